Source: an optimization exercise on an open RTL-to-GDS flow (aim: small area and a short achievable clock period). Production flows keep margins and buffers that such runs may drop.
RTL that was checked went through simulation tests only; none was proved equivalent to the original.
Order is by start time. A run may have started before the one above it ended, and the first run may already hold edits.
Some runs may be left out. An edit can pass the tests and still lose a function that they never use.
Only the layout flow was run in runs 2 to 5, 8, 11 and 15; the RTL was not checked for function there.

$ cat flow/config.mk
export PLATFORM = sky130hd
export DESIGN_NAME = pwl_transform_engine
export DESIGN_NICKNAME = pwl_transform_engine
export VERILOG_FILES = /design/flow/design.v
export SDC_FILE = /design/flow/constraint.sdc
export NUM_CORES = 4
export LEC_CHECK = 0
export CAP_MARGIN = 20
export CORE_MARGIN = 2
export CORE_UTILIZATION = 40
export SLEW_MARGIN = 20
$ cat flow/run.sh
#!/bin/bash
# synth_recipe.tcl (not shown) runs the flow's synth.tcl, then flattens the netlist and writes it again
# the make line also repeats each setting of config.mk as NAME=value (left out here)
make -C /OpenROAD-flow-scripts/flow DESIGN_CONFIG=/design/flow/config.mk WORK_HOME=/design/flow/orfs CLKGATE_MAP_FILE= SYNTH_SCRIPT=/design/flow/synth_recipe.tcl finish
$ cat flow/constraint.sdc
create_clock -name core_clock -period 10.0 [get_ports {clock}]
set_input_delay 2.0000 -clock core_clock [delete_from_list [all_inputs] [get_ports {clock}]]
set_output_delay 2.0000 -clock core_clock [all_outputs]
set_load 0.01 [all_outputs]
$ cat flow/design.v
module pwl_transform_engine #(
  parameter int DSIZE    = 12,
  parameter int DT_I     = 8,
  parameter int DT_D     = 4,
  parameter int SEG_LOG2 = 4
) (
  input  logic                clock,
  input  logic                rst_n,
  input  logic                tbl_wr,
  input  logic [SEG_LOG2-1:0] tbl_addr,
  input  logic [DSIZE-1:0]    tbl_m,
  input  logic [DSIZE-1:0]    tbl_c,
  input  logic                cal_begin,
  output logic                cal_busy,
  output logic                cal_valid,
  input  logic                in_valid,
  input  logic [DSIZE-1:0]    indata,
  output logic                out_valid,
  output logic [DSIZE-1:0]    outdata
);
  localparam int NSEG = 1 << SEG_LOG2;
  localparam int Q    = DT_I + DT_D;
  localparam int RW   = DSIZE + Q;
  localparam int PW   = DSIZE + Q + 1;
  localparam int CW   = $clog2(Q);
  localparam logic signed [PW:0] SUM_MAX = (PW+1)'((1 << DSIZE) - 1);
  localparam logic signed [PW:0] RND = '0;
  typedef enum logic [1:0] {S_IDLE, S_LOAD, S_DIV, S_COMMIT} state_e;
  state_e                state_q, state_d;
  logic [SEG_LOG2-1:0]   idx_q, idx_d;
  logic [CW-1:0]         cnt_q, cnt_d;
  logic [RW-1:0]         rem_q, rem_d, dv_q, dv_d;
  logic [Q-2:0]          quo_q, quo_d;
  logic                  neg_q, neg_d, dpos_q, dpos_d;
  logic                  cal_valid_q, cal_valid_d;
  logic [DSIZE-1:0]      m_p_q [NSEG];
  logic [DSIZE-1:0]      c_p_q [NSEG];
  logic signed [Q-1:0]   slope_p_q [NSEG];
  logic [DSIZE-1:0]      m_a_q [NSEG];
  logic [DSIZE-1:0]      c_a_q [NSEG];
  logic signed [Q-1:0]   slope_a_q [NSEG];
  logic signed [DSIZE:0] dm, dc;
  logic [DSIZE-1:0]      abs_dc;
  logic                  ge, last_bit;
  logic [Q-1:0]          quo_n, mag;
  logic signed [Q-1:0]   slope_fin;
  always_comb begin
    state_d     = state_q;
    idx_d       = idx_q;
    cnt_d       = cnt_q;
    rem_d       = rem_q;
    dv_d        = dv_q;
    quo_d       = quo_q;
    neg_d       = neg_q;
    dpos_d      = dpos_q;
    cal_valid_d = cal_valid_q;
    dm          = $signed({1'b0, m_p_q[idx_q + 1'b1]}) - $signed({1'b0, m_p_q[idx_q]});
    dc          = $signed({1'b0, c_p_q[idx_q + 1'b1]}) - $signed({1'b0, c_p_q[idx_q]});
    abs_dc      = DSIZE'((dc < 0) ? -dc : dc);
    ge          = rem_q >= dv_q;
    quo_n       = {quo_q, ge};
    mag         = quo_n[Q-1] ? {1'b0, {(Q-1){1'b1}}} : quo_n;
    slope_fin   = !dpos_q ? '0 : (neg_q ? $signed(-mag) : $signed(mag));
    last_bit    = cnt_q == CW'(Q - 1);
    case (state_q)
      S_IDLE: begin
        if (cal_begin) begin
          state_d = S_LOAD;
          idx_d   = '0;
        end
      end
      S_LOAD: begin
        neg_d   = dc < 0;
        dpos_d  = dm > 0;
        rem_d   = RW'(abs_dc) << DT_D;
        dv_d    = (dm > 0) ? (RW'(dm[DSIZE-1:0]) << (Q - 1)) : '0;
        quo_d   = '0;
        cnt_d   = '0;
        state_d = S_DIV;
      end
      S_DIV: begin
        rem_d = ge ? rem_q - dv_q : rem_q;
        dv_d  = dv_q >> 1;
        quo_d = quo_n[Q-2:0];
        cnt_d = cnt_q + 1'b1;
        if (last_bit) begin
          if (idx_q == SEG_LOG2'(NSEG - 2)) begin
            state_d = S_COMMIT;
          end else begin
            idx_d   = idx_q + 1'b1;
            state_d = S_LOAD;
          end
        end
      end
      S_COMMIT: begin
        cal_valid_d = 1'b1;
        state_d     = S_IDLE;
      end
      default: state_d = S_IDLE;
    endcase
  end
  always_ff @(posedge clock or negedge rst_n) begin
    if (!rst_n) begin
      state_q     <= S_IDLE;
      idx_q       <= '0;
      cnt_q       <= '0;
      rem_q       <= '0;
      dv_q        <= '0;
      quo_q       <= '0;
      neg_q       <= 1'b0;
      dpos_q      <= 1'b0;
      cal_valid_q <= 1'b0;
    end else begin
      state_q     <= state_d;
      idx_q       <= idx_d;
      cnt_q       <= cnt_d;
      rem_q       <= rem_d;
      dv_q        <= dv_d;
      quo_q       <= quo_d;
      neg_q       <= neg_d;
      dpos_q      <= dpos_d;
      cal_valid_q <= cal_valid_d;
    end
  end
  always_ff @(posedge clock or negedge rst_n) begin
    if (!rst_n) begin
      for (int i = 0; i < NSEG; i++) begin
        m_p_q[i]     <= '0;
        c_p_q[i]     <= '0;
        slope_p_q[i] <= '0;
      end
    end else begin
      if (tbl_wr && state_q == S_IDLE) begin
        m_p_q[tbl_addr] <= tbl_m;
        c_p_q[tbl_addr] <= tbl_c;
      end
      if (state_q == S_DIV && last_bit) slope_p_q[idx_q] <= slope_fin;
    end
  end
  always_ff @(posedge clock or negedge rst_n) begin
    if (!rst_n) begin
      for (int i = 0; i < NSEG; i++) begin
        m_a_q[i]     <= '0;
        c_a_q[i]     <= '0;
        slope_a_q[i] <= '0;
      end
    end else if (state_q == S_COMMIT) begin
      for (int i = 0; i < NSEG; i++) begin
        m_a_q[i]     <= m_p_q[i];
        c_a_q[i]     <= c_p_q[i];
        slope_a_q[i] <= (i == NSEG - 1) ? '0 : slope_p_q[i];
      end
    end
  end
  logic [SEG_LOG2-1:0]   seg1_d;
  logic [DSIZE-1:0]      off1_d;
  logic                  below;
  logic                  v1_q, v2_q, v3_q;
  logic [DSIZE-1:0]      off1_q, c1_q, c2_q, out_q, res_d;
  logic signed [Q-1:0]   sl1_q;
  logic signed [PW-1:0]  prod_d, prod2_q;
  logic signed [PW:0]    pr, sum;
  always_comb begin
    seg1_d = '0;
    for (int i = 0; i < NSEG; i++) begin
      if (m_a_q[i] <= indata) seg1_d = SEG_LOG2'(i);
    end
    below = indata < m_a_q[0];
    if (below) seg1_d = '0;
    off1_d = below ? '0 : indata - m_a_q[seg1_d];
  end
  always_comb begin
    prod_d = PW'($signed({1'b0, off1_q})) * PW'(sl1_q);
    pr     = (PW+1)'(prod2_q) + RND;
    sum    = (pr >>> DT_D) + $signed((PW+1)'(c2_q));
    if (sum < 0)             res_d = '0;
    else if (sum > SUM_MAX)  res_d = '1;
    else                     res_d = sum[DSIZE-1:0];
  end
  always_ff @(posedge clock or negedge rst_n) begin
    if (!rst_n) begin
      v1_q    <= 1'b0;
      v2_q    <= 1'b0;
      v3_q    <= 1'b0;
      off1_q  <= '0;
      c1_q    <= '0;
      sl1_q   <= '0;
      c2_q    <= '0;
      prod2_q <= '0;
      out_q   <= '0;
    end else begin
      v1_q    <= in_valid;
      off1_q  <= off1_d;
      c1_q    <= c_a_q[seg1_d];
      sl1_q   <= slope_a_q[seg1_d];
      v2_q    <= v1_q;
      c2_q    <= c1_q;
      prod2_q <= prod_d;
      v3_q    <= v2_q;
      out_q   <= res_d;
    end
  end
  assign cal_busy  = state_q != S_IDLE;
  assign cal_valid = cal_valid_q;
  assign out_valid = v3_q;
  assign outdata   = out_q;
endmodule
==> results of run 1 <==
stage by stage:
stage	cells	area (um2)	setup slack, ns	hold slack (ns)
after floorplan	5945	67400	2.28	0.331
after global routing	8197	75300	1.08	0.347
final	8201	75300	1.42	0.354
after CTS	8195	75300	1.55	0.342
after global placement	7947	70500	0.865	0.337
after detailed placement	7947	70500	0.765	0.335
cell usage after synthesis (29+ instances only):
cell type,number,area (um2)
a22o_1,103,902
a222oi_1,93,931
dfrtp_1,1283,32100
a21oi_1,154,771
nand4_1,67,419
nor2b_1,31,194
and2_1,67,419
ha_1,351,4390
nor3_1,51,255
mux2_2,926,10400
nand3_1,127,636
and3_1,81,507
nand2_1,522,1960
nor2_1,162,608
fa_1,106,2120
a221oi_1,98,858
a21o_1,29,218
inv_1,276,1040
o21ai_0,380,1900
a22oi_1,241,1810
xnor2_1,55,482
clkbuf_1,344,1290
per-layer routing:
layer / track usage / share of wire
met5: 0.00445 / 0.00095
met4: 0.139 / 0.057
met3: 0.0784 / 0.099
met1: 0.368 / 0.41
met2: 0.416 / 0.43
layout make-up:
cell class | instances | area, um2 | share of cell area
inverters | 277 | 1040 | 0.0138
repair buffers | 174 | 1530 | 0.0203
diodes | 6 | 15.0 | 0.000199
well taps | 2204 | 2760 | 0.0366
flip-flops and latches | 1283 | 32100 | 0.426
multi-input cells | 4009 | 33100 | 0.439
clock inverters | 48 | 616 | 0.00817
clock buffers | 200 | 4160 | 0.0552
worst register-to-register path, delay by kind of cell, from the launching register on:
| kind | cells | cell delay, ns |
|---|---|---|
| AOI/OAI and AO/OA | 11 | 3.04 |
| xor gates and xnor gates | 1 | 1.01 |
| adders and majority gates | 1 | 0.46 |
| buffers and inverters | 1 | 0.06 |
| DFF | 1 | 0.74 |
| and+or+nand+nor | 6 | 1.92 |
state kept, by name, summed over array words and instances, names as in the netlist, 21 cells and up:
name,flops
c_a_q,192
c_p_q,192
dv_q,23
m_a_q,192
m_p_q,192
prod2_q,21
rem_q,24
slope_a_q,180
slope_p_q,180
cell families (layout without fill, tap and decap cells):
logic type | after synthesis | after routing | synth area share
and+or+nand+nor | 1202 | 1202 | 0.0841
muxes | 943 | 943 | 0.157
other | 0 | 6 | 0
xor gates and xnor gates | 82 | 82 | 0.0106
adders and majority gates | 457 | 457 | 0.0966
DFF | 1283 | 1283 | 0.476
buffers and inverters | 653 | 699 | 0.0369
AOI/OAI and AO/OA | 1325 | 1325 | 0.138
path summary, 6_finish.rpt:
check	from	endpoint	slack (ns)	cells past startpoint
max	indata[10]	off1_q[11]$_DFF_PN0_	1.42	26
min	c1_q[7]$_DFF_PN0_	c2_q[7]$_DFF_PN0_	0.35	0
max reg2reg	idx_q[2]$_DFFE_PN0P_	dv_q[19]$_DFFE_PN0P_	2.68	20
min reg2reg	c1_q[7]$_DFF_PN0_	c2_q[7]$_DFF_PN0_	0.35	0
max in group asynchronous	rst_n	quo_q[0]$_DFFE_PN0P_	6.42	3
min in group asynchronous	rst_n	m_a_q[11][11]$_DFFE_PN0P_	1.18	1
==> results.toml, run 1 <==
[worst_setup_path]
path_delay_family = "compound AO/OA/AOI/OAI gates"
path_buf_inv = 2
worstPathMaxFanout = 15
endpoint_kind = "register"
worst_path_max_delay_cell = "clkdlybuf4s50_1"
setup.worst_path.start_class = "input port"
required_ns = 10.69
critPathArrivalTime_ns = 9.26
crit_type = "in -> reg"
path_common_cell = "o21ai_0"
cpPeakStageDelay_ns = 0.54

[clock_tree]
postCtsSetupRepairBufs = 0
clkLatencyLatePin_ns = 0.80
cts_buffers = 143
cts_resized = 0
root_buffer = "clkbuf_16"
cts_hold_buf = 0
clkSinkCount = 1283
cts_tree = "built"
cts_buffer_depth = 3
htree_levels = 4
clk_pin_slew_ns = 0.06

[drt]
ant_nets = 0
wl_per_cell_um = 29.5
routed_wl_mm = 242
drt_iter0_drc = 6017
drcViolationCount = 0
drtPass1Iterations = 8
vias = 51016
avgViaCountPerCell = 6.22

[floorplan]
chipHeight_um = 415
die_w_um = 415
io_pins = 60
initial_utilization = 0.403
dieArea_um2 = 172000
core_area_um2 = 167000
placementRows = 150

[sta]
fin_skew_ns = 0.0393
tightest_slew_ns = 1.22
clock.fmax_mhz = 117
fin_crit_sh = 0.858
grt_setup_unrepaired = "no"
slew_viol_final = 0
tns_ns = 0
hold_viol_final = 0
setup_viol = 0
maxSlewHeadroom = 0.181
fin_crit_ns = 8.58

[logic_synthesis]
avgSynthCellArea_um2 = 11.3
synth_edf_count = 0
yosysUniqueCellTypes = 85
syn-cell-area_um2 = 67400
yosys_warnings = 7
synth-seq-area-share = 0.476
syn_nets = 6447
async_reset_ff_frac = 1.00
ys.flop_type = "dfrtp_1"
ys_seq_elements = 1283
syn_inst = 5945

[grt]
grt_max_degree = 182
grt_remaining_overflow = 0
grt_first_pass_wirelength_mm = 352
track_usage = 0.278
grt_pass1_vias = 50500
antenna_found_initial = 23

[hold_path]
hold_class = "reg -> reg"

[layout]
final_common_cell = "dfrtp_1"
layout_common_cells = "1283 x dfrtp_1, 926 x mux2_2, 520 x nand2_1"
drive_gt1_frac = 0.222
postLayoutCoreUtil = 0.450
nFillCells = 15289
areaGrowthSynthToFinish_pct = 11.7
final_nets = 6390

[run_status]
status = "no timing/DRC/antenna violations"

[placement]
numPortBuffers = 59
gp_congestion = 0.964
place_hpwl_mm = 161

[run]
maxCapViolations = 0
Power of run 1 is not shown: the default activity estimate is doubtful for this run.
==> run 2: changes to the inputs <==
==> flow/design.v (replaced) <==
module pwl_transform_engine (
  input  logic        clock,
  input  logic        rst_n,
  input  logic        tbl_wr,
  input  logic [3:0]  tbl_addr,
  input  logic [11:0] tbl_m,
  input  logic [11:0] tbl_c,
  input  logic        cal_begin,
  output logic        cal_busy,
  output logic        cal_valid,
  input  logic        in_valid,
  input  logic [11:0] indata,
  output logic        out_valid,
  output logic [11:0] outdata
);
  logic        busy_q, pre_a_q, pre_b_q, div_q, finm_q, holdm_q, fin_q, hold_q;
  logic        vm_q, valid_q;
  logic [3:0]  cnt_q, seg_q, ra_q;
  logic        start, seg_end, last_seg, adv;
  assign start    = cal_begin & ~busy_q;
  assign seg_end  = div_q & (cnt_q == 4'd11);
  assign last_seg = seg_q == 4'd14;
  assign adv      = pre_a_q | (div_q & (cnt_q == 4'd10));
  always_ff @(posedge clock or negedge rst_n) begin
    if (!rst_n) begin
      busy_q  <= 1'b0;
      pre_a_q <= 1'b0;
      pre_b_q <= 1'b0;
      div_q   <= 1'b0;
      finm_q  <= 1'b0;
      holdm_q <= 1'b1;
      fin_q   <= 1'b0;
      hold_q  <= 1'b1;
      vm_q    <= 1'b0;
      valid_q <= 1'b0;
      cnt_q   <= '0;
      seg_q   <= '0;
      ra_q    <= '0;
    end else begin
      pre_a_q <= start;
      pre_b_q <= pre_a_q;
      if (pre_b_q)                  div_q <= 1'b1;
      else if (seg_end && last_seg) div_q <= 1'b0;
      finm_q  <= div_q & last_seg & (cnt_q == 4'd10);
      holdm_q <= ~(div_q & last_seg & (cnt_q == 4'd10));
      fin_q   <= finm_q;
      hold_q  <= ~finm_q;
      if (start)      busy_q <= 1'b1;
      else if (fin_q) busy_q <= 1'b0;
      if (finm_q) vm_q <= 1'b1;
      if (fin_q)  valid_q <= 1'b1;
      if (div_q) cnt_q <= seg_end ? 4'd0 : cnt_q + 4'd1;
      if (start)        seg_q <= '0;
      else if (seg_end) seg_q <= seg_q + 4'd1;
      if (start)    ra_q <= '0;
      else if (adv) ra_q <= ra_q + 4'd1;
    end
  end
  logic [11:0] pm_q [16];
  logic [11:0] pc_q [16];
  logic [15:0] pv_q;
  always_ff @(posedge clock or negedge rst_n) begin
    if (!rst_n) pv_q <= '0;
    else if (tbl_wr && !busy_q) pv_q[tbl_addr] <= 1'b1;
  end
  always_ff @(posedge clock) begin
    if (tbl_wr && !busy_q) begin
      pm_q[tbl_addr] <= tbl_m;
      pc_q[tbl_addr] <= tbl_c;
    end
  end
  logic [11:0] rd_m, rd_c, pr_m_q, pr_c_q;
  always_comb begin
    rd_m = '0;
    rd_c = '0;
    for (int i = 0; i < 16; i++) begin
      if (ra_q == 4'(i) && pv_q[i]) begin
        rd_m = rd_m | pm_q[i];
        rd_c = rd_c | pc_q[i];
      end
    end
  end
  always_ff @(posedge clock) begin
    if (adv) begin
      pr_m_q <= rd_m;
      pr_c_q <= rd_c;
    end
  end
  logic signed [12:0] dm, dc;
  logic [11:0]        dmv_q, adc_q;
  logic               dpos_q, neg_q;
  assign dm = $signed({1'b0, rd_m}) - $signed({1'b0, pr_m_q});
  assign dc = $signed({1'b0, rd_c}) - $signed({1'b0, pr_c_q});
  always_ff @(posedge clock) begin
    dmv_q  <= dm[11:0];
    dpos_q <= (dm > 0);
    neg_q  <= dc[12];
    adc_q  <= dc[12] ? 12'(-dc) : dc[11:0];
  end
  logic [11:0] r_q;
  logic        clamp_q, clamp, nbit, ge, bit_in;
  logic [12:0] t, tsub;
  assign clamp = (dmv_q[11:5] == 7'd0) && (adc_q[11:7] >= dmv_q[4:0]);
  always_comb begin
    case (cnt_q)
      4'd1:    nbit = adc_q[6];
      4'd2:    nbit = adc_q[5];
      4'd3:    nbit = adc_q[4];
      4'd4:    nbit = adc_q[3];
      4'd5:    nbit = adc_q[2];
      4'd6:    nbit = adc_q[1];
      4'd7:    nbit = adc_q[0];
      default: nbit = 1'b0;
    endcase
    t      = {r_q, nbit};
    tsub   = t - {1'b0, dmv_q};
    ge     = ~tsub[12];
    bit_in = (cnt_q == 4'd0) ? (neg_q & dpos_q) : (dpos_q & (clamp_q | ge));
  end
  always_ff @(posedge clock) begin
    if (cnt_q == 4'd0) begin
      r_q     <= {7'd0, adc_q[11:7]};
      clamp_q <= clamp;
    end else begin
      r_q     <= ge ? tsub[11:0] : t[11:0];
    end
  end
  logic [179:0] sr_q;
  always_ff @(posedge clock) sr_q <= {sr_q[178:0], bit_in};
  logic [11:0] am_q [16];
  logic [11:0] ac_q [16];
  logic [11:0] as_q [15];
  always_ff @(posedge clock) begin
    for (int i = 0; i < 16; i++) begin
      am_q[i] <= (pm_q[i] & {12{finm_q & pv_q[i]}}) | (am_q[i] & {12{holdm_q}});
      ac_q[i] <= (pc_q[i] & {12{fin_q & pv_q[i]}}) | (ac_q[i] & {12{hold_q}});
    end
    for (int i = 0; i < 15; i++)
      as_q[i] <= (sr_q[12*(14-i) +: 12] & {12{fin_q}}) | (as_q[i] & {12{hold_q}});
  end
  logic        v1_q, v2_q, v3_q;
  logic [11:0] x_q, m_q;
  logic [15:0] ge_x, top, sel1, sel_q;
  logic        below, zs_q;
  logic [11:0] m1;
  always_comb begin
    for (int i = 0; i < 16; i++) ge_x[i] = indata >= am_q[i];
    below = ~ge_x[0];
    for (int i = 0; i < 16; i++) begin
      top[i] = ge_x[i];
      for (int j = i + 1; j < 16; j++) top[i] = top[i] & ~ge_x[j];
    end
    for (int i = 0; i < 16; i++) sel1[i] = vm_q & (below ? (i == 0) : top[i]);
    m1 = '0;
    for (int i = 0; i < 16; i++) m1 = m1 | (am_q[i] & {12{top[i]}});
  end
  always_ff @(posedge clock) begin
    x_q   <= indata;
    m_q   <= m1;
    sel_q <= sel1;
    zs_q  <= below;
  end
  logic [11:0] off, c_sel, s_sel;
  logic [10:0] mag;
  logic        sgn;
  logic [12:0] pp0, pp1, pp2, pp3, pp4, pp5;
  logic        bo0, bo1, bo2, bo3, bo4, bo5, bt0, bt1, bt2, bt3, bt4, bt5;
  logic        bn0, bn1, bn2, bn3, bn4, bn5;
  logic [24:0] row_a, row_b;
  logic [4:0]  lo;
  logic [20:0] tsum;
  always_comb begin
    c_sel = '0;
    s_sel = '0;
    for (int i = 0; i < 16; i++) c_sel = c_sel | (ac_q[i] & {12{sel_q[i]}});
    for (int i = 0; i < 15; i++) s_sel = s_sel | (as_q[i] & {12{sel_q[i] & ~zs_q}});
  end
  assign mag = s_sel[10:0];
  assign sgn = s_sel[11];
  logic sop0, sop1, sop2, sop3, sop4, sop5, sop6, sop7,
        sop8, sop9, sop10, sop11, sog0, sog1, sog2, sog3,
        sog4, sog5, sog6, sog7, sog8, sog9, sog10, sog11,
        soG0i, soG0_1, soG0_2, soP0_2, soG0_3, soP0_3, soG0_4, soP0_4,
        soG0_5, soP0_5, soG0_6, soP0_6, soG0_7, soP0_7, soG0_8, soP0_8,
        soG0_9, soP0_9, soG0_10, soP0_10, soG0_11, soP0_11, soG1_2, soG1_3,
        soG1_4, soP1_4, soG1_5, soP1_5, soG1_6, soP1_6, soG1_7, soP1_7,
        soG1_8, soP1_8, soG1_9, soP1_9, soG1_10, soP1_10, soG1_11, soP1_11,
        soG2_4, soG2_5, soG2_6, soG2_7, soG2_8, soP2_8, soG2_9, soP2_9,
        soG2_10, soP2_10, soG2_11, soP2_11, soG3_8, soG3_9, soG3_10, soG3_11,
        sos0, sos1, sos2, sos3, sos4, sos5, sos6, sos7,
        sos8, sos9, sos10, sos11, t0s, t0c, t1s, t1c,
        t2s, t2c, t3s, t3c, t4s, t4c, t5s, t5c,
        t6s, t6c, t7s, t7c, t8s, t8c, t9s, t9c,
        t10s, t10c, t11s, t11c, t12s, t12c, t13s, t13c,
        t14s, t14c, t15s, t15c, t16s, t16c, t17s, t17c,
        t18s, t18c, t19s, t19c, t20s, t20c, t21s, t21c,
        t22s, t22c, t23s, t23c, t24s, t24c, t25s, t25c,
        t26s, t26c, t27s, t27c, t28s, t28c, t29s, t29c,
        t30s, t30c, t31s, t31c, t32s, t32c, t33s, t33c,
        t34s, t34c, t35s, t35c, t36s, t36c, t37s, t37c,
        t38s, t38c, t39s, t39c, t40s, t40c, t41s, t41c,
        t42s, t42c, t43s, t43c, t44s, t44c, t45s, t45c,
        t46s, t46c, t47s, t47c, t48s, t48c, t49s, t49c,
        t50s, t50c, t51s, t51c, t52s, t52c, t53s, t53c,
        us0, uc0, us1, uc1, us2, uc2, us3, uc3,
        us4, uc4, us5, uc5, us6, uc6, us7, uc7,
        us8, uc8, us9, uc9, us10, uc10, us11, uc11,
        us12, uc12, us13, uc13, us14, uc14, us15, uc15,
        us16, uc16, us17, uc17, us18, uc18, us19, uc19,
        us20, uc20, vs0, vc0, vs1, vc1, vs2, vc2,
        vs3, vc3, vs4, vc4, vs5, vc5, vs6, vc6,
        vs7, vc7, vs8, vc8, vs9, vc9, vs10, vc10,
        vs11, vc11, vs12, vc12, vs13, vc13, vs14, vc14,
        vs15, vc15, vs16, vc16, vs17, vc17, vs18, vc18,
        vs19, vc19, vs20, vc20, sfp0, sfp1, sfp2, sfp3,
        sfp4, sfp5, sfp6, sfp7, sfp8, sfp9, sfp10, sfp11,
        sfp12, sfp13, sfp14, sfp15, sfp16, sfp17, sfp18, sfp19,
        sfp20, sfg0, sfg1, sfg2, sfg3, sfg4, sfg5, sfg6,
        sfg7, sfg8, sfg9, sfg10, sfg11, sfg12, sfg13, sfg14,
        sfg15, sfg16, sfg17, sfg18, sfg19, sfg20, sfG0i, sfG0_1,
        sfG0_2, sfP0_2, sfG0_3, sfP0_3, sfG0_4, sfP0_4, sfG0_5, sfP0_5,
        sfG0_6, sfP0_6, sfG0_7, sfP0_7, sfG0_8, sfP0_8, sfG0_9, sfP0_9,
        sfG0_10, sfP0_10, sfG0_11, sfP0_11, sfG0_12, sfP0_12, sfG0_13, sfP0_13,
        sfG0_14, sfP0_14, sfG0_15, sfP0_15, sfG0_16, sfP0_16, sfG0_17, sfP0_17,
        sfG0_18, sfP0_18, sfG0_19, sfP0_19, sfG0_20, sfP0_20, sfG1_2, sfG1_3,
        sfG1_4, sfP1_4, sfG1_5, sfP1_5, sfG1_6, sfP1_6, sfG1_7, sfP1_7,
        sfG1_8, sfP1_8, sfG1_9, sfP1_9, sfG1_10, sfP1_10, sfG1_11, sfP1_11,
        sfG1_12, sfP1_12, sfG1_13, sfP1_13, sfG1_14, sfP1_14, sfG1_15, sfP1_15,
        sfG1_16, sfP1_16, sfG1_17, sfP1_17, sfG1_18, sfP1_18, sfG1_19, sfP1_19,
        sfG1_20, sfP1_20, sfG2_4, sfG2_5, sfG2_6, sfG2_7, sfG2_8, sfP2_8,
        sfG2_9, sfP2_9, sfG2_10, sfP2_10, sfG2_11, sfP2_11, sfG2_12, sfP2_12,
        sfG2_13, sfP2_13, sfG2_14, sfP2_14, sfG2_15, sfP2_15, sfG2_16, sfP2_16,
        sfG2_17, sfP2_17, sfG2_18, sfP2_18, sfG2_19, sfP2_19, sfG2_20, sfP2_20,
        sfG3_8, sfG3_9, sfG3_10, sfG3_11, sfG3_12, sfG3_13, sfG3_14, sfG3_15,
        sfG3_16, sfP3_16, sfG3_17, sfP3_17, sfG3_18, sfP3_18, sfG3_19, sfP3_19,
        sfG3_20, sfP3_20, sfG4_16, sfG4_17, sfG4_18, sfG4_19, sfG4_20, sfs0,
        sfs1, sfs2, sfs3, sfs4, sfs5, sfs6, sfs7, sfs8,
        sfs9, sfs10, sfs11, sfs12, sfs13, sfs14, sfs15, sfs16,
        sfs17, sfs18, sfs19, sfs20;
  assign sop0 = x_q[0] ^ ~m_q[0];
  assign sog0 = x_q[0] & ~m_q[0];
  assign sop1 = x_q[1] ^ ~m_q[1];
  assign sog1 = x_q[1] & ~m_q[1];
  assign sop2 = x_q[2] ^ ~m_q[2];
  assign sog2 = x_q[2] & ~m_q[2];
  assign sop3 = x_q[3] ^ ~m_q[3];
  assign sog3 = x_q[3] & ~m_q[3];
  assign sop4 = x_q[4] ^ ~m_q[4];
  assign sog4 = x_q[4] & ~m_q[4];
  assign sop5 = x_q[5] ^ ~m_q[5];
  assign sog5 = x_q[5] & ~m_q[5];
  assign sop6 = x_q[6] ^ ~m_q[6];
  assign sog6 = x_q[6] & ~m_q[6];
  assign sop7 = x_q[7] ^ ~m_q[7];
  assign sog7 = x_q[7] & ~m_q[7];
  assign sop8 = x_q[8] ^ ~m_q[8];
  assign sog8 = x_q[8] & ~m_q[8];
  assign sop9 = x_q[9] ^ ~m_q[9];
  assign sog9 = x_q[9] & ~m_q[9];
  assign sop10 = x_q[10] ^ ~m_q[10];
  assign sog10 = x_q[10] & ~m_q[10];
  assign sop11 = x_q[11] ^ ~m_q[11];
  assign sog11 = x_q[11] & ~m_q[11];
  assign soG0i = sog0 | (sop0 & 1'b1);
  assign soG0_1 = sog1 | (sop1 & soG0i);
  assign soG0_2 = sog2 | (sop2 & sog1);
  assign soP0_2 = sop2 & sop1;
  assign soG0_3 = sog3 | (sop3 & sog2);
  assign soP0_3 = sop3 & sop2;
  assign soG0_4 = sog4 | (sop4 & sog3);
  assign soP0_4 = sop4 & sop3;
  assign soG0_5 = sog5 | (sop5 & sog4);
  assign soP0_5 = sop5 & sop4;
  assign soG0_6 = sog6 | (sop6 & sog5);
  assign soP0_6 = sop6 & sop5;
  assign soG0_7 = sog7 | (sop7 & sog6);
  assign soP0_7 = sop7 & sop6;
  assign soG0_8 = sog8 | (sop8 & sog7);
  assign soP0_8 = sop8 & sop7;
  assign soG0_9 = sog9 | (sop9 & sog8);
  assign soP0_9 = sop9 & sop8;
  assign soG0_10 = sog10 | (sop10 & sog9);
  assign soP0_10 = sop10 & sop9;
  assign soG0_11 = sog11 | (sop11 & sog10);
  assign soP0_11 = sop11 & sop10;
  assign soG1_2 = soG0_2 | (soP0_2 & soG0i);
  assign soG1_3 = soG0_3 | (soP0_3 & soG0_1);
  assign soG1_4 = soG0_4 | (soP0_4 & soG0_2);
  assign soP1_4 = soP0_4 & soP0_2;
  assign soG1_5 = soG0_5 | (soP0_5 & soG0_3);
  assign soP1_5 = soP0_5 & soP0_3;
  assign soG1_6 = soG0_6 | (soP0_6 & soG0_4);
  assign soP1_6 = soP0_6 & soP0_4;
  assign soG1_7 = soG0_7 | (soP0_7 & soG0_5);
  assign soP1_7 = soP0_7 & soP0_5;
  assign soG1_8 = soG0_8 | (soP0_8 & soG0_6);
  assign soP1_8 = soP0_8 & soP0_6;
  assign soG1_9 = soG0_9 | (soP0_9 & soG0_7);
  assign soP1_9 = soP0_9 & soP0_7;
  assign soG1_10 = soG0_10 | (soP0_10 & soG0_8);
  assign soP1_10 = soP0_10 & soP0_8;
  assign soG1_11 = soG0_11 | (soP0_11 & soG0_9);
  assign soP1_11 = soP0_11 & soP0_9;
  assign soG2_4 = soG1_4 | (soP1_4 & soG0i);
  assign soG2_5 = soG1_5 | (soP1_5 & soG0_1);
  assign soG2_6 = soG1_6 | (soP1_6 & soG1_2);
  assign soG2_7 = soG1_7 | (soP1_7 & soG1_3);
  assign soG2_8 = soG1_8 | (soP1_8 & soG1_4);
  assign soP2_8 = soP1_8 & soP1_4;
  assign soG2_9 = soG1_9 | (soP1_9 & soG1_5);
  assign soP2_9 = soP1_9 & soP1_5;
  assign soG2_10 = soG1_10 | (soP1_10 & soG1_6);
  assign soP2_10 = soP1_10 & soP1_6;
  assign soG2_11 = soG1_11 | (soP1_11 & soG1_7);
  assign soP2_11 = soP1_11 & soP1_7;
  assign soG3_8 = soG2_8 | (soP2_8 & soG0i);
  assign soG3_9 = soG2_9 | (soP2_9 & soG0_1);
  assign soG3_10 = soG2_10 | (soP2_10 & soG1_2);
  assign soG3_11 = soG2_11 | (soP2_11 & soG1_3);
  assign sos0 = sop0 ^ 1'b1;
  assign sos1 = sop1 ^ soG0i;
  assign sos2 = sop2 ^ soG0_1;
  assign sos3 = sop3 ^ soG1_2;
  assign sos4 = sop4 ^ soG1_3;
  assign sos5 = sop5 ^ soG2_4;
  assign sos6 = sop6 ^ soG2_5;
  assign sos7 = sop7 ^ soG2_6;
  assign sos8 = sop8 ^ soG2_7;
  assign sos9 = sop9 ^ soG3_8;
  assign sos10 = sop10 ^ soG3_9;
  assign sos11 = sop11 ^ soG3_10;
  assign off = {sos11, sos10, sos9, sos8, sos7, sos6, sos5, sos4, sos3, sos2, sos1, sos0};
  assign bo0 = mag[0] ^ 1'b0;
  assign bt0 = (mag[1] & ~mag[0] & ~1'b0) | (~mag[1] & mag[0] & 1'b0);
  assign bn0 = mag[1] ^ sgn;
  assign pp0[0] = ((bo0 & off[0])) ^ bn0;
  assign pp0[1] = ((bo0 & off[1]) | (bt0 & off[0])) ^ bn0;
  assign pp0[2] = ((bo0 & off[2]) | (bt0 & off[1])) ^ bn0;
  assign pp0[3] = ((bo0 & off[3]) | (bt0 & off[2])) ^ bn0;
  assign pp0[4] = ((bo0 & off[4]) | (bt0 & off[3])) ^ bn0;
  assign pp0[5] = ((bo0 & off[5]) | (bt0 & off[4])) ^ bn0;
  assign pp0[6] = ((bo0 & off[6]) | (bt0 & off[5])) ^ bn0;
  assign pp0[7] = ((bo0 & off[7]) | (bt0 & off[6])) ^ bn0;
  assign pp0[8] = ((bo0 & off[8]) | (bt0 & off[7])) ^ bn0;
  assign pp0[9] = ((bo0 & off[9]) | (bt0 & off[8])) ^ bn0;
  assign pp0[10] = ((bo0 & off[10]) | (bt0 & off[9])) ^ bn0;
  assign pp0[11] = ((bo0 & off[11]) | (bt0 & off[10])) ^ bn0;
  assign pp0[12] = ((bt0 & off[11])) ^ bn0;
  assign bo1 = mag[2] ^ mag[1];
  assign bt1 = (mag[3] & ~mag[2] & ~mag[1]) | (~mag[3] & mag[2] & mag[1]);
  assign bn1 = mag[3] ^ sgn;
  assign pp1[0] = ((bo1 & off[0])) ^ bn1;
  assign pp1[1] = ((bo1 & off[1]) | (bt1 & off[0])) ^ bn1;
  assign pp1[2] = ((bo1 & off[2]) | (bt1 & off[1])) ^ bn1;
  assign pp1[3] = ((bo1 & off[3]) | (bt1 & off[2])) ^ bn1;
  assign pp1[4] = ((bo1 & off[4]) | (bt1 & off[3])) ^ bn1;
  assign pp1[5] = ((bo1 & off[5]) | (bt1 & off[4])) ^ bn1;
  assign pp1[6] = ((bo1 & off[6]) | (bt1 & off[5])) ^ bn1;
  assign pp1[7] = ((bo1 & off[7]) | (bt1 & off[6])) ^ bn1;
  assign pp1[8] = ((bo1 & off[8]) | (bt1 & off[7])) ^ bn1;
  assign pp1[9] = ((bo1 & off[9]) | (bt1 & off[8])) ^ bn1;
  assign pp1[10] = ((bo1 & off[10]) | (bt1 & off[9])) ^ bn1;
  assign pp1[11] = ((bo1 & off[11]) | (bt1 & off[10])) ^ bn1;
  assign pp1[12] = ((bt1 & off[11])) ^ bn1;
  assign bo2 = mag[4] ^ mag[3];
  assign bt2 = (mag[5] & ~mag[4] & ~mag[3]) | (~mag[5] & mag[4] & mag[3]);
  assign bn2 = mag[5] ^ sgn;
  assign pp2[0] = ((bo2 & off[0])) ^ bn2;
  assign pp2[1] = ((bo2 & off[1]) | (bt2 & off[0])) ^ bn2;
  assign pp2[2] = ((bo2 & off[2]) | (bt2 & off[1])) ^ bn2;
  assign pp2[3] = ((bo2 & off[3]) | (bt2 & off[2])) ^ bn2;
  assign pp2[4] = ((bo2 & off[4]) | (bt2 & off[3])) ^ bn2;
  assign pp2[5] = ((bo2 & off[5]) | (bt2 & off[4])) ^ bn2;
  assign pp2[6] = ((bo2 & off[6]) | (bt2 & off[5])) ^ bn2;
  assign pp2[7] = ((bo2 & off[7]) | (bt2 & off[6])) ^ bn2;
  assign pp2[8] = ((bo2 & off[8]) | (bt2 & off[7])) ^ bn2;
  assign pp2[9] = ((bo2 & off[9]) | (bt2 & off[8])) ^ bn2;
  assign pp2[10] = ((bo2 & off[10]) | (bt2 & off[9])) ^ bn2;
  assign pp2[11] = ((bo2 & off[11]) | (bt2 & off[10])) ^ bn2;
  assign pp2[12] = ((bt2 & off[11])) ^ bn2;
  assign bo3 = mag[6] ^ mag[5];
  assign bt3 = (mag[7] & ~mag[6] & ~mag[5]) | (~mag[7] & mag[6] & mag[5]);
  assign bn3 = mag[7] ^ sgn;
  assign pp3[0] = ((bo3 & off[0])) ^ bn3;
  assign pp3[1] = ((bo3 & off[1]) | (bt3 & off[0])) ^ bn3;
  assign pp3[2] = ((bo3 & off[2]) | (bt3 & off[1])) ^ bn3;
  assign pp3[3] = ((bo3 & off[3]) | (bt3 & off[2])) ^ bn3;
  assign pp3[4] = ((bo3 & off[4]) | (bt3 & off[3])) ^ bn3;
  assign pp3[5] = ((bo3 & off[5]) | (bt3 & off[4])) ^ bn3;
  assign pp3[6] = ((bo3 & off[6]) | (bt3 & off[5])) ^ bn3;
  assign pp3[7] = ((bo3 & off[7]) | (bt3 & off[6])) ^ bn3;
  assign pp3[8] = ((bo3 & off[8]) | (bt3 & off[7])) ^ bn3;
  assign pp3[9] = ((bo3 & off[9]) | (bt3 & off[8])) ^ bn3;
  assign pp3[10] = ((bo3 & off[10]) | (bt3 & off[9])) ^ bn3;
  assign pp3[11] = ((bo3 & off[11]) | (bt3 & off[10])) ^ bn3;
  assign pp3[12] = ((bt3 & off[11])) ^ bn3;
  assign bo4 = mag[8] ^ mag[7];
  assign bt4 = (mag[9] & ~mag[8] & ~mag[7]) | (~mag[9] & mag[8] & mag[7]);
  assign bn4 = mag[9] ^ sgn;
  assign pp4[0] = ((bo4 & off[0])) ^ bn4;
  assign pp4[1] = ((bo4 & off[1]) | (bt4 & off[0])) ^ bn4;
  assign pp4[2] = ((bo4 & off[2]) | (bt4 & off[1])) ^ bn4;
  assign pp4[3] = ((bo4 & off[3]) | (bt4 & off[2])) ^ bn4;
  assign pp4[4] = ((bo4 & off[4]) | (bt4 & off[3])) ^ bn4;
  assign pp4[5] = ((bo4 & off[5]) | (bt4 & off[4])) ^ bn4;
  assign pp4[6] = ((bo4 & off[6]) | (bt4 & off[5])) ^ bn4;
  assign pp4[7] = ((bo4 & off[7]) | (bt4 & off[6])) ^ bn4;
  assign pp4[8] = ((bo4 & off[8]) | (bt4 & off[7])) ^ bn4;
  assign pp4[9] = ((bo4 & off[9]) | (bt4 & off[8])) ^ bn4;
  assign pp4[10] = ((bo4 & off[10]) | (bt4 & off[9])) ^ bn4;
  assign pp4[11] = ((bo4 & off[11]) | (bt4 & off[10])) ^ bn4;
  assign pp4[12] = ((bt4 & off[11])) ^ bn4;
  assign bo5 = mag[10] ^ mag[9];
  assign bt5 = (1'b0 & ~mag[10] & ~mag[9]) | (~1'b0 & mag[10] & mag[9]);
  assign bn5 = 1'b0 ^ sgn;
  assign pp5[0] = ((bo5 & off[0])) ^ bn5;
  assign pp5[1] = ((bo5 & off[1]) | (bt5 & off[0])) ^ bn5;
  assign pp5[2] = ((bo5 & off[2]) | (bt5 & off[1])) ^ bn5;
  assign pp5[3] = ((bo5 & off[3]) | (bt5 & off[2])) ^ bn5;
  assign pp5[4] = ((bo5 & off[4]) | (bt5 & off[3])) ^ bn5;
  assign pp5[5] = ((bo5 & off[5]) | (bt5 & off[4])) ^ bn5;
  assign pp5[6] = ((bo5 & off[6]) | (bt5 & off[5])) ^ bn5;
  assign pp5[7] = ((bo5 & off[7]) | (bt5 & off[6])) ^ bn5;
  assign pp5[8] = ((bo5 & off[8]) | (bt5 & off[7])) ^ bn5;
  assign pp5[9] = ((bo5 & off[9]) | (bt5 & off[8])) ^ bn5;
  assign pp5[10] = ((bo5 & off[10]) | (bt5 & off[9])) ^ bn5;
  assign pp5[11] = ((bo5 & off[11]) | (bt5 & off[10])) ^ bn5;
  assign pp5[12] = ((bt5 & off[11])) ^ bn5;
  assign t0s = pp0[8] ^ pp1[6];
  assign t0c = pp0[8] & pp1[6];
  assign t1s = pp0[9] ^ pp1[7] ^ pp2[5];
  assign t1c = (pp0[9] & pp1[7]) | (pp0[9] & pp2[5]) | (pp1[7] & pp2[5]);
  assign t2s = pp0[10] ^ pp1[8] ^ pp2[6];
  assign t2c = (pp0[10] & pp1[8]) | (pp0[10] & pp2[6]) | (pp1[8] & pp2[6]);
  assign t3s = pp3[4] ^ pp4[2];
  assign t3c = pp3[4] & pp4[2];
  assign t4s = pp0[11] ^ pp1[9] ^ pp2[7];
  assign t4c = (pp0[11] & pp1[9]) | (pp0[11] & pp2[7]) | (pp1[9] & pp2[7]);
  assign t5s = pp3[5] ^ pp4[3] ^ pp5[1];
  assign t5c = (pp3[5] & pp4[3]) | (pp3[5] & pp5[1]) | (pp4[3] & pp5[1]);
  assign t6s = pp0[12] ^ pp1[10] ^ pp2[8];
  assign t6c = (pp0[12] & pp1[10]) | (pp0[12] & pp2[8]) | (pp1[10] & pp2[8]);
  assign t7s = pp3[6] ^ pp4[4] ^ pp5[2];
  assign t7c = (pp3[6] & pp4[4]) | (pp3[6] & pp5[2]) | (pp4[4] & pp5[2]);
  assign t8s = pp1[11] ^ pp2[9] ^ pp3[7];
  assign t8c = (pp1[11] & pp2[9]) | (pp1[11] & pp3[7]) | (pp2[9] & pp3[7]);
  assign t9s = pp4[5] ^ pp5[3] ^ bn0;
  assign t9c = (pp4[5] & pp5[3]) | (pp4[5] & bn0) | (pp5[3] & bn0);
  assign t10s = pp1[12] ^ pp2[10] ^ pp3[8];
  assign t10c = (pp1[12] & pp2[10]) | (pp1[12] & pp3[8]) | (pp2[10] & pp3[8]);
  assign t11s = pp4[6] ^ pp5[4] ^ bn0;
  assign t11c = (pp4[6] & pp5[4]) | (pp4[6] & bn0) | (pp5[4] & bn0);
  assign t12s = ~bn1 ^ pp2[11] ^ pp3[9];
  assign t12c = (~bn1 & pp2[11]) | (~bn1 & pp3[9]) | (pp2[11] & pp3[9]);
  assign t13s = pp4[7] ^ pp5[5] ^ ~bn0;
  assign t13c = (pp4[7] & pp5[5]) | (pp4[7] & ~bn0) | (pp5[5] & ~bn0);
  assign t14s = pp2[12] ^ pp3[10] ^ pp4[8];
  assign t14c = (pp2[12] & pp3[10]) | (pp2[12] & pp4[8]) | (pp3[10] & pp4[8]);
  assign t15s = pp5[6] ^ 1'b1;
  assign t15c = pp5[6] & 1'b1;
  assign t16s = ~bn2 ^ pp3[11] ^ pp4[9];
  assign t16c = (~bn2 & pp3[11]) | (~bn2 & pp4[9]) | (pp3[11] & pp4[9]);
  assign t17s = pp3[12] ^ pp4[10];
  assign t17c = pp3[12] & pp4[10];
  assign t18s = pp0[6] ^ pp1[4];
  assign t18c = pp0[6] & pp1[4];
  assign t19s = pp0[7] ^ pp1[5] ^ pp2[3];
  assign t19c = (pp0[7] & pp1[5]) | (pp0[7] & pp2[3]) | (pp1[5] & pp2[3]);
  assign t20s = pp2[4] ^ pp3[2] ^ pp4[0];
  assign t20c = (pp2[4] & pp3[2]) | (pp2[4] & pp4[0]) | (pp3[2] & pp4[0]);
  assign t21s = pp3[3] ^ pp4[1] ^ t0c;
  assign t21c = (pp3[3] & pp4[1]) | (pp3[3] & t0c) | (pp4[1] & t0c);
  assign t22s = pp5[0] ^ t1c ^ t2s;
  assign t22c = (pp5[0] & t1c) | (pp5[0] & t2s) | (t1c & t2s);
  assign t23s = t2c ^ t3c ^ t4s;
  assign t23c = (t2c & t3c) | (t2c & t4s) | (t3c & t4s);
  assign t24s = t4c ^ t5c ^ t6s;
  assign t24c = (t4c & t5c) | (t4c & t6s) | (t5c & t6s);
  assign t25s = t6c ^ t7c ^ t8s;
  assign t25c = (t6c & t7c) | (t6c & t8s) | (t7c & t8s);
  assign t26s = t8c ^ t9c ^ t10s;
  assign t26c = (t8c & t9c) | (t8c & t10s) | (t9c & t10s);
  assign t27s = t10c ^ t11c ^ t12s;
  assign t27c = (t10c & t11c) | (t10c & t12s) | (t11c & t12s);
  assign t28s = t12c ^ t13c ^ t14s;
  assign t28c = (t12c & t13c) | (t12c & t14s) | (t13c & t14s);
  assign t29s = pp5[7] ^ t14c ^ t15c;
  assign t29c = (pp5[7] & t14c) | (pp5[7] & t15c) | (t14c & t15c);
  assign t30s = pp5[8] ^ 1'b1 ^ t16c;
  assign t30c = (pp5[8] & 1'b1) | (pp5[8] & t16c) | (1'b1 & t16c);
  assign t31s = ~bn3 ^ pp4[11] ^ pp5[9];
  assign t31c = (~bn3 & pp4[11]) | (~bn3 & pp5[9]) | (pp4[11] & pp5[9]);
  assign t32s = pp4[12] ^ pp5[10];
  assign t32c = pp4[12] & pp5[10];
  assign t33s = pp0[2] ^ pp1[0];
  assign t33c = pp0[2] & pp1[0];
  assign t34s = pp0[3] ^ pp1[1];
  assign t34c = pp0[3] & pp1[1];
  assign t35s = pp0[4] ^ pp1[2] ^ pp2[0];
  assign t35c = (pp0[4] & pp1[2]) | (pp0[4] & pp2[0]) | (pp1[2] & pp2[0]);
  assign t36s = pp0[5] ^ pp1[3] ^ pp2[1];
  assign t36c = (pp0[5] & pp1[3]) | (pp0[5] & pp2[1]) | (pp1[3] & pp2[1]);
  assign t37s = pp2[2] ^ pp3[0] ^ t18s;
  assign t37c = (pp2[2] & pp3[0]) | (pp2[2] & t18s) | (pp3[0] & t18s);
  assign t38s = pp3[1] ^ t18c ^ t19s;
  assign t38c = (pp3[1] & t18c) | (pp3[1] & t19s) | (t18c & t19s);
  assign t39s = t0s ^ t19c ^ t20s;
  assign t39c = (t0s & t19c) | (t0s & t20s) | (t19c & t20s);
  assign t40s = t1s ^ t20c ^ t21s;
  assign t40c = (t1s & t20c) | (t1s & t21s) | (t20c & t21s);
  assign t41s = t3s ^ t21c ^ t22s;
  assign t41c = (t3s & t21c) | (t3s & t22s) | (t21c & t22s);
  assign t42s = t5s ^ t22c ^ t23s;
  assign t42c = (t5s & t22c) | (t5s & t23s) | (t22c & t23s);
  assign t43s = t7s ^ t23c ^ t24s;
  assign t43c = (t7s & t23c) | (t7s & t24s) | (t23c & t24s);
  assign t44s = t9s ^ t24c ^ t25s;
  assign t44c = (t9s & t24c) | (t9s & t25s) | (t24c & t25s);
  assign t45s = t11s ^ t25c ^ t26s;
  assign t45c = (t11s & t25c) | (t11s & t26s) | (t25c & t26s);
  assign t46s = t13s ^ t26c ^ t27s;
  assign t46c = (t13s & t26c) | (t13s & t27s) | (t26c & t27s);
  assign t47s = t15s ^ t27c ^ t28s;
  assign t47c = (t15s & t27c) | (t15s & t28s) | (t27c & t28s);
  assign t48s = t16s ^ t28c ^ t29s;
  assign t48c = (t16s & t28c) | (t16s & t29s) | (t28c & t29s);
  assign t49s = t17s ^ t29c ^ t30s;
  assign t49c = (t17s & t29c) | (t17s & t30s) | (t29c & t30s);
  assign t50s = t17c ^ t30c ^ t31s;
  assign t50c = (t17c & t30c) | (t17c & t31s) | (t30c & t31s);
  assign t51s = 1'b1 ^ t31c ^ t32s;
  assign t51c = (1'b1 & t31c) | (1'b1 & t32s) | (t31c & t32s);
  assign t52s = ~bn4 ^ pp5[11] ^ t32c;
  assign t52c = (~bn4 & pp5[11]) | (~bn4 & t32c) | (pp5[11] & t32c);
  assign t53s = pp5[12] ^ 1'b1;
  assign t53c = pp5[12] & 1'b1;
  assign row_a = {1'b1, ~bn5, t52c, t51c, t50c, t49c, t48c, t47c, t46c, t45c, t44c, t43c, t42c, t41c, t40c, t39c, t38c, t37c, t36c, t35c, t34c, t33c, bn1, pp0[1], pp0[0]};
  assign row_b = {1'b0, t53c, t53s, t52s, t51s, t50s, t49s, t48s, t47s, t46s, t45s, t44s, t43s, t42s, t41s, t40s, t39s, t38s, t37s, t36s, t35s, t34s, t33s, 1'b0, bn0};
  assign us0 = ra_q2[4] ^ rb_q2[4] ^ c3_q[0];
  assign uc0 = (ra_q2[4] & rb_q2[4]) | (ra_q2[4] & c3_q[0]) | (rb_q2[4] & c3_q[0]);
  assign us1 = ra_q2[5] ^ rb_q2[5] ^ c3_q[1];
  assign uc1 = (ra_q2[5] & rb_q2[5]) | (ra_q2[5] & c3_q[1]) | (rb_q2[5] & c3_q[1]);
  assign us2 = ra_q2[6] ^ rb_q2[6] ^ c3_q[2];
  assign uc2 = (ra_q2[6] & rb_q2[6]) | (ra_q2[6] & c3_q[2]) | (rb_q2[6] & c3_q[2]);
  assign us3 = ra_q2[7] ^ rb_q2[7] ^ c3_q[3];
  assign uc3 = (ra_q2[7] & rb_q2[7]) | (ra_q2[7] & c3_q[3]) | (rb_q2[7] & c3_q[3]);
  assign us4 = ra_q2[8] ^ rb_q2[8] ^ c3_q[4];
  assign uc4 = (ra_q2[8] & rb_q2[8]) | (ra_q2[8] & c3_q[4]) | (rb_q2[8] & c3_q[4]);
  assign us5 = ra_q2[9] ^ rb_q2[9] ^ c3_q[5];
  assign uc5 = (ra_q2[9] & rb_q2[9]) | (ra_q2[9] & c3_q[5]) | (rb_q2[9] & c3_q[5]);
  assign us6 = ra_q2[10] ^ rb_q2[10] ^ c3_q[6];
  assign uc6 = (ra_q2[10] & rb_q2[10]) | (ra_q2[10] & c3_q[6]) | (rb_q2[10] & c3_q[6]);
  assign us7 = ra_q2[11] ^ rb_q2[11] ^ c3_q[7];
  assign uc7 = (ra_q2[11] & rb_q2[11]) | (ra_q2[11] & c3_q[7]) | (rb_q2[11] & c3_q[7]);
  assign us8 = ra_q2[12] ^ rb_q2[12] ^ c3_q[8];
  assign uc8 = (ra_q2[12] & rb_q2[12]) | (ra_q2[12] & c3_q[8]) | (rb_q2[12] & c3_q[8]);
  assign us9 = ra_q2[13] ^ rb_q2[13] ^ c3_q[9];
  assign uc9 = (ra_q2[13] & rb_q2[13]) | (ra_q2[13] & c3_q[9]) | (rb_q2[13] & c3_q[9]);
  assign us10 = ra_q2[14] ^ rb_q2[14] ^ c3_q[10];
  assign uc10 = (ra_q2[14] & rb_q2[14]) | (ra_q2[14] & c3_q[10]) | (rb_q2[14] & c3_q[10]);
  assign us11 = ra_q2[15] ^ rb_q2[15] ^ c3_q[11];
  assign uc11 = (ra_q2[15] & rb_q2[15]) | (ra_q2[15] & c3_q[11]) | (rb_q2[15] & c3_q[11]);
  assign us12 = ra_q2[16] ^ rb_q2[16];
  assign uc12 = ra_q2[16] & rb_q2[16];
  assign us13 = ra_q2[17] ^ rb_q2[17];
  assign uc13 = ra_q2[17] & rb_q2[17];
  assign us14 = ra_q2[18] ^ rb_q2[18];
  assign uc14 = ra_q2[18] & rb_q2[18];
  assign us15 = ra_q2[19] ^ rb_q2[19];
  assign uc15 = ra_q2[19] & rb_q2[19];
  assign us16 = ra_q2[20] ^ rb_q2[20];
  assign uc16 = ra_q2[20] & rb_q2[20];
  assign us17 = ra_q2[21] ^ rb_q2[21];
  assign uc17 = ra_q2[21] & rb_q2[21];
  assign us18 = ra_q2[22] ^ rb_q2[22];
  assign uc18 = ra_q2[22] & rb_q2[22];
  assign us19 = ra_q2[23] ^ rb_q2[23];
  assign uc19 = ra_q2[23] & rb_q2[23];
  assign us20 = ra_q2[24] ^ rb_q2[24];
  assign uc20 = ra_q2[24] & rb_q2[24];
  assign vs0 = us0 ^ bn3_q[2];
  assign vc0 = us0 & bn3_q[2];
  assign vs1 = us1 ^ uc0;
  assign vc1 = us1 & uc0;
  assign vs2 = us2 ^ uc1 ^ bn3_q[3];
  assign vc2 = (us2 & uc1) | (us2 & bn3_q[3]) | (uc1 & bn3_q[3]);
  assign vs3 = us3 ^ uc2;
  assign vc3 = us3 & uc2;
  assign vs4 = us4 ^ uc3 ^ bn3_q[4];
  assign vc4 = (us4 & uc3) | (us4 & bn3_q[4]) | (uc3 & bn3_q[4]);
  assign vs5 = us5 ^ uc4;
  assign vc5 = us5 & uc4;
  assign vs6 = us6 ^ uc5 ^ bn3_q[5];
  assign vc6 = (us6 & uc5) | (us6 & bn3_q[5]) | (uc5 & bn3_q[5]);
  assign vs7 = us7 ^ uc6;
  assign vc7 = us7 & uc6;
  assign vs8 = us8 ^ uc7;
  assign vc8 = us8 & uc7;
  assign vs9 = us9 ^ uc8;
  assign vc9 = us9 & uc8;
  assign vs10 = us10 ^ uc9;
  assign vc10 = us10 & uc9;
  assign vs11 = us11 ^ uc10;
  assign vc11 = us11 & uc10;
  assign vs12 = us12 ^ uc11;
  assign vc12 = us12 & uc11;
  assign vs13 = us13 ^ uc12;
  assign vc13 = us13 & uc12;
  assign vs14 = us14 ^ uc13;
  assign vc14 = us14 & uc13;
  assign vs15 = us15 ^ uc14;
  assign vc15 = us15 & uc14;
  assign vs16 = us16 ^ uc15;
  assign vc16 = us16 & uc15;
  assign vs17 = us17 ^ uc16;
  assign vc17 = us17 & uc16;
  assign vs18 = us18 ^ uc17;
  assign vc18 = us18 & uc17;
  assign vs19 = us19 ^ uc18;
  assign vc19 = us19 & uc18;
  assign vs20 = us20 ^ uc19;
  assign vc20 = us20 & uc19;
  assign sfp0 = vs0 ^ 1'b0;
  assign sfg0 = vs0 & 1'b0;
  assign sfp1 = vs1 ^ vc0;
  assign sfg1 = vs1 & vc0;
  assign sfp2 = vs2 ^ vc1;
  assign sfg2 = vs2 & vc1;
  assign sfp3 = vs3 ^ vc2;
  assign sfg3 = vs3 & vc2;
  assign sfp4 = vs4 ^ vc3;
  assign sfg4 = vs4 & vc3;
  assign sfp5 = vs5 ^ vc4;
  assign sfg5 = vs5 & vc4;
  assign sfp6 = vs6 ^ vc5;
  assign sfg6 = vs6 & vc5;
  assign sfp7 = vs7 ^ vc6;
  assign sfg7 = vs7 & vc6;
  assign sfp8 = vs8 ^ vc7;
  assign sfg8 = vs8 & vc7;
  assign sfp9 = vs9 ^ vc8;
  assign sfg9 = vs9 & vc8;
  assign sfp10 = vs10 ^ vc9;
  assign sfg10 = vs10 & vc9;
  assign sfp11 = vs11 ^ vc10;
  assign sfg11 = vs11 & vc10;
  assign sfp12 = vs12 ^ vc11;
  assign sfg12 = vs12 & vc11;
  assign sfp13 = vs13 ^ vc12;
  assign sfg13 = vs13 & vc12;
  assign sfp14 = vs14 ^ vc13;
  assign sfg14 = vs14 & vc13;
  assign sfp15 = vs15 ^ vc14;
  assign sfg15 = vs15 & vc14;
  assign sfp16 = vs16 ^ vc15;
  assign sfg16 = vs16 & vc15;
  assign sfp17 = vs17 ^ vc16;
  assign sfg17 = vs17 & vc16;
  assign sfp18 = vs18 ^ vc17;
  assign sfg18 = vs18 & vc17;
  assign sfp19 = vs19 ^ vc18;
  assign sfg19 = vs19 & vc18;
  assign sfp20 = vs20 ^ vc19;
  assign sfg20 = vs20 & vc19;
  assign sfG0i = sfg0 | (sfp0 & c4_q);
  assign sfG0_1 = sfg1 | (sfp1 & sfG0i);
  assign sfG0_2 = sfg2 | (sfp2 & sfg1);
  assign sfP0_2 = sfp2 & sfp1;
  assign sfG0_3 = sfg3 | (sfp3 & sfg2);
  assign sfP0_3 = sfp3 & sfp2;
  assign sfG0_4 = sfg4 | (sfp4 & sfg3);
  assign sfP0_4 = sfp4 & sfp3;
  assign sfG0_5 = sfg5 | (sfp5 & sfg4);
  assign sfP0_5 = sfp5 & sfp4;
  assign sfG0_6 = sfg6 | (sfp6 & sfg5);
  assign sfP0_6 = sfp6 & sfp5;
  assign sfG0_7 = sfg7 | (sfp7 & sfg6);
  assign sfP0_7 = sfp7 & sfp6;
  assign sfG0_8 = sfg8 | (sfp8 & sfg7);
  assign sfP0_8 = sfp8 & sfp7;
  assign sfG0_9 = sfg9 | (sfp9 & sfg8);
  assign sfP0_9 = sfp9 & sfp8;
  assign sfG0_10 = sfg10 | (sfp10 & sfg9);
  assign sfP0_10 = sfp10 & sfp9;
  assign sfG0_11 = sfg11 | (sfp11 & sfg10);
  assign sfP0_11 = sfp11 & sfp10;
  assign sfG0_12 = sfg12 | (sfp12 & sfg11);
  assign sfP0_12 = sfp12 & sfp11;
  assign sfG0_13 = sfg13 | (sfp13 & sfg12);
  assign sfP0_13 = sfp13 & sfp12;
  assign sfG0_14 = sfg14 | (sfp14 & sfg13);
  assign sfP0_14 = sfp14 & sfp13;
  assign sfG0_15 = sfg15 | (sfp15 & sfg14);
  assign sfP0_15 = sfp15 & sfp14;
  assign sfG0_16 = sfg16 | (sfp16 & sfg15);
  assign sfP0_16 = sfp16 & sfp15;
  assign sfG0_17 = sfg17 | (sfp17 & sfg16);
  assign sfP0_17 = sfp17 & sfp16;
  assign sfG0_18 = sfg18 | (sfp18 & sfg17);
  assign sfP0_18 = sfp18 & sfp17;
  assign sfG0_19 = sfg19 | (sfp19 & sfg18);
  assign sfP0_19 = sfp19 & sfp18;
  assign sfG0_20 = sfg20 | (sfp20 & sfg19);
  assign sfP0_20 = sfp20 & sfp19;
  assign sfG1_2 = sfG0_2 | (sfP0_2 & sfG0i);
  assign sfG1_3 = sfG0_3 | (sfP0_3 & sfG0_1);
  assign sfG1_4 = sfG0_4 | (sfP0_4 & sfG0_2);
  assign sfP1_4 = sfP0_4 & sfP0_2;
  assign sfG1_5 = sfG0_5 | (sfP0_5 & sfG0_3);
  assign sfP1_5 = sfP0_5 & sfP0_3;
  assign sfG1_6 = sfG0_6 | (sfP0_6 & sfG0_4);
  assign sfP1_6 = sfP0_6 & sfP0_4;
  assign sfG1_7 = sfG0_7 | (sfP0_7 & sfG0_5);
  assign sfP1_7 = sfP0_7 & sfP0_5;
  assign sfG1_8 = sfG0_8 | (sfP0_8 & sfG0_6);
  assign sfP1_8 = sfP0_8 & sfP0_6;
  assign sfG1_9 = sfG0_9 | (sfP0_9 & sfG0_7);
  assign sfP1_9 = sfP0_9 & sfP0_7;
  assign sfG1_10 = sfG0_10 | (sfP0_10 & sfG0_8);
  assign sfP1_10 = sfP0_10 & sfP0_8;
  assign sfG1_11 = sfG0_11 | (sfP0_11 & sfG0_9);
  assign sfP1_11 = sfP0_11 & sfP0_9;
  assign sfG1_12 = sfG0_12 | (sfP0_12 & sfG0_10);
  assign sfP1_12 = sfP0_12 & sfP0_10;
  assign sfG1_13 = sfG0_13 | (sfP0_13 & sfG0_11);
  assign sfP1_13 = sfP0_13 & sfP0_11;
  assign sfG1_14 = sfG0_14 | (sfP0_14 & sfG0_12);
  assign sfP1_14 = sfP0_14 & sfP0_12;
  assign sfG1_15 = sfG0_15 | (sfP0_15 & sfG0_13);
  assign sfP1_15 = sfP0_15 & sfP0_13;
  assign sfG1_16 = sfG0_16 | (sfP0_16 & sfG0_14);
  assign sfP1_16 = sfP0_16 & sfP0_14;
  assign sfG1_17 = sfG0_17 | (sfP0_17 & sfG0_15);
  assign sfP1_17 = sfP0_17 & sfP0_15;
  assign sfG1_18 = sfG0_18 | (sfP0_18 & sfG0_16);
  assign sfP1_18 = sfP0_18 & sfP0_16;
  assign sfG1_19 = sfG0_19 | (sfP0_19 & sfG0_17);
  assign sfP1_19 = sfP0_19 & sfP0_17;
  assign sfG1_20 = sfG0_20 | (sfP0_20 & sfG0_18);
  assign sfP1_20 = sfP0_20 & sfP0_18;
  assign sfG2_4 = sfG1_4 | (sfP1_4 & sfG0i);
  assign sfG2_5 = sfG1_5 | (sfP1_5 & sfG0_1);
  assign sfG2_6 = sfG1_6 | (sfP1_6 & sfG1_2);
  assign sfG2_7 = sfG1_7 | (sfP1_7 & sfG1_3);
  assign sfG2_8 = sfG1_8 | (sfP1_8 & sfG1_4);
  assign sfP2_8 = sfP1_8 & sfP1_4;
  assign sfG2_9 = sfG1_9 | (sfP1_9 & sfG1_5);
  assign sfP2_9 = sfP1_9 & sfP1_5;
  assign sfG2_10 = sfG1_10 | (sfP1_10 & sfG1_6);
  assign sfP2_10 = sfP1_10 & sfP1_6;
  assign sfG2_11 = sfG1_11 | (sfP1_11 & sfG1_7);
  assign sfP2_11 = sfP1_11 & sfP1_7;
  assign sfG2_12 = sfG1_12 | (sfP1_12 & sfG1_8);
  assign sfP2_12 = sfP1_12 & sfP1_8;
  assign sfG2_13 = sfG1_13 | (sfP1_13 & sfG1_9);
  assign sfP2_13 = sfP1_13 & sfP1_9;
  assign sfG2_14 = sfG1_14 | (sfP1_14 & sfG1_10);
  assign sfP2_14 = sfP1_14 & sfP1_10;
  assign sfG2_15 = sfG1_15 | (sfP1_15 & sfG1_11);
  assign sfP2_15 = sfP1_15 & sfP1_11;
  assign sfG2_16 = sfG1_16 | (sfP1_16 & sfG1_12);
  assign sfP2_16 = sfP1_16 & sfP1_12;
  assign sfG2_17 = sfG1_17 | (sfP1_17 & sfG1_13);
  assign sfP2_17 = sfP1_17 & sfP1_13;
  assign sfG2_18 = sfG1_18 | (sfP1_18 & sfG1_14);
  assign sfP2_18 = sfP1_18 & sfP1_14;
  assign sfG2_19 = sfG1_19 | (sfP1_19 & sfG1_15);
  assign sfP2_19 = sfP1_19 & sfP1_15;
  assign sfG2_20 = sfG1_20 | (sfP1_20 & sfG1_16);
  assign sfP2_20 = sfP1_20 & sfP1_16;
  assign sfG3_8 = sfG2_8 | (sfP2_8 & sfG0i);
  assign sfG3_9 = sfG2_9 | (sfP2_9 & sfG0_1);
  assign sfG3_10 = sfG2_10 | (sfP2_10 & sfG1_2);
  assign sfG3_11 = sfG2_11 | (sfP2_11 & sfG1_3);
  assign sfG3_12 = sfG2_12 | (sfP2_12 & sfG2_4);
  assign sfG3_13 = sfG2_13 | (sfP2_13 & sfG2_5);
  assign sfG3_14 = sfG2_14 | (sfP2_14 & sfG2_6);
  assign sfG3_15 = sfG2_15 | (sfP2_15 & sfG2_7);
  assign sfG3_16 = sfG2_16 | (sfP2_16 & sfG2_8);
  assign sfP3_16 = sfP2_16 & sfP2_8;
  assign sfG3_17 = sfG2_17 | (sfP2_17 & sfG2_9);
  assign sfP3_17 = sfP2_17 & sfP2_9;
  assign sfG3_18 = sfG2_18 | (sfP2_18 & sfG2_10);
  assign sfP3_18 = sfP2_18 & sfP2_10;
  assign sfG3_19 = sfG2_19 | (sfP2_19 & sfG2_11);
  assign sfP3_19 = sfP2_19 & sfP2_11;
  assign sfG3_20 = sfG2_20 | (sfP2_20 & sfG2_12);
  assign sfP3_20 = sfP2_20 & sfP2_12;
  assign sfG4_16 = sfG3_16 | (sfP3_16 & sfG0i);
  assign sfG4_17 = sfG3_17 | (sfP3_17 & sfG0_1);
  assign sfG4_18 = sfG3_18 | (sfP3_18 & sfG1_2);
  assign sfG4_19 = sfG3_19 | (sfP3_19 & sfG1_3);
  assign sfG4_20 = sfG3_20 | (sfP3_20 & sfG2_4);
  assign sfs0 = sfp0 ^ c4_q;
  assign sfs1 = sfp1 ^ sfG0i;
  assign sfs2 = sfp2 ^ sfG0_1;
  assign sfs3 = sfp3 ^ sfG1_2;
  assign sfs4 = sfp4 ^ sfG1_3;
  assign sfs5 = sfp5 ^ sfG2_4;
  assign sfs6 = sfp6 ^ sfG2_5;
  assign sfs7 = sfp7 ^ sfG2_6;
  assign sfs8 = sfp8 ^ sfG2_7;
  assign sfs9 = sfp9 ^ sfG3_8;
  assign sfs10 = sfp10 ^ sfG3_9;
  assign sfs11 = sfp11 ^ sfG3_10;
  assign sfs12 = sfp12 ^ sfG3_11;
  assign sfs13 = sfp13 ^ sfG3_12;
  assign sfs14 = sfp14 ^ sfG3_13;
  assign sfs15 = sfp15 ^ sfG3_14;
  assign sfs16 = sfp16 ^ sfG3_15;
  assign sfs17 = sfp17 ^ sfG4_16;
  assign sfs18 = sfp18 ^ sfG4_17;
  assign sfs19 = sfp19 ^ sfG4_18;
  assign sfs20 = sfp20 ^ sfG4_19;
  assign tsum = {sfs20, sfs19, sfs18, sfs17, sfs16, sfs15, sfs14, sfs13, sfs12, sfs11, sfs10, sfs9, sfs8, sfs7, sfs6, sfs5, sfs4, sfs3, sfs2, sfs1, sfs0};
  assign lo = {1'b0, row_a[3:0]} + {1'b0, row_b[3:0]};
  logic [24:4] ra_q2, rb_q2;
  logic [11:0] c3_q;
  logic [5:2]  bn3_q;
  logic        c4_q;
  always_ff @(posedge clock) begin
    ra_q2 <= row_a[24:4];
    rb_q2 <= row_b[24:4];
    c4_q  <= lo[4];
    c3_q  <= c_sel;
    bn3_q <= {bn5, bn4, bn3, bn2};
  end
  logic [11:0] res, out_q;
  always_comb begin
    if (tsum[20])              res = '0;
    else if (tsum[19:12] != 0) res = '1;
    else                       res = tsum[11:0];
  end
  always_ff @(posedge clock or negedge rst_n) begin
    if (!rst_n) begin
      v1_q <= 1'b0;
      v2_q <= 1'b0;
      v3_q <= 1'b0;
    end else begin
      v1_q <= in_valid;
      v2_q <= v1_q;
      v3_q <= v2_q;
    end
  end
  always_ff @(posedge clock) out_q <= res;
  assign cal_busy  = busy_q;
  assign cal_valid = valid_q;
  assign out_valid = v3_q;
  assign outdata   = out_q;
endmodule
--- a/flow/config.mk
+++ b/flow/config.mk
@@ -9,3 +9,4 @@
 export CORE_MARGIN = 2
-export CORE_UTILIZATION = 40
+export CORE_UTILIZATION = 60
+export SETUP_SLACK_MARGIN = 5
 export SLEW_MARGIN = 20
==> run 2 against run 1 <==
Compared with the run above:
- sequential share of layout area grew 7.4 points
- register-to-register slack better by 2.4 ns
- largest cell class is now registers
- synthesized cell count shrank 23%
- highest routed layer unchanged
- final cell count fell by 28%
- still clean
- critical path type unchanged
- clock skew down 0.013 ns
==> results.toml, run 2 <==
[drt]
drt_iter0_drc = 5857
wl_per_cell_um = 32.1
vias = 40886
avgViaCountPerCell = 6.88
routed_wl_mm = 191
drtPass1Iterations = 8
drcViolationCount = 0
ant_nets = 0

[logic_synthesis]
synth_commonest_cells = "892 x dfxtp_1, 705 x a22o_1, 409 x edfxtp_1"
synth_most_common_cell = "dfxtp_1"
synth_top_cell_by_area = "dfxtp_1"
syn-cell-area_um2 = 55300
syn_nets = 5012
ys_seq_elements = 1342
synth-seq-area-share = 0.563
yosys_warnings = 4
ys.flop_type = "dfxtp_1"
async_reset_ff_frac = 0.0306
avgSynthCellArea_um2 = 12.1
synth_area_leaders = "dfxtp_1 32%, edfxtp_1 22%, a22o_1 11%, ha_1 7.1%, fa_1 2.3%"
yosysUniqueCellTypes = 86
synth_edf_count = 409
syn_inst = 4588
yosysTopAreaCellShare = 0.323

[grt]
grt_first_pass_wirelength_mm = 271
grt_remaining_overflow = 0
track_usage = 0.399
grt_max_degree = 106
grt_pass1_vias = 38703
antenna_found_initial = 6

[worst_setup_path]
endpoint_kind = "register"
r2r-start = "ra_q[0]$_DFFE_PN0P_"
r2r_setup_slack_ns = 5.10
critPathArrivalTime_ns = 5.56
crit_start = "indata[7]"
worstPathMaxFanout = 17
reg2reg_depth = 13
setup.worst_path.start_class = "input port"
crit_type = "in -> reg"
required_ns = 10.62
rr_endpoint = "dpos_q$_DFF_P_"
crit_end = "m_q[0]$_DFF_P_"

[clock_tree]
htree_levels = 4
clk_pin_slew_ns = 0.06
cts_buffer_depth = 3
clkSinkCount = 1342
cts_buffers = 135
root_buffer = "clkbuf_16"
clkLatencyLatePin_ns = 0.77
cts_hold_buf = 0
cts_tree = "built"

[layout]
final_common_cell = "dfxtp_1"
layout_common_cells = "892 x dfxtp_1, 705 x a22o_1, 409 x edfxtp_1"
nFillCells = 6739
final_area_um2 = 62300
final_nets = 5065
drive_gt1_frac = 0.0886
fin_cells = 5940
areaGrowthSynthToFinish_pct = 12.7

[sta]
fin_skew_ns = 0.0260
fin_crit_sh = 0.494
clock.fmax_mhz = 202
tightest_slew_ns = 1.23
maxSlewHeadroom = 0.178
grt_setup_unrepaired = "yes"
hold_viol_final = 0
setup_viol = 0
fin_crit_ns = 4.94
tns_ns = 0
slew_viol_final = 0

[hold_path]
min_from = "sr_q[160]$_DFF_P_"
hold_class = "reg -> reg"

[floorplan]
core_area_um2 = 91500
io_pins = 60
dieArea_um2 = 94600
placementRows = 111
initial_utilization = 0.604
chipHeight_um = 308
die_w_um = 308

[placement]
gp_congestion = 0.960
numPortBuffers = 59
place_area_um2 = 57100
place_hpwl_mm = 127
dp_cells = 5664

[run_status]
status = "no timing/DRC/antenna violations"

[run]
maxCapViolations = 0
## run 2: cell types whose count changed after synthesis, sizes merged, moves of 86 or more
| cell | change |
|---|---|
| dfrtp | -1244 |
| nand2 | -387 |
| nand3 | -86 |
| o21ai | -287 |
| mux2 | -924 |
| edfxtp | +409 |
| a22oi | -105 |
| dfxtp | +892 |
| a22o | +602 |
| clkbuf | -126 |
## run 2: how the worst min path moves through the flow
stage	to	slack (ns)	cells after the start
floorplan	v2_q$_DFF_PN0_	0.33	0
finish	sr_q[161]$_DFF_P_	0.34	0
global route	sr_q[161]$_DFF_P_	0.35	0
CTS	sr_q[136]$_DFF_P_	0.34	0
detailed placement	sr_q[134]$_DFF_P_	0.34	0
global placement	v3_q$_DFF_PN0_	0.33	0
## run 2: layer usage
metal / global-route usage / share of wire / wire length, um / up-vias
met3: 0.112 / 0.13 / 24200 / 562
met2: 0.600 / 0.43 / 83000 / 2729
met1: 0.531 / 0.39 / 73500 / 20011
li1: - / - / - / 17578
met5: 0.00827 / 0.00067 / 127 / -
met4: 0.191 / 0.053 / 10100 / 6
## run 2: area by class of cell
cell class | count | area, um2 | area share
multi-input combinational | 2689 | 22500 | 0.360
tap | 1186 | 1480 | 0.0238
antenna | 3 | 7.51 | 0.000120
timing repair buffer | 168 | 1510 | 0.0242
clock inverter | 43 | 662 | 0.0106
sequential | 1342 | 31200 | 0.500
inverter | 305 | 1150 | 0.0184
clock buffer | 204 | 3900 | 0.0625
## run 2: what timing repair did
action	CTS	global route
setup endpoints to repair	61	37
pin swaps	11	7
resized for setup	43	55
setup buffers	20	6
## run 2: cells by family (layout without fill, tap and decap cells)
family	count (synthesis)	in the layout	share of synthesized area
AOI/OAI and AO/OA	1465	1465	0.213
xor gates and xnor gates	165	165	0.0261
adders and majority gates	379	379	0.0944
buffers and inverters	557	720	0.0383
DFF	1342	1342	0.563
muxes	25	25	0.00464
other	0	3	0
and+or+nand+nor	655	655	0.0605
## run 2: per-stage QoR
stage / worst slack (ns) / hold slack [ns] / util
detailed placement: 2.82 / 0.339 / 0.624
finish: 5.06 / 0.341 / 0.681
global placement: 2.86 / 0.332 / 0.624
CTS: 5.03 / 0.342 / 0.678
global route: 4.97 / 0.347 / 0.681
floorplan: 5.00 / 0.331 / -
## run 2: critical path: stages
cell and delay, ns:
clkdlybuf4s50_1 0.45, buf_4 0.33, ha_1 0.23, o21ai_0 0.09
o21ai_0 0.18, o211ai_1 0.34, a21oi_4 0.28, nor3_4 0.06
buf_4 0.16, buf_4 0.20, and3_2 0.26, a2111o_1 0.50
nor3_1 0.26, nand4_1 0.17
Power of run 2 is not shown: the default activity estimate is doubtful for this run.
==> run 3: changes to the inputs <==
--- a/flow/config.mk
+++ b/flow/config.mk
@@ -10,2 +10,3 @@
 export CORE_UTILIZATION = 60
+export CTS_BUF_LIST = sky130_fd_sc_hd__clkbuf_4 sky130_fd_sc_hd__clkbuf_8
 export SETUP_SLACK_MARGIN = 5
==> run 3 against run 2 <==
Compared with the run above:
- critical path type is now reg -> reg
- worst hold slack got worse by 0.030 ns
- global-route usage about the same
- synthesized cell count is the same
==> results.toml, run 3 <==
[layout]
final_common_cell = "dfxtp_1"
nFillCells = 6830
areaGrowthSynthToFinish_pct = 12.6
layout_common_cells = "892 x dfxtp_1, 705 x a22o_1, 409 x edfxtp_1"
drive_gt1_frac = 0.121
multi_input_area_um2 = 22400
regArea_um2 = 31200
final_nets = 5132

[logic_synthesis]
synth-seq-area-share = 0.563
synth_most_common_cell = "dfxtp_1"
synth_commonest_cells = "892 x dfxtp_1, 705 x a22o_1, 409 x edfxtp_1"
synth_edf_count = 409
yosysUniqueCellTypes = 86
syn_inst = 4588
async_reset_ff_frac = 0.0306
ys_seq_elements = 1342
yosysTopAreaCellShare = 0.323
avgSynthCellArea_um2 = 12.1
syn_nets = 5012
syn-cell-area_um2 = 55300
synth_top_cell_by_area = "dfxtp_1"
synth_area_leaders = "dfxtp_1 32%, edfxtp_1 22%, a22o_1 11%, ha_1 7.1%, fa_1 2.3%"
ys.flop_type = "dfxtp_1"
yosys_warnings = 4

[floorplan]
core_area_um2 = 91500
placementRows = 111
dieArea_um2 = 94600
die_w_um = 308
initial_utilization = 0.604
chipHeight_um = 308
io_pins = 60

[clock_tree]
root_buffer = "clkbuf_8"
cts_buffers = 203
clkSinkCount = 1342
clkLatencyLatePin_ns = 0.92
cts_buffer_depth = 3
clk_pin_slew_ns = 0.06
htree_levels = 4
cts_hold_buf = 0
cts_tree = "built"

[drt]
ant_nets = 0
drtPass1Iterations = 6
routed_wl_mm = 191
drt_iter0_drc = 5865
drcViolationCount = 0
avgViaCountPerCell = 6.76
vias = 41113
wl_per_cell_um = 31.4

[worst_setup_path]
cpPeakStageDelay_ns = 0.59
r2r-start = "sel_q[9]$_DFF_P_"
worst_path_max_delay_cell = "fa_1"
endpoint_kind = "register"
critPathArrivalTime_ns = 5.62
reg2reg_depth = 13
worstPathMaxFanout = 18
required_ns = 10.75
cp_cell_sequence = "buf_4 > a222oi_1 > nand3_1 > o21bai_2 > xor2_2 > inv_1 > o22ai_1 > xor2_1 > fa_1 > inv_1 > fa_1 > inv_1 > fa_1"
crit_end = "rb_q2[6]$_DFF_P_"
setup.worst_path.start_class = "register"
crit_start = "sel_q[9]$_DFF_P_"
crit_type = "reg -> reg"
r2r_setup_slack_ns = 5.13
rr_endpoint = "rb_q2[6]$_DFF_P_"

[grt]
grt_pass1_vias = 39050
antenna_found_initial = 5
grt_first_pass_wirelength_mm = 271
grt_remaining_overflow = 0
grt_max_degree = 106
track_usage = 0.399

[hold_path]
min_from = "sr_q[133]$_DFF_P_"
holdPathStages = 0
hold_class = "reg -> reg"

[run_status]
status = "no timing/DRC/antenna violations"

[sta]
finalWorstSetupSlack_ns = 5.13
hold_viol_final = 0
setup_viol = 0
slew_viol_final = 0
tightest_slew_ns = 1.22
fin_skew_ns = 0.0520
tns_ns = 0
fin_crit_ns = 4.87
worst_hold_slack_ns = 0.311
fin_crit_sh = 0.487
grt_setup_unrepaired = "no"
clock.fmax_mhz = 205
maxSlewHeadroom = 0.189

[placement]
pre_cts_ws_ns = 2.82
gp_congestion = 0.960
numPortBuffers = 59
place_hpwl_mm = 127

[run]
maxCapViolations = 0
## run 3: cell types whose count changed in the layout (fill, tap and decap cells not counted), moves of 3 or more
cell	delta
clkbuf_8	+220
clkbuf_16	-136
clkbuf_4	+79
clkbuf_1	-44
clkinv_2	+12
clkinv_1	+8
buf_4	+7
clkinv_16	-6
buf_6	-5
buf_12	-3
diode_2	+3
inv_12	+3
inv_6	-3
## run 3: layer usage
metal  GRT usage  vias to the layer above  part of all wire
met4       0.180                        0             0.049
met2       0.602                     2708              0.44
met1       0.535                    20125              0.39
met5           0                        -                 0
li1            -                    17765                 -
met3       0.113                      515              0.12
## run 3: layout make-up
type                            count  share of cell area
Clock inverter                     60              0.0104
Sequential cell                  1342               0.500
Clock buffer                      323              0.0634
Antenna cell                        6            0.000241
Timing Repair Buffer              167              0.0234
Tap cell                         1186              0.0238
Multi-Input combinational cell   2689               0.360
Inverter                          305              0.0184
## run 3: worst min path at each step
stage,end,slack (ns)
after global routing,sr_q[15]$_DFF_P_,0.33
after CTS,sr_q[15]$_DFF_P_,0.31
final,sr_q[134]$_DFF_P_,0.31
after global placement,v3_q$_DFF_PN0_,0.33
after detailed placement,sr_q[134]$_DFF_P_,0.34
after floorplan,v2_q$_DFF_PN0_,0.33
## run 3: cell families (layout without fill, tap and decap cells)
logic type,after synthesis,after routing,share of synthesized area
buf+inv,557,855,0.0383
simple gates,655,655,0.0605
fa+ha+maj,379,379,0.0944
flops,1342,1342,0.563
other cells,0,6,0
compound gates,1465,1465,0.213
xor+xnor,165,165,0.0261
mux,25,25,0.00464
## run 3: what timing repair did
item,CTS,global route
pin swaps,11,7
setup endpoints to repair,58,33
gates resized for setup,34,50
setup buffers,17,8
## run 3: stage by stage
| stage | cell area (um2) | cells | util |
|---|---|---|---|
| 2_1_floorplan | 55300 | 4588 | - |
| 3_3_place_gp | 57100 | 5664 | 0.624 |
| 3_5_place_dp | 57100 | 5664 | 0.624 |
| 4_1_cts | 62000 | 6064 | 0.677 |
| 5_1_grt | 62300 | 6073 | 0.681 |
| 6_report | 62300 | 6078 | 0.681 |
## run 3: critical path: cells and delay by family, from the launching register on
family          cells  cell delay (ns)
buf+inv             4             0.79
fa+ha+maj           3             1.60
simple gates        1             0.13
compound gates      3             1.08
xor+xnor            2             0.59
flops               1             0.50
Power of run 3 is not shown: the default activity estimate is doubtful for this run.
==> run 4: changes to the inputs <==
==> flow/flow/run.sh (new file) <==
#!/bin/bash
# The standard layout (standard.sh: unchanged synthesis and ORFS steps) with two changes
# to how the layout is made, both set on make's command line:
# - SETUP_SLACK_MARGIN (from flow/margin.txt): ORFS's timing repair aims for this much setup
#   slack at the design's clock period;
# - CTS_ARGS: clock tree synthesis as ORFS runs it, without dummy loads.
# make's full output goes to flow_make.log here; ORFS keeps each step's log under orfs/logs/.
set -euo pipefail
MARGIN=$(cat flow/margin.txt)
CTS="-sink_clustering_enable -repair_clock_nets -dont_use_dummy_load"
sed "s|^make -C|make SETUP_SLACK_MARGIN=$MARGIN 'CTS_ARGS=$CTS' -C|" standard.sh > standard_own.sh
bash standard_own.sh > flow_make.log 2>&1
==> flow/flow/margin.txt (new file) <==
6.3
==> flow/standard.sh (new file) <==
#!/bin/bash
# synth_recipe.tcl (not shown) runs the flow's synth.tcl, then flattens the netlist and writes it again
# the make line also repeats each setting of config.mk as NAME=value (left out here)
make -C /OpenROAD-flow-scripts/flow DESIGN_CONFIG=/design/flow/config.mk WORK_HOME=/design/flow/orfs CLKGATE_MAP_FILE= SYNTH_SCRIPT=/design/flow/synth_recipe.tcl "${@:-finish}"
--- a/flow/config.mk
+++ b/flow/config.mk
@@ -10,4 +10,2 @@
 export CORE_UTILIZATION = 60
-export CTS_BUF_LIST = sky130_fd_sc_hd__clkbuf_4 sky130_fd_sc_hd__clkbuf_8
-export SETUP_SLACK_MARGIN = 5
 export SLEW_MARGIN = 20
removed: flow/run.sh
==> run 4 against run 3 <==
Compared with the run above:
- final cell count grew 0.30%
- fmax is 9.4% higher
- cell area up 7.6%
- worst hold slack got worse by 0.011 ns
- routed wire length up 7.1%
- die area stayed put
- highest routed layer is now met5
==> results.toml, run 4 <==
[drt]
vias = 42687
drt_iter0_drc = 6246
routed_wl_mm = 205
avgViaCountPerCell = 7.00
drcViolationCount = 0
ant_nets = 0
wl_per_cell_um = 33.6
drtPass1Iterations = 6

[layout]
final_area_um2 = 67000
layout_common_cells = "879 x dfxtp_1, 702 x a22o_1, 409 x edfxtp_1"
final_nets = 5334
final_common_cell = "dfxtp_1"
areaGrowthSynthToFinish_pct = 21.2
drive_gt1_frac = 0.210

[floorplan]
placementRows = 111
core_area_um2 = 91500
initial_utilization = 0.604
chipHeight_um = 308
dieArea_um2 = 94600
die_w_um = 308
io_pins = 60

[worst_setup_path]
endpoint_kind = "register"
worstPathMaxFanout = 13
cpPeakStageDelay_ns = 0.36
required_ns = 10.59
worst_path_max_delay_cell = "a2111o_1"
crit_type = "in -> reg"
path_buf_inv = 4
critPathArrivalTime_ns = 5.04
cp_cell_sequence = "dlygate4sd2_1 > buf_12 > ha_1 > o211ai_1 > nor4_4 > a2111oi_4 > buf_4 > a21o_2 > nand3_4 > buf_2 > nor2_1 > a2111o_1 > nor3_2 > nand4_1"
path_delay_family = "simple AND/OR/NAND/NOR gates"
setup.worst_path.start_class = "input port"

[logic_synthesis]
syn_nets = 5012
synth_commonest_cells = "892 x dfxtp_1, 705 x a22o_1, 409 x edfxtp_1"
yosysUniqueCellTypes = 86
synth_most_common_cell = "dfxtp_1"
syn-cell-area_um2 = 55300
syn_inst = 4588
yosys_warnings = 4
synth-seq-area-share = 0.563
avgSynthCellArea_um2 = 12.1
ys_seq_elements = 1342
synth_top_cell_by_area = "dfxtp_1"
synth_area_leaders = "dfxtp_1 32%, edfxtp_1 22%, a22o_1 11%, ha_1 7.1%, fa_1 2.3%"
synth_edf_count = 409
yosysTopAreaCellShare = 0.323
async_reset_ff_frac = 0.0306
ys.flop_type = "dfxtp_1"

[run_status]
status = "no timing/DRC/antenna violations"

[grt]
grt_first_pass_wirelength_mm = 285
antenna_found_initial = 6
grt_max_degree = 190
grt_remaining_overflow = 0
grt_pass1_vias = 40345
track_usage = 0.420

[clock_tree]
cts_tree = "built"
cts_hold_buf = 0
cts_buffers = 135
htree_levels = 4
clkSinkCount = 1342
root_buffer = "clkbuf_16"
clkLatencyLatePin_ns = 0.77
clk_pin_slew_ns = 0.06
cts_buffer_depth = 3

[placement]
numPortBuffers = 59
place_area_um2 = 57400
place_hpwl_mm = 126
gp_congestion = 0.962

[sta]
maxSlewHeadroom = 0.115
tightest_slew_ns = 1.33
fin_crit_ns = 4.45
hold_viol_final = 0
fin_skew_ns = 0.0671
slew_viol_final = 0
clock.fmax_mhz = 225
fin_crit_sh = 0.445
setup_viol = 0
tns_ns = 0
grt_setup_unrepaired = "yes"

[hold_path]
hold_class = "reg -> reg"

[run]
maxCapViolations = 0
-- run 4: worst paths after layout --
path,startpoint,endpoint,slack (ns),depth (start not counted)
min,sr_q[73]$_DFF_P_,sr_q[74]$_DFF_P_,0.30,0
max reg2reg,ra_q[3]$_DFFE_PN0P_,adc_q[10]$_DFF_P_,5.67,15
min reg2reg,sr_q[73]$_DFF_P_,sr_q[74]$_DFF_P_,0.30,0
min in group asynchronous,rst_n,v3_q$_DFF_PN0_,1.42,2
max,indata[6],m_q[0]$_DFF_P_,5.55,14
max in group asynchronous,rst_n,ra_q[0]$_DFFE_PN0P_,7.87,2
-- run 4: logic make-up (layout without fill, tap and decap cells) --
logic type      count (synthesis)  count (layout)  share of synthesized area
compound gates               1465            1466                      0.213
xor+xnor                      165             165                     0.0261
fa+ha+maj                     379             379                     0.0944
buf+inv                       557             875                     0.0383
flops                        1342            1342                      0.563
mux                            25              25                    0.00464
other cells                     0               2                          0
simple gates                  655             656                     0.0605
-- run 4: worst reg2reg max path, stage by stage (launching register included) --
cell and delay (ns):
dfrtp_2 0.43, nor2b_1 0.31, and3_4 0.27, buf_4 0.23, a22oi_1 0.12, nand2_1 0.15, nor4_4 0.07, buf_6 0.15
ha_4 0.19, fa_2 0.64, ha_1 0.25, nand2_1 0.13, or4_4 0.58, nor3_4 0.25, a31oi_2 0.14, xnor2_2 0.32
-- run 4: what timing repair did --
action	CTS	global route
pin swaps	162	137
setup endpoints to repair	206	212
setup buffers	202	68
endpoints found under the hold margin	0	0
gates resized for setup	545	253
cloned	16	3
-- run 4: routing by layer --
layer  vias up  global-route usage  part of all wire
met5         -                   0           0.00042
li1      17999                   -                 -
met1     20989               0.553              0.37
met3       690               0.114              0.12
met2      3003               0.626              0.44
met4         6               0.244             0.068
-- run 4: stage by stage --
step | utilization | hold slack, ns | cells | worst slack [ns]
6_report | 0.733 | 0.300 | 6096 | 5.55
5_1_grt | 0.733 | 0.307 | 6095 | 5.47
4_1_cts | 0.713 | 0.299 | 6021 | 5.63
3_5_place_dp | 0.627 | 0.338 | 5668 | 3.03
3_3_place_gp | 0.627 | 0.333 | 5668 | 3.06
2_1_floorplan | - | 0.331 | 4588 | 5.17
-- run 4: layout make-up --
| type | count | area (um2) |
|---|---|---|
| Timing Repair Buffer | 434 | 4760 |
| Multi-Input combinational cell | 2691 | 25000 |
| Sequential cell | 1342 | 31200 |
| Timing Repair inverter | 1 | 8.76 |
| Fill cell | 6118 | 24500 |
| Clock buffer | 135 | 3380 |
| Inverter | 305 | 1180 |
| Antenna cell | 2 | 5.00 |
| Tap cell | 1186 | 1480 |
Power of run 4 is not shown: the default activity estimate is doubtful for this run.
==> run 5: changes to the inputs <==
--- a/flow/design.v
+++ b/flow/design.v
@@ -15,6 +15,6 @@
 );
-  logic        busy_q, pre_a_q, pre_b_q, div_q, finm_q, holdm_q, fin_q, hold_q;
+  logic        busy_q, pre_a_q, pre_b_q, pre_c_q, div_q, finm_q, holdm_q, fin_q, hold_q;
   logic        vm_q, valid_q;
   logic [3:0]  cnt_q, seg_q, ra_q;
-  logic        start, seg_end, last_seg, adv;
+  logic        start, seg_end, last_seg, adv, radv;
   assign start    = cal_begin & ~busy_q;
@@ -22,3 +22,4 @@
   assign last_seg = seg_q == 4'd14;
-  assign adv      = pre_a_q | (div_q & (cnt_q == 4'd10));
+  assign adv      = pre_b_q | (div_q & (cnt_q == 4'd10));
+  assign radv     = pre_a_q | (div_q & (cnt_q == 4'd9));
   always_ff @(posedge clock or negedge rst_n) begin
@@ -28,2 +29,3 @@
       pre_b_q <= 1'b0;
+      pre_c_q <= 1'b0;
       div_q   <= 1'b0;
@@ -41,3 +43,4 @@
       pre_b_q <= pre_a_q;
-      if (pre_b_q)                  div_q <= 1'b1;
+      pre_c_q <= pre_b_q;
+      if (pre_c_q)                  div_q <= 1'b1;
       else if (seg_end && last_seg) div_q <= 1'b0;
@@ -55,3 +58,3 @@
       if (start)    ra_q <= '0;
-      else if (adv) ra_q <= ra_q + 4'd1;
+      else if (radv) ra_q <= ra_q + 4'd1;
     end
@@ -71,3 +74,3 @@
   end
-  logic [11:0] rd_m, rd_c, pr_m_q, pr_c_q;
+  logic [11:0] rd_m, rd_c, rd_m_q, rd_c_q, pr_m_q, pr_c_q;
   always_comb begin
@@ -83,17 +86,20 @@
   always_ff @(posedge clock) begin
+    rd_m_q <= rd_m;
+    rd_c_q <= rd_c;
     if (adv) begin
-      pr_m_q <= rd_m;
-      pr_c_q <= rd_c;
+      pr_m_q <= rd_m_q;
+      pr_c_q <= rd_c_q;
     end
   end
-  logic signed [12:0] dm, dc;
+  logic signed [12:0] dm, dcp, dcn;
   logic [11:0]        dmv_q, adc_q;
   logic               dpos_q, neg_q;
-  assign dm = $signed({1'b0, rd_m}) - $signed({1'b0, pr_m_q});
-  assign dc = $signed({1'b0, rd_c}) - $signed({1'b0, pr_c_q});
+  assign dm  = $signed({1'b0, rd_m_q}) - $signed({1'b0, pr_m_q});
+  assign dcp = $signed({1'b0, rd_c_q}) - $signed({1'b0, pr_c_q});
+  assign dcn = $signed({1'b0, pr_c_q}) - $signed({1'b0, rd_c_q});
   always_ff @(posedge clock) begin
     dmv_q  <= dm[11:0];
-    dpos_q <= (dm > 0);
-    neg_q  <= dc[12];
-    adc_q  <= dc[12] ? 12'(-dc) : dc[11:0];
+    dpos_q <= rd_m_q > pr_m_q;
+    neg_q  <= dcp[12];
+    adc_q  <= dcp[12] ? dcn[11:0] : dcp[11:0];
   end
@@ -142,5 +148,8 @@
   logic [11:0] x_q, m_q;
-  logic [15:0] ge_x, top, sel1, sel_q;
-  logic        below, zs_q;
+  logic [15:0] ge_x, top, sel1, sel_q, sels_q;
+  logic        below;
   logic [11:0] m1;
+  logic [15:0] lt;
+  logic [3:0]  any, gtop;
+  logic [11:0] mg [4];
   always_comb begin
@@ -148,9 +157,19 @@
     below = ~ge_x[0];
-    for (int i = 0; i < 16; i++) begin
-      top[i] = ge_x[i];
-      for (int j = i + 1; j < 16; j++) top[i] = top[i] & ~ge_x[j];
+    for (int g = 0; g < 4; g++) begin
+      any[g] = |ge_x[4*g +: 4];
+      for (int j = 0; j < 4; j++) begin
+        lt[4*g+j] = ge_x[4*g+j];
+        for (int k = j + 1; k < 4; k++) lt[4*g+j] = lt[4*g+j] & ~ge_x[4*g+k];
+      end
+      mg[g] = '0;
+      for (int j = 0; j < 4; j++) mg[g] = mg[g] | (am_q[4*g+j] & {12{lt[4*g+j]}});
+    end
+    for (int g = 0; g < 4; g++) begin
+      gtop[g] = any[g];
+      for (int h = g + 1; h < 4; h++) gtop[g] = gtop[g] & ~any[h];
     end
-    for (int i = 0; i < 16; i++) sel1[i] = vm_q & (below ? (i == 0) : top[i]);
     m1 = '0;
-    for (int i = 0; i < 16; i++) m1 = m1 | (am_q[i] & {12{top[i]}});
+    for (int g = 0; g < 4; g++) m1 = m1 | (mg[g] & {12{gtop[g]}});
+    for (int i = 0; i < 16; i++) top[i] = lt[i] & gtop[i/4];
+    for (int i = 0; i < 16; i++) sel1[i] = vm_q & (below ? (i == 0) : top[i]);
   end
@@ -160,3 +179,3 @@
     sel_q <= sel1;
-    zs_q  <= below;
+    sels_q <= sel1 & {16{ge_x[0]}};
   end
@@ -168,4 +187,4 @@
   logic        bn0, bn1, bn2, bn3, bn4, bn5;
-  logic [24:0] row_a, row_b;
-  logic [4:0]  lo;
+  logic [24:0] row0, row1, row2;
+  logic [5:0]  lo;
   logic [20:0] tsum;
@@ -175,3 +194,3 @@
     for (int i = 0; i < 16; i++) c_sel = c_sel | (ac_q[i] & {12{sel_q[i]}});
-    for (int i = 0; i < 15; i++) s_sel = s_sel | (as_q[i] & {12{sel_q[i] & ~zs_q}});
+    for (int i = 0; i < 15; i++) s_sel = s_sel | (as_q[i] & {12{sels_q[i]}});
   end
@@ -198,43 +217,41 @@
         t26s, t26c, t27s, t27c, t28s, t28c, t29s, t29c,
-        t30s, t30c, t31s, t31c, t32s, t32c, t33s, t33c,
-        t34s, t34c, t35s, t35c, t36s, t36c, t37s, t37c,
-        t38s, t38c, t39s, t39c, t40s, t40c, t41s, t41c,
-        t42s, t42c, t43s, t43c, t44s, t44c, t45s, t45c,
-        t46s, t46c, t47s, t47c, t48s, t48c, t49s, t49c,
-        t50s, t50c, t51s, t51c, t52s, t52c, t53s, t53c,
-        us0, uc0, us1, uc1, us2, uc2, us3, uc3,
-        us4, uc4, us5, uc5, us6, uc6, us7, uc7,
-        us8, uc8, us9, uc9, us10, uc10, us11, uc11,
-        us12, uc12, us13, uc13, us14, uc14, us15, uc15,
-        us16, uc16, us17, uc17, us18, uc18, us19, uc19,
-        us20, uc20, vs0, vc0, vs1, vc1, vs2, vc2,
-        vs3, vc3, vs4, vc4, vs5, vc5, vs6, vc6,
-        vs7, vc7, vs8, vc8, vs9, vc9, vs10, vc10,
-        vs11, vc11, vs12, vc12, vs13, vc13, vs14, vc14,
-        vs15, vc15, vs16, vc16, vs17, vc17, vs18, vc18,
-        vs19, vc19, vs20, vc20, sfp0, sfp1, sfp2, sfp3,
-        sfp4, sfp5, sfp6, sfp7, sfp8, sfp9, sfp10, sfp11,
-        sfp12, sfp13, sfp14, sfp15, sfp16, sfp17, sfp18, sfp19,
-        sfp20, sfg0, sfg1, sfg2, sfg3, sfg4, sfg5, sfg6,
-        sfg7, sfg8, sfg9, sfg10, sfg11, sfg12, sfg13, sfg14,
-        sfg15, sfg16, sfg17, sfg18, sfg19, sfg20, sfG0i, sfG0_1,
-        sfG0_2, sfP0_2, sfG0_3, sfP0_3, sfG0_4, sfP0_4, sfG0_5, sfP0_5,
-        sfG0_6, sfP0_6, sfG0_7, sfP0_7, sfG0_8, sfP0_8, sfG0_9, sfP0_9,
-        sfG0_10, sfP0_10, sfG0_11, sfP0_11, sfG0_12, sfP0_12, sfG0_13, sfP0_13,
-        sfG0_14, sfP0_14, sfG0_15, sfP0_15, sfG0_16, sfP0_16, sfG0_17, sfP0_17,
-        sfG0_18, sfP0_18, sfG0_19, sfP0_19, sfG0_20, sfP0_20, sfG1_2, sfG1_3,
-        sfG1_4, sfP1_4, sfG1_5, sfP1_5, sfG1_6, sfP1_6, sfG1_7, sfP1_7,
-        sfG1_8, sfP1_8, sfG1_9, sfP1_9, sfG1_10, sfP1_10, sfG1_11, sfP1_11,
-        sfG1_12, sfP1_12, sfG1_13, sfP1_13, sfG1_14, sfP1_14, sfG1_15, sfP1_15,
-        sfG1_16, sfP1_16, sfG1_17, sfP1_17, sfG1_18, sfP1_18, sfG1_19, sfP1_19,
-        sfG1_20, sfP1_20, sfG2_4, sfG2_5, sfG2_6, sfG2_7, sfG2_8, sfP2_8,
-        sfG2_9, sfP2_9, sfG2_10, sfP2_10, sfG2_11, sfP2_11, sfG2_12, sfP2_12,
-        sfG2_13, sfP2_13, sfG2_14, sfP2_14, sfG2_15, sfP2_15, sfG2_16, sfP2_16,
-        sfG2_17, sfP2_17, sfG2_18, sfP2_18, sfG2_19, sfP2_19, sfG2_20, sfP2_20,
-        sfG3_8, sfG3_9, sfG3_10, sfG3_11, sfG3_12, sfG3_13, sfG3_14, sfG3_15,
-        sfG3_16, sfP3_16, sfG3_17, sfP3_17, sfG3_18, sfP3_18, sfG3_19, sfP3_19,
-        sfG3_20, sfP3_20, sfG4_16, sfG4_17, sfG4_18, sfG4_19, sfG4_20, sfs0,
-        sfs1, sfs2, sfs3, sfs4, sfs5, sfs6, sfs7, sfs8,
-        sfs9, sfs10, sfs11, sfs12, sfs13, sfs14, sfs15, sfs16,
-        sfs17, sfs18, sfs19, sfs20;
+        t30s, t30c, t31s, t31c, t32s, t32c, u0s, u0c,
+        u1s, u1c, u2s, u2c, u3s, u3c, u4s, u4c,
+        u5s, u5c, u6s, u6c, u7s, u7c, u8s, u8c,
+        u9s, u9c, u10s, u10c, u11s, u11c, u12s, u12c,
+        u13s, u13c, u14s, u14c, u15s, u15c, u16s, u16c,
+        u17s, u17c, u18s, u18c, u19s, u19c, u20s, u20c,
+        u21s, u21c, u22s, u22c, u23s, u23c, u24s, u24c,
+        u25s, u25c, u26s, u26c, u27s, u27c, u28s, u28c,
+        u29s, u29c, u30s, u30c, u31s, u31c, u32s, u32c,
+        u33s, u33c, u34s, u34c, u35s, u35c, u36s, u36c,
+        u37s, u37c, u38s, u38c, u39s, u39c, u40s, u40c,
+        u41s, u41c, u42s, u42c, u43s, u43c, u44s, u44c,
+        u45s, u45c, u46s, u46c, u47s, u47c, u48s, u48c,
+        u49s, u49c, u50s, u50c, u51s, u51c, u52s, u52c,
+        u53s, u53c, sfp0, sfp1, sfp2, sfp3, sfp4, sfp5,
+        sfp6, sfp7, sfp8, sfp9, sfp10, sfp11, sfp12, sfp13,
+        sfp14, sfp15, sfp16, sfp17, sfp18, sfp19, sfp20, sfg0,
+        sfg1, sfg2, sfg3, sfg4, sfg5, sfg6, sfg7, sfg8,
+        sfg9, sfg10, sfg11, sfg12, sfg13, sfg14, sfg15, sfg16,
+        sfg17, sfg18, sfg19, sfg20, sfG0i, sfG0_1, sfG0_2, sfP0_2,
+        sfG0_3, sfP0_3, sfG0_4, sfP0_4, sfG0_5, sfP0_5, sfG0_6, sfP0_6,
+        sfG0_7, sfP0_7, sfG0_8, sfP0_8, sfG0_9, sfP0_9, sfG0_10, sfP0_10,
+        sfG0_11, sfP0_11, sfG0_12, sfP0_12, sfG0_13, sfP0_13, sfG0_14, sfP0_14,
+        sfG0_15, sfP0_15, sfG0_16, sfP0_16, sfG0_17, sfP0_17, sfG0_18, sfP0_18,
+        sfG0_19, sfP0_19, sfG0_20, sfP0_20, sfG1_2, sfG1_3, sfG1_4, sfP1_4,
+        sfG1_5, sfP1_5, sfG1_6, sfP1_6, sfG1_7, sfP1_7, sfG1_8, sfP1_8,
+        sfG1_9, sfP1_9, sfG1_10, sfP1_10, sfG1_11, sfP1_11, sfG1_12, sfP1_12,
+        sfG1_13, sfP1_13, sfG1_14, sfP1_14, sfG1_15, sfP1_15, sfG1_16, sfP1_16,
+        sfG1_17, sfP1_17, sfG1_18, sfP1_18, sfG1_19, sfP1_19, sfG1_20, sfP1_20,
+        sfG2_4, sfG2_5, sfG2_6, sfG2_7, sfG2_8, sfP2_8, sfG2_9, sfP2_9,
+        sfG2_10, sfP2_10, sfG2_11, sfP2_11, sfG2_12, sfP2_12, sfG2_13, sfP2_13,
+        sfG2_14, sfP2_14, sfG2_15, sfP2_15, sfG2_16, sfP2_16, sfG2_17, sfP2_17,
+        sfG2_18, sfP2_18, sfG2_19, sfP2_19, sfG2_20, sfP2_20, sfG3_8, sfG3_9,
+        sfG3_10, sfG3_11, sfG3_12, sfG3_13, sfG3_14, sfG3_15, sfG3_16, sfP3_16,
+        sfG3_17, sfP3_17, sfG3_18, sfP3_18, sfG3_19, sfP3_19, sfG3_20, sfP3_20,
+        sfG4_16, sfG4_17, sfG4_18, sfG4_19, sfG4_20, sfs0, sfs1, sfs2,
+        sfs3, sfs4, sfs5, sfs6, sfs7, sfs8, sfs9, sfs10,
+        sfs11, sfs12, sfs13, sfs14, sfs15, sfs16, sfs17, sfs18,
+        sfs19, sfs20;
   assign sop0 = x_q[0] ^ ~m_q[0];
@@ -494,173 +511,156 @@
   assign t32c = pp4[12] & pp5[10];
-  assign t33s = pp0[2] ^ pp1[0];
-  assign t33c = pp0[2] & pp1[0];
-  assign t34s = pp0[3] ^ pp1[1];
-  assign t34c = pp0[3] & pp1[1];
-  assign t35s = pp0[4] ^ pp1[2] ^ pp2[0];
-  assign t35c = (pp0[4] & pp1[2]) | (pp0[4] & pp2[0]) | (pp1[2] & pp2[0]);
-  assign t36s = pp0[5] ^ pp1[3] ^ pp2[1];
-  assign t36c = (pp0[5] & pp1[3]) | (pp0[5] & pp2[1]) | (pp1[3] & pp2[1]);
-  assign t37s = pp2[2] ^ pp3[0] ^ t18s;
-  assign t37c = (pp2[2] & pp3[0]) | (pp2[2] & t18s) | (pp3[0] & t18s);
-  assign t38s = pp3[1] ^ t18c ^ t19s;
-  assign t38c = (pp3[1] & t18c) | (pp3[1] & t19s) | (t18c & t19s);
-  assign t39s = t0s ^ t19c ^ t20s;
-  assign t39c = (t0s & t19c) | (t0s & t20s) | (t19c & t20s);
-  assign t40s = t1s ^ t20c ^ t21s;
-  assign t40c = (t1s & t20c) | (t1s & t21s) | (t20c & t21s);
-  assign t41s = t3s ^ t21c ^ t22s;
-  assign t41c = (t3s & t21c) | (t3s & t22s) | (t21c & t22s);
-  assign t42s = t5s ^ t22c ^ t23s;
-  assign t42c = (t5s & t22c) | (t5s & t23s) | (t22c & t23s);
-  assign t43s = t7s ^ t23c ^ t24s;
-  assign t43c = (t7s & t23c) | (t7s & t24s) | (t23c & t24s);
-  assign t44s = t9s ^ t24c ^ t25s;
-  assign t44c = (t9s & t24c) | (t9s & t25s) | (t24c & t25s);
-  assign t45s = t11s ^ t25c ^ t26s;
-  assign t45c = (t11s & t25c) | (t11s & t26s) | (t25c & t26s);
-  assign t46s = t13s ^ t26c ^ t27s;
-  assign t46c = (t13s & t26c) | (t13s & t27s) | (t26c & t27s);
-  assign t47s = t15s ^ t27c ^ t28s;
-  assign t47c = (t15s & t27c) | (t15s & t28s) | (t27c & t28s);
-  assign t48s = t16s ^ t28c ^ t29s;
-  assign t48c = (t16s & t28c) | (t16s & t29s) | (t28c & t29s);
-  assign t49s = t17s ^ t29c ^ t30s;
-  assign t49c = (t17s & t29c) | (t17s & t30s) | (t29c & t30s);
-  assign t50s = t17c ^ t30c ^ t31s;
-  assign t50c = (t17c & t30c) | (t17c & t31s) | (t30c & t31s);
-  assign t51s = 1'b1 ^ t31c ^ t32s;
-  assign t51c = (1'b1 & t31c) | (1'b1 & t32s) | (t31c & t32s);
-  assign t52s = ~bn4 ^ pp5[11] ^ t32c;
-  assign t52c = (~bn4 & pp5[11]) | (~bn4 & t32c) | (pp5[11] & t32c);
-  assign t53s = pp5[12] ^ 1'b1;
-  assign t53c = pp5[12] & 1'b1;
-  assign row_a = {1'b1, ~bn5, t52c, t51c, t50c, t49c, t48c, t47c, t46c, t45c, t44c, t43c, t42c, t41c, t40c, t39c, t38c, t37c, t36c, t35c, t34c, t33c, bn1, pp0[1], pp0[0]};
-  assign row_b = {1'b0, t53c, t53s, t52s, t51s, t50s, t49s, t48s, t47s, t46s, t45s, t44s, t43s, t42s, t41s, t40s, t39s, t38s, t37s, t36s, t35s, t34s, t33s, 1'b0, bn0};
-  assign us0 = ra_q2[4] ^ rb_q2[4] ^ c3_q[0];
-  assign uc0 = (ra_q2[4] & rb_q2[4]) | (ra_q2[4] & c3_q[0]) | (rb_q2[4] & c3_q[0]);
-  assign us1 = ra_q2[5] ^ rb_q2[5] ^ c3_q[1];
-  assign uc1 = (ra_q2[5] & rb_q2[5]) | (ra_q2[5] & c3_q[1]) | (rb_q2[5] & c3_q[1]);
-  assign us2 = ra_q2[6] ^ rb_q2[6] ^ c3_q[2];
-  assign uc2 = (ra_q2[6] & rb_q2[6]) | (ra_q2[6] & c3_q[2]) | (rb_q2[6] & c3_q[2]);
-  assign us3 = ra_q2[7] ^ rb_q2[7] ^ c3_q[3];
-  assign uc3 = (ra_q2[7] & rb_q2[7]) | (ra_q2[7] & c3_q[3]) | (rb_q2[7] & c3_q[3]);
-  assign us4 = ra_q2[8] ^ rb_q2[8] ^ c3_q[4];
-  assign uc4 = (ra_q2[8] & rb_q2[8]) | (ra_q2[8] & c3_q[4]) | (rb_q2[8] & c3_q[4]);
-  assign us5 = ra_q2[9] ^ rb_q2[9] ^ c3_q[5];
-  assign uc5 = (ra_q2[9] & rb_q2[9]) | (ra_q2[9] & c3_q[5]) | (rb_q2[9] & c3_q[5]);
-  assign us6 = ra_q2[10] ^ rb_q2[10] ^ c3_q[6];
-  assign uc6 = (ra_q2[10] & rb_q2[10]) | (ra_q2[10] & c3_q[6]) | (rb_q2[10] & c3_q[6]);
-  assign us7 = ra_q2[11] ^ rb_q2[11] ^ c3_q[7];
-  assign uc7 = (ra_q2[11] & rb_q2[11]) | (ra_q2[11] & c3_q[7]) | (rb_q2[11] & c3_q[7]);
-  assign us8 = ra_q2[12] ^ rb_q2[12] ^ c3_q[8];
-  assign uc8 = (ra_q2[12] & rb_q2[12]) | (ra_q2[12] & c3_q[8]) | (rb_q2[12] & c3_q[8]);
-  assign us9 = ra_q2[13] ^ rb_q2[13] ^ c3_q[9];
-  assign uc9 = (ra_q2[13] & rb_q2[13]) | (ra_q2[13] & c3_q[9]) | (rb_q2[13] & c3_q[9]);
-  assign us10 = ra_q2[14] ^ rb_q2[14] ^ c3_q[10];
-  assign uc10 = (ra_q2[14] & rb_q2[14]) | (ra_q2[14] & c3_q[10]) | (rb_q2[14] & c3_q[10]);
-  assign us11 = ra_q2[15] ^ rb_q2[15] ^ c3_q[11];
-  assign uc11 = (ra_q2[15] & rb_q2[15]) | (ra_q2[15] & c3_q[11]) | (rb_q2[15] & c3_q[11]);
-  assign us12 = ra_q2[16] ^ rb_q2[16];
-  assign uc12 = ra_q2[16] & rb_q2[16];
-  assign us13 = ra_q2[17] ^ rb_q2[17];
-  assign uc13 = ra_q2[17] & rb_q2[17];
-  assign us14 = ra_q2[18] ^ rb_q2[18];
-  assign uc14 = ra_q2[18] & rb_q2[18];
-  assign us15 = ra_q2[19] ^ rb_q2[19];
-  assign uc15 = ra_q2[19] & rb_q2[19];
-  assign us16 = ra_q2[20] ^ rb_q2[20];
-  assign uc16 = ra_q2[20] & rb_q2[20];
-  assign us17 = ra_q2[21] ^ rb_q2[21];
-  assign uc17 = ra_q2[21] & rb_q2[21];
-  assign us18 = ra_q2[22] ^ rb_q2[22];
-  assign uc18 = ra_q2[22] & rb_q2[22];
-  assign us19 = ra_q2[23] ^ rb_q2[23];
-  assign uc19 = ra_q2[23] & rb_q2[23];
-  assign us20 = ra_q2[24] ^ rb_q2[24];
-  assign uc20 = ra_q2[24] & rb_q2[24];
-  assign vs0 = us0 ^ bn3_q[2];
-  assign vc0 = us0 & bn3_q[2];
-  assign vs1 = us1 ^ uc0;
-  assign vc1 = us1 & uc0;
-  assign vs2 = us2 ^ uc1 ^ bn3_q[3];
-  assign vc2 = (us2 & uc1) | (us2 & bn3_q[3]) | (uc1 & bn3_q[3]);
-  assign vs3 = us3 ^ uc2;
-  assign vc3 = us3 & uc2;
-  assign vs4 = us4 ^ uc3 ^ bn3_q[4];
-  assign vc4 = (us4 & uc3) | (us4 & bn3_q[4]) | (uc3 & bn3_q[4]);
-  assign vs5 = us5 ^ uc4;
-  assign vc5 = us5 & uc4;
-  assign vs6 = us6 ^ uc5 ^ bn3_q[5];
-  assign vc6 = (us6 & uc5) | (us6 & bn3_q[5]) | (uc5 & bn3_q[5]);
-  assign vs7 = us7 ^ uc6;
-  assign vc7 = us7 & uc6;
-  assign vs8 = us8 ^ uc7;
-  assign vc8 = us8 & uc7;
-  assign vs9 = us9 ^ uc8;
-  assign vc9 = us9 & uc8;
-  assign vs10 = us10 ^ uc9;
-  assign vc10 = us10 & uc9;
-  assign vs11 = us11 ^ uc10;
-  assign vc11 = us11 & uc10;
-  assign vs12 = us12 ^ uc11;
-  assign vc12 = us12 & uc11;
-  assign vs13 = us13 ^ uc12;
-  assign vc13 = us13 & uc12;
-  assign vs14 = us14 ^ uc13;
-  assign vc14 = us14 & uc13;
-  assign vs15 = us15 ^ uc14;
-  assign vc15 = us15 & uc14;
-  assign vs16 = us16 ^ uc15;
-  assign vc16 = us16 & uc15;
-  assign vs17 = us17 ^ uc16;
-  assign vc17 = us17 & uc16;
-  assign vs18 = us18 ^ uc17;
-  assign vc18 = us18 & uc17;
-  assign vs19 = us19 ^ uc18;
-  assign vc19 = us19 & uc18;
-  assign vs20 = us20 ^ uc19;
-  assign vc20 = us20 & uc19;
-  assign sfp0 = vs0 ^ 1'b0;
-  assign sfg0 = vs0 & 1'b0;
-  assign sfp1 = vs1 ^ vc0;
-  assign sfg1 = vs1 & vc0;
-  assign sfp2 = vs2 ^ vc1;
-  assign sfg2 = vs2 & vc1;
-  assign sfp3 = vs3 ^ vc2;
-  assign sfg3 = vs3 & vc2;
-  assign sfp4 = vs4 ^ vc3;
-  assign sfg4 = vs4 & vc3;
-  assign sfp5 = vs5 ^ vc4;
-  assign sfg5 = vs5 & vc4;
-  assign sfp6 = vs6 ^ vc5;
-  assign sfg6 = vs6 & vc5;
-  assign sfp7 = vs7 ^ vc6;
-  assign sfg7 = vs7 & vc6;
-  assign sfp8 = vs8 ^ vc7;
-  assign sfg8 = vs8 & vc7;
-  assign sfp9 = vs9 ^ vc8;
-  assign sfg9 = vs9 & vc8;
-  assign sfp10 = vs10 ^ vc9;
-  assign sfg10 = vs10 & vc9;
-  assign sfp11 = vs11 ^ vc10;
-  assign sfg11 = vs11 & vc10;
-  assign sfp12 = vs12 ^ vc11;
-  assign sfg12 = vs12 & vc11;
-  assign sfp13 = vs13 ^ vc12;
-  assign sfg13 = vs13 & vc12;
-  assign sfp14 = vs14 ^ vc13;
-  assign sfg14 = vs14 & vc13;
-  assign sfp15 = vs15 ^ vc14;
-  assign sfg15 = vs15 & vc14;
-  assign sfp16 = vs16 ^ vc15;
-  assign sfg16 = vs16 & vc15;
-  assign sfp17 = vs17 ^ vc16;
-  assign sfg17 = vs17 & vc16;
-  assign sfp18 = vs18 ^ vc17;
-  assign sfg18 = vs18 & vc17;
-  assign sfp19 = vs19 ^ vc18;
-  assign sfg19 = vs19 & vc18;
-  assign sfp20 = vs20 ^ vc19;
-  assign sfg20 = vs20 & vc19;
-  assign sfG0i = sfg0 | (sfp0 & c4_q);
+  assign row0 = {1'b1, ~bn5, pp5[12], ~bn4, 1'b1, t17c, t17s, t16s, t15s, t13s, t11s, t9s, t7s, t5s, t3s, t1s, t0s, pp3[1], pp2[2], pp0[5], pp0[4], pp0[3], pp0[2], pp0[1], pp0[0]};
+  assign row1 = {1'b0, 1'b0, 1'b1, pp5[11], t31c, t30c, t29c, t28c, t27c, t26c, t25c, t24c, t23c, t22c, t21c, t20c, t19c, t18c, pp3[0], pp1[3], pp1[2], pp1[1], pp1[0], 1'b0, bn0};
+  assign row2 = {1'b0, 1'b0, 1'b0, t32c, t32s, t31s, t30s, t29s, t28s, t27s, t26s, t25s, t24s, t23s, t22s, t21s, t20s, t19s, t18s, pp2[1], pp2[0], 1'b0, bn1, 1'b0, 1'b0};
+  assign u0s = r0_q[4] ^ r1_q[4];
+  assign u0c = r0_q[4] & r1_q[4];
+  assign u1s = r0_q[5] ^ r1_q[5] ^ r2_q[5];
+  assign u1c = (r0_q[5] & r1_q[5]) | (r0_q[5] & r2_q[5]) | (r1_q[5] & r2_q[5]);
+  assign u2s = r0_q[6] ^ r1_q[6] ^ r2_q[6];
+  assign u2c = (r0_q[6] & r1_q[6]) | (r0_q[6] & r2_q[6]) | (r1_q[6] & r2_q[6]);
+  assign u3s = r0_q[7] ^ r1_q[7];
+  assign u3c = r0_q[7] & r1_q[7];
+  assign u4s = r0_q[8] ^ r1_q[8] ^ r2_q[8];
+  assign u4c = (r0_q[8] & r1_q[8]) | (r0_q[8] & r2_q[8]) | (r1_q[8] & r2_q[8]);
+  assign u5s = r0_q[9] ^ r1_q[9];
+  assign u5c = r0_q[9] & r1_q[9];
+  assign u6s = r0_q[10] ^ r1_q[10] ^ r2_q[10];
+  assign u6c = (r0_q[10] & r1_q[10]) | (r0_q[10] & r2_q[10]) | (r1_q[10] & r2_q[10]);
+  assign u7s = r0_q[11] ^ r1_q[11];
+  assign u7c = r0_q[11] & r1_q[11];
+  assign u8s = r0_q[12] ^ r1_q[12];
+  assign u8c = r0_q[12] & r1_q[12];
+  assign u9s = r0_q[13] ^ r1_q[13];
+  assign u9c = r0_q[13] & r1_q[13];
+  assign u10s = r0_q[14] ^ r1_q[14];
+  assign u10c = r0_q[14] & r1_q[14];
+  assign u11s = r0_q[15] ^ r1_q[15];
+  assign u11c = r0_q[15] & r1_q[15];
+  assign u12s = r2_q[4] ^ c3_q[0];
+  assign u12c = r2_q[4] & c3_q[0];
+  assign u13s = c3_q[1] ^ lo_q[1] ^ u0c;
+  assign u13c = (c3_q[1] & lo_q[1]) | (c3_q[1] & u0c) | (lo_q[1] & u0c);
+  assign u14s = c3_q[2] ^ bn3_q[3] ^ u1c;
+  assign u14c = (c3_q[2] & bn3_q[3]) | (c3_q[2] & u1c) | (bn3_q[3] & u1c);
+  assign u15s = r2_q[7] ^ c3_q[3] ^ u2c;
+  assign u15c = (r2_q[7] & c3_q[3]) | (r2_q[7] & u2c) | (c3_q[3] & u2c);
+  assign u16s = c3_q[4] ^ bn3_q[4] ^ u3c;
+  assign u16c = (c3_q[4] & bn3_q[4]) | (c3_q[4] & u3c) | (bn3_q[4] & u3c);
+  assign u17s = r2_q[9] ^ c3_q[5] ^ u4c;
+  assign u17c = (r2_q[9] & c3_q[5]) | (r2_q[9] & u4c) | (c3_q[5] & u4c);
+  assign u18s = c3_q[6] ^ bn3_q[5] ^ u5c;
+  assign u18c = (c3_q[6] & bn3_q[5]) | (c3_q[6] & u5c) | (bn3_q[5] & u5c);
+  assign u19s = r2_q[11] ^ c3_q[7] ^ u6c;
+  assign u19c = (r2_q[11] & c3_q[7]) | (r2_q[11] & u6c) | (c3_q[7] & u6c);
+  assign u20s = r2_q[12] ^ c3_q[8] ^ u7c;
+  assign u20c = (r2_q[12] & c3_q[8]) | (r2_q[12] & u7c) | (c3_q[8] & u7c);
+  assign u21s = r2_q[13] ^ c3_q[9] ^ u8c;
+  assign u21c = (r2_q[13] & c3_q[9]) | (r2_q[13] & u8c) | (c3_q[9] & u8c);
+  assign u22s = r2_q[14] ^ c3_q[10] ^ u9c;
+  assign u22c = (r2_q[14] & c3_q[10]) | (r2_q[14] & u9c) | (c3_q[10] & u9c);
+  assign u23s = r2_q[15] ^ c3_q[11] ^ u10c;
+  assign u23c = (r2_q[15] & c3_q[11]) | (r2_q[15] & u10c) | (c3_q[11] & u10c);
+  assign u24s = r0_q[16] ^ r1_q[16] ^ r2_q[16];
+  assign u24c = (r0_q[16] & r1_q[16]) | (r0_q[16] & r2_q[16]) | (r1_q[16] & r2_q[16]);
+  assign u25s = r0_q[17] ^ r1_q[17];
+  assign u25c = r0_q[17] & r1_q[17];
+  assign u26s = r0_q[18] ^ r1_q[18];
+  assign u26c = r0_q[18] & r1_q[18];
+  assign u27s = r0_q[19] ^ r1_q[19];
+  assign u27c = r0_q[19] & r1_q[19];
+  assign u28s = r0_q[20] ^ r1_q[20];
+  assign u28c = r0_q[20] & r1_q[20];
+  assign u29s = r0_q[21] ^ r1_q[21];
+  assign u29c = r0_q[21] & r1_q[21];
+  assign u30s = r0_q[22] ^ r1_q[22];
+  assign u30c = r0_q[22] & r1_q[22];
+  assign u31s = r0_q[23] ^ r1_q[23];
+  assign u31c = r0_q[23] & r1_q[23];
+  assign u32s = r0_q[24] ^ r1_q[24];
+  assign u32c = r0_q[24] & r1_q[24];
+  assign u33s = bn3_q[2] ^ u0s;
+  assign u33c = bn3_q[2] & u0s;
+  assign u34s = u1s ^ u12c ^ u13s;
+  assign u34c = (u1s & u12c) | (u1s & u13s) | (u12c & u13s);
+  assign u35s = u2s ^ u13c ^ u14s;
+  assign u35c = (u2s & u13c) | (u2s & u14s) | (u13c & u14s);
+  assign u36s = u3s ^ u14c ^ u15s;
+  assign u36c = (u3s & u14c) | (u3s & u15s) | (u14c & u15s);
+  assign u37s = u4s ^ u15c ^ u16s;
+  assign u37c = (u4s & u15c) | (u4s & u16s) | (u15c & u16s);
+  assign u38s = u5s ^ u16c ^ u17s;
+  assign u38c = (u5s & u16c) | (u5s & u17s) | (u16c & u17s);
+  assign u39s = u6s ^ u17c ^ u18s;
+  assign u39c = (u6s & u17c) | (u6s & u18s) | (u17c & u18s);
+  assign u40s = u7s ^ u18c ^ u19s;
+  assign u40c = (u7s & u18c) | (u7s & u19s) | (u18c & u19s);
+  assign u41s = u8s ^ u19c ^ u20s;
+  assign u41c = (u8s & u19c) | (u8s & u20s) | (u19c & u20s);
+  assign u42s = u9s ^ u20c ^ u21s;
+  assign u42c = (u9s & u20c) | (u9s & u21s) | (u20c & u21s);
+  assign u43s = u10s ^ u21c ^ u22s;
+  assign u43c = (u10s & u21c) | (u10s & u22s) | (u21c & u22s);
+  assign u44s = u11s ^ u22c ^ u23s;
+  assign u44c = (u11s & u22c) | (u11s & u23s) | (u22c & u23s);
+  assign u45s = u11c ^ u23c ^ u24s;
+  assign u45c = (u11c & u23c) | (u11c & u24s) | (u23c & u24s);
+  assign u46s = r2_q[17] ^ u24c ^ u25s;
+  assign u46c = (r2_q[17] & u24c) | (r2_q[17] & u25s) | (u24c & u25s);
+  assign u47s = r2_q[18] ^ u25c ^ u26s;
+  assign u47c = (r2_q[18] & u25c) | (r2_q[18] & u26s) | (u25c & u26s);
+  assign u48s = r2_q[19] ^ u26c ^ u27s;
+  assign u48c = (r2_q[19] & u26c) | (r2_q[19] & u27s) | (u26c & u27s);
+  assign u49s = r2_q[20] ^ u27c ^ u28s;
+  assign u49c = (r2_q[20] & u27c) | (r2_q[20] & u28s) | (u27c & u28s);
+  assign u50s = r2_q[21] ^ u28c ^ u29s;
+  assign u50c = (r2_q[21] & u28c) | (r2_q[21] & u29s) | (u28c & u29s);
+  assign u51s = r2_q[22] ^ u29c ^ u30s;
+  assign u51c = (r2_q[22] & u29c) | (r2_q[22] & u30s) | (u29c & u30s);
+  assign u52s = r2_q[23] ^ u30c ^ u31s;
+  assign u52c = (r2_q[23] & u30c) | (r2_q[23] & u31s) | (u30c & u31s);
+  assign u53s = r2_q[24] ^ u31c ^ u32s;
+  assign u53c = (r2_q[24] & u31c) | (r2_q[24] & u32s) | (u31c & u32s);
+  assign sfp0 = u12s ^ u33s;
+  assign sfg0 = u12s & u33s;
+  assign sfp1 = u33c ^ u34s;
+  assign sfg1 = u33c & u34s;
+  assign sfp2 = u34c ^ u35s;
+  assign sfg2 = u34c & u35s;
+  assign sfp3 = u35c ^ u36s;
+  assign sfg3 = u35c & u36s;
+  assign sfp4 = u36c ^ u37s;
+  assign sfg4 = u36c & u37s;
+  assign sfp5 = u37c ^ u38s;
+  assign sfg5 = u37c & u38s;
+  assign sfp6 = u38c ^ u39s;
+  assign sfg6 = u38c & u39s;
+  assign sfp7 = u39c ^ u40s;
+  assign sfg7 = u39c & u40s;
+  assign sfp8 = u40c ^ u41s;
+  assign sfg8 = u40c & u41s;
+  assign sfp9 = u41c ^ u42s;
+  assign sfg9 = u41c & u42s;
+  assign sfp10 = u42c ^ u43s;
+  assign sfg10 = u42c & u43s;
+  assign sfp11 = u43c ^ u44s;
+  assign sfg11 = u43c & u44s;
+  assign sfp12 = u44c ^ u45s;
+  assign sfg12 = u44c & u45s;
+  assign sfp13 = u45c ^ u46s;
+  assign sfg13 = u45c & u46s;
+  assign sfp14 = u46c ^ u47s;
+  assign sfg14 = u46c & u47s;
+  assign sfp15 = u47c ^ u48s;
+  assign sfg15 = u47c & u48s;
+  assign sfp16 = u48c ^ u49s;
+  assign sfg16 = u48c & u49s;
+  assign sfp17 = u49c ^ u50s;
+  assign sfg17 = u49c & u50s;
+  assign sfp18 = u50c ^ u51s;
+  assign sfg18 = u50c & u51s;
+  assign sfp19 = u51c ^ u52s;
+  assign sfg19 = u51c & u52s;
+  assign sfp20 = u52c ^ u53s;
+  assign sfg20 = u52c & u53s;
+  assign sfG0i = sfg0 | (sfp0 & lo_q[0]);
   assign sfG0_1 = sfg1 | (sfp1 & sfG0i);
@@ -793,3 +793,3 @@
   assign sfG4_20 = sfG3_20 | (sfP3_20 & sfG2_4);
-  assign sfs0 = sfp0 ^ c4_q;
+  assign sfs0 = sfp0 ^ lo_q[0];
   assign sfs1 = sfp1 ^ sfG0i;
@@ -815,11 +815,12 @@
   assign tsum = {sfs20, sfs19, sfs18, sfs17, sfs16, sfs15, sfs14, sfs13, sfs12, sfs11, sfs10, sfs9, sfs8, sfs7, sfs6, sfs5, sfs4, sfs3, sfs2, sfs1, sfs0};
-  assign lo = {1'b0, row_a[3:0]} + {1'b0, row_b[3:0]};
-  logic [24:4] ra_q2, rb_q2;
+  assign lo = {2'b0, row0[3:0]} + {2'b0, row1[3:0]} + {2'b0, row2[3:0]};
+  logic [24:4] r0_q, r1_q, r2_q;
   logic [11:0] c3_q;
   logic [5:2]  bn3_q;
-  logic        c4_q;
+  logic [1:0]  lo_q;
   always_ff @(posedge clock) begin
-    ra_q2 <= row_a[24:4];
-    rb_q2 <= row_b[24:4];
-    c4_q  <= lo[4];
+    r0_q  <= row0[24:4];
+    r1_q  <= row1[24:4];
+    r2_q  <= row2[24:4];
+    lo_q  <= lo[5:4];
     c3_q  <= c_sel;
==> flow/flow/margin.txt (replaced) <==
6.2
==> run 5 against run 4 <==
Compared with the run above:
- synthesized cell count is 1.7% higher
- setup slack better by 0.12 ns
- final cell count is 0.54% higher
- area after synthesis is 2.2% higher
- worst hold slack better by 0.034 ns
- register-to-register slack better by 0.33 ns
- clock-buffer cell count is 5 higher
- die area is 2.2% higher
- critical path depth is 1 lower
- cell area is 1.7% lower
- global-route usage is 2.1 points lower
- sequential share of layout area is 2.5 points higher
==> results.toml, run 5 <==
[logic_synthesis]
synth_top_cell_by_area = "dfxtp_1"
async_reset_ff_frac = 0.0301
syn_nets = 5092
yosys_warnings = 5
yosysTopAreaCellShare = 0.335
synth_most_common_cell = "dfxtp_1"
ys_seq_elements = 1397
synth-seq-area-share = 0.571
ys.flop_type = "dfxtp_1"
synth_area_leaders = "dfxtp_1 33%, edfxtp_1 22%, a22o_1 11%, ha_1 6.9%, fa_1 2.3%"
syn_inst = 4667
avgSynthCellArea_um2 = 12.1
synth_edf_count = 409
synth_commonest_cells = "946 x dfxtp_1, 722 x a22o_1, 409 x edfxtp_1"
yosysUniqueCellTypes = 81
syn-cell-area_um2 = 56500

[worst_setup_path]
required_ns = 10.58
worst_path_max_delay_cell = "a2111o_1"
cpPeakStageDelay_ns = 0.40
critPathArrivalTime_ns = 4.91
path_buf_inv = 4
endpoint_kind = "register"
path_common_cell = "buf_12"
path_delay_family = "compound AO/OA/AOI/OAI gates"
r2r_setup_slack_ns = 6.00
setup.worst_path.start_class = "input port"
worstPathMaxFanout = 6
cp_cell_sequence = "buf_6 > buf_12 > buf_4 > ha_1 > nand4_1 > o31ai_4 > a31oi_4 > o2111ai_4 > and4bb_4 > a21boi_4 > buf_12 > o21a_1 > a2111o_1"
crit_type = "in -> reg"

[clock_tree]
clkSinkCount = 1397
root_buffer = "clkbuf_16"
clkLatencyLatePin_ns = 0.78
htree_levels = 4
clk_pin_slew_ns = 0.06
cts_buffers = 140
cts_buffer_depth = 3
cts_tree = "built"

[drt]
avgViaCountPerCell = 6.91
drcViolationCount = 0
routed_wl_mm = 198
vias = 42365
drt_iter0_drc = 5844
drtPass1Iterations = 8
ant_nets = 0
wl_per_cell_um = 32.3

[layout]
nFillCells = 6667
final_nets = 5299
final_common_cell = "dfxtp_1"
drive_gt1_frac = 0.150
layout_common_cells = "930 x dfxtp_1, 722 x a22o_1, 409 x edfxtp_1"
areaGrowthSynthToFinish_pct = 16.6

[floorplan]
initial_utilization = 0.606
chipHeight_um = 311
io_pins = 60
dieArea_um2 = 96700
placementRows = 112
core_area_um2 = 93300
die_w_um = 311

[grt]
grt_first_pass_wirelength_mm = 280
grt_pass1_vias = 39984
track_usage = 0.399
grt_max_degree = 99
grt_remaining_overflow = 0
antenna_found_initial = 14

[sta]
tns_ns = 0
worst_hold_slack_ns = 0.334
fin_crit_ns = 4.33
maxSlewHeadroom = 0.128
clock.fmax_mhz = 231
hold_viol_final = 0
tightest_slew_ns = 1.31
finalWorstSetupSlack_ns = 5.67
grt_setup_unrepaired = "yes"
fin_skew_ns = 0.0994
slew_viol_final = 0
fin_crit_sh = 0.433
setup_viol = 0

[placement]
pre_cts_ws_ns = 3.45
gp_congestion = 1.05
numPortBuffers = 59
place_hpwl_mm = 128

[run_status]
status = "no timing/DRC/antenna violations"

[run]
maxCapViolations = 0

[hold_path]
hold_class = "reg -> reg"
run 5: cell count changes after synthesis, sizes merged, moves of 15 or more:
cell,before,now
a21oi,104,178
xor2,52,31
nand2,135,113
o21a,22,38
o22ai,32,8
a221o,2,39
nor2,161,133
o41ai,19,4
a22o,705,722
clkbuf,218,243
dfxtp,892,946
inv,304,344
run 5: final timing paths:
path	from	to	cells past startpoint
setup / recovery	indata[5]	m_q[5]$_DFF_P_	13
hold / removal	sr_q[171]$_DFF_P_	sr_q[172]$_DFF_P_	0
setup reg to reg	r0_q[2]$_DFF_P_	out_q[11]$_SDFF_PP0_	16
hold reg to reg	sr_q[171]$_DFF_P_	sr_q[172]$_DFF_P_	0
max in group asynchronous	rst_n	fin_q$_DFF_PN0_	2
min in group asynchronous	rst_n	vm_q$_DFFE_PN0P_	2
run 5: area by class of cell:
cell class / count / area [um2] / share of cell area
Sequential cell: 1397 / 32300 / 0.490
Inverter: 345 / 1310 / 0.0199
Tap cell: 1254 / 1570 / 0.0238
Antenna cell: 3 / 7.51 / 0.000114
Clock buffer: 140 / 3500 / 0.0532
Timing Repair Buffer: 333 / 3390 / 0.0514
Multi-Input combinational cell: 2657 / 23800 / 0.361
run 5: metal layers:
metal | up-vias | wire length, um | track usage
li1 | 17972 | - | -
met1 | 20715 | 76200 | 0.542
met2 | 2979 | 83400 | 0.579
met3 | 687 | 25000 | 0.111
met4 | 12 | 13400 | 0.222
met5 | - | 80 | 0
run 5: cell families after synthesis:
kind of cell | count (synthesis) | share of synthesized area
AOI/OAI and AO/OA | 1522 | 0.215
DFF | 1397 | 0.571
muxes | 27 | 0.00496
adders and majority gates | 380 | 0.0928
and+or+nand+nor | 579 | 0.0524
xor gates and xnor gates | 146 | 0.0226
buffers and inverters | 616 | 0.0414
run 5: repair_timing:
action,4_1_cts,5_1_grt
resized for setup,291,149
gates cloned,11,1
setup buffers,120,62
hold buffers,0,0
setup endpoints to repair,260,184
pin swaps,100,87
run 5: through the flow:
step | cells | utilization | cell area, um2
6_report | 6129 | 0.706 | 65900
5_1_grt | 6126 | 0.706 | 65900
4_1_cts | 6063 | 0.693 | 64700
3_5_place_dp | 5792 | 0.630 | 58800
3_3_place_gp | 5791 | 0.629 | 58700
2_1_floorplan | 4667 | - | 57100
Power of run 5 is not shown: the default activity estimate is doubtful for this run.
==> run 6: changes to the inputs <==
--- a/flow/design.v
+++ b/flow/design.v
@@ -151,2 +151,19 @@
   logic [11:0] m1;
+  function automatic logic ge12(input logic [11:0] a, input logic [11:0] b);
+    logic [11:0] g, p;
+    logic [5:0]  g1, p1;
+    logic [2:0]  g2, p2;
+    g = a & ~b;
+    p = a | ~b;
+    g[0] = p[0];
+    for (int k = 0; k < 6; k++) begin
+      g1[k] = g[2*k+1] | (p[2*k+1] & g[2*k]);
+      p1[k] = p[2*k+1] & p[2*k];
+    end
+    for (int k = 0; k < 3; k++) begin
+      g2[k] = g1[2*k+1] | (p1[2*k+1] & g1[2*k]);
+      p2[k] = p1[2*k+1] & p1[2*k];
+    end
+    ge12 = g2[2] | (p2[2] & g2[1]) | (p2[2] & p2[1] & g2[0]);
+  endfunction
   logic [15:0] lt;
@@ -155,3 +172,3 @@
   always_comb begin
-    for (int i = 0; i < 16; i++) ge_x[i] = indata >= am_q[i];
+    for (int i = 0; i < 16; i++) ge_x[i] = ge12(indata, am_q[i]);
     below = ~ge_x[0];
@@ -189,3 +206,4 @@
   logic [5:0]  lo;
-  logic [20:0] tsum;
+  logic [11:0] tlow;
+  logic        c12, hz0, hz1, hn0, hn1;
   always_comb begin
@@ -231,27 +249,35 @@
         u49s, u49c, u50s, u50c, u51s, u51c, u52s, u52c,
-        u53s, u53c, sfp0, sfp1, sfp2, sfp3, sfp4, sfp5,
-        sfp6, sfp7, sfp8, sfp9, sfp10, sfp11, sfp12, sfp13,
-        sfp14, sfp15, sfp16, sfp17, sfp18, sfp19, sfp20, sfg0,
-        sfg1, sfg2, sfg3, sfg4, sfg5, sfg6, sfg7, sfg8,
-        sfg9, sfg10, sfg11, sfg12, sfg13, sfg14, sfg15, sfg16,
-        sfg17, sfg18, sfg19, sfg20, sfG0i, sfG0_1, sfG0_2, sfP0_2,
-        sfG0_3, sfP0_3, sfG0_4, sfP0_4, sfG0_5, sfP0_5, sfG0_6, sfP0_6,
-        sfG0_7, sfP0_7, sfG0_8, sfP0_8, sfG0_9, sfP0_9, sfG0_10, sfP0_10,
-        sfG0_11, sfP0_11, sfG0_12, sfP0_12, sfG0_13, sfP0_13, sfG0_14, sfP0_14,
-        sfG0_15, sfP0_15, sfG0_16, sfP0_16, sfG0_17, sfP0_17, sfG0_18, sfP0_18,
-        sfG0_19, sfP0_19, sfG0_20, sfP0_20, sfG1_2, sfG1_3, sfG1_4, sfP1_4,
-        sfG1_5, sfP1_5, sfG1_6, sfP1_6, sfG1_7, sfP1_7, sfG1_8, sfP1_8,
-        sfG1_9, sfP1_9, sfG1_10, sfP1_10, sfG1_11, sfP1_11, sfG1_12, sfP1_12,
-        sfG1_13, sfP1_13, sfG1_14, sfP1_14, sfG1_15, sfP1_15, sfG1_16, sfP1_16,
-        sfG1_17, sfP1_17, sfG1_18, sfP1_18, sfG1_19, sfP1_19, sfG1_20, sfP1_20,
-        sfG2_4, sfG2_5, sfG2_6, sfG2_7, sfG2_8, sfP2_8, sfG2_9, sfP2_9,
-        sfG2_10, sfP2_10, sfG2_11, sfP2_11, sfG2_12, sfP2_12, sfG2_13, sfP2_13,
-        sfG2_14, sfP2_14, sfG2_15, sfP2_15, sfG2_16, sfP2_16, sfG2_17, sfP2_17,
-        sfG2_18, sfP2_18, sfG2_19, sfP2_19, sfG2_20, sfP2_20, sfG3_8, sfG3_9,
-        sfG3_10, sfG3_11, sfG3_12, sfG3_13, sfG3_14, sfG3_15, sfG3_16, sfP3_16,
-        sfG3_17, sfP3_17, sfG3_18, sfP3_18, sfG3_19, sfP3_19, sfG3_20, sfP3_20,
-        sfG4_16, sfG4_17, sfG4_18, sfG4_19, sfG4_20, sfs0, sfs1, sfs2,
-        sfs3, sfs4, sfs5, sfs6, sfs7, sfs8, sfs9, sfs10,
-        sfs11, sfs12, sfs13, sfs14, sfs15, sfs16, sfs17, sfs18,
-        sfs19, sfs20;
+        u53s, u53c, slp0, slp1, slp2, slp3, slp4, slp5,
+        slp6, slp7, slp8, slp9, slp10, slp11, slg0, slg1,
+        slg2, slg3, slg4, slg5, slg6, slg7, slg8, slg9,
+        slg10, slg11, slG0i, slG0_1, slG0_2, slP0_2, slG0_3, slP0_3,
+        slG0_4, slP0_4, slG0_5, slP0_5, slG0_6, slP0_6, slG0_7, slP0_7,
+        slG0_8, slP0_8, slG0_9, slP0_9, slG0_10, slP0_10, slG0_11, slP0_11,
+        slG1_2, slG1_3, slG1_4, slP1_4, slG1_5, slP1_5, slG1_6, slP1_6,
+        slG1_7, slP1_7, slG1_8, slP1_8, slG1_9, slP1_9, slG1_10, slP1_10,
+        slG1_11, slP1_11, slG2_4, slG2_5, slG2_6, slG2_7, slG2_8, slP2_8,
+        slG2_9, slP2_9, slG2_10, slP2_10, slG2_11, slP2_11, slG3_8, slG3_9,
+        slG3_10, slG3_11, sls0, sls1, sls2, sls3, sls4, sls5,
+        sls6, sls7, sls8, sls9, sls10, sls11, cg0, cg1,
+        cg2, cg3, cg4, cg5, cg6, cg7, cg8, cg9,
+        cg10, cg11, cp0, cp1, cp2, cp3, cp4, cp5,
+        cp6, cp7, cp8, cp9, cp10, cp11, hx0, hx1,
+        hx2, hx3, hx4, hx5, hx6, hx7, hx8, ho0,
+        ho1, ho2, ho3, ho4, ho5, ho6, ho7, ho8,
+        sh0p0, sh0p1, sh0p2, sh0p3, sh0p4, sh0p5, sh0p6, sh0p7,
+        sh0p8, sh0g0, sh0g1, sh0g2, sh0g3, sh0g4, sh0g5, sh0g6,
+        sh0g7, sh0g8, sh0G0_1, sh0G0_2, sh0P0_2, sh0G0_3, sh0P0_3, sh0G0_4,
+        sh0P0_4, sh0G0_5, sh0P0_5, sh0G0_6, sh0P0_6, sh0G0_7, sh0P0_7, sh0G0_8,
+        sh0P0_8, sh0G1_2, sh0G1_3, sh0G1_4, sh0P1_4, sh0G1_5, sh0P1_5, sh0G1_6,
+        sh0P1_6, sh0G1_7, sh0P1_7, sh0G1_8, sh0P1_8, sh0G2_4, sh0G2_5, sh0G2_6,
+        sh0G2_7, sh0G2_8, sh0P2_8, sh0G3_8, sh0s0, sh0s1, sh0s2, sh0s3,
+        sh0s4, sh0s5, sh0s6, sh0s7, sh0s8, sh1p0, sh1p1, sh1p2,
+        sh1p3, sh1p4, sh1p5, sh1p6, sh1p7, sh1p8, sh1g0, sh1g1,
+        sh1g2, sh1g3, sh1g4, sh1g5, sh1g6, sh1g7, sh1g8, sh1G0i,
+        sh1G0_1, sh1G0_2, sh1P0_2, sh1G0_3, sh1P0_3, sh1G0_4, sh1P0_4, sh1G0_5,
+        sh1P0_5, sh1G0_6, sh1P0_6, sh1G0_7, sh1P0_7, sh1G0_8, sh1P0_8, sh1G1_2,
+        sh1G1_3, sh1G1_4, sh1P1_4, sh1G1_5, sh1P1_5, sh1G1_6, sh1P1_6, sh1G1_7,
+        sh1P1_7, sh1G1_8, sh1P1_8, sh1G2_4, sh1G2_5, sh1G2_6, sh1G2_7, sh1G2_8,
+        sh1P2_8, sh1G3_8, sh1s0, sh1s1, sh1s2, sh1s3, sh1s4, sh1s5,
+        sh1s6, sh1s7, sh1s8;
   assign sop0 = x_q[0] ^ ~m_q[0];
@@ -622,195 +648,265 @@
   assign u53c = (r2_q[24] & u31c) | (r2_q[24] & u32s) | (u31c & u32s);
-  assign sfp0 = u12s ^ u33s;
-  assign sfg0 = u12s & u33s;
-  assign sfp1 = u33c ^ u34s;
-  assign sfg1 = u33c & u34s;
-  assign sfp2 = u34c ^ u35s;
-  assign sfg2 = u34c & u35s;
-  assign sfp3 = u35c ^ u36s;
-  assign sfg3 = u35c & u36s;
-  assign sfp4 = u36c ^ u37s;
-  assign sfg4 = u36c & u37s;
-  assign sfp5 = u37c ^ u38s;
-  assign sfg5 = u37c & u38s;
-  assign sfp6 = u38c ^ u39s;
-  assign sfg6 = u38c & u39s;
-  assign sfp7 = u39c ^ u40s;
-  assign sfg7 = u39c & u40s;
-  assign sfp8 = u40c ^ u41s;
-  assign sfg8 = u40c & u41s;
-  assign sfp9 = u41c ^ u42s;
-  assign sfg9 = u41c & u42s;
-  assign sfp10 = u42c ^ u43s;
-  assign sfg10 = u42c & u43s;
-  assign sfp11 = u43c ^ u44s;
-  assign sfg11 = u43c & u44s;
-  assign sfp12 = u44c ^ u45s;
-  assign sfg12 = u44c & u45s;
-  assign sfp13 = u45c ^ u46s;
-  assign sfg13 = u45c & u46s;
-  assign sfp14 = u46c ^ u47s;
-  assign sfg14 = u46c & u47s;
-  assign sfp15 = u47c ^ u48s;
-  assign sfg15 = u47c & u48s;
-  assign sfp16 = u48c ^ u49s;
-  assign sfg16 = u48c & u49s;
-  assign sfp17 = u49c ^ u50s;
-  assign sfg17 = u49c & u50s;
-  assign sfp18 = u50c ^ u51s;
-  assign sfg18 = u50c & u51s;
-  assign sfp19 = u51c ^ u52s;
-  assign sfg19 = u51c & u52s;
-  assign sfp20 = u52c ^ u53s;
-  assign sfg20 = u52c & u53s;
-  assign sfG0i = sfg0 | (sfp0 & lo_q[0]);
-  assign sfG0_1 = sfg1 | (sfp1 & sfG0i);
-  assign sfG0_2 = sfg2 | (sfp2 & sfg1);
-  assign sfP0_2 = sfp2 & sfp1;
-  assign sfG0_3 = sfg3 | (sfp3 & sfg2);
-  assign sfP0_3 = sfp3 & sfp2;
-  assign sfG0_4 = sfg4 | (sfp4 & sfg3);
-  assign sfP0_4 = sfp4 & sfp3;
-  assign sfG0_5 = sfg5 | (sfp5 & sfg4);
-  assign sfP0_5 = sfp5 & sfp4;
-  assign sfG0_6 = sfg6 | (sfp6 & sfg5);
-  assign sfP0_6 = sfp6 & sfp5;
-  assign sfG0_7 = sfg7 | (sfp7 & sfg6);
-  assign sfP0_7 = sfp7 & sfp6;
-  assign sfG0_8 = sfg8 | (sfp8 & sfg7);
-  assign sfP0_8 = sfp8 & sfp7;
-  assign sfG0_9 = sfg9 | (sfp9 & sfg8);
-  assign sfP0_9 = sfp9 & sfp8;
-  assign sfG0_10 = sfg10 | (sfp10 & sfg9);
-  assign sfP0_10 = sfp10 & sfp9;
-  assign sfG0_11 = sfg11 | (sfp11 & sfg10);
-  assign sfP0_11 = sfp11 & sfp10;
-  assign sfG0_12 = sfg12 | (sfp12 & sfg11);
-  assign sfP0_12 = sfp12 & sfp11;
-  assign sfG0_13 = sfg13 | (sfp13 & sfg12);
-  assign sfP0_13 = sfp13 & sfp12;
-  assign sfG0_14 = sfg14 | (sfp14 & sfg13);
-  assign sfP0_14 = sfp14 & sfp13;
-  assign sfG0_15 = sfg15 | (sfp15 & sfg14);
-  assign sfP0_15 = sfp15 & sfp14;
-  assign sfG0_16 = sfg16 | (sfp16 & sfg15);
-  assign sfP0_16 = sfp16 & sfp15;
-  assign sfG0_17 = sfg17 | (sfp17 & sfg16);
-  assign sfP0_17 = sfp17 & sfp16;
-  assign sfG0_18 = sfg18 | (sfp18 & sfg17);
-  assign sfP0_18 = sfp18 & sfp17;
-  assign sfG0_19 = sfg19 | (sfp19 & sfg18);
-  assign sfP0_19 = sfp19 & sfp18;
-  assign sfG0_20 = sfg20 | (sfp20 & sfg19);
-  assign sfP0_20 = sfp20 & sfp19;
-  assign sfG1_2 = sfG0_2 | (sfP0_2 & sfG0i);
-  assign sfG1_3 = sfG0_3 | (sfP0_3 & sfG0_1);
-  assign sfG1_4 = sfG0_4 | (sfP0_4 & sfG0_2);
-  assign sfP1_4 = sfP0_4 & sfP0_2;
-  assign sfG1_5 = sfG0_5 | (sfP0_5 & sfG0_3);
-  assign sfP1_5 = sfP0_5 & sfP0_3;
-  assign sfG1_6 = sfG0_6 | (sfP0_6 & sfG0_4);
-  assign sfP1_6 = sfP0_6 & sfP0_4;
-  assign sfG1_7 = sfG0_7 | (sfP0_7 & sfG0_5);
-  assign sfP1_7 = sfP0_7 & sfP0_5;
-  assign sfG1_8 = sfG0_8 | (sfP0_8 & sfG0_6);
-  assign sfP1_8 = sfP0_8 & sfP0_6;
-  assign sfG1_9 = sfG0_9 | (sfP0_9 & sfG0_7);
-  assign sfP1_9 = sfP0_9 & sfP0_7;
-  assign sfG1_10 = sfG0_10 | (sfP0_10 & sfG0_8);
-  assign sfP1_10 = sfP0_10 & sfP0_8;
-  assign sfG1_11 = sfG0_11 | (sfP0_11 & sfG0_9);
-  assign sfP1_11 = sfP0_11 & sfP0_9;
-  assign sfG1_12 = sfG0_12 | (sfP0_12 & sfG0_10);
-  assign sfP1_12 = sfP0_12 & sfP0_10;
-  assign sfG1_13 = sfG0_13 | (sfP0_13 & sfG0_11);
-  assign sfP1_13 = sfP0_13 & sfP0_11;
-  assign sfG1_14 = sfG0_14 | (sfP0_14 & sfG0_12);
-  assign sfP1_14 = sfP0_14 & sfP0_12;
-  assign sfG1_15 = sfG0_15 | (sfP0_15 & sfG0_13);
-  assign sfP1_15 = sfP0_15 & sfP0_13;
-  assign sfG1_16 = sfG0_16 | (sfP0_16 & sfG0_14);
-  assign sfP1_16 = sfP0_16 & sfP0_14;
-  assign sfG1_17 = sfG0_17 | (sfP0_17 & sfG0_15);
-  assign sfP1_17 = sfP0_17 & sfP0_15;
-  assign sfG1_18 = sfG0_18 | (sfP0_18 & sfG0_16);
-  assign sfP1_18 = sfP0_18 & sfP0_16;
-  assign sfG1_19 = sfG0_19 | (sfP0_19 & sfG0_17);
-  assign sfP1_19 = sfP0_19 & sfP0_17;
-  assign sfG1_20 = sfG0_20 | (sfP0_20 & sfG0_18);
-  assign sfP1_20 = sfP0_20 & sfP0_18;
-  assign sfG2_4 = sfG1_4 | (sfP1_4 & sfG0i);
-  assign sfG2_5 = sfG1_5 | (sfP1_5 & sfG0_1);
-  assign sfG2_6 = sfG1_6 | (sfP1_6 & sfG1_2);
-  assign sfG2_7 = sfG1_7 | (sfP1_7 & sfG1_3);
-  assign sfG2_8 = sfG1_8 | (sfP1_8 & sfG1_4);
-  assign sfP2_8 = sfP1_8 & sfP1_4;
-  assign sfG2_9 = sfG1_9 | (sfP1_9 & sfG1_5);
-  assign sfP2_9 = sfP1_9 & sfP1_5;
-  assign sfG2_10 = sfG1_10 | (sfP1_10 & sfG1_6);
-  assign sfP2_10 = sfP1_10 & sfP1_6;
-  assign sfG2_11 = sfG1_11 | (sfP1_11 & sfG1_7);
-  assign sfP2_11 = sfP1_11 & sfP1_7;
-  assign sfG2_12 = sfG1_12 | (sfP1_12 & sfG1_8);
-  assign sfP2_12 = sfP1_12 & sfP1_8;
-  assign sfG2_13 = sfG1_13 | (sfP1_13 & sfG1_9);
-  assign sfP2_13 = sfP1_13 & sfP1_9;
-  assign sfG2_14 = sfG1_14 | (sfP1_14 & sfG1_10);
-  assign sfP2_14 = sfP1_14 & sfP1_10;
-  assign sfG2_15 = sfG1_15 | (sfP1_15 & sfG1_11);
-  assign sfP2_15 = sfP1_15 & sfP1_11;
-  assign sfG2_16 = sfG1_16 | (sfP1_16 & sfG1_12);
-  assign sfP2_16 = sfP1_16 & sfP1_12;
-  assign sfG2_17 = sfG1_17 | (sfP1_17 & sfG1_13);
-  assign sfP2_17 = sfP1_17 & sfP1_13;
-  assign sfG2_18 = sfG1_18 | (sfP1_18 & sfG1_14);
-  assign sfP2_18 = sfP1_18 & sfP1_14;
-  assign sfG2_19 = sfG1_19 | (sfP1_19 & sfG1_15);
-  assign sfP2_19 = sfP1_19 & sfP1_15;
-  assign sfG2_20 = sfG1_20 | (sfP1_20 & sfG1_16);
-  assign sfP2_20 = sfP1_20 & sfP1_16;
-  assign sfG3_8 = sfG2_8 | (sfP2_8 & sfG0i);
-  assign sfG3_9 = sfG2_9 | (sfP2_9 & sfG0_1);
-  assign sfG3_10 = sfG2_10 | (sfP2_10 & sfG1_2);
-  assign sfG3_11 = sfG2_11 | (sfP2_11 & sfG1_3);
-  assign sfG3_12 = sfG2_12 | (sfP2_12 & sfG2_4);
-  assign sfG3_13 = sfG2_13 | (sfP2_13 & sfG2_5);
-  assign sfG3_14 = sfG2_14 | (sfP2_14 & sfG2_6);
-  assign sfG3_15 = sfG2_15 | (sfP2_15 & sfG2_7);
-  assign sfG3_16 = sfG2_16 | (sfP2_16 & sfG2_8);
-  assign sfP3_16 = sfP2_16 & sfP2_8;
-  assign sfG3_17 = sfG2_17 | (sfP2_17 & sfG2_9);
-  assign sfP3_17 = sfP2_17 & sfP2_9;
-  assign sfG3_18 = sfG2_18 | (sfP2_18 & sfG2_10);
-  assign sfP3_18 = sfP2_18 & sfP2_10;
-  assign sfG3_19 = sfG2_19 | (sfP2_19 & sfG2_11);
-  assign sfP3_19 = sfP2_19 & sfP2_11;
-  assign sfG3_20 = sfG2_20 | (sfP2_20 & sfG2_12);
-  assign sfP3_20 = sfP2_20 & sfP2_12;
-  assign sfG4_16 = sfG3_16 | (sfP3_16 & sfG0i);
-  assign sfG4_17 = sfG3_17 | (sfP3_17 & sfG0_1);
-  assign sfG4_18 = sfG3_18 | (sfP3_18 & sfG1_2);
-  assign sfG4_19 = sfG3_19 | (sfP3_19 & sfG1_3);
-  assign sfG4_20 = sfG3_20 | (sfP3_20 & sfG2_4);
-  assign sfs0 = sfp0 ^ lo_q[0];
-  assign sfs1 = sfp1 ^ sfG0i;
-  assign sfs2 = sfp2 ^ sfG0_1;
-  assign sfs3 = sfp3 ^ sfG1_2;
-  assign sfs4 = sfp4 ^ sfG1_3;
-  assign sfs5 = sfp5 ^ sfG2_4;
-  assign sfs6 = sfp6 ^ sfG2_5;
-  assign sfs7 = sfp7 ^ sfG2_6;
-  assign sfs8 = sfp8 ^ sfG2_7;
-  assign sfs9 = sfp9 ^ sfG3_8;
-  assign sfs10 = sfp10 ^ sfG3_9;
-  assign sfs11 = sfp11 ^ sfG3_10;
-  assign sfs12 = sfp12 ^ sfG3_11;
-  assign sfs13 = sfp13 ^ sfG3_12;
-  assign sfs14 = sfp14 ^ sfG3_13;
-  assign sfs15 = sfp15 ^ sfG3_14;
-  assign sfs16 = sfp16 ^ sfG3_15;
-  assign sfs17 = sfp17 ^ sfG4_16;
-  assign sfs18 = sfp18 ^ sfG4_17;
-  assign sfs19 = sfp19 ^ sfG4_18;
-  assign sfs20 = sfp20 ^ sfG4_19;
-  assign tsum = {sfs20, sfs19, sfs18, sfs17, sfs16, sfs15, sfs14, sfs13, sfs12, sfs11, sfs10, sfs9, sfs8, sfs7, sfs6, sfs5, sfs4, sfs3, sfs2, sfs1, sfs0};
+  assign slp0 = u12s ^ u33s;
+  assign slg0 = u12s & u33s;
+  assign slp1 = u33c ^ u34s;
+  assign slg1 = u33c & u34s;
+  assign slp2 = u34c ^ u35s;
+  assign slg2 = u34c & u35s;
+  assign slp3 = u35c ^ u36s;
+  assign slg3 = u35c & u36s;
+  assign slp4 = u36c ^ u37s;
+  assign slg4 = u36c & u37s;
+  assign slp5 = u37c ^ u38s;
+  assign slg5 = u37c & u38s;
+  assign slp6 = u38c ^ u39s;
+  assign slg6 = u38c & u39s;
+  assign slp7 = u39c ^ u40s;
+  assign slg7 = u39c & u40s;
+  assign slp8 = u40c ^ u41s;
+  assign slg8 = u40c & u41s;
+  assign slp9 = u41c ^ u42s;
+  assign slg9 = u41c & u42s;
+  assign slp10 = u42c ^ u43s;
+  assign slg10 = u42c & u43s;
+  assign slp11 = u43c ^ u44s;
+  assign slg11 = u43c & u44s;
+  assign slG0i = slg0 | (slp0 & lo_q[0]);
+  assign slG0_1 = slg1 | (slp1 & slG0i);
+  assign slG0_2 = slg2 | (slp2 & slg1);
+  assign slP0_2 = slp2 & slp1;
+  assign slG0_3 = slg3 | (slp3 & slg2);
+  assign slP0_3 = slp3 & slp2;
+  assign slG0_4 = slg4 | (slp4 & slg3);
+  assign slP0_4 = slp4 & slp3;
+  assign slG0_5 = slg5 | (slp5 & slg4);
+  assign slP0_5 = slp5 & slp4;
+  assign slG0_6 = slg6 | (slp6 & slg5);
+  assign slP0_6 = slp6 & slp5;
+  assign slG0_7 = slg7 | (slp7 & slg6);
+  assign slP0_7 = slp7 & slp6;
+  assign slG0_8 = slg8 | (slp8 & slg7);
+  assign slP0_8 = slp8 & slp7;
+  assign slG0_9 = slg9 | (slp9 & slg8);
+  assign slP0_9 = slp9 & slp8;
+  assign slG0_10 = slg10 | (slp10 & slg9);
+  assign slP0_10 = slp10 & slp9;
+  assign slG0_11 = slg11 | (slp11 & slg10);
+  assign slP0_11 = slp11 & slp10;
+  assign slG1_2 = slG0_2 | (slP0_2 & slG0i);
+  assign slG1_3 = slG0_3 | (slP0_3 & slG0_1);
+  assign slG1_4 = slG0_4 | (slP0_4 & slG0_2);
+  assign slP1_4 = slP0_4 & slP0_2;
+  assign slG1_5 = slG0_5 | (slP0_5 & slG0_3);
+  assign slP1_5 = slP0_5 & slP0_3;
+  assign slG1_6 = slG0_6 | (slP0_6 & slG0_4);
+  assign slP1_6 = slP0_6 & slP0_4;
+  assign slG1_7 = slG0_7 | (slP0_7 & slG0_5);
+  assign slP1_7 = slP0_7 & slP0_5;
+  assign slG1_8 = slG0_8 | (slP0_8 & slG0_6);
+  assign slP1_8 = slP0_8 & slP0_6;
+  assign slG1_9 = slG0_9 | (slP0_9 & slG0_7);
+  assign slP1_9 = slP0_9 & slP0_7;
+  assign slG1_10 = slG0_10 | (slP0_10 & slG0_8);
+  assign slP1_10 = slP0_10 & slP0_8;
+  assign slG1_11 = slG0_11 | (slP0_11 & slG0_9);
+  assign slP1_11 = slP0_11 & slP0_9;
+  assign slG2_4 = slG1_4 | (slP1_4 & slG0i);
+  assign slG2_5 = slG1_5 | (slP1_5 & slG0_1);
+  assign slG2_6 = slG1_6 | (slP1_6 & slG1_2);
+  assign slG2_7 = slG1_7 | (slP1_7 & slG1_3);
+  assign slG2_8 = slG1_8 | (slP1_8 & slG1_4);
+  assign slP2_8 = slP1_8 & slP1_4;
+  assign slG2_9 = slG1_9 | (slP1_9 & slG1_5);
+  assign slP2_9 = slP1_9 & slP1_5;
+  assign slG2_10 = slG1_10 | (slP1_10 & slG1_6);
+  assign slP2_10 = slP1_10 & slP1_6;
+  assign slG2_11 = slG1_11 | (slP1_11 & slG1_7);
+  assign slP2_11 = slP1_11 & slP1_7;
+  assign slG3_8 = slG2_8 | (slP2_8 & slG0i);
+  assign slG3_9 = slG2_9 | (slP2_9 & slG0_1);
+  assign slG3_10 = slG2_10 | (slP2_10 & slG1_2);
+  assign slG3_11 = slG2_11 | (slP2_11 & slG1_3);
+  assign sls0 = slp0 ^ lo_q[0];
+  assign sls1 = slp1 ^ slG0i;
+  assign sls2 = slp2 ^ slG0_1;
+  assign sls3 = slp3 ^ slG1_2;
+  assign sls4 = slp4 ^ slG1_3;
+  assign sls5 = slp5 ^ slG2_4;
+  assign sls6 = slp6 ^ slG2_5;
+  assign sls7 = slp7 ^ slG2_6;
+  assign sls8 = slp8 ^ slG2_7;
+  assign sls9 = slp9 ^ slG3_8;
+  assign sls10 = slp10 ^ slG3_9;
+  assign sls11 = slp11 ^ slG3_10;
+  assign cg0 = u12s & u33s;
+  assign cp0 = u12s ^ u33s;
+  assign cg1 = u33c & u34s;
+  assign cp1 = u33c ^ u34s;
+  assign cg2 = u34c & u35s;
+  assign cp2 = u34c ^ u35s;
+  assign cg3 = u35c & u36s;
+  assign cp3 = u35c ^ u36s;
+  assign cg4 = u36c & u37s;
+  assign cp4 = u36c ^ u37s;
+  assign cg5 = u37c & u38s;
+  assign cp5 = u37c ^ u38s;
+  assign cg6 = u38c & u39s;
+  assign cp6 = u38c ^ u39s;
+  assign cg7 = u39c & u40s;
+  assign cp7 = u39c ^ u40s;
+  assign cg8 = u40c & u41s;
+  assign cp8 = u40c ^ u41s;
+  assign cg9 = u41c & u42s;
+  assign cp9 = u41c ^ u42s;
+  assign cg10 = u42c & u43s;
+  assign cp10 = u42c ^ u43s;
+  assign cg11 = u43c & u44s;
+  assign cp11 = u43c ^ u44s;
+  assign c12 = (cp1 & cp2 & cp3 & cp4 & cp5 & cp6 & cp7 & cp8 & cp9 & cp10 & cp11 & cg0) | (cp2 & cp3 & cp4 & cp5 & cp6 & cp7 & cp8 & cp9 & cp10 & cp11 & cg1) | (cp3 & cp4 & cp5 & cp6 & cp7 & cp8 & cp9 & cp10 & cp11 & cg2) | (cp4 & cp5 & cp6 & cp7 & cp8 & cp9 & cp10 & cp11 & cg3) | (cp5 & cp6 & cp7 & cp8 & cp9 & cp10 & cp11 & cg4) | (cp6 & cp7 & cp8 & cp9 & cp10 & cp11 & cg5) | (cp7 & cp8 & cp9 & cp10 & cp11 & cg6) | (cp8 & cp9 & cp10 & cp11 & cg7) | (cp9 & cp10 & cp11 & cg8) | (cp10 & cp11 & cg9) | (cp11 & cg10) | (cg11) | (cp0 & cp1 & cp2 & cp3 & cp4 & cp5 & cp6 & cp7 & cp8 & cp9 & cp10 & cp11 & lo_q[0]);
+  assign hx0 = u44c ^ u45s;
+  assign ho0 = u44c | u45s;
+  assign hx1 = u45c ^ u46s;
+  assign ho1 = u45c | u46s;
+  assign hx2 = u46c ^ u47s;
+  assign ho2 = u46c | u47s;
+  assign hx3 = u47c ^ u48s;
+  assign ho3 = u47c | u48s;
+  assign hx4 = u48c ^ u49s;
+  assign ho4 = u48c | u49s;
+  assign hx5 = u49c ^ u50s;
+  assign ho5 = u49c | u50s;
+  assign hx6 = u50c ^ u51s;
+  assign ho6 = u50c | u51s;
+  assign hx7 = u51c ^ u52s;
+  assign ho7 = u51c | u52s;
+  assign hx8 = u52c ^ u53s;
+  assign ho8 = u52c | u53s;
+  assign hz0 = ~hx0 & (hx1 ~^ ho0) & (hx2 ~^ ho1) & (hx3 ~^ ho2) & (hx4 ~^ ho3) & (hx5 ~^ ho4) & (hx6 ~^ ho5) & (hx7 ~^ ho6) & (hx8 ~^ ho7);
+  assign hz1 = hx0 & hx1 & hx2 & hx3 & hx4 & hx5 & hx6 & hx7 & hx8;
+  assign sh0p0 = u44c ^ u45s;
+  assign sh0g0 = u44c & u45s;
+  assign sh0p1 = u45c ^ u46s;
+  assign sh0g1 = u45c & u46s;
+  assign sh0p2 = u46c ^ u47s;
+  assign sh0g2 = u46c & u47s;
+  assign sh0p3 = u47c ^ u48s;
+  assign sh0g3 = u47c & u48s;
+  assign sh0p4 = u48c ^ u49s;
+  assign sh0g4 = u48c & u49s;
+  assign sh0p5 = u49c ^ u50s;
+  assign sh0g5 = u49c & u50s;
+  assign sh0p6 = u50c ^ u51s;
+  assign sh0g6 = u50c & u51s;
+  assign sh0p7 = u51c ^ u52s;
+  assign sh0g7 = u51c & u52s;
+  assign sh0p8 = u52c ^ u53s;
+  assign sh0g8 = u52c & u53s;
+  assign sh0G0_1 = sh0g1 | (sh0p1 & sh0g0);
+  assign sh0G0_2 = sh0g2 | (sh0p2 & sh0g1);
+  assign sh0P0_2 = sh0p2 & sh0p1;
+  assign sh0G0_3 = sh0g3 | (sh0p3 & sh0g2);
+  assign sh0P0_3 = sh0p3 & sh0p2;
+  assign sh0G0_4 = sh0g4 | (sh0p4 & sh0g3);
+  assign sh0P0_4 = sh0p4 & sh0p3;
+  assign sh0G0_5 = sh0g5 | (sh0p5 & sh0g4);
+  assign sh0P0_5 = sh0p5 & sh0p4;
+  assign sh0G0_6 = sh0g6 | (sh0p6 & sh0g5);
+  assign sh0P0_6 = sh0p6 & sh0p5;
+  assign sh0G0_7 = sh0g7 | (sh0p7 & sh0g6);
+  assign sh0P0_7 = sh0p7 & sh0p6;
+  assign sh0G0_8 = sh0g8 | (sh0p8 & sh0g7);
+  assign sh0P0_8 = sh0p8 & sh0p7;
+  assign sh0G1_2 = sh0G0_2 | (sh0P0_2 & sh0g0);
+  assign sh0G1_3 = sh0G0_3 | (sh0P0_3 & sh0G0_1);
+  assign sh0G1_4 = sh0G0_4 | (sh0P0_4 & sh0G0_2);
+  assign sh0P1_4 = sh0P0_4 & sh0P0_2;
+  assign sh0G1_5 = sh0G0_5 | (sh0P0_5 & sh0G0_3);
+  assign sh0P1_5 = sh0P0_5 & sh0P0_3;
+  assign sh0G1_6 = sh0G0_6 | (sh0P0_6 & sh0G0_4);
+  assign sh0P1_6 = sh0P0_6 & sh0P0_4;
+  assign sh0G1_7 = sh0G0_7 | (sh0P0_7 & sh0G0_5);
+  assign sh0P1_7 = sh0P0_7 & sh0P0_5;
+  assign sh0G1_8 = sh0G0_8 | (sh0P0_8 & sh0G0_6);
+  assign sh0P1_8 = sh0P0_8 & sh0P0_6;
+  assign sh0G2_4 = sh0G1_4 | (sh0P1_4 & sh0g0);
+  assign sh0G2_5 = sh0G1_5 | (sh0P1_5 & sh0G0_1);
+  assign sh0G2_6 = sh0G1_6 | (sh0P1_6 & sh0G1_2);
+  assign sh0G2_7 = sh0G1_7 | (sh0P1_7 & sh0G1_3);
+  assign sh0G2_8 = sh0G1_8 | (sh0P1_8 & sh0G1_4);
+  assign sh0P2_8 = sh0P1_8 & sh0P1_4;
+  assign sh0G3_8 = sh0G2_8 | (sh0P2_8 & sh0g0);
+  assign sh0s0 = sh0p0 ^ 1'b0;
+  assign sh0s1 = sh0p1 ^ sh0g0;
+  assign sh0s2 = sh0p2 ^ sh0G0_1;
+  assign sh0s3 = sh0p3 ^ sh0G1_2;
+  assign sh0s4 = sh0p4 ^ sh0G1_3;
+  assign sh0s5 = sh0p5 ^ sh0G2_4;
+  assign sh0s6 = sh0p6 ^ sh0G2_5;
+  assign sh0s7 = sh0p7 ^ sh0G2_6;
+  assign sh0s8 = sh0p8 ^ sh0G2_7;
+  assign sh1p0 = u44c ^ u45s;
+  assign sh1g0 = u44c & u45s;
+  assign sh1p1 = u45c ^ u46s;
+  assign sh1g1 = u45c & u46s;
+  assign sh1p2 = u46c ^ u47s;
+  assign sh1g2 = u46c & u47s;
+  assign sh1p3 = u47c ^ u48s;
+  assign sh1g3 = u47c & u48s;
+  assign sh1p4 = u48c ^ u49s;
+  assign sh1g4 = u48c & u49s;
+  assign sh1p5 = u49c ^ u50s;
+  assign sh1g5 = u49c & u50s;
+  assign sh1p6 = u50c ^ u51s;
+  assign sh1g6 = u50c & u51s;
+  assign sh1p7 = u51c ^ u52s;
+  assign sh1g7 = u51c & u52s;
+  assign sh1p8 = u52c ^ u53s;
+  assign sh1g8 = u52c & u53s;
+  assign sh1G0i = sh1g0 | (sh1p0 & 1'b1);
+  assign sh1G0_1 = sh1g1 | (sh1p1 & sh1G0i);
+  assign sh1G0_2 = sh1g2 | (sh1p2 & sh1g1);
+  assign sh1P0_2 = sh1p2 & sh1p1;
+  assign sh1G0_3 = sh1g3 | (sh1p3 & sh1g2);
+  assign sh1P0_3 = sh1p3 & sh1p2;
+  assign sh1G0_4 = sh1g4 | (sh1p4 & sh1g3);
+  assign sh1P0_4 = sh1p4 & sh1p3;
+  assign sh1G0_5 = sh1g5 | (sh1p5 & sh1g4);
+  assign sh1P0_5 = sh1p5 & sh1p4;
+  assign sh1G0_6 = sh1g6 | (sh1p6 & sh1g5);
+  assign sh1P0_6 = sh1p6 & sh1p5;
+  assign sh1G0_7 = sh1g7 | (sh1p7 & sh1g6);
+  assign sh1P0_7 = sh1p7 & sh1p6;
+  assign sh1G0_8 = sh1g8 | (sh1p8 & sh1g7);
+  assign sh1P0_8 = sh1p8 & sh1p7;
+  assign sh1G1_2 = sh1G0_2 | (sh1P0_2 & sh1G0i);
+  assign sh1G1_3 = sh1G0_3 | (sh1P0_3 & sh1G0_1);
+  assign sh1G1_4 = sh1G0_4 | (sh1P0_4 & sh1G0_2);
+  assign sh1P1_4 = sh1P0_4 & sh1P0_2;
+  assign sh1G1_5 = sh1G0_5 | (sh1P0_5 & sh1G0_3);
+  assign sh1P1_5 = sh1P0_5 & sh1P0_3;
+  assign sh1G1_6 = sh1G0_6 | (sh1P0_6 & sh1G0_4);
+  assign sh1P1_6 = sh1P0_6 & sh1P0_4;
+  assign sh1G1_7 = sh1G0_7 | (sh1P0_7 & sh1G0_5);
+  assign sh1P1_7 = sh1P0_7 & sh1P0_5;
+  assign sh1G1_8 = sh1G0_8 | (sh1P0_8 & sh1G0_6);
+  assign sh1P1_8 = sh1P0_8 & sh1P0_6;
+  assign sh1G2_4 = sh1G1_4 | (sh1P1_4 & sh1G0i);
+  assign sh1G2_5 = sh1G1_5 | (sh1P1_5 & sh1G0_1);
+  assign sh1G2_6 = sh1G1_6 | (sh1P1_6 & sh1G1_2);
+  assign sh1G2_7 = sh1G1_7 | (sh1P1_7 & sh1G1_3);
+  assign sh1G2_8 = sh1G1_8 | (sh1P1_8 & sh1G1_4);
+  assign sh1P2_8 = sh1P1_8 & sh1P1_4;
+  assign sh1G3_8 = sh1G2_8 | (sh1P2_8 & sh1G0i);
+  assign sh1s0 = sh1p0 ^ 1'b1;
+  assign sh1s1 = sh1p1 ^ sh1G0i;
+  assign sh1s2 = sh1p2 ^ sh1G0_1;
+  assign sh1s3 = sh1p3 ^ sh1G1_2;
+  assign sh1s4 = sh1p4 ^ sh1G1_3;
+  assign sh1s5 = sh1p5 ^ sh1G2_4;
+  assign sh1s6 = sh1p6 ^ sh1G2_5;
+  assign sh1s7 = sh1p7 ^ sh1G2_6;
+  assign sh1s8 = sh1p8 ^ sh1G2_7;
+  assign hn0 = sh0s8;
+  assign hn1 = sh1s8;
+  assign tlow = {sls11, sls10, sls9, sls8, sls7, sls6, sls5, sls4, sls3, sls2, sls1, sls0};
   assign lo = {2'b0, row0[3:0]} + {2'b0, row1[3:0]} + {2'b0, row2[3:0]};
@@ -829,7 +925,6 @@
   logic [11:0] res, out_q;
-  always_comb begin
-    if (tsum[20])              res = '0;
-    else if (tsum[19:12] != 0) res = '1;
-    else                       res = tsum[11:0];
-  end
+  logic        tneg, tzero;
+  assign tneg  = c12 ? hn1 : hn0;
+  assign tzero = c12 ? hz1 : hz0;
+  assign res   = {12{~tneg}} & ({12{~tzero}} | tlow);
   always_ff @(posedge clock or negedge rst_n) begin
==> flow/flow/run.sh (replaced) <==
#!/bin/bash
# The standard layout (standard.sh: unchanged synthesis and ORFS steps) with two changes
# to how the layout is made, both set on make's command line:
# - SETUP_SLACK_MARGIN (flow/margin.txt): ORFS's timing repair aims for this much setup slack
#   at the design's clock period;
# - CTS_ARGS (flow/cts_args.txt): clock tree synthesis options (no dummy loads, buffer list).
# make's full output goes to flow_make.log here; ORFS keeps each step's log under orfs/logs/.
set -euo pipefail
MARGIN=$(cat flow/margin.txt)
CTS=$(cat flow/cts_args.txt)
sed "s|^make -C|make SETUP_SLACK_MARGIN=$MARGIN 'CTS_ARGS=$CTS' -C|" standard.sh > standard_own.sh
bash standard_own.sh > flow_make.log 2>&1
==> flow/flow/cts_args.txt (new file) <==
-sink_clustering_enable -repair_clock_nets -dont_use_dummy_load -buf_list sky130_fd_sc_hd__clkbuf_8
==> flow/flow/margin.txt (replaced) <==
5.9
==> run 6 against run 5 <==
Compared with the run above:
- setup slack better by 0.024 ns
- first-iteration DRC count shrank 2.6%
- non-clock buffer count shrank 88
- via count shrank 1.9%
- critical endpoint is now m_q[6]$_DFF_P_
- flip-flop and latch count did not move
- cell area fell by 5.3%
- die area fell by 1.8%
- largest cell class unchanged
- worst hold slack got worse by 0.040 ns
- critical path type unchanged
- clock skew up 0.062 ns
- register-to-register slack got worse by 0.02 ns
- sequential share of layout area is 2.7 points higher
==> results.toml, run 6 <==
[logic_synthesis]
yosysUniqueCellTypes = 98
synth_top_cell_by_area = "dfxtp_1"
async_reset_ff_frac = 0.0301
synth_area_leaders = "dfxtp_1 34%, edfxtp_1 22%, a22o_1 11%, ha_1 3.0%, a221oi_1 2.5%"
syn-cell-area_um2 = 55500
syn_nets = 4868
yosysTopAreaCellShare = 0.341
ys_seq_elements = 1397
synth_edf_count = 409
syn_inst = 4625
avgSynthCellArea_um2 = 12.0
ys.flop_type = "dfxtp_1"
synth_commonest_cells = "946 x dfxtp_1, 714 x a22o_1, 409 x edfxtp_1"
synth_most_common_cell = "dfxtp_1"
yosys_warnings = 5
synth-seq-area-share = 0.581

[worst_setup_path]
worstPathMaxFanout = 6
critPathArrivalTime_ns = 5.04
crit_type = "in -> reg"
setup.worst_path.start_class = "input port"
required_ns = 10.73
endpoint_kind = "register"

[clock_tree]
htree_levels = 4
clkLatencyLatePin_ns = 0.95
cts_tree = "built"
clkSinkCount = 1397
cts_buffers = 210
root_buffer = "clkbuf_8"
clk_pin_slew_ns = 0.06
cts_hold_buf = 0
cts_buffer_depth = 3

[floorplan]
io_pins = 60
dieArea_um2 = 95000
die_w_um = 308
chipHeight_um = 308
placementRows = 111
core_area_um2 = 91700
initial_utilization = 0.606

[drt]
drtPass1Iterations = 8
ant_nets = 0
wl_per_cell_um = 32.5
routed_wl_mm = 195
drt_iter0_drc = 5692
vias = 41544
avgViaCountPerCell = 6.93
drcViolationCount = 0

[hold_path]
hold_class = "reg -> reg"

[sta]
clock.fmax_mhz = 232
setup_viol = 0
finalWorstSetupSlack_ns = 5.69
maxSlewHeadroom = 0.111
grt_setup_unrepaired = "yes"
tns_ns = 0
hold_viol_final = 0
fin_crit_ns = 4.31
tightest_slew_ns = 1.33
slew_viol_final = 0
fin_skew_ns = 0.161
fin_crit_sh = 0.431

[grt]
grt_max_degree = 202
antenna_found_initial = 17
grt_pass1_vias = 39866
grt_first_pass_wirelength_mm = 277
grt_remaining_overflow = 0
track_usage = 0.406

[placement]
numPortBuffers = 59
gp_congestion = 0.996
pre_cts_ws_ns = 2.79
place_area_um2 = 57400
place_hpwl_mm = 129

[layout]
areaGrowthSynthToFinish_pct = 12.4
postLayoutCoreUtil = 0.681
nFillCells = 6866
final_nets = 5047
layout_common_cells = "940 x dfxtp_1, 713 x a22o_1, 409 x edfxtp_1"
final_area_um2 = 62400
drive_gt1_frac = 0.134
final_common_cell = "dfxtp_1"

[run]
maxCapViolations = 0

[run_status]
status = "no timing/DRC/antenna violations"
[run 6: cell types whose count changed after synthesis, moves of 30 or more]
cell / previous run / this run
a21boi_0: 2 / 33
a21oi_1: 176 / 77
a221o_1: 39 / 6
a22oi_1: 125 / 89
ha_1: 314 / 132
inv_1: 343 / 274
maj3_1: 0 / 41
mux2i_1: 19 / 51
nand2_1: 113 / 143
nand3_1: 40 / 74
nor2b_1: 28 / 65
o21a_1: 38 / 7
o22ai_1: 8 / 77
[run 6: worst paths after layout]
path,start,end,slack (ns),depth (start not counted)
setup / recovery,indata[4],m_q[6]$_DFF_P_,5.69,13
hold / removal,sr_q[16]$_DFF_P_,sr_q[17]$_DFF_P_,0.29,0
setup reg to reg,sels_q[9]$_DFF_P_,r2_q[8]$_DFF_P_,5.98,11
hold reg to reg,sr_q[16]$_DFF_P_,sr_q[17]$_DFF_P_,0.29,0
max in group asynchronous,rst_n,fin_q$_DFF_PN0_,8.15,2
min in group asynchronous,rst_n,seg_q[3]$_DFFE_PN0P_,1.28,2
[run 6: cell families after synthesis]
logic type	share of synthesized area
xor gates and xnor gates	0.0232
and+or+nand+nor	0.0665
DFF	0.581
adders and majority gates	0.0623
buffers and inverters	0.0395
AOI/OAI and AO/OA	0.215
muxes	0.0124
[run 6: area by class of cell]
type	instances	area, um2	area share
timing repair inverter	2	17.5	0.000281
antenna	6	15.0	0.000241
inverter	285	1190	0.0190
tap	1186	1480	0.0238
multi-input combinational	2663	22100	0.355
clock buffer	210	2890	0.0463
sequential	1397	32300	0.517
timing repair buffer	245	2390	0.0383
[run 6: timing repair]
action | in CTS | in global routing
gates cloned | 11 | 3
setup buffers | 79 | 17
setup endpoints to repair | 88 | 69
gates resized for setup | 211 | 113
pin swaps | 42 | 52
[run 6: through the flow]
stage	instances	hold WS, ns
2_1_floorplan	4625	0.331
3_3_place_gp	5667	0.333
3_5_place_dp	5667	0.337
4_1_cts	5967	0.290
5_1_grt	5992	0.297
6_report	5994	0.294
[run 6: per-layer routing]
layer	track usage	vias up	wire (um)
li1	-	17786	-
met1	0.535	20362	74600
met2	0.601	2822	83600
met3	0.148	556	26800
met4	0.184	18	9640
met5	0	-	126
[run 6: worst max-delay path: stages]
cell and delay, ns:
buf_6 0.13, buf_12 0.15, nor2b_1 0.14, maj3_2 0.32
maj3_2 0.34, o31a_1 0.38, a21oi_2 0.23, o31ai_4 0.09
buf_4 0.18, nor3_4 0.17, a2111o_2 0.31, a211o_1 0.13
or4b_1 0.44
Power of run 6 is not shown: the default activity estimate is doubtful for this run.
==> run 7: changes to the inputs <==
==> flow/flow/run.sh (replaced) <==
#!/bin/bash
# The standard layout (standard.sh: unchanged synthesis and ORFS steps) with two changes
# to how the layout is made, both set on make's command line:
# - SETUP_SLACK_MARGIN (from flow/margin.txt): ORFS's timing repair aims for this much setup
#   slack at the design's clock period;
# - CTS_ARGS: clock tree synthesis as ORFS runs it, without dummy loads.
# make's full output goes to flow_make.log here; ORFS keeps each step's log under orfs/logs/.
set -euo pipefail
MARGIN=$(cat flow/margin.txt)
CTS="-sink_clustering_enable -repair_clock_nets -dont_use_dummy_load"
sed "s|^make -C|make SETUP_SLACK_MARGIN=$MARGIN 'CTS_ARGS=$CTS' -C|" standard.sh > standard_own.sh
bash standard_own.sh > flow_make.log 2>&1
==> flow/flow/margin.txt (replaced) <==
6.2
removed: flow/flow/cts_args.txt
==> run 7 against run 6 <==
Compared with the run above:
- cell area grew 2.6%
- first-iteration DRC count up 4.5%
- critical path depth up 1
- non-clock buffer count rose by 63
- sequential share of layout area decreased by 1.3 points
- clock-buffer cell count shrank 72
- die area stayed put
- routed wire length is 0.17% lower
- setup slack got worse by 0.027 ns
- critical path type unchanged
- critical endpoint is now m_q[3]$_DFF_P_
- highest routed layer unchanged
==> results.toml, run 7 <==
[run_status]
status = "no timing/DRC/antenna violations"

[layout]
fin_cells = 5984
layout_common_cells = "935 x dfxtp_1, 714 x a22o_1, 409 x edfxtp_1"
drive_gt1_frac = 0.151
final_common_cell = "dfxtp_1"
final_nets = 5038
areaGrowthSynthToFinish_pct = 15.3

[worst_setup_path]
worst_path_max_delay_cell = "or4_4"
setup.worst_path.start_class = "input port"
crit_type = "in -> reg"
endpoint_kind = "register"
cp_cell_sequence = "buf_8 > buf_12 > clkinv_8 > nor2_4 > maj3_2 > or4_4 > o2111a_1 > o32ai_4 > buf_6 > buf_8 > mux2_4 > mux2_4 > o21ai_2 > o2111ai_2"
worstPathMaxFanout = 7
path_delay_family = "compound AO/OA/AOI/OAI gates"
critPathArrivalTime_ns = 4.89
cpPeakStageDelay_ns = 0.54
path_buf_inv = 5
required_ns = 10.56

[floorplan]
dieArea_um2 = 95000
core_area_um2 = 91700
chipHeight_um = 308
die_w_um = 308
io_pins = 60
initial_utilization = 0.606
placementRows = 111

[logic_synthesis]
syn_nets = 4868
syn_inst = 4625
yosys_warnings = 5
synth_commonest_cells = "946 x dfxtp_1, 714 x a22o_1, 409 x edfxtp_1"
syn-cell-area_um2 = 55500
synth_edf_count = 409
ys_seq_elements = 1397
synth_most_common_cell = "dfxtp_1"
synth_area_leaders = "dfxtp_1 34%, edfxtp_1 22%, a22o_1 11%, ha_1 3.0%, a221oi_1 2.5%"
async_reset_ff_frac = 0.0301
synth_top_cell_by_area = "dfxtp_1"
avgSynthCellArea_um2 = 12.0
ys.flop_type = "dfxtp_1"
yosysUniqueCellTypes = 98
yosysTopAreaCellShare = 0.341
synth-seq-area-share = 0.581

[clock_tree]
htree_levels = 4
clkLatencyLatePin_ns = 0.76
cts_buffers = 138
root_buffer = "clkbuf_16"
clk_pin_slew_ns = 0.06
cts_buffer_depth = 3
cts_tree = "built"
clkSinkCount = 1397

[grt]
grt_pass1_vias = 39514
grt_first_pass_wirelength_mm = 274
grt_remaining_overflow = 0
grt_max_degree = 202
track_usage = 0.402
antenna_found_initial = 15

[drt]
avgViaCountPerCell = 6.98
routed_wl_mm = 194
drcViolationCount = 0
ant_nets = 0
wl_per_cell_um = 32.5
drt_iter0_drc = 5947
vias = 41755
drtPass1Iterations = 8

[placement]
dp_cells = 5672
gp_congestion = 0.996
place_hpwl_mm = 127
numPortBuffers = 59

[sta]
hold_viol_final = 0
grt_setup_unrepaired = "yes"
fin_crit_ns = 4.33
slew_viol_final = 0
clock.fmax_mhz = 231
setup_viol = 0
maxSlewHeadroom = 0.136
fin_crit_sh = 0.433
fin_skew_ns = 0.0764
tightest_slew_ns = 1.29
tns_ns = 0

[hold_path]
hold_class = "reg -> reg"

[run]
maxCapViolations = 0
==> run 7: cell types whose count changed in the layout (fill, tap and decap cells not counted), moves of 10 or more <==
cell       delta
clkbuf_16   +137
fa_2         +15
buf_6        +22
buf_4        +41
fa_1         -15
clkbuf_8    -210
o21ai_0      -10
==> run 7: metrics by stage <==
stage / hold slack [ns] / setup WS (ns) / utilization / instance area [um2]
global route: 0.331 / 5.63 / 0.698 / 64000
floorplan: 0.331 / 5.38 / - / 55800
global placement: 0.334 / 2.98 / 0.627 / 57400
detailed placement: 0.337 / 2.89 / 0.627 / 57400
CTS: 0.320 / 5.69 / 0.687 / 63000
finish: 0.329 / 5.67 / 0.699 / 64000
==> run 7: layout make-up <==
cell class                      instances  area, um2
Inverter                              285       1190
Timing Repair inverter                  3       23.8
Timing Repair Buffer                  308       2900
Antenna cell                            5       12.5
Clock buffer                          138       3450
Fill cell                            6520      27600
Tap cell                             1186       1480
Sequential cell                      1397      32300
Multi-Input combinational cell       2662      22700
==> run 7: layer usage <==
| metal | GRT usage | share of wire | vias to the layer above |
|---|---|---|---|
| met5 | 0 | 0.00051 | - |
| met4 | 0.184 | 0.048 | 14 |
| met3 | 0.116 | 0.13 | 586 |
| met2 | 0.602 | 0.43 | 2785 |
| met1 | 0.542 | 0.39 | 20630 |
| li1 | - | - | 17740 |
==> run 7: final timing paths <==
path	from	endpoint	slack, ns	cells past startpoint
min in group asynchronous	rst_n	pre_b_q$_DFF_PN0_	1.40	2
hold reg to reg	sr_q[135]$_DFF_P_	sr_q[136]$_DFF_P_	0.33	0
max in group asynchronous	rst_n	fin_q$_DFF_PN0_	8.02	2
setup / recovery	indata[3]	m_q[3]$_DFF_P_	5.67	14
hold / removal	sr_q[135]$_DFF_P_	sr_q[136]$_DFF_P_	0.33	0
setup reg to reg	m_q[0]$_DFF_P_	r2_q[7]$_DFF_P_	6.03	16
==> run 7: cell families (layout without fill, tap and decap cells) <==
kind of cell,Yosys count,in the layout,share of synthesized area
compound gates,1488,1488,0.215
flops,1397,1397,0.581
simple gates,711,712,0.0665
buf+inv,569,734,0.0395
fa+ha+maj,246,247,0.0623
xor+xnor,147,148,0.0232
mux,67,67,0.0124
other cells,0,5,0
==> run 7: what timing repair did <==
action | CTS | global route
hold endpoints to repair | 0 | 0
cloned | 12 | 0
hold buffers | 0 | 0
resized for setup | 286 | 195
setup endpoints to repair | 133 | 159
setup buffers | 112 | 45
pin swaps | 104 | 120
Power of run 7 is not shown: the default activity estimate is doubtful for this run.
==> run 8: changes to the inputs <==
--- a/flow/design.v
+++ b/flow/design.v
@@ -153,4 +153,3 @@
     logic [11:0] g, p;
-    logic [5:0]  g1, p1;
-    logic [2:0]  g2, p2;
+    logic [3:0]  g3, p3;
     g = a & ~b;
@@ -158,15 +157,14 @@
     g[0] = p[0];
-    for (int k = 0; k < 6; k++) begin
-      g1[k] = g[2*k+1] | (p[2*k+1] & g[2*k]);
-      p1[k] = p[2*k+1] & p[2*k];
+    for (int k = 0; k < 4; k++) begin
+      g3[k] = g[3*k+2] | (p[3*k+2] & g[3*k+1]) | (p[3*k+2] & p[3*k+1] & g[3*k]);
+      p3[k] = &p[3*k +: 3];
     end
-    for (int k = 0; k < 3; k++) begin
-      g2[k] = g1[2*k+1] | (p1[2*k+1] & g1[2*k]);
-      p2[k] = p1[2*k+1] & p1[2*k];
-    end
-    ge12 = g2[2] | (p2[2] & g2[1]) | (p2[2] & p2[1] & g2[0]);
+    ge12 = g3[3] | (p3[3] & g3[2]) | (p3[3] & p3[2] & g3[1]) | (p3[3] & p3[2] & p3[1] & g3[0]);
   endfunction
-  logic [15:0] lt;
-  logic [3:0]  any, gtop;
-  logic [11:0] mg [4];
+  logic [11:0] l1 [8];
+  logic [11:0] l2 [4];
+  logic [11:0] l3 [2];
+  logic [7:0]  v1;
+  logic [3:0]  v2;
+  logic [1:0]  v3;
   always_comb begin
@@ -174,18 +172,19 @@
     below = ~ge_x[0];
-    for (int g = 0; g < 4; g++) begin
-      any[g] = |ge_x[4*g +: 4];
-      for (int j = 0; j < 4; j++) begin
-        lt[4*g+j] = ge_x[4*g+j];
-        for (int k = j + 1; k < 4; k++) lt[4*g+j] = lt[4*g+j] & ~ge_x[4*g+k];
-      end
-      mg[g] = '0;
-      for (int j = 0; j < 4; j++) mg[g] = mg[g] | (am_q[4*g+j] & {12{lt[4*g+j]}});
+    for (int i = 0; i < 8; i++) begin
+      l1[i] = ge_x[2*i+1] ? am_q[2*i+1] : am_q[2*i];
+      v1[i] = ge_x[2*i+1] | ge_x[2*i];
+    end
+    for (int i = 0; i < 4; i++) begin
+      l2[i] = v1[2*i+1] ? l1[2*i+1] : l1[2*i];
+      v2[i] = v1[2*i+1] | v1[2*i];
+    end
+    for (int i = 0; i < 2; i++) begin
+      l3[i] = v2[2*i+1] ? l2[2*i+1] : l2[2*i];
+      v3[i] = v2[2*i+1] | v2[2*i];
     end
-    for (int g = 0; g < 4; g++) begin
-      gtop[g] = any[g];
-      for (int h = g + 1; h < 4; h++) gtop[g] = gtop[g] & ~any[h];
+    m1 = v3[1] ? l3[1] : l3[0];
+    for (int i = 0; i < 16; i++) begin
+      top[i] = ge_x[i];
+      for (int j = i + 1; j < 16; j++) top[i] = top[i] & ~ge_x[j];
     end
-    m1 = '0;
-    for (int g = 0; g < 4; g++) m1 = m1 | (mg[g] & {12{gtop[g]}});
-    for (int i = 0; i < 16; i++) top[i] = lt[i] & gtop[i/4];
     for (int i = 0; i < 16; i++) sel1[i] = vm_q & (below ? (i == 0) : top[i]);
==> flow/flow/run.sh (replaced) <==
#!/bin/bash
# The standard layout (standard.sh: unchanged synthesis and ORFS steps) with two changes
# to how the layout is made, both set on make's command line:
# - SETUP_SLACK_MARGIN (flow/margin.txt): ORFS's timing repair aims for this much setup slack
#   at the design's clock period;
# - CTS_ARGS (flow/cts_args.txt): clock tree synthesis options (no dummy loads, buffer list).
# make's full output goes to flow_make.log here; ORFS keeps each step's log under orfs/logs/.
set -euo pipefail
MARGIN=$(cat flow/margin.txt)
CTS=$(cat flow/cts_args.txt)
sed "s|^make -C|make SETUP_SLACK_MARGIN=$MARGIN 'CTS_ARGS=$CTS' -C|" standard.sh > standard_own.sh
bash standard_own.sh > flow_make.log 2>&1
==> flow/flow/cts_args.txt (new file) <==
-sink_clustering_enable -repair_clock_nets -dont_use_dummy_load -buf_list sky130_fd_sc_hd__clkbuf_8
==> flow/flow/margin.txt (replaced) <==
6.3
--- a/flow/config.mk
+++ b/flow/config.mk
@@ -7,2 +7,3 @@
 export LEC_CHECK = 0
+export ABC_AREA = 1
 export CAP_MARGIN = 20
==> run 8 against run 7 <==
Compared with the run above:
- clock skew up 0.056 ns
- critical path depth fell by 7
- utilization shrank 1.8 points
- global-route usage down 0.32 points
- critical endpoint is now rd_m_q[7]$_DFF_P_
==> results.toml, run 8 <==
[run]
maxCapViolations = 0

[worst_setup_path]
cp_cell_sequence = "inv_1 > ha_1 > nand4_1 > buf_4 > o22ai_1 > a221oi_1 > nand4_1"
required_ns = 10.54
path_buf_inv = 2
worst_path_max_delay_cell = "a221oi_1"
crit_type = "reg -> reg"
setup.worst_path.start_class = "register"
worstPathMaxFanout = 13
critPathArrivalTime_ns = 4.37
cpPeakStageDelay_ns = 0.87
path_common_cell = "nand4_1"
endpoint_kind = "register"
path_delay_family = "simple AND/OR/NAND/NOR gates"

[placement]
place_hpwl_mm = 138
gp_congestion = 1.02
pre_cts_ws_ns = 3.18
numPortBuffers = 59
place_area_um2 = 58600

[drt]
drt_iter0_drc = 6512
wl_per_cell_um = 27.6
routed_wl_mm = 201
avgViaCountPerCell = 6.35
drtPass1Iterations = 6
ant_nets = 0
vias = 46199
drcViolationCount = 0

[floorplan]
dieArea_um2 = 97300
placementRows = 112
chipHeight_um = 312
initial_utilization = 0.608
core_area_um2 = 93600
io_pins = 60
die_w_um = 312

[logic_synthesis]
avgSynthCellArea_um2 = 9.72
ys.flop_type = "dfxtp_1"
synth_commonest_cells = "989 x nand2_1, 946 x dfxtp_1, 773 x inv_1"
async_reset_ff_frac = 0.0301
ys_seq_elements = 1397
synth_most_common_cell = "nand2_1"
synth-seq-area-share = 0.567
synth_top_cell_by_area = "dfxtp_1"
yosysTopAreaCellShare = 0.333
synth_area_leaders = "dfxtp_1 33%, edfxtp_1 22%, nand2_1 6.5%, inv_1 5.1%, o22ai_1 3.5%"
yosys_warnings = 7
syn_inst = 5853
synth_edf_count = 409
syn-cell-area_um2 = 56900
yosysUniqueCellTypes = 61
syn_nets = 6096

[sta]
hold_viol_final = 0
grt_setup_unrepaired = "yes"
tns_ns = 0
fin_crit_ns = 3.83
finalWorstSetupSlack_ns = 6.17
setup_viol = 0
clock.fmax_mhz = 261
slew_viol_final = 0
tightest_slew_ns = 1.20
fin_skew_ns = 0.132
fin_crit_sh = 0.383
maxSlewHeadroom = 0.201

[clock_tree]
clkSinkCount = 1397
cts_buffer_depth = 3
clk_pin_slew_ns = 0.06
root_buffer = "clkbuf_8"
clkLatencyLatePin_ns = 0.95
cts_hold_buf = 0
cts_buffers = 215
cts_tree = "built"
htree_levels = 4

[run_status]
status = "no timing/DRC/antenna violations"

[layout]
final_common_cell = "nand2_1"
drive_gt1_frac = 0.110
nFillCells = 7499
layout_common_cells = "957 x nand2_1, 926 x dfxtp_1, 755 x inv_1"
areaGrowthSynthToFinish_pct = 11.9
final_area_um2 = 63700
final_nets = 6261

[hold_path]
hold_class = "reg -> reg"

[grt]
track_usage = 0.399
grt_max_degree = 192
grt_pass1_vias = 43064
grt_remaining_overflow = 0
antenna_found_initial = 15
grt_first_pass_wirelength_mm = 285
## run 8: area by class of cell
| cell class | count | area (um2) | area share |
|---|---|---|---|
| clock buffer | 215 | 2960 | 0.0465 |
| timing repair buffer | 232 | 2150 | 0.0338 |
| timing repair inverter | 1 | 8.76 | 0.000138 |
| antenna | 6 | 15.0 | 0.000236 |
| tap | 1254 | 1570 | 0.0246 |
| multi-input combinational | 3382 | 21600 | 0.339 |
| sequential | 1397 | 32300 | 0.507 |
| inverter | 789 | 3080 | 0.0483 |
## run 8: through the flow
| stage | utilization | cells | hold slack, ns |
|---|---|---|---|
| 6_report | 0.680 | 7276 | 0.286 |
| 5_1_grt | 0.680 | 7272 | 0.270 |
| 4_1_cts | 0.670 | 7227 | 0.280 |
| 3_5_place_dp | 0.626 | 6951 | 0.336 |
| 3_3_place_gp | 0.626 | 6951 | 0.334 |
| 2_1_floorplan | - | 5853 | 0.331 |
## run 8: path summary, 6_finish.rpt
kind                                        to           startpoint  cells past startpoint  slack, ns
max in group asynchronous  valid_q$_DFFE_PN0P_                rst_n                      2       8.18
min                          sr_q[145]$_DFF_P_    sr_q[144]$_DFF_P_                      0       0.29
min in group asynchronous       v1_q$_DFF_PN0_                rst_n                      2       1.27
max                          rd_m_q[7]$_DFF_P_  ra_q[1]$_DFFE_PN0P_                      7       6.17
min reg2reg                  sr_q[145]$_DFF_P_    sr_q[144]$_DFF_P_                      0       0.29
max reg2reg                  rd_m_q[7]$_DFF_P_  ra_q[1]$_DFFE_PN0P_                      7       6.17
## run 8: cells by family after synthesis
logic type,after synthesis,synth area share
buf+inv,1079,0.0731
compound gates,1381,0.162
xor+xnor,140,0.0217
fa+ha+maj,198,0.0522
simple gates,1657,0.123
flops,1397,0.567
mux,1,0.000176
## run 8: what timing repair did
item / CTS / global route
setup buffers: 57 / 34
pin swaps: 28 / 53
gates resized for setup: 157 / 189
endpoints found under the setup margin: 120 / 98
gates cloned: 4 / 8
## run 8: per-layer routing
metal,vias to the layer above,track usage,part of all wire
met4,10,0.178,0.052
met2,3101,0.591,0.43
li1,20443,-,-
met3,612,0.123,0.14
met1,22033,0.541,0.39
met5,-,0,0.00050
Power of run 8 is not shown: the default activity estimate is doubtful for this run.
==> run 9: changes to the inputs <==
--- a/flow/design.v
+++ b/flow/design.v
@@ -153,3 +153,4 @@
     logic [11:0] g, p;
-    logic [3:0]  g3, p3;
+    logic [5:0]  g1, p1;
+    logic [2:0]  g2, p2;
     g = a & ~b;
@@ -157,14 +158,15 @@
     g[0] = p[0];
-    for (int k = 0; k < 4; k++) begin
-      g3[k] = g[3*k+2] | (p[3*k+2] & g[3*k+1]) | (p[3*k+2] & p[3*k+1] & g[3*k]);
-      p3[k] = &p[3*k +: 3];
+    for (int k = 0; k < 6; k++) begin
+      g1[k] = g[2*k+1] | (p[2*k+1] & g[2*k]);
+      p1[k] = p[2*k+1] & p[2*k];
     end
-    ge12 = g3[3] | (p3[3] & g3[2]) | (p3[3] & p3[2] & g3[1]) | (p3[3] & p3[2] & p3[1] & g3[0]);
+    for (int k = 0; k < 3; k++) begin
+      g2[k] = g1[2*k+1] | (p1[2*k+1] & g1[2*k]);
+      p2[k] = p1[2*k+1] & p1[2*k];
+    end
+    ge12 = g2[2] | (p2[2] & g2[1]) | (p2[2] & p2[1] & g2[0]);
   endfunction
-  logic [11:0] l1 [8];
-  logic [11:0] l2 [4];
-  logic [11:0] l3 [2];
-  logic [7:0]  v1;
-  logic [3:0]  v2;
-  logic [1:0]  v3;
+  logic [15:0] lt;
+  logic [3:0]  any, gtop;
+  logic [11:0] mg [4];
   always_comb begin
@@ -172,19 +174,18 @@
     below = ~ge_x[0];
-    for (int i = 0; i < 8; i++) begin
-      l1[i] = ge_x[2*i+1] ? am_q[2*i+1] : am_q[2*i];
-      v1[i] = ge_x[2*i+1] | ge_x[2*i];
-    end
-    for (int i = 0; i < 4; i++) begin
-      l2[i] = v1[2*i+1] ? l1[2*i+1] : l1[2*i];
-      v2[i] = v1[2*i+1] | v1[2*i];
-    end
-    for (int i = 0; i < 2; i++) begin
-      l3[i] = v2[2*i+1] ? l2[2*i+1] : l2[2*i];
-      v3[i] = v2[2*i+1] | v2[2*i];
+    for (int g = 0; g < 4; g++) begin
+      any[g] = |ge_x[4*g +: 4];
+      for (int j = 0; j < 4; j++) begin
+        lt[4*g+j] = ge_x[4*g+j];
+        for (int k = j + 1; k < 4; k++) lt[4*g+j] = lt[4*g+j] & ~ge_x[4*g+k];
+      end
+      mg[g] = '0;
+      for (int j = 0; j < 4; j++) mg[g] = mg[g] | (am_q[4*g+j] & {12{lt[4*g+j]}});
     end
-    m1 = v3[1] ? l3[1] : l3[0];
-    for (int i = 0; i < 16; i++) begin
-      top[i] = ge_x[i];
-      for (int j = i + 1; j < 16; j++) top[i] = top[i] & ~ge_x[j];
+    for (int g = 0; g < 4; g++) begin
+      gtop[g] = any[g];
+      for (int h = g + 1; h < 4; h++) gtop[g] = gtop[g] & ~any[h];
     end
+    m1 = '0;
+    for (int g = 0; g < 4; g++) m1 = m1 | (mg[g] & {12{gtop[g]}});
+    for (int i = 0; i < 16; i++) top[i] = lt[i] & gtop[i/4];
     for (int i = 0; i < 16; i++) sel1[i] = vm_q & (below ? (i == 0) : top[i]);
==> run 9 against run 8 <==
Compared with the run above:
- largest cell class unchanged
- register-to-register slack better by 0.11 ns
- area after synthesis up 0.26%
- final cell count up 2.0%
- still clean
- critical path type is now in -> reg
==> results.toml, run 9 <==
[logic_synthesis]
syn-cell-area_um2 = 57000
synth_area_leaders = "dfxtp_1 33%, edfxtp_1 22%, nand2_1 7.1%, inv_1 5.3%, o21ai_0 3.7%"
synth-seq-area-share = 0.566
syn_inst = 5951
yosys_warnings = 5
avgSynthCellArea_um2 = 9.59
async_reset_ff_frac = 0.0301
synth_most_common_cell = "nand2_1"
ys.flop_type = "dfxtp_1"
yosysUniqueCellTypes = 64
yosysTopAreaCellShare = 0.332
ys_seq_elements = 1397
syn_nets = 6194
synth_edf_count = 409
synth_commonest_cells = "1084 x nand2_1, 946 x dfxtp_1, 803 x inv_1"
synth_top_cell_by_area = "dfxtp_1"

[grt]
grt_max_degree = 203
grt_remaining_overflow = 0
track_usage = 0.414
grt_first_pass_wirelength_mm = 293
use_met3 = 0.152
top_usage_layer = "met2"
met1_usage = 0.563
grt_pass1_vias = 44099
antenna_found_initial = 19
globalRouteMet2Util = 0.585

[run]
maxCapViolations = 0

[worst_setup_path]
rr_endpoint = "rd_m_q[10]$_DFF_P_"
r2r_setup_slack_ns = 6.28
required_ns = 10.86
endpoint_kind = "register"
setup.worst_path.start_class = "input port"
worstPathMaxFanout = 18
crit_type = "in -> reg"
critPathArrivalTime_ns = 4.58
reg2reg_depth = 5
r2r-start = "pv_q[2]$_DFFE_PN0P_"
crit_end = "m_q[0]$_DFF_P_"
crit_start = "indata[2]"

[layout]
final_common_cell = "nand2_1"
fin_cells = 7419
postLayoutCoreUtil = 0.678
drive_gt1_frac = 0.108
layout_common_cells = "1060 x nand2_1, 930 x dfxtp_1, 792 x inv_1"
areaGrowthSynthToFinish_pct = 12.4
final_nets = 6393

[drt]
drt_iter0_drc = 7047
drcViolationCount = 0
routed_wl_mm = 209
ant_nets = 0
wl_per_cell_um = 28.2
drtPass1Iterations = 14
vias = 47298
avgViaCountPerCell = 6.38

[sta]
slew_viol_final = 0
setup_viol = 0
fin_crit_sh = 0.372
tightest_slew_ns = 1.30
maxSlewHeadroom = 0.131
grt_setup_unrepaired = "yes"
clock.fmax_mhz = 268
hold_viol_final = 0
fin_crit_ns = 3.72
tns_ns = 0
fin_skew_ns = 0.120

[clock_tree]
clkSinkCount = 1397
clkLatencyLatePin_ns = 0.91
htree_levels = 4
clk_pin_slew_ns = 0.06
root_buffer = "clkbuf_8"
cts_tree = "built"
cts_hold_buf = 0
cts_buffer_depth = 3
cts_buffers = 212

[placement]
numPortBuffers = 59
gp_congestion = 1.00
dp_cells = 7079
place_hpwl_mm = 142

[hold_path]
hold_class = "reg -> reg"

[floorplan]
die_w_um = 312
io_pins = 60
chipHeight_um = 312
placementRows = 113
initial_utilization = 0.603
core_area_um2 = 94600
dieArea_um2 = 97600

[run_status]
status = "no timing/DRC/antenna violations"
==> run 9: changes by cell type after synthesis, moves of 18 or more <==
cell / change
nand2_1: +95
nand3_1: +87
nor2_1: -60
o21ai_0: +46
o211ai_1: -42
clkbuf_1: -31
inv_1: +30
a21oi_1: -20
a22o_1: -20
o221ai_1: -19
nor4_1: +18
==> run 9: layout make-up <==
cell class / count / area [um2]
well taps: 1265 / 1580
flip-flops and latches: 1397 / 32300
fillers: 7399 / 30500
multi-input cells: 3448 / 21600
inverters: 835 / 3340
clock buffers: 212 / 2920
repair inverters: 9 / 73.8
diodes: 6 / 15.0
repair buffers: 247 / 2310
==> run 9: worst min path at each step <==
stage | from | endpoint | slack (ns) | cells after the start
after floorplan | sr_q[102]$_DFF_P_ | sr_q[103]$_DFF_P_ | 0.33 | 0
after global placement | v1_q$_DFF_PN0_ | v2_q$_DFF_PN0_ | 0.33 | 0
after detailed placement | sr_q[160]$_DFF_P_ | sr_q[161]$_DFF_P_ | 0.34 | 0
after CTS | sr_q[20]$_DFF_P_ | sr_q[21]$_DFF_P_ | 0.27 | 0
after global routing | sr_q[20]$_DFF_P_ | sr_q[21]$_DFF_P_ | 0.28 | 0
final | sr_q[20]$_DFF_P_ | sr_q[21]$_DFF_P_ | 0.28 | 0
==> run 9: critical path, cell delays in order <==
cell             delay, ns
clkdlybuf4s50_1       0.52
buf_12                0.23
clkinv_8              0.19
o22ai_1               0.19
nor2_1                0.07
o22ai_1               0.22
a21oi_4               0.15
buf_4                 0.17
inv_2                 0.15
nand2_1               0.08
o21ai_1               0.23
inv_1                 0.07
nand3_1               0.13
a21oi_1               0.08
nand2_1               0.07
==> run 9: kinds of logic (layout without fill, tap and decap cells) <==
logic type      count (synthesis)  after routing  share of synthesized area
flops                        1397           1397                      0.566
other cells                     0              6                          0
mux                             1              1                   0.000175
simple gates                 1783           1787                      0.133
xor+xnor                      125            125                     0.0195
buf+inv                      1110           1303                     0.0753
fa+ha+maj                     198            198                     0.0521
compound gates               1337           1337                      0.154
==> run 9: per-layer routing <==
layer / up-vias / routed length [um]
li1: 20743 / -
met1: 22433 / 79600
met2: 3427 / 85000
met3: 679 / 32200
met4: 16 / 12400
met5: - / 103
==> run 9: repair_timing <==
item,in CTS,in global routing
cloned,10,10
pin swaps,13,46
endpoints found under the setup margin,111,105
setup buffers,31,70
gates resized for setup,177,178
==> run 9: through the flow <==
step / setup WS (ns) / hold slack (ns) / area, um2
floorplan: 6.15 / 0.331 / 57100
global placement: 4.09 / 0.333 / 58800
detailed placement: 4.07 / 0.337 / 58800
CTS: 6.28 / 0.273 / 62700
global route: 6.18 / 0.275 / 64100
finish: 6.28 / 0.284 / 64100
Power of run 9 is not shown: the default activity estimate is doubtful for this run.
==> run 10: changes to the inputs <==
==> flow/flow/margin.txt (replaced) <==
6.5
==> run 10 against run 9 <==
Compared with the run above:
- still clean on timing, DRC and antenna
- register-to-register slack better by 0.14 ns
- cell area up 1.1%
- flip-flop and latch count unchanged
- clock-buffer cell count unchanged
- global-route usage up 0.58 points
- routed wire length up 0.59%
- worst hold slack better by 0.011 ns
- utilization up 0.72 points
- via count up 0.27%
- area after synthesis unchanged
- clock skew down 0.0094 ns
- fmax up 4.0%
- critical path type is now reg -> reg
==> results.toml, run 10 <==
[grt]
antenna_found_initial = 24
grt_remaining_overflow = 0
grt_pass1_vias = 44534
track_usage = 0.419
grt_first_pass_wirelength_mm = 297
grt_max_degree = 199

[layout]
nFillCells = 7409
postLayoutCoreUtil = 0.685
final_common_cell = "nand2_1"
layout_common_cells = "1042 x nand2_1, 924 x dfxtp_1, 783 x inv_1"
drive_gt1_frac = 0.126
final_nets = 6405
areaGrowthSynthToFinish_pct = 13.6
final_area_um2 = 64800

[drt]
drcViolationCount = 0
ant_nets = 0
drt_iter0_drc = 7430
routed_wl_mm = 211
wl_per_cell_um = 28.3
drtPass1Iterations = 7
avgViaCountPerCell = 6.37
vias = 47424

[run]
maxCapViolations = 0

[logic_synthesis]
ys.flop_type = "dfxtp_1"
synthAdderAreaFrac = 0.0521
synth-xor-area-share = 0.0195
avgSynthCellArea_um2 = 9.59
ys_seq_elements = 1397
synth_top_cell_by_area = "dfxtp_1"
synth_commonest_cells = "1084 x nand2_1, 946 x dfxtp_1, 803 x inv_1"
syn-cell-area_um2 = 57000
syn_nets = 6194
synth-compound-area-share = 0.154
synth-seq-area-share = 0.566
synth_edf_count = 409
synth_most_common_cell = "nand2_1"
synthMuxAreaShare = 0.000175
yosysUniqueCellTypes = 64
yosysTopAreaCellShare = 0.332
yosys_warnings = 5
synth_simple_gate_area_frac = 0.133
synth_area_leaders = "dfxtp_1 33%, edfxtp_1 22%, nand2_1 7.1%, inv_1 5.3%, o21ai_0 3.7%"
syn_inst = 5951
async_reset_ff_frac = 0.0301
synth_comb_area_leader = "compound AO/OA/AOI/OAI gates"

[sta]
tns_ns = 0
fin_crit_sh = 0.358
grt_setup_unrepaired = "yes"
clock.fmax_mhz = 279
tightest_slew_ns = 1.30
finalWorstSetupSlack_ns = 6.42
fin_skew_ns = 0.110
slew_viol_final = 0
setup_viol = 0
fin_crit_ns = 3.58
maxSlewHeadroom = 0.134
hold_viol_final = 0

[worst_setup_path]
endpoint_kind = "register"
worstPathMaxFanout = 15
required_ns = 10.81
setup.worst_path.start_class = "register"
rr_endpoint = "rd_c_q[1]$_DFF_P_"
r2r_setup_slack_ns = 6.42
critPathArrivalTime_ns = 4.39
reg2reg_depth = 9
r2r-start = "ra_q[0]$_DFFE_PN0P_"
crit_type = "reg -> reg"

[floorplan]
dieArea_um2 = 97600
io_pins = 60
chipHeight_um = 312
placementRows = 113
die_w_um = 312
initial_utilization = 0.603
core_area_um2 = 94600

[placement]
gp_congestion = 1.03
place_hpwl_mm = 143
numPortBuffers = 59
pre_cts_ws_ns = 4.35
place_area_um2 = 59000

[hold_path]
min_from = "sr_q[5]$_DFF_P_"
holdPathStages = 0
hold_class = "reg -> reg"
worstHoldEndpoint = "sr_q[6]$_DFF_P_"

[clock_tree]
htree_levels = 4
root_buffer = "clkbuf_8"
clkLatencyLatePin_ns = 0.97
cts_buffers = 212
clk_pin_slew_ns = 0.06
clkSinkCount = 1397
cts_buffer_depth = 3
cts_tree = "built"

[run_status]
status = "no timing/DRC/antenna violations"
-- run 10: cell count changes in the layout (fill, tap and decap cells not counted), moves of 9 or more --
cell | before | now
nand2_2 | 19 | 32
a21oi_2 | 14 | 24
buf_6 | 1 | 12
o21ai_0 | 406 | 396
diode_2 | 6 | 16
fa_2 | 2 | 11
fa_1 | 64 | 55
nand2_1 | 1060 | 1042
inv_1 | 792 | 783
-- run 10: stage by stage --
stage,cells,hold slack (ns)
2_1_floorplan,5951,0.331
3_3_place_gp,7079,0.332
3_5_place_dp,7079,0.337
4_1_cts,7373,0.295
5_1_grt,7429,0.299
6_report,7441,0.295
-- run 10: critical path: stages, from the launching register on --
cell       delay (ns)
dfrtp_1          0.41
inv_1            0.13
ha_1             0.19
inv_1            0.09
nor3_2           0.17
buf_4            0.38
clkinv_1         0.73
o22ai_1          0.88
a2111oi_0        0.30
o2111ai_1        0.19
-- run 10: area by class of cell --
cell class,instances,area [um2],share of cell area
clock buffers,212,2920,0.0450
flip-flops and latches,1397,32300,0.499
multi-input cells,3447,22000,0.340
repair inverters,9,73.8,0.00114
repair buffers,260,2490,0.0384
well taps,1265,1580,0.0244
diodes,16,40.0,0.000618
inverters,835,3360,0.0519
-- run 10: timing repair --
| action | CTS | global route |
|---|---|---|
| hold buffers | 0 | 0 |
| resized for setup | 299 | 170 |
| setup endpoints to repair | 187 | 127 |
| setup buffers | 70 | 43 |
| cloned | 12 | 8 |
| pin swaps | 45 | 73 |
-- run 10: worst max-delay path by stage --
stage | slack (ns) | startpoint | to
global placement | 4.32 | indata[3] | m_q[2]$_DFF_P_
CTS | 6.40 | tbl_addr[0] | pc_q[3][11]$_DFFE_PP_
global route | 6.26 | r0_q[6]$_DFF_P_ | out_q[10]$_DFF_P_
detailed placement | 4.35 | indata[5] | m_q[1]$_DFF_P_
floorplan | 6.15 | tbl_addr[0] | pc_q[12][0]$_DFFE_PP_
finish | 6.42 | ra_q[0]$_DFFE_PN0P_ | rd_c_q[1]$_DFF_P_
-- run 10: per-layer routing --
metal / track usage / vias to the layer above / share of wire
met2: 0.594 / 3281 / 0.41
met5: 0 / - / 0.00078
met3: 0.164 / 741 / 0.15
met4: 0.213 / 18 / 0.058
li1: - / 20766 / -
met1: 0.558 / 22618 / 0.38
-- run 10: kinds of logic (layout without fill, tap and decap cells) --
group / Yosys count / in the layout
other cells: 0 / 16
xor+xnor: 125 / 125
simple gates: 1783 / 1786
compound gates: 1337 / 1337
fa+ha+maj: 198 / 198
buf+inv: 1110 / 1316
mux: 1 / 1
flops: 1397 / 1397
Power of run 10 is not shown: the default activity estimate is doubtful for this run.
==> run 11: changes to the inputs <==
--- a/flow/design.v
+++ b/flow/design.v
@@ -17,3 +17,4 @@
   logic        vm_q, valid_q;
-  logic [3:0]  cnt_q, seg_q, ra_q;
+  logic [3:0]  cnt_q, seg_q;
+  logic [15:0] rsel_q;
   logic        start, seg_end, last_seg, adv, radv;
@@ -39,3 +40,2 @@
       seg_q   <= '0;
-      ra_q    <= '0;
     end else begin
@@ -57,4 +57,2 @@
       else if (seg_end) seg_q <= seg_q + 4'd1;
-      if (start)    ra_q <= '0;
-      else if (radv) ra_q <= ra_q + 4'd1;
     end
@@ -74,2 +72,6 @@
   end
+  always_ff @(posedge clock) begin
+    if (start)     rsel_q <= 16'd1;
+    else if (radv) rsel_q <= {rsel_q[14:0], rsel_q[15]};
+  end
   logic [11:0] rd_m, rd_c, rd_m_q, rd_c_q, pr_m_q, pr_c_q;
@@ -79,3 +81,3 @@
     for (int i = 0; i < 16; i++) begin
-      if (ra_q == 4'(i) && pv_q[i]) begin
+      if (rsel_q[i] && pv_q[i]) begin
         rd_m = rd_m | pm_q[i];
@@ -148,3 +150,4 @@
   logic [11:0] x_q, m_q;
-  logic [15:0] ge_x, top, sel1, sel_q, sels_q;
+  logic [15:0] ge_x, top, sel1, sel_q;
+  logic        zs_q;
   logic        below;
@@ -196,3 +199,3 @@
     sel_q <= sel1;
-    sels_q <= sel1 & {16{ge_x[0]}};
+    zs_q  <= below;
   end
@@ -205,3 +208,2 @@
   logic [24:0] row0, row1, row2;
-  logic [5:0]  lo;
   logic [11:0] tlow;
@@ -212,6 +214,6 @@
     for (int i = 0; i < 16; i++) c_sel = c_sel | (ac_q[i] & {12{sel_q[i]}});
-    for (int i = 0; i < 15; i++) s_sel = s_sel | (as_q[i] & {12{sels_q[i]}});
+    for (int i = 0; i < 15; i++) s_sel = s_sel | (as_q[i] & {12{sel_q[i]}});
   end
-  assign mag = s_sel[10:0];
-  assign sgn = s_sel[11];
+  assign mag = s_sel[10:0] & {11{~zs_q}};
+  assign sgn = s_sel[11] & ~zs_q;
   logic sop0, sop1, sop2, sop3, sop4, sop5, sop6, sop7,
@@ -227,57 +229,56 @@
         sos0, sos1, sos2, sos3, sos4, sos5, sos6, sos7,
-        sos8, sos9, sos10, sos11, t0s, t0c, t1s, t1c,
-        t2s, t2c, t3s, t3c, t4s, t4c, t5s, t5c,
-        t6s, t6c, t7s, t7c, t8s, t8c, t9s, t9c,
-        t10s, t10c, t11s, t11c, t12s, t12c, t13s, t13c,
-        t14s, t14c, t15s, t15c, t16s, t16c, t17s, t17c,
-        t18s, t18c, t19s, t19c, t20s, t20c, t21s, t21c,
-        t22s, t22c, t23s, t23c, t24s, t24c, t25s, t25c,
-        t26s, t26c, t27s, t27c, t28s, t28c, t29s, t29c,
-        t30s, t30c, t31s, t31c, t32s, t32c, u0s, u0c,
-        u1s, u1c, u2s, u2c, u3s, u3c, u4s, u4c,
-        u5s, u5c, u6s, u6c, u7s, u7c, u8s, u8c,
-        u9s, u9c, u10s, u10c, u11s, u11c, u12s, u12c,
-        u13s, u13c, u14s, u14c, u15s, u15c, u16s, u16c,
-        u17s, u17c, u18s, u18c, u19s, u19c, u20s, u20c,
-        u21s, u21c, u22s, u22c, u23s, u23c, u24s, u24c,
-        u25s, u25c, u26s, u26c, u27s, u27c, u28s, u28c,
-        u29s, u29c, u30s, u30c, u31s, u31c, u32s, u32c,
-        u33s, u33c, u34s, u34c, u35s, u35c, u36s, u36c,
-        u37s, u37c, u38s, u38c, u39s, u39c, u40s, u40c,
-        u41s, u41c, u42s, u42c, u43s, u43c, u44s, u44c,
-        u45s, u45c, u46s, u46c, u47s, u47c, u48s, u48c,
-        u49s, u49c, u50s, u50c, u51s, u51c, u52s, u52c,
-        u53s, u53c, slp0, slp1, slp2, slp3, slp4, slp5,
-        slp6, slp7, slp8, slp9, slp10, slp11, slg0, slg1,
-        slg2, slg3, slg4, slg5, slg6, slg7, slg8, slg9,
-        slg10, slg11, slG0i, slG0_1, slG0_2, slP0_2, slG0_3, slP0_3,
-        slG0_4, slP0_4, slG0_5, slP0_5, slG0_6, slP0_6, slG0_7, slP0_7,
-        slG0_8, slP0_8, slG0_9, slP0_9, slG0_10, slP0_10, slG0_11, slP0_11,
-        slG1_2, slG1_3, slG1_4, slP1_4, slG1_5, slP1_5, slG1_6, slP1_6,
-        slG1_7, slP1_7, slG1_8, slP1_8, slG1_9, slP1_9, slG1_10, slP1_10,
-        slG1_11, slP1_11, slG2_4, slG2_5, slG2_6, slG2_7, slG2_8, slP2_8,
-        slG2_9, slP2_9, slG2_10, slP2_10, slG2_11, slP2_11, slG3_8, slG3_9,
-        slG3_10, slG3_11, sls0, sls1, sls2, sls3, sls4, sls5,
-        sls6, sls7, sls8, sls9, sls10, sls11, cg0, cg1,
-        cg2, cg3, cg4, cg5, cg6, cg7, cg8, cg9,
-        cg10, cg11, cp0, cp1, cp2, cp3, cp4, cp5,
-        cp6, cp7, cp8, cp9, cp10, cp11, hx0, hx1,
-        hx2, hx3, hx4, hx5, hx6, hx7, hx8, ho0,
-        ho1, ho2, ho3, ho4, ho5, ho6, ho7, ho8,
-        sh0p0, sh0p1, sh0p2, sh0p3, sh0p4, sh0p5, sh0p6, sh0p7,
-        sh0p8, sh0g0, sh0g1, sh0g2, sh0g3, sh0g4, sh0g5, sh0g6,
-        sh0g7, sh0g8, sh0G0_1, sh0G0_2, sh0P0_2, sh0G0_3, sh0P0_3, sh0G0_4,
-        sh0P0_4, sh0G0_5, sh0P0_5, sh0G0_6, sh0P0_6, sh0G0_7, sh0P0_7, sh0G0_8,
-        sh0P0_8, sh0G1_2, sh0G1_3, sh0G1_4, sh0P1_4, sh0G1_5, sh0P1_5, sh0G1_6,
-        sh0P1_6, sh0G1_7, sh0P1_7, sh0G1_8, sh0P1_8, sh0G2_4, sh0G2_5, sh0G2_6,
-        sh0G2_7, sh0G2_8, sh0P2_8, sh0G3_8, sh0s0, sh0s1, sh0s2, sh0s3,
-        sh0s4, sh0s5, sh0s6, sh0s7, sh0s8, sh1p0, sh1p1, sh1p2,
-        sh1p3, sh1p4, sh1p5, sh1p6, sh1p7, sh1p8, sh1g0, sh1g1,
-        sh1g2, sh1g3, sh1g4, sh1g5, sh1g6, sh1g7, sh1g8, sh1G0i,
-        sh1G0_1, sh1G0_2, sh1P0_2, sh1G0_3, sh1P0_3, sh1G0_4, sh1P0_4, sh1G0_5,
-        sh1P0_5, sh1G0_6, sh1P0_6, sh1G0_7, sh1P0_7, sh1G0_8, sh1P0_8, sh1G1_2,
-        sh1G1_3, sh1G1_4, sh1P1_4, sh1G1_5, sh1P1_5, sh1G1_6, sh1P1_6, sh1G1_7,
-        sh1P1_7, sh1G1_8, sh1P1_8, sh1G2_4, sh1G2_5, sh1G2_6, sh1G2_7, sh1G2_8,
-        sh1P2_8, sh1G3_8, sh1s0, sh1s1, sh1s2, sh1s3, sh1s4, sh1s5,
-        sh1s6, sh1s7, sh1s8;
+        sos8, sos9, sos10, sos11, q0s, q0c, q1s, q1c,
+        q2s, q2c, q3s, q3c, q4s, q4c, q5s, q5c,
+        q6s, q6c, t0s, t0c, t1s, t1c, t2s, t2c,
+        t3s, t3c, t4s, t4c, t5s, t5c, t6s, t6c,
+        t7s, t7c, t8s, t8c, t9s, t9c, t10s, t10c,
+        t11s, t11c, t12s, t12c, t13s, t13c, t14s, t14c,
+        t15s, t15c, t16s, t16c, t17s, t17c, t18s, t18c,
+        t19s, t19c, t20s, t20c, t21s, t21c, t22s, t22c,
+        t23s, t23c, t24s, t24c, t25s, t25c, t26s, t26c,
+        t27s, t27c, t28s, t28c, t29s, t29c, t30s, t30c,
+        t31s, t31c, t32s, t32c, t33s, t33c, t34s, t34c,
+        t35s, t35c, u0s, u0c, u1s, u1c, u2s, u2c,
+        u3s, u3c, u4s, u4c, u5s, u5c, u6s, u6c,
+        u7s, u7c, u8s, u8c, u9s, u9c, u10s, u10c,
+        u11s, u11c, u12s, u12c, u13s, u13c, u14s, u14c,
+        u15s, u15c, u16s, u16c, u17s, u17c, u18s, u18c,
+        u19s, u19c, u20s, u20c, u21s, u21c, u22s, u22c,
+        u23s, u23c, u24s, u24c, u25s, u25c, u26s, u26c,
+        u27s, u27c, u28s, u28c, u29s, u29c, u30s, u30c,
+        u31s, u31c, u32s, u32c, u33s, u33c, u34s, u34c,
+        u35s, u35c, u36s, u36c, u37s, u37c, u38s, u38c,
+        u39s, u39c, u40s, u40c, u41s, u41c, slp0, slp1,
+        slp2, slp3, slp4, slp5, slp6, slp7, slp8, slp9,
+        slp10, slp11, slg0, slg1, slg2, slg3, slg4, slg5,
+        slg6, slg7, slg8, slg9, slg10, slg11, slG0_1, slG0_2,
+        slP0_2, slG0_3, slP0_3, slG0_4, slP0_4, slG0_5, slP0_5, slG0_6,
+        slP0_6, slG0_7, slP0_7, slG0_8, slP0_8, slG0_9, slP0_9, slG0_10,
+        slP0_10, slG0_11, slP0_11, slG1_2, slG1_3, slG1_4, slP1_4, slG1_5,
+        slP1_5, slG1_6, slP1_6, slG1_7, slP1_7, slG1_8, slP1_8, slG1_9,
+        slP1_9, slG1_10, slP1_10, slG1_11, slP1_11, slG2_4, slG2_5, slG2_6,
+        slG2_7, slG2_8, slP2_8, slG2_9, slP2_9, slG2_10, slP2_10, slG2_11,
+        slP2_11, slG3_8, slG3_9, slG3_10, slG3_11, sls0, sls1, sls2,
+        sls3, sls4, sls5, sls6, sls7, sls8, sls9, sls10,
+        sls11, cg0, cg1, cg2, cg3, cg4, cg5, cg6,
+        cg7, cg8, cg9, cg10, cg11, cp0, cp1, cp2,
+        cp3, cp4, cp5, cp6, cp7, cp8, cp9, cp10,
+        cp11, hx0, hx1, hx2, hx3, hx4, hx5, hx6,
+        hx7, hx8, ho0, ho1, ho2, ho3, ho4, ho5,
+        ho6, ho7, ho8, sh0p0, sh0p1, sh0p2, sh0p3, sh0p4,
+        sh0p5, sh0p6, sh0p7, sh0p8, sh0g0, sh0g1, sh0g2, sh0g3,
+        sh0g4, sh0g5, sh0g6, sh0g7, sh0g8, sh0G0_1, sh0G0_2, sh0P0_2,
+        sh0G0_3, sh0P0_3, sh0G0_4, sh0P0_4, sh0G0_5, sh0P0_5, sh0G0_6, sh0P0_6,
+        sh0G0_7, sh0P0_7, sh0G0_8, sh0P0_8, sh0G1_2, sh0G1_3, sh0G1_4, sh0P1_4,
+        sh0G1_5, sh0P1_5, sh0G1_6, sh0P1_6, sh0G1_7, sh0P1_7, sh0G1_8, sh0P1_8,
+        sh0G2_4, sh0G2_5, sh0G2_6, sh0G2_7, sh0G2_8, sh0P2_8, sh0G3_8, sh0s0,
+        sh0s1, sh0s2, sh0s3, sh0s4, sh0s5, sh0s6, sh0s7, sh0s8,
+        sh1p0, sh1p1, sh1p2, sh1p3, sh1p4, sh1p5, sh1p6, sh1p7,
+        sh1p8, sh1g0, sh1g1, sh1g2, sh1g3, sh1g4, sh1g5, sh1g6,
+        sh1g7, sh1g8, sh1G0i, sh1G0_1, sh1G0_2, sh1P0_2, sh1G0_3, sh1P0_3,
+        sh1G0_4, sh1P0_4, sh1G0_5, sh1P0_5, sh1G0_6, sh1P0_6, sh1G0_7, sh1P0_7,
+        sh1G0_8, sh1P0_8, sh1G1_2, sh1G1_3, sh1G1_4, sh1P1_4, sh1G1_5, sh1P1_5,
+        sh1G1_6, sh1P1_6, sh1G1_7, sh1P1_7, sh1G1_8, sh1P1_8, sh1G2_4, sh1G2_5,
+        sh1G2_6, sh1G2_7, sh1G2_8, sh1P2_8, sh1G3_8, sh1s0, sh1s1, sh1s2,
+        sh1s3, sh1s4, sh1s5, sh1s6, sh1s7, sh1s8;
   assign sop0 = x_q[0] ^ ~m_q[0];
@@ -471,71 +472,91 @@
   assign pp5[12] = ((bt5 & off[11])) ^ bn5;
-  assign t0s = pp0[8] ^ pp1[6];
-  assign t0c = pp0[8] & pp1[6];
-  assign t1s = pp0[9] ^ pp1[7] ^ pp2[5];
-  assign t1c = (pp0[9] & pp1[7]) | (pp0[9] & pp2[5]) | (pp1[7] & pp2[5]);
-  assign t2s = pp0[10] ^ pp1[8] ^ pp2[6];
-  assign t2c = (pp0[10] & pp1[8]) | (pp0[10] & pp2[6]) | (pp1[8] & pp2[6]);
-  assign t3s = pp3[4] ^ pp4[2];
-  assign t3c = pp3[4] & pp4[2];
-  assign t4s = pp0[11] ^ pp1[9] ^ pp2[7];
-  assign t4c = (pp0[11] & pp1[9]) | (pp0[11] & pp2[7]) | (pp1[9] & pp2[7]);
-  assign t5s = pp3[5] ^ pp4[3] ^ pp5[1];
-  assign t5c = (pp3[5] & pp4[3]) | (pp3[5] & pp5[1]) | (pp4[3] & pp5[1]);
-  assign t6s = pp0[12] ^ pp1[10] ^ pp2[8];
-  assign t6c = (pp0[12] & pp1[10]) | (pp0[12] & pp2[8]) | (pp1[10] & pp2[8]);
-  assign t7s = pp3[6] ^ pp4[4] ^ pp5[2];
-  assign t7c = (pp3[6] & pp4[4]) | (pp3[6] & pp5[2]) | (pp4[4] & pp5[2]);
-  assign t8s = pp1[11] ^ pp2[9] ^ pp3[7];
-  assign t8c = (pp1[11] & pp2[9]) | (pp1[11] & pp3[7]) | (pp2[9] & pp3[7]);
-  assign t9s = pp4[5] ^ pp5[3] ^ bn0;
-  assign t9c = (pp4[5] & pp5[3]) | (pp4[5] & bn0) | (pp5[3] & bn0);
-  assign t10s = pp1[12] ^ pp2[10] ^ pp3[8];
-  assign t10c = (pp1[12] & pp2[10]) | (pp1[12] & pp3[8]) | (pp2[10] & pp3[8]);
-  assign t11s = pp4[6] ^ pp5[4] ^ bn0;
-  assign t11c = (pp4[6] & pp5[4]) | (pp4[6] & bn0) | (pp5[4] & bn0);
-  assign t12s = ~bn1 ^ pp2[11] ^ pp3[9];
-  assign t12c = (~bn1 & pp2[11]) | (~bn1 & pp3[9]) | (pp2[11] & pp3[9]);
-  assign t13s = pp4[7] ^ pp5[5] ^ ~bn0;
-  assign t13c = (pp4[7] & pp5[5]) | (pp4[7] & ~bn0) | (pp5[5] & ~bn0);
-  assign t14s = pp2[12] ^ pp3[10] ^ pp4[8];
-  assign t14c = (pp2[12] & pp3[10]) | (pp2[12] & pp4[8]) | (pp3[10] & pp4[8]);
-  assign t15s = pp5[6] ^ 1'b1;
-  assign t15c = pp5[6] & 1'b1;
-  assign t16s = ~bn2 ^ pp3[11] ^ pp4[9];
-  assign t16c = (~bn2 & pp3[11]) | (~bn2 & pp4[9]) | (pp3[11] & pp4[9]);
-  assign t17s = pp3[12] ^ pp4[10];
-  assign t17c = pp3[12] & pp4[10];
-  assign t18s = pp0[6] ^ pp1[4];
-  assign t18c = pp0[6] & pp1[4];
-  assign t19s = pp0[7] ^ pp1[5] ^ pp2[3];
-  assign t19c = (pp0[7] & pp1[5]) | (pp0[7] & pp2[3]) | (pp1[5] & pp2[3]);
-  assign t20s = pp2[4] ^ pp3[2] ^ pp4[0];
-  assign t20c = (pp2[4] & pp3[2]) | (pp2[4] & pp4[0]) | (pp3[2] & pp4[0]);
-  assign t21s = pp3[3] ^ pp4[1] ^ t0c;
-  assign t21c = (pp3[3] & pp4[1]) | (pp3[3] & t0c) | (pp4[1] & t0c);
-  assign t22s = pp5[0] ^ t1c ^ t2s;
-  assign t22c = (pp5[0] & t1c) | (pp5[0] & t2s) | (t1c & t2s);
-  assign t23s = t2c ^ t3c ^ t4s;
-  assign t23c = (t2c & t3c) | (t2c & t4s) | (t3c & t4s);
-  assign t24s = t4c ^ t5c ^ t6s;
-  assign t24c = (t4c & t5c) | (t4c & t6s) | (t5c & t6s);
-  assign t25s = t6c ^ t7c ^ t8s;
-  assign t25c = (t6c & t7c) | (t6c & t8s) | (t7c & t8s);
-  assign t26s = t8c ^ t9c ^ t10s;
-  assign t26c = (t8c & t9c) | (t8c & t10s) | (t9c & t10s);
-  assign t27s = t10c ^ t11c ^ t12s;
-  assign t27c = (t10c & t11c) | (t10c & t12s) | (t11c & t12s);
-  assign t28s = t12c ^ t13c ^ t14s;
-  assign t28c = (t12c & t13c) | (t12c & t14s) | (t13c & t14s);
-  assign t29s = pp5[7] ^ t14c ^ t15c;
-  assign t29c = (pp5[7] & t14c) | (pp5[7] & t15c) | (t14c & t15c);
-  assign t30s = pp5[8] ^ 1'b1 ^ t16c;
-  assign t30c = (pp5[8] & 1'b1) | (pp5[8] & t16c) | (1'b1 & t16c);
-  assign t31s = ~bn3 ^ pp4[11] ^ pp5[9];
-  assign t31c = (~bn3 & pp4[11]) | (~bn3 & pp5[9]) | (pp4[11] & pp5[9]);
-  assign t32s = pp4[12] ^ pp5[10];
-  assign t32c = pp4[12] & pp5[10];
-  assign row0 = {1'b1, ~bn5, pp5[12], ~bn4, 1'b1, t17c, t17s, t16s, t15s, t13s, t11s, t9s, t7s, t5s, t3s, t1s, t0s, pp3[1], pp2[2], pp0[5], pp0[4], pp0[3], pp0[2], pp0[1], pp0[0]};
-  assign row1 = {1'b0, 1'b0, 1'b1, pp5[11], t31c, t30c, t29c, t28c, t27c, t26c, t25c, t24c, t23c, t22c, t21c, t20c, t19c, t18c, pp3[0], pp1[3], pp1[2], pp1[1], pp1[0], 1'b0, bn0};
-  assign row2 = {1'b0, 1'b0, 1'b0, t32c, t32s, t31s, t30s, t29s, t28s, t27s, t26s, t25s, t24s, t23s, t22s, t21s, t20s, t19s, t18s, pp2[1], pp2[0], 1'b0, bn1, 1'b0, 1'b0};
+  assign q0s = pp0[0] ^ bn0;
+  assign q0c = pp0[0] & bn0;
+  assign q1s = pp0[2] ^ pp1[0] ^ bn1;
+  assign q1c = (pp0[2] & pp1[0]) | (pp0[2] & bn1) | (pp1[0] & bn1);
+  assign q2s = pp0[3] ^ pp1[1];
+  assign q2c = pp0[3] & pp1[1];
+  assign q3s = pp0[1] ^ q0c;
+  assign q3c = pp0[1] & q0c;
+  assign q4s = q1c ^ q2s;
+  assign q4c = q1c & q2s;
+  assign q5s = q1s ^ q3c;
+  assign q5c = q1s & q3c;
+  assign q6s = q4s ^ q5c;
+  assign q6c = q4s & q5c;
+  assign t0s = pp0[4] ^ pp1[2] ^ pp2[0];
+  assign t0c = (pp0[4] & pp1[2]) | (pp0[4] & pp2[0]) | (pp1[2] & pp2[0]);
+  assign t1s = pp0[8] ^ pp1[6];
+  assign t1c = pp0[8] & pp1[6];
+  assign t2s = pp0[9] ^ pp1[7] ^ pp2[5];
+  assign t2c = (pp0[9] & pp1[7]) | (pp0[9] & pp2[5]) | (pp1[7] & pp2[5]);
+  assign t3s = pp0[10] ^ pp1[8] ^ pp2[6];
+  assign t3c = (pp0[10] & pp1[8]) | (pp0[10] & pp2[6]) | (pp1[8] & pp2[6]);
+  assign t4s = pp3[4] ^ pp4[2];
+  assign t4c = pp3[4] & pp4[2];
+  assign t5s = pp0[11] ^ pp1[9] ^ pp2[7];
+  assign t5c = (pp0[11] & pp1[9]) | (pp0[11] & pp2[7]) | (pp1[9] & pp2[7]);
+  assign t6s = pp3[5] ^ pp4[3] ^ pp5[1];
+  assign t6c = (pp3[5] & pp4[3]) | (pp3[5] & pp5[1]) | (pp4[3] & pp5[1]);
+  assign t7s = pp0[12] ^ pp1[10] ^ pp2[8];
+  assign t7c = (pp0[12] & pp1[10]) | (pp0[12] & pp2[8]) | (pp1[10] & pp2[8]);
+  assign t8s = pp3[6] ^ pp4[4] ^ pp5[2];
+  assign t8c = (pp3[6] & pp4[4]) | (pp3[6] & pp5[2]) | (pp4[4] & pp5[2]);
+  assign t9s = pp1[11] ^ pp2[9] ^ pp3[7];
+  assign t9c = (pp1[11] & pp2[9]) | (pp1[11] & pp3[7]) | (pp2[9] & pp3[7]);
+  assign t10s = pp4[5] ^ pp5[3] ^ bn0;
+  assign t10c = (pp4[5] & pp5[3]) | (pp4[5] & bn0) | (pp5[3] & bn0);
+  assign t11s = pp1[12] ^ pp2[10] ^ pp3[8];
+  assign t11c = (pp1[12] & pp2[10]) | (pp1[12] & pp3[8]) | (pp2[10] & pp3[8]);
+  assign t12s = pp4[6] ^ pp5[4] ^ bn0;
+  assign t12c = (pp4[6] & pp5[4]) | (pp4[6] & bn0) | (pp5[4] & bn0);
+  assign t13s = ~bn1 ^ pp2[11] ^ pp3[9];
+  assign t13c = (~bn1 & pp2[11]) | (~bn1 & pp3[9]) | (pp2[11] & pp3[9]);
+  assign t14s = pp4[7] ^ pp5[5] ^ ~bn0;
+  assign t14c = (pp4[7] & pp5[5]) | (pp4[7] & ~bn0) | (pp5[5] & ~bn0);
+  assign t15s = pp2[12] ^ pp3[10] ^ pp4[8];
+  assign t15c = (pp2[12] & pp3[10]) | (pp2[12] & pp4[8]) | (pp3[10] & pp4[8]);
+  assign t16s = pp5[6] ^ 1'b1;
+  assign t16c = pp5[6] & 1'b1;
+  assign t17s = ~bn2 ^ pp3[11] ^ pp4[9];
+  assign t17c = (~bn2 & pp3[11]) | (~bn2 & pp4[9]) | (pp3[11] & pp4[9]);
+  assign t18s = pp3[12] ^ pp4[10];
+  assign t18c = pp3[12] & pp4[10];
+  assign t19s = q2c ^ q4c;
+  assign t19c = q2c & q4c;
+  assign t20s = pp0[5] ^ pp1[3] ^ pp2[1];
+  assign t20c = (pp0[5] & pp1[3]) | (pp0[5] & pp2[1]) | (pp1[3] & pp2[1]);
+  assign t21s = pp0[6] ^ pp1[4] ^ pp2[2];
+  assign t21c = (pp0[6] & pp1[4]) | (pp0[6] & pp2[2]) | (pp1[4] & pp2[2]);
+  assign t22s = pp0[7] ^ pp1[5] ^ pp2[3];
+  assign t22c = (pp0[7] & pp1[5]) | (pp0[7] & pp2[3]) | (pp1[5] & pp2[3]);
+  assign t23s = pp2[4] ^ pp3[2] ^ pp4[0];
+  assign t23c = (pp2[4] & pp3[2]) | (pp2[4] & pp4[0]) | (pp3[2] & pp4[0]);
+  assign t24s = pp3[3] ^ pp4[1] ^ t1c;
+  assign t24c = (pp3[3] & pp4[1]) | (pp3[3] & t1c) | (pp4[1] & t1c);
+  assign t25s = pp5[0] ^ t2c ^ t3s;
+  assign t25c = (pp5[0] & t2c) | (pp5[0] & t3s) | (t2c & t3s);
+  assign t26s = t3c ^ t4c ^ t5s;
+  assign t26c = (t3c & t4c) | (t3c & t5s) | (t4c & t5s);
+  assign t27s = t5c ^ t6c ^ t7s;
+  assign t27c = (t5c & t6c) | (t5c & t7s) | (t6c & t7s);
+  assign t28s = t7c ^ t8c ^ t9s;
+  assign t28c = (t7c & t8c) | (t7c & t9s) | (t8c & t9s);
+  assign t29s = t9c ^ t10c ^ t11s;
+  assign t29c = (t9c & t10c) | (t9c & t11s) | (t10c & t11s);
+  assign t30s = t11c ^ t12c ^ t13s;
+  assign t30c = (t11c & t12c) | (t11c & t13s) | (t12c & t13s);
+  assign t31s = t13c ^ t14c ^ t15s;
+  assign t31c = (t13c & t14c) | (t13c & t15s) | (t14c & t15s);
+  assign t32s = pp5[7] ^ t15c ^ t16c;
+  assign t32c = (pp5[7] & t15c) | (pp5[7] & t16c) | (t15c & t16c);
+  assign t33s = pp5[8] ^ 1'b1 ^ t17c;
+  assign t33c = (pp5[8] & 1'b1) | (pp5[8] & t17c) | (1'b1 & t17c);
+  assign t34s = ~bn3 ^ pp4[11] ^ pp5[9];
+  assign t34c = (~bn3 & pp4[11]) | (~bn3 & pp5[9]) | (pp4[11] & pp5[9]);
+  assign t35s = pp4[12] ^ pp5[10];
+  assign t35c = pp4[12] & pp5[10];
+  assign row0 = {1'b1, ~bn5, pp5[12], ~bn4, 1'b1, t18c, t18s, t17s, t16s, t14s, t12s, t10s, t8s, t6s, t4s, t2s, t1s, pp3[1], pp3[0], t0c, q6c, 1'b0, 1'b0, 1'b0, 1'b0};
+  assign row1 = {1'b0, 1'b0, 1'b1, pp5[11], t34c, t33c, t32c, t31c, t30c, t29c, t28c, t27c, t26c, t25c, t24c, t23c, t22c, t21c, t20c, t19c, t0s, 1'b0, 1'b0, 1'b0, 1'b0};
+  assign row2 = {1'b0, 1'b0, 1'b0, t35c, t35s, t34s, t33s, t32s, t31s, t30s, t29s, t28s, t27s, t26s, t25s, t24s, t23s, t22s, t21s, t20s, t19s, 1'b0, 1'b0, 1'b0, 1'b0};
   assign u0s = r0_q[4] ^ r1_q[4];
@@ -546,130 +567,105 @@
   assign u2c = (r0_q[6] & r1_q[6]) | (r0_q[6] & r2_q[6]) | (r1_q[6] & r2_q[6]);
-  assign u3s = r0_q[7] ^ r1_q[7];
-  assign u3c = r0_q[7] & r1_q[7];
+  assign u3s = r0_q[7] ^ r1_q[7] ^ r2_q[7];
+  assign u3c = (r0_q[7] & r1_q[7]) | (r0_q[7] & r2_q[7]) | (r1_q[7] & r2_q[7]);
   assign u4s = r0_q[8] ^ r1_q[8] ^ r2_q[8];
   assign u4c = (r0_q[8] & r1_q[8]) | (r0_q[8] & r2_q[8]) | (r1_q[8] & r2_q[8]);
-  assign u5s = r0_q[9] ^ r1_q[9];
-  assign u5c = r0_q[9] & r1_q[9];
+  assign u5s = r0_q[9] ^ r1_q[9] ^ r2_q[9];
+  assign u5c = (r0_q[9] & r1_q[9]) | (r0_q[9] & r2_q[9]) | (r1_q[9] & r2_q[9]);
   assign u6s = r0_q[10] ^ r1_q[10] ^ r2_q[10];
   assign u6c = (r0_q[10] & r1_q[10]) | (r0_q[10] & r2_q[10]) | (r1_q[10] & r2_q[10]);
-  assign u7s = r0_q[11] ^ r1_q[11];
-  assign u7c = r0_q[11] & r1_q[11];
-  assign u8s = r0_q[12] ^ r1_q[12];
-  assign u8c = r0_q[12] & r1_q[12];
-  assign u9s = r0_q[13] ^ r1_q[13];
-  assign u9c = r0_q[13] & r1_q[13];
-  assign u10s = r0_q[14] ^ r1_q[14];
-  assign u10c = r0_q[14] & r1_q[14];
-  assign u11s = r0_q[15] ^ r1_q[15];
-  assign u11c = r0_q[15] & r1_q[15];
-  assign u12s = r2_q[4] ^ c3_q[0];
-  assign u12c = r2_q[4] & c3_q[0];
-  assign u13s = c3_q[1] ^ lo_q[1] ^ u0c;
-  assign u13c = (c3_q[1] & lo_q[1]) | (c3_q[1] & u0c) | (lo_q[1] & u0c);
-  assign u14s = c3_q[2] ^ bn3_q[3] ^ u1c;
-  assign u14c = (c3_q[2] & bn3_q[3]) | (c3_q[2] & u1c) | (bn3_q[3] & u1c);
-  assign u15s = r2_q[7] ^ c3_q[3] ^ u2c;
-  assign u15c = (r2_q[7] & c3_q[3]) | (r2_q[7] & u2c) | (c3_q[3] & u2c);
-  assign u16s = c3_q[4] ^ bn3_q[4] ^ u3c;
-  assign u16c = (c3_q[4] & bn3_q[4]) | (c3_q[4] & u3c) | (bn3_q[4] & u3c);
-  assign u17s = r2_q[9] ^ c3_q[5] ^ u4c;
-  assign u17c = (r2_q[9] & c3_q[5]) | (r2_q[9] & u4c) | (c3_q[5] & u4c);
-  assign u18s = c3_q[6] ^ bn3_q[5] ^ u5c;
-  assign u18c = (c3_q[6] & bn3_q[5]) | (c3_q[6] & u5c) | (bn3_q[5] & u5c);
-  assign u19s = r2_q[11] ^ c3_q[7] ^ u6c;
-  assign u19c = (r2_q[11] & c3_q[7]) | (r2_q[11] & u6c) | (c3_q[7] & u6c);
-  assign u20s = r2_q[12] ^ c3_q[8] ^ u7c;
-  assign u20c = (r2_q[12] & c3_q[8]) | (r2_q[12] & u7c) | (c3_q[8] & u7c);
-  assign u21s = r2_q[13] ^ c3_q[9] ^ u8c;
-  assign u21c = (r2_q[13] & c3_q[9]) | (r2_q[13] & u8c) | (c3_q[9] & u8c);
-  assign u22s = r2_q[14] ^ c3_q[10] ^ u9c;
-  assign u22c = (r2_q[14] & c3_q[10]) | (r2_q[14] & u9c) | (c3_q[10] & u9c);
-  assign u23s = r2_q[15] ^ c3_q[11] ^ u10c;
-  assign u23c = (r2_q[15] & c3_q[11]) | (r2_q[15] & u10c) | (c3_q[11] & u10c);
-  assign u24s = r0_q[16] ^ r1_q[16] ^ r2_q[16];
-  assign u24c = (r0_q[16] & r1_q[16]) | (r0_q[16] & r2_q[16]) | (r1_q[16] & r2_q[16]);
-  assign u25s = r0_q[17] ^ r1_q[17];
-  assign u25c = r0_q[17] & r1_q[17];
-  assign u26s = r0_q[18] ^ r1_q[18];
-  assign u26c = r0_q[18] & r1_q[18];
-  assign u27s = r0_q[19] ^ r1_q[19];
-  assign u27c = r0_q[19] & r1_q[19];
-  assign u28s = r0_q[20] ^ r1_q[20];
-  assign u28c = r0_q[20] & r1_q[20];
-  assign u29s = r0_q[21] ^ r1_q[21];
-  assign u29c = r0_q[21] & r1_q[21];
-  assign u30s = r0_q[22] ^ r1_q[22];
-  assign u30c = r0_q[22] & r1_q[22];
-  assign u31s = r0_q[23] ^ r1_q[23];
-  assign u31c = r0_q[23] & r1_q[23];
-  assign u32s = r0_q[24] ^ r1_q[24];
-  assign u32c = r0_q[24] & r1_q[24];
-  assign u33s = bn3_q[2] ^ u0s;
-  assign u33c = bn3_q[2] & u0s;
-  assign u34s = u1s ^ u12c ^ u13s;
-  assign u34c = (u1s & u12c) | (u1s & u13s) | (u12c & u13s);
-  assign u35s = u2s ^ u13c ^ u14s;
-  assign u35c = (u2s & u13c) | (u2s & u14s) | (u13c & u14s);
-  assign u36s = u3s ^ u14c ^ u15s;
-  assign u36c = (u3s & u14c) | (u3s & u15s) | (u14c & u15s);
-  assign u37s = u4s ^ u15c ^ u16s;
-  assign u37c = (u4s & u15c) | (u4s & u16s) | (u15c & u16s);
-  assign u38s = u5s ^ u16c ^ u17s;
-  assign u38c = (u5s & u16c) | (u5s & u17s) | (u16c & u17s);
-  assign u39s = u6s ^ u17c ^ u18s;
-  assign u39c = (u6s & u17c) | (u6s & u18s) | (u17c & u18s);
-  assign u40s = u7s ^ u18c ^ u19s;
-  assign u40c = (u7s & u18c) | (u7s & u19s) | (u18c & u19s);
-  assign u41s = u8s ^ u19c ^ u20s;
-  assign u41c = (u8s & u19c) | (u8s & u20s) | (u19c & u20s);
-  assign u42s = u9s ^ u20c ^ u21s;
-  assign u42c = (u9s & u20c) | (u9s & u21s) | (u20c & u21s);
-  assign u43s = u10s ^ u21c ^ u22s;
-  assign u43c = (u10s & u21c) | (u10s & u22s) | (u21c & u22s);
-  assign u44s = u11s ^ u22c ^ u23s;
-  assign u44c = (u11s & u22c) | (u11s & u23s) | (u22c & u23s);
-  assign u45s = u11c ^ u23c ^ u24s;
-  assign u45c = (u11c & u23c) | (u11c & u24s) | (u23c & u24s);
-  assign u46s = r2_q[17] ^ u24c ^ u25s;
-  assign u46c = (r2_q[17] & u24c) | (r2_q[17] & u25s) | (u24c & u25s);
-  assign u47s = r2_q[18] ^ u25c ^ u26s;
-  assign u47c = (r2_q[18] & u25c) | (r2_q[18] & u26s) | (u25c & u26s);
-  assign u48s = r2_q[19] ^ u26c ^ u27s;
-  assign u48c = (r2_q[19] & u26c) | (r2_q[19] & u27s) | (u26c & u27s);
-  assign u49s = r2_q[20] ^ u27c ^ u28s;
-  assign u49c = (r2_q[20] & u27c) | (r2_q[20] & u28s) | (u27c & u28s);
-  assign u50s = r2_q[21] ^ u28c ^ u29s;
-  assign u50c = (r2_q[21] & u28c) | (r2_q[21] & u29s) | (u28c & u29s);
-  assign u51s = r2_q[22] ^ u29c ^ u30s;
-  assign u51c = (r2_q[22] & u29c) | (r2_q[22] & u30s) | (u29c & u30s);
-  assign u52s = r2_q[23] ^ u30c ^ u31s;
-  assign u52c = (r2_q[23] & u30c) | (r2_q[23] & u31s) | (u30c & u31s);
-  assign u53s = r2_q[24] ^ u31c ^ u32s;
-  assign u53c = (r2_q[24] & u31c) | (r2_q[24] & u32s) | (u31c & u32s);
-  assign slp0 = u12s ^ u33s;
-  assign slg0 = u12s & u33s;
-  assign slp1 = u33c ^ u34s;
-  assign slg1 = u33c & u34s;
-  assign slp2 = u34c ^ u35s;
-  assign slg2 = u34c & u35s;
-  assign slp3 = u35c ^ u36s;
-  assign slg3 = u35c & u36s;
-  assign slp4 = u36c ^ u37s;
-  assign slg4 = u36c & u37s;
-  assign slp5 = u37c ^ u38s;
-  assign slg5 = u37c & u38s;
-  assign slp6 = u38c ^ u39s;
-  assign slg6 = u38c & u39s;
-  assign slp7 = u39c ^ u40s;
-  assign slg7 = u39c & u40s;
-  assign slp8 = u40c ^ u41s;
-  assign slg8 = u40c & u41s;
-  assign slp9 = u41c ^ u42s;
-  assign slg9 = u41c & u42s;
-  assign slp10 = u42c ^ u43s;
-  assign slg10 = u42c & u43s;
-  assign slp11 = u43c ^ u44s;
-  assign slg11 = u43c & u44s;
-  assign slG0i = slg0 | (slp0 & lo_q[0]);
-  assign slG0_1 = slg1 | (slp1 & slG0i);
+  assign u7s = r0_q[11] ^ r1_q[11] ^ r2_q[11];
+  assign u7c = (r0_q[11] & r1_q[11]) | (r0_q[11] & r2_q[11]) | (r1_q[11] & r2_q[11]);
+  assign u8s = r0_q[12] ^ r1_q[12] ^ r2_q[12];
+  assign u8c = (r0_q[12] & r1_q[12]) | (r0_q[12] & r2_q[12]) | (r1_q[12] & r2_q[12]);
+  assign u9s = r0_q[13] ^ r1_q[13] ^ r2_q[13];
+  assign u9c = (r0_q[13] & r1_q[13]) | (r0_q[13] & r2_q[13]) | (r1_q[13] & r2_q[13]);
+  assign u10s = r0_q[14] ^ r1_q[14] ^ r2_q[14];
+  assign u10c = (r0_q[14] & r1_q[14]) | (r0_q[14] & r2_q[14]) | (r1_q[14] & r2_q[14]);
+  assign u11s = r0_q[15] ^ r1_q[15] ^ r2_q[15];
+  assign u11c = (r0_q[15] & r1_q[15]) | (r0_q[15] & r2_q[15]) | (r1_q[15] & r2_q[15]);
+  assign u12s = r0_q[16] ^ r1_q[16] ^ r2_q[16];
+  assign u12c = (r0_q[16] & r1_q[16]) | (r0_q[16] & r2_q[16]) | (r1_q[16] & r2_q[16]);
+  assign u13s = r0_q[17] ^ r1_q[17];
+  assign u13c = r0_q[17] & r1_q[17];
+  assign u14s = r0_q[18] ^ r1_q[18];
+  assign u14c = r0_q[18] & r1_q[18];
+  assign u15s = r0_q[19] ^ r1_q[19];
+  assign u15c = r0_q[19] & r1_q[19];
+  assign u16s = r0_q[20] ^ r1_q[20];
+  assign u16c = r0_q[20] & r1_q[20];
+  assign u17s = r0_q[21] ^ r1_q[21];
+  assign u17c = r0_q[21] & r1_q[21];
+  assign u18s = r0_q[22] ^ r1_q[22];
+  assign u18c = r0_q[22] & r1_q[22];
+  assign u19s = r0_q[23] ^ r1_q[23];
+  assign u19c = r0_q[23] & r1_q[23];
+  assign u20s = r0_q[24] ^ r1_q[24];
+  assign u20c = r0_q[24] & r1_q[24];
+  assign u21s = r2_q[4] ^ c3_q[0];
+  assign u21c = r2_q[4] & c3_q[0];
+  assign u22s = c3_q[1] ^ u0c ^ u1s;
+  assign u22c = (c3_q[1] & u0c) | (c3_q[1] & u1s) | (u0c & u1s);
+  assign u23s = c3_q[2] ^ u1c ^ u2s;
+  assign u23c = (c3_q[2] & u1c) | (c3_q[2] & u2s) | (u1c & u2s);
+  assign u24s = c3_q[3] ^ u2c ^ u3s;
+  assign u24c = (c3_q[3] & u2c) | (c3_q[3] & u3s) | (u2c & u3s);
+  assign u25s = c3_q[4] ^ u3c ^ u4s;
+  assign u25c = (c3_q[4] & u3c) | (c3_q[4] & u4s) | (u3c & u4s);
+  assign u26s = c3_q[5] ^ u4c ^ u5s;
+  assign u26c = (c3_q[5] & u4c) | (c3_q[5] & u5s) | (u4c & u5s);
+  assign u27s = c3_q[6] ^ u5c ^ u6s;
+  assign u27c = (c3_q[6] & u5c) | (c3_q[6] & u6s) | (u5c & u6s);
+  assign u28s = c3_q[7] ^ u6c ^ u7s;
+  assign u28c = (c3_q[7] & u6c) | (c3_q[7] & u7s) | (u6c & u7s);
+  assign u29s = c3_q[8] ^ u7c ^ u8s;
+  assign u29c = (c3_q[8] & u7c) | (c3_q[8] & u8s) | (u7c & u8s);
+  assign u30s = c3_q[9] ^ u8c ^ u9s;
+  assign u30c = (c3_q[9] & u8c) | (c3_q[9] & u9s) | (u8c & u9s);
+  assign u31s = c3_q[10] ^ u9c ^ u10s;
+  assign u31c = (c3_q[10] & u9c) | (c3_q[10] & u10s) | (u9c & u10s);
+  assign u32s = c3_q[11] ^ u10c ^ u11s;
+  assign u32c = (c3_q[11] & u10c) | (c3_q[11] & u11s) | (u10c & u11s);
+  assign u33s = c3_q[12] ^ u11c ^ u12s;
+  assign u33c = (c3_q[12] & u11c) | (c3_q[12] & u12s) | (u11c & u12s);
+  assign u34s = r2_q[17] ^ u12c ^ u13s;
+  assign u34c = (r2_q[17] & u12c) | (r2_q[17] & u13s) | (u12c & u13s);
+  assign u35s = r2_q[18] ^ u13c ^ u14s;
+  assign u35c = (r2_q[18] & u13c) | (r2_q[18] & u14s) | (u13c & u14s);
+  assign u36s = r2_q[19] ^ u14c ^ u15s;
+  assign u36c = (r2_q[19] & u14c) | (r2_q[19] & u15s) | (u14c & u15s);
+  assign u37s = r2_q[20] ^ u15c ^ u16s;
+  assign u37c = (r2_q[20] & u15c) | (r2_q[20] & u16s) | (u15c & u16s);
+  assign u38s = r2_q[21] ^ u16c ^ u17s;
+  assign u38c = (r2_q[21] & u16c) | (r2_q[21] & u17s) | (u16c & u17s);
+  assign u39s = r2_q[22] ^ u17c ^ u18s;
+  assign u39c = (r2_q[22] & u17c) | (r2_q[22] & u18s) | (u17c & u18s);
+  assign u40s = r2_q[23] ^ u18c ^ u19s;
+  assign u40c = (r2_q[23] & u18c) | (r2_q[23] & u19s) | (u18c & u19s);
+  assign u41s = r2_q[24] ^ u19c ^ u20s;
+  assign u41c = (r2_q[24] & u19c) | (r2_q[24] & u20s) | (u19c & u20s);
+  assign slp0 = u0s ^ u21s;
+  assign slg0 = u0s & u21s;
+  assign slp1 = u21c ^ u22s;
+  assign slg1 = u21c & u22s;
+  assign slp2 = u22c ^ u23s;
+  assign slg2 = u22c & u23s;
+  assign slp3 = u23c ^ u24s;
+  assign slg3 = u23c & u24s;
+  assign slp4 = u24c ^ u25s;
+  assign slg4 = u24c & u25s;
+  assign slp5 = u25c ^ u26s;
+  assign slg5 = u25c & u26s;
+  assign slp6 = u26c ^ u27s;
+  assign slg6 = u26c & u27s;
+  assign slp7 = u27c ^ u28s;
+  assign slg7 = u27c & u28s;
+  assign slp8 = u28c ^ u29s;
+  assign slg8 = u28c & u29s;
+  assign slp9 = u29c ^ u30s;
+  assign slg9 = u29c & u30s;
+  assign slp10 = u30c ^ u31s;
+  assign slg10 = u30c & u31s;
+  assign slp11 = u31c ^ u32s;
+  assign slg11 = u31c & u32s;
+  assign slG0_1 = slg1 | (slp1 & slg0);
   assign slG0_2 = slg2 | (slp2 & slg1);
@@ -694,3 +690,3 @@
   assign slP0_11 = slp11 & slp10;
-  assign slG1_2 = slG0_2 | (slP0_2 & slG0i);
+  assign slG1_2 = slG0_2 | (slP0_2 & slg0);
   assign slG1_3 = slG0_3 | (slP0_3 & slG0_1);
@@ -712,3 +708,3 @@
   assign slP1_11 = slP0_11 & slP0_9;
-  assign slG2_4 = slG1_4 | (slP1_4 & slG0i);
+  assign slG2_4 = slG1_4 | (slP1_4 & slg0);
   assign slG2_5 = slG1_5 | (slP1_5 & slG0_1);
@@ -724,3 +720,3 @@
   assign slP2_11 = slP1_11 & slP1_7;
-  assign slG3_8 = slG2_8 | (slP2_8 & slG0i);
+  assign slG3_8 = slG2_8 | (slP2_8 & slg0);
   assign slG3_9 = slG2_9 | (slP2_9 & slG0_1);
@@ -728,4 +724,4 @@
   assign slG3_11 = slG2_11 | (slP2_11 & slG1_3);
-  assign sls0 = slp0 ^ lo_q[0];
-  assign sls1 = slp1 ^ slG0i;
+  assign sls0 = slp0 ^ 1'b0;
+  assign sls1 = slp1 ^ slg0;
   assign sls2 = slp2 ^ slG0_1;
@@ -740,65 +736,65 @@
   assign sls11 = slp11 ^ slG3_10;
-  assign cg0 = u12s & u33s;
-  assign cp0 = u12s ^ u33s;
-  assign cg1 = u33c & u34s;
-  assign cp1 = u33c ^ u34s;
-  assign cg2 = u34c & u35s;
-  assign cp2 = u34c ^ u35s;
-  assign cg3 = u35c & u36s;
-  assign cp3 = u35c ^ u36s;
-  assign cg4 = u36c & u37s;
-  assign cp4 = u36c ^ u37s;
-  assign cg5 = u37c & u38s;
-  assign cp5 = u37c ^ u38s;
-  assign cg6 = u38c & u39s;
-  assign cp6 = u38c ^ u39s;
-  assign cg7 = u39c & u40s;
-  assign cp7 = u39c ^ u40s;
-  assign cg8 = u40c & u41s;
-  assign cp8 = u40c ^ u41s;
-  assign cg9 = u41c & u42s;
-  assign cp9 = u41c ^ u42s;
-  assign cg10 = u42c & u43s;
-  assign cp10 = u42c ^ u43s;
-  assign cg11 = u43c & u44s;
-  assign cp11 = u43c ^ u44s;
-  assign c12 = (cp1 & cp2 & cp3 & cp4 & cp5 & cp6 & cp7 & cp8 & cp9 & cp10 & cp11 & cg0) | (cp2 & cp3 & cp4 & cp5 & cp6 & cp7 & cp8 & cp9 & cp10 & cp11 & cg1) | (cp3 & cp4 & cp5 & cp6 & cp7 & cp8 & cp9 & cp10 & cp11 & cg2) | (cp4 & cp5 & cp6 & cp7 & cp8 & cp9 & cp10 & cp11 & cg3) | (cp5 & cp6 & cp7 & cp8 & cp9 & cp10 & cp11 & cg4) | (cp6 & cp7 & cp8 & cp9 & cp10 & cp11 & cg5) | (cp7 & cp8 & cp9 & cp10 & cp11 & cg6) | (cp8 & cp9 & cp10 & cp11 & cg7) | (cp9 & cp10 & cp11 & cg8) | (cp10 & cp11 & cg9) | (cp11 & cg10) | (cg11) | (cp0 & cp1 & cp2 & cp3 & cp4 & cp5 & cp6 & cp7 & cp8 & cp9 & cp10 & cp11 & lo_q[0]);
-  assign hx0 = u44c ^ u45s;
-  assign ho0 = u44c | u45s;
-  assign hx1 = u45c ^ u46s;
-  assign ho1 = u45c | u46s;
-  assign hx2 = u46c ^ u47s;
-  assign ho2 = u46c | u47s;
-  assign hx3 = u47c ^ u48s;
-  assign ho3 = u47c | u48s;
-  assign hx4 = u48c ^ u49s;
-  assign ho4 = u48c | u49s;
-  assign hx5 = u49c ^ u50s;
-  assign ho5 = u49c | u50s;
-  assign hx6 = u50c ^ u51s;
-  assign ho6 = u50c | u51s;
-  assign hx7 = u51c ^ u52s;
-  assign ho7 = u51c | u52s;
-  assign hx8 = u52c ^ u53s;
-  assign ho8 = u52c | u53s;
+  assign cg0 = u0s & u21s;
+  assign cp0 = u0s ^ u21s;
+  assign cg1 = u21c & u22s;
+  assign cp1 = u21c ^ u22s;
+  assign cg2 = u22c & u23s;
+  assign cp2 = u22c ^ u23s;
+  assign cg3 = u23c & u24s;
+  assign cp3 = u23c ^ u24s;
+  assign cg4 = u24c & u25s;
+  assign cp4 = u24c ^ u25s;
+  assign cg5 = u25c & u26s;
+  assign cp5 = u25c ^ u26s;
+  assign cg6 = u26c & u27s;
+  assign cp6 = u26c ^ u27s;
+  assign cg7 = u27c & u28s;
+  assign cp7 = u27c ^ u28s;
+  assign cg8 = u28c & u29s;
+  assign cp8 = u28c ^ u29s;
+  assign cg9 = u29c & u30s;
+  assign cp9 = u29c ^ u30s;
+  assign cg10 = u30c & u31s;
+  assign cp10 = u30c ^ u31s;
+  assign cg11 = u31c & u32s;
+  assign cp11 = u31c ^ u32s;
+  assign c12 = (cp1 & cp2 & cp3 & cp4 & cp5 & cp6 & cp7 & cp8 & cp9 & cp10 & cp11 & cg0) | (cp2 & cp3 & cp4 & cp5 & cp6 & cp7 & cp8 & cp9 & cp10 & cp11 & cg1) | (cp3 & cp4 & cp5 & cp6 & cp7 & cp8 & cp9 & cp10 & cp11 & cg2) | (cp4 & cp5 & cp6 & cp7 & cp8 & cp9 & cp10 & cp11 & cg3) | (cp5 & cp6 & cp7 & cp8 & cp9 & cp10 & cp11 & cg4) | (cp6 & cp7 & cp8 & cp9 & cp10 & cp11 & cg5) | (cp7 & cp8 & cp9 & cp10 & cp11 & cg6) | (cp8 & cp9 & cp10 & cp11 & cg7) | (cp9 & cp10 & cp11 & cg8) | (cp10 & cp11 & cg9) | (cp11 & cg10) | (cg11);
+  assign hx0 = u32c ^ u33s;
+  assign ho0 = u32c | u33s;
+  assign hx1 = u33c ^ u34s;
+  assign ho1 = u33c | u34s;
+  assign hx2 = u34c ^ u35s;
+  assign ho2 = u34c | u35s;
+  assign hx3 = u35c ^ u36s;
+  assign ho3 = u35c | u36s;
+  assign hx4 = u36c ^ u37s;
+  assign ho4 = u36c | u37s;
+  assign hx5 = u37c ^ u38s;
+  assign ho5 = u37c | u38s;
+  assign hx6 = u38c ^ u39s;
+  assign ho6 = u38c | u39s;
+  assign hx7 = u39c ^ u40s;
+  assign ho7 = u39c | u40s;
+  assign hx8 = u40c ^ u41s;
+  assign ho8 = u40c | u41s;
   assign hz0 = ~hx0 & (hx1 ~^ ho0) & (hx2 ~^ ho1) & (hx3 ~^ ho2) & (hx4 ~^ ho3) & (hx5 ~^ ho4) & (hx6 ~^ ho5) & (hx7 ~^ ho6) & (hx8 ~^ ho7);
   assign hz1 = hx0 & hx1 & hx2 & hx3 & hx4 & hx5 & hx6 & hx7 & hx8;
-  assign sh0p0 = u44c ^ u45s;
-  assign sh0g0 = u44c & u45s;
-  assign sh0p1 = u45c ^ u46s;
-  assign sh0g1 = u45c & u46s;
-  assign sh0p2 = u46c ^ u47s;
-  assign sh0g2 = u46c & u47s;
-  assign sh0p3 = u47c ^ u48s;
-  assign sh0g3 = u47c & u48s;
-  assign sh0p4 = u48c ^ u49s;
-  assign sh0g4 = u48c & u49s;
-  assign sh0p5 = u49c ^ u50s;
-  assign sh0g5 = u49c & u50s;
-  assign sh0p6 = u50c ^ u51s;
-  assign sh0g6 = u50c & u51s;
-  assign sh0p7 = u51c ^ u52s;
-  assign sh0g7 = u51c & u52s;
-  assign sh0p8 = u52c ^ u53s;
-  assign sh0g8 = u52c & u53s;
+  assign sh0p0 = u32c ^ u33s;
+  assign sh0g0 = u32c & u33s;
+  assign sh0p1 = u33c ^ u34s;
+  assign sh0g1 = u33c & u34s;
+  assign sh0p2 = u34c ^ u35s;
+  assign sh0g2 = u34c & u35s;
+  assign sh0p3 = u35c ^ u36s;
+  assign sh0g3 = u35c & u36s;
+  assign sh0p4 = u36c ^ u37s;
+  assign sh0g4 = u36c & u37s;
+  assign sh0p5 = u37c ^ u38s;
+  assign sh0g5 = u37c & u38s;
+  assign sh0p6 = u38c ^ u39s;
+  assign sh0g6 = u38c & u39s;
+  assign sh0p7 = u39c ^ u40s;
+  assign sh0g7 = u39c & u40s;
+  assign sh0p8 = u40c ^ u41s;
+  assign sh0g8 = u40c & u41s;
   assign sh0G0_1 = sh0g1 | (sh0p1 & sh0g0);
@@ -846,20 +842,20 @@
   assign sh0s8 = sh0p8 ^ sh0G2_7;
-  assign sh1p0 = u44c ^ u45s;
-  assign sh1g0 = u44c & u45s;
-  assign sh1p1 = u45c ^ u46s;
-  assign sh1g1 = u45c & u46s;
-  assign sh1p2 = u46c ^ u47s;
-  assign sh1g2 = u46c & u47s;
-  assign sh1p3 = u47c ^ u48s;
-  assign sh1g3 = u47c & u48s;
-  assign sh1p4 = u48c ^ u49s;
-  assign sh1g4 = u48c & u49s;
-  assign sh1p5 = u49c ^ u50s;
-  assign sh1g5 = u49c & u50s;
-  assign sh1p6 = u50c ^ u51s;
-  assign sh1g6 = u50c & u51s;
-  assign sh1p7 = u51c ^ u52s;
-  assign sh1g7 = u51c & u52s;
-  assign sh1p8 = u52c ^ u53s;
-  assign sh1g8 = u52c & u53s;
+  assign sh1p0 = u32c ^ u33s;
+  assign sh1g0 = u32c & u33s;
+  assign sh1p1 = u33c ^ u34s;
+  assign sh1g1 = u33c & u34s;
+  assign sh1p2 = u34c ^ u35s;
+  assign sh1g2 = u34c & u35s;
+  assign sh1p3 = u35c ^ u36s;
+  assign sh1g3 = u35c & u36s;
+  assign sh1p4 = u36c ^ u37s;
+  assign sh1g4 = u36c & u37s;
+  assign sh1p5 = u37c ^ u38s;
+  assign sh1g5 = u37c & u38s;
+  assign sh1p6 = u38c ^ u39s;
+  assign sh1g6 = u38c & u39s;
+  assign sh1p7 = u39c ^ u40s;
+  assign sh1g7 = u39c & u40s;
+  assign sh1p8 = u40c ^ u41s;
+  assign sh1g8 = u40c & u41s;
   assign sh1G0i = sh1g0 | (sh1p0 & 1'b1);
@@ -911,7 +907,6 @@
   assign tlow = {sls11, sls10, sls9, sls8, sls7, sls6, sls5, sls4, sls3, sls2, sls1, sls0};
-  assign lo = {2'b0, row0[3:0]} + {2'b0, row1[3:0]} + {2'b0, row2[3:0]};
+  logic [12:0] c2;
+  assign c2 = {1'b0, c_sel} + {6'd0, bn5, 1'b0, bn4, 1'b0, bn3, 1'b0, bn2};
   logic [24:4] r0_q, r1_q, r2_q;
-  logic [11:0] c3_q;
-  logic [5:2]  bn3_q;
-  logic [1:0]  lo_q;
+  logic [12:0] c3_q;
   always_ff @(posedge clock) begin
@@ -920,5 +915,3 @@
     r2_q  <= row2[24:4];
-    lo_q  <= lo[5:4];
-    c3_q  <= c_sel;
-    bn3_q <= {bn5, bn4, bn3, bn2};
+    c3_q  <= c2;
   end
==> flow/flow/cts_args.txt (replaced) <==
-sink_clustering_enable -repair_clock_nets -dont_use_dummy_load -buf_list sky130_fd_sc_hd__clkbuf_8 -sink_clustering_size 12 -sink_clustering_max_diameter 80
==> run 11 against run 10 <==
Compared with the run above:
- still clean on timing, DRC and antenna
- cell area decreased by 0.62%
- flip-flop and latch count decreased by 7
- clock-buffer cell count decreased by 78
- synthesized cell count increased by 3.3%
- global-route usage increased by 0.26 points
- critical endpoint is now rd_c_q[6]$_DFF_P_
==> results.toml, run 11 <==
[worst_setup_path]
setup.worst_path.start_class = "register"
crit_cells = 7
path_common_cell = "nand2_1"
r2r_setup_slack_ns = 6.38
required_ns = 10.42
worst_path_max_delay_cell = "o2111ai_1"
path_delay_family = "compound AO/OA/AOI/OAI gates"
cp_cell_sequence = "nand2_1 > buf_4 > clkinv_1 > nand2_1 > o221ai_1 > a2111oi_0 > o2111ai_1"
endpoint_kind = "register"
path_buf_inv = 2
critPathArrivalTime_ns = 4.04
reg2reg_depth = 7
crit_type = "reg -> reg"
worstPathMaxFanout = 15
cpPeakStageDelay_ns = 0.82

[layout]
drive_gt1_frac = 0.112
layout_common_cells = "1265 x nand2_1, 934 x dfxtp_1, 768 x inv_1"
final_common_cell = "nand2_1"
fin_cells = 7611
final_nets = 6577
areaGrowthSynthToFinish_pct = 12.4

[sta]
clock.fmax_mhz = 277
slew_viol_final = 0
setup_viol = 0
maxSlewHeadroom = 0.0693
fin_crit_ns = 3.62
tns_ns = 0
grt_setup_unrepaired = "yes"
finalWorstSetupSlack_ns = 6.38
fin_skew_ns = 0.0881
worst_hold_slack_ns = 0.325
fin_crit_sh = 0.362
hold_viol_final = 0
tightest_slew_ns = 1.39

[clock_tree]
htree_levels = 4
clk_pin_slew_ns = 0.08
cts_hold_buf = 0
cts_tree = "built"
cts_buffer_depth = 3
root_buffer = "clkbuf_8"
clkSinkCount = 1390
clkLatencyLatePin_ns = 0.87
cts_buffers = 134

[logic_synthesis]
synth-xor-area-share = 0.0164
synthAdderAreaFrac = 0.0500
synth_simple_gate_area_frac = 0.149
syn-cell-area_um2 = 57300
ys_seq_elements = 1390
yosysTopAreaCellShare = 0.329
synth_top_cell_by_area = "dfxtp_1"
ys.flop_type = "dfxtp_1"
avgSynthCellArea_um2 = 9.32
synth_commonest_cells = "1317 x nand2_1, 943 x dfxtp_1, 789 x inv_1"
async_reset_ff_frac = 0.0273
synth_edf_count = 409
syn_inst = 6147
yosysUniqueCellTypes = 62
synth_comb_area_leader = "simple AND/OR/NAND/NOR gates"
syn_nets = 6382
yosys_warnings = 5
synth-compound-area-share = 0.149
synth_most_common_cell = "nand2_1"
synth-seq-area-share = 0.560
synth_area_leaders = "dfxtp_1 33%, edfxtp_1 21%, nand2_1 8.6%, inv_1 5.2%, o22ai_1 3.8%"
synthMuxAreaShare = 0

[placement]
numPortBuffers = 59
pre_cts_ws_ns = 4.46
dp_cells = 7272
gp_congestion = 0.991
place_hpwl_mm = 142

[drt]
vias = 48279
drt_iter0_drc = 7719
routed_wl_mm = 215
drcViolationCount = 0
wl_per_cell_um = 28.3
drtPass1Iterations = 6
avgViaCountPerCell = 6.34
ant_nets = 0

[grt]
grt_pass1_vias = 44513
grt_max_degree = 190
grt_first_pass_wirelength_mm = 300
grt_remaining_overflow = 0
track_usage = 0.422
antenna_found_initial = 20

[floorplan]
dieArea_um2 = 98000
io_pins = 60
core_area_um2 = 94900
placementRows = 113
initial_utilization = 0.604
chipHeight_um = 313
die_w_um = 313

[run]
maxCapViolations = 0

[hold_path]
hold_class = "reg -> reg"
holdPathStages = 0

[run_status]
status = "no timing/DRC/antenna violations"
-- run 11: stage by stage --
step / instance area [um2] / util
final: 64400 / 0.679
after global routing: 64400 / 0.679
after CTS: 62800 / 0.662
after detailed placement: 59200 / 0.624
after global placement: 59200 / 0.624
after floorplan: 57600 / -
-- run 11: cell type report --
class	instances	area, um2
repair inverters	5	41.3
fillers	7524	30500
diodes	6	15.0
clock buffers	134	1840
inverters	817	3320
multi-input cells	3667	22200
flip-flops and latches	1390	32100
repair buffers	327	3220
well taps	1265	1580
-- run 11: routing by layer --
layer / up-vias / routed length [um] / GRT usage / part of all wire
li1: 21204 / - / - / -
met1: 22809 / 81100 / 0.576 / 0.38
met2: 3492 / 87000 / 0.596 / 0.40
met3: 754 / 32400 / 0.139 / 0.15
met4: 20 / 14400 / 0.226 / 0.067
met5: - / 138 / 0 / 0.00064
-- run 11: logic make-up after synthesis --
kind of cell | Yosys count
buffers and inverters | 1101
xor gates and xnor gates | 107
AOI/OAI and AO/OA | 1316
adders and majority gates | 190
and+or+nand+nor | 2043
DFF | 1390
-- run 11: final timing paths --
path	from	end
setup reg to reg	pv_q[7]$_DFFE_PN0P_	rd_c_q[6]$_DFF_P_
setup / recovery	pv_q[7]$_DFFE_PN0P_	rd_c_q[6]$_DFF_P_
hold reg to reg	sr_q[72]$_DFF_P_	sr_q[73]$_DFF_P_
min in group asynchronous	rst_n	cnt_q[1]$_DFFE_PN0P_
max in group asynchronous	rst_n	hold_q$_DFF_PN1_
hold / removal	sr_q[72]$_DFF_P_	sr_q[73]$_DFF_P_
-- run 11: what timing repair did --
action,in CTS,in global routing
setup buffers,81,88
cloned,12,18
gates resized for setup,251,189
pin swaps,32,76
setup endpoints to repair,221,147
Power of run 11 is not shown: the default activity estimate is doubtful for this run.
==> run 12: changes to the inputs <==
--- a/flow/design.v
+++ b/flow/design.v
@@ -150,4 +150,3 @@
   logic [11:0] x_q, m_q;
-  logic [15:0] ge_x, top, sel1, sel_q;
-  logic        zs_q;
+  logic [15:0] ge_x, top, sel1, sel_q, sels_q;
   logic        below;
@@ -199,3 +198,3 @@
     sel_q <= sel1;
-    zs_q  <= below;
+    sels_q <= sel1 & {16{ge_x[0]}};
   end
@@ -214,6 +213,6 @@
     for (int i = 0; i < 16; i++) c_sel = c_sel | (ac_q[i] & {12{sel_q[i]}});
-    for (int i = 0; i < 15; i++) s_sel = s_sel | (as_q[i] & {12{sel_q[i]}});
+    for (int i = 0; i < 15; i++) s_sel = s_sel | (as_q[i] & {12{sels_q[i]}});
   end
-  assign mag = s_sel[10:0] & {11{~zs_q}};
-  assign sgn = s_sel[11] & ~zs_q;
+  assign mag = s_sel[10:0];
+  assign sgn = s_sel[11];
   logic sop0, sop1, sop2, sop3, sop4, sop5, sop6, sop7,
==> flow/flow/cts_args.txt (replaced) <==
-sink_clustering_enable -repair_clock_nets -dont_use_dummy_load -buf_list sky130_fd_sc_hd__clkbuf_8
==> run 12 against run 11 <==
Compared with the run above:
- non-clock buffer count shrank 100
- area after synthesis rose by 0.22%
- critical endpoint is now r2_q[11]$_DFF_P_
- via count shrank 1.9%
- cell area down 0.38%
- worst hold slack lost 0.036 ns
- die area is 0.22% higher
- critical path depth is 9 higher
==> results.toml, run 12 <==
[grt]
met1_usage = 0.555
grt_remaining_overflow = 0
use_met3 = 0.130
track_usage = 0.408
grt_first_pass_wirelength_mm = 291
grt_max_degree = 246
antenna_found_initial = 16
globalRouteMet2Util = 0.588
grt_pass1_vias = 44115
top_usage_layer = "met2"

[worst_setup_path]
path_common_cell = "inv_1"
cp_cell_sequence = "inv_1 > ha_4 > inv_1 > o21ai_0 > nand3_1 > nand3_4 > a21oi_1 > or2_2 > nand2_4 > clkinvlp_4 > nand2_2 > nand2_1 > xor2_1 > fa_1 > inv_1 > fa_1"
critPathArrivalTime_ns = 4.27
endpoint_kind = "register"
worst_path_max_delay_cell = "fa_1"
worstPathMaxFanout = 7
required_ns = 10.69
r2r-start = "m_q[4]$_DFF_P_"
crit_type = "reg -> reg"
crit_start = "m_q[4]$_DFF_P_"
setup.worst_path.start_class = "register"
cpPeakStageDelay_ns = 0.55

[clock_tree]
htree_levels = 4
cts_hold_buf = 0
clk_pin_slew_ns = 0.06
cts_buffers = 213
root_buffer = "clkbuf_8"
cts_buffer_depth = 3
clkSinkCount = 1404
cts_tree = "built"
clkLatencyLatePin_ns = 0.91

[floorplan]
io_pins = 60
core_area_um2 = 94900
die_w_um = 313
initial_utilization = 0.605
chipHeight_um = 313
placementRows = 113
dieArea_um2 = 98200

[drt]
avgViaCountPerCell = 6.32
drtPass1Iterations = 6
drcViolationCount = 0
ant_nets = 0
wl_per_cell_um = 27.5
vias = 47373
drt_iter0_drc = 7113
routed_wl_mm = 206

[sta]
worst_hold_slack_ns = 0.289
setup_viol = 0
clock.fmax_mhz = 280
slew_viol_final = 0
fin_crit_sh = 0.358
hold_viol_final = 0
tightest_slew_ns = 1.40
fin_crit_ns = 3.58
maxSlewHeadroom = 0.0641
grt_setup_unrepaired = "yes"
tns_ns = 0
fin_skew_ns = 0.112

[run]
maxCapViolations = 0

[logic_synthesis]
syn-cell-area_um2 = 57400
avgSynthCellArea_um2 = 9.51
yosysTopAreaCellShare = 0.334
async_reset_ff_frac = 0.0271
synth-xor-area-share = 0.0205
synth_area_leaders = "dfxtp_1 33%, edfxtp_1 21%, nand2_1 7.9%, inv_1 5.0%, o21ai_0 3.5%"
synth_most_common_cell = "nand2_1"
synthAdderAreaFrac = 0.0499
ys_seq_elements = 1404
yosysUniqueCellTypes = 66
syn_inst = 6041
synthMuxAreaShare = 0
synth_comb_area_leader = "compound AO/OA/AOI/OAI gates"
synth-seq-area-share = 0.564
syn_nets = 6276
synth_commonest_cells = "1215 x nand2_1, 957 x dfxtp_1, 770 x inv_1"
synth-compound-area-share = 0.152
ys.flop_type = "dfxtp_1"
synth_top_cell_by_area = "dfxtp_1"
synth_edf_count = 409
yosys_warnings = 5
synth_simple_gate_area_frac = 0.141

[layout]
final_common_cell = "nand2_1"
areaGrowthSynthToFinish_pct = 11.7
fin_cells = 7498
final_nets = 6453
drive_gt1_frac = 0.104
layout_common_cells = "1177 x nand2_1, 938 x dfxtp_1, 754 x inv_1"
nFillCells = 7659
postLayoutCoreUtil = 0.676

[placement]
numPortBuffers = 59
gp_congestion = 1.02
dp_cells = 7157
place_hpwl_mm = 135

[hold_path]
hold_class = "reg -> reg"
min_from = "sr_q[151]$_DFF_P_"

[run_status]
status = "no timing/DRC/antenna violations"
==> run 12: logic make-up after synthesis <==
group,count (synthesis)
fa+ha+maj,190
xor+xnor,132
compound gates,1313
flops,1404
buf+inv,1076
simple gates,1926
==> run 12: timing repair <==
action	4_1_cts	5_1_grt
setup buffers	39	52
resized for setup	217	120
hold endpoints to repair	0	0
pin swaps	24	34
gates cloned	13	6
setup endpoints to repair	225	161
==> run 12: critical path: cells and delay by family, from the launching register on <==
family                     cells  cell delay, ns
AOI/OAI and AO/OA              2            0.25
adders and majority gates      3            1.33
xor gates and xnor gates       1            0.15
DFF                            1            0.37
and+or+nand+nor                6            0.89
buffers and inverters          4            0.42
==> run 12: final timing paths <==
| path | to | slack, ns | cells after the start |
|---|---|---|---|
| hold / removal | sr_q[152]$_DFF_P_ | 0.29 | 0 |
| min in group asynchronous | v1_q$_DFF_PN0_ | 1.17 | 2 |
| hold reg to reg | sr_q[152]$_DFF_P_ | 0.29 | 0 |
| setup reg to reg | r2_q[11]$_DFF_P_ | 6.42 | 16 |
| max in group asynchronous | finm_q$_DFF_PN0_ | 8.10 | 2 |
| setup / recovery | r2_q[11]$_DFF_P_ | 6.42 | 16 |
==> run 12: through the flow <==
| stage | cell area (um2) | setup slack (ns) |
|---|---|---|
| after global placement | 59100 | 4.20 |
| after CTS | 63200 | 6.46 |
| final | 64200 | 6.42 |
| after floorplan | 57600 | 6.15 |
| after global routing | 64100 | 6.33 |
| after detailed placement | 59100 | 4.15 |
==> run 12: routing by layer <==
| layer | wire (um) | up-vias |
|---|---|---|
| met5 | 103 | - |
| met4 | 12300 | 6 |
| met3 | 28600 | 683 |
| met2 | 85600 | 3260 |
| met1 | 79800 | 22511 |
| li1 | - | 20913 |
==> run 12: layout make-up <==
type / instances / area (um2) / share of cell area
antenna: 17 / 42.5 / 0.000663
clock buffer: 213 / 2930 / 0.0457
inverter: 797 / 3210 / 0.0500
multi-input combinational: 3567 / 21800 / 0.339
sequential: 1404 / 32400 / 0.506
tap: 1265 / 1580 / 0.0247
timing repair buffer: 227 / 2110 / 0.0329
timing repair inverter: 8 / 70.1 / 0.00109
Power of run 12 is not shown: the default activity estimate is doubtful for this run.
==> run 13: changes to the inputs <==
==> flow/flow/margin.txt (replaced) <==
6.7
==> run 13 against run 12 <==
Compared with the run above:
- clock-buffer cell count did not move
- worst hold slack improved by 0.012 ns
- first-iteration DRC count fell by 1.2%
- highest routed layer unchanged
- still clean on timing, DRC and antenna
- critical path depth fell by 11
- cell area rose by 3.3%
- register-to-register slack got worse by 0.03 ns
- via count rose by 1.5%
==> results.toml, run 13 <==
[sta]
grt_setup_unrepaired = "yes"
maxSlewHeadroom = 0.140
tightest_slew_ns = 1.29
fin_skew_ns = 0.0925
fin_crit_ns = 3.61
hold_viol_final = 0
tns_ns = 0
clock.fmax_mhz = 277
setup_viol = 0
slew_viol_final = 0
fin_crit_sh = 0.361

[worst_setup_path]
cp_cell_sequence = "nand2_1 > buf_4 > inv_1 > a221oi_1 > nand4_1"
reg2reg_depth = 5
setup.worst_path.start_class = "register"
crit_type = "reg -> reg"
worstPathMaxFanout = 19
cpPeakStageDelay_ns = 0.79
r2r_setup_slack_ns = 6.39
crit_cells = 5
required_ns = 10.46
endpoint_kind = "register"
path_buf_inv = 2
path_delay_family = "simple AND/OR/NAND/NOR gates"
worst_path_max_delay_cell = "nand4_1"
critPathArrivalTime_ns = 4.06

[grt]
grt_first_pass_wirelength_mm = 298
grt_pass1_vias = 44877
antenna_found_initial = 12
track_usage = 0.420
grt_remaining_overflow = 0
grt_max_degree = 213

[drt]
drcViolationCount = 0
vias = 48068
drt_iter0_drc = 7029
wl_per_cell_um = 28.0
avgViaCountPerCell = 6.33
routed_wl_mm = 213
ant_nets = 0
drtPass1Iterations = 7

[logic_synthesis]
avgSynthCellArea_um2 = 9.51
synth_commonest_cells = "1215 x nand2_1, 957 x dfxtp_1, 770 x inv_1"
synth_area_leaders = "dfxtp_1 33%, edfxtp_1 21%, nand2_1 7.9%, inv_1 5.0%, o21ai_0 3.5%"
async_reset_ff_frac = 0.0271
yosys_warnings = 5
yosysTopAreaCellShare = 0.334
syn_nets = 6276
synth_edf_count = 409
synth-seq-area-share = 0.564
syn-cell-area_um2 = 57400
ys_seq_elements = 1404
yosysUniqueCellTypes = 66
ys.flop_type = "dfxtp_1"
syn_inst = 6041
synth_most_common_cell = "nand2_1"
synth_top_cell_by_area = "dfxtp_1"

[clock_tree]
root_buffer = "clkbuf_8"
cts_hold_buf = 0
htree_levels = 4
cts_tree = "built"
clkLatencyLatePin_ns = 0.92
clk_pin_slew_ns = 0.06
cts_buffer_depth = 3
clkSinkCount = 1404
cts_buffers = 213

[layout]
layout_common_cells = "1135 x nand2_1, 927 x dfxtp_1, 737 x inv_1"
areaGrowthSynthToFinish_pct = 15.3
regArea_um2 = 32500
final_nets = 6558
multi_input_area_um2 = 22800
final_common_cell = "nand2_1"
drive_gt1_frac = 0.149
nFillCells = 7344

[floorplan]
core_area_um2 = 94900
initial_utilization = 0.605
placementRows = 113
chipHeight_um = 313
io_pins = 60
dieArea_um2 = 98200
die_w_um = 313

[hold_path]
hold_class = "reg -> reg"
holdPathStages = 0

[placement]
gp_congestion = 1.01
place_hpwl_mm = 137
numPortBuffers = 59

[run]
maxCapViolations = 0

[run_status]
status = "no timing/DRC/antenna violations"
==> run 13: cell count changes in the layout (fill, tap and decap cells not counted), moves of 13 or more <==
cell     delta
buf_6      +27
nand2_1    -42
o22ai_1    -14
nand3_1    -27
nand2_2    +26
buf_12     +13
nand2_4    +15
buf_4      +57
o21ai_0    -13
nand3_2    +19
inv_1      -17
nor2_4     +20
==> run 13: layout make-up <==
type,count,share of cell area
Sequential cell,1404,0.490
Multi-Input combinational cell,3573,0.344
Inverter,797,0.0482
Timing Repair Buffer,323,0.0476
Clock buffer,213,0.0443
Tap cell,1265,0.0239
Timing Repair inverter,11,0.00145
Antenna cell,12,0.000453
==> run 13: worst paths after layout <==
kind	startpoint	endpoint
min	sr_q[172]$_DFF_P_	sr_q[173]$_DFF_P_
max reg2reg	pv_q[8]$_DFFE_PN0P_	rd_m_q[9]$_DFF_P_
max	pv_q[8]$_DFFE_PN0P_	rd_m_q[9]$_DFF_P_
min in group asynchronous	rst_n	v3_q$_DFF_PN0_
min reg2reg	sr_q[172]$_DFF_P_	sr_q[173]$_DFF_P_
max in group asynchronous	rst_n	finm_q$_DFF_PN0_
==> run 13: timing repair <==
item | in CTS | in global routing
setup buffers | 85 | 98
endpoints found under the setup margin | 367 | 263
resized for setup | 351 | 334
cloned | 26 | 6
pin swaps | 63 | 123
==> run 13: cells by family (layout without fill, tap and decap cells) <==
kind of cell               count (synthesis)  count (layout)  synth area share
and+or+nand+nor                         1926            1938             0.141
buffers and inverters                   1076            1344            0.0731
other                                      0              12                 0
xor gates and xnor gates                 132             132            0.0205
DFF                                     1404            1404             0.564
AOI/OAI and AO/OA                       1313            1313             0.152
adders and majority gates                190             190            0.0499
==> run 13: stage by stage <==
step	instance area, um2	std cells	utilization	hold WS [ns]	setup slack, ns
after floorplan	57700	6041	-	0.331	6.44
after global placement	59200	7154	0.624	0.333	4.62
after detailed placement	59200	7156	0.624	0.336	4.57
after CTS	64100	7480	0.675	0.291	6.47
after global routing	66200	7589	0.698	0.306	6.53
final	66200	7598	0.698	0.301	6.39
==> run 13: metal layers <==
layer / wire length [um] / global-route usage / part of all wire / vias up
li1: - / - / - / 21144
met1: 80900 / 0.562 / 0.38 / 22800
met2: 87500 / 0.606 / 0.41 / 3314
met3: 29300 / 0.134 / 0.14 / 802
met4: 15200 / 0.234 / 0.071 / 8
met5: 184 / 0 / 0.00086 / -
Power of run 13 is not shown: the default activity estimate is doubtful for this run.
==> run 14: changes to the inputs <==
==> flow/flow/margin.txt (replaced) <==
6.5
--- a/flow/config.mk
+++ b/flow/config.mk
@@ -10,3 +10,3 @@
 export CORE_MARGIN = 2
-export CORE_UTILIZATION = 60
+export CORE_UTILIZATION = 70
 export SLEW_MARGIN = 20
==> run 14 against run 13 <==
Compared with the run above:
- still clean on timing, DRC and antenna
- register-to-register slack worse by 0.09 ns
- via count is 3.2% higher
- setup slack worse by 0.090 ns
- synthesized cell count stayed put
- flip-flop and latch count stayed put
- worst hold slack worse by 0.00055 ns
- critical path depth is 1 lower
- fmax is 2.4% lower
- sequential share of layout area is 1.7 points higher
- clock skew is 0.050 ns higher
- first-iteration DRC count is 23% higher
- critical path type unchanged
==> results.toml, run 14 <==
[sta]
hold_viol_final = 0
grt_setup_unrepaired = "yes"
clock.fmax_mhz = 270
maxSlewHeadroom = 0.117
tns_ns = 0
tightest_slew_ns = 1.32
setup_viol = 0
fin_crit_ns = 3.70
fin_crit_sh = 0.370
fin_skew_ns = 0.142
slew_viol_final = 0

[drt]
vias = 49617
drtPass1Iterations = 14
routed_wl_mm = 213
drt_iter0_drc = 8635
wl_per_cell_um = 29.1
drcViolationCount = 0
avgViaCountPerCell = 6.80
ant_nets = 0

[worst_setup_path]
setup.worst_path.start_class = "register"
critPathArrivalTime_ns = 4.25
r2r-start = "pv_q[13]$_DFFE_PN0P_"
r2r_setup_slack_ns = 6.30
crit_type = "reg -> reg"
rr_endpoint = "rd_m_q[3]$_DFF_P_"
crit_end = "rd_m_q[3]$_DFF_P_"
required_ns = 10.56
reg2reg_depth = 4
crit_start = "pv_q[13]$_DFFE_PN0P_"
worstPathMaxFanout = 22
endpoint_kind = "register"

[clock_tree]
cts_buffers = 207
root_buffer = "clkbuf_8"
cts_tree = "built"
clk_pin_slew_ns = 0.06
htree_levels = 4
clkSinkCount = 1404
clkLatencyLatePin_ns = 1.00
cts_buffer_depth = 3
cts_hold_buf = 0

[logic_synthesis]
ys_seq_elements = 1404
synth_most_common_cell = "nand2_1"
synth_commonest_cells = "1215 x nand2_1, 957 x dfxtp_1, 770 x inv_1"
syn_nets = 6276
yosysUniqueCellTypes = 66
syn-cell-area_um2 = 57400
yosys_warnings = 5
avgSynthCellArea_um2 = 9.51
yosysTopAreaCellShare = 0.334
async_reset_ff_frac = 0.0271
synth_area_leaders = "dfxtp_1 33%, edfxtp_1 21%, nand2_1 7.9%, inv_1 5.0%, o21ai_0 3.5%"
synth_top_cell_by_area = "dfxtp_1"
synth_edf_count = 409
synth-seq-area-share = 0.564
syn_inst = 6041
ys.flop_type = "dfxtp_1"

[floorplan]
io_pins = 60
placementRows = 105
chipHeight_um = 290
dieArea_um2 = 84400
die_w_um = 290
core_area_um2 = 81700
initial_utilization = 0.703

[grt]
antenna_found_initial = 21
globalRouteMet2Util = 0.696
track_usage = 0.486
grt_pass1_vias = 46873
grt_first_pass_wirelength_mm = 298
grt_max_degree = 193
use_met3 = 0.185
met1_usage = 0.609
top_usage_layer = "met2"
grt_remaining_overflow = 0

[placement]
place_hpwl_mm = 137
numPortBuffers = 59
gp_congestion = 1.04

[layout]
nFillCells = 5187
areaGrowthSynthToFinish_pct = 11.4
final_common_cell = "nand2_1"
final_nets = 6453
layout_common_cells = "1171 x nand2_1, 937 x dfxtp_1, 753 x inv_1"
drive_gt1_frac = 0.109

[hold_path]
min_from = "sr_q[161]$_DFF_P_"
hold_class = "reg -> reg"

[run]
maxCapViolations = 0

[run_status]
status = "no timing/DRC/antenna violations"
==> run 14: cell counts after synthesis <==
Identical to the previous run, type by type.
==> run 14: metrics by stage <==
step | instance area, um2 | cells | hold WS [ns] | utilization | setup slack [ns]
5_1_grt | 63900 | 7287 | 0.315 | 0.782 | 6.37
3_5_place_dp | 58900 | 6964 | 0.336 | 0.720 | 4.49
2_1_floorplan | 57600 | 6041 | 0.331 | - | 6.15
6_report | 64000 | 7301 | 0.301 | 0.783 | 6.30
4_1_cts | 63000 | 7234 | 0.296 | 0.771 | 6.41
3_3_place_gp | 58900 | 6964 | 0.333 | 0.720 | 4.47
==> run 14: critical path: stages (launching register included) <==
cell	delay, ns
dfrtp_1	0.56
nand2_2	0.99
o22ai_1	0.55
a221oi_1	0.63
nand4_1	0.58
==> run 14: worst min path at each step <==
| stage | depth (start not counted) | to | slack [ns] |
|---|---|---|---|
| floorplan | 0 | sr_q[147]$_DFF_P_ | 0.33 |
| global placement | 0 | sr_q[169]$_DFF_P_ | 0.33 |
| detailed placement | 0 | sr_q[159]$_DFF_P_ | 0.34 |
| CTS | 0 | sr_q[136]$_DFF_P_ | 0.30 |
| global route | 0 | sr_q[136]$_DFF_P_ | 0.31 |
| finish | 0 | sr_q[162]$_DFF_P_ | 0.30 |
==> run 14: logic make-up after synthesis <==
kind of cell	share of synthesized area
buf+inv	0.0731
xor+xnor	0.0205
fa+ha+maj	0.0499
flops	0.564
simple gates	0.141
compound gates	0.152
==> run 14: repair_timing <==
action	CTS	global route
setup buffers	52	44
resized for setup	212	162
pin swaps	26	44
gates cloned	11	8
setup endpoints to repair	184	156
==> run 14: per-layer routing <==
metal | vias to the layer above | part of all wire
met2 | 4368 | 0.41
met4 | 16 | 0.089
met1 | 23067 | 0.34
met3 | 1262 | 0.16
li1 | 20904 | -
met5 | - | 0.00083
==> run 14: cell type report <==
cell class                 instances  area [um2]  share of cell area
sequential                      1404       32400               0.507
multi-input combinational       3567       21900               0.342
antenna                           15        37.5            0.000587
clock buffer                     207        2850              0.0445
timing repair buffer             233        2140              0.0334
tap                             1070        1340              0.0209
inverter                         797        3220              0.0504
timing repair inverter             8        72.6             0.00113
Power of run 14 is not shown: the default activity estimate is doubtful for this run.
==> run 15: changes to the inputs <==
--- a/flow/design.v
+++ b/flow/design.v
@@ -15,6 +15,6 @@
 );
-  logic        busy_q, pre_a_q, pre_b_q, pre_c_q, div_q, finm_q, holdm_q, fin_q, hold_q;
+  logic        busy_q, pre_0_q, pre_a_q, pre_b_q, pre_c_q, div_q, finm_q, holdm_q, fin_q, hold_q;
   logic        vm_q, valid_q;
   logic [3:0]  cnt_q, seg_q;
-  logic [15:0] rsel_q;
+  logic [15:0] rsel_q, rsg_q;
   logic        start, seg_end, last_seg, adv, radv;
@@ -24,3 +24,3 @@
   assign adv      = pre_b_q | (div_q & (cnt_q == 4'd10));
-  assign radv     = pre_a_q | (div_q & (cnt_q == 4'd9));
+  assign radv     = pre_0_q | (div_q & (cnt_q == 4'd8));
   always_ff @(posedge clock or negedge rst_n) begin
@@ -28,2 +28,3 @@
       busy_q  <= 1'b0;
+      pre_0_q <= 1'b0;
       pre_a_q <= 1'b0;
@@ -41,3 +42,4 @@
     end else begin
-      pre_a_q <= start;
+      pre_0_q <= start;
+      pre_a_q <= pre_0_q;
       pre_b_q <= pre_a_q;
@@ -75,2 +77,3 @@
     else if (radv) rsel_q <= {rsel_q[14:0], rsel_q[15]};
+    rsg_q <= rsel_q & pv_q;
   end
@@ -81,3 +84,3 @@
     for (int i = 0; i < 16; i++) begin
-      if (rsel_q[i] && pv_q[i]) begin
+      if (rsg_q[i]) begin
         rd_m = rd_m | pm_q[i];
@@ -150,3 +153,4 @@
   logic [11:0] x_q, m_q;
-  logic [15:0] ge_x, top, sel1, sel_q, sels_q;
+  logic [15:0] ge_x, top, sel1, sel_q;
+  logic        zs_q;
   logic        below;
@@ -198,3 +202,3 @@
     sel_q <= sel1;
-    sels_q <= sel1 & {16{ge_x[0]}};
+    zs_q  <= below;
   end
@@ -213,6 +217,6 @@
     for (int i = 0; i < 16; i++) c_sel = c_sel | (ac_q[i] & {12{sel_q[i]}});
-    for (int i = 0; i < 15; i++) s_sel = s_sel | (as_q[i] & {12{sels_q[i]}});
+    for (int i = 0; i < 15; i++) s_sel = s_sel | (as_q[i] & {12{sel_q[i]}});
   end
-  assign mag = s_sel[10:0];
-  assign sgn = s_sel[11];
+  assign mag = s_sel[10:0] & {11{~zs_q}};
+  assign sgn = s_sel[11] & ~zs_q;
   logic sop0, sop1, sop2, sop3, sop4, sop5, sop6, sop7,
--- a/flow/config.mk
+++ b/flow/config.mk
@@ -10,3 +10,3 @@
 export CORE_MARGIN = 2
-export CORE_UTILIZATION = 70
+export CORE_UTILIZATION = 60
 export SLEW_MARGIN = 20
==> run 15 against run 14 <==
Compared with the run above:
- clock-buffer cell count grew 6
- cell area grew 2.9%
- highest routed layer unchanged
- final cell count grew 4.4%
- still clean
==> results.toml, run 15 <==
[run_status]
status = "no timing/DRC/antenna violations"

[worst_setup_path]
setup.worst_path.start_class = "register"
required_ns = 10.56
endpoint_kind = "register"
cp_cell_sequence = "clkinv_1 > buf_4 > o221ai_1 > a2111oi_1 > o2111ai_1"
r2r_setup_slack_ns = 6.31
crit_start = "rsg_q[1]$_DFF_P_"
path_buf_inv = 2
critPathArrivalTime_ns = 4.24
worst_path_max_delay_cell = "a2111oi_1"
path_delay_family = "compound AO/OA/AOI/OAI gates"
cpPeakStageDelay_ns = 0.91
worstPathMaxFanout = 11
crit_type = "reg -> reg"
r2r-start = "rsg_q[1]$_DFF_P_"

[grt]
grt_first_pass_wirelength_mm = 302
track_usage = 0.420
grt_max_degree = 104
grt_pass1_vias = 45428
grt_remaining_overflow = 0
antenna_found_initial = 12

[clock_tree]
cts_buffer_depth = 3
clkLatencyLatePin_ns = 0.92
clk_pin_slew_ns = 0.06
root_buffer = "clkbuf_8"
cts_tree = "built"
cts_hold_buf = 0
htree_levels = 4
cts_buffers = 213
clkSinkCount = 1407

[sta]
maxSlewHeadroom = 0.202
fin_crit_ns = 3.69
tns_ns = 0
slew_viol_final = 0
tightest_slew_ns = 1.20
clock.fmax_mhz = 271
hold_viol_final = 0
grt_setup_unrepaired = "yes"
setup_viol = 0
fin_crit_sh = 0.369
fin_skew_ns = 0.149
worst_hold_slack_ns = 0.332

[floorplan]
io_pins = 60
initial_utilization = 0.607
placementRows = 113
core_area_um2 = 95300
chipHeight_um = 314
dieArea_um2 = 98900
die_w_um = 314

[layout]
postLayoutCoreUtil = 0.691
final_area_um2 = 65800
final_common_cell = "nand2_1"
layout_common_cells = "1218 x nand2_1, 951 x dfxtp_1, 668 x inv_1"
areaGrowthSynthToFinish_pct = 13.8
final_nets = 6585
drive_gt1_frac = 0.127

[logic_synthesis]
yosysUniqueCellTypes = 70
synth_top_cell_by_area = "dfxtp_1"
syn-cell-area_um2 = 57800
ys.flop_type = "dfxtp_1"
syn_nets = 6337
syn_inst = 6102
avgSynthCellArea_um2 = 9.48
yosys_warnings = 5
synth_edf_count = 409
async_reset_ff_frac = 0.0277
synth_area_leaders = "dfxtp_1 33%, edfxtp_1 21%, nand2_1 8.1%, inv_1 4.5%, nand3_1 3.7%"
synth-seq-area-share = 0.561
ys_seq_elements = 1407
yosysTopAreaCellShare = 0.332
synth_most_common_cell = "nand2_1"
synth_commonest_cells = "1251 x nand2_1, 959 x dfxtp_1, 698 x inv_1"

[drt]
drt_iter0_drc = 7144
drtPass1Iterations = 8
drcViolationCount = 0
wl_per_cell_um = 27.9
ant_nets = 0
routed_wl_mm = 213
avgViaCountPerCell = 6.39
vias = 48708

[run]
maxCapViolations = 0

[placement]
place_hpwl_mm = 139
place_area_um2 = 59600
gp_congestion = 1.01
numPortBuffers = 59

[hold_path]
hold_class = "reg -> reg"
min_from = "sr_q[115]$_DFF_P_"
[run 15: cell families (layout without fill, tap and decap cells)]
group	after synthesis	after routing	synth area share
and+or+nand+nor	2052	2056	0.149
DFF	1407	1407	0.561
AOI/OAI and AO/OA	1314	1314	0.154
buffers and inverters	1027	1269	0.0696
adders and majority gates	190	190	0.0495
xor gates and xnor gates	111	111	0.0168
muxes	1	1	0.000195
other	0	9	0
[run 15: worst paths after layout]
check                      cells past startpoint                end
setup / recovery                               5  rd_m_q[6]$_DFF_P_
hold / removal                                 0  sr_q[116]$_DFF_P_
setup reg to reg                               5  rd_m_q[6]$_DFF_P_
hold reg to reg                                0  sr_q[116]$_DFF_P_
max in group asynchronous                      2    fin_q$_DFF_PN0_
min in group asynchronous                      2     v1_q$_DFF_PN0_
[run 15: metal layers]
metal  up-vias  GRT usage  share of wire
met5         -          0        0.00024
met2      3528      0.601           0.41
li1      21375          -              -
met3       744      0.131           0.14
met4         8      0.245          0.066
met1     23053      0.562           0.38
[run 15: cell type report]
class / instances / area [um2]
timing repair inverter: 7 / 58.8
multi-input combinational: 3672 / 22600
sequential: 1407 / 32500
clock buffer: 213 / 2930
inverter: 718 / 2900
antenna: 9 / 22.5
timing repair buffer: 331 / 3250
fill: 7556 / 29500
tap: 1265 / 1580
[run 15: timing repair]
action | in CTS | in global routing
pin swaps | 32 | 54
endpoints found under the hold margin | 0 | 0
setup buffers | 93 | 76
setup endpoints to repair | 195 | 112
gates resized for setup | 264 | 200
gates cloned | 15 | 6
[run 15: worst register-to-register path: cells and delay by family (launching register included)]
| kind | cells | cell delay [ns] |
|---|---|---|
| AOI/OAI and AO/OA | 3 | 1.84 |
| buffers and inverters | 2 | 0.84 |
| DFF | 1 | 0.68 |
[run 15: through the flow]
| step | setup WS, ns | std cells |
|---|---|---|
| floorplan | 6.15 | 6102 |
| global placement | 4.66 | 7208 |
| detailed placement | 4.64 | 7208 |
| CTS | 6.45 | 7529 |
| global route | 6.40 | 7617 |
| finish | 6.31 | 7622 |
Power of run 15 is not shown: the default activity estimate is doubtful for this run.
==> run 16: changes to the inputs <==
--- a/flow/design.v
+++ b/flow/design.v
@@ -15,6 +15,6 @@
 );
-  logic        busy_q, pre_0_q, pre_a_q, pre_b_q, pre_c_q, div_q, finm_q, holdm_q, fin_q, hold_q;
+  logic        busy_q, pre_0_q, pre_a_q, pre_b_q, pre_c_q, div_q, finm_q, fin_q, hold_q;
   logic        vm_q, valid_q;
   logic [3:0]  cnt_q, seg_q;
-  logic [15:0] rsel_q, rsg_q;
+  logic [15:0] rsel_q;
   logic        start, seg_end, last_seg, adv, radv;
@@ -24,3 +24,3 @@
   assign adv      = pre_b_q | (div_q & (cnt_q == 4'd10));
-  assign radv     = pre_0_q | (div_q & (cnt_q == 4'd8));
+  assign radv     = pre_a_q | (div_q & (cnt_q == 4'd9));
   always_ff @(posedge clock or negedge rst_n) begin
@@ -34,3 +34,2 @@
       finm_q  <= 1'b0;
-      holdm_q <= 1'b1;
       fin_q   <= 1'b0;
@@ -49,3 +48,2 @@
       finm_q  <= div_q & last_seg & (cnt_q == 4'd10);
-      holdm_q <= ~(div_q & last_seg & (cnt_q == 4'd10));
       fin_q   <= finm_q;
@@ -66,8 +64,14 @@
     if (!rst_n) pv_q <= '0;
+    else if (pre_0_q) pv_q <= '1;
     else if (tbl_wr && !busy_q) pv_q[tbl_addr] <= 1'b1;
   end
+  logic [11:0] wm, wc;
+  assign wm = tbl_m & {12{~busy_q}};
+  assign wc = tbl_c & {12{~busy_q}};
   always_ff @(posedge clock) begin
-    if (tbl_wr && !busy_q) begin
-      pm_q[tbl_addr] <= tbl_m;
-      pc_q[tbl_addr] <= tbl_c;
+    for (int i = 0; i < 16; i++) begin
+      if ((tbl_wr && !busy_q && tbl_addr == 4'(i)) || (pre_0_q && !pv_q[i])) begin
+        pm_q[i] <= wm;
+        pc_q[i] <= wc;
+      end
     end
@@ -77,3 +81,2 @@
     else if (radv) rsel_q <= {rsel_q[14:0], rsel_q[15]};
-    rsg_q <= rsel_q & pv_q;
   end
@@ -84,3 +87,3 @@
     for (int i = 0; i < 16; i++) begin
-      if (rsg_q[i]) begin
+      if (rsel_q[i]) begin
         rd_m = rd_m | pm_q[i];
@@ -145,4 +148,4 @@
     for (int i = 0; i < 16; i++) begin
-      am_q[i] <= (pm_q[i] & {12{finm_q & pv_q[i]}}) | (am_q[i] & {12{holdm_q}});
-      ac_q[i] <= (pc_q[i] & {12{fin_q & pv_q[i]}}) | (ac_q[i] & {12{hold_q}});
+      if (finm_q) am_q[i] <= pm_q[i];
+      if (fin_q)  ac_q[i] <= pc_q[i];
     end
==> run 16 against run 15 <==
Compared with the run above:
- sequential share of layout area up 6.4 points
- utilization shrank 0.10 points
- first-iteration DRC count is 13% lower
- still clean on timing, DRC and antenna
- critical path depth decreased by 3
==> results.toml, run 16 <==
[run_status]
status = "no timing/DRC/antenna violations"

[run]
maxCapViolations = 0

[drt]
routed_wl_mm = 185
drtPass1Iterations = 7
ant_nets = 0
drcViolationCount = 0
avgViaCountPerCell = 6.21
wl_per_cell_um = 27.2
vias = 42239
drt_iter0_drc = 6243

[logic_synthesis]
synth_top_cell_by_area = "edfxtp_1"
yosysUniqueCellTypes = 60
async_reset_ff_frac = 0.0273
ys.flop_type = "edfxtp_1"
synth_commonest_cells = "1399 x nand2_1, 793 x edfxtp_1, 559 x dfxtp_1"
synth-seq-area-share = 0.632
syn_inst = 5284
synth_edf_count = 793
yosys_warnings = 7
avgSynthCellArea_um2 = 10.8
ys_seq_elements = 1390
synth_area_leaders = "edfxtp_1 42%, dfxtp_1 20%, nand2_1 9.2%, nand3_1 3.0%, inv_1 2.8%"
syn_nets = 5519
synth_most_common_cell = "nand2_1"
yosysTopAreaCellShare = 0.419
syn-cell-area_um2 = 56900

[layout]
final_common_cell = "nand2_1"
areaGrowthSynthToFinish_pct = 13.5
drive_gt1_frac = 0.130
final_nets = 5783
layout_common_cells = "1363 x nand2_1, 793 x edfxtp_1, 551 x dfxtp_1"

[worst_setup_path]
worst_path_max_delay_cell = "dfrtp_2"
rr_endpoint = "r2_q[12]$_DFF_P_"
r2r_setup_slack_ns = 6.52
reg2reg_depth = 16
crit_type = "reg -> out"
crit_start = "busy_q$_DFFE_PN0P_"
cpPeakStageDelay_ns = 0.42
r2r-start = "sel_q[14]$_DFF_P_"
critPathArrivalTime_ns = 1.51
worstPathMaxFanout = 2
required_ns = 8.00
crit_end = "cal_busy"
cp_cell_sequence = "buf_12 > buf_6"
setup.worst_path.start_class = "register"
endpoint_kind = "output port"

[clock_tree]
clk_pin_slew_ns = 0.06
cts_tree = "built"
clkLatencyLatePin_ns = 0.93
cts_buffers = 207
cts_buffer_depth = 3
htree_levels = 4
clkSinkCount = 1390
cts_hold_buf = 0
root_buffer = "clkbuf_8"

[floorplan]
chipHeight_um = 312
core_area_um2 = 93600
die_w_um = 312
initial_utilization = 0.608
dieArea_um2 = 97300
io_pins = 60
placementRows = 112

[sta]
fin_crit_sh = 0.351
fin_skew_ns = 0.114
setup_viol = 0
slew_viol_final = 0
tightest_slew_ns = 1.29
clock.fmax_mhz = 285
fin_crit_ns = 3.51
hold_viol_final = 0
maxSlewHeadroom = 0.139
tns_ns = 0
grt_setup_unrepaired = "yes"

[grt]
grt_pass1_vias = 39439
track_usage = 0.369
grt_first_pass_wirelength_mm = 260
grt_max_degree = 232
grt_remaining_overflow = 0
antenna_found_initial = 6

[placement]
place_hpwl_mm = 117
gp_congestion = 0.993
numPortBuffers = 59

[hold_path]
hold_class = "reg -> reg"
## run 16: changes by cell type in the layout (fill, tap and decap cells not counted), sizes merged, moves of 83 or more
cell,before,now
nand2,1253,1402
edfxtp,409,793
dfxtp,959,559
o22ai,225,107
inv,694,432
o21ai,447,199
a32o,146,0
nand3,433,350
## run 16: cells by family after synthesis
| kind of cell | share of synthesized area |
|---|---|
| adders and majority gates | 0.0504 |
| xor gates and xnor gates | 0.0139 |
| buffers and inverters | 0.0469 |
| AOI/OAI and AO/OA | 0.100 |
| DFF | 0.632 |
| and+or+nand+nor | 0.157 |
## run 16: worst max-delay path, delay by kind of cell (launching register included)
| kind | cells | cell delay, ns |
|---|---|---|
| flops | 1 | 0.42 |
| buf+inv | 2 | 0.24 |
## run 16: metal layers
layer  track usage  wire length [um]  up-vias
met3        0.0904             23800      476
met4         0.150              8380        2
li1              -                 -    18758
met1         0.510             71000    20265
met2         0.564             81600     2738
met5             0                13        -
## run 16: worst min path at each step
stage | startpoint | to | slack, ns | depth (start not counted)
final | sr_q[0]$_DFF_P_ | sr_q[1]$_DFF_P_ | 0.30 | 0
after global routing | sr_q[0]$_DFF_P_ | sr_q[1]$_DFF_P_ | 0.29 | 0
after CTS | sr_q[122]$_DFF_P_ | sr_q[123]$_DFF_P_ | 0.29 | 0
after detailed placement | sr_q[177]$_DFF_P_ | sr_q[178]$_DFF_P_ | 0.33 | 0
after global placement | v2_q$_DFF_PN0_ | v3_q$_DFF_PN0_ | 0.33 | 0
after floorplan | sr_q[102]$_DFF_P_ | sr_q[103]$_DFF_P_ | 0.33 | 0
## run 16: stage by stage
stage	cell area, um2	setup WS, ns	hold slack (ns)	utilization	cells
after floorplan	57300	5.98	0.331	-	5284
after global placement	59000	4.41	0.335	0.631	6446
after detailed placement	59100	4.33	0.335	0.631	6447
after CTS	63400	6.43	0.291	0.677	6731
after global routing	64600	6.40	0.294	0.690	6801
final	64600	6.49	0.300	0.690	6803
## run 16: timing repair
action / 4_1_cts / 5_1_grt
endpoints found under the setup margin: 142 / 146
gates cloned: 15 / 12
setup buffers: 62 / 57
pin swaps: 32 / 65
gates resized for setup: 220 / 183
## run 16: layout make-up
type                            instances  area [um2]
Antenna cell                            3        7.51
Timing Repair inverter                  9        75.1
Inverter                              441        1890
Sequential cell                      1390       36000
Clock buffer                          207        2850
Tap cell                             1254        1570
Fill cell                            7049       29000
Multi-Input combinational cell       3231       19600
Timing Repair Buffer                  268        2640
Power of run 16 is not shown: the default activity estimate is doubtful for this run.
==> run 17: changes to the inputs <==
==> flow/flow/margin.txt (replaced) <==
6.4
==> run 17 against run 16 <==
Compared with the run above:
- non-clock buffer count shrank 50
- utilization is 1.1 points lower
- clock-buffer cell count rose by 1
- fmax down 4.5%
- via count shrank 0.81%
- largest cell class unchanged
- still clean on timing, DRC and antenna
- sequential share of layout area up 0.83 points
- register-to-register slack worse by 0.20 ns
- worst hold slack improved by 0.012 ns
==> results.toml, run 17 <==
[clock_tree]
cts_hold_buf = 0
cts_tree = "built"
cts_buffer_depth = 3
clkSinkCount = 1390
clk_pin_slew_ns = 0.06
cts_buffers = 208
htree_levels = 4
root_buffer = "clkbuf_8"
clkLatencyLatePin_ns = 0.88

[floorplan]
die_w_um = 312
dieArea_um2 = 97300
chipHeight_um = 312
core_area_um2 = 93600
placementRows = 112
initial_utilization = 0.608
io_pins = 60

[layout]
final_nets = 5736
regArea_um2 = 36000
final_common_cell = "nand2_1"
drive_gt1_frac = 0.106
multi_input_area_um2 = 19200
layout_common_cells = "1388 x nand2_1, 793 x edfxtp_1, 558 x dfxtp_1"
areaGrowthSynthToFinish_pct = 11.8
nFillCells = 7144
fin_cells = 6756

[sta]
maxSlewHeadroom = 0.250
grt_setup_unrepaired = "yes"
slew_viol_final = 0
clock.fmax_mhz = 272
fin_crit_sh = 0.368
fin_skew_ns = 0.0880
setup_viol = 0
tns_ns = 0
hold_viol_final = 0
fin_crit_ns = 3.68
tightest_slew_ns = 1.12

[drt]
route.met3.wl_mm = 20.0
routed_wl_mm = 180
vias = 41896
wl_per_cell_um = 26.6
wl_met1_mm = 69.6
drt_iter0_drc = 5220
ant_nets = 0
met2WireLength_mm = 80.9
drcViolationCount = 0
dr.max_layer_used = "met5"
avgViaCountPerCell = 6.20
drtPass1Iterations = 6

[logic_synthesis]
synth_edf_count = 793
ys_seq_elements = 1390
synth_area_leaders = "edfxtp_1 42%, dfxtp_1 20%, nand2_1 9.2%, nand3_1 3.0%, inv_1 2.8%"
syn_inst = 5284
synth_commonest_cells = "1399 x nand2_1, 793 x edfxtp_1, 559 x dfxtp_1"
synth_top_cell_by_area = "edfxtp_1"
synth-seq-area-share = 0.632
ys.flop_type = "edfxtp_1"
async_reset_ff_frac = 0.0273
syn_nets = 5519
yosys_warnings = 7
avgSynthCellArea_um2 = 10.8
yosysUniqueCellTypes = 60
syn-cell-area_um2 = 56900
yosysTopAreaCellShare = 0.419
synth_most_common_cell = "nand2_1"

[hold_path]
worstHoldEndpoint = "sr_q[165]$_DFF_P_"
min_from = "sr_q[164]$_DFF_P_"
holdPathStages = 0
hold_class = "reg -> reg"

[placement]
gp_congestion = 1.01
place_hpwl_mm = 117
dp_cells = 6445
numPortBuffers = 59

[worst_setup_path]
required_ns = 10.70
critPathArrivalTime_ns = 4.38
r2r_setup_slack_ns = 6.32
rr_endpoint = "r2_q[8]$_DFF_P_"
endpoint_kind = "register"
setup.worst_path.start_class = "register"
crit_type = "reg -> reg"
reg2reg_depth = 11
worstPathMaxFanout = 21
r2r-start = "sel_q[8]$_DFF_P_"

[grt]
track_usage = 0.362
grt_first_pass_wirelength_mm = 257
grt_remaining_overflow = 0
grt_max_degree = 171
grt_pass1_vias = 39624
antenna_found_initial = 3

[run]
maxCapViolations = 0

[run_status]
status = "no timing/DRC/antenna violations"
-- run 17: area by class of cell --
class / instances / area share
sequential: 1390 / 0.566
antenna: 3 / 0.000118
clock buffer: 208 / 0.0450
inverter: 441 / 0.0300
multi-input combinational: 3230 / 0.301
tap: 1254 / 0.0247
timing repair buffer: 218 / 0.0316
timing repair inverter: 12 / 0.00157
-- run 17: worst max-delay path: stages, from the launching register on --
cell and delay (ns):
dfxtp_1 0.32, buf_6 0.29, inv_1 0.20, o22ai_1 0.22, a21oi_1 0.13, a41oi_1 0.60, ha_4 0.25, inv_2 0.11
o22ai_1 0.31, xnor2_1 0.15, fa_1 0.46, fa_1 0.45
-- run 17: repair_timing --
item,in CTS,in global routing
pin swaps,23,19
setup buffers,50,27
resized for setup,160,97
endpoints found under the setup margin,113,73
gates cloned,14,6
-- run 17: layer usage --
layer | track usage | up-vias
met1 | 0.492 | 20133
met4 | 0.162 | 2
met5 | 0 | -
li1 | - | 18674
met3 | 0.0737 | 545
met2 | 0.567 | 2542
-- run 17: how the worst max path moves through the flow --
| stage | endpoint | from | cells past startpoint |
|---|---|---|---|
| 2_1_floorplan | pc_q[12][0]$_DFFE_PP_ | tbl_addr[0] | 4 |
| 3_3_place_gp | m_q[5]$_DFF_P_ | indata[1] | 12 |
| 3_5_place_dp | sel_q[1]$_DFF_P_ | indata[1] | 16 |
| 4_1_cts | sel_q[1]$_DFF_P_ | indata[10] | 13 |
| 5_1_grt | r2_q[8]$_DFF_P_ | sel_q[8]$_DFF_P_ | 11 |
| 6_report | r2_q[8]$_DFF_P_ | sel_q[8]$_DFF_P_ | 11 |
-- run 17: through the flow --
stage / hold slack, ns / utilization / setup slack [ns] / instance area (um2)
floorplan: 0.331 / - / 5.98 / 57100
finish: 0.312 / 0.679 / 6.32 / 63600
CTS: 0.318 / 0.672 / 6.38 / 62900
global route: 0.333 / 0.679 / 6.37 / 63600
detailed placement: 0.337 / 0.630 / 4.48 / 58900
global placement: 0.333 / 0.630 / 4.35 / 58900
-- run 17: cells by family (layout without fill, tap and decap cells) --
kind of cell / count (synthesis) / count (layout) / share of synthesized area
compound gates: 827 / 827 / 0.100
xor+xnor: 90 / 90 / 0.0139
fa+ha+maj: 190 / 190 / 0.0504
buf+inv: 669 / 879 / 0.0469
flops: 1390 / 1390 / 0.632
other cells: 0 / 3 / 0
simple gates: 2118 / 2123 / 0.157
Power of run 17 is not shown: the default activity estimate is doubtful for this run.
==> run 18: changes to the inputs <==
==> flow/flow/margin.txt (replaced) <==
6.6
==> run 18 against run 17 <==
Compared with the run above:
- still clean on timing, DRC and antenna
- final cell count up 1.3%
- fmax is 2.8% higher
- global-route usage grew 0.99 points
- routed wire length rose by 4.9%
- via count grew 2.3%
- largest cell class unchanged
==> results.toml, run 18 <==
[placement]
place_hpwl_mm = 117
gp_congestion = 1.00
dp_cells = 6446
numPortBuffers = 59
pre_cts_ws_ns = 4.47

[layout]
areaGrowthSynthToFinish_pct = 15.4
layout_common_cells = "1313 x nand2_1, 793 x edfxtp_1, 543 x dfxtp_1"
drive_gt1_frac = 0.160
postLayoutCoreUtil = 0.701
final_nets = 5827
fin_cells = 6846
final_common_cell = "nand2_1"

[sta]
fin_skew_ns = 0.0991
maxSlewHeadroom = 0.197
finalWorstSetupSlack_ns = 6.42
grt_setup_unrepaired = "yes"
clock.fmax_mhz = 279
fin_crit_sh = 0.358
setup_viol = 0
fin_crit_ns = 3.58
tns_ns = 0
slew_viol_final = 0
hold_viol_final = 0
tightest_slew_ns = 1.20

[logic_synthesis]
ys_seq_elements = 1390
ys.flop_type = "edfxtp_1"
synth_most_common_cell = "nand2_1"
async_reset_ff_frac = 0.0273
yosys_warnings = 7
yosysUniqueCellTypes = 60
syn-cell-area_um2 = 56900
syn_nets = 5519
syn_inst = 5284
synth-seq-area-share = 0.632
synth_area_leaders = "edfxtp_1 42%, dfxtp_1 20%, nand2_1 9.2%, nand3_1 3.0%, inv_1 2.8%"
synth_top_cell_by_area = "edfxtp_1"
synth_commonest_cells = "1399 x nand2_1, 793 x edfxtp_1, 559 x dfxtp_1"
yosysTopAreaCellShare = 0.419
synth_edf_count = 793
avgSynthCellArea_um2 = 10.8

[run_status]
status = "no timing/DRC/antenna violations"

[clock_tree]
cts_buffer_depth = 3
htree_levels = 4
root_buffer = "clkbuf_8"
clkSinkCount = 1390
clk_pin_slew_ns = 0.06
cts_buffers = 208
cts_tree = "built"
clkLatencyLatePin_ns = 0.91

[drt]
routed_wl_mm = 188
drtPass1Iterations = 7
ant_nets = 0
wl_per_cell_um = 27.5
avgViaCountPerCell = 6.26
drcViolationCount = 0
drt_iter0_drc = 5804
vias = 42861

[grt]
grt_pass1_vias = 40135
grt_first_pass_wirelength_mm = 263
track_usage = 0.372
grt_max_degree = 91
grt_remaining_overflow = 0
antenna_found_initial = 5

[floorplan]
initial_utilization = 0.608
dieArea_um2 = 97300
chipHeight_um = 312
io_pins = 60
core_area_um2 = 93600
placementRows = 112
die_w_um = 312

[hold_path]
min_from = "sr_q[1]$_DFF_P_"
hold_class = "reg -> reg"

[worst_setup_path]
worstPathMaxFanout = 6
reg2reg_depth = 14
required_ns = 10.77
crit_type = "reg -> reg"
crit_end = "r2_q[12]$_DFF_P_"
crit_start = "sel_q[13]$_DFF_P_"
critPathArrivalTime_ns = 4.36
r2r_setup_slack_ns = 6.42
endpoint_kind = "register"
setup.worst_path.start_class = "register"
r2r-start = "sel_q[13]$_DFF_P_"
rr_endpoint = "r2_q[12]$_DFF_P_"

[run]
maxCapViolations = 0
==> run 18: cell types whose count changed in the layout (fill, tap and decap cells not counted), sizes merged, moves of 3 or more <==
cell,before,now
buf,158,252
dlymetal6s2s,4,0
clkbuf,217,225
bufbuf,0,6
nand2,1401,1404
dlygate4sd2,16,0
==> run 18: how the worst min path moves through the flow <==
stage	to	slack [ns]	depth (start not counted)
2_1_floorplan	sr_q[103]$_DFF_P_	0.33	0
3_3_place_gp	sr_q[63]$_DFF_P_	0.33	0
3_5_place_dp	sr_q[45]$_DFF_P_	0.34	0
4_1_cts	sr_q[2]$_DFF_P_	0.29	0
5_1_grt	sr_q[2]$_DFF_P_	0.29	0
6_report	sr_q[2]$_DFF_P_	0.30	0
==> run 18: layout make-up <==
cell class / count / area, um2
multi-input combinational: 3235 / 20200
timing repair inverter: 10 / 85.1
timing repair buffer: 306 / 3020
clock buffer: 208 / 2860
fill: 6983 / 28000
sequential: 1390 / 36000
tap: 1254 / 1570
antenna: 2 / 5.00
inverter: 441 / 1920
==> run 18: timing repair <==
item / 4_1_cts / 5_1_grt
hold buffers: 0 / 0
setup buffers: 82 / 67
endpoints found under the setup margin: 130 / 243
resized for setup: 328 / 279
gates cloned: 21 / 17
pin swaps: 53 / 102
==> run 18: metal layers <==
| metal | track usage | vias to the layer above | share of wire |
|---|---|---|---|
| met3 | 0.0872 | 554 | 0.12 |
| met5 | 0 | - | 0.00024 |
| met1 | 0.506 | 20606 | 0.38 |
| met4 | 0.152 | 6 | 0.053 |
| li1 | - | 18888 | - |
| met2 | 0.580 | 2807 | 0.44 |
==> run 18: per-stage QoR <==
stage	hold slack [ns]	area (um2)
floorplan	0.331	57300
global placement	0.334	59000
detailed placement	0.337	59000
CTS	0.295	63900
global route	0.295	65700
finish	0.297	65700
==> run 18: cells by family after synthesis <==
kind of cell | Yosys count | share of synthesized area
AOI/OAI and AO/OA | 827 | 0.100
xor gates and xnor gates | 90 | 0.0139
adders and majority gates | 190 | 0.0504
buffers and inverters | 669 | 0.0469
DFF | 1390 | 0.632
and+or+nand+nor | 2118 | 0.157
==> run 18: worst max-delay path: stages, from the launching register on <==
cell and delay (ns):
dfxtp_4 0.39, buf_12 0.16, nand2_2 0.05, nand4_1 0.26
nor3_2 0.36, nand3_4 0.19, buf_6 0.18, o21ai_4 0.18
buf_6 0.18, clkinvlp_4 0.17, nand3_1 0.13, nand2_1 0.08
fa_2 0.55, inv_2 0.05, fa_2 0.50
Power of run 18 is not shown: the default activity estimate is doubtful for this run.

## afterwards: timing with drivers on the ports
How much do the figures lean on ideal ports? The routed layouts below were timed once more, with nothing changed but the port constraints.
Step 1 (the two cells are an assumption about what drives the block):
set clk [get_ports {clock}]
set_driving_cell -lib_cell sky130_fd_sc_hd__clkbuf_16 $clk
set_driving_cell -lib_cell sky130_fd_sc_hd__buf_2 [delete_from_list [all_inputs] $clk]
Step 2 moves the port delays by t, midway between the first and last clock arrival at a register: inputs arrive t later, outputs are due t later. That takes back most of the time a late clock gives input paths.
Three values: ideal ports, drivers, drivers and shift; two values: the first two.
run | shift t [ns] | setup slack, ns | hold WS [ns] | worst setup path after step 2
run 1 | 0.863 | 1.422 / 1.449 / 0.586 | 0.354 / 0.354 / 0.354 | input to register
run 2 | 0.833 | 5.061 / 5.103 / 4.282 | 0.341 / 0.341 / 0.341 | input to register
run 3 | 0.974 | 5.131 / 5.131 / 4.208 | 0.311 / 0.311 / 0.311 | input to register
run 4 | 0.809 | 5.551 / 5.610 / 4.801 | 0.300 / 0.300 / 0.300 | input to register
run 5 | 0.807 | 5.669 / 5.702 / 4.895 | 0.334 / 0.334 / 0.334 | input to register
run 6 | 0.947 | 5.692 / 5.653 / 4.706 | 0.294 / 0.294 / 0.294 | input to register
run 7 | 0.799 | 5.665 / 5.653 / 4.854 | 0.329 / 0.329 / 0.329 | input to register
run 8 | 0.959 | 6.169 / 6.169 / 5.359 | 0.286 / 0.286 / 0.286 | input to register
run 9 | 0.935 | 6.275 / 6.283 / 5.392 | 0.284 / 0.284 / 0.284 | input to register
run 10 | 0.982 | 6.420 / 6.420 / 5.524 | 0.295 / 0.295 / 0.295 | input to register
run 11 | 0.905 | 6.385 / 6.385 / 5.658 | 0.325 / 0.325 / 0.325 | input to register
run 12 | 0.938 | 6.424 / 6.424 / 5.612 | 0.289 / 0.289 / 0.289 | input to register
run 13 | 0.946 | 6.392 / 6.392 / 5.662 | 0.301 / 0.301 / 0.301 | input to register
run 14 | 1.004 | 6.302 / 6.302 / 5.591 | 0.301 / 0.301 / 0.301 | input to register
run 15 | 0.918 | 6.313 / 6.313 / 5.716 | 0.332 / 0.332 / 0.332 | input to register
run 16 | 0.932 | 6.485 / 6.416 / 5.670 | 0.300 / 0.300 / 0.300 | input to register
run 17 | 0.901 | 6.320 / 6.320 / 5.628 | 0.312 / 0.312 / 0.312 | input to register
run 18 | 0.934 | 6.419 / 6.419 / 5.733 | 0.297 / 0.297 / 0.297 | input to register
After both steps setup and hold are still met in every run listed. For run 6, which loses most, drivers alone change the setup slack by -0.039 ns; drivers and shift together by -0.986 ns.
